This is an optimization exercise on Yosys and OpenROAD, whose aim is small area, a short achievable clock period and few clock cycles per item, not a production implementation.
Where RTL was checked, it was by simulation tests only, not by an equivalence proof against the original.
Runs are listed by start time; runs that overlapped did not see each other's results, and the first one shown may already differ from the original design.
Some runs may be left out. An edit can pass the tests and still lose a function that they never use.
For runs 4 to 15, 21 to 23 and 25, only the layout was checked, not whether the RTL still works.
No activity file was given, so power comes from the tool's default toggle rates.

`flow/run.sh`:
```
#!/bin/bash
# synth_recipe.tcl (not shown) runs the flow's synth.tcl, then flattens the netlist and writes it again
# the make line also repeats each setting of config.mk as NAME=value (left out here)
make -C /OpenROAD-flow-scripts/flow DESIGN_CONFIG=/design/flow/config.mk WORK_HOME=/design/flow/orfs CLKGATE_MAP_FILE= SYNTH_SCRIPT=/design/flow/synth_recipe.tcl finish
```
`flow/config.mk`:
```
export PLATFORM = sky130hd
export DESIGN_NAME = deq_top
export DESIGN_NICKNAME = deq_top
export VERILOG_FILES = /design/flow/design.v
export SDC_FILE = /design/flow/constraint.sdc
export NUM_CORES = 4
export LEC_CHECK = 0
export CAP_MARGIN = 20
export CORE_MARGIN = 2
export CORE_UTILIZATION = 40
export SLEW_MARGIN = 20
```
`flow/constraint.sdc`:
```
create_clock -name core_clock -period 4.0 [get_ports {clk}]
set_input_delay 0.8000 -clock core_clock [delete_from_list [all_inputs] [get_ports {clk}]]
set_output_delay 0.8000 -clock core_clock [all_outputs]
set_load 0.01 [all_outputs]
```
`flow/design.v`:
```
package deq_pkg;
	localparam logic [2:0] CMD_PUSH_BACK  = 3'd0;
	localparam logic [2:0] CMD_PUSH_FRONT = 3'd1;
	localparam logic [2:0] CMD_POP_FRONT  = 3'd2;
	localparam logic [2:0] CMD_POP_BACK   = 3'd3;
	localparam logic [2:0] CMD_DUMP       = 3'd4;
	localparam logic [1:0] STAT_OK    = 2'd0;
	localparam logic [1:0] STAT_FULL  = 2'd1;
	localparam logic [1:0] STAT_EMPTY = 2'd2;
	localparam int VALUE_W = 32;
	typedef logic [4:0] fill_t;
	typedef struct packed {
		logic [2:0]                cmd;
		logic signed [VALUE_W-1:0] item_value;
	} in_item_t;
	typedef struct packed {
		logic signed [VALUE_W-1:0] out_value;
		logic [1:0]                status;
		logic                      last_of_run;
		fill_t                     fill_count;
	} out_item_t;
endpackage
module deq_ram #(
	parameter int WIDTH = 32,
	parameter int DEPTH = 16
) (
	input  logic                     clk,
	input  logic                     we,
	input  logic [$clog2(DEPTH)-1:0] waddr,
	input  logic [WIDTH-1:0]         wdata,
	input  logic                     re,
	input  logic [$clog2(DEPTH)-1:0] raddr,
	output logic [WIDTH-1:0]         rdata
);
	logic [WIDTH-1:0] mem_q [DEPTH];
	always_ff @(posedge clk) begin
		if (we) begin
			mem_q[waddr] <= wdata;
		end
	end
	always_ff @(posedge clk) begin
		if (re) begin
			rdata <= mem_q[raddr];
		end
	end
endmodule
module deq_ctrl #(
	parameter int DEPTH = 16
) (
	input  logic                           clk,
	input  logic                           arst_n,
	input  logic                           cmd_valid,
	output logic                           cmd_stall,
	input  deq_pkg::in_item_t              cmd_item,
	output logic                           rslt_valid,
	input  logic                           rslt_ready,
	output deq_pkg::out_item_t             rslt,
	output logic                           ram_we,
	output logic [$clog2(DEPTH)-1:0]       ram_waddr,
	output logic [deq_pkg::VALUE_W-1:0]    ram_wdata,
	output logic                           ram_re,
	output logic [$clog2(DEPTH)-1:0]       ram_raddr,
	input  logic [deq_pkg::VALUE_W-1:0]    ram_rdata
);
	localparam int IDX_W = $clog2(DEPTH);
	localparam int CNT_W = $clog2(DEPTH + 1);
	localparam logic [IDX_W-1:0] LAST_IDX = DEPTH - 1;
	localparam logic [CNT_W-1:0] CNT_FULL = DEPTH;
	localparam logic [CNT_W-1:0] CNT_ONE  = 1;
	typedef enum logic {
		S_IDLE,
		S_EMIT
	} state_t;
	state_t           state_q, state_d;
	logic [IDX_W-1:0] front_q, front_d;
	logic [IDX_W-1:0] back_q, back_d;
	logic [CNT_W-1:0] cnt_q, cnt_d;
	logic [CNT_W-1:0] left_q, left_d;
	logic [IDX_W-1:0] rd_idx_q, rd_idx_d;
	logic             accept;
	logic             full;
	logic             empty;
	function automatic logic [IDX_W-1:0] wrap_inc(input logic [IDX_W-1:0] i);
		if (i == LAST_IDX) wrap_inc = '0;
		else wrap_inc = i + 1'b1;
	endfunction
	function automatic logic [IDX_W-1:0] wrap_dec(input logic [IDX_W-1:0] i);
		if (i == '0) wrap_dec = LAST_IDX;
		else wrap_dec = i - 1'b1;
	endfunction
	assign full      = (cnt_q == CNT_FULL);
	assign empty     = (cnt_q == '0);
	assign cmd_stall = (state_q != S_IDLE) || !rslt_ready;
	assign accept    = cmd_valid && !cmd_stall;
	always_comb begin
		state_d          = state_q;
		front_d          = front_q;
		back_d           = back_q;
		cnt_d            = cnt_q;
		left_d           = left_q;
		rd_idx_d         = rd_idx_q;
		ram_we           = 1'b0;
		ram_waddr        = back_q;
		ram_wdata        = cmd_item.item_value;
		ram_re           = 1'b0;
		ram_raddr        = front_q;
		rslt_valid       = 1'b0;
		rslt.out_value   = '0;
		rslt.status      = deq_pkg::STAT_OK;
		rslt.last_of_run = 1'b1;
		rslt.fill_count  = deq_pkg::fill_t'(cnt_q);
		case (state_q)
			S_IDLE: begin
				if (accept) begin
					case (cmd_item.cmd)
						deq_pkg::CMD_PUSH_BACK, deq_pkg::CMD_PUSH_FRONT: begin
							rslt_valid = 1'b1;
							if (full) begin
								rslt.status = deq_pkg::STAT_FULL;
							end else begin
								ram_we = 1'b1;
								if (cmd_item.cmd == deq_pkg::CMD_PUSH_BACK) begin
									ram_waddr = back_q;
									back_d    = wrap_inc(back_q);
								end else begin
									ram_waddr = wrap_dec(front_q);
									front_d   = wrap_dec(front_q);
								end
								cnt_d           = cnt_q + 1'b1;
								rslt.fill_count = deq_pkg::fill_t'(cnt_q + 1'b1);
							end
						end
						deq_pkg::CMD_POP_FRONT, deq_pkg::CMD_POP_BACK: begin
							if (empty) begin
								rslt_valid  = 1'b1;
								rslt.status = deq_pkg::STAT_EMPTY;
							end else begin
								ram_re = 1'b1;
								if (cmd_item.cmd == deq_pkg::CMD_POP_FRONT) begin
									ram_raddr = front_q;
									front_d   = wrap_inc(front_q);
								end else begin
									ram_raddr = wrap_dec(back_q);
									back_d    = wrap_dec(back_q);
								end
								cnt_d   = cnt_q - 1'b1;
								left_d  = CNT_ONE;
								state_d = S_EMIT;
							end
						end
						deq_pkg::CMD_DUMP: begin
							if (empty) begin
								rslt_valid  = 1'b1;
								rslt.status = deq_pkg::STAT_EMPTY;
							end else begin
								ram_re    = 1'b1;
								ram_raddr = front_q;
								rd_idx_d  = wrap_inc(front_q);
								left_d    = cnt_q;
								state_d   = S_EMIT;
							end
						end
						default: begin
						end
					endcase
				end
			end
			S_EMIT: begin
				rslt_valid       = 1'b1;
				rslt.out_value   = ram_rdata;
				rslt.last_of_run = (left_q == CNT_ONE);
				if (rslt_ready) begin
					if (left_q == CNT_ONE) begin
						state_d = S_IDLE;
					end else begin
						ram_re    = 1'b1;
						ram_raddr = rd_idx_q;
						rd_idx_d  = wrap_inc(rd_idx_q);
						left_d    = left_q - 1'b1;
					end
				end
			end
			default: begin
				state_d = S_IDLE;
			end
		endcase
	end
	always_ff @(posedge clk or negedge arst_n) begin
		if (!arst_n) begin
			state_q  <= S_IDLE;
			front_q  <= '0;
			back_q   <= '0;
			cnt_q    <= '0;
			left_q   <= '0;
			rd_idx_q <= '0;
		end else begin
			state_q  <= state_d;
			front_q  <= front_d;
			back_q   <= back_d;
			cnt_q    <= cnt_d;
			left_q   <= left_d;
			rd_idx_q <= rd_idx_d;
		end
	end
endmodule
module double_ended_queue_core #(
	parameter int DEPTH = 16
) (
	input  logic               clk,
	input  logic               arst_n,
	input  logic               cmd_valid,
	output logic               cmd_stall,
	input  deq_pkg::in_item_t  cmd_item,
	output logic               res_valid,
	input  logic               res_stall,
	output deq_pkg::out_item_t res_item
);
	localparam int IDX_W = $clog2(DEPTH);
	logic                         rslt_valid;
	logic                         rslt_ready;
	deq_pkg::out_item_t           rslt;
	logic                         ram_we;
	logic [IDX_W-1:0]             ram_waddr;
	logic [deq_pkg::VALUE_W-1:0]  ram_wdata;
	logic                         ram_re;
	logic [IDX_W-1:0]             ram_raddr;
	logic [deq_pkg::VALUE_W-1:0]  ram_rdata;
	logic                         res_valid_q;
	deq_pkg::out_item_t           res_item_q;
	deq_ctrl #(
		.DEPTH (DEPTH)
	) u_ctrl (
		.clk        (clk),
		.arst_n     (arst_n),
		.cmd_valid  (cmd_valid),
		.cmd_stall  (cmd_stall),
		.cmd_item   (cmd_item),
		.rslt_valid (rslt_valid),
		.rslt_ready (rslt_ready),
		.rslt       (rslt),
		.ram_we     (ram_we),
		.ram_waddr  (ram_waddr),
		.ram_wdata  (ram_wdata),
		.ram_re     (ram_re),
		.ram_raddr  (ram_raddr),
		.ram_rdata  (ram_rdata)
	);
	deq_ram #(
		.WIDTH (deq_pkg::VALUE_W),
		.DEPTH (DEPTH)
	) u_ram (
		.clk   (clk),
		.we    (ram_we),
		.waddr (ram_waddr),
		.wdata (ram_wdata),
		.re    (ram_re),
		.raddr (ram_raddr),
		.rdata (ram_rdata)
	);
	assign rslt_ready = !res_valid_q || !res_stall;
	always_ff @(posedge clk or negedge arst_n) begin
		if (!arst_n) begin
			res_valid_q <= 1'b0;
		end else if (rslt_ready) begin
			res_valid_q <= rslt_valid;
		end
	end
	always_ff @(posedge clk) begin
		if (rslt_ready && rslt_valid) begin
			res_item_q <= rslt;
		end
	end
	assign res_valid = res_valid_q;
	assign res_item  = res_item_q;
endmodule
module deq_top (
	input  logic        clk,
	input  logic        arst_n,
	input  logic        cmd_valid,
	output logic        cmd_stall,
	input  logic [34:0] cmd_item,
	output logic        res_valid,
	input  logic        res_stall,
	output logic [39:0] res_item
);
	deq_pkg::in_item_t  cmd_s;
	deq_pkg::out_item_t res_s;
	assign cmd_s    = cmd_item;
	assign res_item = res_s;
	double_ended_queue_core #(
		.DEPTH (16)
	) u_core (
		.clk       (clk),
		.arst_n    (arst_n),
		.cmd_valid (cmd_valid),
		.cmd_stall (cmd_stall),
		.cmd_item  (cmd_s),
		.res_valid (res_valid),
		.res_stall (res_stall),
		.res_item  (res_s)
	);
endmodule
```
==> results.toml, run 1 <==
[timing]
fmax_ghz = 0.264
worstMarginPinSlew_ps = 1020
drv_slew = 0
skew_ps = 25.9
min_period_ps = 3790
slew_headroom = 0.319
fin_crit_sh = 0.947
hold_viol = 0
hold-worst-slack_ps = 520
rsz0062_at_grt = "no"
setup_viol = 0

[yosys]
yosys_most_used_dff = "edfxtp_1"
synth_area_per_cell_sq_um = 14.3
synth_area_sq_um = 24900
yosysSeqAreaShare = 0.729
synth_edf_count = 584
yosys_warnings = 3
synthCells = 1738
ys_ff_latch = 608
synth.distinct_cells = 55
syn_nets = 1787
synthArstFlopShare = 0.0395

[clock_tree]
cts_buffers = 66
htreeDepth = 3
cts_hold_buf = 0
cts_tree = "built"
worstSkewPairLatency_ps = 600
cts_sinks = 608
cts_resized = 0
root_buffer = "clkbuf_16"
clk_pin_slew_ps = 60
max-clock-path-buffers = 3
post-cts-setup-buffers = 0

[routing]
wl_per_cell_microns = 23.3
firstDrtPassIters = 7
drtIter0Drc = 1420
via_count = 15862
post_drt_via_cell_ratio = 5.77
wirelength_microns = 64100
antenna_left = 0
drc = 0

[grt]
grt_usage = 0.201
grt_max_degree = 65
grt_pass1_vias = 15548
grt_antenna_before_repair = 1
grt_pass1_wl_microns = 97400
globalRouteOverflowTotal = 0

[die]
fp.dieW_microns = 253
core_sq_um = 61600
ios = 81
std_cell_rows = 91
chipHeight_microns = 253
initial_core_util = 0.404
dieArea_sq_um = 64200

[layout]
layout-drive-gt1-share = 0.127
fin_nets = 1908
nFillCells = 5224
area_growth_pct = 19.7
n_antenna_cell = 0
final_common_cell = "edfxtp_1"
final_core_util = 0.484
final_cell_mix = "584 x edfxtp_1, 137 x nand3_1, 121 x a21oi_1"

[placement]
gp_congestion = 0.846
io_buffers = 80
dp_hpwl_microns = 36400

[critical_path]
crit_fanout = 25
cp.required_ps = 4320
r2r_setup_slack_ps = 210
arrival_ps = 4110
critPathKind = "reg2reg"
end_kind = "flop"
startpoint_type = "flop"

[power_and_ir_drop]
cellLeakagePower_nw = 10.1
ir_worst_vdd_mv = 0.487
cellPowerDensity_nw_per_um2 = 792

[worst_hold_path]
hp-class = "reg2reg"

[run_status]
outcome = "no timing/DRC/antenna violations"

[run]
cap_violations = 0
-- per-stage QoR --
stage | setup WS (ps) | std cells | instance area, sq um | setup TNS [ps] | power, mW
final | 213 | 2747 | 29800 | 0 | 23.6
after global routing | 68.0 | 2747 | 29800 | 0 | 24.8
after CTS | 187 | 2747 | 29800 | 0 | 23.8
after global placement | 76.8 | 2628 | 27700 | 0 | 17.7
after detailed placement | -6.16 | 2628 | 27700 | -73.8 | 17.8
after floorplan | -208 | 1738 | 25000 | -80370 | 14.1
-- cell type report --
class	instances	area [sq um]	share of cell area
clock buffers	82	1800	0.0603
clock inverters	37	310	0.0104
inverters	16	61.3	0.00206
multi-input cells	974	6370	0.214
flip-flops and latches	608	18100	0.609
well taps	837	1050	0.0351
repair buffers	193	2070	0.0696
-- synth_stat cells (all sizes together) (2+ instances only) --
cell | number | area, sq um
or2 | 2 | 12.5
edfxtp | 584 | 17500
o211ai | 32 | 240
nand3 | 137 | 686
o31ai | 6 | 45.0
o21a | 2 | 15.0
inv | 15 | 56.3
nor2b | 2 | 12.5
xor2 | 6 | 52.6
or4b | 2 | 20.0
o22ai | 2 | 12.5
nand2b | 4 | 25.0
a21o | 3 | 22.5
a41oi | 4 | 35.0
dfrtp | 24 | 601
o21ai | 120 | 604
nor3 | 24 | 125
a22o | 32 | 280
mux2i | 38 | 380
a211oi | 37 | 278
and2 | 35 | 221
and3 | 70 | 438
ha | 10 | 125
nand4 | 6 | 37.5
nor2 | 20 | 77.6
a32oi | 64 | 561
a31oi | 6 | 37.5
xnor2 | 9 | 78.8
a211o | 64 | 561
a21oi | 122 | 611
nand2 | 101 | 379
o21bai | 2 | 15.0
clkbuf | 107 | 402
buf | 33 | 190
-- registers in the layout, summed over array words and instances, names as in the netlist --
| register | cells |
|---|---|
| u_core.res_item_q | 40 |
| u_core.u_ram.mem_q | 512 |
| u_core.u_ctrl.cnt_q | 5 |
| u_core.u_ctrl.left_q | 5 |
| u_core.u_ram.rdata | 32 |
| u_core.u_ctrl.front_q | 4 |
| u_core.u_ctrl.state_q | 1 |
| u_core.u_ctrl.rd_idx_q | 4 |
| u_core.res_valid_q | 1 |
| u_core.u_ctrl.back_q | 4 |
-- kinds of logic after synthesis --
family                     Yosys count  synth area share
AOI/OAI and AO/OA                  502             0.136
xor gates and xnor gates            15           0.00528
adders and majority gates           10           0.00503
buffers and inverters              156            0.0262
DFF                                608             0.729
muxes                               39            0.0159
and+or+nand+nor                    408            0.0834
-- critical path: stages (launching register included) --
cell and delay (ps):
dfrtp_1 370, inv_1 140, ha_1 250, or4b_1 600, and4_4 260, buf_4 150
a311o_2 370, and2_4 280, buf_12 210, buf_12 160, a211o_1 240, a32oi_1 310
o211ai_1 140
-- per-layer routing --
layer | GRT usage | share of wire
met1 | 0.281 | 0.44
met2 | 0.321 | 0.48
met3 | 0.0304 | 0.060
met4 | 0.0681 | 0.023
met5 | 0 | 0
-- path summary, 6_finish.rpt --
path                                             start                        end  depth (start not counted)
worst max register to register  u_core.u_ctrl.cnt_q[0]     u_core.u_ram.rdata[16]                         12
max in group asynchronous                       arst_n      u_core.u_ctrl.state_q                          2
worst min register to register   u_core.u_ram.rdata[7]      u_core.res_item_q[15]                          1
worst min-delay path             u_core.u_ram.rdata[7]      u_core.res_item_q[15]                          1
min in group asynchronous                       arst_n  u_core.u_ctrl.rd_idx_q[1]                          2
worst max-delay path            u_core.u_ctrl.cnt_q[0]     u_core.u_ram.rdata[16]                         12
-- power breakdown --
| part | switching (mW) | internal [mW] |
|---|---|---|
| registers | 0.372 | 7.88 |
| clock network | 2.44 | 3.51 |
| logic | 5.75 | 3.66 |
Testbench counts, summed over its fixed seeds: cycles 49,863, items 24,000.
==> run 2, diff against run 1 <==
==> flow/design.v (replaced) <==
package deq_pkg;
	localparam logic [2:0] CMD_PUSH_BACK  = 3'd0;
	localparam logic [2:0] CMD_PUSH_FRONT = 3'd1;
	localparam logic [2:0] CMD_POP_FRONT  = 3'd2;
	localparam logic [2:0] CMD_POP_BACK   = 3'd3;
	localparam logic [2:0] CMD_DUMP       = 3'd4;
	localparam logic [1:0] STAT_OK    = 2'd0;
	localparam logic [1:0] STAT_FULL  = 2'd1;
	localparam logic [1:0] STAT_EMPTY = 2'd2;
	localparam int VALUE_W = 32;
	typedef logic [4:0] fill_t;
	typedef struct packed {
		logic [2:0]                cmd;
		logic signed [VALUE_W-1:0] item_value;
	} in_item_t;
	typedef struct packed {
		logic signed [VALUE_W-1:0] out_value;
		logic [1:0]                status;
		logic                      last_of_run;
		fill_t                     fill_count;
	} out_item_t;
endpackage
module deq_ram #(
	parameter int WIDTH = 32,
	parameter int DEPTH = 16
) (
	input  logic             clk,
	input  logic [DEPTH-1:0] we,
	input  logic [WIDTH-1:0] wdata,
	input  logic [DEPTH-1:0] rsel,
	output logic [WIDTH-1:0] rdata
);
	logic [WIDTH-1:0] mem_q [DEPTH];
	always_ff @(posedge clk) begin
		for (int i = 0; i < DEPTH; i++) begin
			if (we[i]) begin
				mem_q[i] <= wdata;
			end
		end
	end
	always_comb begin
		rdata = '0;
		for (int i = 0; i < DEPTH; i++) begin
			rdata = rdata | (mem_q[i] & {WIDTH{rsel[i]}});
		end
	end
endmodule
module deq_ctrl #(
	parameter int DEPTH = 16
) (
	input  logic                    clk,
	input  logic                    arst_n,
	input  logic                    cmd_valid,
	output logic                    cmd_stall,
	input  deq_pkg::in_item_t       cmd_item,
	output logic                    res_valid,
	input  logic                    res_stall,
	output logic [1:0]              res_status,
	output logic                    res_last,
	output logic [4:0]              res_fill,
	output logic [DEPTH-1:0]        ram_we,
	output logic [DEPTH-1:0]        ram_rsel
);
	logic [3:0]       front_q, back_q;
	logic [4:0]       cnt_q;
	logic             vld_q;
	logic             last_q;
	logic [1:0]       status_q;
	logic [3:0]       left_q;
	logic [DEPTH-1:0] rsel_q;
	logic             full, empty;
	logic             accept, step;
	logic [3:0]       front_m1, back_m1;
	logic [DEPTH-1:0] oh_front, oh_front_m1, oh_back, oh_back_m1;
	assign full  = cnt_q[4];
	assign empty = (cnt_q == 5'd0);
	assign front_m1 = front_q - 4'd1;
	assign back_m1  = back_q - 4'd1;
	always_comb begin
		for (int i = 0; i < DEPTH; i++) begin
			oh_front[i]    = (front_q == i[3:0]);
			oh_front_m1[i] = (front_m1 == i[3:0]);
			oh_back[i]     = (back_q == i[3:0]);
			oh_back_m1[i]  = (back_m1 == i[3:0]);
		end
	end
	assign cmd_stall = vld_q && (res_stall || !last_q);
	assign accept    = cmd_valid && !cmd_stall;
	assign step      = vld_q && !last_q && !res_stall;
	always_comb begin
		ram_we = '0;
		if (accept && !full) begin
			if (cmd_item.cmd == deq_pkg::CMD_PUSH_BACK)  ram_we = oh_back;
			if (cmd_item.cmd == deq_pkg::CMD_PUSH_FRONT) ram_we = oh_front_m1;
		end
	end
	assign ram_rsel   = rsel_q;
	assign res_valid  = vld_q;
	assign res_status = status_q;
	assign res_last   = last_q;
	assign res_fill   = cnt_q;
	always_ff @(posedge clk or negedge arst_n) begin
		if (!arst_n) begin
			front_q <= '0;
			back_q  <= '0;
			cnt_q   <= '0;
			vld_q   <= 1'b0;
		end else if (step) begin
			vld_q <= 1'b1;
		end else if (accept) begin
			vld_q <= 1'b1;
			case (cmd_item.cmd)
				deq_pkg::CMD_PUSH_BACK: begin
					if (!full) begin
						back_q <= back_q + 4'd1;
						cnt_q  <= cnt_q + 5'd1;
					end
				end
				deq_pkg::CMD_PUSH_FRONT: begin
					if (!full) begin
						front_q <= front_m1;
						cnt_q   <= cnt_q + 5'd1;
					end
				end
				deq_pkg::CMD_POP_FRONT: begin
					if (!empty) begin
						front_q <= front_q + 4'd1;
						cnt_q   <= cnt_q - 5'd1;
					end
				end
				deq_pkg::CMD_POP_BACK: begin
					if (!empty) begin
						back_q <= back_m1;
						cnt_q  <= cnt_q - 5'd1;
					end
				end
				deq_pkg::CMD_DUMP: ;
				default: vld_q <= 1'b0;
			endcase
		end else if (!res_stall) begin
			vld_q <= 1'b0;
		end
	end
	always_ff @(posedge clk) begin
		if (step) begin
			rsel_q <= {rsel_q[DEPTH-2:0], rsel_q[DEPTH-1]};
			left_q <= left_q - 4'd1;
			last_q <= (left_q == 4'd1);
		end else if (accept) begin
			rsel_q   <= '0;
			last_q   <= 1'b1;
			status_q <= deq_pkg::STAT_OK;
			left_q   <= cnt_q[3:0] - 4'd1;
			case (cmd_item.cmd)
				deq_pkg::CMD_PUSH_BACK, deq_pkg::CMD_PUSH_FRONT: begin
					if (full) status_q <= deq_pkg::STAT_FULL;
				end
				deq_pkg::CMD_POP_FRONT: begin
					if (empty) status_q <= deq_pkg::STAT_EMPTY;
					else rsel_q <= oh_front;
				end
				deq_pkg::CMD_POP_BACK: begin
					if (empty) status_q <= deq_pkg::STAT_EMPTY;
					else rsel_q <= oh_back_m1;
				end
				deq_pkg::CMD_DUMP: begin
					if (empty) begin
						status_q <= deq_pkg::STAT_EMPTY;
					end else begin
						rsel_q <= oh_front;
						last_q <= (cnt_q == 5'd1);
					end
				end
				default: ;
			endcase
		end
	end
endmodule
module double_ended_queue_core #(
	parameter int DEPTH = 16
) (
	input  logic               clk,
	input  logic               arst_n,
	input  logic               cmd_valid,
	output logic               cmd_stall,
	input  deq_pkg::in_item_t  cmd_item,
	output logic               res_valid,
	input  logic               res_stall,
	output deq_pkg::out_item_t res_item
);
	logic [DEPTH-1:0]            ram_we;
	logic [DEPTH-1:0]            ram_rsel;
	logic [deq_pkg::VALUE_W-1:0] ram_rdata;
	logic [1:0]                  status;
	logic                        last;
	logic [4:0]                  fill;
	deq_ctrl #(
		.DEPTH (DEPTH)
	) u_ctrl (
		.clk        (clk),
		.arst_n     (arst_n),
		.cmd_valid  (cmd_valid),
		.cmd_stall  (cmd_stall),
		.cmd_item   (cmd_item),
		.res_valid  (res_valid),
		.res_stall  (res_stall),
		.res_status (status),
		.res_last   (last),
		.res_fill   (fill),
		.ram_we     (ram_we),
		.ram_rsel   (ram_rsel)
	);
	deq_ram #(
		.WIDTH (deq_pkg::VALUE_W),
		.DEPTH (DEPTH)
	) u_ram (
		.clk   (clk),
		.we    (ram_we),
		.wdata (cmd_item.item_value),
		.rsel  (ram_rsel),
		.rdata (ram_rdata)
	);
	assign res_item.out_value   = ram_rdata;
	assign res_item.status      = status;
	assign res_item.last_of_run = last;
	assign res_item.fill_count  = fill;
endmodule
module deq_top (
	input  logic        clk,
	input  logic        arst_n,
	input  logic        cmd_valid,
	output logic        cmd_stall,
	input  logic [34:0] cmd_item,
	output logic        res_valid,
	input  logic        res_stall,
	output logic [39:0] res_item
);
	deq_pkg::in_item_t  cmd_s;
	deq_pkg::out_item_t res_s;
	assign cmd_s    = cmd_item;
	assign res_item = res_s;
	double_ended_queue_core #(
		.DEPTH (16)
	) u_core (
		.clk       (clk),
		.arst_n    (arst_n),
		.cmd_valid (cmd_valid),
		.cmd_stall (cmd_stall),
		.cmd_item  (cmd_s),
		.res_valid (res_valid),
		.res_stall (res_stall),
		.res_item  (res_s)
	);
endmodule
==> results.toml, run 2 <==
[yosys]
yosysSeqAreaShare = 0.784
synthCells = 1169
synthTopCellsByCount = "535 x edfxtp_1, 128 x a221oi_1, 128 x a22o_1"
synth_edf_count = 535
ys_ff_latch = 549
synth.most_common_cell = "edfxtp_1"
synth.distinct_cells = 61
synth_area_leaders = "edfxtp_1 77%, a221oi_1 5.4%, a22o_1 5.4%"
synth_top_area_cell = "edfxtp_1"
syn_nets = 1225
synth_area_sq_um = 20900
synthArstFlopShare = 0.0255
yosys_most_used_dff = "edfxtp_1"
yosys_warnings = 3
synth_area_per_cell_sq_um = 17.9
synth_top_area_frac = 0.767

[critical_path]
startpoint_type = "flop"
end_kind = "output port"
slowest_stage = "edfxtp_1"
critPathKind = "reg2out"
max_stage_delay_ps = 830
arrival_ps = 3050
crit_fanout = 19
cp.required_ps = 3200
critPathTopFamily = "buffers and inverters"
crit_buf_inv = 2
path_cells = "buf_4 > a22o_1 > a221oi_1 > nand4_1 > clkdlybuf4s50_1"

[grt]
grt_max_degree = 33
grt_pass1_vias = 12095
grt_antenna_before_repair = 2
grt_pass1_wl_microns = 79700
globalRouteOverflowTotal = 0
grt_usage = 0.201

[layout]
final_cell_mix = "535 x edfxtp_1, 128 x a22o_1, 128 x a221oi_1"
largest_reg_flops = 512
multiInputGateArea_sq_um = 4290
area_growth_pct = 18.3
final_common_cell = "edfxtp_1"
top_register = "u_core.u_ram.mem_q"
fin_nets = 1330
reg_top3 = "u_core.u_ram.mem_q: 512 flops, u_core.u_ctrl.rsel_q: 16 flops, u_core.u_ctrl.cnt_q: 5 flops"
final_area_sq_um = 24800
n_antenna_cell = 0
ff_latch_area_sq_um = 16400
layout-drive-gt1-share = 0.127
nFillCells = 4332

[timing]
drv_slew = 0
worstMarginPinSlew_ps = 1120
fin_crit_sh = 0.962
setup_tns_ps = 0
hold_viol = 0
slew_headroom = 0.255
setup_viol = 0
rsz0062_at_grt = "no"
skew_ps = 21.5
fmax_ghz = 0.260
min_period_ps = 3850

[worst_hold_path]
hp-class = "reg2reg"

[clock_tree]
root_buffer = "clkbuf_16"
htreeDepth = 2
cts_hold_buf = 0
cts_resized = 0
cts_tree = "built"
cts_sinks = 549
max-clock-path-buffers = 3
post-cts-setup-buffers = 0
worstSkewPairLatency_ps = 600
clk_pin_slew_ps = 50
cts_buffers = 54

[die]
std_cell_rows = 83
ios = 81
core_sq_um = 51500
fp.dieW_microns = 233
dieArea_sq_um = 54200
chipHeight_microns = 233
initial_core_util = 0.407

[routing]
post_drt_via_cell_ratio = 6.00
wl_per_cell_microns = 27.2
drtIter0Drc = 1293
drc = 0
via_count = 11975
wirelength_microns = 54300
antenna_left = 0
firstDrtPassIters = 5

[power_and_ir_drop]
cellLeakagePower_nw = 7.92
cellPowerDensity_nw_per_um2 = 549
ir_worst_vdd_mv = 0.327

[run_status]
outcome = "no timing/DRC/antenna violations"

[run]
cap_violations = 0

[placement]
dp_hpwl_microns = 29900
place_area_sq_um = 23000
io_buffers = 80
gp_congestion = 0.824
run 2: cell count changes after synthesis, sizes merged, moves of 36 or more:
cell / delta
a211oi: -36
and3: -68
edfxtp: -49
a211o: -63
a221oi: +129
o21ai: -112
nand3: -127
nand2: -84
a21oi: -109
clkbuf: -36
a22o: +96
a32oi: -58
run 2: final timing paths:
path | start | end | slack (ps) | depth (start not counted)
worst max-delay path | u_core.u_ctrl.rsel_q[10] | res_item[18] | 150 | 5
worst min-delay path | u_core.u_ctrl.rsel_q[9] | u_core.u_ctrl.rsel_q[10] | 550 | 1
worst max register to register | u_core.u_ctrl.back_q[0] | u_core.u_ram.mem_q[10][8] | 1060 | 6
worst min register to register | u_core.u_ctrl.rsel_q[9] | u_core.u_ctrl.rsel_q[10] | 550 | 1
max in group asynchronous | arst_n | u_core.u_ctrl.back_q[3] | 2870 | 1
min in group asynchronous | arst_n | u_core.u_ctrl.back_q[1] | 650 | 1
run 2: final cells by class:
type	instances	area share
clock buffer	60	0.0563
inverter	14	0.00212
timing repair buffer	131	0.0574
clock inverter	39	0.0137
tap	680	0.0344
multi-input combinational	524	0.173
sequential	549	0.663
run 2: kinds of logic (layout without fill, tap and decap cells):
logic type                 count (synthesis)  in the layout  synth area share
muxes                                      9              9           0.00436
buffers and inverters                     96            244            0.0185
AOI/OAI and AO/OA                        340            340             0.137
and+or+nand+nor                          143            143            0.0393
adders and majority gates                 17             17            0.0102
xor gates and xnor gates                  15             15           0.00627
DFF                                      549            549             0.784
run 2: worst reg2reg max path, stage by stage, from the launching register on:
cell	delay, ps
dfrtp_1	470
inv_1	170
ha_1	280
nor4b_1	670
nand2_1	220
a21oi_4	490
buf_12	300
run 2: where the power goes:
part / switching, mW / leakage (nW) / internal, mW
Combinational: 1.11 / 2.07 / 0.722
Clock: 2.18 / 0.852 / 2.79
Sequential: 0.298 / 5.00 / 6.51
run 2: metrics by stage:
step | setup WS, ps | total power [mW] | util | hold slack (ps) | cells
CTS | 122 | 13.7 | 0.481 | 549 | 1997
finish | 154 | 13.6 | 0.481 | 548 | 1997
floorplan | 125 | 7.96 | - | 504 | 1169
detailed placement | 396 | 8.75 | 0.447 | 537 | 1898
global route | 29.3 | 14.1 | 0.481 | 585 | 1997
global placement | 432 | 8.70 | 0.447 | 533 | 1898
run 2: routing by layer:
| metal | wire, microns | vias to the layer above | part of all wire | GRT usage |
|---|---|---|---|---|
| li1 | - | 5180 | - | - |
| met1 | 23400 | 6244 | 0.43 | 0.285 |
| met2 | 26100 | 481 | 0.48 | 0.321 |
| met3 | 3980 | 66 | 0.073 | 0.0413 |
| met4 | 831 | 4 | 0.015 | 0.0418 |
| met5 | 27 | - | 0.00050 | 0 |
Testbench counts for the RTL of run 2, summed over its fixed seeds: cycles 38,101, items 24,000.
==> run 3, diff against run 2 <==
--- a/flow/config.mk
+++ b/flow/config.mk
@@ -9,3 +9,4 @@
 export CORE_MARGIN = 2
 export CORE_UTILIZATION = 40
+export SETUP_SLACK_MARGIN = 1.5
 export SLEW_MARGIN = 20
==> results.toml, run 3 <==
[critical_path]
crit_fanout = 7
startpoint_type = "flop"
critPathKind = "reg2out"
cp.required_ps = 3200
end_kind = "output port"
arrival_ps = 2280

[die]
std_cell_rows = 83
initial_core_util = 0.407
dieArea_sq_um = 54200
fp.dieW_microns = 233
ios = 81
chipHeight_microns = 233
core_sq_um = 51500

[yosys]
synthCells = 1169
yosys_warnings = 3
synth.distinct_cells = 61
synth.most_common_cell = "edfxtp_1"
synth_top_area_cell = "edfxtp_1"
synth_area_sq_um = 20900
synth_top_area_frac = 0.767
synthTopCellsByCount = "535 x edfxtp_1, 128 x a221oi_1, 128 x a22o_1"
syn_nets = 1225
ys_ff_latch = 549
synth_area_per_cell_sq_um = 17.9
synth_edf_count = 535
synth_area_leaders = "edfxtp_1 77%, a221oi_1 5.4%, a22o_1 5.4%"
yosysSeqAreaShare = 0.784
synthArstFlopShare = 0.0255
yosys_most_used_dff = "edfxtp_1"

[routing]
post_drt_via_cell_ratio = 5.95
drtIter0Drc = 1292
wl_per_cell_microns = 27.3
firstDrtPassIters = 7
antenna_left = 0
wirelength_microns = 57000
via_count = 12403
drc = 0

[placement]
gp_congestion = 0.825
dp_hpwl_microns = 30400
io_buffers = 80
pre_cts_ws_ps = 759

[grt]
grt_max_degree = 34
grt_pass1_wl_microns = 81300
grt_usage = 0.205
grt_antenna_before_repair = 0
grt_pass1_vias = 12416
globalRouteOverflowTotal = 0

[layout]
nFillCells = 4133
final_common_cell = "edfxtp_1"
layout-drive-gt1-share = 0.279
area_growth_pct = 27.1
largest_reg_flops = 512
fin_nets = 1416
top_register = "u_core.u_ram.mem_q"
n_antenna_cell = 0
final_core_util = 0.517
reg_top3 = "u_core.u_ram.mem_q: 512 flops, u_core.u_ctrl.rsel_q: 16 flops, u_core.u_ctrl.cnt_q: 5 flops"
final_cell_mix = "535 x edfxtp_1, 122 x a22o_1, 88 x a221oi_2"

[clock_tree]
cts_buffers = 54
cts_tree = "built"
root_buffer = "clkbuf_16"
htreeDepth = 2
clk_pin_slew_ps = 60
max-clock-path-buffers = 3
cts_sinks = 549
cts_hold_buf = 0
worstSkewPairLatency_ps = 610

[timing]
skew_ps = 17.8
drv_slew = 0
fin_crit_sh = 0.770
worst_slack_ps = 919
min_period_ps = 3080
hold-worst-slack_ps = 514
worstMarginPinSlew_ps = 732
setup_viol = 0
hold_viol = 0
slew_headroom = 0.507
rsz0062_at_grt = "yes"
setup_tns_ps = 0
fmax_ghz = 0.325

[run_status]
outcome = "no timing/DRC/antenna violations"

[run]
cap_violations = 0

[worst_hold_path]
hp-class = "in2reg"

[power_and_ir_drop]
cellPowerDensity_nw_per_um2 = 530
ir_worst_vdd_mv = 0.383
power.total_mw = 14.1
cellLeakagePower_nw = 8.70
-- run 3: cell count changes in the layout (fill, tap and decap cells not counted), sizes merged --
cell,previous run,this run
dlymetal6s2s,0,2
clkbuf,60,76
clkdlybuf4s15,0,2
clkdlybuf4s50,80,44
inv,17,15
bufinv,4,6
dlygate4sd2,0,1
clkinvlp,3,1
clkinv,29,24
buf,51,160
-- run 3: area by class of cell --
cell class / count / area [sq um] / share of cell area
inverters: 14 / 52.6 / 0.00197
clock buffers: 68 / 1400 / 0.0527
repair buffers: 217 / 2480 / 0.0932
well taps: 680 / 851 / 0.0320
clock inverters: 32 / 327 / 0.0123
multi-input cells: 524 / 5080 / 0.191
flip-flops and latches: 549 / 16400 / 0.617
-- run 3: logic make-up (layout without fill, tap and decap cells) --
logic type / Yosys count / after routing / share of synthesized area
buffers and inverters: 96 / 331 / 0.0185
and+or+nand+nor: 143 / 143 / 0.0393
xor gates and xnor gates: 15 / 15 / 0.00627
muxes: 9 / 9 / 0.00436
DFF: 549 / 549 / 0.784
adders and majority gates: 17 / 17 / 0.0102
AOI/OAI and AO/OA: 340 / 340 / 0.137
-- run 3: timing repair --
| item | CTS | global route |
|---|---|---|
| setup buffers | 45 | 30 |
| resized for setup | 284 | 49 |
| endpoints found under the setup margin | 504 | 442 |
| cloned | 1 | 7 |
| pin swaps | 35 | 35 |
-- run 3: worst max-delay path, cell delays in order, from the launching register on --
cell,delay [ps]
edfxtp_1,510
buf_4,190
buf_8,130
a22o_1,230
a221oi_2,170
nand4_1,230
buf_2,220
-- run 3: power breakdown --
group          switching (mW)  internal, mW  leakage (nW)
combinational            1.36          1.02          2.87
clock                    2.12          2.87         0.838
sequential              0.222          6.52          4.99
-- run 3: path summary, 6_finish.rpt --
kind,slack (ps),cells after the start,end,startpoint
hold reg to reg,540,1,u_core.u_ctrl.cnt_q[3],u_core.u_ctrl.cnt_q[3]
setup / recovery,920,6,res_item[30],u_core.u_ctrl.rsel_q[0]
max in group asynchronous,2900,1,u_core.u_ctrl.vld_q,arst_n
min in group asynchronous,620,1,u_core.u_ctrl.cnt_q[1],arst_n
setup reg to reg,1560,8,u_core.u_ram.mem_q[14][30],u_core.u_ctrl.front_q[0]
hold / removal,510,3,u_core.u_ctrl.vld_q,cmd_valid
-- run 3: metal layers --
metal | GRT usage | part of all wire | wire, microns
met5 | 0 | 0 | 0
met4 | 0.0500 | 0.019 | 1080
met3 | 0.0349 | 0.069 | 3920
met2 | 0.345 | 0.49 | 27900
met1 | 0.278 | 0.42 | 24100
-- run 3: through the flow --
step | instance area (sq um) | instances
final | 26600 | 2084
after global routing | 26600 | 2084
after CTS | 25900 | 2047
after detailed placement | 23100 | 1901
after global placement | 23100 | 1901
after floorplan | 21200 | 1169
==> run 4, diff against run 3 <==
==> flow/design.v (replaced) <==
package deq_pkg;
	localparam logic [2:0] CMD_PUSH_BACK  = 3'd0;
	localparam logic [2:0] CMD_PUSH_FRONT = 3'd1;
	localparam logic [2:0] CMD_POP_FRONT  = 3'd2;
	localparam logic [2:0] CMD_POP_BACK   = 3'd3;
	localparam logic [2:0] CMD_DUMP       = 3'd4;
	localparam logic [1:0] STAT_OK    = 2'd0;
	localparam logic [1:0] STAT_FULL  = 2'd1;
	localparam logic [1:0] STAT_EMPTY = 2'd2;
	localparam int VALUE_W = 32;
	typedef logic [4:0] fill_t;
	typedef struct packed {
		logic [2:0]                cmd;
		logic signed [VALUE_W-1:0] item_value;
	} in_item_t;
	typedef struct packed {
		logic signed [VALUE_W-1:0] out_value;
		logic [1:0]                status;
		logic                      last_of_run;
		fill_t                     fill_count;
	} out_item_t;
endpackage
module deq_ram #(
	parameter int WIDTH = 32,
	parameter int DEPTH = 16
) (
	input  logic             clk,
	input  logic [DEPTH-1:0] we,
	input  logic [WIDTH-1:0] wdata,
	input  logic [DEPTH-1:0] rsel,
	output logic [WIDTH-1:0] rdata
);
	logic [WIDTH-1:0] mem_q [DEPTH];
	always_ff @(posedge clk) begin
		for (int i = 0; i < DEPTH; i++) begin
			if (we[i]) begin
				mem_q[i] <= wdata;
			end
		end
	end
	always_comb begin
		rdata = '0;
		for (int i = 0; i < DEPTH; i++) begin
			rdata = rdata | (mem_q[i] & {WIDTH{rsel[i]}});
		end
	end
endmodule
module deq_ctrl #(
	parameter int DEPTH = 16
) (
	input  logic                        clk,
	input  logic                        arst_n,
	input  logic                        cmd_valid,
	output logic                        cmd_stall,
	input  deq_pkg::in_item_t           cmd_item,
	output logic                        res_valid,
	input  logic                        res_stall,
	output deq_pkg::out_item_t          res_item,
	output logic [DEPTH-1:0]            ram_we,
	output logic [DEPTH-1:0]            ram_rsel,
	input  logic [deq_pkg::VALUE_W-1:0] ram_rdata
);
	logic [3:0]       front_q, back_q;
	logic [4:0]       cnt_q;
	logic             s1_v;
	logic [DEPTH-1:0] s1_rsel;
	logic [1:0]       s1_status;
	logic             s1_last;
	logic [3:0]       s1_left;
	logic                        o_v;
	logic [deq_pkg::VALUE_W-1:0] o_val;
	logic [1:0]                  o_status;
	logic                        o_last;
	logic [4:0]                  o_fill;
	logic             full, empty;
	logic             o_free, s1_adv, accept;
	logic [3:0]       front_m1, back_m1;
	logic [DEPTH-1:0] oh_front, oh_front_m1, oh_back, oh_back_m1;
	assign full  = cnt_q[4];
	assign empty = (cnt_q == 5'd0);
	assign front_m1 = front_q - 4'd1;
	assign back_m1  = back_q - 4'd1;
	always_comb begin
		for (int i = 0; i < DEPTH; i++) begin
			oh_front[i]    = (front_q == i[3:0]);
			oh_front_m1[i] = (front_m1 == i[3:0]);
			oh_back[i]     = (back_q == i[3:0]);
			oh_back_m1[i]  = (back_m1 == i[3:0]);
		end
	end
	assign o_free    = !o_v || !res_stall;
	assign s1_adv    = s1_v && o_free;
	assign cmd_stall = s1_v && (!o_free || !s1_last);
	assign accept    = cmd_valid && !cmd_stall;
	always_comb begin
		ram_we = '0;
		if (accept && !full && cmd_item.cmd == deq_pkg::CMD_PUSH_BACK)  ram_we = oh_back;
		if (accept && !full && cmd_item.cmd == deq_pkg::CMD_PUSH_FRONT) ram_we = oh_front_m1;
	end
	assign ram_rsel = s1_rsel;
	assign res_valid            = o_v;
	assign res_item.out_value   = o_val;
	assign res_item.status      = o_status;
	assign res_item.last_of_run = o_last;
	assign res_item.fill_count  = o_fill;
	always_ff @(posedge clk or negedge arst_n) begin
		if (!arst_n) begin
			front_q <= '0;
			back_q  <= '0;
			cnt_q   <= '0;
			s1_v    <= 1'b0;
			o_v     <= 1'b0;
		end else begin
			if (o_free) begin
				o_v <= s1_v;
			end
			if (accept) begin
				s1_v <= 1'b1;
				case (cmd_item.cmd)
					deq_pkg::CMD_PUSH_BACK: begin
						if (!full) begin
							back_q <= back_q + 4'd1;
							cnt_q  <= cnt_q + 5'd1;
						end
					end
					deq_pkg::CMD_PUSH_FRONT: begin
						if (!full) begin
							front_q <= front_m1;
							cnt_q   <= cnt_q + 5'd1;
						end
					end
					deq_pkg::CMD_POP_FRONT: begin
						if (!empty) begin
							front_q <= front_q + 4'd1;
							cnt_q   <= cnt_q - 5'd1;
						end
					end
					deq_pkg::CMD_POP_BACK: begin
						if (!empty) begin
							back_q <= back_m1;
							cnt_q  <= cnt_q - 5'd1;
						end
					end
					deq_pkg::CMD_DUMP: ;
					default: s1_v <= 1'b0;
				endcase
			end else if (s1_adv && s1_last) begin
				s1_v <= 1'b0;
			end
		end
	end
	always_ff @(posedge clk) begin
		if (accept) begin
			s1_rsel   <= '0;
			s1_last   <= 1'b1;
			s1_status <= deq_pkg::STAT_OK;
			s1_left   <= cnt_q[3:0] - 4'd1;
			case (cmd_item.cmd)
				deq_pkg::CMD_PUSH_BACK, deq_pkg::CMD_PUSH_FRONT: begin
					if (full) s1_status <= deq_pkg::STAT_FULL;
				end
				deq_pkg::CMD_POP_FRONT: begin
					if (empty) s1_status <= deq_pkg::STAT_EMPTY;
					else s1_rsel <= oh_front;
				end
				deq_pkg::CMD_POP_BACK: begin
					if (empty) s1_status <= deq_pkg::STAT_EMPTY;
					else s1_rsel <= oh_back_m1;
				end
				deq_pkg::CMD_DUMP: begin
					if (empty) begin
						s1_status <= deq_pkg::STAT_EMPTY;
					end else begin
						s1_rsel <= oh_front;
						s1_last <= (cnt_q == 5'd1);
					end
				end
				default: ;
			endcase
		end else if (s1_adv) begin
			s1_rsel <= {s1_rsel[DEPTH-2:0], s1_rsel[DEPTH-1]};
			s1_left <= s1_left - 4'd1;
			s1_last <= (s1_left == 4'd1);
		end
	end
	always_ff @(posedge clk) begin
		if (o_free) begin
			o_val    <= ram_rdata;
			o_status <= s1_status;
			o_last   <= s1_last;
			o_fill   <= cnt_q;
		end
	end
endmodule
module double_ended_queue_core #(
	parameter int DEPTH = 16
) (
	input  logic               clk,
	input  logic               arst_n,
	input  logic               cmd_valid,
	output logic               cmd_stall,
	input  deq_pkg::in_item_t  cmd_item,
	output logic               res_valid,
	input  logic               res_stall,
	output deq_pkg::out_item_t res_item
);
	logic [DEPTH-1:0]            ram_we;
	logic [DEPTH-1:0]            ram_rsel;
	logic [deq_pkg::VALUE_W-1:0] ram_rdata;
	deq_ctrl #(
		.DEPTH (DEPTH)
	) u_ctrl (
		.clk       (clk),
		.arst_n    (arst_n),
		.cmd_valid (cmd_valid),
		.cmd_stall (cmd_stall),
		.cmd_item  (cmd_item),
		.res_valid (res_valid),
		.res_stall (res_stall),
		.res_item  (res_item),
		.ram_we    (ram_we),
		.ram_rsel  (ram_rsel),
		.ram_rdata (ram_rdata)
	);
	deq_ram #(
		.WIDTH (deq_pkg::VALUE_W),
		.DEPTH (DEPTH)
	) u_ram (
		.clk   (clk),
		.we    (ram_we),
		.wdata (cmd_item.item_value),
		.rsel  (ram_rsel),
		.rdata (ram_rdata)
	);
endmodule
module deq_top (
	input  logic        clk,
	input  logic        arst_n,
	input  logic        cmd_valid,
	output logic        cmd_stall,
	input  logic [34:0] cmd_item,
	output logic        res_valid,
	input  logic        res_stall,
	output logic [39:0] res_item
);
	deq_pkg::in_item_t  cmd_s;
	deq_pkg::out_item_t res_s;
	assign cmd_s    = cmd_item;
	assign res_item = res_s;
	double_ended_queue_core #(
		.DEPTH (16)
	) u_core (
		.clk       (clk),
		.arst_n    (arst_n),
		.cmd_valid (cmd_valid),
		.cmd_stall (cmd_stall),
		.cmd_item  (cmd_s),
		.res_valid (res_valid),
		.res_stall (res_stall),
		.res_item  (res_s)
	);
endmodule
--- a/flow/config.mk
+++ b/flow/config.mk
@@ -9,4 +9,4 @@
 export CORE_MARGIN = 2
 export CORE_UTILIZATION = 40
-export SETUP_SLACK_MARGIN = 1.5
+export SETUP_SLACK_MARGIN = 2.0
 export SLEW_MARGIN = 20
==> results.toml, run 4 <==
[run_status]
outcome = "no timing/DRC/antenna violations"

[grt]
grt_pass1_wl_microns = 91900
grt_usage = 0.221
grt_max_degree = 43
use_met2 = 0.371
top_usage_layer = "met2"
grt_antenna_before_repair = 1
grt_pass1_vias = 13402
gr-usage-met3 = 0.0456
grt_use_met1 = 0.292
globalRouteOverflowTotal = 0

[yosys]
ys_ff_latch = 590
synth.distinct_cells = 62
synthArstFlopShare = 0.0254
synth_area_sq_um = 22300
synthCells = 1212
synth_top_area_cell = "edfxtp_1"
synth_area_per_cell_sq_um = 18.4
yosys_warnings = 3
synth_area_leaders = "edfxtp_1 78%, a22o_1 5.5%, a221oi_1 5.0%"
yosys_most_used_dff = "edfxtp_1"
syn_nets = 1270
synth_top_area_frac = 0.776
synthTopCellsByCount = "575 x edfxtp_1, 139 x a22o_1, 128 x a221oi_1"
yosysSeqAreaShare = 0.793
synth.most_common_cell = "edfxtp_1"
synth_edf_count = 575

[routing]
wl_per_cell_microns = 30.1
antenna_left = 0
via_count = 13774
wirelength_microns = 67600
post_drt_via_cell_ratio = 6.14
drc = 0
firstDrtPassIters = 5
drtIter0Drc = 2084

[clock_tree]
max-clock-path-buffers = 3
cts_sinks = 590
cts_hold_buf = 0
worstSkewPairLatency_ps = 620
clk_pin_slew_ps = 60
cts_buffers = 56
root_buffer = "clkbuf_16"
htreeDepth = 2
cts_tree = "built"

[power_and_ir_drop]
netSwitchingFraction = 0.318
p_switching_mw = 5.78
seqPwrFrac = 0.413
power.total_mw = 18.2
p_clk_frac = 0.315
cellLeakagePower_nw = 9.36
combPwrFrac = 0.273
cellPowerDensity_nw_per_um2 = 631
ir_worst_vdd_mv = 0.422
p_int_mw = 12.4

[timing]
worstMarginPinSlew_ps = 792
drv_slew = 0
worst_slack_ps = 1710
hold-worst-slack_ps = 421
slew_headroom = 0.470
hold_viol = 0
fmax_ghz = 0.437
setup_tns_ps = 0
skew_ps = 22.8
min_period_ps = 2290
rsz0062_at_grt = "yes"
setup_viol = 0
fin_crit_sh = 0.572

[critical_path]
max_stage_delay_ps = 540
critPathTopFamily = "buffers and inverters"
critPathKind = "in2reg"
startpoint_type = "input pin"
crit_fanout = 8
cpMostUsedCell = "buf_12"
arrival_ps = 2610
regToRegStartpoint = "u_core.u_ctrl.back_q[3]"
slowest_stage = "or4_4"
path_cells = "clkdlybuf4s15_2 > or4_4 > a2111oi_4 > buf_6 > buf_12 > buf_8 > a22o_4 > buf_12"
cp.required_ps = 4320
end_kind = "flop"
crit_buf_inv = 5
crit_start = "cmd_item[32]"

[placement]
io_buffers = 80
dp_hpwl_microns = 31500
gp_congestion = 0.862
place_area_sq_um = 24500
place_inst = 2004
pre_cts_ws_ps = 375

[layout]
n_antenna_cell = 0
top_register = "u_core.u_ram.mem_q"
final_common_cell = "edfxtp_1"
layout-drive-gt1-share = 0.266
reg_top3 = "u_core.u_ram.mem_q: 512 flops, u_core.u_ctrl.o_val: 32 flops, u_core.u_ctrl.s1_rsel: 16 flops"
largest_reg_flops = 512
fin_nets = 1509
area_growth_pct = 29.4
final_area_sq_um = 28800
fin_cells = 2245
nFillCells = 4355
final_core_util = 0.523
final_cell_mix = "575 x edfxtp_1, 136 x a22o_1, 125 x a221oi_1"

[run]
cap_violations = 0

[die]
std_cell_rows = 86
fp.dieW_microns = 240
chipHeight_microns = 240
core_sq_um = 55100
dieArea_sq_um = 57500
initial_core_util = 0.404
ios = 81

[worst_hold_path]
hp-start = "u_core.u_ctrl.s1_status[1]"
hp-class = "reg2reg"
## run 4: changes by cell type after synthesis, moves of 7 or more
cell	previous run	this run
nor2b_1	11	4
a22o_1	128	139
o21ai_1	0	9
o32ai_1	1	9
o2bb2ai_1	1	10
a21o_1	9	1
nor2_1	23	9
edfxtp_1	535	575
a21oi_1	13	21
a221o_1	8	0
## run 4: power groups by stage
stage | sequential [mW] | clock, mW | combinational, mW
6_report | 7.50 | 5.72 | 4.95
5_1_grt | 7.53 | 6.03 | 5.19
4_1_cts | 7.48 | 5.76 | 4.75
3_5_place_dp | 7.88 | 0 | 3.99
3_3_place_gp | 7.87 | 0 | 3.96
2_1_floorplan | 7.53 | 0 | 2.67
## run 4: logic make-up after synthesis
logic type               count (synthesis)  synth area share
XOR/XNOR                                14           0.00551
buffers and inverters                   95            0.0171
AO/OA/AOI/OAI                          354             0.134
multiplexers                             9           0.00416
AND/OR/NAND/NOR                        131            0.0361
adder cells (fa/ha/maj)                 19            0.0107
flip-flops                             590             0.793
## run 4: cell type report
cell class	count	area [sq um]	share of cell area
sequential	590	17700	0.613
clock buffer	69	1500	0.0521
clock inverter	35	472	0.0164
multi-input combinational	533	4940	0.171
inverter	14	52.6	0.00182
tap	748	936	0.0325
timing repair buffer	256	3240	0.112
## run 4: what timing repair did
action	4_1_cts	5_1_grt
gates cloned	15	23
pin swaps	18	17
resized for setup	270	55
endpoints found under the setup margin	626	545
setup buffers	76	23
## run 4: metal layers
layer / wire length [microns] / vias to the layer above
met2: 33000 / 804
met3: 6080 / 115
met5: 0 / -
met1: 26800 / 7172
li1: - / 5683
met4: 1710 / 0
## run 4: worst paths after layout
| path | cells past startpoint | slack [ps] | endpoint |
|---|---|---|---|
| max in group asynchronous | 1 | 2780 | u_core.u_ctrl.back_q[3] |
| worst min register to register | 0 | 420 | u_core.u_ctrl.o_status[1] |
| worst max-delay path | 8 | 1710 | u_core.u_ram.mem_q[1][12] |
| worst max register to register | 7 | 1720 | u_core.u_ram.mem_q[1][12] |
| worst min-delay path | 0 | 420 | u_core.u_ctrl.o_status[1] |
| min in group asynchronous | 1 | 650 | u_core.u_ctrl.cnt_q[1] |
==> run 5, diff against run 4 <==
--- a/flow/config.mk
+++ b/flow/config.mk
@@ -9,4 +9,4 @@
 export CORE_MARGIN = 2
 export CORE_UTILIZATION = 40
-export SETUP_SLACK_MARGIN = 2.0
+export SETUP_SLACK_MARGIN = 1.5
 export SLEW_MARGIN = 20
==> results.toml, run 5 <==
[yosys]
synthTopCellsByCount = "575 x edfxtp_1, 139 x a22o_1, 128 x a221oi_1"
yosys_warnings = 3
synth_top_area_cell = "edfxtp_1"
yosysSeqAreaShare = 0.793
synth_edf_count = 575
ys_ff_latch = 590
synth_area_leaders = "edfxtp_1 78%, a22o_1 5.5%, a221oi_1 5.0%"
synth.distinct_cells = 62
syn_nets = 1270
synthArstFlopShare = 0.0254
synth.most_common_cell = "edfxtp_1"
synth_top_area_frac = 0.776
yosys_most_used_dff = "edfxtp_1"
synth_area_sq_um = 22300
synth_area_per_cell_sq_um = 18.4
synthCells = 1212

[critical_path]
cp.required_ps = 4290
reg2reg_depth = 4
startpoint_type = "flop"
r2r_setup_slack_ps = 1540
path_cells = "buf_4 > a22o_1 > a221oi_1 > nand4_1"
end_kind = "flop"
crit_fanout = 19
max_stage_delay_ps = 760
arrival_ps = 2750
regToRegStartpoint = "u_core.u_ctrl.s1_rsel[15]"
reg2reg_to = "u_core.u_ctrl.o_val[7]"
slowest_stage = "edfxtp_1"
critPathKind = "reg2reg"

[routing]
antenna_left = 0
wirelength_microns = 59300
drc = 0
drtIter0Drc = 1356
via_count = 12770
firstDrtPassIters = 5
post_drt_via_cell_ratio = 5.95
wl_per_cell_microns = 27.6

[grt]
grt_antenna_before_repair = 2
globalRouteOverflowTotal = 0
grt_pass1_wl_microns = 86300
grt_max_degree = 43
grt_pass1_vias = 12627
grt_usage = 0.207

[power_and_ir_drop]
ir_worst_vdd_mv = 0.382
p_int_mw = 11.8
cellLeakagePower_nw = 8.55
combPwrFrac = 0.237
p_switching_mw = 5.39
seqPwrFrac = 0.452
cellPowerDensity_nw_per_um2 = 639
power.total_mw = 17.1
netSwitchingFraction = 0.314
p_clk_frac = 0.311

[timing]
min_period_ps = 2460
fmax_ghz = 0.406
worstMarginPinSlew_ps = 934
setup_tns_ps = 0
fin_crit_sh = 0.615
skew_ps = 20.4
drv_slew = 0
hold_viol = 0
slew_headroom = 0.378
setup_viol = 0
rsz0062_at_grt = "no"

[worst_hold_path]
hold_end = "u_core.u_ctrl.o_status[0]"
hp-class = "reg2reg"
hold_depth = 0
hp-start = "u_core.u_ctrl.s1_status[0]"

[layout]
nFillCells = 4580
largest_reg_flops = 512
final_common_cell = "edfxtp_1"
area_growth_pct = 20.6
layout-drive-gt1-share = 0.155
reg_top3 = "u_core.u_ram.mem_q: 512 flops, u_core.u_ctrl.o_val: 32 flops, u_core.u_ctrl.s1_rsel: 16 flops"
multiInputGateArea_sq_um = 4620
top_register = "u_core.u_ram.mem_q"
n_antenna_cell = 0
fin_nets = 1413
ff_latch_area_sq_um = 17600
final_cell_mix = "575 x edfxtp_1, 136 x a22o_1, 128 x a221oi_1"
final_area_sq_um = 26800

[die]
ios = 81
initial_core_util = 0.404
dieArea_sq_um = 57500
chipHeight_microns = 240
core_sq_um = 55100
fp.dieW_microns = 240
std_cell_rows = 86

[run_status]
outcome = "no timing/DRC/antenna violations"

[clock_tree]
max-clock-path-buffers = 3
cts_sinks = 590
clk_pin_slew_ps = 60
cts_tree = "built"
root_buffer = "clkbuf_16"
worstSkewPairLatency_ps = 620
cts_buffers = 57
htreeDepth = 2

[placement]
dp_hpwl_microns = 32900
io_buffers = 80
gp_congestion = 0.848
place_area_sq_um = 24400

[run]
cap_violations = 0
[run 5: area by class of cell]
class / instances / area share
Clock buffer: 67 / 0.0553
Clock inverter: 35 / 0.0126
Inverter: 14 / 0.00196
Multi-Input combinational cell: 528 / 0.172
Sequential cell: 590 / 0.657
Tap cell: 748 / 0.0349
Timing Repair Buffer: 164 / 0.0655
[run 5: critical path: cells and delay by family, from the launching register on]
kind                   cells  cell delay (ps)
AO/OA/AOI/OAI              2              660
flip-flops                 1              760
AND/OR/NAND/NOR            1              290
buffers and inverters      1              410
[run 5: cell families (layout without fill, tap and decap cells)]
group	after synthesis	after routing	synth area share
buffers and inverters	95	280	0.0171
flip-flops	590	590	0.793
AO/OA/AOI/OAI	354	355	0.134
multiplexers	9	9	0.00416
XOR/XNOR	14	14	0.00551
adder cells (fa/ha/maj)	19	19	0.0107
AND/OR/NAND/NOR	131	131	0.0361
[run 5: power groups by stage]
| stage | registers, mW | clock network, mW | logic, mW |
|---|---|---|---|
| after floorplan | 7.52 | 0 | 2.60 |
| after global placement | 7.90 | 0 | 3.80 |
| after detailed placement | 7.92 | 0 | 3.84 |
| after CTS | 7.81 | 5.40 | 3.93 |
| after global routing | 7.78 | 5.65 | 4.34 |
| final | 7.75 | 5.33 | 4.07 |
[run 5: worst max path at each step]
stage	startpoint	endpoint	slack, ps	cells past startpoint
global placement	res_stall	u_core.u_ram.mem_q[10][6]	500	6
global route	u_core.u_ctrl.front_q[1]	u_core.u_ram.mem_q[8][16]	1530	5
CTS	res_stall	cmd_stall	1310	4
finish	u_core.u_ctrl.s1_rsel[15]	u_core.u_ctrl.o_val[7]	1540	4
floorplan	cmd_item[33]	u_core.u_ram.mem_q[0][0]	1340	4
detailed placement	res_stall	u_core.u_ram.mem_q[15][24]	480	7
[run 5: routing by layer]
layer,wire length [microns],track usage,share of wire,vias to the layer above
met3,4540,0.0341,0.077,90
met4,1220,0.0599,0.020,2
met1,25300,0.290,0.43,6598
li1,-,-,-,5457
met5,13,0,0.00022,-
met2,28300,0.335,0.48,623
[run 5: stage by stage]
step / util / worst slack, ps / hold slack [ps] / cells
after floorplan: - / 1340 / 400 / 1212
after global placement: 0.443 / 499 / 406 / 2003
after detailed placement: 0.443 / 476 / 408 / 2003
after CTS: 0.486 / 1310 / 423 / 2137
after global routing: 0.487 / 1530 / 427 / 2146
final: 0.487 / 1540 / 421 / 2146
[run 5: timing repair]
item	4_1_cts	5_1_grt
setup buffers	27	7
gates resized for setup	27	14
endpoints found under the setup margin	497	441
hold endpoints to repair	0	0
hold buffers	0	0
pin swaps	9	3
gates cloned	5	2
==> run 6, diff against run 5 <==
--- a/flow/design.v
+++ b/flow/design.v
@@ -58,4 +58,5 @@
 	output deq_pkg::out_item_t          res_item,
 	output logic [DEPTH-1:0]            ram_we,
+	output logic [deq_pkg::VALUE_W-1:0] ram_wdata,
 	output logic [DEPTH-1:0]            ram_rsel,
 	input  logic [deq_pkg::VALUE_W-1:0] ram_rdata
@@ -63,4 +64,7 @@
 	logic [3:0]       front_q, back_q;
 	logic [4:0]       cnt_q;
+	logic             w_v;
+	logic [3:0]       w_idx;
+	logic [deq_pkg::VALUE_W-1:0] w_data;
 	logic             s1_v;
 	logic [DEPTH-1:0] s1_rsel;
@@ -94,8 +98,9 @@
 	assign accept    = cmd_valid && !cmd_stall;
 	always_comb begin
-		ram_we = '0;
-		if (accept && !full && cmd_item.cmd == deq_pkg::CMD_PUSH_BACK)  ram_we = oh_back;
-		if (accept && !full && cmd_item.cmd == deq_pkg::CMD_PUSH_FRONT) ram_we = oh_front_m1;
-	end
+		for (int i = 0; i < DEPTH; i++) begin
+			ram_we[i] = w_v && (w_idx == i[3:0]);
+		end
+	end
+	assign ram_wdata = w_data;
 	assign ram_rsel = s1_rsel;
 	assign res_valid            = o_v;
@@ -111,5 +116,8 @@
 			s1_v    <= 1'b0;
 			o_v     <= 1'b0;
+			w_v     <= 1'b0;
 		end else begin
+			w_v <= accept && !full &&
+			       (cmd_item.cmd == deq_pkg::CMD_PUSH_BACK || cmd_item.cmd == deq_pkg::CMD_PUSH_FRONT);
 			if (o_free) begin
 				o_v <= s1_v;
@@ -149,4 +157,8 @@
 			end
 		end
+	end
+	always_ff @(posedge clk) begin
+		w_data <= cmd_item.item_value;
+		w_idx  <= (cmd_item.cmd == deq_pkg::CMD_PUSH_BACK) ? back_q : front_m1;
 	end
 	always_ff @(posedge clk) begin
@@ -206,4 +218,5 @@
 );
 	logic [DEPTH-1:0]            ram_we;
+	logic [deq_pkg::VALUE_W-1:0] ram_wdata;
 	logic [DEPTH-1:0]            ram_rsel;
 	logic [deq_pkg::VALUE_W-1:0] ram_rdata;
@@ -220,4 +233,5 @@
 		.res_item  (res_item),
 		.ram_we    (ram_we),
+		.ram_wdata (ram_wdata),
 		.ram_rsel  (ram_rsel),
 		.ram_rdata (ram_rdata)
@@ -229,5 +243,5 @@
 		.clk   (clk),
 		.we    (ram_we),
-		.wdata (cmd_item.item_value),
+		.wdata (ram_wdata),
 		.rsel  (ram_rsel),
 		.rdata (ram_rdata)
--- a/flow/config.mk
+++ b/flow/config.mk
@@ -9,4 +9,4 @@
 export CORE_MARGIN = 2
 export CORE_UTILIZATION = 40
-export SETUP_SLACK_MARGIN = 1.5
+export SETUP_SLACK_MARGIN = 2.0
 export SLEW_MARGIN = 20
==> results.toml, run 6 <==
[placement]
place_inst = 2006
gp_congestion = 0.786
io_buffers = 80
dp_hpwl_microns = 29300

[critical_path]
startpoint_type = "flop"
end_kind = "output port"
arrival_ps = 1350
path_cells = "nand2_8 > a21boi_4 > buf_6"
crit_fanout = 2
cp.required_ps = 3200
slowest_stage = "dfrtp_2"
crit_buf_inv = 1
critPathTopFamily = "flip-flops"
critPathKind = "reg2out"
max_stage_delay_ps = 420

[worst_hold_path]
hp-class = "reg2reg"

[routing]
drc = 0
firstDrtPassIters = 5
via_count = 12705
wl_per_cell_microns = 27.4
wirelength_microns = 59500
drtIter0Drc = 1287
post_drt_via_cell_ratio = 5.86
antenna_left = 0

[clock_tree]
max-clock-path-buffers = 3
cts_tree = "built"
htreeDepth = 3
cts_buffers = 67
cts_sinks = 627
clk_pin_slew_ps = 60
root_buffer = "clkbuf_16"
cts_hold_buf = 0
worstSkewPairLatency_ps = 600

[layout]
final_common_cell = "edfxtp_1"
fin_nets = 1417
area_growth_pct = 19.3
final_cell_mix = "575 x edfxtp_1, 128 x a22o_1, 128 x a221oi_1"
layout-drive-gt1-share = 0.202
reg_top3 = "u_core.u_ram.mem_q: 512 flops, u_core.u_ctrl.o_val: 32 flops, u_core.u_ctrl.w_data: 32 flops"
top_register = "u_core.u_ram.mem_q"
n_antenna_cell = 0
nFillCells = 4636
fin_cells = 2169
largest_reg_flops = 512

[yosys]
synth_top_area_frac = 0.764
synthTopCellsByCount = "575 x edfxtp_1, 128 x a221oi_1, 128 x a22o_1"
synth_area_per_cell_sq_um = 18.6
synth_area_leaders = "edfxtp_1 76%, a221oi_1 5.0%, a22o_1 5.0%"
ys_ff_latch = 627
yosysSeqAreaShare = 0.814
synth.most_common_cell = "edfxtp_1"
syn_nets = 1267
synth_area_sq_um = 22600
synth_edf_count = 575
synthArstFlopShare = 0.0255
synth_top_area_cell = "edfxtp_1"
synthCells = 1212
yosys_warnings = 3
synth.distinct_cells = 45
yosys_most_used_dff = "edfxtp_1"

[grt]
globalRouteOverflowTotal = 0
grt_pass1_wl_microns = 85800
grt_usage = 0.201
grt_pass1_vias = 12787
grt_antenna_before_repair = 1
grt_max_degree = 33

[run]
cap_violations = 0

[timing]
setup_tns_ps = 0
slew_headroom = 0.462
setup_viol = 0
drv_slew = 0
rsz0062_at_grt = "yes"
hold_viol = 0
hold-worst-slack_ps = 480
min_period_ps = 2150
skew_ps = 24.4
fin_crit_sh = 0.538
worstMarginPinSlew_ps = 804
fmax_ghz = 0.465

[power_and_ir_drop]
seqPwrFrac = 0.445
p_int_mw = 12.5
cellPowerDensity_nw_per_um2 = 672
p_switching_mw = 5.60
combPwrFrac = 0.232
cellLeakagePower_nw = 8.79
ir_worst_vdd_mv = 0.428
p_clk_frac = 0.322
netSwitchingFraction = 0.309

[run_status]
outcome = "no timing/DRC/antenna violations"

[die]
dieArea_sq_um = 58400
initial_core_util = 0.403
chipHeight_microns = 242
ios = 81
core_sq_um = 56100
fp.dieW_microns = 242
std_cell_rows = 87
==> run 6: path summary, 6_finish.rpt <==
check	cells after the start	from	slack (ps)	endpoint
worst max-delay path	3	u_core.u_ctrl.o_v	1850	cmd_stall
max in group asynchronous	1	arst_n	2760	u_core.u_ctrl.o_v
worst max register to register	6	u_core.u_ctrl.cnt_q[0]	1990	u_core.u_ctrl.s1_rsel[10]
min in group asynchronous	1	arst_n	680	u_core.u_ctrl.front_q[2]
worst min-delay path	0	u_core.u_ctrl.s1_status[1]	480	u_core.u_ctrl.o_status[1]
worst min register to register	0	u_core.u_ctrl.s1_status[1]	480	u_core.u_ctrl.o_status[1]
==> run 6: routing by layer <==
layer,up-vias,GRT usage,part of all wire
met3,104,0.0395,0.075
met4,2,0.0681,0.025
met1,6619,0.272,0.42
met2,581,0.328,0.48
li1,5399,-,-
met5,-,0,0.00018
==> run 6: cell type report <==
| type | count | area (sq um) | share of cell area |
|---|---|---|---|
| clock inverter | 27 | 228 | 0.00845 |
| timing repair buffer | 159 | 1280 | 0.0476 |
| multi-input combinational | 496 | 4210 | 0.156 |
| inverter | 11 | 43.8 | 0.00162 |
| tap | 756 | 946 | 0.0351 |
| sequential | 627 | 18400 | 0.682 |
| clock buffer | 93 | 1860 | 0.0689 |
==> run 6: through the flow <==
step | power [mW] | instance area, sq um | worst slack, ps | util
floorplan | 10.5 | 22800 | 1550 | -
global placement | 12.2 | 24600 | 862 | 0.438
detailed placement | 12.2 | 24600 | 858 | 0.438
CTS | 18.2 | 26900 | 1670 | 0.479
global route | 18.8 | 27000 | 1800 | 0.481
finish | 18.1 | 27000 | 1850 | 0.481
==> run 6: timing repair <==
| item | in CTS | in global routing |
|---|---|---|
| setup endpoints to repair | 573 | 61 |
| cloned | 2 | 0 |
| setup buffers | 38 | 3 |
| resized for setup | 200 | 29 |
| pin swaps | 17 | 1 |
==> run 6: cells by family (layout without fill, tap and decap cells) <==
family / after synthesis / count (layout) / share of synthesized area
flip-flops: 627 / 627 / 0.814
XOR/XNOR: 18 / 18 / 0.00698
adder cells (fa/ha/maj): 16 / 16 / 0.00886
buffers and inverters: 91 / 290 / 0.0164
multiplexers: 3 / 3 / 0.00133
AND/OR/NAND/NOR: 146 / 148 / 0.0363
AO/OA/AOI/OAI: 311 / 311 / 0.116
==> run 6: power groups by stage <==
stage                     Sequential (mW)  Combinational, mW  Clock (mW)
after global routing                 8.13               4.46        6.20
final                                8.07               4.21        5.84
after floorplan                      8.03               2.49           0
after detailed placement             8.36               3.84           0
after CTS                            8.08               4.12        5.96
after global placement               8.35               3.81           0
==> run 6: worst reg2reg max path, stage by stage (launching register included) <==
cell and delay (ps):
dfrtp_2 430, inv_4 70, ha_4 130, or4b_4 490, and3_4 200, and3_4 170
a221o_1 260
==> run 7, diff against run 6 <==
--- a/flow/config.mk
+++ b/flow/config.mk
@@ -9,4 +9,4 @@
 export CORE_MARGIN = 2
 export CORE_UTILIZATION = 40
-export SETUP_SLACK_MARGIN = 2.0
+export SETUP_SLACK_MARGIN = 2.3
 export SLEW_MARGIN = 20
==> results.toml, run 7 <==
[run_status]
outcome = "no timing/DRC/antenna violations"

[clock_tree]
root_buffer = "clkbuf_16"
cts_buffers = 67
cts_tree = "built"
cts_sinks = 627
max-clock-path-buffers = 3
worstSkewPairLatency_ps = 610
cts_hold_buf = 0
htreeDepth = 3
clk_pin_slew_ps = 60

[placement]
place_area_sq_um = 24600
dp_hpwl_microns = 30100
io_buffers = 80
gp_congestion = 0.779

[timing]
rsz0062_at_grt = "yes"
min_period_ps = 2200
slew_headroom = 0.452
fmax_ghz = 0.455
skew_ps = 34.0
fin_crit_sh = 0.549
worstMarginPinSlew_ps = 819
setup_tns_ps = 0
setup_viol = 0
drv_slew = 0
hold_viol = 0

[power_and_ir_drop]
cellLeakagePower_nw = 10.2
ir_worst_vdd_mv = 0.375
cellPowerDensity_nw_per_um2 = 672
power.total_mw = 20.4
p_int_mw = 14.0
combPwrFrac = 0.297
netSwitchingFraction = 0.316
seqPwrFrac = 0.397
p_clk_frac = 0.306
p_switching_mw = 6.45

[layout]
n_antenna_cell = 0
area_growth_pct = 34.7
layout-drive-gt1-share = 0.344
top_register = "u_core.u_ram.mem_q"
nFillCells = 4229
fin_nets = 1551
reg_top3 = "u_core.u_ram.mem_q: 512 flops, u_core.u_ctrl.o_val: 32 flops, u_core.u_ctrl.w_data: 32 flops"
final_cell_mix = "575 x edfxtp_1, 127 x a22o_1, 92 x clkbuf_16"
largest_reg_flops = 512
final_area_sq_um = 30400
final_common_cell = "edfxtp_1"

[critical_path]
startpoint_type = "flop"
path_cells = "a21boi_4 > buf_2"
crit_buf_inv = 1
critPathTopFamily = "flip-flops"
crit_fanout = 4
max_stage_delay_ps = 450
end_kind = "output port"
arrival_ps = 1400
cp.required_ps = 3200
critPathKind = "reg2out"
slowest_stage = "dfrtp_1"

[yosys]
syn_nets = 1267
synthCells = 1212
yosysSeqAreaShare = 0.814
synth_top_area_cell = "edfxtp_1"
synth_top_area_frac = 0.764
synth_area_sq_um = 22600
ys_ff_latch = 627
yosys_most_used_dff = "edfxtp_1"
synth.most_common_cell = "edfxtp_1"
synth.distinct_cells = 45
synthTopCellsByCount = "575 x edfxtp_1, 128 x a221oi_1, 128 x a22o_1"
synth_area_leaders = "edfxtp_1 76%, a221oi_1 5.0%, a22o_1 5.0%"
synthArstFlopShare = 0.0255
synth_area_per_cell_sq_um = 18.6
synth_edf_count = 575
yosys_warnings = 3

[routing]
drtIter0Drc = 1972
drc = 0
firstDrtPassIters = 7
post_drt_via_cell_ratio = 6.01
antenna_left = 0
wirelength_microns = 69900
wl_per_cell_microns = 30.3
via_count = 13873

[grt]
grt_antenna_before_repair = 1
grt_usage = 0.218
grt_pass1_vias = 12880
grt_max_degree = 33
grt_pass1_wl_microns = 91500
globalRouteOverflowTotal = 0

[die]
ios = 81
chipHeight_microns = 242
core_sq_um = 56100
std_cell_rows = 87
fp.dieW_microns = 242
initial_core_util = 0.403
dieArea_sq_um = 58400

[worst_hold_path]
hp-class = "reg2reg"

[run]
cap_violations = 0
-- run 7: cell types whose count changed in the layout (fill, tap and decap cells not counted), sizes merged --
| cell | previous run | this run |
|---|---|---|
| clkinv | 22 | 19 |
| bufinv | 2 | 5 |
| inv | 12 | 13 |
| nand2 | 13 | 14 |
| clkbuf | 96 | 118 |
| clkdlybuf4s15 | 0 | 2 |
| dlygate4sd2 | 2 | 1 |
| nor2 | 31 | 33 |
| buf | 121 | 229 |
| dlymetal6s2s | 0 | 1 |
| bufbuf | 0 | 2 |
-- run 7: cell families (layout without fill, tap and decap cells) --
family	Yosys count	after routing	synth area share
compound gates	311	311	0.116
xor+xnor	18	18	0.00698
fa+ha+maj	16	16	0.00886
buf+inv	91	425	0.0164
flops	627	627	0.814
mux	3	3	0.00133
simple gates	146	151	0.0363
-- run 7: cell type report --
class	instances	area, sq um	share of cell area
clock buffer	96	1940	0.0637
clock inverter	28	304	0.00999
inverter	11	48.8	0.00160
multi-input combinational	499	4920	0.162
sequential	627	18400	0.605
tap	756	946	0.0311
timing repair buffer	290	3870	0.127
-- run 7: worst paths after layout --
kind                                       startpoint                        end  slack [ps]  cells after the start
min in group asynchronous                      arst_n     u_core.u_ctrl.cnt_q[1]         680                      1
max                                u_core.u_ctrl.s1_v                  cmd_stall        1800                      2
min reg2reg                u_core.u_ctrl.s1_status[1]  u_core.u_ctrl.o_status[1]         520                      0
min                        u_core.u_ctrl.s1_status[1]  u_core.u_ctrl.o_status[1]         520                      0
max reg2reg                    u_core.u_ctrl.cnt_q[1]  u_core.u_ctrl.s1_rsel[12]        1970                      6
max in group asynchronous                      arst_n          u_core.u_ctrl.w_v        2760                      1
-- run 7: worst register-to-register path: stages (launching register included) --
cell and delay (ps):
dfrtp_2 430, inv_4 80, ha_4 130, or4b_4 490, and3_4 230, and3_4 150, a221o_1 280
-- run 7: through the flow --
stage / instances / worst slack (ps) / utilization / hold WS (ps)
4_1_cts: 2247 / 1790 / 0.513 / 505
2_1_floorplan: 1212 / 1920 / - / 400
3_3_place_gp: 2009 / 883 / 0.439 / 500
3_5_place_dp: 2009 / 836 / 0.439 / 461
6_report: 2307 / 1800 / 0.543 / 516
5_1_grt: 2307 / 1770 / 0.543 / 509
-- run 7: power by group through the flow --
stage / Clock [mW] / Combinational, mW / Sequential [mW]
after global placement: 0 / 3.60 / 8.58
after floorplan: 0 / 2.56 / 8.05
after global routing: 6.57 / 6.28 / 8.15
final: 6.26 / 6.06 / 8.11
after detailed placement: 0 / 3.62 / 8.59
after CTS: 6.29 / 5.30 / 8.07
-- run 7: timing repair --
action	4_1_cts	5_1_grt
endpoints found under the setup margin	645	516
pin swaps	46	44
gates resized for setup	362	154
setup buffers	95	35
cloned	19	25
-- run 7: routing by layer --
| layer | track usage | up-vias | wire, microns |
|---|---|---|---|
| met5 | 0 | - | 15 |
| met4 | 0.0617 | 2 | 2230 |
| met3 | 0.0467 | 138 | 7360 |
| met2 | 0.345 | 880 | 32900 |
| met1 | 0.306 | 7139 | 27500 |
| li1 | - | 5714 | - |
==> run 8, diff against run 7 <==
--- a/flow/design.v
+++ b/flow/design.v
@@ -65,4 +65,6 @@
 	logic [4:0]       cnt_q;
 	logic             w_v;
+	logic             k_v;
+	logic [2:0]       k_cmd;
 	logic [3:0]       w_idx;
 	logic [deq_pkg::VALUE_W-1:0] w_data;
@@ -78,5 +80,6 @@
 	logic [4:0]                  o_fill;
 	logic             full, empty;
-	logic             o_free, s1_adv, accept;
+	logic             o_free, s1_adv, busy, take, accept;
+	logic [2:0]       cmd;
 	logic [3:0]       front_m1, back_m1;
 	logic [DEPTH-1:0] oh_front, oh_front_m1, oh_back, oh_back_m1;
@@ -95,6 +98,9 @@
 	assign o_free    = !o_v || !res_stall;
 	assign s1_adv    = s1_v && o_free;
-	assign cmd_stall = s1_v && (!o_free || !s1_last);
-	assign accept    = cmd_valid && !cmd_stall;
+	assign busy      = s1_v && (!o_free || !s1_last);
+	assign accept    = cmd_valid && !k_v;
+	assign take      = (k_v || cmd_valid) && !busy;
+	assign cmd       = k_v ? k_cmd : cmd_item.cmd;
+	assign cmd_stall = k_v;
 	always_comb begin
 		for (int i = 0; i < DEPTH; i++) begin
@@ -117,13 +123,15 @@
 			o_v     <= 1'b0;
 			w_v     <= 1'b0;
+			k_v     <= 1'b0;
 		end else begin
-			w_v <= accept && !full &&
-			       (cmd_item.cmd == deq_pkg::CMD_PUSH_BACK || cmd_item.cmd == deq_pkg::CMD_PUSH_FRONT);
+			k_v <= busy && (k_v || cmd_valid);
+			w_v <= take && !full &&
+			       (cmd == deq_pkg::CMD_PUSH_BACK || cmd == deq_pkg::CMD_PUSH_FRONT);
 			if (o_free) begin
 				o_v <= s1_v;
 			end
-			if (accept) begin
+			if (take) begin
 				s1_v <= 1'b1;
-				case (cmd_item.cmd)
+				case (cmd)
 					deq_pkg::CMD_PUSH_BACK: begin
 						if (!full) begin
@@ -159,14 +167,17 @@
 	end
 	always_ff @(posedge clk) begin
-		w_data <= cmd_item.item_value;
-		w_idx  <= (cmd_item.cmd == deq_pkg::CMD_PUSH_BACK) ? back_q : front_m1;
-	end
-	always_ff @(posedge clk) begin
 		if (accept) begin
+			w_data <= cmd_item.item_value;
+			k_cmd  <= cmd_item.cmd;
+		end
+		w_idx <= (cmd == deq_pkg::CMD_PUSH_BACK) ? back_q : front_m1;
+	end
+	always_ff @(posedge clk) begin
+		if (take) begin
 			s1_rsel   <= '0;
 			s1_last   <= 1'b1;
 			s1_status <= deq_pkg::STAT_OK;
 			s1_left   <= cnt_q[3:0] - 4'd1;
-			case (cmd_item.cmd)
+			case (cmd)
 				deq_pkg::CMD_PUSH_BACK, deq_pkg::CMD_PUSH_FRONT: begin
 					if (full) s1_status <= deq_pkg::STAT_FULL;
--- a/flow/config.mk
+++ b/flow/config.mk
@@ -9,4 +9,4 @@
 export CORE_MARGIN = 2
 export CORE_UTILIZATION = 40
-export SETUP_SLACK_MARGIN = 2.3
+export SETUP_SLACK_MARGIN = 2.2
 export SLEW_MARGIN = 20
==> results.toml, run 8 <==
[critical_path]
cp.required_ps = 3200
critPathKind = "reg2out"
startpoint_type = "flop"
reg2reg_to = "u_core.u_ctrl.s1_rsel[6]"
crit_start = "u_core.u_ctrl.k_v"
crit_fanout = 2
reg2reg_depth = 8
arrival_ps = 1230
r2r_setup_slack_ps = 2000
max_stage_delay_ps = 490
regToRegStartpoint = "u_core.u_ctrl.k_v"
critPathTopFamily = "flip-flops"
end_kind = "output port"
path_cells = "buf_2"
slowest_stage = "dfrtp_4"
crit_buf_inv = 1

[worst_hold_path]
hp-class = "reg2reg"
hold_depth = 0
hold_end = "u_core.u_ctrl.o_status[1]"
hp-start = "u_core.u_ctrl.s1_status[1]"

[placement]
place_area_sq_um = 25600
gp_congestion = 0.806
io_buffers = 80
dp_hpwl_microns = 31100
place_inst = 2086
pre_cts_ws_ps = 1030

[routing]
drtIter0Drc = 1546
post_drt_via_cell_ratio = 5.99
via_count = 13630
firstDrtPassIters = 7
antenna_left = 0
drc = 0
wl_per_cell_microns = 28.3
wirelength_microns = 64400

[layout]
final_core_util = 0.496
nFillCells = 4703
fin_nets = 1521
final_cell_mix = "610 x edfxtp_1, 128 x a22o_1, 123 x a221oi_1"
fin_cells = 2276
largest_reg_flops = 512
top_register = "u_core.u_ram.mem_q"
reg_top3 = "u_core.u_ram.mem_q: 512 flops, u_core.u_ctrl.o_val: 32 flops, u_core.u_ctrl.w_data: 32 flops"
area_growth_pct = 22.1
final_common_cell = "edfxtp_1"
n_antenna_cell = 0
layout-drive-gt1-share = 0.228
final_area_sq_um = 28700

[yosys]
synth_edf_count = 610
synthArstFlopShare = 0.0269
yosys_warnings = 3
synthTopCellsByCount = "610 x edfxtp_1, 128 x a221oi_1, 128 x a22o_1"
synth_area_sq_um = 23500
synth_top_area_frac = 0.779
synthCells = 1282
synth_area_leaders = "edfxtp_1 78%, a221oi_1 4.8%, a22o_1 4.8%"
synth.most_common_cell = "edfxtp_1"
synth_top_area_cell = "edfxtp_1"
yosysSeqAreaShare = 0.800
ys_ff_latch = 631
synth.distinct_cells = 65
yosys_most_used_dff = "edfxtp_1"
syn_nets = 1337
synth_area_per_cell_sq_um = 18.4

[power_and_ir_drop]
cellLeakagePower_nw = 9.23
cellPowerDensity_nw_per_um2 = 700
power.total_mw = 20.1
ir_worst_vdd_mv = 0.320

[timing]
setup_tns_ps = 0
fmax_ghz = 0.493
rsz0062_at_grt = "yes"
skew_ps = 13.8
slew_headroom = 0.399
setup_viol = 0
worst_slack_ps = 1970
hold-worst-slack_ps = 437
hold_viol = 0
fin_crit_sh = 0.507
min_period_ps = 2030
worstMarginPinSlew_ps = 899
drv_slew = 0

[run_status]
outcome = "no timing/DRC/antenna violations"

[clock_tree]
root_buffer = "clkbuf_16"
clk_pin_slew_ps = 50
max-clock-path-buffers = 3
htreeDepth = 3
cts_sinks = 631
cts_buffers = 66
cts_hold_buf = 0
worstSkewPairLatency_ps = 600
cts_tree = "built"

[grt]
grt_antenna_before_repair = 0
grt_pass1_wl_microns = 91800
globalRouteOverflowTotal = 0
grt_usage = 0.210
grt_max_degree = 36
grt_pass1_vias = 13469

[die]
core_sq_um = 57900
initial_core_util = 0.406
std_cell_rows = 88
ios = 81
chipHeight_microns = 247
dieArea_sq_um = 60800
fp.dieW_microns = 247

[run]
cap_violations = 0
[run 8: logic make-up after synthesis]
kind of cell | count (synthesis) | synth area share
XOR/XNOR | 16 | 0.00628
multiplexers | 11 | 0.00553
AO/OA/AOI/OAI | 339 | 0.122
AND/OR/NAND/NOR | 172 | 0.0414
flip-flops | 631 | 0.800
buffers and inverters | 97 | 0.0167
adder cells (fa/ha/maj) | 16 | 0.00851
[run 8: repair_timing]
action / in CTS / in global routing
cloned: 6 / 2
pin swaps: 29 / 21
setup buffers: 57 / 12
endpoints found under the setup margin: 693 / 280
resized for setup: 258 / 42
[run 8: worst max path at each step]
stage,endpoint,slack [ps],depth (start not counted)
2_1_floorplan,u_core.u_ram.mem_q[0][0],1870,2
3_3_place_gp,u_core.u_ctrl.s1_rsel[1],1090,5
3_5_place_dp,u_core.u_ctrl.s1_rsel[3],1030,5
4_1_cts,res_item[27],1940,1
5_1_grt,u_core.u_ctrl.s1_rsel[14],1930,8
6_report,cmd_stall,1970,1
[run 8: layout make-up]
cell class | instances | area [sq um] | share of cell area
Sequential cell | 631 | 18800 | 0.656
Multi-Input combinational cell | 557 | 4860 | 0.169
Timing Repair Buffer | 197 | 2010 | 0.0699
Clock buffer | 79 | 1750 | 0.0610
Tap cell | 765 | 957 | 0.0333
Clock inverter | 34 | 262 | 0.00910
Inverter | 13 | 48.8 | 0.00170
[run 8: where the power goes]
group | internal (mW) | total (mW) | switching (mW)
clock network | 3.27 | 5.81 | 2.54
registers | 8.15 | 8.81 | 0.659
logic | 2.17 | 5.49 | 3.32
[run 8: per-layer routing]
metal  up-vias  wire [microns]  track usage
li1       5811               -            -
met1      7116           26300        0.282
met2       597           31500        0.348
met3       106            4940       0.0381
met4         0            1670       0.0657
met5         -               0            0
==> run 9, diff against run 8 <==
--- a/flow/design.v
+++ b/flow/design.v
@@ -65,6 +65,4 @@
 	logic [4:0]       cnt_q;
 	logic             w_v;
-	logic             k_v;
-	logic [2:0]       k_cmd;
 	logic [3:0]       w_idx;
 	logic [deq_pkg::VALUE_W-1:0] w_data;
@@ -80,6 +78,5 @@
 	logic [4:0]                  o_fill;
 	logic             full, empty;
-	logic             o_free, s1_adv, busy, take, accept;
-	logic [2:0]       cmd;
+	logic             o_free, s1_adv, accept;
 	logic [3:0]       front_m1, back_m1;
 	logic [DEPTH-1:0] oh_front, oh_front_m1, oh_back, oh_back_m1;
@@ -98,9 +95,6 @@
 	assign o_free    = !o_v || !res_stall;
 	assign s1_adv    = s1_v && o_free;
-	assign busy      = s1_v && (!o_free || !s1_last);
-	assign accept    = cmd_valid && !k_v;
-	assign take      = (k_v || cmd_valid) && !busy;
-	assign cmd       = k_v ? k_cmd : cmd_item.cmd;
-	assign cmd_stall = k_v;
+	assign cmd_stall = s1_v && (!o_free || !s1_last);
+	assign accept    = cmd_valid && !cmd_stall;
 	always_comb begin
 		for (int i = 0; i < DEPTH; i++) begin
@@ -123,15 +117,13 @@
 			o_v     <= 1'b0;
 			w_v     <= 1'b0;
-			k_v     <= 1'b0;
 		end else begin
-			k_v <= busy && (k_v || cmd_valid);
-			w_v <= take && !full &&
-			       (cmd == deq_pkg::CMD_PUSH_BACK || cmd == deq_pkg::CMD_PUSH_FRONT);
+			w_v <= accept && !full &&
+			       (cmd_item.cmd == deq_pkg::CMD_PUSH_BACK || cmd_item.cmd == deq_pkg::CMD_PUSH_FRONT);
 			if (o_free) begin
 				o_v <= s1_v;
 			end
-			if (take) begin
+			if (accept) begin
 				s1_v <= 1'b1;
-				case (cmd)
+				case (cmd_item.cmd)
 					deq_pkg::CMD_PUSH_BACK: begin
 						if (!full) begin
@@ -167,17 +159,14 @@
 	end
 	always_ff @(posedge clk) begin
+		w_data <= cmd_item.item_value;
+		w_idx  <= (cmd_item.cmd == deq_pkg::CMD_PUSH_BACK) ? back_q : front_m1;
+	end
+	always_ff @(posedge clk) begin
 		if (accept) begin
-			w_data <= cmd_item.item_value;
-			k_cmd  <= cmd_item.cmd;
-		end
-		w_idx <= (cmd == deq_pkg::CMD_PUSH_BACK) ? back_q : front_m1;
-	end
-	always_ff @(posedge clk) begin
-		if (take) begin
 			s1_rsel   <= '0;
 			s1_last   <= 1'b1;
 			s1_status <= deq_pkg::STAT_OK;
 			s1_left   <= cnt_q[3:0] - 4'd1;
-			case (cmd)
+			case (cmd_item.cmd)
 				deq_pkg::CMD_PUSH_BACK, deq_pkg::CMD_PUSH_FRONT: begin
 					if (full) s1_status <= deq_pkg::STAT_FULL;
--- a/flow/config.mk
+++ b/flow/config.mk
@@ -9,4 +9,6 @@
 export CORE_MARGIN = 2
 export CORE_UTILIZATION = 40
-export SETUP_SLACK_MARGIN = 2.2
+export CTS_BUF_LIST = sky130_fd_sc_hd__clkbuf_8
+export CTS_CLUSTER_SIZE = 30
+export SETUP_SLACK_MARGIN = 2.0
 export SLEW_MARGIN = 20
==> results.toml, run 9 <==
[routing]
firstDrtPassIters = 5
wl_per_cell_microns = 26.9
via_count = 12813
drtIter0Drc = 1235
wirelength_microns = 60100
post_drt_via_cell_ratio = 5.73
antenna_left = 0
drc = 0

[placement]
pre_cts_ws_ps = 858
gp_congestion = 0.786
place_inst = 2006
dp_hpwl_microns = 29300
io_buffers = 80

[yosys]
synth_top_area_frac = 0.764
synthCells = 1212
synth_comb_area_leader = "compound AO/OA/AOI/OAI gates"
synth_edf_count = 575
yosys_most_used_dff = "edfxtp_1"
yosys.area_share.xor_xnor = 0.00698
synth.most_common_cell = "edfxtp_1"
yosysSeqAreaShare = 0.814
synth_area_per_cell_sq_um = 18.6
synthTopCellsByCount = "575 x edfxtp_1, 128 x a221oi_1, 128 x a22o_1"
yosys_warnings = 3
muxShareOfSynthArea = 0.00133
yosys.area_share.simple = 0.0363
syn_nets = 1267
synthAdderAreaFrac = 0.00886
synth_area_leaders = "edfxtp_1 76%, a221oi_1 5.0%, a22o_1 5.0%"
synth_compound_area_frac = 0.116
synth.distinct_cells = 45
synth_top_area_cell = "edfxtp_1"
synthArstFlopShare = 0.0255
synth_area_sq_um = 22600
ys_ff_latch = 627

[clock_tree]
htreeDepth = 3
worstSkewPairLatency_ps = 690
cts_sinks = 627
cts_hold_buf = 0
max-clock-path-buffers = 3
cts_buffers = 100
root_buffer = "clkbuf_8"
clk_pin_slew_ps = 60
cts_tree = "built"

[grt]
grt_max_degree = 33
grt_pass1_vias = 13145
grt_usage = 0.204
globalRouteOverflowTotal = 0
grt_antenna_before_repair = 1
grt_pass1_wl_microns = 87000

[layout]
final_core_util = 0.478
area_growth_pct = 18.5
fin_cells = 2235
largest_reg_flops = 512
final_cell_mix = "575 x edfxtp_1, 128 x a22o_1, 128 x a221oi_1"
top_register = "u_core.u_ram.mem_q"
final_common_cell = "edfxtp_1"
n_antenna_cell = 0
fin_nets = 1453
layout-drive-gt1-share = 0.214
reg_top3 = "u_core.u_ram.mem_q: 512 flops, u_core.u_ctrl.o_val: 32 flops, u_core.u_ctrl.w_data: 32 flops"

[timing]
fin_crit_sh = 0.559
rsz0062_at_grt = "yes"
skew_ps = 30.5
fmax_ghz = 0.447
setup_viol = 0
min_period_ps = 2240
setup_tns_ps = 0
hold_viol = 0
slew_headroom = 0.477
worst_slack_ps = 1760
drv_slew = 0
worstMarginPinSlew_ps = 782

[worst_hold_path]
hp-class = "reg2reg"

[die]
core_sq_um = 56100
fp.dieW_microns = 242
initial_core_util = 0.403
std_cell_rows = 87
chipHeight_microns = 242
ios = 81
dieArea_sq_um = 58400

[run_status]
outcome = "no timing/DRC/antenna violations"

[critical_path]
path_cells = "nand2_8 > a21boi_4 > buf_6"
cp.required_ps = 3200
max_stage_delay_ps = 420
startpoint_type = "flop"
critPathTopFamily = "flip-flops"
arrival_ps = 1440
slowest_stage = "dfrtp_2"
end_kind = "output port"
critPathKind = "reg2out"
crit_buf_inv = 1
crit_fanout = 2

[power_and_ir_drop]
cellPowerDensity_nw_per_um2 = 648
ir_worst_vdd_mv = 0.378
cellLeakagePower_nw = 8.90

[run]
cap_violations = 0
[run 9: cell count changes in the layout (fill, tap and decap cells not counted), sizes merged, moves of 16 or more]
cell | previous run | this run
inv | 18 | 54
a22oi | 28 | 0
clkbuf | 82 | 107
edfxtp | 610 | 575
dfxtp | 4 | 36
nand2 | 32 | 13
buf | 156 | 124
a221o | 0 | 16
[run 9: final cells by class]
type	instances	area, sq um
multi-input combinational	496	4190
timing repair buffer	162	1340
fill	4654	29300
tap	756	946
clock inverter	77	404
sequential	627	18400
clock buffer	106	1460
inverter	11	43.8
[run 9: stage by stage]
stage	area, sq um	total power [mW]	hold WS (ps)
finish	26800	17.3	488
global route	26800	18.1	477
CTS	26700	17.4	474
detailed placement	24600	12.2	429
global placement	24600	12.2	471
floorplan	22800	10.5	400
[run 9: logic make-up (layout without fill, tap and decap cells)]
family	after synthesis	count (layout)
and+or+nand+nor	146	148
AOI/OAI and AO/OA	311	311
xor gates and xnor gates	18	18
muxes	3	3
buffers and inverters	91	356
DFF	627	627
adders and majority gates	16	16
[run 9: worst paths after layout]
path,from,to,slack (ps),cells after the start
max,u_core.u_ctrl.o_v,cmd_stall,1760,3
min,u_core.u_ctrl.s1_status[1],u_core.u_ctrl.o_status[1],490,0
max reg2reg,u_core.u_ctrl.o_v,u_core.u_ctrl.cnt_q[2],1870,7
min reg2reg,u_core.u_ctrl.s1_status[1],u_core.u_ctrl.o_status[1],490,0
max in group asynchronous,arst_n,u_core.u_ctrl.o_v,2880,1
min in group asynchronous,arst_n,u_core.u_ctrl.front_q[3],580,1
[run 9: layer usage]
metal | vias up | routed length (microns) | part of all wire | global-route usage
li1 | 5479 | - | - | -
met4 | 2 | 1600 | 0.027 | 0.0721
met1 | 6634 | 24700 | 0.41 | 0.271
met2 | 582 | 28600 | 0.48 | 0.328
met3 | 116 | 5120 | 0.085 | 0.0484
met5 | - | 11 | 0.00018 | 0
[run 9: timing repair]
action,in CTS,in global routing
hold endpoints to repair,0,0
pin swaps,18,0
resized for setup,201,21
endpoints found under the setup margin,576,122
setup buffers,41,3
gates cloned,2,0
[run 9: power breakdown]
group | switching [mW] | leakage [nW] | internal [mW] | total [mW]
sequential | 0.420 | 5.64 | 7.65 | 8.07
combinational | 2.72 | 2.16 | 1.47 | 4.19
clock | 2.44 | 1.10 | 2.64 | 5.08
[run 9: worst reg2reg max path, stage by stage (launching register included)]
cell     delay (ps)
dfrtp_2         450
nand2_8          80
buf_4           310
a31oi_4         140
buf_4           210
or3_1           490
nor3_2          220
xor2_1          160
==> run 10, diff against run 9 <==
--- a/flow/design.v
+++ b/flow/design.v
@@ -58,5 +58,4 @@
 	output deq_pkg::out_item_t          res_item,
 	output logic [DEPTH-1:0]            ram_we,
-	output logic [deq_pkg::VALUE_W-1:0] ram_wdata,
 	output logic [DEPTH-1:0]            ram_rsel,
 	input  logic [deq_pkg::VALUE_W-1:0] ram_rdata
@@ -64,7 +63,4 @@
 	logic [3:0]       front_q, back_q;
 	logic [4:0]       cnt_q;
-	logic             w_v;
-	logic [3:0]       w_idx;
-	logic [deq_pkg::VALUE_W-1:0] w_data;
 	logic             s1_v;
 	logic [DEPTH-1:0] s1_rsel;
@@ -97,10 +93,5 @@
 	assign cmd_stall = s1_v && (!o_free || !s1_last);
 	assign accept    = cmd_valid && !cmd_stall;
-	always_comb begin
-		for (int i = 0; i < DEPTH; i++) begin
-			ram_we[i] = w_v && (w_idx == i[3:0]);
-		end
-	end
-	assign ram_wdata = w_data;
+	assign ram_we = (oh_back | oh_front_m1) & {DEPTH{!full && !(s1_v && !o_free)}};
 	assign ram_rsel = s1_rsel;
 	assign res_valid            = o_v;
@@ -116,8 +107,5 @@
 			s1_v    <= 1'b0;
 			o_v     <= 1'b0;
-			w_v     <= 1'b0;
 		end else begin
-			w_v <= accept && !full &&
-			       (cmd_item.cmd == deq_pkg::CMD_PUSH_BACK || cmd_item.cmd == deq_pkg::CMD_PUSH_FRONT);
 			if (o_free) begin
 				o_v <= s1_v;
@@ -157,8 +145,4 @@
 			end
 		end
-	end
-	always_ff @(posedge clk) begin
-		w_data <= cmd_item.item_value;
-		w_idx  <= (cmd_item.cmd == deq_pkg::CMD_PUSH_BACK) ? back_q : front_m1;
 	end
 	always_ff @(posedge clk) begin
@@ -218,5 +202,4 @@
 );
 	logic [DEPTH-1:0]            ram_we;
-	logic [deq_pkg::VALUE_W-1:0] ram_wdata;
 	logic [DEPTH-1:0]            ram_rsel;
 	logic [deq_pkg::VALUE_W-1:0] ram_rdata;
@@ -233,5 +216,4 @@
 		.res_item  (res_item),
 		.ram_we    (ram_we),
-		.ram_wdata (ram_wdata),
 		.ram_rsel  (ram_rsel),
 		.ram_rdata (ram_rdata)
@@ -243,5 +225,5 @@
 		.clk   (clk),
 		.we    (ram_we),
-		.wdata (ram_wdata),
+		.wdata (cmd_item.item_value),
 		.rsel  (ram_rsel),
 		.rdata (ram_rdata)
--- a/flow/config.mk
+++ b/flow/config.mk
@@ -9,6 +9,4 @@
 export CORE_MARGIN = 2
 export CORE_UTILIZATION = 40
-export CTS_BUF_LIST = sky130_fd_sc_hd__clkbuf_8
-export CTS_CLUSTER_SIZE = 30
 export SETUP_SLACK_MARGIN = 2.0
 export SLEW_MARGIN = 20
==> results.toml, run 10 <==
[run_status]
outcome = "no timing/DRC/antenna violations"

[die]
fp.dieW_microns = 240
core_sq_um = 55200
chipHeight_microns = 240
std_cell_rows = 86
dieArea_sq_um = 57800
ios = 81
initial_core_util = 0.405

[critical_path]
max_stage_delay_ps = 450
arrival_ps = 2660
critPathKind = "reg2reg"
path_cells = "inv_4 > ha_4 > xor2_4 > buf_4 > nand3_4 > a21oi_4 > buf_12 > clkbuf_16"
cp.required_ps = 4340
startpoint_type = "flop"
end_kind = "flop"
slowest_stage = "dfrtp_2"
crit_fanout = 8

[clock_tree]
cts_tree = "built"
root_buffer = "clkbuf_16"
cts_buffers = 58
cts_sinks = 590
max-clock-path-buffers = 3
clk_pin_slew_ps = 60
htreeDepth = 2
cts_hold_buf = 0
worstSkewPairLatency_ps = 640

[placement]
io_buffers = 80
gp_congestion = 0.774
dp_hpwl_microns = 29700
place_inst = 2027

[yosys]
synth_area_sq_um = 22400
yosysSeqAreaShare = 0.789
synthAdderAreaFrac = 0.0106
synthArstFlopShare = 0.0254
synth_area_per_cell_sq_um = 17.9
muxShareOfSynthArea = 0.00358
ys_ff_latch = 590
synth_edf_count = 575
synth_comb_area_leader = "compound AO/OA/AOI/OAI gates"
synthTopCellsByCount = "575 x edfxtp_1, 128 x a221oi_1, 128 x a22o_1"
synth_area_leaders = "edfxtp_1 77%, a221oi_1 5.0%, a22o_1 5.0%"
synth_compound_area_frac = 0.127
yosys_most_used_dff = "edfxtp_1"
yosys.area_share.xor_xnor = 0.00705
synth.distinct_cells = 59
yosys.area_share.simple = 0.0433
yosys_warnings = 3
synth_top_area_frac = 0.773
syn_nets = 1305
synthCells = 1247
synth.most_common_cell = "edfxtp_1"
synth_top_area_cell = "edfxtp_1"

[routing]
post_drt_via_cell_ratio = 6.13
via_count = 13897
firstDrtPassIters = 6
drtIter0Drc = 2039
antenna_left = 0
wl_per_cell_microns = 29.9
drc = 0
wirelength_microns = 67900

[power_and_ir_drop]
netSwitchingFraction = 0.345
ir_worst_vdd_mv = 0.444
power.total_mw = 23.2
seqPwrFrac = 0.396
cellPowerDensity_nw_per_um2 = 806
p_int_mw = 15.2
combPwrFrac = 0.364
p_clk_frac = 0.239
p_switching_mw = 7.98
cellLeakagePower_nw = 9.35

[worst_hold_path]
hp-class = "reg2reg"

[layout]
top_register = "u_core.u_ram.mem_q"
final_common_cell = "edfxtp_1"
largest_reg_flops = 512
ff_latch_area_sq_um = 17700
layout-drive-gt1-share = 0.265
fin_nets = 1527
multiInputGateArea_sq_um = 4960
fin_cells = 2268
final_cell_mix = "575 x edfxtp_1, 128 x a22o_1, 128 x a221oi_1"
area_growth_pct = 28.6
nFillCells = 4342
reg_top3 = "u_core.u_ram.mem_q: 512 flops, u_core.u_ctrl.o_val: 32 flops, u_core.u_ctrl.s1_rsel: 16 flops"

[timing]
setup_tns_ps = 0
setup_viol = 0
drv_slew = 0
fin_crit_sh = 0.579
worstMarginPinSlew_ps = 782
rsz0062_at_grt = "yes"
skew_ps = 34.9
min_period_ps = 2320
slew_headroom = 0.477
fmax_ghz = 0.432
hold_viol = 0

[grt]
globalRouteOverflowTotal = 0
grt_pass1_wl_microns = 89900
grt_usage = 0.217
grt_max_degree = 34
grt_pass1_vias = 12860
grt_antenna_before_repair = 1

[run]
cap_violations = 0
## run 10: changes by cell type in the layout (fill, tap and decap cells not counted), moves of 9 or more
cell,before,now
buf_16,0,14
clkbuf_16,0,81
and3_4,9,0
dfxtp_1,34,0
buf_6,11,30
inv_1,49,8
clkbuf_1,0,10
buf_12,5,41
nand2_1,9,21
clkbuf_8,107,0
a221o_1,16,0
o21ai_1,3,14
## run 10: final cells by class
type,instances,share of cell area
well taps,748,0.0326
clock buffers,69,0.0527
multi-input cells,555,0.173
clock inverters,41,0.0144
inverters,14,0.00213
repair buffers,250,0.111
diodes,1,0.0000871
flip-flops and latches,590,0.614
## run 10: logic make-up after synthesis
group,count (synthesis)
flip-flops,590
AO/OA/AOI/OAI,338
AND/OR/NAND/NOR,170
buffers and inverters,104
adder cells (fa/ha/maj),19
XOR/XNOR,18
multiplexers,8
## run 10: repair_timing
item / 4_1_cts / 5_1_grt
endpoints found under the setup margin: 611 / 517
cloned: 16 / 26
endpoints found under the hold margin: 0 / 0
setup buffers: 52 / 36
pin swaps: 23 / 27
gates resized for setup: 272 / 106
## run 10: power groups by stage
stage | clock network [mW] | registers, mW | logic [mW]
2_1_floorplan | 0 | 9.07 | 3.50
3_3_place_gp | 0 | 9.41 | 5.57
3_5_place_dp | 0 | 9.45 | 5.60
4_1_cts | 5.61 | 9.15 | 6.85
5_1_grt | 5.85 | 9.30 | 8.75
6_report | 5.54 | 9.18 | 8.43
## run 10: worst max-delay path, delay by kind of cell (launching register included)
| kind | cells | cell delay [ps] |
|---|---|---|
| XOR/XNOR | 1 | 330 |
| flip-flops | 1 | 450 |
| AND/OR/NAND/NOR | 1 | 90 |
| adder cells (fa/ha/maj) | 1 | 190 |
| AO/OA/AOI/OAI | 1 | 290 |
| buffers and inverters | 4 | 680 |
## run 10: path summary, 6_finish.rpt
check | startpoint | slack (ps) | endpoint | cells past startpoint
max reg2reg | u_core.u_ctrl.front_q[1] | 1680 | u_core.u_ram.mem_q[12][3] | 8
max | u_core.u_ctrl.front_q[1] | 1680 | u_core.u_ram.mem_q[12][3] | 8
min in group asynchronous | arst_n | 640 | u_core.u_ctrl.front_q[1] | 1
min | u_core.u_ctrl.s1_status[0] | 420 | u_core.u_ctrl.o_status[0] | 0
max in group asynchronous | arst_n | 2810 | u_core.u_ctrl.cnt_q[1] | 1
min reg2reg | u_core.u_ctrl.s1_status[0] | 420 | u_core.u_ctrl.o_status[0] | 0
## run 10: metal layers
layer | track usage | up-vias | share of wire
met5 | 0 | - | 0
met4 | 0.0634 | 0 | 0.029
met3 | 0.0362 | 111 | 0.085
met2 | 0.356 | 819 | 0.48
met1 | 0.298 | 7215 | 0.40
li1 | - | 5752 | -
## run 10: metrics by stage
stage | worst slack (ps) | utilization | instance area [sq um] | hold WS [ps]
after floorplan | 1690 | - | 22600 | 400
after CTS | 1760 | 0.494 | 27300 | 421
after global placement | 597 | 0.440 | 24300 | 415
final | 1680 | 0.521 | 28700 | 419
after detailed placement | 583 | 0.440 | 24300 | 406
after global routing | 1630 | 0.521 | 28700 | 440
==> run 11, diff against run 10 <==
--- a/flow/design.v
+++ b/flow/design.v
@@ -63,4 +63,5 @@
 	logic [3:0]       front_q, back_q;
 	logic [4:0]       cnt_q;
+	logic             empty_q, full_q;
 	logic             s1_v;
 	logic [DEPTH-1:0] s1_rsel;
@@ -77,6 +78,6 @@
 	logic [3:0]       front_m1, back_m1;
 	logic [DEPTH-1:0] oh_front, oh_front_m1, oh_back, oh_back_m1;
-	assign full  = cnt_q[4];
-	assign empty = (cnt_q == 5'd0);
+	assign full  = full_q;
+	assign empty = empty_q;
 	assign front_m1 = front_q - 4'd1;
 	assign back_m1  = back_q - 4'd1;
@@ -105,4 +106,6 @@
 			back_q  <= '0;
 			cnt_q   <= '0;
+			empty_q <= 1'b1;
+			full_q  <= 1'b0;
 			s1_v    <= 1'b0;
 			o_v     <= 1'b0;
@@ -118,4 +121,6 @@
 							back_q <= back_q + 4'd1;
 							cnt_q  <= cnt_q + 5'd1;
+							empty_q <= 1'b0;
+							full_q  <= (cnt_q == 5'd15);
 						end
 					end
@@ -124,4 +129,6 @@
 							front_q <= front_m1;
 							cnt_q   <= cnt_q + 5'd1;
+							empty_q <= 1'b0;
+							full_q  <= (cnt_q == 5'd15);
 						end
 					end
@@ -130,4 +137,6 @@
 							front_q <= front_q + 4'd1;
 							cnt_q   <= cnt_q - 5'd1;
+							empty_q <= (cnt_q == 5'd1);
+							full_q  <= 1'b0;
 						end
 					end
@@ -136,4 +145,6 @@
 							back_q <= back_m1;
 							cnt_q  <= cnt_q - 5'd1;
+							empty_q <= (cnt_q == 5'd1);
+							full_q  <= 1'b0;
 						end
 					end
--- a/flow/config.mk
+++ b/flow/config.mk
@@ -8,5 +8,5 @@
 export CAP_MARGIN = 20
 export CORE_MARGIN = 2
-export CORE_UTILIZATION = 40
+export CORE_UTILIZATION = 65
 export SETUP_SLACK_MARGIN = 2.0
 export SLEW_MARGIN = 20
==> results.toml, run 11 <==
[clock_tree]
cts_sinks = 592
htreeDepth = 2
root_buffer = "clkbuf_16"
clk_pin_slew_ps = 70
cts_buffers = 55
max-clock-path-buffers = 3
cts_tree = "built"
worstSkewPairLatency_ps = 610
cts_hold_buf = 0

[timing]
skew_ps = 27.1
setup_tns_ps = 0
setup_viol = 0
hold_viol = 0
worstMarginPinSlew_ps = 826
worst_slack_ps = 1670
drv_slew = 0
rsz0062_at_grt = "yes"
fin_crit_sh = 0.583
slew_headroom = 0.448
min_period_ps = 2330
fmax_ghz = 0.429

[grt]
globalRouteOverflowTotal = 0
grt_antenna_before_repair = 1
grt_usage = 0.364
grt_pass1_vias = 13699
grt_max_degree = 42
grt_pass1_wl_microns = 91900

[run]
cap_violations = 0

[critical_path]
critPathKind = "reg2reg"
end_kind = "flop"
startpoint_type = "flop"
crit_fanout = 6
cp.required_ps = 4300
r2r_setup_slack_ps = 1670
arrival_ps = 2630

[yosys]
synthCells = 1215
synth_edf_count = 575
yosysSeqAreaShare = 0.800
synthArstFlopShare = 0.0287
synth_top_area_cell = "edfxtp_1"
synth.distinct_cells = 57
synthTopCellsByCount = "575 x edfxtp_1, 129 x a22o_1, 128 x a221oi_1"
synth_top_area_frac = 0.780
synth_area_sq_um = 22100
synth_area_per_cell_sq_um = 18.2
synth.most_common_cell = "edfxtp_1"
syn_nets = 1274
yosys_warnings = 3
ys_ff_latch = 592
yosys_most_used_dff = "edfxtp_1"
synth_area_leaders = "edfxtp_1 78%, a22o_1 5.1%, a221oi_1 5.1%"

[layout]
largest_reg_flops = 512
area_growth_pct = 27.9
layout-drive-gt1-share = 0.252
final_cell_mix = "575 x edfxtp_1, 129 x a22o_1, 128 x a221oi_1"
fin_nets = 1522
reg_top3 = "u_core.u_ram.mem_q: 512 flops, u_core.u_ctrl.o_val: 32 flops, u_core.u_ctrl.s1_rsel: 16 flops"
final_core_util = 0.844
top_register = "u_core.u_ram.mem_q"
final_common_cell = "edfxtp_1"

[routing]
drc = 0
via_count = 14522
wirelength_met1_microns = 24100
top_layer = "met4"
post_drt_via_cell_ratio = 7.45
wl_per_cell_microns = 35.6
met2RoutedLength_microns = 32200
wl_met3_microns = 9350
drtIter0Drc = 2546
antenna_left = 0
firstDrtPassIters = 6
wirelength_microns = 69400

[placement]
io_buffers = 80
pre_cts_ws_ps = 745
gp_congestion = 0.844
dp_hpwl_microns = 27700

[power_and_ir_drop]
p_int_mw = 15.8
seqPwrFrac = 0.391
netSwitchingFraction = 0.349
ir_worst_vdd_mv = 0.560
combPwrFrac = 0.393
power.total_mw = 24.2
p_clk_frac = 0.215
p_switching_mw = 8.44
cellLeakagePower_nw = 9.48
cellPowerDensity_nw_per_um2 = 856

[die]
core_sq_um = 33500
ios = 81
dieArea_sq_um = 35500
fp.dieW_microns = 188
chipHeight_microns = 188
initial_core_util = 0.660
std_cell_rows = 67

[run_status]
outcome = "no timing/DRC/antenna violations"

[worst_hold_path]
hp-class = "reg2reg"
[run 11: power by group through the flow]
stage | clock (mW) | sequential, mW | combinational [mW]
4_1_cts | 5.14 | 9.38 | 8.16
6_report | 5.22 | 9.48 | 9.52
5_1_grt | 5.43 | 9.56 | 9.69
3_5_place_dp | 0 | 9.77 | 5.68
2_1_floorplan | 0 | 9.30 | 3.63
3_3_place_gp | 0 | 9.69 | 5.63
[run 11: worst max-delay path, stage by stage (launching register included)]
cell,delay [ps]
dfrtp_2,470
inv_4,90
ha_4,200
buf_6,120
nand3b_1,150
o41ai_4,100
buf_4,190
a22oi_2,80
nor2_4,210
buf_6,150
buf_4,120
buf_12,120
[run 11: path summary, 6_finish.rpt]
kind | start | to | cells after the start
max in group asynchronous | arst_n | u_core.u_ctrl.s1_v | 1
min in group asynchronous | arst_n | u_core.u_ctrl.front_q[1] | 1
worst min-delay path | u_core.u_ctrl.s1_status[1] | u_core.u_ctrl.o_status[1] | 0
worst min register to register | u_core.u_ctrl.s1_status[1] | u_core.u_ctrl.o_status[1] | 0
worst max-delay path | u_core.u_ctrl.front_q[0] | u_core.u_ram.mem_q[0][17] | 11
worst max register to register | u_core.u_ctrl.front_q[0] | u_core.u_ram.mem_q[0][17] | 11
[run 11: stage by stage]
step / std cells / cell area [sq um] / hold slack (ps)
detailed placement: 1702 / 23800 / 407
global route: 1949 / 28300 / 439
global placement: 1702 / 23800 / 416
CTS: 1910 / 27500 / 422
floorplan: 1215 / 22400 / 400
finish: 1950 / 28300 / 426
[run 11: timing repair]
item | 4_1_cts | 5_1_grt
setup buffers | 81 | 22
setup endpoints to repair | 617 | 541
gates cloned | 32 | 17
resized for setup | 306 | 51
pin swaps | 23 | 15
[run 11: final cells by class]
class,instances,area [sq um]
sequential,592,17700
fill,1462,5250
multi-input combinational,528,4540
timing repair buffer,270,3680
clock buffer,69,1470
tap,448,561
clock inverter,26,264
inverter,16,65.1
antenna,1,2.50
[run 11: metal layers]
layer  vias up  track usage
li1       5637            -
met1      7180        0.511
met2      1419        0.564
met3       286       0.0793
met4         0        0.156
met5         -            0
[run 11: cells by family after synthesis]
kind of cell,synth area share
mux,0.00192
simple gates,0.0325
fa+ha+maj,0.0113
compound gates,0.131
flops,0.800
buf+inv,0.0170
xor+xnor,0.00633
==> run 12, diff against run 11 <==
--- a/flow/config.mk
+++ b/flow/config.mk
@@ -8,5 +8,6 @@
 export CAP_MARGIN = 20
 export CORE_MARGIN = 2
-export CORE_UTILIZATION = 65
+export CORE_UTILIZATION = 40
 export SETUP_SLACK_MARGIN = 2.0
 export SLEW_MARGIN = 20
+export TNS_END_PERCENT = 0
==> results.toml, run 12 <==
[timing]
drv_slew = 0
hold-worst-slack_ps = 419
setup_tns_ps = 0
rsz0062_at_grt = "yes"
fmax_ghz = 0.432
slew_headroom = 0.228
skew_ps = 41.7
hold_viol = 0
worstMarginPinSlew_ps = 1160
worst_slack_ps = 1680
fin_crit_sh = 0.579
setup_viol = 0
min_period_ps = 2320

[routing]
via_count = 12587
wirelength_microns = 57900
drc = 0
antenna_left = 0
wl_per_cell_microns = 27.6
post_drt_via_cell_ratio = 6.00
firstDrtPassIters = 7
drtIter0Drc = 1349

[yosys]
yosys_most_used_dff = "edfxtp_1"
synth.distinct_cells = 57
synth_top_area_frac = 0.780
synth_area_sq_um = 22100
synth.most_common_cell = "edfxtp_1"
yosys_warnings = 3
synth_top_area_cell = "edfxtp_1"
synth_area_per_cell_sq_um = 18.2
ys_ff_latch = 592
synthArstFlopShare = 0.0287
syn_nets = 1274
synthTopCellsByCount = "575 x edfxtp_1, 129 x a22o_1, 128 x a221oi_1"
synth_area_leaders = "edfxtp_1 78%, a22o_1 5.1%, a221oi_1 5.1%"
synth_edf_count = 575
yosysSeqAreaShare = 0.800
synthCells = 1215

[grt]
globalRouteOverflowTotal = 0
grt_usage = 0.198
grt_antenna_before_repair = 2
grt_max_degree = 42
grt_pass1_vias = 12436
grt_pass1_wl_microns = 82300

[worst_hold_path]
hold_end = "u_core.u_ctrl.o_status[1]"
hp-class = "reg2reg"
hp-start = "u_core.u_ctrl.s1_status[1]"
hold_depth = 0

[critical_path]
end_kind = "flop"
crit_cells = 8
reg2reg_depth = 8
crit_fanout = 8
regToRegStartpoint = "u_core.u_ctrl.front_q[0]"
arrival_ps = 2640
slowest_stage = "dfrtp_2"
reg2reg_to = "u_core.u_ram.mem_q[2][20]"
startpoint_type = "flop"
r2r_setup_slack_ps = 1680
path_cells = "buf_6 > o21a_4 > o41ai_4 > buf_4 > a22oi_2 > nor2_4 > buf_12 > clkbuf_16"
crit_buf_inv = 4
max_stage_delay_ps = 450
cp.required_ps = 4320
critPathTopFamily = "compound AO/OA/AOI/OAI gates"
critPathKind = "reg2reg"

[clock_tree]
clk_pin_slew_ps = 60
cts_tree = "built"
worstSkewPairLatency_ps = 630
root_buffer = "clkbuf_16"
max-clock-path-buffers = 3
cts_hold_buf = 0
cts_sinks = 592
cts_buffers = 56
htreeDepth = 2

[layout]
fin_nets = 1411
fin_cells = 2099
final_area_sq_um = 26500
final_core_util = 0.483
layout-drive-gt1-share = 0.153
largest_reg_flops = 512
area_growth_pct = 19.7
final_cell_mix = "575 x edfxtp_1, 129 x a22o_1, 128 x a221oi_1"
top_register = "u_core.u_ram.mem_q"
final_common_cell = "edfxtp_1"
reg_top3 = "u_core.u_ram.mem_q: 512 flops, u_core.u_ctrl.o_val: 32 flops, u_core.u_ctrl.s1_rsel: 16 flops"
n_antenna_cell = 0

[die]
ios = 81
initial_core_util = 0.403
fp.dieW_microns = 239
chipHeight_microns = 239
std_cell_rows = 86
dieArea_sq_um = 57200
core_sq_um = 54900

[placement]
place_area_sq_um = 24000
dp_hpwl_microns = 27800
place_inst = 1955
io_buffers = 80
gp_congestion = 0.788
pre_cts_ws_ps = 705

[run_status]
outcome = "no timing/DRC/antenna violations"

[run]
cap_violations = 0

[power_and_ir_drop]
power.total_mw = 21.3
cellPowerDensity_nw_per_um2 = 803
cellLeakagePower_nw = 8.51
ir_worst_vdd_mv = 0.424
[run 12: worst reg2reg max path, delay by kind of cell (launching register included)]
kind            cells  cell delay (ps)
compound gates      3              750
buf+inv             4              660
flops               1              450
simple gates        1              190
[run 12: cells by family (layout without fill, tap and decap cells)]
logic type,after synthesis,count (layout),share of synthesized area
flip-flops,592,592,0.800
AO/OA/AOI/OAI,350,351,0.131
AND/OR/NAND/NOR,137,138,0.0325
buffers and inverters,96,274,0.0170
adder cells (fa/ha/maj),20,20,0.0113
XOR/XNOR,16,16,0.00633
multiplexers,4,4,0.00192
[run 12: final cells by class]
type,count,area (sq um)
fillers,4520,28400
flip-flops and latches,592,17700
multi-input cells,529,4380
repair buffers,157,1680
clock buffers,65,1440
well taps,704,881
clock inverters,36,345
inverters,16,62.6
[run 12: metal layers]
metal / up-vias / GRT usage / share of wire
met5: - / 0 / 0.00040
met4: 4 / 0.0629 / 0.026
met3: 97 / 0.0311 / 0.074
met1: 6546 / 0.278 / 0.43
li1: 5413 / - / -
met2: 527 / 0.317 / 0.47
[run 12: worst max path at each step]
| stage | slack, ps | to | start |
|---|---|---|---|
| after floorplan | 1620 | u_core.u_ram.mem_q[14][0] | res_stall |
| final | 1680 | u_core.u_ram.mem_q[2][20] | u_core.u_ctrl.front_q[0] |
| after global placement | 760 | cmd_stall | res_stall |
| after global routing | 1670 | u_core.u_ram.mem_q[2][5] | u_core.u_ctrl.front_q[0] |
| after detailed placement | 710 | u_core.u_ctrl.s1_rsel[2] | res_stall |
| after CTS | 1750 | cmd_stall | u_core.u_ctrl.s1_last |
[run 12: repair_timing]
item	in CTS	in global routing
gates cloned	4	6
setup endpoints to repair	601	603
setup buffers	25	8
resized for setup	103	18
pin swaps	10	8
[run 12: where the power goes]
part / switching [mW] / total [mW] / leakage (nW) / internal, mW
sequential: 0.630 / 9.42 / 5.42 / 8.79
clock: 2.28 / 5.18 / 0.859 / 2.90
combinational: 4.31 / 6.66 / 2.23 / 2.35
total: 7.22 / 21.3 / 8.51 / 14.0
==> run 13, diff against run 12 <==
--- a/flow/design.v
+++ b/flow/design.v
@@ -62,4 +62,5 @@
 );
 	logic [3:0]       front_q, back_q;
+	logic [3:0]       front_m1_q, back_m1_q;    
 	logic [4:0]       cnt_q;
 	logic             empty_q, full_q;
@@ -80,6 +81,6 @@
 	assign full  = full_q;
 	assign empty = empty_q;
-	assign front_m1 = front_q - 4'd1;
-	assign back_m1  = back_q - 4'd1;
+	assign front_m1 = front_m1_q;
+	assign back_m1  = back_m1_q;
 	always_comb begin
 		for (int i = 0; i < DEPTH; i++) begin
@@ -103,6 +104,8 @@
 	always_ff @(posedge clk or negedge arst_n) begin
 		if (!arst_n) begin
-			front_q <= '0;
-			back_q  <= '0;
+			front_q    <= '0;
+			back_q     <= '0;
+			front_m1_q <= 4'd15;
+			back_m1_q  <= 4'd15;
 			cnt_q   <= '0;
 			empty_q <= 1'b1;
@@ -119,5 +122,6 @@
 					deq_pkg::CMD_PUSH_BACK: begin
 						if (!full) begin
-							back_q <= back_q + 4'd1;
+							back_q    <= back_q + 4'd1;
+							back_m1_q <= back_q;
 							cnt_q  <= cnt_q + 5'd1;
 							empty_q <= 1'b0;
@@ -127,5 +131,6 @@
 					deq_pkg::CMD_PUSH_FRONT: begin
 						if (!full) begin
-							front_q <= front_m1;
+							front_q    <= front_m1_q;
+							front_m1_q <= front_m1_q - 4'd1;
 							cnt_q   <= cnt_q + 5'd1;
 							empty_q <= 1'b0;
@@ -135,5 +140,6 @@
 					deq_pkg::CMD_POP_FRONT: begin
 						if (!empty) begin
-							front_q <= front_q + 4'd1;
+							front_q    <= front_q + 4'd1;
+							front_m1_q <= front_q;
 							cnt_q   <= cnt_q - 5'd1;
 							empty_q <= (cnt_q == 5'd1);
@@ -143,5 +149,6 @@
 					deq_pkg::CMD_POP_BACK: begin
 						if (!empty) begin
-							back_q <= back_m1;
+							back_q    <= back_m1_q;
+							back_m1_q <= back_m1_q - 4'd1;
 							cnt_q  <= cnt_q - 5'd1;
 							empty_q <= (cnt_q == 5'd1);
--- a/flow/config.mk
+++ b/flow/config.mk
@@ -11,3 +11,2 @@
 export SETUP_SLACK_MARGIN = 2.0
 export SLEW_MARGIN = 20
-export TNS_END_PERCENT = 0
==> results.toml, run 13 <==
[run_status]
outcome = "no timing/DRC/antenna violations"

[die]
chipHeight_microns = 242
dieArea_sq_um = 58400
ios = 81
fp.dieW_microns = 242
core_sq_um = 56100
initial_core_util = 0.403
std_cell_rows = 87

[grt]
grt_pass1_vias = 13108
globalRouteOverflowTotal = 0
grt_max_degree = 42
grt_pass1_wl_microns = 87600
grt_antenna_before_repair = 2
grt_usage = 0.202

[power_and_ir_drop]
cellLeakagePower_nw = 8.89
p_int_mw = 14.1
ir_worst_vdd_mv = 0.428
netSwitchingFraction = 0.339
p_switching_mw = 7.26
seqPwrFrac = 0.437
p_clk_frac = 0.253
cellPowerDensity_nw_per_um2 = 785
combPwrFrac = 0.310

[clock_tree]
clk_pin_slew_ps = 60
cts_tree = "built"
worstSkewPairLatency_ps = 640
cts_sinks = 600
max-clock-path-buffers = 3
htreeDepth = 2
root_buffer = "clkbuf_16"
cts_buffers = 60

[routing]
drtIter0Drc = 1317
via_count = 13141
wl_per_cell_microns = 27.5
drc = 0
wirelength_microns = 61000
firstDrtPassIters = 5
antenna_left = 0
post_drt_via_cell_ratio = 5.91

[yosys]
yosys_most_used_dff = "edfxtp_1"
synth_top_area_frac = 0.765
muxShareOfSynthArea = 0.00177
yosys_warnings = 3
synth_area_per_cell_sq_um = 18.1
syn_nets = 1309
yosysSeqAreaShare = 0.793
synth_area_leaders = "edfxtp_1 76%, a22o_1 5.6%, a221oi_1 5.0%"
synth.most_common_cell = "edfxtp_1"
yosys.area_share.simple = 0.0350
synth.distinct_cells = 54
synthAdderAreaFrac = 0.0127
synthArstFlopShare = 0.0417
yosys.area_share.xor_xnor = 0.00349
synth_comb_area_leader = "compound AO/OA/AOI/OAI gates"
synthTopCellsByCount = "575 x edfxtp_1, 144 x a22o_1, 128 x a221oi_1"
synth_compound_area_frac = 0.134
synth_area_sq_um = 22600
synth_top_area_cell = "edfxtp_1"
ys_ff_latch = 600
synthCells = 1247
synth_edf_count = 575

[timing]
hold-worst-slack_ps = 155
drv_slew = 0
slew_headroom = 0.522
worst_slack_ps = 1680
worstMarginPinSlew_ps = 718
skew_ps = 37.3
fmax_ghz = 0.431
fin_crit_sh = 0.580
setup_viol = 0
hold_viol = 0
setup_tns_ps = 0
min_period_ps = 2320
rsz0062_at_grt = "yes"

[worst_hold_path]
hp-class = "in2async"

[critical_path]
critPathKind = "reg2out"
arrival_ps = 1520
cp.required_ps = 3200
startpoint_type = "flop"
end_kind = "output port"
path_cells = "a21boi_4 > nand2b_4 > inv_2 > buf_6"
max_stage_delay_ps = 440
crit_fanout = 2
critPathTopFamily = "flip-flops"
slowest_stage = "dfrtp_2"
crit_buf_inv = 2

[layout]
area_growth_pct = 20.9
ff_latch_area_sq_um = 17900
layout-drive-gt1-share = 0.210
final_cell_mix = "575 x edfxtp_1, 144 x a22o_1, 128 x a221oi_1"
top_register = "u_core.u_ram.mem_q"
final_common_cell = "edfxtp_1"
nFillCells = 4633
reg_top3 = "u_core.u_ram.mem_q: 512 flops, u_core.u_ctrl.o_val: 32 flops, u_core.u_ctrl.s1_rsel: 16 flops"
final_core_util = 0.487
fin_nets = 1478
largest_reg_flops = 512
n_antenna_cell = 0
multiInputGateArea_sq_um = 4630

[placement]
io_buffers = 80
gp_congestion = 0.788
dp_hpwl_microns = 28800
pre_cts_ws_ps = 600

[run]
cap_violations = 0
-- run 13: changes by cell type after synthesis, moves of 6 or more --
cell | previous run | this run
o21ai_1 | 1 | 8
dfstp_2 | 1 | 9
inv_1 | 15 | 22
xnor2_1 | 11 | 4
a22o_1 | 129 | 144
a221o_1 | 13 | 0
o22ai_1 | 0 | 13
nor2b_1 | 10 | 4
clkbuf_1 | 72 | 64
nor2_1 | 33 | 41
nand3_1 | 3 | 10
-- run 13: logic make-up (layout without fill, tap and decap cells) --
family | count (synthesis) | count (layout)
muxes | 4 | 4
buffers and inverters | 102 | 316
xor gates and xnor gates | 9 | 9
and+or+nand+nor | 142 | 145
AOI/OAI and AO/OA | 367 | 369
DFF | 600 | 600
adders and majority gates | 23 | 23
-- run 13: path summary, 6_finish.rpt --
kind,from,end,slack (ps),cells past startpoint
worst max-delay path,u_core.u_ctrl.o_v,cmd_stall,1680,4
worst min-delay path,arst_n,u_core.u_ctrl.back_q[1],160,1
worst max register to register,u_core.u_ctrl.o_v,u_core.u_ram.mem_q[11][19],2000,9
worst min register to register,u_core.u_ctrl.s1_status[1],u_core.u_ctrl.o_status[1],420,0
max in group asynchronous,arst_n,u_core.u_ctrl.back_m1_q[3],3280,2
min in group core_clock,u_core.u_ctrl.s1_status[1],u_core.u_ctrl.o_status[1],420,0
-- run 13: area by class of cell --
type	instances	share of cell area
Tap cell	756	0.0347
Inverter	22	0.00316
Sequential cell	600	0.657
Clock inverter	37	0.0112
Timing Repair Buffer	182	0.0671
Multi-Input combinational cell	550	0.170
Clock buffer	75	0.0579
-- run 13: routing by layer --
metal | share of wire | track usage
met5 | 0.00041 | 0
met4 | 0.020 | 0.0537
met3 | 0.077 | 0.0487
met2 | 0.48 | 0.331
met1 | 0.42 | 0.272
-- run 13: power by group through the flow --
stage | sequential (mW) | combinational [mW] | clock, mW
6_report | 9.37 | 6.63 | 5.41
3_3_place_gp | 9.42 | 5.54 | 0
4_1_cts | 9.34 | 6.15 | 5.48
3_5_place_dp | 9.48 | 5.62 | 0
2_1_floorplan | 9.28 | 3.37 | 0
5_1_grt | 9.49 | 7.02 | 5.73
-- run 13: per-stage QoR --
| stage | cell area [sq um] | total power, mW | std cells |
|---|---|---|---|
| after global placement | 24400 | 15.0 | 2042 |
| after detailed placement | 24500 | 15.1 | 2044 |
| after global routing | 27300 | 22.2 | 2222 |
| final | 27300 | 21.4 | 2222 |
| after CTS | 26800 | 21.0 | 2199 |
| after floorplan | 22800 | 12.7 | 1247 |
-- run 13: repair_timing --
| action | in CTS | in global routing |
|---|---|---|
| cloned | 6 | 4 |
| hold buffers | 0 | 0 |
| resized for setup | 227 | 38 |
| pin swaps | 13 | 12 |
| setup buffers | 37 | 19 |
| setup endpoints to repair | 581 | 474 |
==> run 14, diff against run 13 <==
--- a/flow/design.v
+++ b/flow/design.v
@@ -65,35 +65,37 @@
 	logic [4:0]       cnt_q;
 	logic             empty_q, full_q;
-	logic             s1_v;
+	logic             s1_v, s1_v_d;
 	logic [DEPTH-1:0] s1_rsel;
 	logic [1:0]       s1_status;
-	logic             s1_last;
+	logic             s1_last, s1_last_d;
 	logic [3:0]       s1_left;
-	logic                        o_v;
+	logic                        o_v, o_v_d;
 	logic [deq_pkg::VALUE_W-1:0] o_val;
 	logic [1:0]                  o_status;
 	logic                        o_last;
 	logic [4:0]                  o_fill;
-	logic             full, empty;
-	logic             o_free, s1_adv, accept;
-	logic [3:0]       front_m1, back_m1;
+	logic             hold_q, pend_q;
+	logic             blocked, s1_adv, accept;
+	logic             is_pushb, is_pushf, is_popf, is_popb, is_dump, is_used;
 	logic [DEPTH-1:0] oh_front, oh_front_m1, oh_back, oh_back_m1;
-	assign full  = full_q;
-	assign empty = empty_q;
-	assign front_m1 = front_m1_q;
-	assign back_m1  = back_m1_q;
 	always_comb begin
 		for (int i = 0; i < DEPTH; i++) begin
 			oh_front[i]    = (front_q == i[3:0]);
-			oh_front_m1[i] = (front_m1 == i[3:0]);
+			oh_front_m1[i] = (front_m1_q == i[3:0]);
 			oh_back[i]     = (back_q == i[3:0]);
-			oh_back_m1[i]  = (back_m1 == i[3:0]);
-		end
-	end
-	assign o_free    = !o_v || !res_stall;
-	assign s1_adv    = s1_v && o_free;
-	assign cmd_stall = s1_v && (!o_free || !s1_last);
+			oh_back_m1[i]  = (back_m1_q == i[3:0]);
+		end
+	end
+	assign is_pushb = (cmd_item.cmd == deq_pkg::CMD_PUSH_BACK);
+	assign is_pushf = (cmd_item.cmd == deq_pkg::CMD_PUSH_FRONT);
+	assign is_popf  = (cmd_item.cmd == deq_pkg::CMD_POP_FRONT);
+	assign is_popb  = (cmd_item.cmd == deq_pkg::CMD_POP_BACK);
+	assign is_dump  = (cmd_item.cmd == deq_pkg::CMD_DUMP);
+	assign is_used  = is_pushb || is_pushf || is_popf || is_popb || is_dump;
+	assign blocked   = pend_q && res_stall;
+	assign s1_adv    = s1_v && !blocked;
+	assign cmd_stall = hold_q || blocked;
 	assign accept    = cmd_valid && !cmd_stall;
-	assign ram_we = (oh_back | oh_front_m1) & {DEPTH{!full && !(s1_v && !o_free)}};
+	assign ram_we   = (oh_back | oh_front_m1) & {DEPTH{!full_q && !blocked}};
 	assign ram_rsel = s1_rsel;
 	assign res_valid            = o_v;
@@ -102,4 +104,16 @@
 	assign res_item.last_of_run = o_last;
 	assign res_item.fill_count  = o_fill;
+	always_comb begin
+		o_v_d     = s1_v || (o_v && res_stall);
+		s1_v_d    = s1_v;
+		s1_last_d = s1_last;
+		if (accept) begin
+			s1_v_d    = is_used;
+			s1_last_d = !(is_dump && !empty_q && cnt_q != 5'd1);
+		end else if (s1_adv) begin
+			s1_v_d    = !s1_last;
+			s1_last_d = (s1_left == 4'd1);
+		end
+	end
 	always_ff @(posedge clk or negedge arst_n) begin
 		if (!arst_n) begin
@@ -108,96 +122,63 @@
 			front_m1_q <= 4'd15;
 			back_m1_q  <= 4'd15;
-			cnt_q   <= '0;
-			empty_q <= 1'b1;
-			full_q  <= 1'b0;
-			s1_v    <= 1'b0;
-			o_v     <= 1'b0;
+			cnt_q      <= '0;
+			empty_q    <= 1'b1;
+			full_q     <= 1'b0;
+			s1_v       <= 1'b0;
+			o_v        <= 1'b0;
+			hold_q     <= 1'b0;
+			pend_q     <= 1'b0;
 		end else begin
-			if (o_free) begin
-				o_v <= s1_v;
+			s1_v   <= s1_v_d;
+			o_v    <= o_v_d;
+			hold_q <= s1_v_d && !s1_last_d;
+			pend_q <= s1_v_d && o_v_d;
+			if (accept) begin
+				if (is_pushb && !full_q) begin
+					back_q    <= back_q + 4'd1;
+					back_m1_q <= back_q;
+				end
+				if (is_pushf && !full_q) begin
+					front_q    <= front_m1_q;
+					front_m1_q <= front_m1_q - 4'd1;
+				end
+				if (is_popf && !empty_q) begin
+					front_q    <= front_q + 4'd1;
+					front_m1_q <= front_q;
+				end
+				if (is_popb && !empty_q) begin
+					back_q    <= back_m1_q;
+					back_m1_q <= back_m1_q - 4'd1;
+				end
+				if ((is_pushb || is_pushf) && !full_q) begin
+					cnt_q   <= cnt_q + 5'd1;
+					empty_q <= 1'b0;
+					full_q  <= (cnt_q == 5'd15);
+				end
+				if ((is_popf || is_popb) && !empty_q) begin
+					cnt_q   <= cnt_q - 5'd1;
+					empty_q <= (cnt_q == 5'd1);
+					full_q  <= 1'b0;
+				end
 			end
-			if (accept) begin
-				s1_v <= 1'b1;
-				case (cmd_item.cmd)
-					deq_pkg::CMD_PUSH_BACK: begin
-						if (!full) begin
-							back_q    <= back_q + 4'd1;
-							back_m1_q <= back_q;
-							cnt_q  <= cnt_q + 5'd1;
-							empty_q <= 1'b0;
-							full_q  <= (cnt_q == 5'd15);
-						end
-					end
-					deq_pkg::CMD_PUSH_FRONT: begin
-						if (!full) begin
-							front_q    <= front_m1_q;
-							front_m1_q <= front_m1_q - 4'd1;
-							cnt_q   <= cnt_q + 5'd1;
-							empty_q <= 1'b0;
-							full_q  <= (cnt_q == 5'd15);
-						end
-					end
-					deq_pkg::CMD_POP_FRONT: begin
-						if (!empty) begin
-							front_q    <= front_q + 4'd1;
-							front_m1_q <= front_q;
-							cnt_q   <= cnt_q - 5'd1;
-							empty_q <= (cnt_q == 5'd1);
-							full_q  <= 1'b0;
-						end
-					end
-					deq_pkg::CMD_POP_BACK: begin
-						if (!empty) begin
-							back_q    <= back_m1_q;
-							back_m1_q <= back_m1_q - 4'd1;
-							cnt_q  <= cnt_q - 5'd1;
-							empty_q <= (cnt_q == 5'd1);
-							full_q  <= 1'b0;
-						end
-					end
-					deq_pkg::CMD_DUMP: ;
-					default: s1_v <= 1'b0;
-				endcase
-			end else if (s1_adv && s1_last) begin
-				s1_v <= 1'b0;
-			end
 		end
 	end
 	always_ff @(posedge clk) begin
+		s1_last <= s1_last_d;
 		if (accept) begin
 			s1_rsel   <= '0;
-			s1_last   <= 1'b1;
 			s1_status <= deq_pkg::STAT_OK;
 			s1_left   <= cnt_q[3:0] - 4'd1;
-			case (cmd_item.cmd)
-				deq_pkg::CMD_PUSH_BACK, deq_pkg::CMD_PUSH_FRONT: begin
-					if (full) s1_status <= deq_pkg::STAT_FULL;
-				end
-				deq_pkg::CMD_POP_FRONT: begin
-					if (empty) s1_status <= deq_pkg::STAT_EMPTY;
-					else s1_rsel <= oh_front;
-				end
-				deq_pkg::CMD_POP_BACK: begin
-					if (empty) s1_status <= deq_pkg::STAT_EMPTY;
-					else s1_rsel <= oh_back_m1;
-				end
-				deq_pkg::CMD_DUMP: begin
-					if (empty) begin
-						s1_status <= deq_pkg::STAT_EMPTY;
-					end else begin
-						s1_rsel <= oh_front;
-						s1_last <= (cnt_q == 5'd1);
-					end
-				end
-				default: ;
-			endcase
+			if ((is_pushb || is_pushf) && full_q) s1_status <= deq_pkg::STAT_FULL;
+			if ((is_popf || is_popb || is_dump) && empty_q) s1_status <= deq_pkg::STAT_EMPTY;
+			if ((is_popf || is_dump) && !empty_q) s1_rsel <= oh_front;
+			if (is_popb && !empty_q) s1_rsel <= oh_back_m1;
 		end else if (s1_adv) begin
 			s1_rsel <= {s1_rsel[DEPTH-2:0], s1_rsel[DEPTH-1]};
 			s1_left <= s1_left - 4'd1;
-			s1_last <= (s1_left == 4'd1);
 		end
 	end
 	always_ff @(posedge clk) begin
-		if (o_free) begin
+		if (s1_adv) begin
 			o_val    <= ram_rdata;
 			o_status <= s1_status;
--- a/flow/config.mk
+++ b/flow/config.mk
@@ -11,2 +11,3 @@
 export SETUP_SLACK_MARGIN = 2.0
 export SLEW_MARGIN = 20
+export TNS_END_PERCENT = 0
==> results.toml, run 14 <==
[yosys]
synthCells = 1253
synth_top_area_cell = "edfxtp_1"
synthTopCellsByCount = "574 x edfxtp_1, 129 x a221oi_1, 128 x a22o_1"
synth_edf_count = 574
ys_ff_latch = 602
synth.distinct_cells = 61
synth_area_per_cell_sq_um = 18.1
yosys_warnings = 3
syn_nets = 1314
synthArstFlopShare = 0.0449
yosysSeqAreaShare = 0.793
synth_area_leaders = "edfxtp_1 76%, a221oi_1 5.0%, a22o_1 5.0%"
synth.most_common_cell = "edfxtp_1"
synth_area_sq_um = 22600
synth_top_area_frac = 0.762
yosys_most_used_dff = "edfxtp_1"

[run_status]
outcome = "no timing/DRC/antenna violations"

[placement]
dp_hpwl_microns = 29100
gp_congestion = 0.755
io_buffers = 80
place_area_sq_um = 24500

[timing]
setup_viol = 0
skew_ps = 25.7
worstMarginPinSlew_ps = 638
drv_slew = 0
setup_tns_ps = 0
hold_viol = 0
fmax_ghz = 0.458
hold-worst-slack_ps = 174
min_period_ps = 2180
slew_headroom = 0.575
fin_crit_sh = 0.545
rsz0062_at_grt = "yes"

[die]
fp.dieW_microns = 242
core_sq_um = 56200
std_cell_rows = 87
initial_core_util = 0.403
chipHeight_microns = 242
ios = 81
dieArea_sq_um = 58500

[power_and_ir_drop]
ir_worst_vdd_mv = 0.448
power.total_mw = 20.6
cellLeakagePower_nw = 8.46
cellPowerDensity_nw_per_um2 = 784

[routing]
antenna_left = 0
wl_per_cell_microns = 25.6
firstDrtPassIters = 5
drc = 0
post_drt_via_cell_ratio = 5.81
wirelength_microns = 55200
via_count = 12528
drtIter0Drc = 1237

[grt]
grt_antenna_before_repair = 1
grt_pass1_vias = 12789
grt_pass1_wl_microns = 81700
grt_usage = 0.186
grt_max_degree = 34
globalRouteOverflowTotal = 0

[run]
cap_violations = 0

[layout]
final_cell_mix = "574 x edfxtp_1, 129 x a221oi_1, 128 x a22o_1"
area_growth_pct = 16.2
final_area_sq_um = 26300
reg_top3 = "u_core.u_ram.mem_q: 512 flops, u_core.u_ctrl.o_val: 32 flops, u_core.u_ctrl.s1_rsel: 16 flops"
final_common_cell = "edfxtp_1"
top_register = "u_core.u_ram.mem_q"
largest_reg_flops = 512
n_antenna_cell = 0
layout-drive-gt1-share = 0.125
fin_nets = 1415

[clock_tree]
htreeDepth = 2
max-clock-path-buffers = 3
cts_buffers = 59
worstSkewPairLatency_ps = 630
cts_tree = "built"
cts_sinks = 602
root_buffer = "clkbuf_16"
cts_hold_buf = 0
clk_pin_slew_ps = 60

[critical_path]
max_stage_delay_ps = 230
cp.required_ps = 3200
critPathKind = "in2out"
slowest_stage = "clkdlybuf4s15_2"
arrival_ps = 1380
crit_fanout = 4
startpoint_type = "input pin"
end_kind = "output port"
path_cells = "clkdlybuf4s15_2 > a21oi_2 > inv_1 > buf_2"

[worst_hold_path]
hp-class = "in2async"
[run 14: cell count changes after synthesis, sizes merged, moves of 6 or more]
cell and change:
a22o -16, o22ai -13, nand2 +12, a221o +8, buf +7, inv -6
nand3 +6, nor4 +6
[run 14: report_power, final]
part           internal (mW)  leakage, nW  switching, mW
sequential              9.16         5.54          0.662
combinational           1.72         2.03           3.83
clock                   2.90        0.891           2.32
total                   13.8         8.46           6.81
[run 14: path summary, 6_finish.rpt]
path	startpoint	to	slack [ps]	cells past startpoint
max	res_stall	cmd_stall	1820	4
min	arst_n	u_core.u_ctrl.front_q[3]	170	1
max reg2reg	u_core.u_ctrl.back_q[0]	u_core.u_ram.mem_q[14][23]	1900	5
min reg2reg	u_core.u_ctrl.s1_status[1]	u_core.u_ctrl.o_status[1]	450	0
max in group asynchronous	arst_n	u_core.u_ctrl.back_m1_q[2]	3250	2
min in group core_clock	u_core.u_ctrl.s1_status[1]	u_core.u_ctrl.o_status[1]	450	0
[run 14: layout make-up]
type / instances / area, sq um
well taps: 756 / 946
repair buffers: 127 / 1130
fillers: 4752 / 29900
clock buffers: 75 / 1570
flip-flops and latches: 602 / 17900
multi-input cells: 547 / 4380
clock inverters: 33 / 248
inverters: 17 / 67.6
[run 14: worst max-delay path: cells and delay by family]
family / cells / cell delay (ps)
buffers and inverters: 3 / 410
AO/OA/AOI/OAI: 1 / 160
[run 14: cells by family after synthesis]
logic type | share of synthesized area
xor+xnor | 0.00382
buf+inv | 0.0205
flops | 0.793
simple gates | 0.0415
compound gates | 0.127
mux | 0.00221
fa+ha+maj | 0.0122
[run 14: per-layer routing]
layer	up-vias	GRT usage	wire, microns	part of all wire
met5	-	0	13	0.00024
met3	68	0.0303	3310	0.060
met4	2	0.0508	1170	0.021
li1	5457	-	-	-
met1	6559	0.260	23900	0.43
met2	442	0.303	26700	0.48
[run 14: timing repair]
item	in CTS	in global routing
gates resized for setup	53	10
setup endpoints to repair	636	544
setup buffers	4	0
pin swaps	1	0
[run 14: metrics by stage]
stage	util	setup WS, ps	std cells
floorplan	-	1710	1253
global placement	0.436	842	2045
CTS	0.468	1760	2157
global route	0.468	1780	2157
detailed placement	0.436	808	2045
finish	0.468	1820	2157
==> run 15, diff against run 14 <==
--- a/flow/config.mk
+++ b/flow/config.mk
@@ -11,3 +11,2 @@
 export SETUP_SLACK_MARGIN = 2.0
 export SLEW_MARGIN = 20
-export TNS_END_PERCENT = 0
==> results.toml, run 15 <==
[grt]
grt_antenna_before_repair = 4
grt_usage = 0.197
grt_max_degree = 34
globalRouteOverflowTotal = 0
grt_pass1_wl_microns = 85300
grt_pass1_vias = 12755

[routing]
via_count = 12713
post_drt_via_cell_ratio = 5.85
wl_per_cell_microns = 26.8
drtIter0Drc = 1269
antenna_left = 0
drc = 0
firstDrtPassIters = 5
wirelength_microns = 58300

[die]
dieArea_sq_um = 58500
std_cell_rows = 87
ios = 81
initial_core_util = 0.403
core_sq_um = 56200
fp.dieW_microns = 242
chipHeight_microns = 242

[placement]
pre_cts_ws_ps = 629
io_buffers = 80
gp_congestion = 0.767
dp_hpwl_microns = 29200

[layout]
reg_top3 = "u_core.u_ram.mem_q: 512 flops, u_core.u_ctrl.o_val: 32 flops, u_core.u_ctrl.s1_rsel: 16 flops"
final_core_util = 0.470
top_register = "u_core.u_ram.mem_q"
layout-drive-gt1-share = 0.168
area_growth_pct = 16.8
final_cell_mix = "574 x edfxtp_1, 129 x a221oi_1, 128 x a22o_1"
final_common_cell = "edfxtp_1"
largest_reg_flops = 512
fin_nets = 1429
nFillCells = 4765

[critical_path]
end_kind = "output port"
critPathTopFamily = "flip-flops"
path_cells = "a21oi_4 > inv_2 > buf_6"
cp.required_ps = 3200
max_stage_delay_ps = 430
startpoint_type = "flop"
crit_fanout = 2
critPathKind = "reg2out"
crit_buf_inv = 2
arrival_ps = 1350
slowest_stage = "dfrtp_2"

[yosys]
synth_area_sq_um = 22600
synth_top_area_frac = 0.762
synthArstFlopShare = 0.0449
yosys_warnings = 3
syn_nets = 1314
synth_area_per_cell_sq_um = 18.1
synth.distinct_cells = 61
ys_ff_latch = 602
synth_area_leaders = "edfxtp_1 76%, a221oi_1 5.0%, a22o_1 5.0%"
synth_edf_count = 574
synthCells = 1253
yosysSeqAreaShare = 0.793
synth_top_area_cell = "edfxtp_1"
synthTopCellsByCount = "574 x edfxtp_1, 129 x a221oi_1, 128 x a22o_1"
synth.most_common_cell = "edfxtp_1"
yosys_most_used_dff = "edfxtp_1"

[timing]
setup_viol = 0
skew_ps = 24.6
drv_slew = 0
fmax_ghz = 0.465
min_period_ps = 2150
hold_viol = 0
slew_headroom = 0.546
worst_slack_ps = 1850
worstMarginPinSlew_ps = 681
fin_crit_sh = 0.538
rsz0062_at_grt = "yes"
setup_tns_ps = 0

[clock_tree]
max-clock-path-buffers = 3
worstSkewPairLatency_ps = 620
cts_hold_buf = 0
cts_buffers = 61
cts_sinks = 602
htreeDepth = 2
root_buffer = "clkbuf_16"
clk_pin_slew_ps = 70
cts_tree = "built"

[power_and_ir_drop]
ir_worst_vdd_mv = 0.400
cellPowerDensity_nw_per_um2 = 797
cellLeakagePower_nw = 8.56

[run]
cap_violations = 0

[worst_hold_path]
hp-class = "in2async"

[run_status]
outcome = "no timing/DRC/antenna violations"
[run 15: final timing paths]
| check | start | to | slack, ps | cells after the start |
|---|---|---|---|---|
| min in group core_clock | u_core.u_ctrl.s1_status[0] | u_core.u_ctrl.o_status[0] | 500 | 0 |
| min | arst_n | u_core.u_ctrl.front_q[0] | 180 | 1 |
| max in group asynchronous | arst_n | u_core.u_ctrl.back_m1_q[0] | 3240 | 2 |
| min reg2reg | u_core.u_ctrl.s1_status[0] | u_core.u_ctrl.o_status[0] | 500 | 0 |
| max | u_core.u_ctrl.pend_q | cmd_stall | 1850 | 3 |
| max reg2reg | u_core.u_ctrl.s1_rsel[10] | u_core.u_ctrl.o_val[2] | 2050 | 4 |
[run 15: worst register-to-register path, delay by kind of cell (launching register included)]
| kind | cells | cell delay (ps) |
|---|---|---|
| buffers and inverters | 1 | 360 |
| DFF | 1 | 520 |
| AOI/OAI and AO/OA | 2 | 500 |
| and+or+nand+nor | 1 | 240 |
[run 15: cell families (layout without fill, tap and decap cells)]
group	after synthesis	count (layout)	synth area share
DFF	602	602	0.793
and+or+nand+nor	168	168	0.0415
buffers and inverters	104	268	0.0205
xor gates and xnor gates	9	9	0.00382
adders and majority gates	22	22	0.0122
AOI/OAI and AO/OA	343	344	0.127
other	0	1	0
muxes	5	5	0.00221
[run 15: layout make-up]
class / count / area (sq um) / area share
clock inverters: 40 / 292 / 0.0110
inverters: 17 / 65.1 / 0.00246
well taps: 756 / 946 / 0.0358
multi-input cells: 548 / 4430 / 0.168
diodes: 1 / 2.50 / 0.0000947
repair buffers: 138 / 1170 / 0.0445
clock buffers: 73 / 1570 / 0.0595
flip-flops and latches: 602 / 17900 / 0.679
[run 15: repair_timing]
item / in CTS / in global routing
setup endpoints to repair: 636 / 257
endpoints found under the hold margin: 0 / 0
pin swaps: 7 / 2
cloned: 0 / 1
setup buffers: 14 / 1
gates resized for setup: 190 / 14
[run 15: per-stage QoR]
stage	cells	hold WS [ps]	power, mW	cell area, sq um
floorplan	1253	400	13.1	22800
global placement	2045	468	15.6	24600
detailed placement	2045	429	15.7	24600
CTS	2172	167	21.2	26400
global route	2175	195	22.0	26400
finish	2175	180	21.1	26400
[run 15: per-layer routing]
metal / track usage / share of wire / wire length (microns)
met1: 0.274 / 0.43 / 25100
met3: 0.0402 / 0.076 / 4460
met2: 0.318 / 0.47 / 27600
met4: 0.0512 / 0.020 / 1190
met5: 0 / 0.00074 / 43
[run 15: report_power, final]
group	internal (mW)	switching (mW)
combinational	1.86	4.00
clock	2.99	2.35
sequential	9.15	0.706
==> run 16, diff against run 15 <==
--- a/flow/design.v
+++ b/flow/design.v
@@ -75,5 +75,5 @@
 	logic                        o_last;
 	logic [4:0]                  o_fill;
-	logic             hold_q, pend_q;
+	logic             hold_q, pend_q, lastp_q;
 	logic             blocked, s1_adv, accept;
 	logic             is_pushb, is_pushf, is_popf, is_popb, is_dump, is_used;
@@ -95,5 +95,5 @@
 	assign blocked   = pend_q && res_stall;
 	assign s1_adv    = s1_v && !blocked;
-	assign cmd_stall = hold_q || blocked;
+	assign cmd_stall = hold_q || (lastp_q && res_stall);
 	assign accept    = cmd_valid && !cmd_stall;
 	assign ram_we   = (oh_back | oh_front_m1) & {DEPTH{!full_q && !blocked}};
@@ -129,4 +129,5 @@
 			hold_q     <= 1'b0;
 			pend_q     <= 1'b0;
+			lastp_q    <= 1'b0;
 		end else begin
 			s1_v   <= s1_v_d;
@@ -134,4 +135,5 @@
 			hold_q <= s1_v_d && !s1_last_d;
 			pend_q <= s1_v_d && o_v_d;
+			lastp_q <= s1_v_d && o_v_d && s1_last_d;
 			if (accept) begin
 				if (is_pushb && !full_q) begin
==> results.toml, run 16 <==
[run_status]
outcome = "no timing/DRC/antenna violations"

[layout]
final_cell_mix = "574 x edfxtp_1, 136 x a221oi_1, 128 x a22o_1"
fin_cells = 2176
top_register = "u_core.u_ram.mem_q"
largest_reg_flops = 512
multiInputGateArea_sq_um = 4370
nFillCells = 4689
ff_latch_area_sq_um = 18000
layout-drive-gt1-share = 0.161
fin_nets = 1430
final_common_cell = "edfxtp_1"
reg_top3 = "u_core.u_ram.mem_q: 512 flops, u_core.u_ctrl.o_val: 32 flops, u_core.u_ctrl.s1_rsel: 16 flops"
area_growth_pct = 17.3

[yosys]
ys_ff_latch = 603
synth_area_per_cell_sq_um = 17.9
synthCells = 1258
synth_edf_count = 574
syn_nets = 1319
synthArstFlopShare = 0.0464
yosysSeqAreaShare = 0.797
synth.distinct_cells = 60
synth_comb_area_leader = "compound AO/OA/AOI/OAI gates"
synth_compound_area_frac = 0.128
synthTopCellsByCount = "574 x edfxtp_1, 137 x a221oi_1, 128 x a22o_1"
yosys.area_share.simple = 0.0392
synth_top_area_frac = 0.764
muxShareOfSynthArea = 0.00222
synth_area_sq_um = 22600
synth_area_leaders = "edfxtp_1 76%, a221oi_1 5.3%, a22o_1 5.0%"
yosys.area_share.xor_xnor = 0.00349
synth.most_common_cell = "edfxtp_1"
synthAdderAreaFrac = 0.0122
synth_top_area_cell = "edfxtp_1"
yosys_most_used_dff = "edfxtp_1"
yosys_warnings = 3

[power_and_ir_drop]
netSwitchingFraction = 0.329
combPwrFrac = 0.274
p_switching_mw = 6.92
cellLeakagePower_nw = 8.55
cellPowerDensity_nw_per_um2 = 795
p_int_mw = 14.1
power.total_mw = 21.0
ir_worst_vdd_mv = 0.483
seqPwrFrac = 0.465
p_clk_frac = 0.261

[timing]
fin_crit_sh = 0.530
skew_ps = 33.7
fmax_ghz = 0.472
hold_viol = 0
min_period_ps = 2120
setup_tns_ps = 0
worstMarginPinSlew_ps = 655
rsz0062_at_grt = "yes"
drv_slew = 0
setup_viol = 0
slew_headroom = 0.563

[grt]
globalRouteOverflowTotal = 0
grt_pass1_vias = 12485
grt_pass1_wl_microns = 81100
grt_usage = 0.190
grt_max_degree = 34
grt_antenna_before_repair = 1

[run]
cap_violations = 0

[clock_tree]
worstSkewPairLatency_ps = 630
clk_pin_slew_ps = 60
max-clock-path-buffers = 3
cts_buffers = 59
cts_tree = "built"
cts_hold_buf = 0
cts_sinks = 603
htreeDepth = 2
root_buffer = "clkbuf_16"

[die]
ios = 81
dieArea_sq_um = 58300
fp.dieW_microns = 241
std_cell_rows = 87
initial_core_util = 0.402
chipHeight_microns = 241
core_sq_um = 56100

[critical_path]
end_kind = "output port"
cp.required_ps = 3200
crit_start = "u_core.u_ctrl.lastp_q"
regToRegStartpoint = "u_core.u_ctrl.s1_rsel[11]"
crit_fanout = 2
startpoint_type = "flop"
critPathKind = "reg2out"
arrival_ps = 1320

[routing]
antenna_left = 0
via_count = 12523
wl_per_cell_microns = 25.5
drtIter0Drc = 1065
wirelength_microns = 55500
post_drt_via_cell_ratio = 5.76
firstDrtPassIters = 5
drc = 0

[placement]
io_buffers = 80
place_inst = 2047
dp_hpwl_microns = 27800
gp_congestion = 0.815

[worst_hold_path]
hp-class = "reg2reg"
hp-start = "u_core.u_ctrl.s1_status[1]"
## run 16: changes by cell type in the layout (fill, tap and decap cells not counted), sizes merged, moves of 6 or more
cell / delta
a221o: -8
a221oi: +8
a32oi: +8
nand2: -8
nand3: -6
nor2: +11
o221ai: -8
## run 16: area by class of cell
class	count	share of cell area
repair buffers	135	0.0446
clock inverters	38	0.0149
well taps	756	0.0358
clock buffers	73	0.0578
flip-flops and latches	603	0.679
multi-input cells	551	0.165
inverters	19	0.00274
diodes	1	0.0000946
## run 16: what timing repair did
item,4_1_cts,5_1_grt
resized for setup,183,22
pin swaps,2,3
endpoints found under the setup margin,656,177
setup buffers,13,4
## run 16: final timing paths
kind | end | slack, ps | depth (start not counted)
max | cmd_stall | 1880 | 3
min | u_core.u_ctrl.o_status[1] | 460 | 0
max reg2reg | u_core.u_ctrl.o_val[31] | 2040 | 4
min reg2reg | u_core.u_ctrl.o_status[1] | 460 | 0
max in group asynchronous | u_core.u_ctrl.front_m1_q[1] | 3100 | 2
min in group asynchronous | u_core.u_ctrl.full_q | 570 | 2
## run 16: critical path: stages (launching register included)
cell,delay (ps)
dfrtp_1,400
a21oi_4,130
inv_1,50
buf_2,130
## run 16: cell families after synthesis
| family | Yosys count |
|---|---|
| simple gates | 163 |
| buf+inv | 104 |
| flops | 603 |
| xor+xnor | 9 |
| compound gates | 352 |
| mux | 5 |
| fa+ha+maj | 22 |
## run 16: power by group through the flow
| stage | sequential [mW] | combinational (mW) | clock (mW) |
|---|---|---|---|
| 6_report | 9.78 | 5.77 | 5.48 |
| 5_1_grt | 9.93 | 6.18 | 5.80 |
| 4_1_cts | 9.77 | 5.78 | 5.57 |
| 3_5_place_dp | 10.0 | 5.58 | 0 |
| 3_3_place_gp | 9.95 | 5.52 | 0 |
| 2_1_floorplan | 9.68 | 3.36 | 0 |
## run 16: metrics by stage
stage	hold slack (ps)	utilization	worst slack, ps	area, sq um
floorplan	400	-	1720	22700
finish	464	0.472	1880	26500
global placement	431	0.437	849	24500
CTS	454	0.470	1820	26400
global route	460	0.472	1830	26500
detailed placement	409	0.437	789	24500
## run 16: metal layers
layer / GRT usage / wire length [microns]
met2: 0.313 / 26800
met3: 0.0328 / 3400
met5: 0 / 16
met4: 0.0494 / 1230
met1: 0.263 / 24000
Testbench counts for the RTL of run 16, summed over its fixed seeds: cycles 38,109, items 24,000.
==> run 17, diff against run 16 <==
--- a/flow/config.mk
+++ b/flow/config.mk
@@ -9,4 +9,6 @@
 export CORE_MARGIN = 2
 export CORE_UTILIZATION = 40
-export SETUP_SLACK_MARGIN = 2.0
+export CTS_BUF_LIST = sky130_fd_sc_hd__clkbuf_8
+export SETUP_SLACK_MARGIN = 2.2
 export SLEW_MARGIN = 20
+export TNS_END_PERCENT = 0
==> results.toml, run 17 <==
[timing]
hold_viol = 0
setup_viol = 0
fmax_ghz = 0.456
skew_ps = 31.7
worstMarginPinSlew_ps = 799
rsz0062_at_grt = "yes"
fin_crit_sh = 0.548
setup_tns_ps = 0
drv_slew = 0
min_period_ps = 2190
slew_headroom = 0.467

[layout]
final_cell_mix = "574 x edfxtp_1, 137 x a221oi_1, 128 x a22o_1"
largest_reg_flops = 512
fin_cells = 2226
final_common_cell = "edfxtp_1"
final_core_util = 0.466
top_register = "u_core.u_ram.mem_q"
layout-drive-gt1-share = 0.137
fin_nets = 1464
n_antenna_cell = 0
area_growth_pct = 15.9
reg_top3 = "u_core.u_ram.mem_q: 512 flops, u_core.u_ctrl.o_val: 32 flops, u_core.u_ctrl.s1_rsel: 16 flops"

[yosys]
yosys.area_share.simple = 0.0392
synth_compound_area_frac = 0.128
synth_comb_area_leader = "compound AO/OA/AOI/OAI gates"
synth.most_common_cell = "edfxtp_1"
synth.distinct_cells = 60
synth_edf_count = 574
synth_area_sq_um = 22600
muxShareOfSynthArea = 0.00222
syn_nets = 1319
synth_area_leaders = "edfxtp_1 76%, a221oi_1 5.3%, a22o_1 5.0%"
synthTopCellsByCount = "574 x edfxtp_1, 137 x a221oi_1, 128 x a22o_1"
synthAdderAreaFrac = 0.0122
synthArstFlopShare = 0.0464
yosys.area_share.xor_xnor = 0.00349
yosys_most_used_dff = "edfxtp_1"
synth_top_area_cell = "edfxtp_1"
synthCells = 1258
yosysSeqAreaShare = 0.797
synth_area_per_cell_sq_um = 17.9
synth_top_area_frac = 0.764
yosys_warnings = 3
ys_ff_latch = 603

[die]
initial_core_util = 0.402
chipHeight_microns = 241
ios = 81
dieArea_sq_um = 58300
core_sq_um = 56100
std_cell_rows = 87
fp.dieW_microns = 241

[worst_hold_path]
hp-start = "u_core.u_ctrl.s1_status[0]"
hold_end = "u_core.u_ctrl.o_status[0]"
hp-class = "reg2reg"
hold_depth = 0

[placement]
dp_hpwl_microns = 28900
place_inst = 2047
io_buffers = 80
gp_congestion = 0.811

[power_and_ir_drop]
cellPowerDensity_nw_per_um2 = 762
ir_worst_vdd_mv = 0.470
p_clk_frac = 0.228
cellLeakagePower_nw = 8.57
p_int_mw = 13.1
netSwitchingFraction = 0.342
power.total_mw = 19.9
combPwrFrac = 0.275
seqPwrFrac = 0.497
p_switching_mw = 6.80

[routing]
firstDrtPassIters = 5
wirelength_microns = 55300
post_drt_via_cell_ratio = 5.74
antenna_left = 0
drtIter0Drc = 1237
via_count = 12778
drc = 0
wl_per_cell_microns = 24.8

[clock_tree]
max-clock-path-buffers = 3
clk_pin_slew_ps = 60
cts_tree = "built"
root_buffer = "clkbuf_8"
cts_sinks = 603
htreeDepth = 3
cts_hold_buf = 0
cts_buffers = 94
worstSkewPairLatency_ps = 670

[critical_path]
regToRegStartpoint = "u_core.u_ctrl.front_m1_q[2]"
path_cells = "clkdlybuf4s15_2 > a21oi_4 > inv_1 > buf_2"
end_kind = "output port"
cp.required_ps = 3200
critPathTopFamily = "buffers and inverters"
crit_buf_inv = 3
max_stage_delay_ps = 250
reg2reg_depth = 4
arrival_ps = 1390
r2r_setup_slack_ps = 1830
slowest_stage = "clkdlybuf4s15_2"
startpoint_type = "input pin"
crit_fanout = 4
critPathKind = "in2out"
reg2reg_to = "u_core.u_ram.mem_q[7][28]"

[run_status]
outcome = "no timing/DRC/antenna violations"

[grt]
grt_antenna_before_repair = 2
grt_max_degree = 34
globalRouteOverflowTotal = 0
grt_usage = 0.191
grt_pass1_vias = 12813
grt_pass1_wl_microns = 81900

[run]
cap_violations = 0
run 17: cell types whose count changed in the layout (fill, tap and decap cells not counted), sizes merged:
cell           delta
buf              -42
inv              +40
dlygate4sd2      +39
clkbuf           +21
bufinv            -6
clkinvlp          -3
clkdlybuf4s50     +2
clkinv            -2
clkdlybuf4s15     +1
diode             -1
dlymetal6s2s      +1
run 17: cells by family (layout without fill, tap and decap cells):
family / Yosys count / after routing
AO/OA/AOI/OAI: 352 / 352
multiplexers: 5 / 5
AND/OR/NAND/NOR: 163 / 163
flip-flops: 603 / 603
XOR/XNOR: 9 / 9
adder cells (fa/ha/maj): 22 / 22
buffers and inverters: 104 / 316
run 17: worst max path at each step:
stage                           from                    endpoint  depth (start not counted)
2_1_floorplan              res_stall    u_core.u_ctrl.s1_left[0]                          2
3_3_place_gp               res_stall  u_core.u_ram.mem_q[15][12]                          5
3_5_place_dp               res_stall  u_core.u_ram.mem_q[15][12]                          5
4_1_cts        u_core.u_ctrl.lastp_q                   cmd_stall                          3
5_1_grt        u_core.u_ctrl.lastp_q                   cmd_stall                          3
6_report                   res_stall                   cmd_stall                          4
run 17: worst reg2reg max path, delay by kind of cell, from the launching register on:
kind            cells  cell delay (ps)
simple gates        2              420
compound gates      1              190
flops               1              650
buf+inv             1              510
run 17: cell type report:
type / count / area, sq um
multi-input combinational: 551 / 4350
clock inverter: 67 / 297
inverter: 19 / 71.3
timing repair buffer: 134 / 1190
clock buffer: 96 / 1320
fill: 4781 / 29900
tap: 756 / 946
sequential: 603 / 18000
run 17: power groups by stage:
stage / Combinational [mW] / Sequential [mW] / Clock, mW
2_1_floorplan: 3.35 / 9.68 / 0
3_3_place_gp: 5.26 / 10.0 / 0
3_5_place_dp: 5.32 / 10.1 / 0
4_1_cts: 5.37 / 9.97 / 4.65
5_1_grt: 5.90 / 10.1 / 4.90
6_report: 5.47 / 9.90 / 4.53
run 17: routing by layer:
metal  up-vias  share of wire  global-route usage
li1       5560              -                   -
met1      6667           0.44               0.263
met2       462           0.47               0.307
met3        85          0.067              0.0439
met4         4          0.020              0.0505
met5         -        0.00043                   0
run 17: through the flow:
step                instance area [sq um]  setup slack [ps]  hold slack (ps)
finish                              26100              1810              458
global route                        26100              1750              473
detailed placement                  24400               801              427
global placement                    24400               858              437
CTS                                 26100              1760              457
floorplan                           22700              1720              400
run 17: what timing repair did:
action	CTS	global route
gates cloned	0	0
setup buffers	7	9
endpoints found under the setup margin	679	646
pin swaps	2	1
gates resized for setup	54	6
==> run 18, diff against run 17 <==
--- a/flow/config.mk
+++ b/flow/config.mk
@@ -9,5 +9,5 @@
 export CORE_MARGIN = 2
 export CORE_UTILIZATION = 40
-export CTS_BUF_LIST = sky130_fd_sc_hd__clkbuf_8
+export CTS_BUF_LIST = sky130_fd_sc_hd__clkbuf_4
 export SETUP_SLACK_MARGIN = 2.2
 export SLEW_MARGIN = 20
==> results.toml, run 18 <==
[yosys]
synthTopCellsByCount = "574 x edfxtp_1, 137 x a221oi_1, 128 x a22o_1"
synthCells = 1258
synth_area_sq_um = 22600
synth_top_area_cell = "edfxtp_1"
synth_edf_count = 574
yosys_warnings = 3
synth_area_leaders = "edfxtp_1 76%, a221oi_1 5.3%, a22o_1 5.0%"
yosysSeqAreaShare = 0.797
synth_area_per_cell_sq_um = 17.9
syn_nets = 1319
yosys_most_used_dff = "edfxtp_1"
synthArstFlopShare = 0.0464
ys_ff_latch = 603
synth_top_area_frac = 0.764
synth.most_common_cell = "edfxtp_1"
synth.distinct_cells = 60

[timing]
hold_viol = 0
fin_crit_sh = 0.608
fmax_ghz = 0.412
setup_tns_ps = 0
hold-worst-slack_ps = 255
setup_viol = 0
min_period_ps = 2430
rsz0062_at_grt = "yes"
skew_ps = 72.4
slew_headroom = 0.379
worstMarginPinSlew_ps = 932
worst_slack_ps = 1570
drv_slew = 0

[critical_path]
crit_buf_inv = 1
path_cells = "clkdlybuf4s15_1"
arrival_ps = 1630
critPathTopFamily = "flip-flops"
reg2reg_depth = 4
max_stage_delay_ps = 450
crit_fanout = 1
crit_cells = 1
cp.required_ps = 3200
slowest_stage = "edfxtp_1"
end_kind = "output port"
critPathKind = "reg2out"
r2r_setup_slack_ps = 1690
startpoint_type = "flop"

[die]
std_cell_rows = 87
fp.dieW_microns = 241
ios = 81
initial_core_util = 0.402
chipHeight_microns = 241
core_sq_um = 56100
dieArea_sq_um = 58300

[power_and_ir_drop]
netSwitchingFraction = 0.336
combPwrFrac = 0.259
p_switching_mw = 6.81
ir_worst_vdd_mv = 0.564
cellPowerDensity_nw_per_um2 = 773
p_int_mw = 13.5
seqPwrFrac = 0.493
cellLeakagePower_nw = 8.62
p_clk_frac = 0.248
power.total_mw = 20.3

[routing]
wl_per_cell_microns = 23.9
via_count = 12996
antenna_left = 0
wirelength_microns = 55000
firstDrtPassIters = 5
post_drt_via_cell_ratio = 5.66
drtIter0Drc = 1218
drc = 0

[layout]
final_common_cell = "edfxtp_1"
ff_latch_area_sq_um = 18000
nFillCells = 4755
layout-drive-gt1-share = 0.202
largest_reg_flops = 512
reg_top3 = "u_core.u_ram.mem_q: 512 flops, u_core.u_ctrl.o_val: 32 flops, u_core.u_ctrl.s1_rsel: 16 flops"
top_register = "u_core.u_ram.mem_q"
multiInputGateArea_sq_um = 4330
final_cell_mix = "574 x edfxtp_1, 216 x clkbuf_4, 137 x a221oi_1"
area_growth_pct = 16.3
fin_nets = 1509

[clock_tree]
worstSkewPairLatency_ps = 970
cts_buffers = 153
cts_sinks = 603
htreeDepth = 4
root_buffer = "clkbuf_4"
clk_pin_slew_ps = 70
max-clock-path-buffers = 3
cts_hold_buf = 0
cts_tree = "built"

[placement]
dp_hpwl_microns = 28900
gp_congestion = 0.811
io_buffers = 80
pre_cts_ws_ps = 801

[grt]
globalRouteOverflowTotal = 0
grt_pass1_wl_microns = 81500
grt_max_degree = 34
grt_pass1_vias = 13232
grt_usage = 0.192
grt_antenna_before_repair = 4

[worst_hold_path]
hp-class = "in2async"

[run_status]
outcome = "no timing/DRC/antenna violations"

[run]
cap_violations = 0
[run 18: cell counts after synthesis]
Identical to the previous run, type by type.
[run 18: worst paths after layout]
| check | start | end |
|---|---|---|
| setup / recovery | u_core.u_ctrl.o_val[27] | res_item[35] |
| hold / removal | arst_n | u_core.u_ctrl.back_q[0] |
| setup reg to reg | u_core.u_ctrl.s1_rsel[7] | u_core.u_ctrl.o_val[31] |
| hold reg to reg | u_core.u_ctrl.s1_status[0] | u_core.u_ctrl.o_status[0] |
| max in group asynchronous | arst_n | u_core.u_ctrl.front_m1_q[2] |
| min in group core_clock | u_core.u_ctrl.s1_status[0] | u_core.u_ctrl.o_status[0] |
[run 18: timing repair]
| action | CTS | global route |
|---|---|---|
| setup endpoints to repair | 628 | 643 |
| pin swaps | 1 | 1 |
| gates resized for setup | 50 | 3 |
| setup buffers | 1 | 0 |
[run 18: area by class of cell]
cell class              instances  share of cell area
diodes                          3            0.000286
clock buffers                 216              0.0618
clock inverters                28             0.00858
inverters                      19             0.00272
multi-input cells             551               0.165
flip-flops and latches        603               0.685
well taps                     756              0.0361
repair buffers                120              0.0405
[run 18: power by group through the flow]
stage	Sequential (mW)	Clock, mW	Combinational (mW)
2_1_floorplan	9.68	0	3.35
3_3_place_gp	10.0	0	5.26
3_5_place_dp	10.1	0	5.32
4_1_cts	9.99	5.16	5.30
5_1_grt	10.2	5.46	5.67
6_report	9.99	5.03	5.25
[run 18: kinds of logic after synthesis]
family	synth area share
simple gates	0.0392
mux	0.00222
fa+ha+maj	0.0122
xor+xnor	0.00349
buf+inv	0.0184
flops	0.797
compound gates	0.128
[run 18: metrics by stage]
stage	utilization	std cells	area [sq um]
global placement	0.435	2047	24400
detailed placement	0.435	2047	24400
global route	0.468	2296	26200
floorplan	-	1258	22700
CTS	0.468	2292	26200
finish	0.468	2296	26200
[run 18: metal layers]
metal  wire length, microns  GRT usage  share of wire  up-vias
li1                       -          -              -     5725
met1                  23500      0.257           0.43     6637
met2                  26200      0.304           0.48      545
met3                   4090     0.0461          0.074       85
met4                   1130     0.0761          0.021        4
met5                     24          0        0.00044        -
[run 18: worst register-to-register path, delay by kind of cell (launching register included)]
kind                   cells  cell delay [ps]
DFF                        1              760
buffers and inverters      1              440
AOI/OAI and AO/OA          2              510
and+or+nand+nor            1              290
==> run 19, diff against run 18 <==
--- a/flow/config.mk
+++ b/flow/config.mk
@@ -9,5 +9,4 @@
 export CORE_MARGIN = 2
 export CORE_UTILIZATION = 40
-export CTS_BUF_LIST = sky130_fd_sc_hd__clkbuf_4
 export SETUP_SLACK_MARGIN = 2.2
 export SLEW_MARGIN = 20
==> results.toml, run 19 <==
[timing]
setup_viol = 0
rsz0062_at_grt = "yes"
slew_headroom = 0.587
skew_ps = 40.3
worstMarginPinSlew_ps = 619
drv_slew = 0
worst_slack_ps = 1900
hold_viol = 0
fmax_ghz = 0.476
setup_tns_ps = 0
fin_crit_sh = 0.525
min_period_ps = 2100

[clock_tree]
clk_pin_slew_ps = 70
cts_hold_buf = 0
cts_tree = "built"
cts_buffers = 59
root_buffer = "clkbuf_16"
max-clock-path-buffers = 3
worstSkewPairLatency_ps = 630
htreeDepth = 2
cts_sinks = 603

[yosys]
synth_area_per_cell_sq_um = 17.9
synthArstFlopShare = 0.0464
yosysSeqAreaShare = 0.797
synth_top_area_cell = "edfxtp_1"
synthTopCellsByCount = "574 x edfxtp_1, 137 x a221oi_1, 128 x a22o_1"
syn_nets = 1319
synth_edf_count = 574
synth_top_area_frac = 0.764
yosys_most_used_dff = "edfxtp_1"
synth.distinct_cells = 60
synth_area_leaders = "edfxtp_1 76%, a221oi_1 5.3%, a22o_1 5.0%"
synth.most_common_cell = "edfxtp_1"
ys_ff_latch = 603
synthCells = 1258
yosys_warnings = 3
synth_area_sq_um = 22600

[die]
std_cell_rows = 87
fp.dieW_microns = 241
chipHeight_microns = 241
initial_core_util = 0.402
dieArea_sq_um = 58300
core_sq_um = 56100
ios = 81

[critical_path]
arrival_ps = 1300
startpoint_type = "flop"
critPathKind = "reg2out"
end_kind = "output port"
crit_fanout = 2
cp.required_ps = 3200
reg2reg_depth = 4

[routing]
antenna_left = 0
via_count = 12632
drtIter0Drc = 1187
wl_per_cell_microns = 25.4
post_drt_via_cell_ratio = 5.83
wirelength_microns = 55100
firstDrtPassIters = 5
drc = 0

[placement]
place_inst = 2047
dp_hpwl_microns = 28900
gp_congestion = 0.811
io_buffers = 80
pre_cts_ws_ps = 801
place_area_sq_um = 24400

[run]
cap_violations = 0

[grt]
grt_pass1_wl_microns = 81300
grt_pass1_vias = 12512
globalRouteOverflowTotal = 0
grt_usage = 0.190
grt_antenna_before_repair = 2
grt_max_degree = 34

[layout]
largest_reg_flops = 512
top_register = "u_core.u_ram.mem_q"
nFillCells = 4706
final_common_cell = "edfxtp_1"
fin_cells = 2168
n_antenna_cell = 0
final_area_sq_um = 26400
fin_nets = 1429
final_cell_mix = "574 x edfxtp_1, 137 x a221oi_1, 128 x a22o_1"
area_growth_pct = 17.2
ff_latch_area_sq_um = 18000
reg_top3 = "u_core.u_ram.mem_q: 512 flops, u_core.u_ctrl.o_val: 32 flops, u_core.u_ctrl.s1_rsel: 16 flops"
multiInputGateArea_sq_um = 4360
layout-drive-gt1-share = 0.127

[power_and_ir_drop]
ir_worst_vdd_mv = 0.535
cellPowerDensity_nw_per_um2 = 789
cellLeakagePower_nw = 8.54

[run_status]
outcome = "no timing/DRC/antenna violations"

[worst_hold_path]
hp-class = "reg2reg"
hold_depth = 0
[run 19: cell counts after synthesis]
No cell type changed its count.
[run 19: critical path, cell delays in order (launching register included)]
cell and delay [ps]:
dfrtp_1 400, a21oi_4 130, inv_1 50, buf_2 130
[run 19: logic make-up (layout without fill, tap and decap cells)]
logic type               after synthesis  after routing  synth area share
multiplexers                           5              5           0.00222
AO/OA/AOI/OAI                        352            352             0.128
adder cells (fa/ha/maj)               22             22            0.0122
buffers and inverters                104            258            0.0184
AND/OR/NAND/NOR                      163            163            0.0392
XOR/XNOR                               9              9           0.00349
flip-flops                           603            603             0.797
[run 19: where the power goes]
group	leakage [nW]	switching [mW]	internal [mW]
combinational	2.08	3.83	1.76
clock	0.917	2.33	3.11
sequential	5.54	0.679	9.15
[run 19: path summary, 6_finish.rpt]
kind / slack [ps] / end / start
worst min-delay path: 450 / u_core.u_ctrl.o_status[0] / u_core.u_ctrl.s1_status[0]
max in group asynchronous: 3090 / u_core.u_ctrl.front_m1_q[2] / arst_n
worst max-delay path: 1900 / cmd_stall / u_core.u_ctrl.lastp_q
worst min register to register: 450 / u_core.u_ctrl.o_status[0] / u_core.u_ctrl.s1_status[0]
worst max register to register: 1940 / u_core.u_ram.mem_q[4][0] / u_core.u_ctrl.front_m1_q[2]
min in group asynchronous: 550 / u_core.u_ctrl.cnt_q[4] / arst_n
[run 19: through the flow]
step | hold WS, ps | utilization | total power [mW]
floorplan | 400 | - | 13.0
global placement | 437 | 0.435 | 15.3
detailed placement | 427 | 0.435 | 15.4
CTS | 457 | 0.471 | 21.0
global route | 480 | 0.472 | 21.8
finish | 452 | 0.472 | 20.9
[run 19: timing repair]
action,CTS,global route
endpoints found under the setup margin,688,647
resized for setup,59,13
setup buffers,14,2
pin swaps,2,2
[run 19: final cells by class]
class                           count  area share
Sequential cell                   603       0.680
Timing Repair Buffer              134      0.0460
Tap cell                          756      0.0358
Inverter                           19     0.00270
Clock inverter                     31      0.0132
Multi-Input combinational cell    551       0.165
Clock buffer                       74      0.0580
[run 19: layer usage]
layer	track usage	vias up	part of all wire
met1	0.268	6592	0.44
met4	0.0518	4	0.022
met2	0.306	476	0.47
li1	-	5476	-
met5	0	-	0.00047
met3	0.0313	84	0.067
==> run 20, diff against run 19 <==
--- a/flow/config.mk
+++ b/flow/config.mk
@@ -8,5 +8,5 @@
 export CAP_MARGIN = 20
 export CORE_MARGIN = 2
-export CORE_UTILIZATION = 40
+export CORE_UTILIZATION = 55
 export SETUP_SLACK_MARGIN = 2.2
 export SLEW_MARGIN = 20
==> results.toml, run 20 <==
[yosys]
synth_comb_area_leader = "compound AO/OA/AOI/OAI gates"
synthArstFlopShare = 0.0464
synthTopCellsByCount = "574 x edfxtp_1, 137 x a221oi_1, 128 x a22o_1"
synth.most_common_cell = "edfxtp_1"
synth.distinct_cells = 60
yosys_most_used_dff = "edfxtp_1"
synthCells = 1258
ys_ff_latch = 603
synth_edf_count = 574
synth_top_area_frac = 0.764
syn_nets = 1319
synthAdderAreaFrac = 0.0122
yosys_warnings = 3
yosysSeqAreaShare = 0.797
yosys.area_share.xor_xnor = 0.00349
synth_top_area_cell = "edfxtp_1"
yosys.area_share.simple = 0.0392
synth_area_sq_um = 22600
synth_area_per_cell_sq_um = 17.9
synth_compound_area_frac = 0.128
synth_area_leaders = "edfxtp_1 76%, a221oi_1 5.3%, a22o_1 5.0%"
muxShareOfSynthArea = 0.00222

[layout]
top_register = "u_core.u_ram.mem_q"
nFillCells = 2929
n_antenna_cell = 0
final_common_cell = "edfxtp_1"
reg_top3 = "u_core.u_ram.mem_q: 512 flops, u_core.u_ctrl.o_val: 32 flops, u_core.u_ctrl.s1_rsel: 16 flops"
fin_nets = 1424
largest_reg_flops = 512
area_growth_pct = 15.3
final_cell_mix = "574 x edfxtp_1, 137 x a221oi_1, 128 x a22o_1"
layout-drive-gt1-share = 0.115

[timing]
hold_viol = 0
worst_slack_ps = 1870
min_period_ps = 2130
slew_headroom = 0.562
setup_tns_ps = 0
fmax_ghz = 0.470
drv_slew = 0
worstMarginPinSlew_ps = 655
fin_crit_sh = 0.532
rsz0062_at_grt = "yes"
setup_viol = 0
skew_ps = 22.5

[clock_tree]
worstSkewPairLatency_ps = 610
clk_pin_slew_ps = 60
htreeDepth = 2
cts_buffers = 59
max-clock-path-buffers = 3
cts_sinks = 603
root_buffer = "clkbuf_16"
cts_tree = "built"

[die]
chipHeight_microns = 207
dieArea_sq_um = 42600
fp.dieW_microns = 207
ios = 81
initial_core_util = 0.555
core_sq_um = 40600
std_cell_rows = 74

[critical_path]
critPathTopFamily = "flip-flops"
crit_buf_inv = 1
end_kind = "flop"
slowest_stage = "edfxtp_1"
arrival_ps = 2390
startpoint_type = "flop"
cp.required_ps = 4260
critPathKind = "reg2reg"
crit_fanout = 26
max_stage_delay_ps = 590
path_cells = "buf_4 > a22o_1 > a221oi_1 > nand4_1"

[run_status]
outcome = "no timing/DRC/antenna violations"

[power_and_ir_drop]
ir_worst_vdd_mv = 0.435
p_switching_mw = 6.77
cellLeakagePower_nw = 8.46
netSwitchingFraction = 0.329
p_int_mw = 13.8
combPwrFrac = 0.268
seqPwrFrac = 0.479
cellPowerDensity_nw_per_um2 = 791
p_clk_frac = 0.253

[routing]
wl_per_cell_microns = 28.0
wl_met3_microns = 3610
firstDrtPassIters = 5
met2RoutedLength_microns = 25900
drtIter0Drc = 1236
wirelength_microns = 54500
post_drt_via_cell_ratio = 6.43
via_count = 12505
antenna_left = 0
wirelength_met1_microns = 23900
drc = 0
top_layer = "met5"

[placement]
gp_congestion = 0.823
io_buffers = 80
pre_cts_ws_ps = 825
dp_hpwl_microns = 28400

[run]
cap_violations = 0

[worst_hold_path]
hp-class = "reg2reg"

[grt]
grt_max_degree = 34
grt_usage = 0.259
grt_pass1_wl_microns = 79900
globalRouteOverflowTotal = 0
grt_pass1_vias = 12461
grt_antenna_before_repair = 2
-- run 20: power groups by stage --
stage	clock network, mW	registers, mW	logic, mW
2_1_floorplan	0	9.68	3.35
3_3_place_gp	0	9.98	5.38
3_5_place_dp	0	10.0	5.43
4_1_cts	5.27	9.89	5.47
5_1_grt	5.52	10.0	5.92
6_report	5.21	9.85	5.51
-- run 20: kinds of logic after synthesis --
logic type,Yosys count
DFF,603
AOI/OAI and AO/OA,352
and+or+nand+nor,163
buffers and inverters,104
adders and majority gates,22
xor gates and xnor gates,9
muxes,5
-- run 20: path summary, 6_finish.rpt --
| kind | from | to | slack (ps) | depth (start not counted) |
|---|---|---|---|---|
| max in group asynchronous | arst_n | u_core.u_ctrl.front_m1_q[0] | 3100 | 2 |
| setup / recovery | u_core.u_ctrl.s1_rsel[0] | u_core.u_ctrl.o_val[3] | 1870 | 4 |
| setup reg to reg | u_core.u_ctrl.s1_rsel[0] | u_core.u_ctrl.o_val[3] | 1870 | 4 |
| min in group asynchronous | arst_n | u_core.u_ctrl.cnt_q[0] | 570 | 2 |
| hold reg to reg | u_core.u_ctrl.s1_status[1] | u_core.u_ctrl.o_status[1] | 450 | 0 |
| hold / removal | u_core.u_ctrl.s1_status[1] | u_core.u_ctrl.o_status[1] | 450 | 0 |
-- run 20: area by class of cell --
class / count / area [sq um] / area share
multi-input combinational: 551 / 4350 / 0.167
sequential: 603 / 18000 / 0.691
tap: 532 / 666 / 0.0256
clock buffer: 76 / 1560 / 0.0600
timing repair buffer: 129 / 1160 / 0.0447
inverter: 19 / 71.3 / 0.00274
clock inverter: 34 / 239 / 0.00919
-- run 20: per-layer routing --
layer | vias up | global-route usage
met4 | 4 | 0.0635
met2 | 439 | 0.416
li1 | 5481 | -
met1 | 6501 | 0.374
met3 | 80 | 0.0465
met5 | - | 0
-- run 20: what timing repair did --
action,in CTS,in global routing
pin swaps,2,1
hold buffers,0,0
gates cloned,0,0
setup buffers,5,5
endpoints found under the setup margin,656,646
resized for setup,55,9
-- run 20: through the flow --
step,area (sq um),cells,util,hold WS (ps),power [mW]
after floorplan,22700,1258,-,400,13.0
after global placement,24100,1824,0.594,431,15.4
after detailed placement,24100,1824,0.594,407,15.5
after CTS,26000,1939,0.639,450,20.6
after global routing,26000,1944,0.640,473,21.4
final,26000,1944,0.640,446,20.6
-- run 20: worst reg2reg max path, delay by kind of cell (launching register included) --
kind | cells | cell delay (ps)
AND/OR/NAND/NOR | 1 | 290
buffers and inverters | 1 | 370
flip-flops | 1 | 590
AO/OA/AOI/OAI | 2 | 540
==> run 21, diff against run 20 <==
--- a/flow/design.v
+++ b/flow/design.v
@@ -69,5 +69,5 @@
 	logic [1:0]       s1_status;
 	logic             s1_last, s1_last_d;
-	logic [3:0]       s1_left;
+	logic             s1_next_last;
 	logic                        o_v, o_v_d;
 	logic [deq_pkg::VALUE_W-1:0] o_val;
@@ -104,4 +104,5 @@
 	assign res_item.last_of_run = o_last;
 	assign res_item.fill_count  = o_fill;
+	assign s1_next_last = |({s1_rsel[DEPTH-2:0], s1_rsel[DEPTH-1]} & oh_back_m1);
 	always_comb begin
 		o_v_d     = s1_v || (o_v && res_stall);
@@ -113,5 +114,5 @@
 		end else if (s1_adv) begin
 			s1_v_d    = !s1_last;
-			s1_last_d = (s1_left == 4'd1);
+			s1_last_d = s1_next_last;
 		end
 	end
@@ -171,5 +172,4 @@
 			s1_rsel   <= '0;
 			s1_status <= deq_pkg::STAT_OK;
-			s1_left   <= cnt_q[3:0] - 4'd1;
 			if ((is_pushb || is_pushf) && full_q) s1_status <= deq_pkg::STAT_FULL;
 			if ((is_popf || is_popb || is_dump) && empty_q) s1_status <= deq_pkg::STAT_EMPTY;
@@ -178,5 +178,4 @@
 		end else if (s1_adv) begin
 			s1_rsel <= {s1_rsel[DEPTH-2:0], s1_rsel[DEPTH-1]};
-			s1_left <= s1_left - 4'd1;
 		end
 	end
--- a/flow/config.mk
+++ b/flow/config.mk
@@ -8,5 +8,7 @@
 export CAP_MARGIN = 20
 export CORE_MARGIN = 2
-export CORE_UTILIZATION = 55
+export CORE_UTILIZATION = 40
+export CTS_CLUSTER_DIAMETER = 150
+export CTS_CLUSTER_SIZE = 30
 export SETUP_SLACK_MARGIN = 2.2
 export SLEW_MARGIN = 20
==> results.toml, run 21 <==
[layout]
top_register = "u_core.u_ram.mem_q"
nFillCells = 4784
layout-drive-gt1-share = 0.103
final_common_cell = "edfxtp_1"
final_core_util = 0.457
fin_cells = 2089
reg_top3 = "u_core.u_ram.mem_q: 512 flops, u_core.u_ctrl.o_val: 32 flops, u_core.u_ctrl.s1_rsel: 16 flops"
area_growth_pct = 12.4
final_cell_mix = "570 x edfxtp_1, 129 x a22o_1, 128 x a221oi_1"
largest_reg_flops = 512
final_area_sq_um = 25300
n_antenna_cell = 0
fin_nets = 1395

[grt]
grt_use_met1 = 0.274
grt_pass1_vias = 12345
globalRouteOverflowTotal = 0
top_usage_layer = "met2"
gr-usage-met3 = 0.0201
grt_pass1_wl_microns = 83500
use_met2 = 0.336
grt_max_degree = 35
grt_usage = 0.196
grt_antenna_before_repair = 1

[yosys]
synthArstFlopShare = 0.0467
syn_nets = 1315
synth_top_area_cell = "edfxtp_1"
yosys_most_used_dff = "edfxtp_1"
synth.distinct_cells = 62
synth_area_per_cell_sq_um = 17.9
ys_ff_latch = 599
synth_area_leaders = "edfxtp_1 76%, a22o_1 5.0%, a221oi_1 5.0%"
synth_top_area_frac = 0.762
yosysSeqAreaShare = 0.794
synth_area_sq_um = 22500
synthTopCellsByCount = "570 x edfxtp_1, 129 x a22o_1, 128 x a221oi_1"
synthCells = 1255
synth.most_common_cell = "edfxtp_1"
yosys_warnings = 3
synth_edf_count = 570

[worst_hold_path]
hp-class = "reg2reg"
hold_depth = 0

[timing]
slew_headroom = 0.552
fin_crit_sh = 0.532
hold-worst-slack_ps = 461
setup_viol = 0
drv_slew = 0
worstMarginPinSlew_ps = 671
rsz0062_at_grt = "yes"
fmax_ghz = 0.470
worst_slack_ps = 1870
hold_viol = 0
skew_ps = 28.4
min_period_ps = 2130
setup_tns_ps = 0

[critical_path]
end_kind = "output port"
startpoint_type = "flop"
path_cells = "a21oi_4 > inv_1 > buf_2"
critPathTopFamily = "flip-flops"
cp.required_ps = 3200
slowest_stage = "dfrtp_1"
crit_fanout = 2
arrival_ps = 1330
reg2reg_depth = 5
critPathKind = "reg2out"
crit_buf_inv = 2
max_stage_delay_ps = 410
crit_cells = 3

[power_and_ir_drop]
power.total_mw = 19.1
ir_worst_vdd_mv = 0.398
cellPowerDensity_nw_per_um2 = 758
cellLeakagePower_nw = 7.93

[placement]
gp_congestion = 0.838
place_area_sq_um = 24400
pre_cts_ws_ps = 745
io_buffers = 80
place_inst = 2030
dp_hpwl_microns = 30000

[clock_tree]
htreeDepth = 1
cts_tree = "built"
max-clock-path-buffers = 3
clk_pin_slew_ps = 120
root_buffer = "clkbuf_16"
worstSkewPairLatency_ps = 600
cts_sinks = 599
cts_buffers = 23

[routing]
drc = 0
post_drt_via_cell_ratio = 6.03
wirelength_microns = 57000
antenna_left = 0
via_count = 12607
firstDrtPassIters = 5
wl_per_cell_microns = 27.3
drtIter0Drc = 1435

[die]
dieArea_sq_um = 58100
std_cell_rows = 86
initial_core_util = 0.406
fp.dieW_microns = 241
core_sq_um = 55300
ios = 81
chipHeight_microns = 241

[run]
cap_violations = 0

[run_status]
outcome = "no timing/DRC/antenna violations"
[run 21: cell types whose count changed in the layout (fill, tap and decap cells not counted), sizes merged, moves of 9 or more]
cell / change
clkbuf: -46
nor2: -16
o21ai: -10
a221o: +12
a221oi: -9
buf: +18
nor4: +11
clkinv: -26
[run 21: cell type report]
cell class,count,area [sq um],share of cell area
flip-flops and latches,599,17800,0.707
multi-input cells,543,4400,0.174
repair buffers,147,1380,0.0545
well taps,748,936,0.0370
clock buffers,30,602,0.0238
inverters,21,82.6,0.00327
clock inverters,1,20.0,0.000793
[run 21: worst register-to-register path, stage by stage, from the launching register on]
cell and delay [ps]:
dfstp_2 650, inv_1 80, nor2_1 230, a22oi_1 220
nor2_4 300, buf_12 290
[run 21: routing by layer]
metal	part of all wire	vias up	wire length [microns]
met5	0.00014	-	8
met4	0.015	2	873
met3	0.060	52	3400
met2	0.49	480	28100
met1	0.43	6670	24600
li1	-	5403	-
[run 21: worst paths after layout]
kind                            slack [ps]                    endpoint                         from
max in group asynchronous             3080       u_core.u_ctrl.empty_q                       arst_n
worst min register to register         460   u_core.u_ctrl.o_status[0]   u_core.u_ctrl.s1_status[0]
worst max-delay path                  1870                   cmd_stall        u_core.u_ctrl.lastp_q
worst max register to register        1900  u_core.u_ram.mem_q[10][12]  u_core.u_ctrl.front_m1_q[3]
worst min-delay path                   460   u_core.u_ctrl.o_status[0]   u_core.u_ctrl.s1_status[0]
min in group asynchronous              600     u_core.u_ctrl.back_q[2]                       arst_n
[run 21: what timing repair did]
| item | in CTS | in global routing |
|---|---|---|
| gates resized for setup | 58 | 13 |
| hold buffers | 0 | 0 |
| endpoints found under the setup margin | 688 | 629 |
| setup buffers | 21 | 7 |
| pin swaps | 6 | 2 |
[run 21: report_power, final]
part | internal [mW] | leakage, nW | switching (mW)
logic | 2.08 | 2.12 | 4.37
clock network | 1.08 | 0.301 | 1.80
registers | 9.08 | 5.51 | 0.726
total | 12.2 | 7.93 | 6.90
[run 21: kinds of logic after synthesis]
family / share of synthesized area
compound gates: 0.132
mux: 0.00184
buf+inv: 0.0198
fa+ha+maj: 0.0117
flops: 0.794
xor+xnor: 0.00195
simple gates: 0.0383
==> run 22, diff against run 21 <==
--- a/flow/config.mk
+++ b/flow/config.mk
@@ -9,6 +9,6 @@
 export CORE_MARGIN = 2
 export CORE_UTILIZATION = 40
-export CTS_CLUSTER_DIAMETER = 150
-export CTS_CLUSTER_SIZE = 30
+export CTS_CLUSTER_DIAMETER = 100
+export CTS_CLUSTER_SIZE = 20
 export SETUP_SLACK_MARGIN = 2.2
 export SLEW_MARGIN = 20
==> results.toml, run 22 <==
[layout]
top_register = "u_core.u_ram.mem_q"
reg_top3 = "u_core.u_ram.mem_q: 512 flops, u_core.u_ctrl.o_val: 32 flops, u_core.u_ctrl.s1_rsel: 16 flops"
largest_reg_flops = 512
final_common_cell = "edfxtp_1"
nFillCells = 4731
n_antenna_cell = 0
final_area_sq_um = 25700
final_cell_mix = "570 x edfxtp_1, 129 x a22o_1, 128 x a221oi_1"
fin_cells = 2110
fin_nets = 1412
area_growth_pct = 14.2
layout-drive-gt1-share = 0.119

[die]
initial_core_util = 0.406
chipHeight_microns = 241
ios = 81
dieArea_sq_um = 58100
fp.dieW_microns = 241
std_cell_rows = 86
core_sq_um = 55300

[timing]
hold_viol = 0
hold-worst-slack_ps = 477
fin_crit_sh = 0.532
min_period_ps = 2130
slew_headroom = 0.546
drv_slew = 0
rsz0062_at_grt = "yes"
fmax_ghz = 0.470
worstMarginPinSlew_ps = 681
setup_viol = 0
setup_tns_ps = 0
skew_ps = 23.4

[run_status]
outcome = "no timing/DRC/antenna violations"

[worst_hold_path]
hp-start = "u_core.u_ctrl.s1_status[0]"
hold_end = "u_core.u_ctrl.o_status[0]"
hp-class = "reg2reg"
hold_depth = 0

[routing]
firstDrtPassIters = 5
antenna_left = 0
wl_per_cell_microns = 27.4
post_drt_via_cell_ratio = 6.01
wirelength_microns = 57800
via_count = 12676
drc = 0
drtIter0Drc = 1176

[placement]
io_buffers = 80
dp_hpwl_microns = 30000
gp_congestion = 0.838
place_area_sq_um = 24400
place_inst = 2030

[power_and_ir_drop]
p_switching_mw = 7.07
combPwrFrac = 0.328
ir_worst_vdd_mv = 0.426
cellPowerDensity_nw_per_um2 = 775
seqPwrFrac = 0.494
p_int_mw = 12.8
power.total_mw = 19.9
netSwitchingFraction = 0.356
cellLeakagePower_nw = 8.12
p_clk_frac = 0.179

[critical_path]
end_kind = "output port"
regToRegStartpoint = "u_core.u_ctrl.front_m1_q[3]"
reg2reg_depth = 5
r2r_setup_slack_ps = 1900
reg2reg_to = "u_core.u_ram.mem_q[9][10]"
startpoint_type = "input pin"
arrival_ps = 1330
crit_fanout = 4
critPathKind = "in2out"
cp.required_ps = 3200

[yosys]
ys_ff_latch = 599
yosys_warnings = 3
synthCells = 1255
yosysSeqAreaShare = 0.794
synth_area_per_cell_sq_um = 17.9
synth_top_area_cell = "edfxtp_1"
synth.distinct_cells = 62
syn_nets = 1315
synth_area_leaders = "edfxtp_1 76%, a22o_1 5.0%, a221oi_1 5.0%"
synth.most_common_cell = "edfxtp_1"
synth_top_area_frac = 0.762
synthTopCellsByCount = "570 x edfxtp_1, 129 x a22o_1, 128 x a221oi_1"
synth_area_sq_um = 22500
synth_edf_count = 570
synthArstFlopShare = 0.0467
yosys_most_used_dff = "edfxtp_1"

[clock_tree]
root_buffer = "clkbuf_16"
cts_sinks = 599
htreeDepth = 2
cts_hold_buf = 0
max-clock-path-buffers = 3
clk_pin_slew_ps = 90
worstSkewPairLatency_ps = 570
cts_tree = "built"
cts_buffers = 35

[grt]
grt_usage = 0.199
grt_pass1_vias = 12520
grt_max_degree = 35
grt_pass1_wl_microns = 83900
globalRouteOverflowTotal = 0
grt_antenna_before_repair = 1

[run]
cap_violations = 0
[run 22: kinds of logic (layout without fill, tap and decap cells)]
family,count (synthesis),after routing,share of synthesized area
DFF,599,599,0.794
buffers and inverters,113,220,0.0198
muxes,4,4,0.00184
adders and majority gates,21,21,0.0117
xor gates and xnor gates,5,5,0.00195
and+or+nand+nor,159,159,0.0383
AOI/OAI and AO/OA,354,354,0.132
[run 22: area by class of cell]
type	instances	area [sq um]	area share
Clock buffer	45	913	0.0356
Clock inverter	2	32.5	0.00127
Inverter	21	86.3	0.00336
Multi-Input combinational cell	543	4420	0.172
Sequential cell	599	17800	0.695
Tap cell	748	936	0.0365
Timing Repair Buffer	152	1430	0.0558
[run 22: metrics by stage]
stage,util,worst slack [ps]
finish,0.464,1870
global placement,0.441,731
floorplan,-,1840
detailed placement,0.441,745
CTS,0.461,1860
global route,0.464,1840
[run 22: how the worst max path moves through the flow]
stage / startpoint / endpoint / slack [ps] / cells past startpoint
final: res_stall / cmd_stall / 1870 / 4
after global routing: u_core.u_ctrl.hold_q / cmd_stall / 1840 / 3
after CTS: u_core.u_ctrl.hold_q / cmd_stall / 1860 / 3
after detailed placement: res_stall / cmd_stall / 750 / 4
after global placement: res_stall / cmd_stall / 730 / 4
after floorplan: res_stall / u_core.u_ram.mem_q[10][0] / 1840 / 5
[run 22: power groups by stage]
| stage | registers (mW) | logic (mW) | clock network [mW] |
|---|---|---|---|
| after CTS | 9.81 | 6.46 | 3.62 |
| after floorplan | 9.64 | 3.75 | 0 |
| final | 9.82 | 6.52 | 3.55 |
| after detailed placement | 10.2 | 6.03 | 0 |
| after global placement | 10.1 | 5.98 | 0 |
| after global routing | 9.96 | 6.94 | 3.83 |
[run 22: timing repair]
item / in CTS / in global routing
setup endpoints to repair: 688 / 626
cloned: 0 / 1
hold endpoints to repair: 0 / 0
setup buffers: 22 / 10
gates resized for setup: 61 / 20
pin swaps: 6 / 4
[run 22: layer usage]
| layer | share of wire | track usage | routed length [microns] |
|---|---|---|---|
| met5 | 0.00014 | 0 | 8 |
| met2 | 0.49 | 0.332 | 28100 |
| met3 | 0.067 | 0.0300 | 3880 |
| met1 | 0.42 | 0.272 | 24500 |
| met4 | 0.023 | 0.0559 | 1340 |
[run 22: critical path: stages]
cell	delay (ps)
buf_2	160
a21oi_4	190
inv_1	50
buf_2	130
==> run 23, diff against run 22 <==
==> flow/flow/run.sh (new file) <==
#!/bin/bash
# The standard layout (standard.sh, all steps), except that the port buffers
# that global placement adds are buf_2 cells; left to itself, buffer_ports
# picks delay cells (clkdlybuf4s50_1) for them.
set -o pipefail
export BUFFER_PORTS_ARGS="-buffer_cell sky130_fd_sc_hd__buf_2"
bash standard.sh > standard.log 2>&1
==> flow/standard.sh (new file) <==
#!/bin/bash
# synth_recipe.tcl (not shown) runs the flow's synth.tcl, then flattens the netlist and writes it again
# the make line also repeats each setting of config.mk as NAME=value (left out here)
make -C /OpenROAD-flow-scripts/flow DESIGN_CONFIG=/design/flow/config.mk WORK_HOME=/design/flow/orfs CLKGATE_MAP_FILE= SYNTH_SCRIPT=/design/flow/synth_recipe.tcl "${@:-finish}"
removed: flow/run.sh
==> results.toml, run 23 <==
[routing]
post_drt_via_cell_ratio = 6.01
firstDrtPassIters = 6
antenna_left = 0
drtIter0Drc = 1413
via_count = 12701
drc = 0
wirelength_microns = 57200
wl_per_cell_microns = 27.0

[layout]
fin_nets = 1414
fin_cells = 2115
final_common_cell = "edfxtp_1"
reg_top3 = "u_core.u_ram.mem_q: 512 flops, u_core.u_ctrl.o_val: 32 flops, u_core.u_ctrl.s1_rsel: 16 flops"
final_core_util = 0.459
area_growth_pct = 12.9
largest_reg_flops = 512
layout-drive-gt1-share = 0.175
nFillCells = 4784
final_cell_mix = "570 x edfxtp_1, 129 x a22o_1, 128 x a221oi_1"
top_register = "u_core.u_ram.mem_q"
final_area_sq_um = 25400

[critical_path]
crit_fanout = 16
arrival_ps = 2470
critPathKind = "in2reg"
reg2reg_to = "u_core.u_ctrl.o_val[12]"
startpoint_type = "input pin"
end_kind = "flop"
cp.required_ps = 4320
regToRegStartpoint = "u_core.u_ctrl.s1_rsel[12]"
r2r_setup_slack_ps = 1880
reg2reg_depth = 4

[yosys]
synth_area_leaders = "edfxtp_1 76%, a22o_1 5.0%, a221oi_1 5.0%"
synth.distinct_cells = 62
ys_ff_latch = 599
synthArstFlopShare = 0.0467
synth.most_common_cell = "edfxtp_1"
syn_nets = 1315
synthTopCellsByCount = "570 x edfxtp_1, 129 x a22o_1, 128 x a221oi_1"
synthCells = 1255
yosys_most_used_dff = "edfxtp_1"
yosys_warnings = 3
synth_top_area_frac = 0.762
synth_top_area_cell = "edfxtp_1"
synth_area_sq_um = 22500
yosysSeqAreaShare = 0.794
synth_area_per_cell_sq_um = 17.9
synth_edf_count = 570

[timing]
skew_ps = 19.3
setup_tns_ps = 0
worstMarginPinSlew_ps = 712
fmax_ghz = 0.465
min_period_ps = 2150
rsz0062_at_grt = "yes"
drv_slew = 0
hold_viol = 0
fin_crit_sh = 0.537
hold-worst-slack_ps = 259
slew_headroom = 0.525
setup_viol = 0
worst_slack_ps = 1850

[clock_tree]
max-clock-path-buffers = 3
htreeDepth = 2
root_buffer = "clkbuf_16"
cts_sinks = 599
cts_buffers = 35
cts_tree = "built"
cts_hold_buf = 0
worstSkewPairLatency_ps = 580
clk_pin_slew_ps = 90

[placement]
pre_cts_ws_ps = 969
place_area_sq_um = 24000
place_inst = 2031
dp_hpwl_microns = 30600
gp_congestion = 0.807
io_buffers = 80

[grt]
grt_pass1_vias = 12580
grt_pass1_wl_microns = 83800
grt_antenna_before_repair = 4
grt_max_degree = 41
grt_usage = 0.199
globalRouteOverflowTotal = 0

[worst_hold_path]
hp-class = "in2async"

[die]
core_sq_um = 55300
std_cell_rows = 86
fp.dieW_microns = 241
ios = 81
initial_core_util = 0.406
chipHeight_microns = 241
dieArea_sq_um = 58100

[power_and_ir_drop]
cellLeakagePower_nw = 8.11
cellPowerDensity_nw_per_um2 = 782
power.total_mw = 19.8
ir_worst_vdd_mv = 0.377

[run_status]
outcome = "no timing/DRC/antenna violations"

[run]
cap_violations = 0
[run 23: timing repair]
action | CTS | global route
hold endpoints to repair | 0 | 0
setup buffers | 12 | 21
gates resized for setup | 7 | 26
endpoints found under the setup margin | 634 | 631
pin swaps | 5 | 4
[run 23: report_power, final]
part	internal (mW)	total (mW)	leakage, nW	switching [mW]
Sequential	9.08	9.81	5.51	0.731
Clock	1.63	3.58	0.466	1.95
Combinational	2.08	6.44	2.14	4.36
[run 23: worst max path at each step]
| stage | startpoint | endpoint | slack (ps) |
|---|---|---|---|
| floorplan | res_stall | u_core.u_ram.mem_q[10][0] | 1840 |
| global placement | res_stall | u_core.u_ctrl.s1_rsel[10] | 1070 |
| detailed placement | res_stall | u_core.u_ctrl.s1_rsel[10] | 970 |
| CTS | u_core.u_ctrl.s1_rsel[2] | u_core.u_ctrl.hold_q | 1740 |
| global route | u_core.u_ctrl.lastp_q | cmd_stall | 1840 |
| finish | res_stall | u_core.u_ctrl.s1_rsel[8] | 1850 |
[run 23: critical path: stages]
cell,delay [ps]
buf_2,190
a21oi_4,80
buf_4,180
nand2_2,310
clkinvlp_4,290
and3_1,290
a221o_1,330
[run 23: layout make-up]
class,count,area [sq um],share of cell area
well taps,748,936,0.0369
repair buffers,154,1110,0.0438
clock buffers,45,913,0.0360
multi-input cells,543,4410,0.174
diodes,2,5.00,0.000197
inverters,21,86.3,0.00340
flip-flops and latches,599,17800,0.704
clock inverters,3,55.1,0.00217
[run 23: layer usage]
metal / global-route usage / up-vias / routed length, microns / part of all wire
li1: - / 5449 / - / -
met1: 0.271 / 6603 / 23600 / 0.41
met2: 0.330 / 562 / 27900 / 0.49
met5: 0 / - / 24 / 0.00042
met3: 0.0339 / 83 / 4400 / 0.077
met4: 0.0567 / 4 / 1250 / 0.022
[run 23: cells by family (layout without fill, tap and decap cells)]
group / count (synthesis) / in the layout / share of synthesized area
and+or+nand+nor: 159 / 159 / 0.0383
muxes: 4 / 4 / 0.00184
other: 0 / 2 / 0
buffers and inverters: 113 / 223 / 0.0198
DFF: 599 / 599 / 0.794
xor gates and xnor gates: 5 / 5 / 0.00195
adders and majority gates: 21 / 21 / 0.0117
AOI/OAI and AO/OA: 354 / 354 / 0.132
==> run 24, diff against run 23 <==
--- a/flow/design.v
+++ b/flow/design.v
@@ -69,5 +69,5 @@
 	logic [1:0]       s1_status;
 	logic             s1_last, s1_last_d;
-	logic             s1_next_last;
+	logic [3:0]       s1_left;
 	logic                        o_v, o_v_d;
 	logic [deq_pkg::VALUE_W-1:0] o_val;
@@ -104,5 +104,4 @@
 	assign res_item.last_of_run = o_last;
 	assign res_item.fill_count  = o_fill;
-	assign s1_next_last = |({s1_rsel[DEPTH-2:0], s1_rsel[DEPTH-1]} & oh_back_m1);
 	always_comb begin
 		o_v_d     = s1_v || (o_v && res_stall);
@@ -114,5 +113,5 @@
 		end else if (s1_adv) begin
 			s1_v_d    = !s1_last;
-			s1_last_d = s1_next_last;
+			s1_last_d = (s1_left == 4'd1);
 		end
 	end
@@ -172,4 +171,5 @@
 			s1_rsel   <= '0;
 			s1_status <= deq_pkg::STAT_OK;
+			s1_left   <= cnt_q[3:0] - 4'd1;
 			if ((is_pushb || is_pushf) && full_q) s1_status <= deq_pkg::STAT_FULL;
 			if ((is_popf || is_popb || is_dump) && empty_q) s1_status <= deq_pkg::STAT_EMPTY;
@@ -178,4 +178,5 @@
 		end else if (s1_adv) begin
 			s1_rsel <= {s1_rsel[DEPTH-2:0], s1_rsel[DEPTH-1]};
+			s1_left <= s1_left - 4'd1;
 		end
 	end
==> flow/run.sh (new file) <==
#!/bin/bash
# synth_recipe.tcl (not shown) runs the flow's synth.tcl, then flattens the netlist and writes it again
# the make line also repeats each setting of config.mk as NAME=value (left out here)
make -C /OpenROAD-flow-scripts/flow DESIGN_CONFIG=/design/flow/config.mk WORK_HOME=/design/flow/orfs CLKGATE_MAP_FILE= SYNTH_SCRIPT=/design/flow/synth_recipe.tcl finish
removed: flow/flow/run.sh
removed: flow/standard.sh
==> results.toml, run 24 <==
[run_status]
outcome = "no timing/DRC/antenna violations"

[critical_path]
end_kind = "flop"
regToRegStartpoint = "u_core.u_ctrl.front_m1_q[2]"
startpoint_type = "flop"
arrival_ps = 2300
worstSetupEndpoint = "u_core.u_ram.mem_q[4][19]"
crit_start = "u_core.u_ctrl.front_m1_q[2]"
crit_buf_inv = 1
max_stage_delay_ps = 660
crit_fanout = 32
slowest_stage = "dfstp_2"
r2r_setup_slack_ps = 1910
critPathTopFamily = "flip-flops"
reg2reg_depth = 4
critPathKind = "reg2reg"
cp.required_ps = 4220
path_cells = "nor2b_1 > a22oi_1 > nor2_4 > buf_6"
reg2reg_to = "u_core.u_ram.mem_q[4][19]"
crit_cells = 4

[yosys]
synth_edf_count = 574
synthArstFlopShare = 0.0464
synth.distinct_cells = 60
synth_area_sq_um = 22600
synth_area_leaders = "edfxtp_1 76%, a221oi_1 5.3%, a22o_1 5.0%"
yosys_most_used_dff = "edfxtp_1"
yosysSeqAreaShare = 0.797
synthTopCellsByCount = "574 x edfxtp_1, 137 x a221oi_1, 128 x a22o_1"
yosys_warnings = 3
syn_nets = 1319
synth_top_area_frac = 0.764
synth.most_common_cell = "edfxtp_1"
synth_area_per_cell_sq_um = 17.9
synth_top_area_cell = "edfxtp_1"
ys_ff_latch = 603
synthCells = 1258

[clock_tree]
cts_sinks = 603
cts_hold_buf = 0
worstSkewPairLatency_ps = 580
clk_pin_slew_ps = 90
cts_buffers = 36
cts_tree = "built"
root_buffer = "clkbuf_16"
max-clock-path-buffers = 3
htreeDepth = 2

[die]
chipHeight_microns = 241
dieArea_sq_um = 58300
ios = 81
std_cell_rows = 87
core_sq_um = 56100
initial_core_util = 0.402
fp.dieW_microns = 241

[placement]
dp_hpwl_microns = 28900
place_area_sq_um = 24400
io_buffers = 80
gp_congestion = 0.811
pre_cts_ws_ps = 801

[layout]
n_antenna_cell = 0
largest_reg_flops = 512
fin_nets = 1407
final_area_sq_um = 25600
top_register = "u_core.u_ram.mem_q"
final_common_cell = "edfxtp_1"
area_growth_pct = 13.3
final_cell_mix = "574 x edfxtp_1, 137 x a221oi_1, 128 x a22o_1"
final_core_util = 0.456
layout-drive-gt1-share = 0.102
reg_top3 = "u_core.u_ram.mem_q: 512 flops, u_core.u_ctrl.o_val: 32 flops, u_core.u_ctrl.s1_rsel: 16 flops"

[timing]
fin_crit_sh = 0.522
hold-worst-slack_ps = 464
worstMarginPinSlew_ps = 611
rsz0062_at_grt = "yes"
setup_tns_ps = 0
drv_slew = 0
worst_slack_ps = 1910
slew_headroom = 0.592
fmax_ghz = 0.479
skew_ps = 20.1
setup_viol = 0
hold_viol = 0
min_period_ps = 2090

[grt]
grt_pass1_wl_microns = 80500
grt_usage = 0.188
globalRouteOverflowTotal = 0
grt_antenna_before_repair = 2
grt_pass1_vias = 12270
grt_max_degree = 34

[power_and_ir_drop]
ir_worst_vdd_mv = 0.468
cellPowerDensity_nw_per_um2 = 746
cellLeakagePower_nw = 8.11

[routing]
antenna_left = 0
via_count = 12371
wirelength_microns = 54400
drtIter0Drc = 1231
post_drt_via_cell_ratio = 5.87
wl_per_cell_microns = 25.8
drc = 0
firstDrtPassIters = 7

[worst_hold_path]
hp-class = "reg2reg"

[run]
cap_violations = 0
==> run 24: cell types whose count changed in the layout (fill, tap and decap cells not counted), moves of 8 or more <==
cell             previous run  this run
o21ai_0                    14         4
buf_2                      80         2
a32oi_1                     0         8
nor2_1                     28        44
buf_4                      56        43
dlygate4sd2_1               0        40
o21ai_1                     0        20
clkdlybuf4s50_1             0        34
a221oi_1                  128       137
a221o_1                    12         0
nor4_1                     13         2
==> run 24: what timing repair did <==
item,4_1_cts,5_1_grt
pin swaps,2,1
setup buffers,14,3
gates resized for setup,60,9
setup endpoints to repair,688,649
==> run 24: worst min-delay path by stage <==
stage / from / to / slack (ps) / cells after the start
CTS: u_core.u_ctrl.s1_status[0] / u_core.u_ctrl.o_status[0] / 460 / 0
detailed placement: u_core.u_ctrl.s1_status[0] / u_core.u_ctrl.o_status[0] / 430 / 0
floorplan: u_core.u_ctrl.s1_status[0] / u_core.u_ctrl.o_status[0] / 400 / 0
global route: u_core.u_ctrl.s1_status[0] / u_core.u_ctrl.o_status[0] / 480 / 0
global placement: u_core.u_ctrl.s1_status[1] / u_core.u_ctrl.o_status[1] / 440 / 0
finish: u_core.u_ctrl.s1_status[0] / u_core.u_ctrl.o_status[0] / 460 / 0
==> run 24: metal layers <==
layer	vias to the layer above	part of all wire	global-route usage
met4	4	0.022	0.0490
met2	400	0.47	0.304
met3	72	0.064	0.0295
met5	-	0.00053	0
met1	6503	0.44	0.266
li1	5392	-	-
==> run 24: cell type report <==
| class | instances | area [sq um] |
|---|---|---|
| sequential | 603 | 18000 |
| multi-input combinational | 551 | 4350 |
| clock buffer | 41 | 941 |
| inverter | 19 | 71.3 |
| fill | 4772 | 30500 |
| clock inverter | 4 | 61.3 |
| tap | 756 | 946 |
| timing repair buffer | 135 | 1220 |
==> run 24: cell families (layout without fill, tap and decap cells) <==
| family | Yosys count | after routing | share of synthesized area |
|---|---|---|---|
| flip-flops | 603 | 603 | 0.797 |
| AO/OA/AOI/OAI | 352 | 352 | 0.128 |
| AND/OR/NAND/NOR | 163 | 163 | 0.0392 |
| buffers and inverters | 104 | 199 | 0.0184 |
| adder cells (fa/ha/maj) | 22 | 22 | 0.0122 |
| XOR/XNOR | 9 | 9 | 0.00349 |
| multiplexers | 5 | 5 | 0.00222 |
==> run 24: metrics by stage <==
step | power, mW | instances
2_1_floorplan | 13.0 | 1258
3_3_place_gp | 15.3 | 2047
3_5_place_dp | 15.4 | 2047
4_1_cts | 19.2 | 2106
5_1_grt | 19.9 | 2109
6_report | 19.1 | 2109
==> run 24: power by group <==
| group | switching (mW) | internal [mW] |
|---|---|---|
| Sequential | 0.676 | 9.13 |
| Combinational | 3.82 | 1.75 |
| Clock | 1.98 | 1.70 |
| Total | 6.48 | 12.6 |
Testbench counts for the RTL of run 24, summed over its fixed seeds: cycles 38,109, items 24,000.
==> run 25, diff against run 24 <==
--- a/flow/design.v
+++ b/flow/design.v
@@ -69,5 +69,5 @@
 	logic [1:0]       s1_status;
 	logic             s1_last, s1_last_d;
-	logic [3:0]       s1_left;
+	logic             s1_next_last;
 	logic                        o_v, o_v_d;
 	logic [deq_pkg::VALUE_W-1:0] o_val;
@@ -104,4 +104,5 @@
 	assign res_item.last_of_run = o_last;
 	assign res_item.fill_count  = o_fill;
+	assign s1_next_last = |({s1_rsel[DEPTH-2:0], s1_rsel[DEPTH-1]} & oh_back_m1);
 	always_comb begin
 		o_v_d     = s1_v || (o_v && res_stall);
@@ -113,5 +114,5 @@
 		end else if (s1_adv) begin
 			s1_v_d    = !s1_last;
-			s1_last_d = (s1_left == 4'd1);
+			s1_last_d = s1_next_last;
 		end
 	end
@@ -171,5 +172,4 @@
 			s1_rsel   <= '0;
 			s1_status <= deq_pkg::STAT_OK;
-			s1_left   <= cnt_q[3:0] - 4'd1;
 			if ((is_pushb || is_pushf) && full_q) s1_status <= deq_pkg::STAT_FULL;
 			if ((is_popf || is_popb || is_dump) && empty_q) s1_status <= deq_pkg::STAT_EMPTY;
@@ -178,5 +178,4 @@
 		end else if (s1_adv) begin
 			s1_rsel <= {s1_rsel[DEPTH-2:0], s1_rsel[DEPTH-1]};
-			s1_left <= s1_left - 4'd1;
 		end
 	end
--- a/flow/config.mk
+++ b/flow/config.mk
@@ -9,6 +9,6 @@
 export CORE_MARGIN = 2
 export CORE_UTILIZATION = 40
-export CTS_CLUSTER_DIAMETER = 100
-export CTS_CLUSTER_SIZE = 20
+export CTS_CLUSTER_DIAMETER = 120
+export CTS_CLUSTER_SIZE = 25
 export SETUP_SLACK_MARGIN = 2.2
 export SLEW_MARGIN = 20
==> results.toml, run 25 <==
[yosys]
synth.most_common_cell = "edfxtp_1"
synthTopCellsByCount = "570 x edfxtp_1, 129 x a22o_1, 128 x a221oi_1"
yosysSeqAreaShare = 0.794
synth_area_leaders = "edfxtp_1 76%, a22o_1 5.0%, a221oi_1 5.0%"
syn_nets = 1315
synth.distinct_cells = 62
synth_edf_count = 570
synth_top_area_cell = "edfxtp_1"
synth_area_sq_um = 22500
synth_top_area_frac = 0.762
yosys_warnings = 3
synthArstFlopShare = 0.0467
synth_area_per_cell_sq_um = 17.9
ys_ff_latch = 599
synthCells = 1255
yosys_most_used_dff = "edfxtp_1"

[worst_hold_path]
hp-class = "reg2reg"
hp-start = "u_core.u_ctrl.s1_status[0]"

[grt]
grt_antenna_before_repair = 1
grt_usage = 0.196
grt_pass1_wl_microns = 83300
globalRouteOverflowTotal = 0
grt_max_degree = 35
grt_pass1_vias = 12380

[clock_tree]
root_buffer = "clkbuf_16"
cts_buffers = 28
htreeDepth = 1
cts_tree = "built"
cts_sinks = 599
cts_hold_buf = 0
max-clock-path-buffers = 3
clk_pin_slew_ps = 110
worstSkewPairLatency_ps = 600

[timing]
fin_crit_sh = 0.537
slew_headroom = 0.544
setup_viol = 0
hold-worst-slack_ps = 459
hold_viol = 0
skew_ps = 27.9
min_period_ps = 2150
worst_slack_ps = 1850
worstMarginPinSlew_ps = 685
rsz0062_at_grt = "yes"
setup_tns_ps = 0
fmax_ghz = 0.465
drv_slew = 0

[die]
fp.dieW_microns = 241
chipHeight_microns = 241
ios = 81
dieArea_sq_um = 58100
initial_core_util = 0.406
std_cell_rows = 86
core_sq_um = 55300

[layout]
layout-drive-gt1-share = 0.107
final_common_cell = "edfxtp_1"
n_antenna_cell = 0
reg_top3 = "u_core.u_ram.mem_q: 512 flops, u_core.u_ctrl.o_val: 32 flops, u_core.u_ctrl.s1_rsel: 16 flops"
fin_nets = 1399
nFillCells = 4762
area_growth_pct = 13.1
largest_reg_flops = 512
final_area_sq_um = 25400
final_cell_mix = "570 x edfxtp_1, 129 x a22o_1, 128 x a221oi_1"
top_register = "u_core.u_ram.mem_q"

[routing]
antenna_left = 0
post_drt_via_cell_ratio = 6.03
drtIter0Drc = 1220
wirelength_microns = 57200
wl_per_cell_microns = 27.3
via_count = 12645
drc = 0
firstDrtPassIters = 5

[placement]
dp_hpwl_microns = 30000
pre_cts_ws_ps = 745
place_area_sq_um = 24400
io_buffers = 80
gp_congestion = 0.838

[power_and_ir_drop]
power.total_mw = 19.4
ir_worst_vdd_mv = 0.397
cellLeakagePower_nw = 8.00
cellPowerDensity_nw_per_um2 = 765

[critical_path]
regToRegStartpoint = "u_core.u_ctrl.front_m1_q[0]"
crit_start = "u_core.u_ctrl.lastp_q"
arrival_ps = 1350
end_kind = "output port"
crit_fanout = 2
critPathKind = "reg2out"
startpoint_type = "flop"
cp.required_ps = 3200

[run]
cap_violations = 0

[run_status]
outcome = "no timing/DRC/antenna violations"
-- run 25: final timing paths --
kind	to	depth (start not counted)	slack [ps]
worst max-delay path	cmd_stall	3	1850
worst min-delay path	u_core.u_ctrl.o_status[0]	0	460
worst max register to register	u_core.u_ram.mem_q[10][26]	6	1870
worst min register to register	u_core.u_ctrl.o_status[0]	0	460
max in group asynchronous	u_core.u_ctrl.empty_q	2	3080
min in group asynchronous	u_core.u_ctrl.back_q[0]	2	580
-- run 25: kinds of logic (layout without fill, tap and decap cells) --
| logic type | count (synthesis) | in the layout | share of synthesized area |
|---|---|---|---|
| adders and majority gates | 21 | 21 | 0.0117 |
| AOI/OAI and AO/OA | 354 | 354 | 0.132 |
| muxes | 4 | 4 | 0.00184 |
| and+or+nand+nor | 159 | 159 | 0.0383 |
| DFF | 599 | 599 | 0.794 |
| buffers and inverters | 113 | 206 | 0.0198 |
| xor gates and xnor gates | 5 | 5 | 0.00195 |
-- run 25: layout make-up --
cell class                      count  area, sq um  area share
Clock inverter                      3         43.8     0.00172
Multi-Input combinational cell    543         4400       0.173
Sequential cell                   599        17800       0.702
Tap cell                          748          936      0.0368
Clock buffer                       36          731      0.0288
Timing Repair Buffer              146         1380      0.0542
Inverter                           21         82.6     0.00325
-- run 25: critical path: stages (launching register included) --
cell and delay [ps]:
dfrtp_1 410, a21oi_4 150, inv_1 50, buf_2 130
-- run 25: timing repair --
action,in CTS,in global routing
setup buffers,20,6
cloned,0,1
endpoints found under the setup margin,688,626
gates resized for setup,57,11
pin swaps,6,2
-- run 25: per-stage QoR --
step	instances	utilization
finish	2096	0.460
global route	2096	0.460
CTS	2089	0.457
detailed placement	2030	0.441
global placement	2030	0.441
floorplan	1255	-
-- run 25: metal layers --
metal / track usage / vias to the layer above / part of all wire / wire length, microns
met5: 0 / - / 0.00014 / 8
met4: 0.0432 / 2 / 0.019 / 1070
met3: 0.0229 / 59 / 0.066 / 3790
met2: 0.331 / 496 / 0.49 / 28100
met1: 0.274 / 6675 / 0.42 / 24200
li1: - / 5413 / - / -
-- run 25: power breakdown --
group          switching, mW  internal (mW)
logic                   4.37           2.07
clock network           1.86           1.31
registers              0.731           9.08
==> run 26, diff against run 25 <==
--- a/flow/design.v
+++ b/flow/design.v
@@ -62,5 +62,4 @@
 );
 	logic [3:0]       front_q, back_q;
-	logic [3:0]       front_m1_q, back_m1_q;    
 	logic [4:0]       cnt_q;
 	logic             empty_q, full_q;
@@ -81,10 +80,10 @@
 	always_comb begin
 		for (int i = 0; i < DEPTH; i++) begin
-			oh_front[i]    = (front_q == i[3:0]);
-			oh_front_m1[i] = (front_m1_q == i[3:0]);
-			oh_back[i]     = (back_q == i[3:0]);
-			oh_back_m1[i]  = (back_m1_q == i[3:0]);
-		end
-	end
+			oh_front[i] = (front_q == i[3:0]);
+			oh_back[i]  = (back_q == i[3:0]);
+		end
+	end
+	assign oh_front_m1 = {oh_front[0], oh_front[DEPTH-1:1]};
+	assign oh_back_m1  = {oh_back[0], oh_back[DEPTH-1:1]};
 	assign is_pushb = (cmd_item.cmd == deq_pkg::CMD_PUSH_BACK);
 	assign is_pushf = (cmd_item.cmd == deq_pkg::CMD_PUSH_FRONT);
@@ -121,6 +120,4 @@
 			front_q    <= '0;
 			back_q     <= '0;
-			front_m1_q <= 4'd15;
-			back_m1_q  <= 4'd15;
 			cnt_q      <= '0;
 			empty_q    <= 1'b1;
@@ -139,18 +136,14 @@
 			if (accept) begin
 				if (is_pushb && !full_q) begin
-					back_q    <= back_q + 4'd1;
-					back_m1_q <= back_q;
+					back_q <= back_q + 4'd1;
 				end
 				if (is_pushf && !full_q) begin
-					front_q    <= front_m1_q;
-					front_m1_q <= front_m1_q - 4'd1;
+					front_q <= front_q - 4'd1;
 				end
 				if (is_popf && !empty_q) begin
-					front_q    <= front_q + 4'd1;
-					front_m1_q <= front_q;
+					front_q <= front_q + 4'd1;
 				end
 				if (is_popb && !empty_q) begin
-					back_q    <= back_m1_q;
-					back_m1_q <= back_m1_q - 4'd1;
+					back_q <= back_q - 4'd1;
 				end
 				if ((is_pushb || is_pushf) && !full_q) begin
--- a/flow/config.mk
+++ b/flow/config.mk
@@ -9,6 +9,6 @@
 export CORE_MARGIN = 2
 export CORE_UTILIZATION = 40
-export CTS_CLUSTER_DIAMETER = 120
-export CTS_CLUSTER_SIZE = 25
+export CTS_CLUSTER_DIAMETER = 100
+export CTS_CLUSTER_SIZE = 20
 export SETUP_SLACK_MARGIN = 2.2
 export SLEW_MARGIN = 20
==> results.toml, run 26 <==
[yosys]
synth.most_common_cell = "edfxtp_1"
yosysSeqAreaShare = 0.806
synth.distinct_cells = 62
synth_area_leaders = "edfxtp_1 78%, a221oi_1 5.2%, a22o_1 5.2%"
synth_top_area_frac = 0.782
synthCells = 1178
synthArstFlopShare = 0.0338
yosys_warnings = 3
synth_edf_count = 570
syn_nets = 1230
ys_ff_latch = 591
synth_top_area_cell = "edfxtp_1"
synthTopCellsByCount = "570 x edfxtp_1, 129 x a221oi_1, 129 x a22o_1"
yosys_most_used_dff = "edfxtp_1"
synth_area_per_cell_sq_um = 18.6
synth_area_sq_um = 21900

[critical_path]
max_stage_delay_ps = 170
end_kind = "output port"
cp.required_ps = 3200
path_cells = "buf_2 > a21oi_4 > inv_2 > buf_6"
arrival_ps = 1300
reg2reg_depth = 4
critPathKind = "in2out"
crit_fanout = 5
slowest_stage = "a21oi_4"
startpoint_type = "input pin"

[timing]
skew_ps = 21.8
hold_viol = 0
fin_crit_sh = 0.524
min_period_ps = 2100
drv_slew = 0
setup_viol = 0
setup_tns_ps = 0
slew_headroom = 0.577
worstMarginPinSlew_ps = 633
rsz0062_at_grt = "yes"
fmax_ghz = 0.477

[worst_hold_path]
hp-class = "in2async"

[layout]
reg_top3 = "u_core.u_ram.mem_q: 512 flops, u_core.u_ctrl.o_val: 32 flops, u_core.u_ctrl.s1_rsel: 16 flops"
largest_reg_flops = 512
top_register = "u_core.u_ram.mem_q"
final_area_sq_um = 25000
area_growth_pct = 14.3
fin_nets = 1338
final_cell_mix = "570 x edfxtp_1, 129 x a22o_1, 129 x a221oi_1"
layout-drive-gt1-share = 0.123
nFillCells = 4511
multiInputGateArea_sq_um = 4070
ff_latch_area_sq_um = 17600
n_antenna_cell = 0
final_common_cell = "edfxtp_1"

[clock_tree]
root_buffer = "clkbuf_16"
cts_sinks = 591
htreeDepth = 2
max-clock-path-buffers = 3
clk_pin_slew_ps = 80
worstSkewPairLatency_ps = 570
cts_tree = "built"
cts_buffers = 35
cts_hold_buf = 0

[grt]
grt_max_degree = 35
grt_usage = 0.196
globalRouteOverflowTotal = 0
grt_pass1_vias = 11956
grt_pass1_wl_microns = 81400
grt_antenna_before_repair = 1

[routing]
drtIter0Drc = 1491
wl_per_cell_microns = 28.1
drc = 0
antenna_left = 0
post_drt_via_cell_ratio = 6.10
via_count = 12128
wirelength_microns = 55800
firstDrtPassIters = 5

[die]
chipHeight_microns = 238
dieArea_sq_um = 56600
std_cell_rows = 85
initial_core_util = 0.406
ios = 81
fp.dieW_microns = 238
core_sq_um = 53900

[placement]
io_buffers = 80
place_area_sq_um = 23800
dp_hpwl_microns = 30800
gp_congestion = 0.827

[power_and_ir_drop]
ir_worst_vdd_mv = 0.503
seqPwrFrac = 0.491
p_int_mw = 12.6
combPwrFrac = 0.329
cellPowerDensity_nw_per_um2 = 777
p_clk_frac = 0.180
p_switching_mw = 6.83
cellLeakagePower_nw = 7.89
netSwitchingFraction = 0.352

[run_status]
outcome = "no timing/DRC/antenna violations"

[run]
cap_violations = 0
run 26: changes by cell type in the layout (fill, tap and decap cells not counted), moves of 6 or more:
cell	delta
nor2_1	-21
a221o_1	-12
nor4_1	-12
o221ai_1	+11
ha_1	-9
dfstp_2	-8
inv_1	-8
nand3_1	-7
a31oi_1	-6
clkbuf_16	+6
o21a_1	+6
run 26: cell type report:
class / instances / area share
repair buffers: 152 / 0.0577
flip-flops and latches: 591 / 0.705
well taps: 696 / 0.0348
multi-input cells: 493 / 0.163
inverters: 13 / 0.00230
clock inverters: 4 / 0.00170
clock buffers: 38 / 0.0355
run 26: metal layers:
layer,wire length [microns],up-vias,global-route usage
li1,-,5179,-
met1,24200,6396,0.285
met2,26500,487,0.317
met3,4170,64,0.0273
met4,888,2,0.0431
met5,16,-,0
run 26: final timing paths:
kind                       slack (ps)                        end                  startpoint
max in group asynchronous        3450   u_core.u_ctrl.front_q[2]                      arst_n
max reg2reg                      1920  u_core.u_ram.mem_q[7][28]    u_core.u_ctrl.front_q[3]
min in group core_clock           420  u_core.u_ctrl.o_status[0]  u_core.u_ctrl.s1_status[0]
min                               190     u_core.u_ctrl.cnt_q[0]                      arst_n
min reg2reg                       420  u_core.u_ctrl.o_status[0]  u_core.u_ctrl.s1_status[0]
max                              1900                  cmd_stall                   res_stall
run 26: power groups by stage:
stage | Clock, mW | Combinational, mW | Sequential [mW]
2_1_floorplan | 0 | 3.58 | 9.42
3_3_place_gp | 0 | 5.74 | 9.88
3_5_place_dp | 0 | 5.81 | 9.95
4_1_cts | 3.59 | 6.37 | 9.53
5_1_grt | 3.79 | 6.81 | 9.67
6_report | 3.51 | 6.39 | 9.54
run 26: worst max-delay path: cells and delay by family:
kind	cells	cell delay, ps
buf+inv	3	330
compound gates	1	170
run 26: logic make-up (layout without fill, tap and decap cells):
logic type / count (synthesis) / count (layout) / synth area share
AOI/OAI and AO/OA: 342 / 342 / 0.132
buffers and inverters: 94 / 207 / 0.0166
and+or+nand+nor: 121 / 121 / 0.0302
xor gates and xnor gates: 13 / 13 / 0.00520
DFF: 591 / 591 / 0.806
adders and majority gates: 13 / 13 / 0.00743
muxes: 4 / 4 / 0.00246
run 26: timing repair:
action | in CTS | in global routing
setup buffers | 29 | 1
pin swaps | 9 | 0
resized for setup | 66 | 12
endpoints found under the hold margin | 0 | 0
setup endpoints to repair | 678 | 650
run 26: through the flow:
step | std cells | utilization | setup WS, ps | hold slack, ps | total power, mW
after floorplan | 1178 | - | 1840 | 400 | 13.0
after global placement | 1915 | 0.441 | 835 | 412 | 15.6
after detailed placement | 1915 | 0.441 | 804 | 405 | 15.8
after CTS | 1986 | 0.463 | 1900 | 424 | 19.5
after global routing | 1987 | 0.464 | 1870 | 214 | 20.3
final | 1987 | 0.464 | 1900 | 190 | 19.4
Testbench counts for the RTL of run 26, summed over its fixed seeds: cycles 38,109, items 24,000.
==> run 27, diff against run 26 <==
--- a/flow/config.mk
+++ b/flow/config.mk
@@ -11,5 +11,4 @@
 export CTS_CLUSTER_DIAMETER = 100
 export CTS_CLUSTER_SIZE = 20
-export SETUP_SLACK_MARGIN = 2.2
+export SETUP_SLACK_MARGIN = 2.0
 export SLEW_MARGIN = 20
-export TNS_END_PERCENT = 0
==> results.toml, run 27 <==
[timing]
skew_ps = 29.1
drv_slew = 0
hold-worst-slack_ps = 428
setup_tns_ps = 0
setup_viol = 0
fmax_ghz = 0.478
fin_crit_sh = 0.523
worstMarginPinSlew_ps = 944
min_period_ps = 2090
worst_slack_ps = 1910
slew_headroom = 0.369
rsz0062_at_grt = "yes"
hold_viol = 0

[critical_path]
critPathKind = "reg2out"
crit_fanout = 3
arrival_ps = 1290
max_stage_delay_ps = 400
path_cells = "a21oi_4 > inv_2 > buf_6"
reg2reg_depth = 4
startpoint_type = "flop"
cp.required_ps = 3200
worstSetupEndpoint = "cmd_stall"
r2r_setup_slack_ps = 1990
reg2reg_to = "u_core.u_ctrl.o_val[11]"
slowest_stage = "dfrtp_1"
crit_start = "u_core.u_ctrl.lastp_q"
end_kind = "output port"
regToRegStartpoint = "u_core.u_ctrl.s1_rsel[5]"

[grt]
grt_usage = 0.189
grt_antenna_before_repair = 1
grt_pass1_vias = 11907
grt_pass1_wl_microns = 79200
grt_max_degree = 35
globalRouteOverflowTotal = 0

[placement]
gp_congestion = 0.824
dp_hpwl_microns = 29100
pre_cts_ws_ps = 975
io_buffers = 80

[routing]
firstDrtPassIters = 5
wl_met3_microns = 3850
wirelength_met1_microns = 23400
post_drt_via_cell_ratio = 6.03
drtIter0Drc = 1184
wirelength_microns = 53300
met2RoutedLength_microns = 25100
wl_per_cell_microns = 27.0
antenna_left = 0
drc = 0
via_count = 11901
top_layer = "met5"

[yosys]
yosys_warnings = 3
synth_edf_count = 570
synthArstFlopShare = 0.0338
synth.most_common_cell = "edfxtp_1"
synth_area_sq_um = 21900
synth_area_leaders = "edfxtp_1 78%, a221oi_1 5.2%, a22o_1 5.2%"
synth.distinct_cells = 62
ys_ff_latch = 591
yosysSeqAreaShare = 0.806
synthCells = 1178
synth_top_area_cell = "edfxtp_1"
yosys_most_used_dff = "edfxtp_1"
synthTopCellsByCount = "570 x edfxtp_1, 129 x a221oi_1, 129 x a22o_1"
syn_nets = 1230
synth_area_per_cell_sq_um = 18.6
synth_top_area_frac = 0.782

[power_and_ir_drop]
power.total_mw = 19.3
ir_worst_vdd_mv = 0.382
cellPowerDensity_nw_per_um2 = 775
cellLeakagePower_nw = 7.85

[clock_tree]
max-clock-path-buffers = 3
worstSkewPairLatency_ps = 580
clk_pin_slew_ps = 80
root_buffer = "clkbuf_16"
htreeDepth = 2
cts_buffers = 35
cts_sinks = 591
cts_hold_buf = 0
cts_tree = "built"

[layout]
n_antenna_cell = 0
fin_nets = 1325
final_core_util = 0.462
multiInputGateArea_sq_um = 4110
nFillCells = 4498
ff_latch_area_sq_um = 17600
reg_top3 = "u_core.u_ram.mem_q: 512 flops, u_core.u_ctrl.o_val: 32 flops, u_core.u_ctrl.s1_rsel: 16 flops"
final_cell_mix = "570 x edfxtp_1, 129 x a22o_1, 129 x a221oi_1"
layout-drive-gt1-share = 0.149
largest_reg_flops = 512
top_register = "u_core.u_ram.mem_q"
area_growth_pct = 13.9
final_common_cell = "edfxtp_1"

[die]
chipHeight_microns = 238
fp.dieW_microns = 238
initial_core_util = 0.406
ios = 81
std_cell_rows = 85
dieArea_sq_um = 56600
core_sq_um = 53900

[run]
cap_violations = 0

[run_status]
outcome = "no timing/DRC/antenna violations"

[worst_hold_path]
hp-class = "reg2reg"
-- run 27: changes by cell type in the layout (fill, tap and decap cells not counted), sizes merged --
cell and delta:
dlygate4sd2 -42, inv -1, clkdlybuf4s15 +3, dlymetal6s2s +2, clkbuf +8, buf +19, clkdlybuf4s50 -1
-- run 27: routing by layer --
layer | GRT usage | vias to the layer above
li1 | - | 5151
met3 | 0.0307 | 67
met5 | 0 | -
met1 | 0.273 | 6211
met2 | 0.302 | 470
met4 | 0.0457 | 2
-- run 27: worst min-delay path by stage --
stage,startpoint,endpoint,cells after the start
after floorplan,u_core.u_ctrl.s1_status[0],u_core.u_ctrl.o_status[0],0
after global placement,u_core.u_ctrl.s1_status[0],u_core.u_ctrl.o_status[0],0
after detailed placement,u_core.u_ctrl.s1_status[0],u_core.u_ctrl.o_status[0],0
after CTS,u_core.u_ctrl.s1_status[1],u_core.u_ctrl.o_status[1],0
after global routing,u_core.u_ctrl.s1_status[1],u_core.u_ctrl.o_status[1],0
final,u_core.u_ctrl.s1_status[0],u_core.u_ctrl.o_status[0],0
-- run 27: area by class of cell --
type                    instances  share of cell area
clock buffers                  40              0.0363
repair buffers                139              0.0517
well taps                     696              0.0349
inverters                      13             0.00231
flip-flops and latches        591               0.708
multi-input cells             493               0.165
clock inverters                 3             0.00166
-- run 27: per-stage QoR --
step	cells	instance area [sq um]
after global placement	1909	23800
after global routing	1975	24900
after detailed placement	1909	23800
after floorplan	1178	22100
final	1975	24900
after CTS	1973	24900
-- run 27: logic make-up after synthesis --
logic type      Yosys count  synth area share
simple gates            121            0.0302
mux                       4           0.00246
buf+inv                  94            0.0166
xor+xnor                 13           0.00520
fa+ha+maj                13           0.00743
flops                   591             0.806
compound gates          342             0.132
-- run 27: what timing repair did --
action                     4_1_cts  5_1_grt
setup buffers                   21        2
setup endpoints to repair      648      405
gates resized for setup        177       38
pin swaps                       10        2
-- run 27: report_power, final --
part,total (mW),internal (mW),switching (mW)
sequential,9.49,8.90,0.593
clock,3.52,1.62,1.90
combinational,6.31,2.11,4.21
total,19.3,12.6,6.70
-- run 27: worst max-delay path, delay by kind of cell (launching register included) --
| family | cells | cell delay, ps |
|---|---|---|
| flip-flops | 1 | 400 |
| buffers and inverters | 2 | 180 |
| AO/OA/AOI/OAI | 1 | 140 |
==> run 28, diff against run 27 <==
--- a/flow/config.mk
+++ b/flow/config.mk
@@ -11,4 +11,4 @@
 export CTS_CLUSTER_DIAMETER = 100
 export CTS_CLUSTER_SIZE = 20
-export SETUP_SLACK_MARGIN = 2.0
+export SETUP_SLACK_MARGIN = 2.1
 export SLEW_MARGIN = 20
==> results.toml, run 28 <==
[grt]
grt_antenna_before_repair = 0
grt_usage = 0.196
globalRouteOverflowTotal = 0
grt_pass1_wl_microns = 81600
grt_max_degree = 35
grt_pass1_vias = 12139

[routing]
firstDrtPassIters = 5
post_drt_via_cell_ratio = 6.08
wirelength_microns = 56000
wl_per_cell_microns = 27.9
drtIter0Drc = 1362
via_count = 12218
drc = 0
antenna_left = 0

[power_and_ir_drop]
cellPowerDensity_nw_per_um2 = 789
ir_worst_vdd_mv = 0.487
cellLeakagePower_nw = 8.11

[critical_path]
cp.required_ps = 3200
max_stage_delay_ps = 160
slowest_stage = "a21oi_4"
path_cells = "buf_2 > a21oi_4 > inv_2 > buf_6"
crit_start = "res_stall"
reg2reg_to = "u_core.u_ctrl.o_val[26]"
critPathKind = "in2out"
startpoint_type = "input pin"
arrival_ps = 1290
end_kind = "output port"
crit_buf_inv = 3
reg2reg_depth = 6
crit_fanout = 5
critPathTopFamily = "buffers and inverters"
r2r_setup_slack_ps = 2120
regToRegStartpoint = "u_core.u_ctrl.s1_rsel[4]"

[layout]
area_growth_pct = 16.6
reg_top3 = "u_core.u_ram.mem_q: 512 flops, u_core.u_ctrl.o_val: 32 flops, u_core.u_ctrl.s1_rsel: 16 flops"
n_antenna_cell = 0
nFillCells = 4462
fin_nets = 1360
final_common_cell = "edfxtp_1"
top_register = "u_core.u_ram.mem_q"
largest_reg_flops = 512
final_cell_mix = "570 x edfxtp_1, 129 x a22o_1, 118 x a221oi_1"
fin_cells = 2011
layout-drive-gt1-share = 0.192

[yosys]
yosysSeqAreaShare = 0.806
ys_ff_latch = 591
yosys_most_used_dff = "edfxtp_1"
syn_nets = 1230
synthCells = 1178
synth_top_area_frac = 0.782
synthArstFlopShare = 0.0338
synth.most_common_cell = "edfxtp_1"
synthTopCellsByCount = "570 x edfxtp_1, 129 x a221oi_1, 129 x a22o_1"
synth_area_leaders = "edfxtp_1 78%, a221oi_1 5.2%, a22o_1 5.2%"
synth_top_area_cell = "edfxtp_1"
yosys_warnings = 3
synth.distinct_cells = 62
synth_area_per_cell_sq_um = 18.6
synth_edf_count = 570
synth_area_sq_um = 21900

[timing]
worstMarginPinSlew_ps = 961
min_period_ps = 2090
setup_tns_ps = 0
setup_viol = 0
hold_viol = 0
skew_ps = 20.6
fin_crit_sh = 0.523
fmax_ghz = 0.478
rsz0062_at_grt = "yes"
slew_headroom = 0.357
drv_slew = 0

[worst_hold_path]
hold_depth = 0
hp-start = "u_core.u_ctrl.s1_status[0]"
hp-class = "reg2reg"
hold_end = "u_core.u_ctrl.o_status[0]"

[clock_tree]
cts_hold_buf = 0
htreeDepth = 2
cts_sinks = 591
clk_pin_slew_ps = 90
cts_buffers = 35
worstSkewPairLatency_ps = 580
cts_tree = "built"
max-clock-path-buffers = 3
root_buffer = "clkbuf_16"

[placement]
io_buffers = 80
place_inst = 1910
gp_congestion = 0.818
dp_hpwl_microns = 30800

[run_status]
outcome = "no timing/DRC/antenna violations"

[die]
dieArea_sq_um = 56600
ios = 81
core_sq_um = 53900
initial_core_util = 0.406
chipHeight_microns = 238
std_cell_rows = 85
fp.dieW_microns = 238

[run]
cap_violations = 0
-- run 28: cell counts after synthesis --
No cell type changed its count.
-- run 28: worst max path at each step --
stage	endpoint	slack, ps	cells after the start
2_1_floorplan	u_core.u_ram.mem_q[10][0]	1850	3
3_3_place_gp	cmd_stall	970	4
3_5_place_dp	cmd_stall	950	4
4_1_cts	cmd_stall	1890	3
5_1_grt	cmd_stall	1870	3
6_report	cmd_stall	1910	4
-- run 28: layout make-up --
type | count | area (sq um) | area share
tap | 696 | 871 | 0.0341
timing repair buffer | 174 | 1700 | 0.0667
clock inverter | 6 | 93.8 | 0.00368
clock buffer | 38 | 887 | 0.0348
multi-input combinational | 493 | 4260 | 0.167
inverter | 13 | 60.1 | 0.00235
sequential | 591 | 17600 | 0.692
-- run 28: cells by family (layout without fill, tap and decap cells) --
logic type | Yosys count | after routing | synth area share
XOR/XNOR | 13 | 13 | 0.00520
buffers and inverters | 94 | 231 | 0.0166
multiplexers | 4 | 4 | 0.00246
AO/OA/AOI/OAI | 342 | 342 | 0.132
AND/OR/NAND/NOR | 121 | 121 | 0.0302
flip-flops | 591 | 591 | 0.806
adder cells (fa/ha/maj) | 13 | 13 | 0.00743
-- run 28: power breakdown --
part / internal [mW] / switching (mW)
Sequential: 8.90 / 0.651
Combinational: 2.53 / 4.43
Clock: 1.67 / 1.95
Total: 13.1 / 7.03
-- run 28: per-layer routing --
layer	GRT usage	part of all wire	up-vias	wire length, microns
met4	0.0475	0.018	0	1000
met1	0.281	0.43	6398	24300
met3	0.0386	0.077	62	4330
li1	-	-	5221	-
met5	0	0	-	0
met2	0.310	0.47	537	26400
-- run 28: what timing repair did --
action | CTS | global route
setup endpoints to repair | 678 | 419
pin swaps | 13 | 6
setup buffers | 43 | 12
gates resized for setup | 217 | 45
gates cloned | 0 | 2
-- run 28: stage by stage --
step / setup WS [ps] / instance area (sq um) / hold WS [ps] / total power [mW] / util
finish: 1910 / 25500 / 417 / 20.1 / 0.473
global route: 1870 / 25500 / 431 / 21.0 / 0.473
CTS: 1890 / 25200 / 423 / 19.8 / 0.467
detailed placement: 953 / 23900 / 408 / 15.8 / 0.442
global placement: 971 / 23900 / 408 / 15.7 / 0.442
floorplan: 1850 / 22100 / 400 / 13.1 / -
-- run 28: worst reg2reg max path: cells and delay by family (launching register included) --
kind	cells	cell delay (ps)
compound gates	2	460
buf+inv	3	490
simple gates	1	160
flops	1	490
==> run 29, diff against run 28 <==
--- a/flow/config.mk
+++ b/flow/config.mk
@@ -11,4 +11,4 @@
 export CTS_CLUSTER_DIAMETER = 100
 export CTS_CLUSTER_SIZE = 20
-export SETUP_SLACK_MARGIN = 2.1
+export SETUP_SLACK_MARGIN = 1.9
 export SLEW_MARGIN = 20
==> results.toml, run 29 <==
[critical_path]
reg2reg_to = "u_core.u_ctrl.o_val[13]"
r2r_setup_slack_ps = 1940
cp.required_ps = 3200
end_kind = "output port"
startpoint_type = "flop"
reg2reg_depth = 4
crit_fanout = 3
critPathKind = "reg2out"
regToRegStartpoint = "u_core.u_ctrl.s1_rsel[5]"
arrival_ps = 1360

[timing]
hold_viol = 0
setup_tns_ps = 0
min_period_ps = 2160
fmax_ghz = 0.464
skew_ps = 32.5
worstMarginPinSlew_ps = 980
rsz0062_at_grt = "yes"
setup_viol = 0
fin_crit_sh = 0.539
slew_headroom = 0.345
drv_slew = 0

[layout]
largest_reg_flops = 512
layout-drive-gt1-share = 0.118
reg_top3 = "u_core.u_ram.mem_q: 512 flops, u_core.u_ctrl.o_val: 32 flops, u_core.u_ctrl.s1_rsel: 16 flops"
final_common_cell = "edfxtp_1"
n_antenna_cell = 0
fin_cells = 1983
fin_nets = 1333
top_register = "u_core.u_ram.mem_q"
final_cell_mix = "570 x edfxtp_1, 129 x a22o_1, 129 x a221oi_1"
area_growth_pct = 14.1

[grt]
grt_max_degree = 35
grt_usage = 0.193
globalRouteOverflowTotal = 0
grt_pass1_wl_microns = 79700
grt_pass1_vias = 11747
grt_antenna_before_repair = 2

[clock_tree]
htreeDepth = 2
root_buffer = "clkbuf_16"
max-clock-path-buffers = 3
cts_sinks = 591
cts_tree = "built"
clk_pin_slew_ps = 90
cts_buffers = 35
worstSkewPairLatency_ps = 580

[routing]
via_count = 12050
antenna_left = 0
firstDrtPassIters = 8
drtIter0Drc = 1276
wirelength_microns = 54500
drc = 0
post_drt_via_cell_ratio = 6.08
wl_per_cell_microns = 27.5

[run]
cap_violations = 0

[yosys]
synth_top_area_frac = 0.782
synth.distinct_cells = 62
synth_area_leaders = "edfxtp_1 78%, a221oi_1 5.2%, a22o_1 5.2%"
synth.most_common_cell = "edfxtp_1"
synth_area_sq_um = 21900
synth_edf_count = 570
synthArstFlopShare = 0.0338
synthCells = 1178
yosysSeqAreaShare = 0.806
synth_area_per_cell_sq_um = 18.6
ys_ff_latch = 591
yosys_most_used_dff = "edfxtp_1"
syn_nets = 1230
synthTopCellsByCount = "570 x edfxtp_1, 129 x a221oi_1, 129 x a22o_1"
yosys_warnings = 3
synth_top_area_cell = "edfxtp_1"

[die]
initial_core_util = 0.406
fp.dieW_microns = 238
chipHeight_microns = 238
std_cell_rows = 85
core_sq_um = 53900
dieArea_sq_um = 56600
ios = 81

[worst_hold_path]
hold_depth = 0
hold_end = "u_core.u_ctrl.o_status[0]"
hp-start = "u_core.u_ctrl.s1_status[0]"
hp-class = "reg2reg"

[power_and_ir_drop]
ir_worst_vdd_mv = 0.455
cellPowerDensity_nw_per_um2 = 775
cellLeakagePower_nw = 7.86

[placement]
io_buffers = 80
gp_congestion = 0.831
place_inst = 1914
dp_hpwl_microns = 29500

[run_status]
outcome = "no timing/DRC/antenna violations"
## run 29: cell counts after synthesis
No cell type changed its count.
## run 29: report_power, final
part	leakage, nW	switching, mW	internal, mW
logic	1.99	4.24	2.08
registers	5.41	0.638	8.90
clock network	0.458	1.91	1.60
total	7.86	6.78	12.6
## run 29: critical path, stage by stage, from the launching register on
cell,delay [ps]
dfrtp_1,410
a21oi_4,170
inv_2,80
clkbuf_2,130
## run 29: what timing repair did
item / CTS / global route
gates resized for setup: 68 / 29
pin swaps: 8 / 2
hold buffers: 0 / 0
setup buffers: 21 / 5
setup endpoints to repair: 543 / 280
## run 29: final cells by class
cell class / instances / area [sq um]
clock buffers: 39 / 891
clock inverters: 4 / 42.5
fillers: 4536 / 28900
inverters: 13 / 57.6
multi-input cells: 493 / 4060
flip-flops and latches: 591 / 17600
well taps: 696 / 871
repair buffers: 147 / 1410
## run 29: cell families after synthesis
logic type / count (synthesis) / synth area share
buffers and inverters: 94 / 0.0166
DFF: 591 / 0.806
muxes: 4 / 0.00246
AOI/OAI and AO/OA: 342 / 0.132
adders and majority gates: 13 / 0.00743
and+or+nand+nor: 121 / 0.0302
xor gates and xnor gates: 13 / 0.00520
## run 29: worst max-delay path by stage
| stage | start | slack (ps) | end | cells after the start |
|---|---|---|---|---|
| 4_1_cts | res_stall | 1600 | cmd_stall | 4 |
| 5_1_grt | u_core.u_ctrl.lastp_q | 1810 | cmd_stall | 3 |
| 6_report | u_core.u_ctrl.lastp_q | 1840 | cmd_stall | 3 |
| 2_1_floorplan | res_stall | 1680 | u_core.u_ram.mem_q[13][0] | 2 |
| 3_5_place_dp | res_stall | 830 | cmd_stall | 4 |
| 3_3_place_gp | res_stall | 840 | cmd_stall | 4 |
## run 29: per-stage QoR
stage	area [sq um]	hold slack [ps]	setup slack (ps)	util	total power, mW
2_1_floorplan	22000	400	1680	-	13.0
3_3_place_gp	23800	407	838	0.441	15.6
3_5_place_dp	23800	414	834	0.441	15.7
4_1_cts	24900	435	1600	0.462	19.4
5_1_grt	25000	443	1810	0.463	20.2
6_report	25000	433	1840	0.463	19.4
## run 29: routing by layer
metal / global-route usage / wire [microns] / up-vias
li1: - / - / 5167
met1: 0.279 / 23800 / 6327
met2: 0.307 / 25900 / 485
met3: 0.0311 / 3850 / 69
met4: 0.0446 / 916 / 2
met5: 0 / 13 / -
==> run 30, diff against run 29 <==
--- a/flow/design.v
+++ b/flow/design.v
@@ -62,5 +62,6 @@
 );
 	logic [3:0]       front_q, back_q;
-	logic [4:0]       cnt_q;
+	logic [4:0]       cnt;         
+	logic [3:0]       span;
 	logic             empty_q, full_q;
 	logic             s1_v, s1_v_d;
@@ -84,4 +85,6 @@
 		end
 	end
+	assign span = back_q - front_q;
+	assign cnt  = {full_q, span};
 	assign oh_front_m1 = {oh_front[0], oh_front[DEPTH-1:1]};
 	assign oh_back_m1  = {oh_back[0], oh_back[DEPTH-1:1]};
@@ -110,5 +113,5 @@
 		if (accept) begin
 			s1_v_d    = is_used;
-			s1_last_d = !(is_dump && !empty_q && cnt_q != 5'd1);
+			s1_last_d = !(is_dump && !empty_q && cnt != 5'd1);
 		end else if (s1_adv) begin
 			s1_v_d    = !s1_last;
@@ -120,5 +123,4 @@
 			front_q    <= '0;
 			back_q     <= '0;
-			cnt_q      <= '0;
 			empty_q    <= 1'b1;
 			full_q     <= 1'b0;
@@ -148,11 +150,9 @@
 				end
 				if ((is_pushb || is_pushf) && !full_q) begin
-					cnt_q   <= cnt_q + 5'd1;
 					empty_q <= 1'b0;
-					full_q  <= (cnt_q == 5'd15);
+					full_q  <= (cnt == 5'd15);
 				end
 				if ((is_popf || is_popb) && !empty_q) begin
-					cnt_q   <= cnt_q - 5'd1;
-					empty_q <= (cnt_q == 5'd1);
+					empty_q <= (cnt == 5'd1);
 					full_q  <= 1'b0;
 				end
@@ -178,5 +178,5 @@
 			o_status <= s1_status;
 			o_last   <= s1_last;
-			o_fill   <= cnt_q;
+			o_fill   <= cnt;
 		end
 	end
--- a/flow/config.mk
+++ b/flow/config.mk
@@ -9,6 +9,6 @@
 export CORE_MARGIN = 2
 export CORE_UTILIZATION = 40
-export CTS_CLUSTER_DIAMETER = 100
-export CTS_CLUSTER_SIZE = 20
-export SETUP_SLACK_MARGIN = 1.9
+export CTS_CLUSTER_DIAMETER = 120
+export CTS_CLUSTER_SIZE = 25
+export SETUP_SLACK_MARGIN = 2.0
 export SLEW_MARGIN = 20
==> results.toml, run 30 <==
[layout]
layout-drive-gt1-share = 0.168
top_register = "u_core.u_ram.mem_q"
fin_nets = 1316
multiInputGateArea_sq_um = 4050
nFillCells = 4582
final_area_sq_um = 24700
final_common_cell = "edfxtp_1"
final_cell_mix = "570 x edfxtp_1, 130 x a22o_1, 127 x a221oi_1"
n_antenna_cell = 0
reg_top3 = "u_core.u_ram.mem_q: 512 flops, u_core.u_ctrl.o_val: 32 flops, u_core.u_ctrl.s1_rsel: 16 flops"
final_core_util = 0.461
largest_reg_flops = 512
ff_latch_area_sq_um = 17500
area_growth_pct = 14.1

[grt]
grt_antenna_before_repair = 0
grt_pass1_vias = 11785
globalRouteOverflowTotal = 0
grt_usage = 0.195
grt_max_degree = 35
grt_pass1_wl_microns = 80400

[yosys]
synth_edf_count = 570
synthTopCellsByCount = "570 x edfxtp_1, 130 x a221oi_1, 130 x a22o_1"
synth_area_per_cell_sq_um = 18.7
synth_area_sq_um = 21600
yosys_warnings = 3
yosysSeqAreaShare = 0.809
synth_area_leaders = "edfxtp_1 79%, a221oi_1 5.3%, a22o_1 5.3%"
synth_top_area_frac = 0.791
synthCells = 1157
synth.distinct_cells = 55
synthArstFlopShare = 0.0256
yosys_most_used_dff = "edfxtp_1"
syn_nets = 1209
synth.most_common_cell = "edfxtp_1"
ys_ff_latch = 586
synth_top_area_cell = "edfxtp_1"

[routing]
antenna_left = 0
via_count = 12037
firstDrtPassIters = 7
drc = 0
post_drt_via_cell_ratio = 6.08
wirelength_microns = 55500
wl_per_cell_microns = 28.0
drtIter0Drc = 1141

[power_and_ir_drop]
p_int_mw = 12.3
cellLeakagePower_nw = 7.72
ir_worst_vdd_mv = 0.470
p_switching_mw = 6.72
seqPwrFrac = 0.497
combPwrFrac = 0.338
netSwitchingFraction = 0.352
p_clk_frac = 0.165
cellPowerDensity_nw_per_um2 = 772

[placement]
place_area_sq_um = 23600
pre_cts_ws_ps = 905
io_buffers = 80
gp_congestion = 0.800
dp_hpwl_microns = 30500

[clock_tree]
htreeDepth = 1
cts_tree = "built"
cts_buffers = 27
root_buffer = "clkbuf_16"
worstSkewPairLatency_ps = 600
max-clock-path-buffers = 3
clk_pin_slew_ps = 110
cts_sinks = 586

[timing]
fmax_ghz = 0.470
slew_headroom = 0.511
skew_ps = 35.0
drv_slew = 0
rsz0062_at_grt = "yes"
setup_viol = 0
worstMarginPinSlew_ps = 731
hold_viol = 0
fin_crit_sh = 0.532
setup_tns_ps = 0
worst_slack_ps = 1870
min_period_ps = 2130

[worst_hold_path]
hp-class = "reg2reg"

[die]
core_sq_um = 53600
dieArea_sq_um = 56000
ios = 81
initial_core_util = 0.404
chipHeight_microns = 237
std_cell_rows = 85
fp.dieW_microns = 237

[critical_path]
crit_fanout = 2
end_kind = "output port"
critPathKind = "reg2out"
arrival_ps = 1330
cp.required_ps = 3200
startpoint_type = "flop"

[run]
cap_violations = 0

[run_status]
outcome = "no timing/DRC/antenna violations"
[run 30: cell count changes after synthesis, sizes merged, moves of 3 or more]
cell,previous run,this run
and3,3,0
nand3,6,2
o211ai,5,0
dfrtp,19,14
xor2,8,5
nand2,25,28
[run 30: cells by family after synthesis]
group | count (synthesis) | synth area share
XOR/XNOR | 12 | 0.00486
adder cells (fa/ha/maj) | 13 | 0.00787
AO/OA/AOI/OAI | 332 | 0.130
multiplexers | 4 | 0.00191
buffers and inverters | 93 | 0.0168
flip-flops | 586 | 0.809
AND/OR/NAND/NOR | 117 | 0.0293
[run 30: layout make-up]
cell class,count,area share
multi-input cells,478,0.164
repair buffers,160,0.0573
clock inverters,3,0.00111
inverters,11,0.00198
flip-flops and latches,586,0.710
well taps,696,0.0353
clock buffers,47,0.0304
[run 30: path summary, 6_finish.rpt]
path	from	end	slack [ps]	depth (start not counted)
max	u_core.u_ctrl.lastp_q	cmd_stall	1870	3
min	u_core.u_ctrl.s1_status[0]	u_core.u_ctrl.o_status[0]	430	0
max reg2reg	u_core.u_ctrl.back_q[0]	u_core.u_ctrl.lastp_q	1940	8
min reg2reg	u_core.u_ctrl.s1_status[0]	u_core.u_ctrl.o_status[0]	430	0
max in group asynchronous	arst_n	u_core.u_ctrl.back_q[0]	2860	1
min in group asynchronous	arst_n	u_core.u_ctrl.lastp_q	620	1
[run 30: critical path, cell delays in order (launching register included)]
cell and delay (ps):
dfrtp_1 390, a21oi_2 150, inv_1 50, buf_2 130
[run 30: metrics by stage]
stage / hold WS [ps] / instances / power (mW)
5_1_grt: 433 / 1981 / 19.8
3_5_place_dp: 406 / 1892 / 15.5
6_report: 432 / 1981 / 19.1
4_1_cts: 430 / 1975 / 18.9
2_1_floorplan: 400 / 1157 / 12.9
3_3_place_gp: 424 / 1892 / 15.4
[run 30: timing repair]
| action | in CTS | in global routing |
|---|---|---|
| setup buffers | 33 | 6 |
| resized for setup | 203 | 26 |
| endpoints found under the setup margin | 641 | 288 |
| hold buffers | 0 | 0 |
| pin swaps | 15 | 5 |
[run 30: power groups by stage]
stage	Clock, mW	Sequential [mW]	Combinational [mW]
floorplan	0	9.36	3.53
global placement	0	9.79	5.61
detailed placement	0	9.84	5.66
CTS	3.19	9.45	6.28
global route	3.41	9.61	6.82
finish	3.15	9.47	6.45
[run 30: metal layers]
layer | share of wire | global-route usage | vias up
li1 | - | - | 5101
met4 | 0.019 | 0.0453 | 0
met3 | 0.068 | 0.0261 | 77
met5 | 0 | 0 | -
met1 | 0.43 | 0.281 | 6351
met2 | 0.48 | 0.316 | 508
Testbench counts for the RTL of run 30, summed over its fixed seeds: cycles 38,109, items 24,000.
==> run 31, diff against run 30 <==
--- a/flow/config.mk
+++ b/flow/config.mk
@@ -9,6 +9,6 @@
 export CORE_MARGIN = 2
 export CORE_UTILIZATION = 40
-export CTS_CLUSTER_DIAMETER = 120
-export CTS_CLUSTER_SIZE = 25
+export CTS_CLUSTER_DIAMETER = 100
+export CTS_CLUSTER_SIZE = 20
 export SETUP_SLACK_MARGIN = 2.0
 export SLEW_MARGIN = 20
==> results.toml, run 31 <==
[grt]
grt_usage = 0.197
grt_pass1_vias = 11814
grt_max_degree = 35
grt_antenna_before_repair = 0
globalRouteOverflowTotal = 0
grt_pass1_wl_microns = 80800

[clock_tree]
worstSkewPairLatency_ps = 580
htreeDepth = 2
cts_sinks = 586
clk_pin_slew_ps = 90
max-clock-path-buffers = 3
root_buffer = "clkbuf_16"
cts_buffers = 35
cts_tree = "built"
cts_hold_buf = 0

[timing]
min_period_ps = 2090
fmax_ghz = 0.478
fin_crit_sh = 0.523
skew_ps = 19.2
setup_tns_ps = 0
hold-worst-slack_ps = 429
worstMarginPinSlew_ps = 729
hold_viol = 0
setup_viol = 0
rsz0062_at_grt = "yes"
slew_headroom = 0.513
drv_slew = 0

[placement]
io_buffers = 80
gp_congestion = 0.800
dp_hpwl_microns = 30500

[critical_path]
end_kind = "output port"
crit_fanout = 2
critPathKind = "reg2out"
arrival_ps = 1290
r2r_setup_slack_ps = 1960
cp.required_ps = 3200
startpoint_type = "flop"

[layout]
layout-drive-gt1-share = 0.173
area_growth_pct = 14.9
reg_top3 = "u_core.u_ram.mem_q: 512 flops, u_core.u_ctrl.o_val: 32 flops, u_core.u_ctrl.s1_rsel: 16 flops"
final_common_cell = "edfxtp_1"
final_core_util = 0.464
n_antenna_cell = 0
top_register = "u_core.u_ram.mem_q"
fin_nets = 1321
final_cell_mix = "570 x edfxtp_1, 130 x a22o_1, 128 x a221oi_1"
largest_reg_flops = 512

[power_and_ir_drop]
ir_worst_vdd_mv = 0.463
cellPowerDensity_nw_per_um2 = 783
cellLeakagePower_nw = 7.83
power.total_mw = 19.5

[yosys]
synthAdderAreaFrac = 0.00787
synth_edf_count = 570
muxShareOfSynthArea = 0.00191
synthCells = 1157
synth_top_area_frac = 0.791
yosys_warnings = 3
synth_area_per_cell_sq_um = 18.7
synthTopCellsByCount = "570 x edfxtp_1, 130 x a221oi_1, 130 x a22o_1"
synth_top_area_cell = "edfxtp_1"
ys_ff_latch = 586
yosys_most_used_dff = "edfxtp_1"
synth_compound_area_frac = 0.130
synth_area_sq_um = 21600
syn_nets = 1209
yosysSeqAreaShare = 0.809
synth.distinct_cells = 55
yosys.area_share.simple = 0.0293
synth_area_leaders = "edfxtp_1 79%, a221oi_1 5.3%, a22o_1 5.3%"
synthArstFlopShare = 0.0256
synth_comb_area_leader = "compound AO/OA/AOI/OAI gates"
synth.most_common_cell = "edfxtp_1"
yosys.area_share.xor_xnor = 0.00486

[run_status]
outcome = "no timing/DRC/antenna violations"

[run]
cap_violations = 0

[die]
std_cell_rows = 85
ios = 81
initial_core_util = 0.404
dieArea_sq_um = 56000
chipHeight_microns = 237
core_sq_um = 53600
fp.dieW_microns = 237

[worst_hold_path]
hp-class = "reg2reg"

[routing]
wl_per_cell_microns = 28.1
via_count = 12073
top_layer = "met4"
wl_met3_microns = 3740
antenna_left = 0
wirelength_microns = 55700
drtIter0Drc = 1153
met2RoutedLength_microns = 26600
wirelength_met1_microns = 24200
post_drt_via_cell_ratio = 6.10
drc = 0
firstDrtPassIters = 8
## run 31: kinds of logic (layout without fill, tap and decap cells)
family          count (synthesis)  count (layout)
flops                         586             586
compound gates                332             332
simple gates                  117             117
buf+inv                        93             218
fa+ha+maj                      13              13
xor+xnor                       12              12
mux                             4               4
## run 31: layout make-up
cell class | instances | area [sq um]
Multi-Input combinational cell | 478 | 4050
Clock inverter | 4 | 43.8
Timing Repair Buffer | 157 | 1390
Inverter | 11 | 50.0
Sequential cell | 586 | 17500
Clock buffer | 46 | 938
Tap cell | 696 | 871
Fill cell | 4554 | 28700
## run 31: worst paths after layout
kind                                            start                   endpoint  cells after the start
max reg2reg                  u_core.u_ctrl.front_q[0]       u_core.u_ctrl.hold_q                      6
max                             u_core.u_ctrl.lastp_q                  cmd_stall                      3
min                        u_core.u_ctrl.s1_status[0]  u_core.u_ctrl.o_status[0]                      0
min reg2reg                u_core.u_ctrl.s1_status[0]  u_core.u_ctrl.o_status[0]                      0
min in group asynchronous                      arst_n    u_core.u_ctrl.back_q[0]                      1
max in group asynchronous                      arst_n    u_core.u_ctrl.back_q[3]                      1
## run 31: stage by stage
step / setup WS (ps) / std cells / area [sq um]
6_report: 1910 / 1978 / 24900
5_1_grt: 1860 / 1978 / 24900
4_1_cts: 1750 / 1976 / 24900
3_5_place_dp: 905 / 1892 / 23600
3_3_place_gp: 923 / 1892 / 23600
2_1_floorplan: 1840 / 1157 / 21900
## run 31: timing repair
item | 4_1_cts | 5_1_grt
setup buffers | 34 | 2
gates cloned | 0 | 0
endpoints found under the setup margin | 641 | 403
resized for setup | 167 | 45
pin swaps | 14 | 3
## run 31: worst max-delay path: stages (launching register included)
cell and delay (ps):
dfrtp_1 390, a21oi_2 160, inv_1 50, clkbuf_2 120
## run 31: report_power, final
part	leakage [nW]	switching [mW]	internal, mW
clock	0.473	1.95	1.67
combinational	2.00	4.25	2.14
sequential	5.35	0.602	8.88
## run 31: metal layers
layer,up-vias,global-route usage
met3,84,0.0296
met2,533,0.318
li1,5104,-
met5,-,0
met1,6352,0.282
met4,0,0.0491
==> run 32, diff against run 31 <==
--- a/flow/config.mk
+++ b/flow/config.mk
@@ -8,5 +8,5 @@
 export CAP_MARGIN = 20
 export CORE_MARGIN = 2
-export CORE_UTILIZATION = 40
+export CORE_UTILIZATION = 45
 export CTS_CLUSTER_DIAMETER = 100
 export CTS_CLUSTER_SIZE = 20
==> results.toml, run 32 <==
[layout]
fin_nets = 1339
layout-drive-gt1-share = 0.189
final_cell_mix = "570 x edfxtp_1, 130 x a22o_1, 117 x a221oi_1"
final_common_cell = "edfxtp_1"
area_growth_pct = 16.4
top_register = "u_core.u_ram.mem_q"
largest_reg_flops = 512
reg_top3 = "u_core.u_ram.mem_q: 512 flops, u_core.u_ctrl.o_val: 32 flops, u_core.u_ctrl.s1_rsel: 16 flops"

[clock_tree]
clk_pin_slew_ps = 80
cts_sinks = 586
root_buffer = "clkbuf_16"
max-clock-path-buffers = 3
cts_tree = "built"
worstSkewPairLatency_ps = 590
cts_hold_buf = 0
cts_buffers = 35
htreeDepth = 2

[timing]
hold_viol = 0
skew_ps = 37.8
slew_headroom = 0.516
drv_slew = 0
rsz0062_at_grt = "yes"
worstMarginPinSlew_ps = 724
fmax_ghz = 0.475
min_period_ps = 2110
setup_tns_ps = 0
fin_crit_sh = 0.526
worst_slack_ps = 1890
setup_viol = 0

[die]
fp.dieW_microns = 223
core_sq_um = 47600
dieArea_sq_um = 49800
chipHeight_microns = 223
std_cell_rows = 80
initial_core_util = 0.454
ios = 81

[yosys]
synthArstFlopShare = 0.0256
yosys_warnings = 3
synth.most_common_cell = "edfxtp_1"
synth_area_leaders = "edfxtp_1 79%, a221oi_1 5.3%, a22o_1 5.3%"
synth_area_sq_um = 21600
ys_ff_latch = 586
synth_top_area_cell = "edfxtp_1"
yosys_most_used_dff = "edfxtp_1"
synth_edf_count = 570
synthTopCellsByCount = "570 x edfxtp_1, 130 x a221oi_1, 130 x a22o_1"
synth_top_area_frac = 0.791
syn_nets = 1209
yosysSeqAreaShare = 0.809
synth_area_per_cell_sq_um = 18.7
synth.distinct_cells = 55
synthCells = 1157

[routing]
firstDrtPassIters = 8
drtIter0Drc = 1461
wl_per_cell_microns = 30.0
wirelength_microns = 57600
post_drt_via_cell_ratio = 6.32
antenna_left = 0
via_count = 12114
drc = 0

[grt]
grt_pass1_wl_microns = 82600
grt_pass1_vias = 11934
grt_max_degree = 35
grt_usage = 0.230
globalRouteOverflowTotal = 0
grt_antenna_before_repair = 1

[power_and_ir_drop]
netSwitchingFraction = 0.350
p_int_mw = 13.1
p_switching_mw = 7.03
ir_worst_vdd_mv = 0.376
cellLeakagePower_nw = 7.99
p_clk_frac = 0.182
cellPowerDensity_nw_per_um2 = 799
seqPwrFrac = 0.471
combPwrFrac = 0.347

[critical_path]
startpoint_type = "flop"
arrival_ps = 1310
critPathKind = "reg2out"
crit_fanout = 2
end_kind = "output port"
cp.required_ps = 3200

[placement]
gp_congestion = 0.873
dp_hpwl_microns = 30800
pre_cts_ws_ps = 928
io_buffers = 80

[worst_hold_path]
hp-class = "reg2reg"

[run]
cap_violations = 0

[run_status]
outcome = "no timing/DRC/antenna violations"
-- run 32: worst paths after layout --
check | start | end | slack [ps] | cells past startpoint
setup / recovery | u_core.u_ctrl.lastp_q | cmd_stall | 1890 | 3
hold / removal | u_core.u_ctrl.s1_status[1] | u_core.u_ctrl.o_status[1] | 420 | 0
setup reg to reg | u_core.u_ctrl.back_q[0] | u_core.u_ctrl.hold_q | 1900 | 9
hold reg to reg | u_core.u_ctrl.s1_status[1] | u_core.u_ctrl.o_status[1] | 420 | 0
max in group asynchronous | arst_n | u_core.u_ctrl.back_q[3] | 2860 | 1
min in group asynchronous | arst_n | u_core.u_ctrl.back_q[1] | 640 | 1
-- run 32: cell type report --
cell class / instances / area, sq um
Antenna cell: 2 / 5.00
Clock buffer: 49 / 971
Clock inverter: 2 / 41.3
Fill cell: 3750 / 22500
Inverter: 11 / 48.8
Multi-Input combinational cell: 478 / 4180
Sequential cell: 586 / 17500
Tap cell: 615 / 769
Timing Repair Buffer: 175 / 1640
-- run 32: metrics by stage --
stage | util | instances | power (mW) | hold slack, ps | instance area, sq um
2_1_floorplan | - | 1157 | 12.9 | 400 | 21900
3_3_place_gp | 0.493 | 1811 | 15.5 | 409 | 23500
3_5_place_dp | 0.493 | 1811 | 15.6 | 408 | 23500
4_1_cts | 0.524 | 1906 | 19.9 | 427 | 25000
5_1_grt | 0.528 | 1916 | 20.9 | 432 | 25200
6_report | 0.528 | 1918 | 20.1 | 425 | 25200
-- run 32: timing repair --
action / in CTS / in global routing
gates cloned: 0 / 2
gates resized for setup: 190 / 43
pin swaps: 16 / 6
setup buffers: 44 / 8
setup endpoints to repair: 645 / 235
-- run 32: cell families (layout without fill, tap and decap cells) --
logic type,after synthesis,in the layout,share of synthesized area
compound gates,332,332,0.130
xor+xnor,12,12,0.00486
fa+ha+maj,13,13,0.00787
buf+inv,93,237,0.0168
flops,586,586,0.809
mux,4,4,0.00191
other cells,0,2,0
simple gates,117,117,0.0293
-- run 32: power by group through the flow --
stage	logic [mW]	registers [mW]	clock network, mW
detailed placement	5.67	9.91	0
CTS	6.66	9.46	3.73
floorplan	3.53	9.36	0
global placement	5.64	9.86	0
global route	7.32	9.61	3.93
finish	6.97	9.47	3.67
-- run 32: worst max-delay path, stage by stage (launching register included) --
cell and delay, ps:
dfrtp_1 390, a21oi_2 140, inv_1 50, buf_2 130
-- run 32: layer usage --
layer	vias to the layer above	track usage	routed length [microns]
li1	5138	-	-
met1	6378	0.324	24400
met2	532	0.371	27400
met3	66	0.0435	4620
met4	0	0.0637	1120
met5	-	0	0
==> run 33, diff against run 32 <==
--- a/flow/config.mk
+++ b/flow/config.mk
@@ -8,7 +8,8 @@
 export CAP_MARGIN = 20
 export CORE_MARGIN = 2
-export CORE_UTILIZATION = 45
+export CORE_UTILIZATION = 40
 export CTS_CLUSTER_DIAMETER = 100
 export CTS_CLUSTER_SIZE = 20
+export PLACE_DENSITY = 0.7
 export SETUP_SLACK_MARGIN = 2.0
 export SLEW_MARGIN = 20
==> results.toml, run 33 <==
[critical_path]
cp.required_ps = 3200
startpoint_type = "input pin"
critPathKind = "in2out"
end_kind = "output port"
arrival_ps = 1290
crit_fanout = 3

[layout]
top_register = "u_core.u_ram.mem_q"
final_core_util = 0.469
reg_top3 = "u_core.u_ram.mem_q: 512 flops, u_core.u_ctrl.o_val: 32 flops, u_core.u_ctrl.s1_rsel: 16 flops"
layout-drive-gt1-share = 0.173
nFillCells = 4464
largest_reg_flops = 512
area_growth_pct = 16.1
fin_nets = 1334
final_cell_mix = "570 x edfxtp_1, 130 x a22o_1, 129 x a221oi_1"
final_common_cell = "edfxtp_1"

[die]
fp.dieW_microns = 237
dieArea_sq_um = 56000
initial_core_util = 0.404
core_sq_um = 53600
chipHeight_microns = 237
std_cell_rows = 85
ios = 81

[timing]
drv_slew = 0
worstMarginPinSlew_ps = 735
setup_viol = 0
fmax_ghz = 0.479
fin_crit_sh = 0.522
skew_ps = 21.9
hold_viol = 0
setup_tns_ps = 0
min_period_ps = 2090
slew_headroom = 0.508
rsz0062_at_grt = "yes"

[routing]
drtIter0Drc = 1449
wirelength_microns = 55100
drc = 0
post_drt_via_cell_ratio = 6.14
antenna_left = 0
wl_per_cell_microns = 27.6
via_count = 12234
firstDrtPassIters = 6

[yosys]
synth.most_common_cell = "edfxtp_1"
synthArstFlopShare = 0.0256
yosysSeqAreaShare = 0.809
synthAdderAreaFrac = 0.00787
synth_area_leaders = "edfxtp_1 79%, a221oi_1 5.3%, a22o_1 5.3%"
syn_nets = 1209
synth_top_area_cell = "edfxtp_1"
synth_edf_count = 570
synthCells = 1157
synth_area_sq_um = 21600
muxShareOfSynthArea = 0.00191
yosys_warnings = 3
synth_top_area_frac = 0.791
ys_ff_latch = 586
synth.distinct_cells = 55
yosys.area_share.simple = 0.0293
synth_comb_area_leader = "compound AO/OA/AOI/OAI gates"
yosys.area_share.xor_xnor = 0.00486
synth_compound_area_frac = 0.130
synth_area_per_cell_sq_um = 18.7
yosys_most_used_dff = "edfxtp_1"
synthTopCellsByCount = "570 x edfxtp_1, 130 x a221oi_1, 130 x a22o_1"

[placement]
dp_hpwl_microns = 28700
gp_congestion = 0.875
io_buffers = 80

[clock_tree]
root_buffer = "clkbuf_16"
cts_sinks = 586
cts_buffers = 36
clk_pin_slew_ps = 90
worstSkewPairLatency_ps = 560
htreeDepth = 2
cts_tree = "built"
max-clock-path-buffers = 3

[grt]
grt_usage = 0.194
grt_pass1_vias = 12231
globalRouteOverflowTotal = 0
grt_pass1_wl_microns = 80700
grt_max_degree = 35
grt_antenna_before_repair = 2

[power_and_ir_drop]
ir_worst_vdd_mv = 0.424
cellLeakagePower_nw = 7.93
cellPowerDensity_nw_per_um2 = 788

[worst_hold_path]
hp-class = "reg2reg"

[run_status]
outcome = "no timing/DRC/antenna violations"

[run]
cap_violations = 0
[run 33: cell counts after synthesis]
Identical to the previous run, type by type.
[run 33: stage by stage]
step	cells	area (sq um)	hold slack [ps]	setup slack [ps]	total power, mW
2_1_floorplan	1157	21900	400	1840	12.9
3_3_place_gp	1892	23500	406	644	15.3
3_5_place_dp	1892	23500	408	545	15.4
4_1_cts	1975	25000	428	1670	19.5
5_1_grt	1993	25100	443	1870	20.5
6_report	1993	25100	431	1910	19.8
[run 33: cells by family after synthesis]
family	Yosys count
muxes	4
xor gates and xnor gates	12
DFF	586
and+or+nand+nor	117
adders and majority gates	13
AOI/OAI and AO/OA	332
buffers and inverters	93
[run 33: layer usage]
metal | GRT usage | part of all wire | vias to the layer above
met4 | 0.0527 | 0.021 | 2
met3 | 0.0349 | 0.098 | 102
li1 | - | - | 5132
met5 | 0 | 0.00015 | -
met2 | 0.317 | 0.48 | 700
met1 | 0.268 | 0.40 | 6298
[run 33: worst max-delay path, cell delays in order]
cell      delay, ps
buf_2           150
a21oi_2         170
inv_1            50
clkbuf_2        120
[run 33: power by group]
part	total [mW]	leakage, nW	internal (mW)	switching, mW
Combinational	6.65	2.08	2.28	4.37
Sequential	9.47	5.35	8.88	0.589
Clock	3.67	0.507	1.76	1.91
Total	19.8	7.93	12.9	6.87
[run 33: final timing paths]
check                                       endpoint  cells after the start  slack [ps]                  startpoint
max in group asynchronous    u_core.u_ctrl.back_q[2]                      1        2790                      arst_n
max reg2reg                  u_core.u_ctrl.o_val[10]                      4        1990    u_core.u_ctrl.s1_rsel[0]
min reg2reg                u_core.u_ctrl.o_status[0]                      0         430  u_core.u_ctrl.s1_status[0]
max                                        cmd_stall                      4        1910                   res_stall
min in group asynchronous    u_core.u_ctrl.back_q[2]                      1         680                      arst_n
min                        u_core.u_ctrl.o_status[0]                      0         430  u_core.u_ctrl.s1_status[0]
[run 33: cell type report]
type                    count  area [sq um]  area share
diodes                      1          2.50   0.0000996
clock buffers              48           988      0.0394
clock inverters             4          60.1     0.00239
inverters                  11          52.6     0.00209
multi-input cells         478          4090       0.163
flip-flops and latches    586         17500       0.698
well taps                 696           871      0.0347
repair buffers            169          1520      0.0607
[run 33: what timing repair did]
action / in CTS / in global routing
pin swaps: 12 / 9
hold endpoints to repair: 0 / 0
setup endpoints to repair: 646 / 386
setup buffers: 31 / 17
hold buffers: 0 / 0
resized for setup: 157 / 39
==> run 34, diff against run 33 <==
--- a/flow/config.mk
+++ b/flow/config.mk
@@ -11,5 +11,5 @@
 export CTS_CLUSTER_DIAMETER = 100
 export CTS_CLUSTER_SIZE = 20
-export PLACE_DENSITY = 0.7
 export SETUP_SLACK_MARGIN = 2.0
 export SLEW_MARGIN = 20
+export TNS_END_PERCENT = 0
==> results.toml, run 34 <==
[run_status]
outcome = "no timing/DRC/antenna violations"

[routing]
via_count = 11994
wirelength_microns = 55900
drtIter0Drc = 1637
wl_per_cell_microns = 28.5
drc = 0
firstDrtPassIters = 5
post_drt_via_cell_ratio = 6.11
antenna_left = 0

[layout]
top_register = "u_core.u_ram.mem_q"
reg_top3 = "u_core.u_ram.mem_q: 512 flops, u_core.u_ctrl.o_val: 32 flops, u_core.u_ctrl.s1_rsel: 16 flops"
n_antenna_cell = 0
largest_reg_flops = 512
final_common_cell = "edfxtp_1"
ff_latch_area_sq_um = 17500
area_growth_pct = 14.6
final_core_util = 0.463
multiInputGateArea_sq_um = 3960
final_cell_mix = "570 x edfxtp_1, 130 x a22o_1, 130 x a221oi_1"
fin_nets = 1314
layout-drive-gt1-share = 0.120
nFillCells = 4585

[yosys]
syn_nets = 1209
yosys_most_used_dff = "edfxtp_1"
synth_area_sq_um = 21600
synth.distinct_cells = 55
ys_ff_latch = 586
synthArstFlopShare = 0.0256
yosysSeqAreaShare = 0.809
synth_top_area_frac = 0.791
yosys_warnings = 3
synthCells = 1157
synth_area_leaders = "edfxtp_1 79%, a221oi_1 5.3%, a22o_1 5.3%"
synth_top_area_cell = "edfxtp_1"
synthTopCellsByCount = "570 x edfxtp_1, 130 x a221oi_1, 130 x a22o_1"
synth.most_common_cell = "edfxtp_1"
synth_area_per_cell_sq_um = 18.7
synth_edf_count = 570

[timing]
fmax_ghz = 0.438
hold_viol = 0
min_period_ps = 2280
setup_viol = 0
skew_ps = 29.0
drv_slew = 0
worstMarginPinSlew_ps = 1020
setup_tns_ps = 0
slew_headroom = 0.318
fin_crit_sh = 0.571
worst_slack_ps = 1720
rsz0062_at_grt = "yes"

[critical_path]
cp.required_ps = 3200
crit_fanout = 3
regToRegStartpoint = "u_core.u_ctrl.s1_rsel[11]"
r2r_setup_slack_ps = 1750
arrival_ps = 1480
end_kind = "output port"
reg2reg_depth = 4
startpoint_type = "input pin"
critPathKind = "in2out"
reg2reg_to = "u_core.u_ctrl.o_val[8]"

[die]
ios = 81
chipHeight_microns = 237
initial_core_util = 0.404
dieArea_sq_um = 56000
fp.dieW_microns = 237
std_cell_rows = 85
core_sq_um = 53600

[grt]
grt_pass1_wl_microns = 81400
grt_pass1_vias = 11636
grt_max_degree = 35
globalRouteOverflowTotal = 0
grt_antenna_before_repair = 0
grt_usage = 0.198

[power_and_ir_drop]
power.total_mw = 19.2
cellPowerDensity_nw_per_um2 = 775
ir_worst_vdd_mv = 0.338
cellLeakagePower_nw = 7.82

[clock_tree]
root_buffer = "clkbuf_16"
cts_buffers = 35
max-clock-path-buffers = 3
worstSkewPairLatency_ps = 580
cts_sinks = 586
htreeDepth = 2
clk_pin_slew_ps = 80
cts_tree = "built"

[worst_hold_path]
hold_end = "u_core.u_ctrl.o_status[1]"
hp-class = "reg2reg"
hp-start = "u_core.u_ctrl.s1_status[1]"
hold_depth = 0

[placement]
gp_congestion = 0.821
pre_cts_ws_ps = 830
dp_hpwl_microns = 31000
io_buffers = 80

[run]
cap_violations = 0
[run 34: cell counts after synthesis]
Identical to the previous run, type by type.
[run 34: timing repair]
item	CTS	global route
pin swaps	5	6
gates cloned	0	0
gates resized for setup	11	14
endpoints found under the setup margin	633	619
hold buffers	0	0
setup buffers	12	16
[run 34: how the worst max path moves through the flow]
stage / endpoint / start
after detailed placement: u_core.u_ram.mem_q[12][5] / res_stall
after floorplan: u_core.u_ram.mem_q[0][0] / res_stall
final: cmd_stall / res_stall
after global placement: u_core.u_ram.mem_q[12][5] / res_stall
after global routing: res_item[29] / u_core.u_ctrl.o_val[21]
after CTS: u_core.u_ram.mem_q[14][22] / u_core.u_ctrl.back_q[0]
[run 34: through the flow]
step	cell area, sq um	cells	hold WS, ps
after floorplan	21800	1157	400
after global placement	23500	1893	412
after detailed placement	23500	1893	420
after CTS	24600	1948	427
after global routing	24800	1964	430
final	24800	1964	427
[run 34: cell type report]
class / instances / area share
sequential: 586 / 0.706
inverter: 11 / 0.00166
clock buffer: 38 / 0.0358
multi-input combinational: 478 / 0.160
clock inverter: 5 / 0.00293
tap: 696 / 0.0351
timing repair buffer: 150 / 0.0586
[run 34: logic make-up (layout without fill, tap and decap cells)]
logic type | count (synthesis) | after routing | synth area share
DFF | 586 | 586 | 0.809
and+or+nand+nor | 117 | 117 | 0.0293
muxes | 4 | 4 | 0.00191
buffers and inverters | 93 | 204 | 0.0168
xor gates and xnor gates | 12 | 12 | 0.00486
adders and majority gates | 13 | 13 | 0.00787
AOI/OAI and AO/OA | 332 | 332 | 0.130
[run 34: report_power, final]
part	total (mW)	switching, mW	internal (mW)	leakage, nW
clock	3.56	1.95	1.61	0.466
sequential	9.57	0.695	8.88	5.35
combinational	6.08	4.09	1.99	2.00
total	19.2	6.74	12.5	7.82
[run 34: layer usage]
layer | vias to the layer above | share of wire | GRT usage
met3 | 80 | 0.074 | 0.0254
li1 | 5074 | - | -
met5 | - | 0 | 0
met2 | 602 | 0.46 | 0.308
met4 | 0 | 0.023 | 0.0572
met1 | 6238 | 0.44 | 0.294
[run 34: worst max-delay path, stage by stage]
cell and delay, ps:
buf_2 150, a21oi_2 190, inv_1 60, dlygate4sd2_1 280
==> run 35, diff against run 34 <==
--- a/flow/config.mk
+++ b/flow/config.mk
@@ -11,5 +11,5 @@
 export CTS_CLUSTER_DIAMETER = 100
 export CTS_CLUSTER_SIZE = 20
-export SETUP_SLACK_MARGIN = 2.0
+export SETUP_SLACK_MARGIN = 2.2
 export SLEW_MARGIN = 20
 export TNS_END_PERCENT = 0
==> results.toml, run 35 <==
[run_status]
outcome = "no timing/DRC/antenna violations"

[critical_path]
max_stage_delay_ps = 670
critPathTopFamily = "buffers and inverters"
startpoint_type = "input pin"
crit_start = "cmd_item[34]"
slowest_stage = "clkdlybuf4s50_1"
critPathKind = "in2reg"
arrival_ps = 2580
crit_buf_inv = 1
cp.required_ps = 4430
end_kind = "flop"
reg2reg_to = "u_core.u_ram.mem_q[0][29]"
crit_fanout = 7
path_cells = "clkdlybuf4s50_1 > xnor2_1 > nor3_2 > nand2_1 > o32a_1 > o21ai_1"
r2r_setup_slack_ps = 1890
reg2reg_depth = 5
regToRegStartpoint = "u_core.u_ctrl.back_q[1]"

[power_and_ir_drop]
cellLeakagePower_nw = 7.78
power.total_mw = 19.2
netSwitchingFraction = 0.351
p_clk_frac = 0.185
combPwrFrac = 0.323
p_int_mw = 12.5
cellPowerDensity_nw_per_um2 = 776
ir_worst_vdd_mv = 0.351
seqPwrFrac = 0.492
p_switching_mw = 6.75

[yosys]
synth.distinct_cells = 55
synth_compound_area_frac = 0.130
yosys.area_share.simple = 0.0293
yosys_most_used_dff = "edfxtp_1"
synth_area_leaders = "edfxtp_1 79%, a221oi_1 5.3%, a22o_1 5.3%"
synth_area_sq_um = 21600
ys_ff_latch = 586
synth_comb_area_leader = "compound AO/OA/AOI/OAI gates"
synth_top_area_frac = 0.791
synth_area_per_cell_sq_um = 18.7
synthArstFlopShare = 0.0256
synthTopCellsByCount = "570 x edfxtp_1, 130 x a221oi_1, 130 x a22o_1"
synthCells = 1157
yosys_warnings = 3
synth_top_area_cell = "edfxtp_1"
synth.most_common_cell = "edfxtp_1"
synthAdderAreaFrac = 0.00787
synth_edf_count = 570
syn_nets = 1209
muxShareOfSynthArea = 0.00191
yosys.area_share.xor_xnor = 0.00486
yosysSeqAreaShare = 0.809

[worst_hold_path]
hp-start = "u_core.u_ctrl.s1_status[1]"
hp-class = "reg2reg"
hold_depth = 0
hold_end = "u_core.u_ctrl.o_status[1]"

[routing]
drc = 0
wl_per_cell_microns = 28.6
drtIter0Drc = 1510
post_drt_via_cell_ratio = 6.13
via_count = 12067
wirelength_microns = 56300
firstDrtPassIters = 5
antenna_left = 0

[grt]
grt_antenna_before_repair = 0
globalRouteOverflowTotal = 0
grt_pass1_wl_microns = 81900
grt_usage = 0.200
grt_max_degree = 35
grt_pass1_vias = 11719

[layout]
n_antenna_cell = 0
fin_nets = 1318
top_register = "u_core.u_ram.mem_q"
reg_top3 = "u_core.u_ram.mem_q: 512 flops, u_core.u_ctrl.o_val: 32 flops, u_core.u_ctrl.s1_rsel: 16 flops"
final_common_cell = "edfxtp_1"
final_core_util = 0.463
final_cell_mix = "570 x edfxtp_1, 130 x a22o_1, 128 x a221oi_1"
nFillCells = 4603
layout-drive-gt1-share = 0.129
largest_reg_flops = 512
area_growth_pct = 14.6

[timing]
setup_viol = 0
slew_headroom = 0.530
skew_ps = 26.8
drv_slew = 0
rsz0062_at_grt = "yes"
setup_tns_ps = 0
worstMarginPinSlew_ps = 703
min_period_ps = 2150
fin_crit_sh = 0.539
fmax_ghz = 0.464
hold_viol = 0

[clock_tree]
htreeDepth = 2
cts_sinks = 586
root_buffer = "clkbuf_16"
cts_buffers = 35
cts_tree = "built"
max-clock-path-buffers = 3
clk_pin_slew_ps = 90
worstSkewPairLatency_ps = 590

[placement]
gp_congestion = 0.821
io_buffers = 80
dp_hpwl_microns = 31000

[die]
chipHeight_microns = 237
ios = 81
std_cell_rows = 85
fp.dieW_microns = 237
initial_core_util = 0.404
dieArea_sq_um = 56000
core_sq_um = 53600

[run]
cap_violations = 0
-- run 35: area by class of cell --
type | instances | area [sq um] | area share
Multi-Input combinational cell | 478 | 3980 | 0.160
Sequential cell | 586 | 17500 | 0.707
Inverter | 11 | 41.3 | 0.00166
Clock inverter | 5 | 72.6 | 0.00293
Tap cell | 696 | 871 | 0.0351
Clock buffer | 38 | 887 | 0.0358
Timing Repair Buffer | 154 | 1430 | 0.0577
-- run 35: worst max-delay path by stage --
stage	cells past startpoint	end	slack (ps)
after global placement	5	u_core.u_ram.mem_q[12][5]	860
after detailed placement	5	u_core.u_ram.mem_q[12][5]	830
after floorplan	5	u_core.u_ram.mem_q[0][0]	1840
after global routing	6	u_core.u_ctrl.hold_q	1780
after CTS	3	cmd_stall	1850
final	6	u_core.u_ctrl.s1_rsel[1]	1850
-- run 35: routing by layer --
metal | GRT usage | vias to the layer above | part of all wire
met2 | 0.311 | 592 | 0.47
met3 | 0.0270 | 76 | 0.075
met5 | 0 | - | 0
met1 | 0.295 | 6320 | 0.44
met4 | 0.0560 | 0 | 0.022
li1 | - | 5079 | -
-- run 35: cells by family (layout without fill, tap and decap cells) --
family,after synthesis,in the layout
muxes,4,4
buffers and inverters,93,208
DFF,586,586
and+or+nand+nor,117,117
adders and majority gates,13,13
AOI/OAI and AO/OA,332,332
xor gates and xnor gates,12,12
-- run 35: power by group through the flow --
| stage | Clock [mW] | Combinational, mW | Sequential [mW] |
|---|---|---|---|
| 2_1_floorplan | 0 | 3.49 | 9.36 |
| 3_3_place_gp | 0 | 5.64 | 9.70 |
| 3_5_place_dp | 0 | 5.68 | 9.76 |
| 4_1_cts | 3.63 | 6.22 | 9.46 |
| 5_1_grt | 3.81 | 6.61 | 9.61 |
| 6_report | 3.55 | 6.22 | 9.47 |
-- run 35: repair_timing --
item / CTS / global route
hold buffers: 0 / 0
gates resized for setup: 70 / 8
pin swaps: 13 / 0
setup buffers: 31 / 1
setup endpoints to repair: 660 / 656
-- run 35: through the flow --
| stage | hold WS (ps) | area [sq um] | setup WS [ps] | std cells |
|---|---|---|---|---|
| finish | 433 | 24800 | 1850 | 1968 |
| CTS | 427 | 24800 | 1850 | 1967 |
| floorplan | 400 | 21800 | 1840 | 1157 |
| global placement | 412 | 23500 | 855 | 1893 |
| detailed placement | 420 | 23500 | 830 | 1893 |
| global route | 430 | 24800 | 1780 | 1968 |

-- separate check: timing with driven ports --
Ports are ideal in the flow. The routed layouts listed here were re-timed in OpenROAD. Step 1: set_driving_cell puts a clkbuf_16 on clk and a buf_2 on each other input, an assumption about the parent block. Step 2 also shifts input and output timing later by t, the mid clock arrival at the registers, as if the neighbouring blocks saw the same clock. a / b / c = ideal ports / drivers / drivers and shift; a / b = the first two.
run	t (ns)	setup slack, ns	worst setup path after step 2	latest minus earliest clock arrival (ns)
run 1	0.653	0.213 / 0.213 / -0.042	input to register	0.026 / 0.026
run 2	0.647	0.154 / 0.101 / 0.381	input to register	0.033 / 0.032
run 3	0.652	0.919 / 0.864 / 0.958	input to register	0.024 / 0.024
run 4	0.669	1.713 / 1.724 / 1.078	input to register	0.028 / 0.028
run 5	0.669	1.540 / 1.540 / 0.927	input to register	0.023 / 0.023
run 6	0.653	1.849 / 1.786 / 1.505	input to register	0.029 / 0.029
run 7	0.655	1.802 / 1.745 / 1.482	input to register	0.041 / 0.041
run 8	0.647	1.971 / 1.916 / 1.461	input to register	0.020 / 0.019
run 9	0.720	1.765 / 1.713 / 1.151	input to register	0.043 / 0.044
run 10	0.682	1.683 / 1.683 / 1.328	input to register	0.039 / 0.038
run 11	0.650	1.669 / 1.669 / 1.468	input to register	0.028 / 0.028
run 12	0.663	1.685 / 1.685 / 1.292	input to register	0.044 / 0.043
run 13	0.681	1.680 / 1.620 / 1.403	input to register	0.041 / 0.040
run 14	0.676	1.819 / 1.793 / 1.350	input to register	0.026 / 0.027
run 15	0.665	1.848 / 1.793 / 1.428	input to register	0.024 / 0.025
run 16	0.676	1.881 / 1.821 / 1.396	input to register	0.038 / 0.038
run 17	0.707	1.807 / 1.787 / 1.170	input to register	0.032 / 0.032
run 18	0.991	1.570 / 1.516 / 0.934	input to register	0.072 / 0.072
run 19	0.668	1.901 / 1.844 / 1.333	input to register	0.044 / 0.044
run 20	0.662	1.873 / 1.820 / 1.341	input to register	0.024 / 0.024
run 21	0.641	1.871 / 1.814 / 1.290	input to register	0.040 / 0.039
run 22	0.617	1.873 / 1.831 / 1.410	input to register	0.023 / 0.024
run 23	0.631	1.850 / 1.845 / 1.255	input to register	0.023 / 0.023
run 24	0.625	1.913 / 1.864 / 1.356	input to register	0.026 / 0.025
run 25	0.643	1.851 / 1.797 / 1.270	input to register	0.028 / 0.029
run 26	0.617	1.902 / 1.848 / 1.395	input to register	0.025 / 0.025
run 27	0.617	1.909 / 1.855 / 1.589	input to register	0.032 / 0.031
run 28	0.629	1.909 / 1.856 / 1.646	input to register	0.032 / 0.031
run 29	0.615	1.844 / 1.789 / 1.407	input to register	0.033 / 0.033
run 30	0.646	1.874 / 1.815 / 1.496	input to register	0.038 / 0.038
run 31	0.628	1.906 / 1.845 / 1.483	input to register	0.021 / 0.020
run 32	0.631	1.894 / 1.836 / 1.495	input to register	0.039 / 0.039
run 33	0.603	1.914 / 1.887 / 1.487	input to register	0.023 / 0.023
run 34	0.627	1.716 / 1.664 / 1.255	input to register	0.031 / 0.031
run 35	0.629	1.845 / 1.826 / 1.244	input to register	0.028 / 0.029
With both steps, setup timing fails in run 1, where it was met with ideal ports. The setup slack of run 17, which loses most, moves by -0.020 ns with the drivers and by -0.637 ns with both steps.
